Source: an optimization exercise on an open RTL-to-GDS flow (aim: small area, a short achievable clock period and few clock cycles). Production flows keep margins and buffers that such runs may drop. At most, simulation tests tie the RTL to the original design; equivalence was not proved. Runs are listed by start time; runs that overlapped did not see each other's results, and the first one shown may already differ from the original design. Not every run is shown, and edits may drop behaviour that the tests do not exercise. The RTL of runs 2 to 7, 9, 10, 13, 14, 29 and 30 was laid out without a check of its function. Power and IR drop assume default switching activity.

<file path="config.mk">
export PLATFORM = sky130hd
export DESIGN_NAME = systolic_mac_top
export DESIGN_NICKNAME = systolic_mac_top
export VERILOG_FILES = /design/flow/design.v
export SDC_FILE = /design/flow/constraint.sdc
export NUM_CORES = 4
export LEC_CHECK = 0
export CAP_MARGIN = 20
export CORE_MARGIN = 2
export CORE_UTILIZATION = 40
export SLEW_MARGIN = 20
</file>
<file path="constraint.sdc">
create_clock -name core_clock -period 5.5 [get_ports {clk}]
set_input_delay 1.1000 -clock core_clock [delete_from_list [all_inputs] [get_ports {clk}]]
set_output_delay 1.1000 -clock core_clock [all_outputs]
set_load 0.01 [all_outputs]
</file>
<file path="design.v">
package systolic_pkg;
    localparam int GRID_SIZE = 4;
    localparam int DATA_WIDTH = 8;
    localparam int ACC_WIDTH  = 20;
    localparam int HALF = GRID_SIZE / 2;
endpackage
`timescale 1ns/1ps
import systolic_pkg::*;
module operand_prep (
    input  logic                            clk,
    input  logic                            rst,
    input  logic                            in_req,
    input  logic                            in_first,
    input  logic                            in_last,
    input  logic [GRID_SIZE*DATA_WIDTH-1:0] a_col,
    input  logic [GRID_SIZE*DATA_WIDTH-1:0] b_row,
    output logic                            in_ack,
    output logic                            ph_a,
    output logic                            ph_b,
    output logic                            run_first,
    output logic                            run_last,
    output logic                            start,
    output logic [HALF*DATA_WIDTH-1:0]      a_op,
    output logic [GRID_SIZE*DATA_WIDTH-1:0] b_op
);
    logic                       accept;
    logic [HALF*DATA_WIDTH-1:0] a_lo;
    assign accept = in_req & ~in_ack;
    assign start  = accept & in_first;
    always_ff @(posedge clk or negedge rst) begin
        if (!rst) begin
            in_ack <= 1'b0;
            ph_a   <= 1'b0;
            ph_b   <= 1'b0;
        end else begin
            in_ack <= in_req;
            ph_a   <= accept;
            ph_b   <= ph_a;
        end
    end
    always_ff @(posedge clk) begin
        if (accept) begin
            run_first <= in_first;
            run_last  <= in_last;
            b_op      <= b_row;
            a_op      <= a_col[HALF*DATA_WIDTH +: HALF*DATA_WIDTH];
            a_lo      <= a_col[0 +: HALF*DATA_WIDTH];
        end else if (ph_a) begin
            a_op      <= a_lo;
        end
    end
endmodule
`timescale 1ns/1ps
import systolic_pkg::*;
module booth_pe (
    input  logic                         clk,
    input  logic                         en,
    input  logic                         clear,
    input  logic [DATA_WIDTH-1:0]        a,
    input  logic [DATA_WIDTH-1:0]        b,
    output logic [ACC_WIDTH-1:0]         x,
    output logic [ACC_WIDTH-1:0]         y
);
    logic [ACC_WIDTH-1:0] base;
    logic [ACC_WIDTH-1:0] row0;
    logic [ACC_WIDTH-1:0] row1;
    logic [ACC_WIDTH-1:0] sum;
    assign base = clear ? '0 : y;
    logic w1;
    logic w2;
    logic w3;
    logic w4;
    logic w5;
    logic w6;
    logic w7;
    logic w8;
    logic w9;
    logic w10;
    logic w11;
    logic w12;
    logic w13;
    logic w14;
    logic w15;
    logic w16;
    logic w17;
    logic w18;
    logic w19;
    logic w20;
    logic w21;
    logic w22;
    logic w23;
    logic w24;
    logic w25;
    logic w26;
    logic w27;
    logic w28;
    logic w29;
    logic w30;
    logic w31;
    logic w32;
    logic w33;
    logic w34;
    logic w35;
    logic w36;
    logic w37;
    logic w38;
    logic w39;
    logic w40;
    logic w41;
    logic w42;
    logic w43;
    logic w44;
    logic w45;
    logic w46;
    logic w47;
    logic w48;
    logic w49;
    logic w50;
    logic w51;
    logic w52;
    logic w53;
    logic w54;
    logic w55;
    logic w56;
    logic w57;
    logic w58;
    logic w59;
    logic w60;
    logic w61;
    logic w62;
    logic w63;
    logic w64;
    logic w65;
    logic w66;
    logic w67;
    logic w68;
    logic w69;
    logic w70;
    logic w71;
    logic w72;
    logic w73;
    logic w74;
    logic w75;
    logic w76;
    logic w77;
    logic w78;
    logic w79;
    logic w80;
    logic w81;
    logic w82;
    logic w83;
    logic w84;
    logic w85;
    logic w86;
    logic w87;
    logic w88;
    logic bo0;
    logic bo1;
    logic bo2;
    logic bo3;
    logic bt0;
    logic bt1;
    logic bt2;
    logic bt3;
    logic bn0;
    logic bn1;
    logic bn2;
    logic bn3;
    logic pp0_0;
    logic pp0_1;
    logic pp0_2;
    logic pp0_3;
    logic pp0_4;
    logic pp0_5;
    logic pp0_6;
    logic pp0_7;
    logic pp0_8;
    logic pp1_0;
    logic pp1_1;
    logic pp1_2;
    logic pp1_3;
    logic pp1_4;
    logic pp1_5;
    logic pp1_6;
    logic pp1_7;
    logic pp1_8;
    logic pp2_0;
    logic pp2_1;
    logic pp2_2;
    logic pp2_3;
    logic pp2_4;
    logic pp2_5;
    logic pp2_6;
    logic pp2_7;
    logic pp2_8;
    logic pp3_0;
    logic pp3_1;
    logic pp3_2;
    logic pp3_3;
    logic pp3_4;
    logic pp3_5;
    logic pp3_6;
    logic pp3_7;
    logic pp3_8;
    logic pp0_8n;
    logic pp1_8n;
    logic pp2_8n;
    logic pp3_8n;
    assign bo0 = a[0] ^ 1'b0;
    assign bt0 = (a[1] & ~a[0] & ~1'b0) | (~a[1] & a[0] & 1'b0);
    assign bn0 = a[1];
    assign pp0_0 = (bo0 & b[0]) ^ bn0;
    assign pp0_1 = ((bo0 & b[1]) | (bt0 & b[0])) ^ bn0;
    assign pp0_2 = ((bo0 & b[2]) | (bt0 & b[1])) ^ bn0;
    assign pp0_3 = ((bo0 & b[3]) | (bt0 & b[2])) ^ bn0;
    assign pp0_4 = ((bo0 & b[4]) | (bt0 & b[3])) ^ bn0;
    assign pp0_5 = ((bo0 & b[5]) | (bt0 & b[4])) ^ bn0;
    assign pp0_6 = ((bo0 & b[6]) | (bt0 & b[5])) ^ bn0;
    assign pp0_7 = ((bo0 & b[7]) | (bt0 & b[6])) ^ bn0;
    assign pp0_8 = ((bo0 & b[7]) | (bt0 & b[7])) ^ bn0;
    assign pp0_8n = ~pp0_8;
    assign bo1 = a[2] ^ a[1];
    assign bt1 = (a[3] & ~a[2] & ~a[1]) | (~a[3] & a[2] & a[1]);
    assign bn1 = a[3];
    assign pp1_0 = (bo1 & b[0]) ^ bn1;
    assign pp1_1 = ((bo1 & b[1]) | (bt1 & b[0])) ^ bn1;
    assign pp1_2 = ((bo1 & b[2]) | (bt1 & b[1])) ^ bn1;
    assign pp1_3 = ((bo1 & b[3]) | (bt1 & b[2])) ^ bn1;
    assign pp1_4 = ((bo1 & b[4]) | (bt1 & b[3])) ^ bn1;
    assign pp1_5 = ((bo1 & b[5]) | (bt1 & b[4])) ^ bn1;
    assign pp1_6 = ((bo1 & b[6]) | (bt1 & b[5])) ^ bn1;
    assign pp1_7 = ((bo1 & b[7]) | (bt1 & b[6])) ^ bn1;
    assign pp1_8 = ((bo1 & b[7]) | (bt1 & b[7])) ^ bn1;
    assign pp1_8n = ~pp1_8;
    assign bo2 = a[4] ^ a[3];
    assign bt2 = (a[5] & ~a[4] & ~a[3]) | (~a[5] & a[4] & a[3]);
    assign bn2 = a[5];
    assign pp2_0 = (bo2 & b[0]) ^ bn2;
    assign pp2_1 = ((bo2 & b[1]) | (bt2 & b[0])) ^ bn2;
    assign pp2_2 = ((bo2 & b[2]) | (bt2 & b[1])) ^ bn2;
    assign pp2_3 = ((bo2 & b[3]) | (bt2 & b[2])) ^ bn2;
    assign pp2_4 = ((bo2 & b[4]) | (bt2 & b[3])) ^ bn2;
    assign pp2_5 = ((bo2 & b[5]) | (bt2 & b[4])) ^ bn2;
    assign pp2_6 = ((bo2 & b[6]) | (bt2 & b[5])) ^ bn2;
    assign pp2_7 = ((bo2 & b[7]) | (bt2 & b[6])) ^ bn2;
    assign pp2_8 = ((bo2 & b[7]) | (bt2 & b[7])) ^ bn2;
    assign pp2_8n = ~pp2_8;
    assign bo3 = a[6] ^ a[5];
    assign bt3 = (a[7] & ~a[6] & ~a[5]) | (~a[7] & a[6] & a[5]);
    assign bn3 = a[7];
    assign pp3_0 = (bo3 & b[0]) ^ bn3;
    assign pp3_1 = ((bo3 & b[1]) | (bt3 & b[0])) ^ bn3;
    assign pp3_2 = ((bo3 & b[2]) | (bt3 & b[1])) ^ bn3;
    assign pp3_3 = ((bo3 & b[3]) | (bt3 & b[2])) ^ bn3;
    assign pp3_4 = ((bo3 & b[4]) | (bt3 & b[3])) ^ bn3;
    assign pp3_5 = ((bo3 & b[5]) | (bt3 & b[4])) ^ bn3;
    assign pp3_6 = ((bo3 & b[6]) | (bt3 & b[5])) ^ bn3;
    assign pp3_7 = ((bo3 & b[7]) | (bt3 & b[6])) ^ bn3;
    assign pp3_8 = ((bo3 & b[7]) | (bt3 & b[7])) ^ bn3;
    assign pp3_8n = ~pp3_8;
    assign w1 = pp0_4 ^ pp1_2;
    assign w2 = pp0_4 & pp1_2;
    assign w3 = pp0_5 ^ pp1_3;
    assign w4 = pp0_5 & pp1_3;
    assign w5 = pp0_6 ^ pp1_4 ^ pp2_2;
    assign w6 = (pp0_6 & pp1_4) | (pp0_6 & pp2_2) | (pp1_4 & pp2_2);
    assign w7 = pp3_0 ^ bn3;
    assign w8 = pp3_0 & bn3;
    assign w9 = pp0_7 ^ pp1_5 ^ pp2_3;
    assign w10 = (pp0_7 & pp1_5) | (pp0_7 & pp2_3) | (pp1_5 & pp2_3);
    assign w11 = pp3_1 ^ base[7];
    assign w12 = pp3_1 & base[7];
    assign w13 = pp0_8n ^ pp1_6 ^ pp2_4;
    assign w14 = (pp0_8n & pp1_6) | (pp0_8n & pp2_4) | (pp1_6 & pp2_4);
    assign w15 = pp3_2 ^ base[8] ^ 1'b1;
    assign w16 = (pp3_2 & base[8]) | (pp3_2 & 1'b1) | (base[8] & 1'b1);
    assign w17 = pp1_7 ^ pp2_5 ^ pp3_3;
    assign w18 = (pp1_7 & pp2_5) | (pp1_7 & pp3_3) | (pp2_5 & pp3_3);
    assign w19 = base[9] ^ 1'b1;
    assign w20 = base[9] & 1'b1;
    assign w21 = pp1_8n ^ pp2_6 ^ pp3_4;
    assign w22 = (pp1_8n & pp2_6) | (pp1_8n & pp3_4) | (pp2_6 & pp3_4);
    assign w23 = pp2_7 ^ pp3_5;
    assign w24 = pp2_7 & pp3_5;
    assign w25 = pp0_2 ^ pp1_0;
    assign w26 = pp0_2 & pp1_0;
    assign w27 = pp0_3 ^ pp1_1;
    assign w28 = pp0_3 & pp1_1;
    assign w29 = w1 ^ pp2_0 ^ bn2;
    assign w30 = (w1 & pp2_0) | (w1 & bn2) | (pp2_0 & bn2);
    assign w31 = w2 ^ w3 ^ pp2_1;
    assign w32 = (w2 & w3) | (w2 & pp2_1) | (w3 & pp2_1);
    assign w33 = w4 ^ w5 ^ w7;
    assign w34 = (w4 & w5) | (w4 & w7) | (w5 & w7);
    assign w35 = w6 ^ w8 ^ w9;
    assign w36 = (w6 & w8) | (w6 & w9) | (w8 & w9);
    assign w37 = w10 ^ w12 ^ w13;
    assign w38 = (w10 & w12) | (w10 & w13) | (w12 & w13);
    assign w39 = w14 ^ w16 ^ w17;
    assign w40 = (w14 & w16) | (w14 & w17) | (w16 & w17);
    assign w41 = w18 ^ w20 ^ w21;
    assign w42 = (w18 & w20) | (w18 & w21) | (w20 & w21);
    assign w43 = w22 ^ w23 ^ base[11];
    assign w44 = (w22 & w23) | (w22 & base[11]) | (w23 & base[11]);
    assign w45 = w24 ^ pp2_8n ^ pp3_6;
    assign w46 = (w24 & pp2_8n) | (w24 & pp3_6) | (pp2_8n & pp3_6);
    assign w47 = pp3_7 ^ base[13];
    assign w48 = pp3_7 & base[13];
    assign w49 = pp0_0 ^ bn0;
    assign w50 = pp0_0 & bn0;
    assign w51 = pp0_1 ^ base[1];
    assign w52 = pp0_1 & base[1];
    assign w53 = w25 ^ bn1 ^ base[2];
    assign w54 = (w25 & bn1) | (w25 & base[2]) | (bn1 & base[2]);
    assign w55 = w26 ^ w27 ^ base[3];
    assign w56 = (w26 & w27) | (w26 & base[3]) | (w27 & base[3]);
    assign w57 = w28 ^ w29 ^ base[4];
    assign w58 = (w28 & w29) | (w28 & base[4]) | (w29 & base[4]);
    assign w59 = w30 ^ w31 ^ base[5];
    assign w60 = (w30 & w31) | (w30 & base[5]) | (w31 & base[5]);
    assign w61 = w32 ^ w33 ^ base[6];
    assign w62 = (w32 & w33) | (w32 & base[6]) | (w33 & base[6]);
    assign w63 = w34 ^ w35 ^ w11;
    assign w64 = (w34 & w35) | (w34 & w11) | (w35 & w11);
    assign w65 = w36 ^ w37 ^ w15;
    assign w66 = (w36 & w37) | (w36 & w15) | (w37 & w15);
    assign w67 = w38 ^ w39 ^ w19;
    assign w68 = (w38 & w39) | (w38 & w19) | (w39 & w19);
    assign w69 = w40 ^ w41 ^ base[10];
    assign w70 = (w40 & w41) | (w40 & base[10]) | (w41 & base[10]);
    assign w71 = w42 ^ w43 ^ 1'b1;
    assign w72 = (w42 & w43) | (w42 & 1'b1) | (w43 & 1'b1);
    assign w73 = w44 ^ w45 ^ base[12];
    assign w74 = (w44 & w45) | (w44 & base[12]) | (w45 & base[12]);
    assign w75 = w46 ^ w47 ^ 1'b1;
    assign w76 = (w46 & w47) | (w46 & 1'b1) | (w47 & 1'b1);
    assign w77 = w48 ^ pp3_8n ^ base[14];
    assign w78 = (w48 & pp3_8n) | (w48 & base[14]) | (pp3_8n & base[14]);
    assign w79 = base[15] ^ 1'b1;
    assign w80 = base[15] & 1'b1;
    assign w81 = base[16] ^ 1'b1;
    assign w82 = base[16] & 1'b1;
    assign w83 = base[17] ^ 1'b1;
    assign w84 = base[17] & 1'b1;
    assign w85 = base[18] ^ 1'b1;
    assign w86 = base[18] & 1'b1;
    assign w87 = base[19] ^ 1'b1;
    assign w88 = base[19] & 1'b1;
    assign row0[0] = w49;
    assign row1[0] = base[0];
    assign row0[1] = w50;
    assign row1[1] = w51;
    assign row0[2] = w52;
    assign row1[2] = w53;
    assign row0[3] = w54;
    assign row1[3] = w55;
    assign row0[4] = w56;
    assign row1[4] = w57;
    assign row0[5] = w58;
    assign row1[5] = w59;
    assign row0[6] = w60;
    assign row1[6] = w61;
    assign row0[7] = w62;
    assign row1[7] = w63;
    assign row0[8] = w64;
    assign row1[8] = w65;
    assign row0[9] = w66;
    assign row1[9] = w67;
    assign row0[10] = w68;
    assign row1[10] = w69;
    assign row0[11] = w70;
    assign row1[11] = w71;
    assign row0[12] = w72;
    assign row1[12] = w73;
    assign row0[13] = w74;
    assign row1[13] = w75;
    assign row0[14] = w76;
    assign row1[14] = w77;
    assign row0[15] = w78;
    assign row1[15] = w79;
    assign row0[16] = w80;
    assign row1[16] = w81;
    assign row0[17] = w82;
    assign row1[17] = w83;
    assign row0[18] = w84;
    assign row1[18] = w85;
    assign row0[19] = w86;
    assign row1[19] = w87;
    assign sum = row0 + row1;
    always_ff @(posedge clk) begin
        if (en) begin
            x <= sum;
            y <= x;
        end
    end
endmodule
`timescale 1ns/1ps
import systolic_pkg::*;
module pe_grid (
    input  logic                                     clk,
    input  logic                                     en,
    input  logic                                     clear,
    input  logic [HALF*DATA_WIDTH-1:0]               a_op,
    input  logic [GRID_SIZE*DATA_WIDTH-1:0]          b_op,
    output logic [GRID_SIZE*GRID_SIZE*ACC_WIDTH-1:0] acc
);
    for (genvar r = 0; r < HALF; r++) begin : g_row
        for (genvar j = 0; j < GRID_SIZE; j++) begin : g_col
            booth_pe i_pe (
                .clk   (clk),
                .en    (en),
                .clear (clear),
                .a     (a_op[r*DATA_WIDTH +: DATA_WIDTH]),
                .b     (b_op[j*DATA_WIDTH +: DATA_WIDTH]),
                .x     (acc[(r*GRID_SIZE+j)*ACC_WIDTH +: ACC_WIDTH]),
                .y     (acc[((r+HALF)*GRID_SIZE+j)*ACC_WIDTH +: ACC_WIDTH])
            );
        end
    end
endmodule
`timescale 1ns/1ps
import systolic_pkg::*;
module result_collector (
    input  logic clk,
    input  logic rst,
    input  logic start,
    input  logic ph_b,
    input  logic run_last,
    output logic done
);
    always_ff @(posedge clk or negedge rst) begin
        if (!rst) begin
            done <= 1'b0;
        end else if (start) begin
            done <= 1'b0;
        end else if (ph_b & run_last) begin
            done <= 1'b1;
        end
    end
endmodule
`timescale 1ns/1ps
import systolic_pkg::*;
module systolic_mac_top (
    input  logic                                     clk,
    input  logic                                     rst,
    input  logic                                     in_req,
    input  logic                                     in_first,
    input  logic                                     in_last,
    input  logic [GRID_SIZE*DATA_WIDTH-1:0]          a_col,
    input  logic [GRID_SIZE*DATA_WIDTH-1:0]          b_row,
    output logic                                     in_ack,
    output logic [GRID_SIZE*GRID_SIZE*ACC_WIDTH-1:0] c_mat,
    output logic                                     done
);
    logic                            ph_a;
    logic                            ph_b;
    logic                            run_first;
    logic                            run_last;
    logic                            start;
    logic [HALF*DATA_WIDTH-1:0]      a_op;
    logic [GRID_SIZE*DATA_WIDTH-1:0] b_op;
    operand_prep i_operand_prep (
        .clk       (clk),
        .rst       (rst),
        .in_req    (in_req),
        .in_first  (in_first),
        .in_last   (in_last),
        .a_col     (a_col),
        .b_row     (b_row),
        .in_ack    (in_ack),
        .ph_a      (ph_a),
        .ph_b      (ph_b),
        .run_first (run_first),
        .run_last  (run_last),
        .start     (start),
        .a_op      (a_op),
        .b_op      (b_op)
    );
    pe_grid i_pe_grid (
        .clk   (clk),
        .en    (ph_a | ph_b),
        .clear (run_first),
        .a_op  (a_op),
        .b_op  (b_op),
        .acc   (c_mat)
    );
    result_collector i_result_collector (
        .clk      (clk),
        .rst      (rst),
        .start    (start),
        .ph_b     (ph_b),
        .run_last (run_last),
        .done     (done)
    );
endmodule
</file>
<file path="run.sh">
#!/bin/bash
# synth_recipe.tcl (not shown) runs the flow's synth.tcl, then flattens the netlist and writes it again
# the make line also repeats each setting of config.mk as NAME=value (left out here)
make -C /OpenROAD-flow-scripts/flow DESIGN_CONFIG=/design/flow/config.mk WORK_HOME=/design/flow/orfs CLKGATE_MAP_FILE= SYNTH_SCRIPT=/design/flow/synth_recipe.tcl finish
</file>
==> results.json, run 1 <==
{
  "layout_setup_ws_ns": 0.339,
  "end_kind": "flop",
  "cp_data_arrival_time_ns": 5.50,
  "fillerInstances": 8307,
  "maxCapViolCount": 0,
  "synth_area_leaders": "edfxtp_1 (32%), fa_1 (11%), ha_1 (8.9%)",
  "worstPathCellList": "nand2_1 -> o22ai_1 -> nor2_1 -> nor2_1 -> a221oi_1 -> fa_1 -> inv_1 -> fa_1 -> inv_1 -> fa_1 -> ha_1 -> or2_2 -> o31ai_1 -> a21oi_1 -> a31oi_1 -> or3_1 -> o22ai_1 -> xor2_1",
  "finalMaxSlewViolations": 0,
  "critPathMaxStageDelay_ns": 0.52,
  "synth_edf_count": 386,
  "clock_path_buffers": 3,
  "path_max_fanout": 13,
  "routed_via_density": 5.48,
  "drc": 0,
  "dpl.hpwl_mm": 78.6,
  "fp.dieW_um": 303,
  "grt_pass1_wl_mm": 162,
  "grt_usage": 0.224,
  "rsz0062_at_grt": "no",
  "antenna_found_initial": 2,
  "clock_sinks": 390,
  "hold_viol": 0,
  "tns_ns": 0,
  "gp_congestion": 0.908,
  "antenna_cells": 0,
  "cts_buffers": 47,
  "yosys_warnings": 3,
  "cts-root-buf": "clkbuf_16",
  "post-route-util": 0.487,
  "ant_nets": 0,
  "htree_levels": 2,
  "ctsHoldBuffers": 0,
  "synthCells": 3942,
  "area_growth_pct": 20.3,
  "cts_tree": "built",
  "fp-row-count": 109,
  "layout_commonest_cell": "clkdlybuf4s50_1",
  "worst_ir_drop_vdd_v": 0.000388,
  "overflow": 0,
  "fp.dieH_um": 303,
  "critPathMostFrequentCell": "fa_1",
  "required_ns": 5.84,
  "core-area_um2": 88600,
  "die_area_um2": 92100,
  "cts_resized": 0,
  "port_buffers": 390,
  "grt_pass1_vias": 28600,
  "finalCriticalPeriod_ns": 5.16,
  "drive_gt1_frac": 0.0637,
  "synth.avg_cell_area_um2": 9.10,
  "fmax_ghz": 0.194,
  "period_share": 0.938,
  "status": "finished clean",
  "critical_path.top_delay_family": "adder cells",
  "worstMarginPinSlew_ns": 1.02,
  "synthesis.area_um2": 35900,
  "critPathSlowestCell": "edfxtp_1",
  "skew_ns": 0.0270,
  "wire_per_inst_um": 19.3,
  "synth_fp_nets": 4467,
  "clk_pin_slew_ns": 0.07,
  "vias": 29700,
  "ys.flop_type": "edfxtp_1",
  "ios": 391,
  "rrSetupSlack_ns": 0.34,
  "leakage_nw": 17.6,
  "setup_viol": 0,
  "hold_path.class": "reg2reg",
  "async_reset_ff_frac": 0.0103,
  "synth-seq-cells": 390,
  "yosysSeqAreaShare": 0.326,
  "drtPass1Iterations": 8,
  "p_per_area_nw_per_um2": 546,
  "wl_mm": 105,
  "startpoint_type": "flop",
  "place_ws_ns": 0.293,
  "yosys.area.top_type_share": 0.323,
  "netlist-cell-type-count": 75,
  "cp_num_buf_inv": 2,
  "grt_max_degree": 115,
  "fin_nets": 4743,
  "postCtsSetupBuffers": 0,
  "drt-initial-drc-count": 2120,
  "yosysTopAreaCell": "edfxtp_1",
  "slew_headroom": 0.317,
  "layout_common_cells": "clkdlybuf4s50_1 (390), edfxtp_1 (386), inv_1 (373), a21oi_1 (324), nor2_1 (285)",
  "clock_latency_ns": 0.61,
  "path_class": "reg2reg",
  "initial_core_util": 0.405
}
==> worst paths after layout <==
path | startpoint | to | cells past startpoint
setup / recovery | i_operand_prep.a_op[2] | i_pe_grid.g_row[0].g_col[2].i_pe.x[17] | 18
hold / removal | i_operand_prep.ph_a | i_operand_prep.ph_b | 0
setup reg to reg | i_operand_prep.a_op[2] | i_pe_grid.g_row[0].g_col[2].i_pe.x[17] | 18
hold reg to reg | i_operand_prep.ph_a | i_operand_prep.ph_b | 0
max in group asynchronous | rst | i_operand_prep.ph_a | 1
min in group asynchronous | rst | i_operand_prep.in_ack | 1
==> per-stage QoR <==
stage	power, mW	instances	cell area [um^2]	hold slack, ns
final	23.5	5422	43200	0.400
after global routing	25.7	5422	43200	0.429
after CTS	23.8	5422	43100	0.400
after detailed placement	20.1	5334	41500	0.388
after global placement	20.1	5334	41500	0.384
after floorplan	15.5	3942	35900	0.360
==> worst register-to-register path, stage by stage, from the launching register on <==
cell      delay [ns]
edfxtp_1        0.52
nand2_1         0.41
o22ai_1         0.15
nor2_1          0.13
nor2_1          0.05
a221oi_1        0.29
fa_1            0.47
inv_1           0.09
fa_1            0.47
inv_1           0.10
fa_1            0.42
ha_1            0.33
or2_2           0.31
o31ai_1         0.07
a21oi_1         0.09
a31oi_1         0.50
or3_1           0.24
o22ai_1         0.10
xor2_1          0.16
==> cell type report <==
type	instances	area [um^2]	area share
Sequential cell	390	11700	0.271
Tap cell	1165	1460	0.0338
Timing Repair Buffer	550	5310	0.123
Clock inverter	35	465	0.0108
Clock buffer	53	1220	0.0283
Inverter	390	1470	0.0340
Multi-Input combinational cell	2839	21500	0.499
==> Yosys cell counts, types with 36 or more instances <==
cell,instances
nor3_1,36
nor2_1,290
o22ai_1,121
xnor2_1,106
ha_1,256
maj3_1,67
xor2_1,63
inv_1,373
fa_1,200
a221oi_1,61
nor2b_1,134
clkbuf_1,273
nand2b_1,134
a21oi_1,324
buf_1,49
a22oi_1,60
nand3_1,63
o21ai_1,173
nand2_1,272
edfxtp_1,386
a21o_1,55
o21ai_0,66
==> cell families (layout without fill, tap and decap cells) <==
kind of cell | count (synthesis) | in the layout | synth area share
adders and majority gates | 523 | 523 | 0.220
AOI/OAI and AO/OA | 1080 | 1080 | 0.187
xor gates and xnor gates | 169 | 169 | 0.0413
muxes | 57 | 57 | 0.0167
DFF | 390 | 390 | 0.326
buffers and inverters | 713 | 1028 | 0.0746
and+or+nand+nor | 1010 | 1010 | 0.135
==> report_power, final <==
| part | switching [mW] | total [mW] | leakage, nW | internal [mW] |
|---|---|---|---|---|
| clock network | 1.37 | 3.45 | 0.815 | 2.08 |
| registers | 0.638 | 5.71 | 3.77 | 5.07 |
| logic | 7.87 | 14.4 | 13.0 | 6.51 |
| total | 9.88 | 23.5 | 17.6 | 13.7 |
==> registers in the layout (all words and copies together) (netlist names), 16 cells and up <==
name                          cells
i_operand_prep.b_op              32
i_operand_prep.a_op              16
i_operand_prep.a_lo              16
i_pe_grid.g_row.g_col.i_pe.y    160
i_pe_grid.g_row.g_col.i_pe.x    160
==> per-layer routing <==
metal	vias up	GRT usage	wire length, um
li1	14400	-	-
met1	14300	0.295	45000
met2	923	0.387	51400
met3	150	0.0268	5420
met4	4	0.0647	2870
met5	-	0	27
Testbench counts, summed over its fixed seeds: cycles 3,422.
==> run 2, diff against run 1 <==
==> design.v (replaced) <==
package systolic_pkg;
    localparam int GRID_SIZE = 4;
    localparam int DATA_WIDTH = 8;
    localparam int ACC_WIDTH  = 20;
    localparam int NUM_DIGITS = DATA_WIDTH / 2;
    localparam int DVEC_WIDTH = 3 * NUM_DIGITS;
    localparam int HALF = GRID_SIZE / 2;
endpackage
`timescale 1ns/1ps
import systolic_pkg::*;
module operand_prep (
    input  logic                            clk,
    input  logic                            rst,
    input  logic                            in_req,
    input  logic                            in_first,
    input  logic                            in_last,
    input  logic [GRID_SIZE*DATA_WIDTH-1:0] a_col,
    input  logic [GRID_SIZE*DATA_WIDTH-1:0] b_row,
    output logic                            in_ack,
    output logic                            start,
    output logic                            acc_en,
    output logic                            acc_clear,
    output logic                            acc_fin,
    output logic [HALF*DVEC_WIDTH-1:0]      a_op,
    output logic [GRID_SIZE*DATA_WIDTH-1:0] b_op
);
    function automatic logic [2:0] booth_digit(input logic [2:0] g);
        booth_digit[0] = g[1] ^ g[0];
        booth_digit[1] = (g[2] & ~g[1] & ~g[0]) | (~g[2] & g[1] & g[0]);
        booth_digit[2] = g[2];
    endfunction
    function automatic logic [DVEC_WIDTH-1:0] booth_recode(input logic [DATA_WIDTH-1:0] v);
        logic [DATA_WIDTH:0] ext;
        ext = {v, 1'b0};
        for (int k = 0; k < NUM_DIGITS; k++) begin
            booth_recode[3*k +: 3] = booth_digit(ext[2*k +: 3]);
        end
    endfunction
    logic                       accept;
    logic                       ph_a;
    logic                       ph_b;
    logic                       ph_c;
    logic                       run_first;
    logic                       run_last;
    logic                       first_d;
    logic                       last_d;
    logic [HALF*DVEC_WIDTH-1:0] a_hi_dig;
    logic [HALF*DVEC_WIDTH-1:0] a_lo_dig;
    logic [HALF*DVEC_WIDTH-1:0] a_lo_q;
    assign accept = in_req & ~in_ack;
    assign start  = accept & in_first;
    always_ff @(posedge clk or negedge rst) begin
        if (!rst) begin
            in_ack <= 1'b0;
            ph_a   <= 1'b0;
            ph_b   <= 1'b0;
            ph_c   <= 1'b0;
        end else begin
            in_ack <= in_req;
            ph_a   <= accept;
            ph_b   <= ph_a;
            ph_c   <= ph_b;
        end
    end
    always_comb begin
        for (int r = 0; r < HALF; r++) begin
            a_hi_dig[r*DVEC_WIDTH +: DVEC_WIDTH] = booth_recode(a_col[(r+HALF)*DATA_WIDTH +: DATA_WIDTH]);
            a_lo_dig[r*DVEC_WIDTH +: DVEC_WIDTH] = booth_recode(a_col[r*DATA_WIDTH +: DATA_WIDTH]);
        end
    end
    always_ff @(posedge clk) begin
        a_lo_q <= a_lo_dig;
        a_op   <= accept ? a_hi_dig : a_lo_q;
    end
    always_ff @(posedge clk) begin
        if (accept) begin
            run_first <= in_first;
            run_last  <= in_last;
            b_op      <= b_row;
        end
        if (ph_a) begin
            first_d <= run_first;
            last_d  <= run_last;
        end
    end
    assign acc_en    = ph_b | ph_c;
    assign acc_clear = first_d;
    assign acc_fin   = ph_c & last_d;
endmodule
`timescale 1ns/1ps
import systolic_pkg::*;
module booth_pe (
    input  logic                    clk,
    input  logic                    en,
    input  logic                    clear,
    input  logic [3*NUM_DIGITS-1:0] d,
    input  logic [DATA_WIDTH-1:0]   b,
    output logic [ACC_WIDTH-1:0]    x,
    output logic [ACC_WIDTH-1:0]    y
);
    logic pp0_0;
    logic pp0_1;
    logic pp0_2;
    logic pp0_3;
    logic pp0_4;
    logic pp0_5;
    logic pp0_6;
    logic pp0_7;
    logic pp0_8;
    logic pp0_8n;
    logic pp1_0;
    logic pp1_1;
    logic pp1_2;
    logic pp1_3;
    logic pp1_4;
    logic pp1_5;
    logic pp1_6;
    logic pp1_7;
    logic pp1_8;
    logic pp1_8n;
    logic pp2_0;
    logic pp2_1;
    logic pp2_2;
    logic pp2_3;
    logic pp2_4;
    logic pp2_5;
    logic pp2_6;
    logic pp2_7;
    logic pp2_8;
    logic pp2_8n;
    logic pp3_0;
    logic pp3_1;
    logic pp3_2;
    logic pp3_3;
    logic pp3_4;
    logic pp3_5;
    logic pp3_6;
    logic pp3_7;
    logic pp3_8;
    logic pp3_8n;
    logic s1_1;
    logic s1_2;
    logic s1_3;
    logic s1_4;
    logic s1_5;
    logic s1_6;
    logic s1_7;
    logic s1_8;
    logic s1_9;
    logic s1_10;
    logic s1_11;
    logic s1_12;
    logic s1_13;
    logic s1_14;
    logic s1_15;
    logic s1_16;
    logic s1_17;
    logic s1_18;
    logic s1_19;
    logic s1_20;
    logic s1_21;
    logic s1_22;
    logic s1_23;
    logic s1_24;
    logic s1_25;
    logic s1_26;
    logic s1_27;
    logic s1_28;
    logic s1_29;
    logic s1_30;
    logic s1_31;
    logic s1_32;
    logic s1_33;
    logic s1_34;
    logic s1_35;
    logic s1_36;
    logic s1_37;
    logic s1_38;
    logic s1_39;
    logic s1_40;
    logic s1_41;
    logic s1_42;
    logic s1_43;
    logic s1_44;
    logic s1_45;
    logic s1_46;
    logic s1_47;
    logic s1_48;
    logic [ACC_WIDTH-1:0] r0_q;
    logic [ACC_WIDTH-1:0] r1_q;
    logic [ACC_WIDTH-1:0] base;
    logic [ACC_WIDTH-1:0] row0;
    logic [ACC_WIDTH-1:0] row1;
    logic s2_1;
    logic s2_2;
    logic s2_3;
    logic s2_4;
    logic s2_5;
    logic s2_6;
    logic s2_7;
    logic s2_8;
    logic s2_9;
    logic s2_10;
    logic s2_11;
    logic s2_12;
    logic s2_13;
    logic s2_14;
    logic s2_15;
    logic s2_16;
    logic s2_17;
    logic s2_18;
    logic s2_19;
    logic s2_20;
    logic s2_21;
    logic s2_22;
    logic s2_23;
    logic s2_24;
    logic s2_25;
    logic s2_26;
    logic s2_27;
    logic s2_28;
    logic s2_29;
    logic s2_30;
    logic s2_31;
    logic s2_32;
    logic s2_33;
    logic s2_34;
    logic s2_35;
    logic s2_36;
    logic s2_37;
    logic s2_38;
    logic s2_39;
    logic s2_40;
    assign pp0_0 = (d[0] & b[0]) ^ d[2];
    assign pp0_1 = ((d[0] & b[1]) | (d[1] & b[0])) ^ d[2];
    assign pp0_2 = ((d[0] & b[2]) | (d[1] & b[1])) ^ d[2];
    assign pp0_3 = ((d[0] & b[3]) | (d[1] & b[2])) ^ d[2];
    assign pp0_4 = ((d[0] & b[4]) | (d[1] & b[3])) ^ d[2];
    assign pp0_5 = ((d[0] & b[5]) | (d[1] & b[4])) ^ d[2];
    assign pp0_6 = ((d[0] & b[6]) | (d[1] & b[5])) ^ d[2];
    assign pp0_7 = ((d[0] & b[7]) | (d[1] & b[6])) ^ d[2];
    assign pp0_8 = ((d[0] & b[7]) | (d[1] & b[7])) ^ d[2];
    assign pp0_8n = ~pp0_8;
    assign pp1_0 = (d[3] & b[0]) ^ d[5];
    assign pp1_1 = ((d[3] & b[1]) | (d[4] & b[0])) ^ d[5];
    assign pp1_2 = ((d[3] & b[2]) | (d[4] & b[1])) ^ d[5];
    assign pp1_3 = ((d[3] & b[3]) | (d[4] & b[2])) ^ d[5];
    assign pp1_4 = ((d[3] & b[4]) | (d[4] & b[3])) ^ d[5];
    assign pp1_5 = ((d[3] & b[5]) | (d[4] & b[4])) ^ d[5];
    assign pp1_6 = ((d[3] & b[6]) | (d[4] & b[5])) ^ d[5];
    assign pp1_7 = ((d[3] & b[7]) | (d[4] & b[6])) ^ d[5];
    assign pp1_8 = ((d[3] & b[7]) | (d[4] & b[7])) ^ d[5];
    assign pp1_8n = ~pp1_8;
    assign pp2_0 = (d[6] & b[0]) ^ d[8];
    assign pp2_1 = ((d[6] & b[1]) | (d[7] & b[0])) ^ d[8];
    assign pp2_2 = ((d[6] & b[2]) | (d[7] & b[1])) ^ d[8];
    assign pp2_3 = ((d[6] & b[3]) | (d[7] & b[2])) ^ d[8];
    assign pp2_4 = ((d[6] & b[4]) | (d[7] & b[3])) ^ d[8];
    assign pp2_5 = ((d[6] & b[5]) | (d[7] & b[4])) ^ d[8];
    assign pp2_6 = ((d[6] & b[6]) | (d[7] & b[5])) ^ d[8];
    assign pp2_7 = ((d[6] & b[7]) | (d[7] & b[6])) ^ d[8];
    assign pp2_8 = ((d[6] & b[7]) | (d[7] & b[7])) ^ d[8];
    assign pp2_8n = ~pp2_8;
    assign pp3_0 = (d[9] & b[0]) ^ d[11];
    assign pp3_1 = ((d[9] & b[1]) | (d[10] & b[0])) ^ d[11];
    assign pp3_2 = ((d[9] & b[2]) | (d[10] & b[1])) ^ d[11];
    assign pp3_3 = ((d[9] & b[3]) | (d[10] & b[2])) ^ d[11];
    assign pp3_4 = ((d[9] & b[4]) | (d[10] & b[3])) ^ d[11];
    assign pp3_5 = ((d[9] & b[5]) | (d[10] & b[4])) ^ d[11];
    assign pp3_6 = ((d[9] & b[6]) | (d[10] & b[5])) ^ d[11];
    assign pp3_7 = ((d[9] & b[7]) | (d[10] & b[6])) ^ d[11];
    assign pp3_8 = ((d[9] & b[7]) | (d[10] & b[7])) ^ d[11];
    assign pp3_8n = ~pp3_8;
    assign s1_1 = pp0_6 ^ pp1_4;
    assign s1_2 = pp0_6 & pp1_4;
    assign s1_3 = pp0_7 ^ pp1_5;
    assign s1_4 = pp0_7 & pp1_5;
    assign s1_5 = pp0_8n ^ pp1_6 ^ pp2_4;
    assign s1_6 = (pp0_8n & pp1_6) | (pp0_8n & pp2_4) | (pp1_6 & pp2_4);
    assign s1_7 = pp1_7 ^ pp2_5;
    assign s1_8 = pp1_7 & pp2_5;
    assign s1_9 = pp0_4 ^ pp1_2;
    assign s1_10 = pp0_4 & pp1_2;
    assign s1_11 = pp0_5 ^ pp1_3;
    assign s1_12 = pp0_5 & pp1_3;
    assign s1_13 = s1_1 ^ pp2_2 ^ pp3_0;
    assign s1_14 = (s1_1 & pp2_2) | (s1_1 & pp3_0) | (pp2_2 & pp3_0);
    assign s1_15 = s1_2 ^ s1_3 ^ pp2_3;
    assign s1_16 = (s1_2 & s1_3) | (s1_2 & pp2_3) | (s1_3 & pp2_3);
    assign s1_17 = s1_4 ^ s1_5 ^ pp3_2;
    assign s1_18 = (s1_4 & s1_5) | (s1_4 & pp3_2) | (s1_5 & pp3_2);
    assign s1_19 = s1_6 ^ s1_7 ^ pp3_3;
    assign s1_20 = (s1_6 & s1_7) | (s1_6 & pp3_3) | (s1_7 & pp3_3);
    assign s1_21 = s1_8 ^ pp1_8n ^ pp2_6;
    assign s1_22 = (s1_8 & pp1_8n) | (s1_8 & pp2_6) | (pp1_8n & pp2_6);
    assign s1_23 = pp2_7 ^ pp3_5;
    assign s1_24 = pp2_7 & pp3_5;
    assign s1_25 = pp0_2 ^ pp1_0;
    assign s1_26 = pp0_2 & pp1_0;
    assign s1_27 = pp0_3 ^ pp1_1;
    assign s1_28 = pp0_3 & pp1_1;
    assign s1_29 = s1_9 ^ pp2_0 ^ d[8];
    assign s1_30 = (s1_9 & pp2_0) | (s1_9 & d[8]) | (pp2_0 & d[8]);
    assign s1_31 = s1_10 ^ s1_11 ^ pp2_1;
    assign s1_32 = (s1_10 & s1_11) | (s1_10 & pp2_1) | (s1_11 & pp2_1);
    assign s1_33 = s1_12 ^ s1_13 ^ d[11];
    assign s1_34 = (s1_12 & s1_13) | (s1_12 & d[11]) | (s1_13 & d[11]);
    assign s1_35 = s1_14 ^ s1_15 ^ pp3_1;
    assign s1_36 = (s1_14 & s1_15) | (s1_14 & pp3_1) | (s1_15 & pp3_1);
    assign s1_37 = s1_16 ^ s1_17 ^ 1'b1;
    assign s1_38 = (s1_16 & s1_17) | (s1_16 & 1'b1) | (s1_17 & 1'b1);
    assign s1_39 = s1_18 ^ s1_19 ^ 1'b1;
    assign s1_40 = (s1_18 & s1_19) | (s1_18 & 1'b1) | (s1_19 & 1'b1);
    assign s1_41 = s1_20 ^ s1_21 ^ pp3_4;
    assign s1_42 = (s1_20 & s1_21) | (s1_20 & pp3_4) | (s1_21 & pp3_4);
    assign s1_43 = s1_22 ^ s1_23 ^ 1'b1;
    assign s1_44 = (s1_22 & s1_23) | (s1_22 & 1'b1) | (s1_23 & 1'b1);
    assign s1_45 = s1_24 ^ pp2_8n ^ pp3_6;
    assign s1_46 = (s1_24 & pp2_8n) | (s1_24 & pp3_6) | (pp2_8n & pp3_6);
    assign s1_47 = pp3_7 ^ 1'b1;
    assign s1_48 = pp3_7 & 1'b1;
    always_ff @(posedge clk) begin
        r0_q[0] <= pp0_0;
        r1_q[0] <= d[2];
        r0_q[1] <= pp0_1;
        r0_q[2] <= s1_25;
        r1_q[2] <= d[5];
        r0_q[3] <= s1_26;
        r1_q[3] <= s1_27;
        r0_q[4] <= s1_28;
        r1_q[4] <= s1_29;
        r0_q[5] <= s1_30;
        r1_q[5] <= s1_31;
        r0_q[6] <= s1_32;
        r1_q[6] <= s1_33;
        r0_q[7] <= s1_34;
        r1_q[7] <= s1_35;
        r0_q[8] <= s1_36;
        r1_q[8] <= s1_37;
        r0_q[9] <= s1_38;
        r1_q[9] <= s1_39;
        r0_q[10] <= s1_40;
        r1_q[10] <= s1_41;
        r0_q[11] <= s1_42;
        r1_q[11] <= s1_43;
        r0_q[12] <= s1_44;
        r1_q[12] <= s1_45;
        r0_q[13] <= s1_46;
        r1_q[13] <= s1_47;
        r0_q[14] <= s1_48;
        r1_q[14] <= pp3_8n;
    end
    assign r0_q[15] = 1'b0;
    assign r0_q[16] = 1'b0;
    assign r0_q[17] = 1'b0;
    assign r0_q[18] = 1'b0;
    assign r0_q[19] = 1'b0;
    assign r1_q[1] = 1'b0;
    assign r1_q[15] = 1'b0;
    assign r1_q[16] = 1'b0;
    assign r1_q[17] = 1'b0;
    assign r1_q[18] = 1'b0;
    assign r1_q[19] = 1'b0;
    assign base = clear ? '0 : y;
    assign s2_1 = base[0] ^ r0_q[0];
    assign s2_2 = base[0] & r0_q[0];
    assign s2_3 = base[1] ^ r0_q[1];
    assign s2_4 = base[1] & r0_q[1];
    assign s2_5 = base[2] ^ r0_q[2] ^ r1_q[2];
    assign s2_6 = (base[2] & r0_q[2]) | (base[2] & r1_q[2]) | (r0_q[2] & r1_q[2]);
    assign s2_7 = base[3] ^ r0_q[3] ^ r1_q[3];
    assign s2_8 = (base[3] & r0_q[3]) | (base[3] & r1_q[3]) | (r0_q[3] & r1_q[3]);
    assign s2_9 = base[4] ^ r0_q[4] ^ r1_q[4];
    assign s2_10 = (base[4] & r0_q[4]) | (base[4] & r1_q[4]) | (r0_q[4] & r1_q[4]);
    assign s2_11 = base[5] ^ r0_q[5] ^ r1_q[5];
    assign s2_12 = (base[5] & r0_q[5]) | (base[5] & r1_q[5]) | (r0_q[5] & r1_q[5]);
    assign s2_13 = base[6] ^ r0_q[6] ^ r1_q[6];
    assign s2_14 = (base[6] & r0_q[6]) | (base[6] & r1_q[6]) | (r0_q[6] & r1_q[6]);
    assign s2_15 = base[7] ^ r0_q[7] ^ r1_q[7];
    assign s2_16 = (base[7] & r0_q[7]) | (base[7] & r1_q[7]) | (r0_q[7] & r1_q[7]);
    assign s2_17 = base[8] ^ r0_q[8] ^ r1_q[8];
    assign s2_18 = (base[8] & r0_q[8]) | (base[8] & r1_q[8]) | (r0_q[8] & r1_q[8]);
    assign s2_19 = base[9] ^ r0_q[9] ^ r1_q[9];
    assign s2_20 = (base[9] & r0_q[9]) | (base[9] & r1_q[9]) | (r0_q[9] & r1_q[9]);
    assign s2_21 = base[10] ^ r0_q[10] ^ r1_q[10];
    assign s2_22 = (base[10] & r0_q[10]) | (base[10] & r1_q[10]) | (r0_q[10] & r1_q[10]);
    assign s2_23 = base[11] ^ r0_q[11] ^ r1_q[11];
    assign s2_24 = (base[11] & r0_q[11]) | (base[11] & r1_q[11]) | (r0_q[11] & r1_q[11]);
    assign s2_25 = base[12] ^ r0_q[12] ^ r1_q[12];
    assign s2_26 = (base[12] & r0_q[12]) | (base[12] & r1_q[12]) | (r0_q[12] & r1_q[12]);
    assign s2_27 = base[13] ^ r0_q[13] ^ r1_q[13];
    assign s2_28 = (base[13] & r0_q[13]) | (base[13] & r1_q[13]) | (r0_q[13] & r1_q[13]);
    assign s2_29 = base[14] ^ r0_q[14] ^ r1_q[14];
    assign s2_30 = (base[14] & r0_q[14]) | (base[14] & r1_q[14]) | (r0_q[14] & r1_q[14]);
    assign s2_31 = base[15] ^ 1'b1;
    assign s2_32 = base[15] & 1'b1;
    assign s2_33 = base[16] ^ 1'b1;
    assign s2_34 = base[16] & 1'b1;
    assign s2_35 = base[17] ^ 1'b1;
    assign s2_36 = base[17] & 1'b1;
    assign s2_37 = base[18] ^ 1'b1;
    assign s2_38 = base[18] & 1'b1;
    assign s2_39 = base[19] ^ 1'b1;
    assign s2_40 = base[19] & 1'b1;
    assign row0[0] = s2_1;
    assign row1[0] = r1_q[0];
    assign row0[1] = s2_2;
    assign row1[1] = s2_3;
    assign row0[2] = s2_4;
    assign row1[2] = s2_5;
    assign row0[3] = s2_6;
    assign row1[3] = s2_7;
    assign row0[4] = s2_8;
    assign row1[4] = s2_9;
    assign row0[5] = s2_10;
    assign row1[5] = s2_11;
    assign row0[6] = s2_12;
    assign row1[6] = s2_13;
    assign row0[7] = s2_14;
    assign row1[7] = s2_15;
    assign row0[8] = s2_16;
    assign row1[8] = s2_17;
    assign row0[9] = s2_18;
    assign row1[9] = s2_19;
    assign row0[10] = s2_20;
    assign row1[10] = s2_21;
    assign row0[11] = s2_22;
    assign row1[11] = s2_23;
    assign row0[12] = s2_24;
    assign row1[12] = s2_25;
    assign row0[13] = s2_26;
    assign row1[13] = s2_27;
    assign row0[14] = s2_28;
    assign row1[14] = s2_29;
    assign row0[15] = s2_30;
    assign row1[15] = s2_31;
    assign row0[16] = s2_32;
    assign row1[16] = s2_33;
    assign row0[17] = s2_34;
    assign row1[17] = s2_35;
    assign row0[18] = s2_36;
    assign row1[18] = s2_37;
    assign row0[19] = s2_38;
    assign row1[19] = s2_39;
    always_ff @(posedge clk) begin
        if (en) begin
            x <= row0 + row1;
            y <= x;
        end
    end
endmodule
`timescale 1ns/1ps
import systolic_pkg::*;
module pe_grid (
    input  logic                                     clk,
    input  logic                                     en,
    input  logic                                     clear,
    input  logic [HALF*DVEC_WIDTH-1:0]               a_op,
    input  logic [GRID_SIZE*DATA_WIDTH-1:0]          b_op,
    output logic [GRID_SIZE*GRID_SIZE*ACC_WIDTH-1:0] acc
);
    for (genvar r = 0; r < HALF; r++) begin : g_row
        for (genvar j = 0; j < GRID_SIZE; j++) begin : g_col
            booth_pe i_pe (
                .clk   (clk),
                .en    (en),
                .clear (clear),
                .d     (a_op[r*DVEC_WIDTH +: DVEC_WIDTH]),
                .b     (b_op[j*DATA_WIDTH +: DATA_WIDTH]),
                .x     (acc[(r*GRID_SIZE+j)*ACC_WIDTH +: ACC_WIDTH]),
                .y     (acc[((r+HALF)*GRID_SIZE+j)*ACC_WIDTH +: ACC_WIDTH])
            );
        end
    end
endmodule
`timescale 1ns/1ps
import systolic_pkg::*;
module result_collector (
    input  logic clk,
    input  logic rst,
    input  logic start,
    input  logic fin,
    output logic done
);
    always_ff @(posedge clk or negedge rst) begin
        if (!rst) begin
            done <= 1'b0;
        end else if (start) begin
            done <= 1'b0;
        end else if (fin) begin
            done <= 1'b1;
        end
    end
endmodule
`timescale 1ns/1ps
import systolic_pkg::*;
module systolic_mac_top (
    input  logic                                     clk,
    input  logic                                     rst,
    input  logic                                     in_req,
    input  logic                                     in_first,
    input  logic                                     in_last,
    input  logic [GRID_SIZE*DATA_WIDTH-1:0]          a_col,
    input  logic [GRID_SIZE*DATA_WIDTH-1:0]          b_row,
    output logic                                     in_ack,
    output logic [GRID_SIZE*GRID_SIZE*ACC_WIDTH-1:0] c_mat,
    output logic                                     done
);
    logic                            start;
    logic                            acc_en;
    logic                            acc_clear;
    logic                            acc_fin;
    logic [HALF*DVEC_WIDTH-1:0]      a_op;
    logic [GRID_SIZE*DATA_WIDTH-1:0] b_op;
    operand_prep i_operand_prep (
        .clk       (clk),
        .rst       (rst),
        .in_req    (in_req),
        .in_first  (in_first),
        .in_last   (in_last),
        .a_col     (a_col),
        .b_row     (b_row),
        .in_ack    (in_ack),
        .start     (start),
        .acc_en    (acc_en),
        .acc_clear (acc_clear),
        .acc_fin   (acc_fin),
        .a_op      (a_op),
        .b_op      (b_op)
    );
    pe_grid i_pe_grid (
        .clk   (clk),
        .en    (acc_en),
        .clear (acc_clear),
        .a_op  (a_op),
        .b_op  (b_op),
        .acc   (c_mat)
    );
    result_collector i_result_collector (
        .clk      (clk),
        .rst      (rst),
        .start    (start),
        .fin      (acc_fin),
        .done     (done)
    );
endmodule
==> results.json, run 2 <==
{
  "r2r_start": "i_operand_prep.first_d",
  "synthSimpleGateAreaFrac": 0.0715,
  "maxCapViolCount": 0,
  "r2r_cells": 12,
  "wire_per_inst_um": 17.9,
  "cp_data_arrival_time_ns": 4.37,
  "fmax_ghz": 0.250,
  "wl_mm": 93.0,
  "status": "finished clean",
  "netlist-cell-type-count": 70,
  "layout_common_cells": "inv_1 (642), clkdlybuf4s50_1 (390), edfxtp_1 (356), xnor2_1 (351), dfxtp_1 (257)",
  "synth_comb_area_leader": "adder cells",
  "area_growth_pct": 20.4,
  "drc": 0,
  "p_comb_frac": 0.518,
  "p_per_area_nw_per_um2": 622,
  "hold_path.class": "reg2reg",
  "async_reset_ff_frac": 0.00795,
  "yosys_warnings": 14,
  "clock_latency_ns": 0.64,
  "worst_ir_drop_vdd_v": 0.000341,
  "synth_edf_count": 356,
  "swShare": 0.384,
  "yosysSeqAreaShare": 0.429,
  "rrSetupSlack_ns": 1.51,
  "synth-seq-cells": 629,
  "crit_end": "i_pe_grid.g_row[0].g_col[2].i_pe.x[18]",
  "grt_max_degree": 122,
  "fp-row-count": 112,
  "leakage_nw": 19.6,
  "tns_ns": 0,
  "port_buffers": 390,
  "postCtsSetupBuffers": 0,
  "clock_sinks": 629,
  "slew_headroom": 0.286,
  "synthMuxAreaShare": 0.00349,
  "period_share": 0.726,
  "end_kind": "flop",
  "clk_pin_slew_ns": 0.06,
  "drt-initial-drc-count": 1703,
  "rsz0062_at_grt": "no",
  "finalCriticalPeriod_ns": 3.99,
  "layout_commonest_cell": "inv_1",
  "switchingPower_mw": 10.8,
  "worstMarginPinSlew_ns": 1.07,
  "startpoint": "i_operand_prep.first_d",
  "synth_area_leaders": "edfxtp_1 (28%), dfxtp_1 (14%), fa_1 (11%)",
  "skew_ns": 0.0194,
  "required_ns": 5.88,
  "cts-root-buf": "clkbuf_16",
  "yosysTopAreaCell": "edfxtp_1",
  "cts_resized": 0,
  "core-area_um2": 93300,
  "startpoint_type": "flop",
  "overflow": 0,
  "drtPass1Iterations": 6,
  "hold_viol": 0,
  "die_area_um2": 96700,
  "ys.flop_type": "edfxtp_1",
  "grt_usage": 0.192,
  "ctsHoldBuffers": 0,
  "p_int_mw": 17.4,
  "finalMaxSlewViolations": 0,
  "fin_nets": 4397,
  "path_class": "reg2reg",
  "reg2reg_to": "i_pe_grid.g_row[0].g_col[2].i_pe.x[18]",
  "synthCells": 3559,
  "setup_viol": 0,
  "grt_use_met3": 0.0413,
  "path_max_fanout": 79,
  "vias": 25700,
  "synth-xor-area-share": 0.102,
  "clock_power_share": 0.185,
  "grt_busiest_layer": "met2",
  "synth_fa_ha_area_frac": 0.191,
  "ant_nets": 0,
  "dpl.hpwl_mm": 67.8,
  "synth.top_cells.by_count": "inv_1 (643), edfxtp_1 (356), xnor2_1 (351), dfxtp_1 (268), ha_1 (256)",
  "yosys.area.top_type_share": 0.284,
  "grt_pass1_vias": 26100,
  "synthesis.area_um2": 37700,
  "cts_tree": "built",
  "post-route-util": 0.486,
  "routed_via_density": 4.95,
  "reg_top3": "i_pe_grid.g_row.g_col.i_pe.x: 160 flops, i_pe_grid.g_row.g_col.i_pe.y: 160 flops, i_pe_grid.g_row.g_col.i_pe.r0_q: 120 flops",
  "fp.dieW_um": 311,
  "htree_levels": 3,
  "use_met2": 0.313,
  "fp.dieH_um": 311,
  "antenna_found_initial": 10,
  "initial_core_util": 0.404,
  "drive_gt1_frac": 0.0486,
  "synth-compound-area-share": 0.120,
  "grtUsageMet1": 0.260,
  "yosysMostFrequentCell": "inv_1",
  "clock_path_buffers": 3,
  "grt_pass1_wl_mm": 148,
  "seqPwrFrac": 0.297,
  "synth_fp_nets": 4084,
  "ios": 391,
  "cts_buffers": 73,
  "gp_congestion": 0.847,
  "synth.avg_cell_area_um2": 10.6
}
==> run 2: cell types whose count changed after synthesis, moves of 107 or more <==
cell / previous run / this run
nor2_1: 290 / 90
a21oi_1: 324 / 116
dfxtp_1: 0 / 268
o21ai_1: 173 / 1
a22oi_1: 60 / 224
o22ai_1: 121 / 2
inv_1: 373 / 643
xnor2_1: 106 / 351
clkbuf_1: 273 / 166
nand2_1: 272 / 140
==> run 2: stage by stage <==
step	power (mW)	hold slack [ns]	setup slack (ns)	area, um^2	std cells
3_3_place_gp	23.1	0.364	1.63	42800	5051
2_1_floorplan	18.4	0.329	0.799	37700	3559
6_report	28.2	0.384	1.51	45400	5188
5_1_grt	30.7	0.398	1.25	45400	5187
3_5_place_dp	23.2	0.374	1.61	42800	5051
4_1_cts	28.6	0.389	1.60	45400	5187
==> run 2: cells by family (layout without fill, tap and decap cells) <==
family / count (synthesis) / count (layout)
mux: 12 / 12
fa+ha+maj: 456 / 456
simple gates: 524 / 524
other cells: 0 / 1
buf+inv: 830 / 1204
flops: 629 / 629
compound gates: 671 / 671
xor+xnor: 437 / 437
==> run 2: worst min-delay path by stage <==
stage | start | end | slack [ns] | depth (start not counted)
floorplan | i_operand_prep.a_op[2] | i_pe_grid.g_row[0].g_col[0].i_pe.r1_q[0] | 0.33 | 0
finish | i_operand_prep.ph_b | i_operand_prep.ph_c | 0.38 | 0
global route | i_operand_prep.ph_b | i_operand_prep.ph_c | 0.40 | 0
global placement | i_operand_prep.ph_b | i_operand_prep.ph_c | 0.36 | 0
CTS | i_operand_prep.ph_b | i_operand_prep.ph_c | 0.39 | 0
detailed placement | i_operand_prep.ph_b | i_operand_prep.ph_c | 0.37 | 0
==> run 2: worst max-delay path, cell delays in order (launching register included) <==
cell	delay (ns)
edfxtp_1	0.47
buf_12	0.22
nand2b_1	0.25
fa_1	0.53
inv_1	0.04
ha_1	0.32
a21oi_1	0.20
o21ai_0	0.12
a2111oi_0	0.73
o21a_1	0.30
o21a_1	0.19
o21ai_0	0.10
xor2_1	0.15
==> run 2: power groups by stage <==
stage / sequential (mW) / combinational (mW) / clock, mW
6_report: 8.40 / 14.6 / 5.22
2_1_floorplan: 8.52 / 9.93 / 0
3_5_place_dp: 8.50 / 14.7 / 0
4_1_cts: 8.44 / 14.8 / 5.36
5_1_grt: 8.58 / 16.5 / 5.55
3_3_place_gp: 8.52 / 14.6 / 0
==> run 2: final cells by class <==
class | count | area, um^2
diodes | 1 | 2.50
clock buffers | 98 | 2130
clock inverters | 38 | 460
fillers | 8724 | 47900
inverters | 645 | 2420
multi-input cells | 2100 | 18400
flip-flops and latches | 629 | 16200
well taps | 1254 | 1570
repair buffers | 423 | 4200
==> run 2: metal layers <==
layer	vias to the layer above	wire, um
met5	-	85
met3	117	5190
met4	12	1790
met1	12500	42300
li1	12400	-
met2	596	43600
==> run 3, diff against run 2 <==
--- a/config.mk
+++ b/config.mk
@@ -10,2 +10,4 @@
 export CORE_UTILIZATION = 40
+export SETUP_SLACK_MARGIN = 0.8
 export SLEW_MARGIN = 20
+export TNS_END_PERCENT = 100
==> results.json, run 3 <==
{
  "clock_latency_ns": 0.65,
  "dpl.hpwl_mm": 67.7,
  "switchingPower_mw": 10.8,
  "setup_viol": 0,
  "place_ws_ns": 1.42,
  "area_growth_pct": 20.2,
  "wire_per_inst_um": 17.8,
  "cts_buffers": 75,
  "leakage_nw": 19.6,
  "period_share": 0.747,
  "r2r_start": "i_operand_prep.first_d",
  "vias": 25700,
  "synth-seq-cells": 629,
  "synthSimpleGateAreaFrac": 0.0715,
  "synth-xor-area-share": 0.102,
  "clk_pin_slew_ns": 0.06,
  "skew_ns": 0.0323,
  "synth_edf_count": 356,
  "gp_congestion": 0.859,
  "r2r_cells": 12,
  "clock_sinks": 629,
  "reg2reg_to": "i_pe_grid.g_row[1].g_col[1].i_pe.x[14]",
  "cp_data_arrival_time_ns": 4.49,
  "status": "finished clean",
  "drc": 0,
  "ctsHoldBuffers": 0,
  "p_per_area_nw_per_um2": 619,
  "power.total_mw": 28.1,
  "reg_top3": "i_pe_grid.g_row.g_col.i_pe.x: 160 flops, i_pe_grid.g_row.g_col.i_pe.y: 160 flops, i_pe_grid.g_row.g_col.i_pe.r0_q: 120 flops",
  "drt-initial-drc-count": 1441,
  "synthCells": 3559,
  "synthMuxAreaShare": 0.00349,
  "synth.avg_cell_area_um2": 10.6,
  "area.sequential_um2": 16200,
  "netlist-cell-type-count": 70,
  "ios": 391,
  "fp-row-count": 112,
  "grt_usage": 0.190,
  "fillerInstances": 8655,
  "wl_mm": 92.4,
  "startpoint_type": "flop",
  "hold_viol": 0,
  "overflow": 0,
  "crit_end": "i_pe_grid.g_row[1].g_col[1].i_pe.x[14]",
  "synth_area_leaders": "edfxtp_1 (28%), dfxtp_1 (14%), fa_1 (11%)",
  "drtPass1Iterations": 5,
  "clock_path_buffers": 3,
  "layout_commonest_cell": "inv_1",
  "yosysSeqAreaShare": 0.429,
  "ys.flop_type": "edfxtp_1",
  "grt_pass1_wl_mm": 146,
  "synthesis.area_um2": 37700,
  "path_max_fanout": 69,
  "startpoint": "i_operand_prep.first_d",
  "yosysMostFrequentCell": "inv_1",
  "layout_setup_ws_ns": 1.39,
  "worstMarginPinSlew_ns": 1.02,
  "tns_ns": 0,
  "fin_nets": 4398,
  "worst_ir_drop_vdd_v": 0.000322,
  "htree_levels": 3,
  "synth_fa_ha_area_frac": 0.191,
  "clock_power_share": 0.180,
  "p_comb_frac": 0.520,
  "yosys_warnings": 14,
  "maxCapViolCount": 0,
  "yosys.area.top_type_share": 0.284,
  "grt_max_degree": 123,
  "async_reset_ff_frac": 0.00795,
  "core-area_um2": 93300,
  "routed_via_density": 4.96,
  "required_ns": 5.88,
  "port_buffers": 390,
  "layout_common_cells": "inv_1 (642), clkdlybuf4s50_1 (390), edfxtp_1 (356), xnor2_1 (351), dfxtp_1 (257)",
  "rsz0062_at_grt": "no",
  "path_class": "reg2reg",
  "rrSetupSlack_ns": 1.39,
  "die_area_um2": 96700,
  "swShare": 0.387,
  "fp.dieW_um": 311,
  "seqPwrFrac": 0.300,
  "slew_headroom": 0.320,
  "synth-compound-area-share": 0.120,
  "grt_pass1_vias": 26200,
  "initial_core_util": 0.404,
  "synth_fp_nets": 4084,
  "antenna_found_initial": 12,
  "synth.top_cells.by_count": "inv_1 (643), edfxtp_1 (356), xnor2_1 (351), dfxtp_1 (268), ha_1 (256)",
  "synth_comb_area_leader": "adder cells",
  "finalMaxSlewViolations": 0,
  "cts_tree": "built",
  "yosysTopAreaCell": "edfxtp_1",
  "p_int_mw": 17.2,
  "fmax_ghz": 0.244,
  "cts_resized": 0,
  "hold_path.class": "reg2reg",
  "cts-root-buf": "clkbuf_16",
  "drive_gt1_frac": 0.0473,
  "fp.dieH_um": 311,
  "ant_nets": 0,
  "finalCriticalPeriod_ns": 4.11,
  "multiInputGateArea_um2": 18400,
  "end_kind": "flop",
  "postCtsSetupBuffers": 0
}
[run 3: changes by cell type in the layout (fill, tap and decap cells not counted), sizes merged]
cell and change:
inv +1, clkinvlp -1, bufinv -5, diode +1, buf -1, clkbuf +9
[run 3: routing by layer]
metal / share of wire / track usage
met5: 0.0012 / 0
met4: 0.017 / 0.0498
met3: 0.057 / 0.0411
met2: 0.47 / 0.311
met1: 0.46 / 0.256
[run 3: power by group through the flow]
stage | combinational [mW] | clock, mW | sequential [mW]
after global routing | 16.6 | 5.37 | 8.61
after CTS | 14.8 | 5.18 | 8.46
after detailed placement | 14.6 | 0 | 8.53
after floorplan | 9.93 | 0 | 8.51
final | 14.6 | 5.04 | 8.42
after global placement | 14.6 | 0 | 8.54
[run 3: metrics by stage]
| step | cells | instance area, um^2 | hold WS [ns] | utilization |
|---|---|---|---|---|
| 2_1_floorplan | 3559 | 37700 | 0.329 | - |
| 3_3_place_gp | 5050 | 42800 | 0.364 | 0.458 |
| 3_5_place_dp | 5050 | 42800 | 0.368 | 0.458 |
| 4_1_cts | 5190 | 45300 | 0.375 | 0.485 |
| 5_1_grt | 5192 | 45300 | 0.379 | 0.485 |
| 6_report | 5192 | 45300 | 0.377 | 0.485 |
[run 3: area by class of cell]
class,instances,share of cell area
Clock buffer,107,0.0484
Multi-Input combinational cell,2100,0.406
Antenna cell,2,0.000110
Inverter,645,0.0534
Tap cell,1254,0.0346
Sequential cell,629,0.358
Timing Repair Buffer,422,0.0923
Clock inverter,33,0.00743
[run 3: worst min path at each step]
stage	from	cells after the start	endpoint
after CTS	i_operand_prep.ph_b	0	i_operand_prep.ph_c
after global routing	i_operand_prep.ph_b	0	i_operand_prep.ph_c
after floorplan	i_operand_prep.a_op[2]	0	i_pe_grid.g_row[0].g_col[0].i_pe.r1_q[0]
final	i_operand_prep.ph_b	0	i_operand_prep.ph_c
after detailed placement	i_operand_prep.ph_b	0	i_operand_prep.ph_c
after global placement	i_operand_prep.ph_b	0	i_operand_prep.ph_c
[run 3: worst max-delay path, cell delays in order (launching register included)]
cell	delay (ns)
edfxtp_1	0.39
buf_4	0.53
nor2b_1	0.12
ha_1	0.33
ha_1	0.23
fa_1	0.41
a21oi_1	0.22
o21ai_0	0.17
a2111oi_2	0.53
nor2_1	0.14
a41oi_1	0.36
o21ai_0	0.17
xor2_1	0.16
[run 3: cells by family (layout without fill, tap and decap cells)]
family,after synthesis,in the layout
buf+inv,830,1207
xor+xnor,437,437
flops,629,629
mux,12,12
simple gates,524,524
fa+ha+maj,456,456
compound gates,671,671
other cells,0,2
==> run 4, diff against run 3 <==
--- a/config.mk
+++ b/config.mk
@@ -10,3 +10,3 @@
 export CORE_UTILIZATION = 40
-export SETUP_SLACK_MARGIN = 0.8
+export SETUP_SLACK_MARGIN = 2.0
 export SLEW_MARGIN = 20
==> results.json, run 4 <==
{
  "antenna_found_initial": 19,
  "wire_per_inst_um": 19.4,
  "status": "finished clean",
  "rrSetupSlack_ns": 1.85,
  "area.sequential_um2": 16200,
  "clock_latency_ns": 0.65,
  "grt_usage": 0.205,
  "hold_viol": 0,
  "cp_data_arrival_time_ns": 4.05,
  "async_reset_ff_frac": 0.00795,
  "path_max_fanout": 11,
  "drtPass1Iterations": 8,
  "ys.flop_type": "edfxtp_1",
  "seqPwrFrac": 0.282,
  "yosysTopAreaCell": "edfxtp_1",
  "worst_ir_drop_vdd_v": 0.000323,
  "startpoint_type": "flop",
  "overflow": 0,
  "synth_fp_nets": 4084,
  "cts-root-buf": "clkbuf_16",
  "synthesis.area_um2": 37700,
  "grt_max_degree": 133,
  "yosysSeqAreaShare": 0.429,
  "port_buffers": 390,
  "place_ws_ns": 1.48,
  "slew_headroom": 0.227,
  "skew_ns": 0.0326,
  "maxCapViolCount": 0,
  "grt_pass1_vias": 26800,
  "setup_viol": 0,
  "fillerInstances": 8563,
  "core-area_um2": 93300,
  "rsz0062_at_grt": "yes",
  "finalCriticalPeriod_ns": 3.65,
  "period_share": 0.663,
  "dpl.hpwl_mm": 67.6,
  "r2r_cells": 13,
  "fp-row-count": 112,
  "reg_top3": "i_pe_grid.g_row.g_col.i_pe.x: 160 flops, i_pe_grid.g_row.g_col.i_pe.y: 160 flops, i_pe_grid.g_row.g_col.i_pe.r0_q: 120 flops",
  "routed_via_density": 5.03,
  "p_comb_frac": 0.554,
  "path_class": "reg2reg",
  "htree_levels": 3,
  "clk_pin_slew_ns": 0.05,
  "yosys.area.top_type_share": 0.284,
  "fmax_ghz": 0.274,
  "hold_end": "i_operand_prep.ph_c",
  "clock_sinks": 629,
  "worstMarginPinSlew_ns": 1.16,
  "cts_tree": "built",
  "end_kind": "flop",
  "fp.dieH_um": 311,
  "tns_ns": 0,
  "leakage_nw": 20.1,
  "r2r_start": "i_operand_prep.first_d",
  "p_per_area_nw_per_um2": 642,
  "layout_setup_ws_ns": 1.85,
  "required_ns": 5.90,
  "clock_path_buffers": 3,
  "switchingPower_mw": 11.8,
  "synthCells": 3559,
  "layout_commonest_cell": "inv_1",
  "swShare": 0.393,
  "die_area_um2": 96700,
  "ios": 391,
  "grt_pass1_wl_mm": 155,
  "finalMaxSlewViolations": 0,
  "synth_edf_count": 356,
  "hold_path.class": "reg2reg",
  "gp_congestion": 0.849,
  "vias": 26400,
  "synth-seq-cells": 629,
  "hp-start": "i_operand_prep.ph_b",
  "fin_nets": 4435,
  "initial_core_util": 0.404,
  "drc": 0,
  "fp.dieW_um": 311,
  "clock_power_share": 0.164,
  "cts_buffers": 77,
  "netlist-cell-type-count": 70,
  "hold_depth": 0,
  "yosysMostFrequentCell": "inv_1",
  "synth.avg_cell_area_um2": 10.6,
  "wl_mm": 101,
  "ctsHoldBuffers": 0,
  "synth.top_cells.by_count": "inv_1 (643), edfxtp_1 (356), xnor2_1 (351), dfxtp_1 (268), ha_1 (256)",
  "layout_common_cells": "inv_1 (638), clkdlybuf4s50_1 (390), edfxtp_1 (356), xnor2_1 (350), dfxtp_1 (259)",
  "drt-initial-drc-count": 1666,
  "ant_nets": 0,
  "p_int_mw": 18.3,
  "drive_gt1_frac": 0.101,
  "reg2reg_to": "i_pe_grid.g_row[0].g_col[3].i_pe.x[18]",
  "multiInputGateArea_um2": 19500,
  "synth_area_leaders": "edfxtp_1 (28%), dfxtp_1 (14%), fa_1 (11%)",
  "yosys_warnings": 14,
  "area_growth_pct": 24.5
}
## run 4: cell counts after synthesis
Identical to the previous run, type by type.
## run 4: timing repair
item                       4_1_cts  5_1_grt
pin swaps                       21       35
gates cloned                     9        2
setup buffers                   14       15
gates resized for setup        105      139
setup endpoints to repair       63       65
## run 4: cell type report
class	instances	area share
multi-input combinational	2100	0.417
sequential	629	0.345
timing repair buffer	457	0.0999
inverter	645	0.0516
clock buffer	106	0.0461
tap	1254	0.0334
clock inverter	37	0.00669
antenna	11	0.000587
## run 4: power by group through the flow
stage	Clock (mW)	Sequential [mW]	Combinational [mW]
finish	4.94	8.48	16.7
global route	5.27	8.65	18.6
CTS	5.08	8.49	15.6
detailed placement	0	8.55	14.7
global placement	0	8.56	14.7
floorplan	0	8.51	10.0
## run 4: logic make-up (layout without fill, tap and decap cells)
| kind of cell | after synthesis | count (layout) | share of synthesized area |
|---|---|---|---|
| AO/OA/AOI/OAI | 671 | 671 | 0.120 |
| buffers and inverters | 830 | 1245 | 0.0827 |
| multiplexers | 12 | 12 | 0.00349 |
| other | 0 | 11 | 0 |
| flip-flops | 629 | 629 | 0.429 |
| XOR/XNOR | 437 | 437 | 0.102 |
| AND/OR/NAND/NOR | 524 | 524 | 0.0715 |
| adder cells (fa/ha/maj) | 456 | 456 | 0.191 |
## run 4: worst max-delay path by stage
stage	from	end	slack [ns]	cells after the start
final	i_operand_prep.first_d	i_pe_grid.g_row[0].g_col[3].i_pe.x[18]	1.85	13
after floorplan	i_operand_prep.first_d	i_pe_grid.g_row[0].g_col[0].i_pe.x[19]	1.95	13
after global routing	i_operand_prep.first_d	i_pe_grid.g_row[0].g_col[3].i_pe.x[18]	1.72	13
after detailed placement	i_operand_prep.first_d	i_pe_grid.g_row[1].g_col[1].i_pe.x[14]	1.48	12
after global placement	i_operand_prep.first_d	i_pe_grid.g_row[1].g_col[1].i_pe.x[14]	1.61	12
after CTS	i_operand_prep.first_d	i_pe_grid.g_row[0].g_col[0].i_pe.x[19]	1.83	13
## run 4: stage by stage
stage	util	total power [mW]	area (um^2)	instances	hold WS, ns
2_1_floorplan	-	18.5	37800	3559	0.329
3_3_place_gp	0.458	23.3	42800	5045	0.358
3_5_place_dp	0.458	23.3	42800	5045	0.364
4_1_cts	0.493	29.2	46000	5211	0.383
5_1_grt	0.503	32.5	46900	5234	0.391
6_report	0.503	30.1	46900	5239	0.382
## run 4: worst max-delay path, stage by stage (launching register included)
cell      delay (ns)
edfxtp_1        0.41
buf_12          0.19
buf_16          0.18
nand2b_4        0.16
fa_1            0.53
inv_1           0.06
ha_4            0.23
and2_1          0.16
a221oi_2        0.30
a21bo_2         0.26
a41o_1          0.23
a2111o_1        0.41
o311a_1         0.12
xor2_1          0.14
## run 4: routing by layer
metal	wire [um]	up-vias	GRT usage
li1	-	12500	-
met1	44800	13000	0.274
met2	48500	705	0.341
met3	5660	141	0.0388
met4	2380	18	0.0548
met5	113	-	0
==> run 5, diff against run 4 <==
--- a/config.mk
+++ b/config.mk
@@ -10,3 +10,3 @@
 export CORE_UTILIZATION = 40
-export SETUP_SLACK_MARGIN = 2.0
+export SETUP_SLACK_MARGIN = 3.0
 export SLEW_MARGIN = 20
==> results.json, run 5 <==
{
  "status": "finished clean",
  "reg_top3": "i_pe_grid.g_row.g_col.i_pe.x: 160 flops, i_pe_grid.g_row.g_col.i_pe.y: 160 flops, i_pe_grid.g_row.g_col.i_pe.r0_q: 120 flops",
  "netlist-cell-type-count": 70,
  "path_class": "reg2reg",
  "hold_viol": 0,
  "synth_edf_count": 356,
  "antenna_found_initial": 17,
  "setup_viol": 0,
  "synth.top_cells.by_count": "inv_1 (643), edfxtp_1 (356), xnor2_1 (351), dfxtp_1 (268), ha_1 (256)",
  "worst_ir_drop_vdd_v": 0.000416,
  "layout_commonest_cell": "inv_1",
  "port_buffers": 390,
  "maxCapViolCount": 0,
  "die_area_um2": 96700,
  "ios": 391,
  "tns_ns": 0,
  "hold_depth": 0,
  "cts_tree": "built",
  "area_growth_pct": 42.7,
  "synthesis.area_um2": 37700,
  "gp_congestion": 0.838,
  "grt_pass1_vias": 28400,
  "vias": 28300,
  "dpl_cell_area_um2": 43700,
  "async_reset_ff_frac": 0.00795,
  "layout_common_cells": "inv_1 (593), edfxtp_1 (356), buf_4 (349), xnor2_1 (327), dfxtp_1 (252)",
  "finalMaxSlewViolations": 0,
  "end_kind": "flop",
  "grt_pass1_wl_mm": 164,
  "yosysTopAreaCell": "edfxtp_1",
  "power.total_mw": 35.9,
  "r2r_cells": 16,
  "cp_data_arrival_time_ns": 4.03,
  "drive_gt1_frac": 0.296,
  "cts-root-buf": "clkbuf_16",
  "path_max_fanout": 5,
  "fin_nets": 4870,
  "drt-initial-drc-count": 1815,
  "fp-row-count": 112,
  "skew_ns": 0.0200,
  "routed_via_density": 5.00,
  "startpoint_type": "flop",
  "initial_core_util": 0.404,
  "synthCells": 3559,
  "clock_sinks": 629,
  "period_share": 0.661,
  "yosys_warnings": 14,
  "clock_path_buffers": 3,
  "rsz0062_at_grt": "yes",
  "fmax_ghz": 0.275,
  "grt_usage": 0.218,
  "hold_end": "i_operand_prep.ph_c",
  "overflow": 0,
  "wl_mm": 112,
  "yosysMostFrequentCell": "inv_1",
  "dp.cells": 5049,
  "ant_nets": 0,
  "ctsHoldBuffers": 0,
  "required_ns": 5.90,
  "fp.dieH_um": 311,
  "synth_area_leaders": "edfxtp_1 (28%), dfxtp_1 (14%), fa_1 (11%)",
  "leakage_nw": 23.5,
  "drc": 0,
  "wire_per_inst_um": 19.7,
  "fp.dieW_um": 311,
  "cts_buffers": 76,
  "grt_max_degree": 141,
  "drtPass1Iterations": 5,
  "hold_path.class": "reg2reg",
  "layout_setup_ws_ns": 1.87,
  "finalCriticalPeriod_ns": 3.63,
  "p_per_area_nw_per_um2": 668,
  "reg2reg_to": "i_pe_grid.g_row[0].g_col[1].i_pe.x[12]",
  "worstMarginPinSlew_ns": 0.922,
  "htree_levels": 3,
  "core-area_um2": 93300,
  "synth.avg_cell_area_um2": 10.6,
  "yosys.area.top_type_share": 0.284,
  "r2r_start": "i_operand_prep.first_d",
  "clock_latency_ns": 0.66,
  "stdcell_area_um2": 53800,
  "dpl.hpwl_mm": 68.3,
  "ys.flop_type": "edfxtp_1",
  "hp-start": "i_operand_prep.ph_b",
  "synth_fp_nets": 4084,
  "synth-seq-cells": 629,
  "rrSetupSlack_ns": 1.87,
  "slew_headroom": 0.385,
  "instances_no_fill": 5669,
  "yosysSeqAreaShare": 0.429,
  "place_ws_ns": 1.84,
  "clk_pin_slew_ns": 0.06
}
==> run 5: cell count changes in the layout (fill, tap and decap cells not counted), sizes merged <==
cell	before	now
clkdlybuf4s15	0	147
bufbuf	4	1
buf	62	570
inv	651	654
clkbuf	107	132
bufinv	3	5
dlygate4sd2	0	84
diode	11	6
clkinvlp	4	0
clkdlybuf4s50	390	68
clkinv	24	19
==> run 5: worst max path at each step <==
stage	start	to	slack, ns	depth (start not counted)
2_1_floorplan	i_operand_prep.first_d	i_pe_grid.g_row[0].g_col[0].i_pe.x[19]	2.09	13
3_3_place_gp	i_operand_prep.first_d	i_pe_grid.g_row[0].g_col[0].i_pe.x[19]	1.91	12
3_5_place_dp	i_operand_prep.first_d	i_pe_grid.g_row[0].g_col[0].i_pe.x[19]	1.84	12
4_1_cts	i_operand_prep.first_d	i_pe_grid.g_row[0].g_col[0].i_pe.x[19]	1.93	13
5_1_grt	i_operand_prep.first_d	i_pe_grid.g_row[0].g_col[1].i_pe.x[12]	1.79	16
6_report	i_operand_prep.first_d	i_pe_grid.g_row[0].g_col[1].i_pe.x[12]	1.87	16
==> run 5: logic make-up after synthesis <==
kind of cell    after synthesis  synth area share
buf+inv                     830            0.0827
simple gates                524            0.0715
flops                       629             0.429
fa+ha+maj                   456             0.191
mux                          12           0.00349
xor+xnor                    437             0.102
compound gates              671             0.120
==> run 5: layout make-up <==
type | count | area (um^2)
Fill cell | 7734 | 39500
Multi-Input combinational cell | 2100 | 22400
Sequential cell | 629 | 16200
Timing Repair Buffer | 893 | 8630
Inverter | 645 | 2430
Clock buffer | 109 | 2110
Tap cell | 1254 | 1570
Clock inverter | 33 | 370
Antenna cell | 6 | 15.0
==> run 5: per-layer routing <==
metal,share of wire,up-vias,track usage
met4,0.019,14,0.0550
li1,-,13400,-
met5,0.00080,-,0
met3,0.059,139,0.0461
met2,0.48,791,0.356
met1,0.45,14000,0.295
==> run 5: through the flow <==
stage,hold slack [ns],util
finish,0.383,0.576
global placement,0.364,0.468
global route,0.399,0.576
detailed placement,0.374,0.468
floorplan,0.330,-
CTS,0.384,0.546
==> run 5: what timing repair did <==
| item | CTS | global route |
|---|---|---|
| setup buffers | 307 | 141 |
| pin swaps | 183 | 189 |
| gates cloned | 15 | 9 |
| endpoints found under the setup margin | 561 | 279 |
| gates resized for setup | 1148 | 357 |
==> run 5: where the power goes <==
group          internal, mW  leakage (nW)  total (mW)  switching, mW
registers              7.48          5.76        8.33          0.846
clock network          2.94          1.22        5.01           2.07
logic                  11.2          16.5        22.6           11.3
==> run 5: worst max-delay path, stage by stage, from the launching register on <==
cell and delay, ns:
edfxtp_1 0.44, buf_4 0.17, buf_8 0.15, clkbuf_16 0.19
nor2b_1 0.12, ha_1 0.24, ha_1 0.27, fa_2 0.40
a21o_1 0.20, a21oi_4 0.21, o21ai_2 0.09, a41oi_2 0.27
buf_4 0.16, buf_6 0.09, o21bai_1 0.08, a21oi_2 0.16
xnor2_1 0.11
==> run 6, diff against run 5 <==
--- a/design.v
+++ b/design.v
@@ -44,3 +44,2 @@
     logic                       run_last;
-    logic                       first_d;
     logic                       last_d;
@@ -81,3 +80,2 @@
         if (ph_a) begin
-            first_d <= run_first;
             last_d  <= run_last;
@@ -86,3 +84,3 @@
     assign acc_en    = ph_b | ph_c;
-    assign acc_clear = first_d;
+    assign acc_clear = run_first;
     assign acc_fin   = ph_c & last_d;
@@ -188,4 +186,45 @@
     logic s1_48;
+    logic s1_49;
+    logic s1_50;
+    logic s1_51;
+    logic s1_52;
+    logic s1_53;
+    logic s1_54;
+    logic s1_55;
+    logic s1_56;
+    logic s1_57;
+    logic s1_58;
+    logic s1_59;
+    logic s1_60;
+    logic s1_61;
+    logic s1_62;
+    logic s1_63;
+    logic s1_64;
+    logic s1_65;
+    logic s1_66;
+    logic s1_67;
+    logic s1_68;
+    logic s1_69;
+    logic s1_70;
+    logic s1_71;
+    logic s1_72;
+    logic s1_73;
+    logic s1_74;
+    logic s1_75;
+    logic s1_76;
+    logic s1_77;
+    logic s1_78;
+    logic s1_79;
+    logic s1_80;
+    logic s1_81;
+    logic s1_82;
+    logic s1_83;
+    logic s1_84;
+    logic s1_85;
+    logic s1_86;
+    logic s1_87;
+    logic s1_88;
     logic [ACC_WIDTH-1:0] r0_q;
     logic [ACC_WIDTH-1:0] r1_q;
+    logic [ACC_WIDTH-1:0] y_nxt;
     logic [ACC_WIDTH-1:0] base;
@@ -193,42 +232,4 @@
     logic [ACC_WIDTH-1:0] row1;
-    logic s2_1;
-    logic s2_2;
-    logic s2_3;
-    logic s2_4;
-    logic s2_5;
-    logic s2_6;
-    logic s2_7;
-    logic s2_8;
-    logic s2_9;
-    logic s2_10;
-    logic s2_11;
-    logic s2_12;
-    logic s2_13;
-    logic s2_14;
-    logic s2_15;
-    logic s2_16;
-    logic s2_17;
-    logic s2_18;
-    logic s2_19;
-    logic s2_20;
-    logic s2_21;
-    logic s2_22;
-    logic s2_23;
-    logic s2_24;
-    logic s2_25;
-    logic s2_26;
-    logic s2_27;
-    logic s2_28;
-    logic s2_29;
-    logic s2_30;
-    logic s2_31;
-    logic s2_32;
-    logic s2_33;
-    logic s2_34;
-    logic s2_35;
-    logic s2_36;
-    logic s2_37;
-    logic s2_38;
-    logic s2_39;
-    logic s2_40;
+    assign y_nxt = en ? x : y;
+    assign base  = clear ? '0 : y_nxt;
     assign pp0_0 = (d[0] & b[0]) ^ d[2];
@@ -273,24 +274,24 @@
     assign pp3_8n = ~pp3_8;
-    assign s1_1 = pp0_6 ^ pp1_4;
-    assign s1_2 = pp0_6 & pp1_4;
-    assign s1_3 = pp0_7 ^ pp1_5;
-    assign s1_4 = pp0_7 & pp1_5;
-    assign s1_5 = pp0_8n ^ pp1_6 ^ pp2_4;
-    assign s1_6 = (pp0_8n & pp1_6) | (pp0_8n & pp2_4) | (pp1_6 & pp2_4);
-    assign s1_7 = pp1_7 ^ pp2_5;
-    assign s1_8 = pp1_7 & pp2_5;
-    assign s1_9 = pp0_4 ^ pp1_2;
-    assign s1_10 = pp0_4 & pp1_2;
-    assign s1_11 = pp0_5 ^ pp1_3;
-    assign s1_12 = pp0_5 & pp1_3;
-    assign s1_13 = s1_1 ^ pp2_2 ^ pp3_0;
-    assign s1_14 = (s1_1 & pp2_2) | (s1_1 & pp3_0) | (pp2_2 & pp3_0);
-    assign s1_15 = s1_2 ^ s1_3 ^ pp2_3;
-    assign s1_16 = (s1_2 & s1_3) | (s1_2 & pp2_3) | (s1_3 & pp2_3);
-    assign s1_17 = s1_4 ^ s1_5 ^ pp3_2;
-    assign s1_18 = (s1_4 & s1_5) | (s1_4 & pp3_2) | (s1_5 & pp3_2);
-    assign s1_19 = s1_6 ^ s1_7 ^ pp3_3;
-    assign s1_20 = (s1_6 & s1_7) | (s1_6 & pp3_3) | (s1_7 & pp3_3);
-    assign s1_21 = s1_8 ^ pp1_8n ^ pp2_6;
-    assign s1_22 = (s1_8 & pp1_8n) | (s1_8 & pp2_6) | (pp1_8n & pp2_6);
+    assign s1_1 = pp0_4 ^ pp1_2;
+    assign s1_2 = pp0_4 & pp1_2;
+    assign s1_3 = pp0_5 ^ pp1_3;
+    assign s1_4 = pp0_5 & pp1_3;
+    assign s1_5 = pp0_6 ^ pp1_4 ^ pp2_2;
+    assign s1_6 = (pp0_6 & pp1_4) | (pp0_6 & pp2_2) | (pp1_4 & pp2_2);
+    assign s1_7 = pp3_0 ^ d[11];
+    assign s1_8 = pp3_0 & d[11];
+    assign s1_9 = pp0_7 ^ pp1_5 ^ pp2_3;
+    assign s1_10 = (pp0_7 & pp1_5) | (pp0_7 & pp2_3) | (pp1_5 & pp2_3);
+    assign s1_11 = pp3_1 ^ base[7];
+    assign s1_12 = pp3_1 & base[7];
+    assign s1_13 = pp0_8n ^ pp1_6 ^ pp2_4;
+    assign s1_14 = (pp0_8n & pp1_6) | (pp0_8n & pp2_4) | (pp1_6 & pp2_4);
+    assign s1_15 = pp3_2 ^ base[8] ^ 1'b1;
+    assign s1_16 = (pp3_2 & base[8]) | (pp3_2 & 1'b1) | (base[8] & 1'b1);
+    assign s1_17 = pp1_7 ^ pp2_5 ^ pp3_3;
+    assign s1_18 = (pp1_7 & pp2_5) | (pp1_7 & pp3_3) | (pp2_5 & pp3_3);
+    assign s1_19 = base[9] ^ 1'b1;
+    assign s1_20 = base[9] & 1'b1;
+    assign s1_21 = pp1_8n ^ pp2_6 ^ pp3_4;
+    assign s1_22 = (pp1_8n & pp2_6) | (pp1_8n & pp3_4) | (pp2_6 & pp3_4);
     assign s1_23 = pp2_7 ^ pp3_5;
@@ -301,145 +302,144 @@
     assign s1_28 = pp0_3 & pp1_1;
-    assign s1_29 = s1_9 ^ pp2_0 ^ d[8];
-    assign s1_30 = (s1_9 & pp2_0) | (s1_9 & d[8]) | (pp2_0 & d[8]);
-    assign s1_31 = s1_10 ^ s1_11 ^ pp2_1;
-    assign s1_32 = (s1_10 & s1_11) | (s1_10 & pp2_1) | (s1_11 & pp2_1);
-    assign s1_33 = s1_12 ^ s1_13 ^ d[11];
-    assign s1_34 = (s1_12 & s1_13) | (s1_12 & d[11]) | (s1_13 & d[11]);
-    assign s1_35 = s1_14 ^ s1_15 ^ pp3_1;
-    assign s1_36 = (s1_14 & s1_15) | (s1_14 & pp3_1) | (s1_15 & pp3_1);
-    assign s1_37 = s1_16 ^ s1_17 ^ 1'b1;
-    assign s1_38 = (s1_16 & s1_17) | (s1_16 & 1'b1) | (s1_17 & 1'b1);
-    assign s1_39 = s1_18 ^ s1_19 ^ 1'b1;
-    assign s1_40 = (s1_18 & s1_19) | (s1_18 & 1'b1) | (s1_19 & 1'b1);
-    assign s1_41 = s1_20 ^ s1_21 ^ pp3_4;
-    assign s1_42 = (s1_20 & s1_21) | (s1_20 & pp3_4) | (s1_21 & pp3_4);
-    assign s1_43 = s1_22 ^ s1_23 ^ 1'b1;
-    assign s1_44 = (s1_22 & s1_23) | (s1_22 & 1'b1) | (s1_23 & 1'b1);
+    assign s1_29 = s1_1 ^ pp2_0 ^ d[8];
+    assign s1_30 = (s1_1 & pp2_0) | (s1_1 & d[8]) | (pp2_0 & d[8]);
+    assign s1_31 = s1_2 ^ s1_3 ^ pp2_1;
+    assign s1_32 = (s1_2 & s1_3) | (s1_2 & pp2_1) | (s1_3 & pp2_1);
+    assign s1_33 = s1_4 ^ s1_5 ^ s1_7;
+    assign s1_34 = (s1_4 & s1_5) | (s1_4 & s1_7) | (s1_5 & s1_7);
+    assign s1_35 = s1_6 ^ s1_8 ^ s1_9;
+    assign s1_36 = (s1_6 & s1_8) | (s1_6 & s1_9) | (s1_8 & s1_9);
+    assign s1_37 = s1_10 ^ s1_12 ^ s1_13;
+    assign s1_38 = (s1_10 & s1_12) | (s1_10 & s1_13) | (s1_12 & s1_13);
+    assign s1_39 = s1_14 ^ s1_16 ^ s1_17;
+    assign s1_40 = (s1_14 & s1_16) | (s1_14 & s1_17) | (s1_16 & s1_17);
+    assign s1_41 = s1_18 ^ s1_20 ^ s1_21;
+    assign s1_42 = (s1_18 & s1_20) | (s1_18 & s1_21) | (s1_20 & s1_21);
+    assign s1_43 = s1_22 ^ s1_23 ^ base[11];
+    assign s1_44 = (s1_22 & s1_23) | (s1_22 & base[11]) | (s1_23 & base[11]);
     assign s1_45 = s1_24 ^ pp2_8n ^ pp3_6;
     assign s1_46 = (s1_24 & pp2_8n) | (s1_24 & pp3_6) | (pp2_8n & pp3_6);
-    assign s1_47 = pp3_7 ^ 1'b1;
-    assign s1_48 = pp3_7 & 1'b1;
+    assign s1_47 = pp3_7 ^ base[13];
+    assign s1_48 = pp3_7 & base[13];
+    assign s1_49 = pp0_0 ^ d[2];
+    assign s1_50 = pp0_0 & d[2];
+    assign s1_51 = pp0_1 ^ base[1];
+    assign s1_52 = pp0_1 & base[1];
+    assign s1_53 = s1_25 ^ d[5] ^ base[2];
+    assign s1_54 = (s1_25 & d[5]) | (s1_25 & base[2]) | (d[5] & base[2]);
+    assign s1_55 = s1_26 ^ s1_27 ^ base[3];
+    assign s1_56 = (s1_26 & s1_27) | (s1_26 & base[3]) | (s1_27 & base[3]);
+    assign s1_57 = s1_28 ^ s1_29 ^ base[4];
+    assign s1_58 = (s1_28 & s1_29) | (s1_28 & base[4]) | (s1_29 & base[4]);
+    assign s1_59 = s1_30 ^ s1_31 ^ base[5];
+    assign s1_60 = (s1_30 & s1_31) | (s1_30 & base[5]) | (s1_31 & base[5]);
+    assign s1_61 = s1_32 ^ s1_33 ^ base[6];
+    assign s1_62 = (s1_32 & s1_33) | (s1_32 & base[6]) | (s1_33 & base[6]);
+    assign s1_63 = s1_34 ^ s1_35 ^ s1_11;
+    assign s1_64 = (s1_34 & s1_35) | (s1_34 & s1_11) | (s1_35 & s1_11);
+    assign s1_65 = s1_36 ^ s1_37 ^ s1_15;
+    assign s1_66 = (s1_36 & s1_37) | (s1_36 & s1_15) | (s1_37 & s1_15);
+    assign s1_67 = s1_38 ^ s1_39 ^ s1_19;
+    assign s1_68 = (s1_38 & s1_39) | (s1_38 & s1_19) | (s1_39 & s1_19);
+    assign s1_69 = s1_40 ^ s1_41 ^ base[10];
+    assign s1_70 = (s1_40 & s1_41) | (s1_40 & base[10]) | (s1_41 & base[10]);
+    assign s1_71 = s1_42 ^ s1_43 ^ 1'b1;
+    assign s1_72 = (s1_42 & s1_43) | (s1_42 & 1'b1) | (s1_43 & 1'b1);
+    assign s1_73 = s1_44 ^ s1_45 ^ base[12];
+    assign s1_74 = (s1_44 & s1_45) | (s1_44 & base[12]) | (s1_45 & base[12]);
+    assign s1_75 = s1_46 ^ s1_47 ^ 1'b1;
+    assign s1_76 = (s1_46 & s1_47) | (s1_46 & 1'b1) | (s1_47 & 1'b1);
+    assign s1_77 = s1_48 ^ pp3_8n ^ base[14];
+    assign s1_78 = (s1_48 & pp3_8n) | (s1_48 & base[14]) | (pp3_8n & base[14]);
+    assign s1_79 = base[15] ^ 1'b1;
+    assign s1_80 = base[15] & 1'b1;
+    assign s1_81 = base[16] ^ 1'b1;
+    assign s1_82 = base[16] & 1'b1;
+    assign s1_83 = base[17] ^ 1'b1;
+    assign s1_84 = base[17] & 1'b1;
+    assign s1_85 = base[18] ^ 1'b1;
+    assign s1_86 = base[18] & 1'b1;
+    assign s1_87 = base[19] ^ 1'b1;
+    assign s1_88 = base[19] & 1'b1;
     always_ff @(posedge clk) begin
-        r0_q[0] <= pp0_0;
-        r1_q[0] <= d[2];
-        r0_q[1] <= pp0_1;
-        r0_q[2] <= s1_25;
-        r1_q[2] <= d[5];
-        r0_q[3] <= s1_26;
-        r1_q[3] <= s1_27;
-        r0_q[4] <= s1_28;
-        r1_q[4] <= s1_29;
-        r0_q[5] <= s1_30;
-        r1_q[5] <= s1_31;
-        r0_q[6] <= s1_32;
-        r1_q[6] <= s1_33;
-        r0_q[7] <= s1_34;
-        r1_q[7] <= s1_35;
-        r0_q[8] <= s1_36;
-        r1_q[8] <= s1_37;
-        r0_q[9] <= s1_38;
-        r1_q[9] <= s1_39;
-        r0_q[10] <= s1_40;
-        r1_q[10] <= s1_41;
-        r0_q[11] <= s1_42;
-        r1_q[11] <= s1_43;
-        r0_q[12] <= s1_44;
-        r1_q[12] <= s1_45;
-        r0_q[13] <= s1_46;
-        r1_q[13] <= s1_47;
-        r0_q[14] <= s1_48;
-        r1_q[14] <= pp3_8n;
+        r0_q[0] <= s1_49;
+        r1_q[0] <= base[0];
+        r0_q[1] <= s1_50;
+        r1_q[1] <= s1_51;
+        r0_q[2] <= s1_52;
+        r1_q[2] <= s1_53;
+        r0_q[3] <= s1_54;
+        r1_q[3] <= s1_55;
+        r0_q[4] <= s1_56;
+        r1_q[4] <= s1_57;
+        r0_q[5] <= s1_58;
+        r1_q[5] <= s1_59;
+        r0_q[6] <= s1_60;
+        r1_q[6] <= s1_61;
+        r0_q[7] <= s1_62;
+        r1_q[7] <= s1_63;
+        r0_q[8] <= s1_64;
+        r1_q[8] <= s1_65;
+        r0_q[9] <= s1_66;
+        r1_q[9] <= s1_67;
+        r0_q[10] <= s1_68;
+        r1_q[10] <= s1_69;
+        r0_q[11] <= s1_70;
+        r1_q[11] <= s1_71;
+        r0_q[12] <= s1_72;
+        r1_q[12] <= s1_73;
+        r0_q[13] <= s1_74;
+        r1_q[13] <= s1_75;
+        r0_q[14] <= s1_76;
+        r1_q[14] <= s1_77;
+        r0_q[15] <= s1_78;
+        r1_q[15] <= s1_79;
+        r0_q[16] <= s1_80;
+        r1_q[16] <= s1_81;
+        r0_q[17] <= s1_82;
+        r1_q[17] <= s1_83;
+        r0_q[18] <= s1_84;
+        r1_q[18] <= s1_85;
+        r0_q[19] <= s1_86;
+        r1_q[19] <= s1_87;
     end
-    assign r0_q[15] = 1'b0;
-    assign r0_q[16] = 1'b0;
-    assign r0_q[17] = 1'b0;
-    assign r0_q[18] = 1'b0;
-    assign r0_q[19] = 1'b0;
-    assign r1_q[1] = 1'b0;
-    assign r1_q[15] = 1'b0;
-    assign r1_q[16] = 1'b0;
-    assign r1_q[17] = 1'b0;
-    assign r1_q[18] = 1'b0;
-    assign r1_q[19] = 1'b0;
-    assign base = clear ? '0 : y;
-    assign s2_1 = base[0] ^ r0_q[0];
-    assign s2_2 = base[0] & r0_q[0];
-    assign s2_3 = base[1] ^ r0_q[1];
-    assign s2_4 = base[1] & r0_q[1];
-    assign s2_5 = base[2] ^ r0_q[2] ^ r1_q[2];
-    assign s2_6 = (base[2] & r0_q[2]) | (base[2] & r1_q[2]) | (r0_q[2] & r1_q[2]);
-    assign s2_7 = base[3] ^ r0_q[3] ^ r1_q[3];
-    assign s2_8 = (base[3] & r0_q[3]) | (base[3] & r1_q[3]) | (r0_q[3] & r1_q[3]);
-    assign s2_9 = base[4] ^ r0_q[4] ^ r1_q[4];
-    assign s2_10 = (base[4] & r0_q[4]) | (base[4] & r1_q[4]) | (r0_q[4] & r1_q[4]);
-    assign s2_11 = base[5] ^ r0_q[5] ^ r1_q[5];
-    assign s2_12 = (base[5] & r0_q[5]) | (base[5] & r1_q[5]) | (r0_q[5] & r1_q[5]);
-    assign s2_13 = base[6] ^ r0_q[6] ^ r1_q[6];
-    assign s2_14 = (base[6] & r0_q[6]) | (base[6] & r1_q[6]) | (r0_q[6] & r1_q[6]);
-    assign s2_15 = base[7] ^ r0_q[7] ^ r1_q[7];
-    assign s2_16 = (base[7] & r0_q[7]) | (base[7] & r1_q[7]) | (r0_q[7] & r1_q[7]);
-    assign s2_17 = base[8] ^ r0_q[8] ^ r1_q[8];
-    assign s2_18 = (base[8] & r0_q[8]) | (base[8] & r1_q[8]) | (r0_q[8] & r1_q[8]);
-    assign s2_19 = base[9] ^ r0_q[9] ^ r1_q[9];
-    assign s2_20 = (base[9] & r0_q[9]) | (base[9] & r1_q[9]) | (r0_q[9] & r1_q[9]);
-    assign s2_21 = base[10] ^ r0_q[10] ^ r1_q[10];
-    assign s2_22 = (base[10] & r0_q[10]) | (base[10] & r1_q[10]) | (r0_q[10] & r1_q[10]);
-    assign s2_23 = base[11] ^ r0_q[11] ^ r1_q[11];
-    assign s2_24 = (base[11] & r0_q[11]) | (base[11] & r1_q[11]) | (r0_q[11] & r1_q[11]);
-    assign s2_25 = base[12] ^ r0_q[12] ^ r1_q[12];
-    assign s2_26 = (base[12] & r0_q[12]) | (base[12] & r1_q[12]) | (r0_q[12] & r1_q[12]);
-    assign s2_27 = base[13] ^ r0_q[13] ^ r1_q[13];
-    assign s2_28 = (base[13] & r0_q[13]) | (base[13] & r1_q[13]) | (r0_q[13] & r1_q[13]);
-    assign s2_29 = base[14] ^ r0_q[14] ^ r1_q[14];
-    assign s2_30 = (base[14] & r0_q[14]) | (base[14] & r1_q[14]) | (r0_q[14] & r1_q[14]);
-    assign s2_31 = base[15] ^ 1'b1;
-    assign s2_32 = base[15] & 1'b1;
-    assign s2_33 = base[16] ^ 1'b1;
-    assign s2_34 = base[16] & 1'b1;
-    assign s2_35 = base[17] ^ 1'b1;
-    assign s2_36 = base[17] & 1'b1;
-    assign s2_37 = base[18] ^ 1'b1;
-    assign s2_38 = base[18] & 1'b1;
-    assign s2_39 = base[19] ^ 1'b1;
-    assign s2_40 = base[19] & 1'b1;
-    assign row0[0] = s2_1;
+    assign row0[0] = r0_q[0];
+    assign row0[1] = r0_q[1];
+    assign row0[2] = r0_q[2];
+    assign row0[3] = r0_q[3];
+    assign row0[4] = r0_q[4];
+    assign row0[5] = r0_q[5];
+    assign row0[6] = r0_q[6];
+    assign row0[7] = r0_q[7];
+    assign row0[8] = r0_q[8];
+    assign row0[9] = r0_q[9];
+    assign row0[10] = r0_q[10];
+    assign row0[11] = r0_q[11];
+    assign row0[12] = r0_q[12];
+    assign row0[13] = r0_q[13];
+    assign row0[14] = r0_q[14];
+    assign row0[15] = r0_q[15];
+    assign row0[16] = r0_q[16];
+    assign row0[17] = r0_q[17];
+    assign row0[18] = r0_q[18];
+    assign row0[19] = r0_q[19];
     assign row1[0] = r1_q[0];
-    assign row0[1] = s2_2;
-    assign row1[1] = s2_3;
-    assign row0[2] = s2_4;
-    assign row1[2] = s2_5;
-    assign row0[3] = s2_6;
-    assign row1[3] = s2_7;
-    assign row0[4] = s2_8;
-    assign row1[4] = s2_9;
-    assign row0[5] = s2_10;
-    assign row1[5] = s2_11;
-    assign row0[6] = s2_12;
-    assign row1[6] = s2_13;
-    assign row0[7] = s2_14;
-    assign row1[7] = s2_15;
-    assign row0[8] = s2_16;
-    assign row1[8] = s2_17;
-    assign row0[9] = s2_18;
-    assign row1[9] = s2_19;
-    assign row0[10] = s2_20;
-    assign row1[10] = s2_21;
-    assign row0[11] = s2_22;
-    assign row1[11] = s2_23;
-    assign row0[12] = s2_24;
-    assign row1[12] = s2_25;
-    assign row0[13] = s2_26;
-    assign row1[13] = s2_27;
-    assign row0[14] = s2_28;
-    assign row1[14] = s2_29;
-    assign row0[15] = s2_30;
-    assign row1[15] = s2_31;
-    assign row0[16] = s2_32;
-    assign row1[16] = s2_33;
-    assign row0[17] = s2_34;
-    assign row1[17] = s2_35;
-    assign row0[18] = s2_36;
-    assign row1[18] = s2_37;
-    assign row0[19] = s2_38;
-    assign row1[19] = s2_39;
+    assign row1[1] = r1_q[1];
+    assign row1[2] = r1_q[2];
+    assign row1[3] = r1_q[3];
+    assign row1[4] = r1_q[4];
+    assign row1[5] = r1_q[5];
+    assign row1[6] = r1_q[6];
+    assign row1[7] = r1_q[7];
+    assign row1[8] = r1_q[8];
+    assign row1[9] = r1_q[9];
+    assign row1[10] = r1_q[10];
+    assign row1[11] = r1_q[11];
+    assign row1[12] = r1_q[12];
+    assign row1[13] = r1_q[13];
+    assign row1[14] = r1_q[14];
+    assign row1[15] = r1_q[15];
+    assign row1[16] = r1_q[16];
+    assign row1[17] = r1_q[17];
+    assign row1[18] = r1_q[18];
+    assign row1[19] = r1_q[19];
     always_ff @(posedge clk) begin
@@ -447,5 +447,7 @@
             x <= row0 + row1;
-            y <= x;
         end
     end
+    always_ff @(posedge clk) begin
+        y <= y_nxt;
+    end
 endmodule
--- a/config.mk
+++ b/config.mk
@@ -10,4 +10,2 @@
 export CORE_UTILIZATION = 40
-export SETUP_SLACK_MARGIN = 3.0
 export SLEW_MARGIN = 20
-export TNS_END_PERCENT = 100
==> results.json, run 6 <==
{
  "synth_comb_area_leader": "adder cells",
  "drc": 0,
  "drt-initial-drc-count": 1444,
  "port_buffers": 390,
  "synth-compound-area-share": 0.117,
  "initial_core_util": 0.404,
  "drive_gt1_frac": 0.0971,
  "vias": 25900,
  "period_share": 0.614,
  "yosysSeqAreaShare": 0.432,
  "wire_per_inst_um": 19.5,
  "cts_resized": 0,
  "tns_ns": 0,
  "path_max_fanout": 26,
  "dp.cells": 4927,
  "finalCriticalPeriod_ns": 3.38,
  "routed_via_density": 5.10,
  "end_kind": "flop",
  "synth_area_leaders": "dfxtp_1 (28%), edfxtp_1 (15%), fa_1 (10%)",
  "path_class": "reg2reg",
  "cts-root-buf": "clkbuf_16",
  "synth.avg_cell_area_um2": 11.1,
  "cp_data_arrival_time_ns": 3.89,
  "clock_sinks": 728,
  "synthSimpleGateAreaFrac": 0.0768,
  "finalMaxSlewViolations": 0,
  "overflow": 0,
  "clock_latency_ns": 0.65,
  "async_reset_ff_frac": 0.00687,
  "worst_ir_drop_vdd_v": 0.000360,
  "yosysMostFrequentCell": "dfxtp_1",
  "worstMarginPinSlew_ns": 1.05,
  "yosys_warnings": 3,
  "clock_path_buffers": 3,
  "synthesis.area_um2": 38300,
  "layout_commonest_cell": "dfxtp_1",
  "area_growth_pct": 20.4,
  "fin_nets": 4263,
  "ios": 391,
  "startpoint_type": "flop",
  "status": "finished clean",
  "postCtsSetupBuffers": 0,
  "netlist-cell-type-count": 65,
  "yosys.area.top_type_share": 0.276,
  "synthMuxAreaShare": 0.0484,
  "wl_mm": 99.3,
  "ant_nets": 0,
  "ctsHoldBuffers": 0,
  "grt_pass1_wl_mm": 154,
  "dpl.hpwl_mm": 71.2,
  "grt_usage": 0.201,
  "ys.flop_type": "dfxtp_1",
  "p_per_area_nw_per_um2": 644,
  "fp.dieW_um": 313,
  "cts_buffers": 84,
  "synth-seq-cells": 728,
  "synth-xor-area-share": 0.0972,
  "synth_edf_count": 195,
  "skew_ns": 0.0264,
  "die_area_um2": 98200,
  "synth.top_cells.by_count": "dfxtp_1 (528), xnor2_1 (302), ha_1 (246), inv_1 (238), a22oi_1 (225)",
  "drtPass1Iterations": 6,
  "fp-row-count": 113,
  "fp.dieH_um": 313,
  "instances_no_fill": 5087,
  "yosysTopAreaCell": "dfxtp_1",
  "antenna_found_initial": 5,
  "hold_path.class": "reg2reg",
  "hold_viol": 0,
  "core-area_um2": 94900,
  "setup_viol": 0,
  "synthCells": 3435,
  "rsz0062_at_grt": "no",
  "slew_headroom": 0.299,
  "maxCapViolCount": 0,
  "cts_tree": "built",
  "synth_fa_ha_area_frac": 0.185,
  "htree_levels": 3,
  "leakage_nw": 18.7,
  "required_ns": 6.01,
  "post-route-util": 0.486,
  "layout_common_cells": "dfxtp_1 (516), clkdlybuf4s50_1 (390), xnor2_1 (302), ha_1 (246), inv_1 (237)",
  "clk_pin_slew_ns": 0.06,
  "grt_pass1_vias": 26500,
  "fillerInstances": 8672,
  "fmax_ghz": 0.296,
  "gp_congestion": 0.833,
  "grt_max_degree": 132,
  "synth_fp_nets": 3950
}
==> run 6: cell count changes after synthesis, sizes merged, moves of 93 or more <==
cell,delta
mux2,+127
inv,-406
nand2b,-115
edfxtp,-161
dfxtp,+260
nor2b,+93
==> run 6: kinds of logic after synthesis <==
group	Yosys count
mux	168
buf+inv	440
fa+ha+maj	446
compound gates	657
simple gates	571
xor+xnor	425
flops	728
==> run 6: layer usage <==
layer,vias up,part of all wire,global-route usage,wire [um]
li1,12500,-,-,-
met1,12700,0.44,0.262,43800
met2,597,0.49,0.345,48400
met3,130,0.049,0.0327,4850
met4,0,0.023,0.0538,2280
met5,-,0,0,0
==> run 6: report_power, final <==
part	switching (mW)	total [mW]	leakage, nW	internal (mW)
Combinational	7.38	14.5	11.0	7.09
Sequential	1.26	9.69	6.38	8.44
Clock	2.29	5.51	1.35	3.22
==> run 6: cell type report <==
type                    count  area [um^2]  share of cell area
flip-flops and latches    728        16600               0.360
clock inverters            43          350             0.00760
repair buffers            427         4210              0.0913
multi-input cells        2267        20100               0.436
well taps                1265         1580              0.0343
diodes                      2         5.00            0.000109
clock buffers             115         2370              0.0514
inverters                 240          908              0.0197
==> run 6: worst paths after layout <==
| check | slack, ns | cells after the start | end | startpoint |
|---|---|---|---|---|
| min in group asynchronous | 0.75 | 1 | i_operand_prep.ph_c | rst |
| setup / recovery | 2.12 | 8 | i_pe_grid.g_row[0].g_col[0].i_pe.r1_q[10] | i_operand_prep.a_op[3] |
| hold / removal | 0.40 | 0 | i_operand_prep.ph_b | i_operand_prep.ph_a |
| hold reg to reg | 0.40 | 0 | i_operand_prep.ph_b | i_operand_prep.ph_a |
| max in group asynchronous | 4.47 | 1 | i_operand_prep.ph_b | rst |
| setup reg to reg | 2.12 | 8 | i_pe_grid.g_row[0].g_col[0].i_pe.r1_q[10] | i_operand_prep.a_op[3] |
==> run 6: critical path: stages (launching register included) <==
cell     delay [ns]
dfxtp_1        1.01
buf_4          0.32
o21ai_0        0.12
xor2_1         0.21
fa_1           0.55
inv_1          0.05
fa_1           0.48
inv_1          0.05
fa_1           0.45
==> run 6: metrics by stage <==
step	power [mW]	hold slack (ns)	instance area [um^2]	worst slack [ns]
after detailed placement	24.4	0.388	43400	2.15
after floorplan	19.0	0.354	38300	0.964
after global placement	24.2	0.374	43400	2.17
final	29.7	0.396	46100	2.12
after CTS	30.1	0.401	46100	2.14
after global routing	32.1	0.414	46100	2.01
==> run 7, diff against run 6 <==
--- a/config.mk
+++ b/config.mk
@@ -10,2 +10,4 @@
 export CORE_UTILIZATION = 40
+export SETUP_SLACK_MARGIN = 2.0
 export SLEW_MARGIN = 20
+export TNS_END_PERCENT = 100
==> results.json, run 7 <==
{
  "grtUsageMet1": 0.260,
  "grt_pass1_vias": 27100,
  "htree_levels": 3,
  "cts_buffers": 83,
  "async_reset_ff_frac": 0.00687,
  "dpl.hpwl_mm": 71.5,
  "finalHoldWorstSlack_ns": 0.378,
  "required_ns": 6.03,
  "critPathMaxStageDelay_ns": 0.55,
  "port_buffers": 390,
  "wire_per_inst_um": 19.8,
  "yosysMostFrequentCell": "dfxtp_1",
  "fillerInstances": 8716,
  "finalMaxSlewViolations": 0,
  "yosys_warnings": 3,
  "startpoint_type": "flop",
  "fp.dieW_um": 313,
  "drtPass1Iterations": 8,
  "clock_latency_ns": 0.66,
  "grt_max_degree": 104,
  "yosys.area.top_type_share": 0.276,
  "critPathMostFrequentCell": "fa_1",
  "netlist-cell-type-count": 65,
  "synthCells": 3435,
  "dp.cells": 4931,
  "vias": 26000,
  "critical_path.top_delay_family": "adder cells",
  "setup_viol": 0,
  "worstPathCellList": "nor2_4 -> inv_8 -> buf_4 -> mux2_2 -> nand2b_1 -> ha_1 -> inv_1 -> fa_1 -> fa_1",
  "synth.avg_cell_area_um2": 11.1,
  "hold_viol": 0,
  "cts_tree": "built",
  "hold_path.class": "reg2reg",
  "synth_edf_count": 195,
  "initial_core_util": 0.404,
  "fp-row-count": 113,
  "grt_usage": 0.205,
  "routed_via_density": 5.12,
  "skew_ns": 0.0357,
  "grt_pass1_wl_mm": 156,
  "period_share": 0.584,
  "worstMarginPinSlew_ns": 1.14,
  "drive_gt1_frac": 0.0985,
  "fp.dieH_um": 313,
  "layout_commonest_cell": "dfxtp_1",
  "clock_path_buffers": 3,
  "grt_use_met3": 0.0430,
  "wl_mm": 101,
  "drc": 0,
  "ctsHoldBuffers": 0,
  "drt-initial-drc-count": 1456,
  "stdcell_area_um2": 46200,
  "p_per_area_nw_per_um2": 647,
  "yosysSeqAreaShare": 0.432,
  "finalCriticalPeriod_ns": 3.21,
  "synth_fp_nets": 3950,
  "instances_no_fill": 5089,
  "synth_area_leaders": "dfxtp_1 (28%), edfxtp_1 (15%), fa_1 (10%)",
  "die_area_um2": 98200,
  "yosysTopAreaCell": "dfxtp_1",
  "end_kind": "flop",
  "leakage_nw": 18.8,
  "synth.top_cells.by_count": "dfxtp_1 (528), xnor2_1 (302), ha_1 (246), inv_1 (238), a22oi_1 (225)",
  "cts-root-buf": "clkbuf_16",
  "ios": 391,
  "antenna_found_initial": 9,
  "maxCapViolCount": 0,
  "status": "finished clean",
  "path_max_fanout": 91,
  "area_growth_pct": 20.6,
  "postCtsSetupBuffers": 0,
  "clock_sinks": 728,
  "slew_headroom": 0.237,
  "ant_nets": 0,
  "multiInputGateArea_um2": 20100,
  "use_met2": 0.351,
  "dpl_cell_area_um2": 43400,
  "cp_num_buf_inv": 3,
  "cts_resized": 0,
  "fin_nets": 4266,
  "worst_ir_drop_vdd_v": 0.000337,
  "synthesis.area_um2": 38300,
  "path_class": "reg2reg",
  "post-route-util": 0.487,
  "rsz0062_at_grt": "no",
  "grt_busiest_layer": "met2",
  "ys.flop_type": "dfxtp_1",
  "overflow": 0,
  "fmax_ghz": 0.311,
  "clk_pin_slew_ns": 0.06,
  "synth-seq-cells": 728,
  "cp_data_arrival_time_ns": 3.74,
  "gp_congestion": 0.853,
  "layout_common_cells": "dfxtp_1 (518), clkdlybuf4s50_1 (390), xnor2_1 (302), ha_1 (246), inv_1 (237)",
  "area.sequential_um2": 16600,
  "core-area_um2": 94900,
  "critPathSlowestCell": "inv_8",
  "tns_ns": 0
}
==> run 7: cell counts after synthesis <==
No cell type changed its count.
==> run 7: area by class of cell <==
cell class | instances | share of cell area
antenna | 5 | 0.000271
timing repair buffer | 431 | 0.0915
clock buffer | 124 | 0.0550
clock inverter | 29 | 0.00542
multi-input combinational | 2267 | 0.435
inverter | 240 | 0.0197
tap | 1265 | 0.0343
sequential | 728 | 0.359
==> run 7: report_power, final <==
part | switching, mW | internal [mW] | total (mW)
Sequential | 1.25 | 8.43 | 9.68
Clock | 2.27 | 3.34 | 5.61
Combinational | 7.48 | 7.10 | 14.6
==> run 7: logic make-up after synthesis <==
group | count (synthesis) | synth area share
adder cells (fa/ha/maj) | 446 | 0.185
flip-flops | 728 | 0.432
AO/OA/AOI/OAI | 657 | 0.117
AND/OR/NAND/NOR | 571 | 0.0768
multiplexers | 168 | 0.0484
buffers and inverters | 440 | 0.0432
XOR/XNOR | 425 | 0.0972
==> run 7: layer usage <==
metal | wire length, um | vias up
met4 | 2550 | 8
met3 | 6520 | 164
met1 | 42500 | 12700
li1 | - | 12500
met5 | 50 | -
met2 | 49000 | 654
==> run 7: worst reg2reg max path: cells and delay by family (launching register included) <==
kind,cells,cell delay (ns)
DFF,1,0.38
muxes,1,0.39
adders and majority gates,3,1.07
and+or+nand+nor,2,0.18
buffers and inverters,3,1.08
==> run 7: per-stage QoR <==
stage / setup WS [ns] / power [mW]
after floorplan: 2.36 / 19.0
after global placement: 2.31 / 24.3
after detailed placement: 2.27 / 24.4
after CTS: 2.24 / 30.3
after global routing: 2.12 / 32.3
final: 2.29 / 29.9
==> run 7: path summary, 6_finish.rpt <==
path / start / end / slack (ns) / cells after the start
setup / recovery: i_operand_prep.ph_b / i_pe_grid.g_row[0].g_col[2].i_pe.r1_q[9] / 2.29 / 9
hold / removal: i_operand_prep.ph_a / i_operand_prep.ph_b / 0.38 / 0
setup reg to reg: i_operand_prep.ph_b / i_pe_grid.g_row[0].g_col[2].i_pe.r1_q[9] / 2.29 / 9
hold reg to reg: i_operand_prep.ph_a / i_operand_prep.ph_b / 0.38 / 0
max in group asynchronous: rst / i_operand_prep.ph_a / 4.55 / 1
min in group asynchronous: rst / i_operand_prep.in_ack / 0.71 / 1
==> run 8, diff against run 7 <==
--- a/design.v
+++ b/design.v
@@ -56,2 +56,3 @@
             ph_c   <= 1'b0;
+            acc_en <= 1'b0;
         end else begin
@@ -61,2 +62,3 @@
             ph_c   <= ph_b;
+            acc_en <= ph_a | ph_b;
         end
@@ -83,3 +85,2 @@
     end
-    assign acc_en    = ph_b | ph_c;
     assign acc_clear = run_first;
==> results.json, run 8 <==
{
  "finalMaxSlewViolations": 0,
  "swShare": 0.380,
  "startpoint": "i_operand_prep.a_op[0]",
  "end_kind": "flop",
  "clock_power_share": 0.177,
  "vias": 26500,
  "drtPass1Iterations": 6,
  "yosysTopAreaCell": "dfxtp_1",
  "hp-start": "i_operand_prep.ph_b",
  "postCtsSetupBuffers": 0,
  "wire_per_inst_um": 18.9,
  "synth_edf_count": 195,
  "gp_congestion": 0.867,
  "p_int_mw": 18.8,
  "setup_viol": 0,
  "fp.dieH_um": 316,
  "leakage_nw": 19.1,
  "initial_core_util": 0.402,
  "dpl.hpwl_mm": 71.9,
  "required_ns": 6.04,
  "fmax_ghz": 0.311,
  "synth_fp_nets": 4036,
  "wl_mm": 97.9,
  "ctsHoldBuffers": 0,
  "seqPwrFrac": 0.318,
  "overflow": 0,
  "grt_pass1_wl_mm": 153,
  "synth-seq-cells": 729,
  "grt_usage": 0.196,
  "worst_ir_drop_vdd_v": 0.000313,
  "path_max_fanout": 23,
  "power.total_mw": 30.4,
  "skew_ns": 0.0182,
  "port_buffers": 390,
  "hold_viol": 0,
  "area_growth_pct": 20.2,
  "p_per_area_nw_per_um2": 650,
  "layout_common_cells": "dfxtp_1 (516), clkdlybuf4s50_1 (390), xnor2_1 (294), inv_1 (255), ha_1 (240)",
  "layout_commonest_cell": "dfxtp_1",
  "synth.avg_cell_area_um2": 11.0,
  "rsz0062_at_grt": "no",
  "synthCells": 3521,
  "grt_max_degree": 70,
  "clock_sinks": 729,
  "clk_pin_slew_ns": 0.06,
  "drc": 0,
  "cts_resized": 0,
  "fp-row-count": 114,
  "clock_path_buffers": 3,
  "core-area_um2": 96600,
  "finalCriticalPeriod_ns": 3.21,
  "yosys.area.top_type_share": 0.272,
  "critPathSlowestCell": "dfxtp_1",
  "fin_nets": 4348,
  "startpoint_type": "flop",
  "post-route-util": 0.484,
  "finalHoldWorstSlack_ns": 0.370,
  "status": "finished clean",
  "synth_area_leaders": "dfxtp_1 (27%), edfxtp_1 (15%), fa_1 (10%)",
  "grt_pass1_vias": 27100,
  "fp.dieW_um": 316,
  "routed_via_density": 5.12,
  "critPathMaxStageDelay_ns": 0.95,
  "die_area_um2": 99700,
  "ys.flop_type": "dfxtp_1",
  "synthesis.area_um2": 38900,
  "p_comb_frac": 0.505,
  "worstMarginPinSlew_ns": 1.07,
  "cts_tree": "built",
  "maxCapViolCount": 0,
  "tns_ns": 0,
  "r2r_start": "i_operand_prep.a_op[0]",
  "critPathMostFrequentCell": "fa_1",
  "clock_latency_ns": 0.66,
  "netlist-cell-type-count": 70,
  "yosysMostFrequentCell": "dfxtp_1",
  "drt-initial-drc-count": 1514,
  "htree_levels": 3,
  "antenna_cells": 0,
  "drive_gt1_frac": 0.102,
  "synth.top_cells.by_count": "dfxtp_1 (528), xnor2_1 (294), inv_1 (256), ha_1 (246), a22oi_1 (229)",
  "hold_path.class": "reg2reg",
  "cts-root-buf": "clkbuf_16",
  "period_share": 0.584,
  "antenna_found_initial": 5,
  "ant_nets": 0,
  "slew_headroom": 0.287,
  "async_reset_ff_frac": 0.00823,
  "yosysSeqAreaShare": 0.426,
  "cts_buffers": 82,
  "path_class": "reg2reg",
  "cp_data_arrival_time_ns": 3.75,
  "ios": 391,
  "switchingPower_mw": 11.5,
  "yosys_warnings": 3,
  "worstPathCellList": "buf_4 -> a22oi_1 -> xor2_1 -> fa_1 -> inv_1 -> fa_1 -> fa_1"
}
==> run 8: changes by cell type after synthesis, sizes merged, moves of 11 or more <==
cell	delta
inv	+17
nor2	+13
a21oi	+47
nand3	-20
nor3	-15
o211ai	-15
a21o	+27
o21a	+11
o31ai	+19
==> run 8: worst paths after layout <==
check                                                                 to  slack [ns]  depth (start not counted)
worst min-delay path                                 i_operand_prep.ph_c        0.37                          0
worst min register to register                       i_operand_prep.ph_c        0.37                          0
min in group asynchronous                          i_operand_prep.in_ack        0.69                          1
max in group asynchronous                          i_operand_prep.acc_en        4.57                          1
worst max register to register  i_pe_grid.g_row[0].g_col[3].i_pe.r1_q[6]        2.29                          7
worst max-delay path            i_pe_grid.g_row[0].g_col[3].i_pe.r1_q[6]        2.29                          7
==> run 8: per-stage QoR <==
step	cells	cell area [um^2]	worst slack, ns
5_1_grt	5179	46700	2.16
2_1_floorplan	3521	39100	1.78
3_5_place_dp	5025	44100	2.13
3_3_place_gp	5025	44100	2.20
4_1_cts	5179	46700	2.14
6_report	5179	46700	2.29
==> run 8: layout make-up <==
| type | instances | area [um^2] |
|---|---|---|
| fill | 8840 | 49900 |
| clock inverter | 53 | 463 |
| tap | 1276 | 1600 |
| clock buffer | 101 | 2180 |
| inverter | 258 | 971 |
| multi-input combinational | 2322 | 20600 |
| timing repair buffer | 440 | 4330 |
| sequential | 729 | 16600 |
==> run 8: power by group through the flow <==
stage                     sequential, mW  combinational (mW)  clock [mW]
final                               9.65                15.3        5.39
after global routing                9.92                17.3        5.76
after CTS                           9.71                15.5        5.56
after detailed placement            9.78                15.4           0
after global placement              9.78                15.3           0
after floorplan                     9.90                9.78           0
==> run 8: cells by family after synthesis <==
logic type | count (synthesis) | share of synthesized area
AO/OA/AOI/OAI | 729 | 0.129
flip-flops | 729 | 0.426
AND/OR/NAND/NOR | 557 | 0.0741
buffers and inverters | 470 | 0.0457
adder cells (fa/ha/maj) | 446 | 0.182
XOR/XNOR | 418 | 0.0942
multiplexers | 172 | 0.0487
==> run 8: critical path, delay by kind of cell (launching register included) <==
kind,cells,cell delay (ns)
adders and majority gates,3,1.47
xor gates and xnor gates,1,0.20
DFF,1,0.95
AOI/OAI and AO/OA,1,0.10
buffers and inverters,2,0.35
==> run 8: metal layers <==
| layer | routed length [um] | global-route usage |
|---|---|---|
| met1 | 44900 | 0.270 |
| met2 | 45700 | 0.317 |
| met3 | 5160 | 0.0336 |
| met4 | 2140 | 0.0573 |
| met5 | 46 | 0 |
Testbench counts for the RTL of run 8, summed over its fixed seeds: cycles 3,614.
==> run 9, diff against run 8 <==
--- a/design.v
+++ b/design.v
@@ -227,4 +227,48 @@
     logic s1_88;
-    logic [ACC_WIDTH-1:0] r0_q;
-    logic [ACC_WIDTH-1:0] r1_q;
+    logic s1_89;
+    logic s1_90;
+    logic s1_91;
+    logic s1_92;
+    logic s1_93;
+    logic s1_94;
+    logic s1_95;
+    logic s1_96;
+    logic s1_97;
+    logic s1_98;
+    logic r0_q0;
+    logic r0_q1;
+    logic r0_q2;
+    logic r0_q3;
+    logic r0_q4;
+    logic cin_q;
+    logic r0_q5;
+    logic r1_q5;
+    logic r0_q6;
+    logic r1_q6;
+    logic r0_q7;
+    logic r1_q7;
+    logic r0_q8;
+    logic r1_q8;
+    logic r0_q9;
+    logic r1_q9;
+    logic r0_q10;
+    logic r1_q10;
+    logic r0_q11;
+    logic r1_q11;
+    logic r0_q12;
+    logic r1_q12;
+    logic r0_q13;
+    logic r1_q13;
+    logic r0_q14;
+    logic r1_q14;
+    logic r0_q15;
+    logic r1_q15;
+    logic r0_q16;
+    logic r1_q16;
+    logic r0_q17;
+    logic r1_q17;
+    logic r0_q18;
+    logic r1_q18;
+    logic r0_q19;
+    logic r1_q19;
     logic [ACC_WIDTH-1:0] y_nxt;
@@ -363,87 +407,95 @@
     assign s1_88 = base[19] & 1'b1;
+    assign s1_89 = s1_49 ^ base[0];
+    assign s1_90 = s1_49 & base[0];
+    assign s1_91 = s1_50 ^ s1_51 ^ s1_90;
+    assign s1_92 = (s1_50 & s1_51) | (s1_50 & s1_90) | (s1_51 & s1_90);
+    assign s1_93 = s1_52 ^ s1_53 ^ s1_92;
+    assign s1_94 = (s1_52 & s1_53) | (s1_52 & s1_92) | (s1_53 & s1_92);
+    assign s1_95 = s1_54 ^ s1_55 ^ s1_94;
+    assign s1_96 = (s1_54 & s1_55) | (s1_54 & s1_94) | (s1_55 & s1_94);
+    assign s1_97 = s1_56 ^ s1_57 ^ s1_96;
+    assign s1_98 = (s1_56 & s1_57) | (s1_56 & s1_96) | (s1_57 & s1_96);
     always_ff @(posedge clk) begin
-        r0_q[0] <= s1_49;
-        r1_q[0] <= base[0];
-        r0_q[1] <= s1_50;
-        r1_q[1] <= s1_51;
-        r0_q[2] <= s1_52;
-        r1_q[2] <= s1_53;
-        r0_q[3] <= s1_54;
-        r1_q[3] <= s1_55;
-        r0_q[4] <= s1_56;
-        r1_q[4] <= s1_57;
-        r0_q[5] <= s1_58;
-        r1_q[5] <= s1_59;
-        r0_q[6] <= s1_60;
-        r1_q[6] <= s1_61;
-        r0_q[7] <= s1_62;
-        r1_q[7] <= s1_63;
-        r0_q[8] <= s1_64;
-        r1_q[8] <= s1_65;
-        r0_q[9] <= s1_66;
-        r1_q[9] <= s1_67;
-        r0_q[10] <= s1_68;
-        r1_q[10] <= s1_69;
-        r0_q[11] <= s1_70;
-        r1_q[11] <= s1_71;
-        r0_q[12] <= s1_72;
-        r1_q[12] <= s1_73;
-        r0_q[13] <= s1_74;
-        r1_q[13] <= s1_75;
-        r0_q[14] <= s1_76;
-        r1_q[14] <= s1_77;
-        r0_q[15] <= s1_78;
-        r1_q[15] <= s1_79;
-        r0_q[16] <= s1_80;
-        r1_q[16] <= s1_81;
-        r0_q[17] <= s1_82;
-        r1_q[17] <= s1_83;
-        r0_q[18] <= s1_84;
-        r1_q[18] <= s1_85;
-        r0_q[19] <= s1_86;
-        r1_q[19] <= s1_87;
+        r0_q0 <= s1_89;
+        r0_q1 <= s1_91;
+        r0_q2 <= s1_93;
+        r0_q3 <= s1_95;
+        r0_q4 <= s1_97;
+        cin_q <= s1_98;
+        r0_q5 <= s1_58;
+        r1_q5 <= s1_59;
+        r0_q6 <= s1_60;
+        r1_q6 <= s1_61;
+        r0_q7 <= s1_62;
+        r1_q7 <= s1_63;
+        r0_q8 <= s1_64;
+        r1_q8 <= s1_65;
+        r0_q9 <= s1_66;
+        r1_q9 <= s1_67;
+        r0_q10 <= s1_68;
+        r1_q10 <= s1_69;
+        r0_q11 <= s1_70;
+        r1_q11 <= s1_71;
+        r0_q12 <= s1_72;
+        r1_q12 <= s1_73;
+        r0_q13 <= s1_74;
+        r1_q13 <= s1_75;
+        r0_q14 <= s1_76;
+        r1_q14 <= s1_77;
+        r0_q15 <= s1_78;
+        r1_q15 <= s1_79;
+        r0_q16 <= s1_80;
+        r1_q16 <= s1_81;
+        r0_q17 <= s1_82;
+        r1_q17 <= s1_83;
+        r0_q18 <= s1_84;
+        r1_q18 <= s1_85;
+        r0_q19 <= s1_86;
+        r1_q19 <= s1_87;
     end
-    assign row0[0] = r0_q[0];
-    assign row0[1] = r0_q[1];
-    assign row0[2] = r0_q[2];
-    assign row0[3] = r0_q[3];
-    assign row0[4] = r0_q[4];
-    assign row0[5] = r0_q[5];
-    assign row0[6] = r0_q[6];
-    assign row0[7] = r0_q[7];
-    assign row0[8] = r0_q[8];
-    assign row0[9] = r0_q[9];
-    assign row0[10] = r0_q[10];
-    assign row0[11] = r0_q[11];
-    assign row0[12] = r0_q[12];
-    assign row0[13] = r0_q[13];
-    assign row0[14] = r0_q[14];
-    assign row0[15] = r0_q[15];
-    assign row0[16] = r0_q[16];
-    assign row0[17] = r0_q[17];
-    assign row0[18] = r0_q[18];
-    assign row0[19] = r0_q[19];
-    assign row1[0] = r1_q[0];
-    assign row1[1] = r1_q[1];
-    assign row1[2] = r1_q[2];
-    assign row1[3] = r1_q[3];
-    assign row1[4] = r1_q[4];
-    assign row1[5] = r1_q[5];
-    assign row1[6] = r1_q[6];
-    assign row1[7] = r1_q[7];
-    assign row1[8] = r1_q[8];
-    assign row1[9] = r1_q[9];
-    assign row1[10] = r1_q[10];
-    assign row1[11] = r1_q[11];
-    assign row1[12] = r1_q[12];
-    assign row1[13] = r1_q[13];
-    assign row1[14] = r1_q[14];
-    assign row1[15] = r1_q[15];
-    assign row1[16] = r1_q[16];
-    assign row1[17] = r1_q[17];
-    assign row1[18] = r1_q[18];
-    assign row1[19] = r1_q[19];
+    assign row0[0] = r0_q0;
+    assign row0[1] = r0_q1;
+    assign row0[2] = r0_q2;
+    assign row0[3] = r0_q3;
+    assign row0[4] = r0_q4;
+    assign row0[5] = r0_q5;
+    assign row0[6] = r0_q6;
+    assign row0[7] = r0_q7;
+    assign row0[8] = r0_q8;
+    assign row0[9] = r0_q9;
+    assign row0[10] = r0_q10;
+    assign row0[11] = r0_q11;
+    assign row0[12] = r0_q12;
+    assign row0[13] = r0_q13;
+    assign row0[14] = r0_q14;
+    assign row0[15] = r0_q15;
+    assign row0[16] = r0_q16;
+    assign row0[17] = r0_q17;
+    assign row0[18] = r0_q18;
+    assign row0[19] = r0_q19;
+    assign row1[0] = 1'b0;
+    assign row1[1] = 1'b0;
+    assign row1[2] = 1'b0;
+    assign row1[3] = 1'b0;
+    assign row1[4] = 1'b0;
+    assign row1[5] = r1_q5;
+    assign row1[6] = r1_q6;
+    assign row1[7] = r1_q7;
+    assign row1[8] = r1_q8;
+    assign row1[9] = r1_q9;
+    assign row1[10] = r1_q10;
+    assign row1[11] = r1_q11;
+    assign row1[12] = r1_q12;
+    assign row1[13] = r1_q13;
+    assign row1[14] = r1_q14;
+    assign row1[15] = r1_q15;
+    assign row1[16] = r1_q16;
+    assign row1[17] = r1_q17;
+    assign row1[18] = r1_q18;
+    assign row1[19] = r1_q19;
+    logic [15:0] hi_sum;
+    assign hi_sum = {row0[19:5], 1'b1} + {row1[19:5], cin_q};
     always_ff @(posedge clk) begin
         if (en) begin
-            x <= row0 + row1;
+            x <= {hi_sum[15:1], row0[4:0]};
         end
--- a/config.mk
+++ b/config.mk
@@ -10,3 +10,3 @@
 export CORE_UTILIZATION = 40
-export SETUP_SLACK_MARGIN = 2.0
+export SETUP_SLACK_MARGIN = 3.0
 export SLEW_MARGIN = 20
==> results.json, run 9 <==
{
  "status": "finished clean",
  "layout_common_cells": "dfxtp_1 (475), inv_1 (348), dlygate4sd2_1 (291), xnor2_1 (217), ha_1 (197)",
  "dpl_cell_area_um2": 42500,
  "reg_top3": "i_pe_grid.g_row.g_col.i_pe.x: 160 flops, i_pe_grid.g_row.g_col.i_pe.y: 160 flops, i_operand_prep.b_op: 32 flops",
  "overflow": 0,
  "synth_edf_count": 195,
  "antenna_found_initial": 3,
  "finalMaxSlewViolations": 0,
  "wire_per_inst_um": 20.5,
  "synth.avg_cell_area_um2": 11.1,
  "yosys.area.top_type_share": 0.267,
  "wl_mm": 108,
  "skew_ns": 0.0189,
  "r2r_start": "i_operand_prep.acc_en",
  "rrSetupSlack_ns": 2.44,
  "critPathSlowestCell": "dfrtp_4",
  "startpoint_type": "flop",
  "async_reset_ff_frac": 0.00861,
  "yosysSeqAreaShare": 0.428,
  "rsz0062_at_grt": "yes",
  "tns_ns": 0,
  "required_ns": 6.00,
  "leakage_nw": 21.1,
  "synthesis.area_um2": 37200,
  "critical_path.top_delay_family": "adder cells",
  "path_max_fanout": 9,
  "critPathMaxStageDelay_ns": 0.47,
  "reg2reg_to": "i_pe_grid.g_row[1].g_col[3].i_pe.r0_q4",
  "clock_latency_ns": 0.63,
  "drtPass1Iterations": 5,
  "routed_via_density": 4.98,
  "hp-start": "i_operand_prep.ph_b",
  "yosys_warnings": 3,
  "cts-root-buf": "clkbuf_16",
  "htree_levels": 3,
  "ios": 391,
  "area_growth_pct": 32.3,
  "synthCells": 3346,
  "dpl.hpwl_mm": 71.0,
  "die_area_um2": 95600,
  "gp_congestion": 0.858,
  "cts_tree": "built",
  "synth.top_cells.by_count": "dfxtp_1 (496), inv_1 (404), fa_1 (232), a22oi_1 (225), xnor2_1 (217)",
  "layout_setup_ws_ns": 2.44,
  "clock_sinks": 697,
  "hold_viol": 0,
  "period_share": 0.556,
  "synth_fp_nets": 3861,
  "hold_path.class": "reg2reg",
  "p_per_area_nw_per_um2": 580,
  "worstMarginPinSlew_ns": 0.986,
  "setup_viol": 0,
  "drc": 0,
  "ant_nets": 0,
  "fp.dieH_um": 309,
  "yosysTopAreaCell": "dfxtp_1",
  "fp.dieW_um": 309,
  "worstPathCellList": "buf_12 -> mux2_2 -> nor2b_1 -> ha_1 -> fa_1 -> fa_1 -> inv_1 -> fa_1 -> inv_1 -> fa_1",
  "layout_commonest_cell": "dfxtp_1",
  "hold_depth": 0,
  "ys.flop_type": "dfxtp_1",
  "synth-seq-cells": 697,
  "maxCapViolCount": 0,
  "critPathMostFrequentCell": "fa_1",
  "netlist-cell-type-count": 69,
  "drive_gt1_frac": 0.235,
  "synth_area_leaders": "dfxtp_1 (27%), edfxtp_1 (16%), fa_1 (12%)",
  "port_buffers": 390,
  "grt_pass1_vias": 26300,
  "vias": 26200,
  "finalHoldWorstSlack_ns": 0.381,
  "grt_max_degree": 67,
  "finalCriticalPeriod_ns": 3.06,
  "cp_data_arrival_time_ns": 3.56,
  "cp_num_buf_inv": 3,
  "fin_nets": 4462,
  "slew_headroom": 0.336,
  "fp-row-count": 111,
  "grt_pass1_wl_mm": 159,
  "yosysMostFrequentCell": "dfxtp_1",
  "grt_usage": 0.219,
  "cts_buffers": 80,
  "hold_end": "i_operand_prep.ph_c",
  "core-area_um2": 91900,
  "worst_ir_drop_vdd_v": 0.000311,
  "clock_path_buffers": 3,
  "stdcell_area_um2": 49300,
  "initial_core_util": 0.405,
  "fillerInstances": 8122,
  "end_kind": "flop",
  "power.total_mw": 28.6,
  "ctsHoldBuffers": 0,
  "drt-initial-drc-count": 1780,
  "r2r_cells": 10,
  "clk_pin_slew_ns": 0.06,
  "path_class": "reg2reg",
  "fmax_ghz": 0.327,
  "place_ws_ns": 1.98
}
## run 9: layout make-up
| type | instances | area, um^2 | area share |
|---|---|---|---|
| clock buffer | 114 | 2360 | 0.0478 |
| timing repair buffer | 709 | 7270 | 0.147 |
| inverter | 404 | 1520 | 0.0308 |
| multi-input combinational | 2055 | 20100 | 0.408 |
| sequential | 697 | 16000 | 0.325 |
| clock inverter | 34 | 450 | 0.00914 |
| antenna | 2 | 5.00 | 0.000102 |
| tap | 1243 | 1560 | 0.0316 |
## run 9: cells by family after synthesis
kind of cell / count (synthesis) / synth area share
AO/OA/AOI/OAI: 568 / 0.104
buffers and inverters: 594 / 0.0600
adder cells (fa/ha/maj): 446 / 0.197
XOR/XNOR: 396 / 0.0931
multiplexers: 171 / 0.0505
AND/OR/NAND/NOR: 474 / 0.0676
flip-flops: 697 / 0.428
## run 9: report_power, final
| group | total [mW] | internal, mW | switching (mW) |
|---|---|---|---|
| clock network | 5.67 | 3.46 | 2.20 |
| logic | 13.8 | 6.41 | 7.41 |
| registers | 9.12 | 8.08 | 1.04 |
## run 9: how the worst max path moves through the flow
stage,startpoint,end,slack [ns],cells past startpoint
after floorplan,i_operand_prep.acc_en,i_pe_grid.g_row[1].g_col[2].i_pe.r0_q4,1.23,11
after global placement,i_operand_prep.a_op[13],i_pe_grid.g_row[1].g_col[0].i_pe.r0_q4,1.90,9
after detailed placement,i_operand_prep.acc_en,i_pe_grid.g_row[1].g_col[2].i_pe.r0_q4,1.98,9
after CTS,i_operand_prep.acc_en,i_pe_grid.g_row[1].g_col[2].i_pe.r0_q4,2.46,10
after global routing,i_operand_prep.acc_en,i_pe_grid.g_row[1].g_col[3].i_pe.r0_q4,2.34,10
final,i_operand_prep.acc_en,i_pe_grid.g_row[1].g_col[3].i_pe.r0_q4,2.44,10
## run 9: stage by stage
stage / instances / utilization
after global placement: 4824 / 0.462
after global routing: 5256 / 0.536
after CTS: 5177 / 0.522
final: 5258 / 0.536
after detailed placement: 4824 / 0.462
after floorplan: 3346 / -
## run 9: per-layer routing
layer / vias up / share of wire / track usage
met2: 808 / 0.47 / 0.357
met1: 12900 / 0.44 / 0.298
met4: 0 / 0.026 / 0.0650
met3: 163 / 0.062 / 0.0358
met5: - / 0 / 0
li1: 12400 / - / -
## run 9: repair_timing
| item | 4_1_cts | 5_1_grt |
|---|---|---|
| setup endpoints to repair | 536 | 166 |
| pin swaps | 94 | 109 |
| setup buffers | 197 | 73 |
| cloned | 8 | 6 |
| gates resized for setup | 606 | 166 |
==> run 10, diff against run 9 <==
--- a/config.mk
+++ b/config.mk
@@ -10,3 +10,3 @@
 export CORE_UTILIZATION = 40
-export SETUP_SLACK_MARGIN = 3.0
+export SETUP_SLACK_MARGIN = 2.5
 export SLEW_MARGIN = 20
==> results.json, run 10 <==
{
  "status": "finished clean",
  "synth_edf_count": 195,
  "cts-root-buf": "clkbuf_16",
  "synth-seq-cells": 697,
  "finalMaxSlewViolations": 0,
  "place_ws_ns": 1.99,
  "grt_pass1_wl_mm": 151,
  "drtPass1Iterations": 7,
  "drc": 0,
  "critPathMostFrequentCell": "fa_2",
  "yosys_warnings": 3,
  "dp.cells": 4835,
  "netlist-cell-type-count": 69,
  "cts_buffers": 79,
  "path_max_fanout": 6,
  "yosysMostFrequentCell": "dfxtp_1",
  "critPathMaxStageDelay_ns": 0.48,
  "critical_path.top_delay_family": "adder cells",
  "instances_no_fill": 5087,
  "fmax_ghz": 0.321,
  "power.total_mw": 28.5,
  "fp.dieW_um": 309,
  "grt_pass1_vias": 26100,
  "vias": 25100,
  "yosysTopAreaCell": "dfxtp_1",
  "layout_common_cells": "dfxtp_1 (480), clkdlybuf4s50_1 (390), inv_1 (387), a22oi_1 (225), xnor2_1 (217)",
  "rsz0062_at_grt": "yes",
  "grt_max_degree": 49,
  "slew_headroom": 0.443,
  "routed_via_density": 4.94,
  "gp_congestion": 0.851,
  "fp.dieH_um": 309,
  "cts_tree": "built",
  "required_ns": 6.01,
  "cp_num_buf_inv": 5,
  "finalHoldWorstSlack_ns": 0.365,
  "clk_pin_slew_ns": 0.06,
  "worst_ir_drop_vdd_v": 0.000264,
  "setup_viol": 0,
  "fp-row-count": 111,
  "ant_nets": 0,
  "overflow": 0,
  "maxCapViolCount": 0,
  "drt-initial-drc-count": 1692,
  "yosys.area.top_type_share": 0.267,
  "yosysSeqAreaShare": 0.428,
  "drive_gt1_frac": 0.151,
  "layout_setup_ws_ns": 2.39,
  "synthesis.area_um2": 37200,
  "critPathSlowestCell": "dfrtp_4",
  "synth_fp_nets": 3861,
  "port_buffers": 390,
  "wl_mm": 98.9,
  "worstMarginPinSlew_ns": 0.827,
  "worstPathCellList": "buf_12 -> buf_12 -> buf_16 -> mux2_4 -> nor2b_4 -> ha_4 -> fa_2 -> fa_2 -> inv_2 -> fa_2 -> inv_2 -> fa_1",
  "clock_path_buffers": 3,
  "cp_data_arrival_time_ns": 3.62,
  "antenna_found_initial": 0,
  "synth.avg_cell_area_um2": 11.1,
  "die_area_um2": 95600,
  "tns_ns": 0,
  "grt_usage": 0.207,
  "finalCriticalPeriod_ns": 3.11,
  "path_class": "reg2reg",
  "core-area_um2": 91900,
  "end_kind": "flop",
  "htree_levels": 3,
  "dpl.hpwl_mm": 70.1,
  "skew_ns": 0.0311,
  "synth.top_cells.by_count": "dfxtp_1 (496), inv_1 (404), fa_1 (232), a22oi_1 (225), xnor2_1 (217)",
  "ys.flop_type": "dfxtp_1",
  "clock_sinks": 697,
  "clock_latency_ns": 0.65,
  "hold_path.class": "reg2reg",
  "initial_core_util": 0.405,
  "fin_nets": 4294,
  "async_reset_ff_frac": 0.00861,
  "antenna_cells": 0,
  "wire_per_inst_um": 19.5,
  "layout_commonest_cell": "dfxtp_1",
  "synthCells": 3346,
  "ctsHoldBuffers": 0,
  "synth_area_leaders": "dfxtp_1 (27%), edfxtp_1 (16%), fa_1 (12%)",
  "reg_top3": "i_pe_grid.g_row.g_col.i_pe.x: 160 flops, i_pe_grid.g_row.g_col.i_pe.y: 160 flops, i_operand_prep.b_op: 32 flops",
  "period_share": 0.566,
  "hold_viol": 0,
  "fillerInstances": 8297,
  "p_per_area_nw_per_um2": 606,
  "leakage_nw": 19.7,
  "startpoint_type": "flop",
  "ios": 391,
  "area_growth_pct": 26.4
}
==> run 10: cell count changes in the layout (fill, tap and decap cells not counted), moves of 20 or more <==
cell             before  now
a22oi_1             133  225
a22oi_2              92    0
buf_4               169   99
buf_6                71    5
clkdlybuf4s15_1      20    0
clkdlybuf4s50_1      68  390
dlygate4sd2_1       291    0
fa_1                149  190
fa_2                 83   42
inv_1               348  387
inv_2                55   17
xor2_1              159  179
xor2_2               20    0
==> run 10: worst reg2reg max path, delay by kind of cell, from the launching register on <==
| family | cells | cell delay [ns] |
|---|---|---|
| adder cells (fa/ha/maj) | 5 | 1.50 |
| buffers and inverters | 5 | 0.55 |
| flip-flops | 1 | 0.48 |
| multiplexers | 1 | 0.31 |
| AND/OR/NAND/NOR | 1 | 0.13 |
==> run 10: where the power goes <==
part / internal, mW / switching (mW)
combinational: 6.83 / 7.05
sequential: 8.08 / 1.11
clock: 3.30 / 2.15
total: 18.2 / 10.3
==> run 10: final cells by class <==
class                      instances  area, um^2  area share
clock inverter                    33         387     0.00821
inverter                         404        1520      0.0322
multi-input combinational       2055       19600       0.416
timing repair buffer             542        5720       0.122
tap                             1243        1560      0.0330
clock buffer                     113        2310      0.0490
sequential                       697       16000       0.340
==> run 10: final timing paths <==
| path | endpoint | depth (start not counted) | slack [ns] | from |
|---|---|---|---|---|
| max | i_pe_grid.g_row[1].g_col[1].i_pe.r0_q4 | 12 | 2.39 | i_operand_prep.acc_en |
| min | i_operand_prep.ph_c | 0 | 0.37 | i_operand_prep.ph_b |
| max reg2reg | i_pe_grid.g_row[1].g_col[1].i_pe.r0_q4 | 12 | 2.39 | i_operand_prep.acc_en |
| min reg2reg | i_operand_prep.ph_c | 0 | 0.37 | i_operand_prep.ph_b |
| max in group asynchronous | i_operand_prep.acc_en | 1 | 4.46 | rst |
| min in group asynchronous | i_operand_prep.acc_en | 1 | 0.74 | rst |
==> run 10: what timing repair did <==
item | CTS | global route
setup buffers | 95 | 6
gates resized for setup | 92 | 33
pin swaps | 23 | 4
gates cloned | 4 | 1
endpoints found under the setup margin | 117 | 51
==> run 10: cells by family after synthesis <==
kind of cell,after synthesis,synth area share
DFF,697,0.428
buffers and inverters,594,0.0600
AOI/OAI and AO/OA,568,0.104
and+or+nand+nor,474,0.0676
adders and majority gates,446,0.197
xor gates and xnor gates,396,0.0931
muxes,171,0.0505
==> run 10: through the flow <==
step | cell area (um^2) | util
floorplan | 37600 | -
finish | 47100 | 0.512
global placement | 42600 | 0.463
global route | 47100 | 0.512
CTS | 46800 | 0.509
detailed placement | 42600 | 0.463
==> run 10: metal layers <==
metal	up-vias	GRT usage	share of wire
li1	12000	-	-
met5	-	0	0
met1	12200	0.277	0.45
met4	0	0.0729	0.035
met3	160	0.0445	0.059
met2	696	0.329	0.46
==> run 11, diff against run 10 <==
==> design.v: back to that of run 8 <==
==> flow/run.sh (new file) <==
#!/bin/bash
# The standard layout (standard.sh, standard synthesis included), with one change:
# the buffers that placement puts on every input and output port are sky130_fd_sc_hd__buf_2
# instead of the delay cell ORFS picks by default (clkdlybuf4s50_1, twice the area of buf_2).
set -euo pipefail
bash standard.sh 'BUFFER_PORTS_ARGS=-buffer_cell sky130_fd_sc_hd__buf_2' finish > standard_flow.log 2>&1
==> standard.sh (new file) <==
#!/bin/bash
# synth_recipe.tcl (not shown) runs the flow's synth.tcl, then flattens the netlist and writes it again
# the make line also repeats each setting of config.mk as NAME=value (left out here)
make -C /OpenROAD-flow-scripts/flow DESIGN_CONFIG=/design/flow/config.mk WORK_HOME=/design/flow/orfs CLKGATE_MAP_FILE= SYNTH_SCRIPT=/design/flow/synth_recipe.tcl "${@:-finish}"
removed: run.sh
==> results.json, run 11 <==
{
  "fp.dieW_um": 316,
  "ant_nets": 0,
  "use_met2": 0.316,
  "cts_buffers": 83,
  "maxCapViolCount": 0,
  "clk_pin_slew_ns": 0.06,
  "layout_commonest_cell": "dfxtp_1",
  "finalMaxSlewViolations": 0,
  "required_ns": 6.02,
  "path_max_fanout": 16,
  "initial_core_util": 0.402,
  "ios": 391,
  "routed_via_density": 5.09,
  "grt_usage": 0.191,
  "yosysSeqAreaShare": 0.426,
  "overflow": 0,
  "tns_ns": 0,
  "dpl.hpwl_mm": 69.8,
  "drt-initial-drc-count": 1548,
  "leakage_nw": 19.6,
  "grtUsageMet1": 0.256,
  "grt_pass1_vias": 26800,
  "cts_tree": "built",
  "worst_ir_drop_vdd_v": 0.000281,
  "clock_latency_ns": 0.66,
  "synth_area_leaders": "dfxtp_1 (27%), edfxtp_1 (15%), fa_1 (10%)",
  "synth-seq-cells": 729,
  "synthesis.area_um2": 38900,
  "synth_edf_count": 195,
  "yosys_warnings": 3,
  "status": "finished clean",
  "hold_viol": 0,
  "synthSimpleGateAreaFrac": 0.0741,
  "synthMuxAreaShare": 0.0487,
  "worstMarginPinSlew_ns": 0.902,
  "fp-row-count": 114,
  "startpoint_type": "flop",
  "synth.avg_cell_area_um2": 11.0,
  "netlist-cell-type-count": 70,
  "core-area_um2": 96600,
  "synth_comb_area_leader": "adder cells",
  "post-route-util": 0.475,
  "hold_path.class": "in2async",
  "port_buffers": 390,
  "yosys.area.top_type_share": 0.272,
  "wire_per_inst_um": 18.3,
  "fin_nets": 4401,
  "fillerInstances": 8887,
  "grt_use_met3": 0.0316,
  "htree_levels": 3,
  "rsz0062_at_grt": "yes",
  "grt_busiest_layer": "met2",
  "skew_ns": 0.0271,
  "area_growth_pct": 18.1,
  "path_class": "reg2reg",
  "yosysTopAreaCell": "dfxtp_1",
  "synth-xor-area-share": 0.0942,
  "synth-compound-area-share": 0.129,
  "cts-root-buf": "clkbuf_16",
  "synth_fp_nets": 4036,
  "slew_headroom": 0.399,
  "clock_sinks": 729,
  "drtPass1Iterations": 6,
  "p_per_area_nw_per_um2": 648,
  "ys.flop_type": "dfxtp_1",
  "ctsHoldBuffers": 0,
  "fp.dieH_um": 316,
  "finalCriticalPeriod_ns": 2.93,
  "end_kind": "flop",
  "vias": 26600,
  "layout_common_cells": "dfxtp_1 (511), buf_2 (390), xnor2_1 (294), inv_1 (241), a22oi_1 (229)",
  "synthCells": 3521,
  "yosysMostFrequentCell": "dfxtp_1",
  "drive_gt1_frac": 0.230,
  "grt_pass1_wl_mm": 150,
  "clock_path_buffers": 3,
  "synth.top_cells.by_count": "dfxtp_1 (528), xnor2_1 (294), inv_1 (256), ha_1 (246), a22oi_1 (229)",
  "drc": 0,
  "synth_fa_ha_area_frac": 0.182,
  "period_share": 0.533,
  "antenna_found_initial": 11,
  "wl_mm": 96.0,
  "cp_data_arrival_time_ns": 3.45,
  "die_area_um2": 99700,
  "grt_max_degree": 90,
  "gp_congestion": 0.845,
  "async_reset_ff_frac": 0.00823,
  "fmax_ghz": 0.341,
  "setup_viol": 0
}
-- run 11: where the power goes --
group,switching (mW),internal [mW],total [mW]
sequential,1.19,8.44,9.63
combinational,7.98,6.35,14.3
clock,2.28,3.53,5.81
-- run 11: cells by family (layout without fill, tap and decap cells) --
logic type	after synthesis	after routing
compound gates	729	729
flops	729	729
simple gates	557	557
buf+inv	470	905
fa+ha+maj	446	446
xor+xnor	418	418
mux	172	172
other cells	0	4
-- run 11: worst max-delay path, stage by stage (launching register included) --
cell and delay, ns:
edfxtp_1 0.83, a22oi_1 0.21, xor2_1 0.19, fa_1 0.50, inv_1 0.05, fa_1 0.57
fa_2 0.44
-- run 11: per-stage QoR --
step	setup slack (ns)	total power [mW]	hold slack, ns	std cells	instance area, um^2
floorplan	1.78	19.8	0.347	3521	39300
global placement	2.30	24.0	0.352	5017	42300
detailed placement	2.32	24.1	0.363	5017	42300
CTS	2.50	30.2	0.233	5204	45500
global route	2.46	32.4	0.251	5236	45900
finish	2.57	29.8	0.272	5236	45900
-- run 11: area by class of cell --
cell class                      instances  area [um^2]  share of cell area
Sequential cell                       729        16600               0.362
Clock inverter                         38          449             0.00978
Antenna cell                            4         10.0            0.000218
Tap cell                             1276         1600              0.0348
Inverter                              258          970              0.0211
Multi-Input combinational cell       2322        20800               0.453
Timing Repair Buffer                  492         2980              0.0649
Clock buffer                          117         2470              0.0537
-- run 11: final timing paths --
check | start | endpoint | slack, ns | depth (start not counted)
setup / recovery | i_operand_prep.b_op[2] | i_pe_grid.g_row[1].g_col[0].i_pe.r1_q[6] | 2.57 | 6
hold / removal | rst | i_result_collector.done | 0.27 | 1
setup reg to reg | i_operand_prep.b_op[2] | i_pe_grid.g_row[1].g_col[0].i_pe.r1_q[6] | 2.57 | 6
hold reg to reg | i_operand_prep.ph_b | i_operand_prep.ph_c | 0.38 | 0
max in group asynchronous | rst | i_operand_prep.acc_en | 5.05 | 1
min in group core_clock | i_operand_prep.ph_b | i_operand_prep.ph_c | 0.38 | 0
-- run 11: timing repair --
action	CTS	global route
resized for setup	13	8
setup buffers	32	28
pin swaps	0	0
setup endpoints to repair	57	46
-- run 11: routing by layer --
metal	up-vias	wire length [um]
li1	12900	-
met2	615	46000
met3	131	4900
met4	12	1980
met1	13000	43000
met5	-	91
Testbench counts for the RTL of run 11, summed over its fixed seeds: cycles 3,614.
==> run 12, diff against run 11 <==
==> run.sh (new file) <==
#!/bin/bash
# synth_recipe.tcl (not shown) runs the flow's synth.tcl, then flattens the netlist and writes it again
# the make line also repeats each setting of config.mk as NAME=value (left out here)
make -C /OpenROAD-flow-scripts/flow DESIGN_CONFIG=/design/flow/config.mk WORK_HOME=/design/flow/orfs CLKGATE_MAP_FILE= SYNTH_SCRIPT=/design/flow/synth_recipe.tcl finish
removed: flow/run.sh
removed: standard.sh
==> results.json, run 12 <==
{
  "fp-row-count": 114,
  "yosysMostFrequentCell": "dfxtp_1",
  "die_area_um2": 99700,
  "synth.top_cells.by_count": "dfxtp_1 (528), xnor2_1 (294), inv_1 (256), ha_1 (246), a22oi_1 (229)",
  "worstMarginPinSlew_ns": 1.08,
  "worst_ir_drop_vdd_v": 0.000313,
  "dpl.hpwl_mm": 69.3,
  "ctsHoldBuffers": 0,
  "clock_sinks": 729,
  "hold_viol": 0,
  "grt_usage": 0.192,
  "leakage_nw": 19.5,
  "synth_edf_count": 195,
  "status": "finished clean",
  "cts_tree": "built",
  "yosys_warnings": 3,
  "overflow": 0,
  "initial_core_util": 0.402,
  "clock_path_buffers": 3,
  "layout_commonest_cell": "dfxtp_1",
  "startpoint_type": "flop",
  "skew_ns": 0.0224,
  "ios": 391,
  "critPathMaxStageDelay_ns": 0.86,
  "layout_common_cells": "dfxtp_1 (510), clkdlybuf4s50_1 (390), xnor2_1 (294), inv_1 (241), a22oi_1 (229)",
  "synth.avg_cell_area_um2": 11.0,
  "synth_area_leaders": "dfxtp_1 (27%), edfxtp_1 (15%), fa_1 (10%)",
  "grt_pass1_wl_mm": 152,
  "cts-root-buf": "clkbuf_16",
  "finalCriticalPeriod_ns": 2.94,
  "critPathSlowestCell": "edfxtp_1",
  "synth-seq-cells": 729,
  "fp.dieW_um": 316,
  "layout_setup_ws_ns": 2.56,
  "rsz0062_at_grt": "no",
  "hold_path.class": "reg2reg",
  "clock_latency_ns": 0.65,
  "p_per_area_nw_per_um2": 648,
  "critPathMostFrequentCell": "fa_1",
  "synth_fp_nets": 4036,
  "yosysTopAreaCell": "dfxtp_1",
  "fillerInstances": 8765,
  "grt_max_degree": 83,
  "yosysSeqAreaShare": 0.426,
  "routed_via_density": 5.10,
  "port_buffers": 390,
  "place_ws_ns": 2.17,
  "htree_levels": 3,
  "antenna_found_initial": 10,
  "path_class": "reg2reg",
  "end_kind": "flop",
  "dp.cells": 5010,
  "wire_per_inst_um": 18.4,
  "required_ns": 6.01,
  "drive_gt1_frac": 0.127,
  "gp_congestion": 0.828,
  "grt_pass1_vias": 27200,
  "fmax_ghz": 0.340,
  "setup_viol": 0,
  "clk_pin_slew_ns": 0.06,
  "instances_no_fill": 5214,
  "vias": 26600,
  "ant_nets": 0,
  "path_max_fanout": 16,
  "stdcell_area_um2": 47600,
  "slew_headroom": 0.277,
  "synthesis.area_um2": 38900,
  "drt-initial-drc-count": 1666,
  "ys.flop_type": "dfxtp_1",
  "maxCapViolCount": 0,
  "yosys.area.top_type_share": 0.272,
  "tns_ns": 0,
  "drtPass1Iterations": 6,
  "cts_buffers": 81,
  "synthCells": 3521,
  "cp_data_arrival_time_ns": 3.46,
  "dpl_cell_area_um2": 44200,
  "core-area_um2": 96600,
  "finalMaxSlewViolations": 0,
  "async_reset_ff_frac": 0.00823,
  "netlist-cell-type-count": 70,
  "fin_nets": 4380,
  "drc": 0,
  "period_share": 0.535,
  "area_growth_pct": 22.5,
  "wl_mm": 96.0,
  "worstPathCellList": "a22oi_1 -> xor2_1 -> fa_1 -> inv_1 -> fa_1 -> fa_1",
  "fp.dieH_um": 316
}
## run 12: cell counts after synthesis
Identical to the previous run, type by type.
## run 12: logic make-up after synthesis
group,Yosys count,share of synthesized area
flip-flops,729,0.426
XOR/XNOR,418,0.0942
adder cells (fa/ha/maj),446,0.182
multiplexers,172,0.0487
AO/OA/AOI/OAI,729,0.129
AND/OR/NAND/NOR,557,0.0741
buffers and inverters,470,0.0457
## run 12: through the flow
stage	utilization	total power [mW]	hold slack (ns)
floorplan	-	19.8	0.347
global placement	0.458	25.1	0.349
detailed placement	0.458	25.3	0.367
CTS	0.488	31.2	0.371
global route	0.493	33.5	0.375
finish	0.493	30.8	0.373
## run 12: worst paths after layout
check | from | slack (ns) | cells past startpoint | end
max | i_operand_prep.b_op[10] | 2.56 | 6 | i_pe_grid.g_row[0].g_col[1].i_pe.r1_q[6]
min in group asynchronous | rst | 0.71 | 1 | i_operand_prep.in_ack
min | i_operand_prep.ph_b | 0.37 | 0 | i_operand_prep.ph_c
min reg2reg | i_operand_prep.ph_b | 0.37 | 0 | i_operand_prep.ph_c
max in group asynchronous | rst | 4.53 | 1 | i_operand_prep.acc_en
max reg2reg | i_operand_prep.b_op[10] | 2.56 | 6 | i_pe_grid.g_row[0].g_col[1].i_pe.r1_q[6]
## run 12: layer usage
| layer | wire length, um | track usage | vias to the layer above |
|---|---|---|---|
| met5 | 65 | 0 | - |
| met2 | 46500 | 0.321 | 653 |
| met3 | 4630 | 0.0339 | 111 |
| met1 | 43000 | 0.255 | 13000 |
| li1 | - | - | 12800 |
| met4 | 1800 | 0.0549 | 10 |
## run 12: final cells by class
type                    count  area, um^2  area share
inverters                 258         968      0.0203
diodes                      5        12.5    0.000263
flip-flops and latches    729       16600       0.349
repair buffers            473        4780       0.100
clock inverters            42         529      0.0111
well taps                1276        1600      0.0335
clock buffers             109        2260      0.0475
multi-input cells        2322       20800       0.438
## run 12: power by group
| group | total, mW | switching (mW) | internal, mW |
|---|---|---|---|
| clock | 5.67 | 2.28 | 3.39 |
| sequential | 9.66 | 1.22 | 8.44 |
| combinational | 15.5 | 8.02 | 7.49 |
## run 12: repair_timing
| item | 4_1_cts | 5_1_grt |
|---|---|---|
| endpoints found under the setup margin | 93 | 61 |
| cloned | 0 | 0 |
| hold endpoints to repair | 0 | 0 |
| setup buffers | 12 | 36 |
| resized for setup | 9 | 13 |
## run 12: worst max-delay path, delay by kind of cell (launching register included)
family	cells	cell delay, ns
XOR/XNOR	1	0.21
AO/OA/AOI/OAI	1	0.17
adder cells (fa/ha/maj)	3	1.53
buffers and inverters	1	0.05
flip-flops	1	0.86
==> run 13, diff against run 12 <==
--- a/design.v
+++ b/design.v
@@ -227,4 +227,42 @@
     logic s1_88;
-    logic [ACC_WIDTH-1:0] r0_q;
-    logic [ACC_WIDTH-1:0] r1_q;
+    logic r0_q0;
+    logic r1_q0;
+    logic r0_q1;
+    logic r1_q1;
+    logic r0_q2;
+    logic r1_q2;
+    logic r0_q3;
+    logic r1_q3;
+    logic r0_q4;
+    logic r1_q4;
+    logic r0_q5;
+    logic r1_q5;
+    logic r0_q6;
+    logic r1_q6;
+    logic r0_q7;
+    logic r1_q7;
+    logic r0_q8;
+    logic r1_q8;
+    logic r0_q9;
+    logic r1_q9;
+    logic r0_q10;
+    logic r1_q10;
+    logic r0_q11;
+    logic r1_q11;
+    logic r0_q12;
+    logic r1_q12;
+    logic r0_q13;
+    logic r1_q13;
+    logic r0_q14;
+    logic r1_q14;
+    logic r0_q15;
+    logic r1_q15;
+    logic r0_q16;
+    logic r1_q16;
+    logic r0_q17;
+    logic r1_q17;
+    logic r0_q18;
+    logic r1_q18;
+    logic r0_q19;
+    logic r1_q19;
     logic [ACC_WIDTH-1:0] y_nxt;
@@ -364,86 +402,363 @@
     always_ff @(posedge clk) begin
-        r0_q[0] <= s1_49;
-        r1_q[0] <= base[0];
-        r0_q[1] <= s1_50;
-        r1_q[1] <= s1_51;
-        r0_q[2] <= s1_52;
-        r1_q[2] <= s1_53;
-        r0_q[3] <= s1_54;
-        r1_q[3] <= s1_55;
-        r0_q[4] <= s1_56;
-        r1_q[4] <= s1_57;
-        r0_q[5] <= s1_58;
-        r1_q[5] <= s1_59;
-        r0_q[6] <= s1_60;
-        r1_q[6] <= s1_61;
-        r0_q[7] <= s1_62;
-        r1_q[7] <= s1_63;
-        r0_q[8] <= s1_64;
-        r1_q[8] <= s1_65;
-        r0_q[9] <= s1_66;
-        r1_q[9] <= s1_67;
-        r0_q[10] <= s1_68;
-        r1_q[10] <= s1_69;
-        r0_q[11] <= s1_70;
-        r1_q[11] <= s1_71;
-        r0_q[12] <= s1_72;
-        r1_q[12] <= s1_73;
-        r0_q[13] <= s1_74;
-        r1_q[13] <= s1_75;
-        r0_q[14] <= s1_76;
-        r1_q[14] <= s1_77;
-        r0_q[15] <= s1_78;
-        r1_q[15] <= s1_79;
-        r0_q[16] <= s1_80;
-        r1_q[16] <= s1_81;
-        r0_q[17] <= s1_82;
-        r1_q[17] <= s1_83;
-        r0_q[18] <= s1_84;
-        r1_q[18] <= s1_85;
-        r0_q[19] <= s1_86;
-        r1_q[19] <= s1_87;
+        r0_q0 <= s1_49;
+        r1_q0 <= base[0];
+        r0_q1 <= s1_50;
+        r1_q1 <= s1_51;
+        r0_q2 <= s1_52;
+        r1_q2 <= s1_53;
+        r0_q3 <= s1_54;
+        r1_q3 <= s1_55;
+        r0_q4 <= s1_56;
+        r1_q4 <= s1_57;
+        r0_q5 <= s1_58;
+        r1_q5 <= s1_59;
+        r0_q6 <= s1_60;
+        r1_q6 <= s1_61;
+        r0_q7 <= s1_62;
+        r1_q7 <= s1_63;
+        r0_q8 <= s1_64;
+        r1_q8 <= s1_65;
+        r0_q9 <= s1_66;
+        r1_q9 <= s1_67;
+        r0_q10 <= s1_68;
+        r1_q10 <= s1_69;
+        r0_q11 <= s1_70;
+        r1_q11 <= s1_71;
+        r0_q12 <= s1_72;
+        r1_q12 <= s1_73;
+        r0_q13 <= s1_74;
+        r1_q13 <= s1_75;
+        r0_q14 <= s1_76;
+        r1_q14 <= s1_77;
+        r0_q15 <= s1_78;
+        r1_q15 <= s1_79;
+        r0_q16 <= s1_80;
+        r1_q16 <= s1_81;
+        r0_q17 <= s1_82;
+        r1_q17 <= s1_83;
+        r0_q18 <= s1_84;
+        r1_q18 <= s1_85;
+        r0_q19 <= s1_86;
+        r1_q19 <= s1_87;
     end
-    assign row0[0] = r0_q[0];
-    assign row0[1] = r0_q[1];
-    assign row0[2] = r0_q[2];
-    assign row0[3] = r0_q[3];
-    assign row0[4] = r0_q[4];
-    assign row0[5] = r0_q[5];
-    assign row0[6] = r0_q[6];
-    assign row0[7] = r0_q[7];
-    assign row0[8] = r0_q[8];
-    assign row0[9] = r0_q[9];
-    assign row0[10] = r0_q[10];
-    assign row0[11] = r0_q[11];
-    assign row0[12] = r0_q[12];
-    assign row0[13] = r0_q[13];
-    assign row0[14] = r0_q[14];
-    assign row0[15] = r0_q[15];
-    assign row0[16] = r0_q[16];
-    assign row0[17] = r0_q[17];
-    assign row0[18] = r0_q[18];
-    assign row0[19] = r0_q[19];
-    assign row1[0] = r1_q[0];
-    assign row1[1] = r1_q[1];
-    assign row1[2] = r1_q[2];
-    assign row1[3] = r1_q[3];
-    assign row1[4] = r1_q[4];
-    assign row1[5] = r1_q[5];
-    assign row1[6] = r1_q[6];
-    assign row1[7] = r1_q[7];
-    assign row1[8] = r1_q[8];
-    assign row1[9] = r1_q[9];
-    assign row1[10] = r1_q[10];
-    assign row1[11] = r1_q[11];
-    assign row1[12] = r1_q[12];
-    assign row1[13] = r1_q[13];
-    assign row1[14] = r1_q[14];
-    assign row1[15] = r1_q[15];
-    assign row1[16] = r1_q[16];
-    assign row1[17] = r1_q[17];
-    assign row1[18] = r1_q[18];
-    assign row1[19] = r1_q[19];
+    assign row0[0] = r0_q0;
+    assign row0[1] = r0_q1;
+    assign row0[2] = r0_q2;
+    assign row0[3] = r0_q3;
+    assign row0[4] = r0_q4;
+    assign row0[5] = r0_q5;
+    assign row0[6] = r0_q6;
+    assign row0[7] = r0_q7;
+    assign row0[8] = r0_q8;
+    assign row0[9] = r0_q9;
+    assign row0[10] = r0_q10;
+    assign row0[11] = r0_q11;
+    assign row0[12] = r0_q12;
+    assign row0[13] = r0_q13;
+    assign row0[14] = r0_q14;
+    assign row0[15] = r0_q15;
+    assign row0[16] = r0_q16;
+    assign row0[17] = r0_q17;
+    assign row0[18] = r0_q18;
+    assign row0[19] = r0_q19;
+    assign row1[0] = r1_q0;
+    assign row1[1] = r1_q1;
+    assign row1[2] = r1_q2;
+    assign row1[3] = r1_q3;
+    assign row1[4] = r1_q4;
+    assign row1[5] = r1_q5;
+    assign row1[6] = r1_q6;
+    assign row1[7] = r1_q7;
+    assign row1[8] = r1_q8;
+    assign row1[9] = r1_q9;
+    assign row1[10] = r1_q10;
+    assign row1[11] = r1_q11;
+    assign row1[12] = r1_q12;
+    assign row1[13] = r1_q13;
+    assign row1[14] = r1_q14;
+    assign row1[15] = r1_q15;
+    assign row1[16] = r1_q16;
+    assign row1[17] = r1_q17;
+    assign row1[18] = r1_q18;
+    assign row1[19] = r1_q19;
+    logic [ACC_WIDTH-1:0] sum;
+    logic pg0;
+    logic pp0;
+    logic pg1;
+    logic pp1;
+    logic pg2;
+    logic pp2;
+    logic pg3;
+    logic pp3;
+    logic pg4;
+    logic pp4;
+    logic pg5;
+    logic pp5;
+    logic pg6;
+    logic pp6;
+    logic pg7;
+    logic pp7;
+    logic pg8;
+    logic pp8;
+    logic pg9;
+    logic pp9;
+    logic pg10;
+    logic pp10;
+    logic pg11;
+    logic pp11;
+    logic pg12;
+    logic pp12;
+    logic pg13;
+    logic pp13;
+    logic pg14;
+    logic pp14;
+    logic pg15;
+    logic pp15;
+    logic pg16;
+    logic pp16;
+    logic pg17;
+    logic pp17;
+    logic pg18;
+    logic pp18;
+    logic pg19;
+    logic pp19;
+    logic cg1;
+    logic cp1;
+    logic cg2;
+    logic cp2;
+    logic cg3;
+    logic cp3;
+    logic cg4;
+    logic cp4;
+    logic cg5;
+    logic cp5;
+    logic cg6;
+    logic cp6;
+    logic cg7;
+    logic cp7;
+    logic cg8;
+    logic cp8;
+    logic cg9;
+    logic cp9;
+    logic cg10;
+    logic cp10;
+    logic cg11;
+    logic cp11;
+    logic cg12;
+    logic cp12;
+    logic cg13;
+    logic cp13;
+    logic cg14;
+    logic cp14;
+    logic cg15;
+    logic cp15;
+    logic cg16;
+    logic cp16;
+    logic cg17;
+    logic cp17;
+    logic cg18;
+    logic cp18;
+    logic cg19;
+    logic cp19;
+    logic cg20;
+    logic cp20;
+    logic cg21;
+    logic cp21;
+    logic cg22;
+    logic cp22;
+    logic cg23;
+    logic cp23;
+    logic cg24;
+    logic cp24;
+    logic cg25;
+    logic cp25;
+    logic cg26;
+    logic cp26;
+    logic cg27;
+    logic cp27;
+    logic cg28;
+    logic cp28;
+    logic cg29;
+    logic cp29;
+    logic cg30;
+    logic cp30;
+    logic cg31;
+    logic cp31;
+    logic cg32;
+    logic cp32;
+    logic cg33;
+    logic cp33;
+    logic cg34;
+    logic cp34;
+    logic cg35;
+    logic cp35;
+    logic cg36;
+    logic cp36;
+    logic cg37;
+    logic cp37;
+    logic cg38;
+    logic cp38;
+    logic cg39;
+    logic cp39;
+    logic cg40;
+    logic cp40;
+    logic cg41;
+    logic cp41;
+    logic cg42;
+    logic cp42;
+    logic cg43;
+    logic cp43;
+    logic cg44;
+    logic cp44;
+    assign pg0 = row0[0] & row1[0];
+    assign pp0 = row0[0] ^ row1[0];
+    assign pg1 = row0[1] & row1[1];
+    assign pp1 = row0[1] ^ row1[1];
+    assign pg2 = row0[2] & row1[2];
+    assign pp2 = row0[2] ^ row1[2];
+    assign pg3 = row0[3] & row1[3];
+    assign pp3 = row0[3] ^ row1[3];
+    assign pg4 = row0[4] & row1[4];
+    assign pp4 = row0[4] ^ row1[4];
+    assign pg5 = row0[5] & row1[5];
+    assign pp5 = row0[5] ^ row1[5];
+    assign pg6 = row0[6] & row1[6];
+    assign pp6 = row0[6] ^ row1[6];
+    assign pg7 = row0[7] & row1[7];
+    assign pp7 = row0[7] ^ row1[7];
+    assign pg8 = row0[8] & row1[8];
+    assign pp8 = row0[8] ^ row1[8];
+    assign pg9 = row0[9] & row1[9];
+    assign pp9 = row0[9] ^ row1[9];
+    assign pg10 = row0[10] & row1[10];
+    assign pp10 = row0[10] ^ row1[10];
+    assign pg11 = row0[11] & row1[11];
+    assign pp11 = row0[11] ^ row1[11];
+    assign pg12 = row0[12] & row1[12];
+    assign pp12 = row0[12] ^ row1[12];
+    assign pg13 = row0[13] & row1[13];
+    assign pp13 = row0[13] ^ row1[13];
+    assign pg14 = row0[14] & row1[14];
+    assign pp14 = row0[14] ^ row1[14];
+    assign pg15 = row0[15] & row1[15];
+    assign pp15 = row0[15] ^ row1[15];
+    assign pg16 = row0[16] & row1[16];
+    assign pp16 = row0[16] ^ row1[16];
+    assign pg17 = row0[17] & row1[17];
+    assign pp17 = row0[17] ^ row1[17];
+    assign pg18 = row0[18] & row1[18];
+    assign pp18 = row0[18] ^ row1[18];
+    assign pg19 = row0[19] & row1[19];
+    assign pp19 = row0[19] ^ row1[19];
+    assign cg1 = pg1 | (pp1 & pg0);
+    assign cp1 = pp1 & pp0;
+    assign cg2 = pg3 | (pp3 & pg2);
+    assign cp2 = pp3 & pp2;
+    assign cg3 = pg5 | (pp5 & pg4);
+    assign cp3 = pp5 & pp4;
+    assign cg4 = pg7 | (pp7 & pg6);
+    assign cp4 = pp7 & pp6;
+    assign cg5 = pg9 | (pp9 & pg8);
+    assign cp5 = pp9 & pp8;
+    assign cg6 = pg11 | (pp11 & pg10);
+    assign cp6 = pp11 & pp10;
+    assign cg7 = pg13 | (pp13 & pg12);
+    assign cp7 = pp13 & pp12;
+    assign cg8 = pg15 | (pp15 & pg14);
+    assign cp8 = pp15 & pp14;
+    assign cg9 = pg17 | (pp17 & pg16);
+    assign cp9 = pp17 & pp16;
+    assign cg10 = pg19 | (pp19 & pg18);
+    assign cp10 = pp19 & pp18;
+    assign cg11 = cg2 | (cp2 & cg1);
+    assign cp11 = cp2 & cp1;
+    assign cg12 = cg3 | (cp3 & cg2);
+    assign cp12 = cp3 & cp2;
+    assign cg13 = cg4 | (cp4 & cg3);
+    assign cp13 = cp4 & cp3;
+    assign cg14 = cg5 | (cp5 & cg4);
+    assign cp14 = cp5 & cp4;
+    assign cg15 = cg6 | (cp6 & cg5);
+    assign cp15 = cp6 & cp5;
+    assign cg16 = cg7 | (cp7 & cg6);
+    assign cp16 = cp7 & cp6;
+    assign cg17 = cg8 | (cp8 & cg7);
+    assign cp17 = cp8 & cp7;
+    assign cg18 = cg9 | (cp9 & cg8);
+    assign cp18 = cp9 & cp8;
+    assign cg19 = cg10 | (cp10 & cg9);
+    assign cp19 = cp10 & cp9;
+    assign cg20 = cg12 | (cp12 & cg1);
+    assign cp20 = cp12 & cp1;
+    assign cg21 = cg13 | (cp13 & cg11);
+    assign cp21 = cp13 & cp11;
+    assign cg22 = cg14 | (cp14 & cg12);
+    assign cp22 = cp14 & cp12;
+    assign cg23 = cg15 | (cp15 & cg13);
+    assign cp23 = cp15 & cp13;
+    assign cg24 = cg16 | (cp16 & cg14);
+    assign cp24 = cp16 & cp14;
+    assign cg25 = cg17 | (cp17 & cg15);
+    assign cp25 = cp17 & cp15;
+    assign cg26 = cg18 | (cp18 & cg16);
+    assign cp26 = cp18 & cp16;
+    assign cg27 = cg19 | (cp19 & cg17);
+    assign cp27 = cp19 & cp17;
+    assign cg28 = cg22 | (cp22 & cg1);
+    assign cp28 = cp22 & cp1;
+    assign cg29 = cg23 | (cp23 & cg11);
+    assign cp29 = cp23 & cp11;
+    assign cg30 = cg24 | (cp24 & cg20);
+    assign cp30 = cp24 & cp20;
+    assign cg31 = cg25 | (cp25 & cg21);
+    assign cp31 = cp25 & cp21;
+    assign cg32 = cg26 | (cp26 & cg22);
+    assign cp32 = cp26 & cp22;
+    assign cg33 = cg27 | (cp27 & cg23);
+    assign cp33 = cp27 & cp23;
+    assign cg34 = cg32 | (cp32 & cg1);
+    assign cp34 = cp32 & cp1;
+    assign cg35 = cg33 | (cp33 & cg11);
+    assign cp35 = cp33 & cp11;
+    assign cg36 = pg2 | (pp2 & cg1);
+    assign cp36 = pp2 & cp1;
+    assign cg37 = pg4 | (pp4 & cg11);
+    assign cp37 = pp4 & cp11;
+    assign cg38 = pg6 | (pp6 & cg20);
+    assign cp38 = pp6 & cp20;
+    assign cg39 = pg8 | (pp8 & cg21);
+    assign cp39 = pp8 & cp21;
+    assign cg40 = pg10 | (pp10 & cg28);
+    assign cp40 = pp10 & cp28;
+    assign cg41 = pg12 | (pp12 & cg29);
+    assign cp41 = pp12 & cp29;
+    assign cg42 = pg14 | (pp14 & cg30);
+    assign cp42 = pp14 & cp30;
+    assign cg43 = pg16 | (pp16 & cg31);
+    assign cp43 = pp16 & cp31;
+    assign cg44 = pg18 | (pp18 & cg34);
+    assign cp44 = pp18 & cp34;
+    assign sum[0] = pp0;
+    assign sum[1] = (pp1 ^ pg0);
+    assign sum[2] = (pp2 ^ cg1);
+    assign sum[3] = (pp3 ^ cg36);
+    assign sum[4] = (pp4 ^ cg11);
+    assign sum[5] = (pp5 ^ cg37);
+    assign sum[6] = (pp6 ^ cg20);
+    assign sum[7] = (pp7 ^ cg38);
+    assign sum[8] = (pp8 ^ cg21);
+    assign sum[9] = (pp9 ^ cg39);
+    assign sum[10] = (pp10 ^ cg28);
+    assign sum[11] = (pp11 ^ cg40);
+    assign sum[12] = (pp12 ^ cg29);
+    assign sum[13] = (pp13 ^ cg41);
+    assign sum[14] = (pp14 ^ cg30);
+    assign sum[15] = (pp15 ^ cg42);
+    assign sum[16] = (pp16 ^ cg31);
+    assign sum[17] = (pp17 ^ cg43);
+    assign sum[18] = (pp18 ^ cg34);
+    assign sum[19] = (pp19 ^ cg44);
     always_ff @(posedge clk) begin
         if (en) begin
-            x <= row0 + row1;
+            x <= sum;
         end
==> flow/run.sh (new file) <==
#!/bin/bash
# The standard layout (standard.sh, standard synthesis included), with one change:
# the buffers that placement puts on every input and output port are sky130_fd_sc_hd__buf_2
# instead of the delay cell ORFS picks by default (clkdlybuf4s50_1, twice the area of buf_2).
set -euo pipefail
bash standard.sh 'BUFFER_PORTS_ARGS=-buffer_cell sky130_fd_sc_hd__buf_2' finish > standard_flow.log 2>&1
==> standard.sh (new file) <==
#!/bin/bash
# synth_recipe.tcl (not shown) runs the flow's synth.tcl, then flattens the netlist and writes it again
# the make line also repeats each setting of config.mk as NAME=value (left out here)
make -C /OpenROAD-flow-scripts/flow DESIGN_CONFIG=/design/flow/config.mk WORK_HOME=/design/flow/orfs CLKGATE_MAP_FILE= SYNTH_SCRIPT=/design/flow/synth_recipe.tcl "${@:-finish}"
removed: run.sh
==> results.json, run 13 <==
{
  "slew_headroom": 0.431,
  "skew_ns": 0.0280,
  "grt_usage": 0.189,
  "cts_buffers": 82,
  "yosys_warnings": 3,
  "period_share": 0.531,
  "ctsHoldBuffers": 0,
  "cts_tree": "built",
  "grt_max_degree": 130,
  "post-route-util": 0.479,
  "cp_data_arrival_time_ns": 3.42,
  "path_class": "reg2reg",
  "gp_congestion": 0.826,
  "synth_fp_nets": 3684,
  "area.sequential_um2": 16600,
  "instances_no_fill": 4773,
  "ys.flop_type": "dfxtp_1",
  "path_max_fanout": 62,
  "port_buffers": 390,
  "setup_viol": 0,
  "p_per_area_nw_per_um2": 606,
  "overflow": 0,
  "area_growth_pct": 18.5,
  "die_area_um2": 95000,
  "grt_pass1_wl_mm": 139,
  "drive_gt1_frac": 0.248,
  "antenna_cells": 0,
  "drtPass1Iterations": 5,
  "async_reset_ff_frac": 0.00823,
  "finalMaxSlewViolations": 0,
  "finalHoldWorstSlack_ns": 0.268,
  "synthCells": 3113,
  "clk_pin_slew_ns": 0.06,
  "antenna_found_initial": 4,
  "initial_core_util": 0.404,
  "rsz0062_at_grt": "yes",
  "yosys.area.top_type_share": 0.286,
  "core-area_um2": 91700,
  "netlist-cell-type-count": 48,
  "synth-seq-cells": 729,
  "wl_mm": 89.4,
  "end_kind": "flop",
  "finalCriticalPeriod_ns": 2.92,
  "fin_nets": 4090,
  "status": "finished clean",
  "fillerInstances": 8415,
  "layout_common_cells": "dfxtp_1 (512), buf_2 (390), inv_1 (315), fa_1 (260), xnor2_1 (233)",
  "cts-root-buf": "clkbuf_16",
  "synthesis.area_um2": 37000,
  "routed_via_density": 4.94,
  "yosysMostFrequentCell": "dfxtp_1",
  "clock_sinks": 729,
  "synth.avg_cell_area_um2": 11.9,
  "drc": 0,
  "yosysTopAreaCell": "dfxtp_1",
  "fp-row-count": 111,
  "ios": 391,
  "clock_path_buffers": 3,
  "synth_area_leaders": "dfxtp_1 (29%), edfxtp_1 (16%), fa_1 (15%)",
  "vias": 23600,
  "layout_commonest_cell": "dfxtp_1",
  "dp.cells": 4540,
  "multiInputGateArea_um2": 18900,
  "hold_path.class": "in2async",
  "fp.dieW_um": 308,
  "worstMarginPinSlew_ns": 0.854,
  "fmax_ghz": 0.343,
  "hold_viol": 0,
  "drt-initial-drc-count": 1568,
  "wire_per_inst_um": 18.7,
  "leakage_nw": 19.1,
  "fp.dieH_um": 308,
  "worst_ir_drop_vdd_v": 0.000256,
  "tns_ns": 0,
  "htree_levels": 3,
  "ant_nets": 0,
  "clock_latency_ns": 0.64,
  "synth_edf_count": 195,
  "startpoint_type": "flop",
  "maxCapViolCount": 0,
  "synth.top_cells.by_count": "dfxtp_1 (528), inv_1 (318), fa_1 (272), xnor2_1 (236), ha_1 (230)",
  "reg_top3": "i_pe_grid.g_row.g_col.i_pe.x: 160 flops, i_pe_grid.g_row.g_col.i_pe.y: 160 flops, i_operand_prep.b_op: 32 flops",
  "yosysSeqAreaShare": 0.448,
  "dpl.hpwl_mm": 63.3,
  "required_ns": 6.00,
  "grt_pass1_vias": 24200
}
run 13: changes by cell type after synthesis, sizes merged, moves of 20 or more:
| cell | change |
|---|---|
| a21oi | -95 |
| fa | +72 |
| nor2 | -72 |
| inv | +62 |
| xnor2 | -58 |
| a21o | -37 |
| clkbuf | -29 |
| o21ai | -29 |
| nor3 | -20 |
| o21bai | -20 |
run 13: layer usage:
| layer | GRT usage | share of wire | wire length, um |
|---|---|---|---|
| met5 | 0 | 0.00026 | 23 |
| met4 | 0.0493 | 0.021 | 1840 |
| met3 | 0.0338 | 0.054 | 4800 |
| met2 | 0.309 | 0.48 | 42500 |
| met1 | 0.258 | 0.45 | 40200 |
run 13: cells by family after synthesis:
logic type,synth area share
adders and majority gates,0.225
xor gates and xnor gates,0.0875
buffers and inverters,0.0512
and+or+nand+nor,0.0558
DFF,0.448
AOI/OAI and AO/OA,0.0827
muxes,0.0500
run 13: layout make-up:
cell class                      instances  share of cell area
Timing Repair Buffer                  506              0.0684
Inverter                              318              0.0272
Multi-Input combinational cell       1882               0.431
Tap cell                             1186              0.0338
Sequential cell                       729               0.379
Clock buffer                          123              0.0552
Clock inverter                         29             0.00496
run 13: power by group:
group	leakage (nW)	internal (mW)	switching, mW
clock network	1.30	3.07	2.25
registers	6.39	8.45	1.39
logic	11.4	5.32	6.13
run 13: timing repair:
| item | in CTS | in global routing |
|---|---|---|
| pin swaps | 1 | 24 |
| resized for setup | 34 | 48 |
| setup endpoints to repair | 89 | 68 |
| setup buffers | 47 | 34 |
run 13: per-stage QoR:
step	cell area, um^2	power [mW]	setup slack (ns)
6_report	43900	26.6	2.58
5_1_grt	43900	28.9	2.47
4_1_cts	43300	26.6	2.45
3_5_place_dp	40100	20.9	2.13
3_3_place_gp	40100	20.7	2.16
2_1_floorplan	37200	17.0	1.92
run 13: final timing paths:
path / slack, ns / from / end / depth (start not counted)
max reg2reg: 2.58 / i_operand_prep.acc_en / i_pe_grid.g_row[1].g_col[1].i_pe.r1_q8 / 6
min: 0.27 / rst / i_operand_prep.in_ack / 1
max in group asynchronous: 5.07 / rst / i_operand_prep.acc_en / 1
min in group core_clock: 0.37 / i_operand_prep.ph_b / i_operand_prep.ph_c / 0
min reg2reg: 0.37 / i_operand_prep.ph_b / i_operand_prep.ph_c / 0
max: 2.58 / i_operand_prep.acc_en / i_pe_grid.g_row[1].g_col[1].i_pe.r1_q8 / 6
run 13: worst max-delay path, stage by stage (launching register included):
cell and delay [ns]:
dfrtp_4 0.61, buf_12 0.33, mux2_2 0.40, nor2b_1 0.14, ha_1 0.24, fa_1 0.53, fa_1 0.42
==> run 14, diff against run 13 <==
--- a/design.v
+++ b/design.v
@@ -22,2 +22,3 @@
     output logic                            acc_clear,
+    output logic                            acc_clear_d,
     output logic                            acc_fin,
@@ -84,2 +85,3 @@
         end
+        acc_clear_d <= run_first;
     end
@@ -94,2 +96,3 @@
     input  logic                    clear,
+    input  logic                    clear_d,
     input  logic [3*NUM_DIGITS-1:0] d,
@@ -217,14 +220,3 @@
     logic s1_78;
-    logic s1_79;
-    logic s1_80;
-    logic s1_81;
-    logic s1_82;
-    logic s1_83;
-    logic s1_84;
-    logic s1_85;
-    logic s1_86;
-    logic s1_87;
-    logic s1_88;
     logic r0_q0;
-    logic r1_q0;
     logic r0_q1;
@@ -257,12 +249,4 @@
     logic r1_q14;
-    logic r0_q15;
-    logic r1_q15;
-    logic r0_q16;
-    logic r1_q16;
-    logic r0_q17;
-    logic r1_q17;
-    logic r0_q18;
-    logic r1_q18;
-    logic r0_q19;
-    logic r1_q19;
+    logic c_q;
+    logic [ACC_WIDTH-1:0] yb;
     logic [ACC_WIDTH-1:0] y_nxt;
@@ -273,2 +257,3 @@
     assign base  = clear ? '0 : y_nxt;
+    assign yb    = clear_d ? '0 : y;
     assign pp0_0 = (d[0] & b[0]) ^ d[2];
@@ -391,15 +376,4 @@
     assign s1_78 = (s1_48 & pp3_8n) | (s1_48 & base[14]) | (pp3_8n & base[14]);
-    assign s1_79 = base[15] ^ 1'b1;
-    assign s1_80 = base[15] & 1'b1;
-    assign s1_81 = base[16] ^ 1'b1;
-    assign s1_82 = base[16] & 1'b1;
-    assign s1_83 = base[17] ^ 1'b1;
-    assign s1_84 = base[17] & 1'b1;
-    assign s1_85 = base[18] ^ 1'b1;
-    assign s1_86 = base[18] & 1'b1;
-    assign s1_87 = base[19] ^ 1'b1;
-    assign s1_88 = base[19] & 1'b1;
     always_ff @(posedge clk) begin
         r0_q0 <= s1_49;
-        r1_q0 <= base[0];
         r0_q1 <= s1_50;
@@ -432,12 +406,3 @@
         r1_q14 <= s1_77;
-        r0_q15 <= s1_78;
-        r1_q15 <= s1_79;
-        r0_q16 <= s1_80;
-        r1_q16 <= s1_81;
-        r0_q17 <= s1_82;
-        r1_q17 <= s1_83;
-        r0_q18 <= s1_84;
-        r1_q18 <= s1_85;
-        r0_q19 <= s1_86;
-        r1_q19 <= s1_87;
+        c_q <= s1_78;
     end
@@ -458,8 +423,8 @@
     assign row0[14] = r0_q14;
-    assign row0[15] = r0_q15;
-    assign row0[16] = r0_q16;
-    assign row0[17] = r0_q17;
-    assign row0[18] = r0_q18;
-    assign row0[19] = r0_q19;
-    assign row1[0] = r1_q0;
+    assign row0[15] = yb[15];
+    assign row0[16] = yb[16];
+    assign row0[17] = yb[17];
+    assign row0[18] = yb[18];
+    assign row0[19] = yb[19];
+    assign row1[0] = yb[0];
     assign row1[1] = r1_q1;
@@ -478,7 +443,7 @@
     assign row1[14] = r1_q14;
-    assign row1[15] = r1_q15;
-    assign row1[16] = r1_q16;
-    assign row1[17] = r1_q17;
-    assign row1[18] = r1_q18;
-    assign row1[19] = r1_q19;
+    assign row1[15] = ~c_q;
+    assign row1[16] = ~c_q;
+    assign row1[17] = ~c_q;
+    assign row1[18] = ~c_q;
+    assign row1[19] = ~c_q;
     logic [ACC_WIDTH-1:0] sum;
@@ -775,2 +740,3 @@
     input  logic                                     clear,
+    input  logic                                     clear_d,
     input  logic [HALF*DVEC_WIDTH-1:0]               a_op,
@@ -784,3 +750,4 @@
                 .en    (en),
-                .clear (clear),
+                .clear   (clear),
+                .clear_d (clear_d),
                 .d     (a_op[r*DVEC_WIDTH +: DVEC_WIDTH]),
@@ -829,2 +796,3 @@
     logic                            acc_clear;
+    logic                            acc_clear_d;
     logic                            acc_fin;
@@ -843,3 +811,4 @@
         .acc_en    (acc_en),
-        .acc_clear (acc_clear),
+        .acc_clear   (acc_clear),
+        .acc_clear_d (acc_clear_d),
         .acc_fin   (acc_fin),
@@ -851,3 +820,4 @@
         .en    (acc_en),
-        .clear (acc_clear),
+        .clear   (acc_clear),
+        .clear_d (acc_clear_d),
         .a_op  (a_op),
==> results.json, run 14 <==
{
  "status": "finished clean",
  "r2r_start": "i_operand_prep.acc_clear_d",
  "gp_congestion": 0.838,
  "slew_headroom": 0.464,
  "clock_latency_ns": 0.63,
  "yosys_warnings": 3,
  "cts_buffers": 76,
  "die_area_um2": 91100,
  "async_reset_ff_frac": 0.00923,
  "overflow": 0,
  "path_max_fanout": 6,
  "synth_fa_ha_area_frac": 0.234,
  "finalCriticalPeriod_ns": 3.06,
  "wire_per_inst_um": 20.0,
  "cts-root-buf": "clkbuf_16",
  "yosysTopAreaCell": "dfxtp_1",
  "core-area_um2": 88100,
  "vias": 23100,
  "synth_area_leaders": "dfxtp_1 (23%), edfxtp_1 (21%), fa_1 (15%)",
  "stdcell_area_um2": 43200,
  "clock_path_buffers": 3,
  "worst_ir_drop_vdd_v": 0.000355,
  "cp_num_buf_inv": 2,
  "worstMarginPinSlew_ns": 0.805,
  "htree_levels": 3,
  "reg2reg_to": "i_pe_grid.g_row[1].g_col[3].i_pe.x[19]",
  "yosysSeqAreaShare": 0.436,
  "yosys.area.top_type_share": 0.226,
  "clk_pin_slew_ns": 0.07,
  "fin_nets": 4001,
  "fp.dieH_um": 302,
  "critPathSlowestCell": "dfxtp_4",
  "largest_reg_flops": 160,
  "fmax_ghz": 0.327,
  "layout_setup_ws_ns": 2.44,
  "area_growth_pct": 21.8,
  "rsz0062_at_grt": "yes",
  "grt_usage": 0.203,
  "end_kind": "flop",
  "ys.flop_type": "dfxtp_1",
  "leakage_nw": 18.4,
  "antenna_found_initial": 9,
  "required_ns": 5.86,
  "layout_common_cells": "buf_2 (390), dfxtp_1 (383), inv_1 (279), edfxtp_1 (243), xnor2_1 (240)",
  "synth.avg_cell_area_um2": 11.9,
  "routed_via_density": 4.96,
  "instances_no_fill": 4661,
  "critical_path.top_delay_family": "adder cells",
  "initial_core_util": 0.403,
  "finalMaxSlewViolations": 0,
  "grt_pass1_wl_mm": 141,
  "period_share": 0.556,
  "drc": 0,
  "synth_edf_count": 243,
  "yosysMostFrequentCell": "dfxtp_1",
  "ios": 391,
  "layout_commonest_cell": "buf_2",
  "synthCells": 2986,
  "drt-initial-drc-count": 1371,
  "tns_ns": 0,
  "dp.cells": 4399,
  "synth_fp_nets": 3557,
  "cts_tree": "built",
  "fp-row-count": 109,
  "wl_mm": 93.1,
  "critPathMaxStageDelay_ns": 0.42,
  "cp_data_arrival_time_ns": 3.42,
  "regMostFlops": "i_pe_grid.g_row.g_col.i_pe.x",
  "clock_sinks": 650,
  "synth-xor-area-share": 0.0913,
  "dpl_cell_area_um2": 38800,
  "dpl.hpwl_mm": 63.8,
  "synth-seq-cells": 650,
  "synthMuxAreaShare": 0.0381,
  "worstPathCellList": "buf_12 -> nor2b_4 -> ha_4 -> inv_2 -> fa_2 -> nor2b_2 -> o211ai_1 -> a21oi_2 -> nor2_4 -> o311a_1 -> fa_2 -> xnor2_1 -> xnor2_1",
  "path_class": "reg2reg",
  "synthSimpleGateAreaFrac": 0.0626,
  "port_buffers": 390,
  "drive_gt1_frac": 0.275,
  "synth-compound-area-share": 0.0871,
  "drtPass1Iterations": 5,
  "skew_ns": 0.0235,
  "ant_nets": 0,
  "netlist-cell-type-count": 56,
  "startpoint_type": "flop",
  "r2r_cells": 13,
  "setup_viol": 0,
  "place_ws_ns": 1.70,
  "synth_comb_area_leader": "adder cells",
  "maxCapViolCount": 0,
  "grt_pass1_vias": 23900,
  "reg_top3": "i_pe_grid.g_row.g_col.i_pe.x: 160 flops, i_pe_grid.g_row.g_col.i_pe.y: 152 flops, i_operand_prep.b_op: 32 flops",
  "hold_path.class": "in2async",
  "synth.top_cells.by_count": "dfxtp_1 (401), inv_1 (290), fa_1 (272), xnor2_1 (244), edfxtp_1 (243)",
  "fp.dieW_um": 302,
  "grt_max_degree": 75,
  "hold_viol": 0,
  "post-route-util": 0.491,
  "p_per_area_nw_per_um2": 590,
  "rrSetupSlack_ns": 2.44,
  "ctsHoldBuffers": 0,
  "synthesis.area_um2": 35500
}
## run 14: worst max path at each step
| stage | from | endpoint | slack (ns) | depth (start not counted) |
|---|---|---|---|---|
| floorplan | i_operand_prep.acc_en | i_pe_grid.g_row[1].g_col[0].i_pe.r1_q8 | 1.50 | 7 |
| global placement | i_operand_prep.acc_clear_d | i_pe_grid.g_row[0].g_col[2].i_pe.x[13] | 1.71 | 11 |
| detailed placement | i_operand_prep.acc_clear_d | i_pe_grid.g_row[0].g_col[1].i_pe.x[19] | 1.70 | 12 |
| CTS | i_operand_prep.acc_clear_d | i_pe_grid.g_row[0].g_col[0].i_pe.x[11] | 2.37 | 10 |
| global route | i_operand_prep.acc_clear_d | i_pe_grid.g_row[1].g_col[1].i_pe.x[19] | 2.35 | 15 |
| finish | i_operand_prep.acc_clear_d | i_pe_grid.g_row[1].g_col[3].i_pe.x[19] | 2.44 | 13 |
## run 14: metrics by stage
stage / power (mW) / hold WS, ns
final: 25.5 / 0.291
after global routing: 27.7 / 0.264
after CTS: 25.4 / 0.242
after detailed placement: 19.9 / 0.358
after global placement: 19.6 / 0.350
after floorplan: 16.2 / 0.347
## run 14: repair_timing
action / 4_1_cts / 5_1_grt
hold endpoints to repair: 0 / 0
pin swaps: 26 / 45
gates cloned: 1 / 0
setup buffers: 53 / 64
resized for setup: 75 / 77
setup endpoints to repair: 183 / 102
## run 14: kinds of logic after synthesis
kind of cell,count (synthesis)
compound gates,451
xor+xnor,370
fa+ha+maj,502
buf+inv,468
flops,650
mux,120
simple gates,425
## run 14: cell type report
class	count	area [um^2]
well taps	1165	1460
clock buffers	108	2220
clock inverters	33	337
inverters	290	1090
diodes	3	7.51
flip-flops and latches	650	15500
fillers	7961	44900
repair buffers	544	3610
multi-input cells	1868	19000
## run 14: where the power goes
| part | internal [mW] | switching [mW] | total, mW | leakage (nW) |
|---|---|---|---|---|
| Sequential | 7.71 | 1.31 | 9.02 | 5.80 |
| Combinational | 5.26 | 6.12 | 11.4 | 11.3 |
| Clock | 2.98 | 2.12 | 5.10 | 1.25 |
## run 14: layer usage
layer | share of wire | global-route usage | wire length (um) | vias to the layer above
met4 | 0.020 | 0.0535 | 1890 | 2
met5 | 0.00014 | 0 | 13 | -
met3 | 0.056 | 0.0363 | 5250 | 105
li1 | - | - | - | 10900
met1 | 0.45 | 0.274 | 41500 | 11500
met2 | 0.48 | 0.337 | 44500 | 595
==> run 15, diff against run 14 <==
--- a/design.v
+++ b/design.v
@@ -448,282 +448,5 @@
     assign row1[19] = ~c_q;
-    logic [ACC_WIDTH-1:0] sum;
-    logic pg0;
-    logic pp0;
-    logic pg1;
-    logic pp1;
-    logic pg2;
-    logic pp2;
-    logic pg3;
-    logic pp3;
-    logic pg4;
-    logic pp4;
-    logic pg5;
-    logic pp5;
-    logic pg6;
-    logic pp6;
-    logic pg7;
-    logic pp7;
-    logic pg8;
-    logic pp8;
-    logic pg9;
-    logic pp9;
-    logic pg10;
-    logic pp10;
-    logic pg11;
-    logic pp11;
-    logic pg12;
-    logic pp12;
-    logic pg13;
-    logic pp13;
-    logic pg14;
-    logic pp14;
-    logic pg15;
-    logic pp15;
-    logic pg16;
-    logic pp16;
-    logic pg17;
-    logic pp17;
-    logic pg18;
-    logic pp18;
-    logic pg19;
-    logic pp19;
-    logic cg1;
-    logic cp1;
-    logic cg2;
-    logic cp2;
-    logic cg3;
-    logic cp3;
-    logic cg4;
-    logic cp4;
-    logic cg5;
-    logic cp5;
-    logic cg6;
-    logic cp6;
-    logic cg7;
-    logic cp7;
-    logic cg8;
-    logic cp8;
-    logic cg9;
-    logic cp9;
-    logic cg10;
-    logic cp10;
-    logic cg11;
-    logic cp11;
-    logic cg12;
-    logic cp12;
-    logic cg13;
-    logic cp13;
-    logic cg14;
-    logic cp14;
-    logic cg15;
-    logic cp15;
-    logic cg16;
-    logic cp16;
-    logic cg17;
-    logic cp17;
-    logic cg18;
-    logic cp18;
-    logic cg19;
-    logic cp19;
-    logic cg20;
-    logic cp20;
-    logic cg21;
-    logic cp21;
-    logic cg22;
-    logic cp22;
-    logic cg23;
-    logic cp23;
-    logic cg24;
-    logic cp24;
-    logic cg25;
-    logic cp25;
-    logic cg26;
-    logic cp26;
-    logic cg27;
-    logic cp27;
-    logic cg28;
-    logic cp28;
-    logic cg29;
-    logic cp29;
-    logic cg30;
-    logic cp30;
-    logic cg31;
-    logic cp31;
-    logic cg32;
-    logic cp32;
-    logic cg33;
-    logic cp33;
-    logic cg34;
-    logic cp34;
-    logic cg35;
-    logic cp35;
-    logic cg36;
-    logic cp36;
-    logic cg37;
-    logic cp37;
-    logic cg38;
-    logic cp38;
-    logic cg39;
-    logic cp39;
-    logic cg40;
-    logic cp40;
-    logic cg41;
-    logic cp41;
-    logic cg42;
-    logic cp42;
-    logic cg43;
-    logic cp43;
-    logic cg44;
-    logic cp44;
-    assign pg0 = row0[0] & row1[0];
-    assign pp0 = row0[0] ^ row1[0];
-    assign pg1 = row0[1] & row1[1];
-    assign pp1 = row0[1] ^ row1[1];
-    assign pg2 = row0[2] & row1[2];
-    assign pp2 = row0[2] ^ row1[2];
-    assign pg3 = row0[3] & row1[3];
-    assign pp3 = row0[3] ^ row1[3];
-    assign pg4 = row0[4] & row1[4];
-    assign pp4 = row0[4] ^ row1[4];
-    assign pg5 = row0[5] & row1[5];
-    assign pp5 = row0[5] ^ row1[5];
-    assign pg6 = row0[6] & row1[6];
-    assign pp6 = row0[6] ^ row1[6];
-    assign pg7 = row0[7] & row1[7];
-    assign pp7 = row0[7] ^ row1[7];
-    assign pg8 = row0[8] & row1[8];
-    assign pp8 = row0[8] ^ row1[8];
-    assign pg9 = row0[9] & row1[9];
-    assign pp9 = row0[9] ^ row1[9];
-    assign pg10 = row0[10] & row1[10];
-    assign pp10 = row0[10] ^ row1[10];
-    assign pg11 = row0[11] & row1[11];
-    assign pp11 = row0[11] ^ row1[11];
-    assign pg12 = row0[12] & row1[12];
-    assign pp12 = row0[12] ^ row1[12];
-    assign pg13 = row0[13] & row1[13];
-    assign pp13 = row0[13] ^ row1[13];
-    assign pg14 = row0[14] & row1[14];
-    assign pp14 = row0[14] ^ row1[14];
-    assign pg15 = row0[15] & row1[15];
-    assign pp15 = row0[15] ^ row1[15];
-    assign pg16 = row0[16] & row1[16];
-    assign pp16 = row0[16] ^ row1[16];
-    assign pg17 = row0[17] & row1[17];
-    assign pp17 = row0[17] ^ row1[17];
-    assign pg18 = row0[18] & row1[18];
-    assign pp18 = row0[18] ^ row1[18];
-    assign pg19 = row0[19] & row1[19];
-    assign pp19 = row0[19] ^ row1[19];
-    assign cg1 = pg1 | (pp1 & pg0);
-    assign cp1 = pp1 & pp0;
-    assign cg2 = pg3 | (pp3 & pg2);
-    assign cp2 = pp3 & pp2;
-    assign cg3 = pg5 | (pp5 & pg4);
-    assign cp3 = pp5 & pp4;
-    assign cg4 = pg7 | (pp7 & pg6);
-    assign cp4 = pp7 & pp6;
-    assign cg5 = pg9 | (pp9 & pg8);
-    assign cp5 = pp9 & pp8;
-    assign cg6 = pg11 | (pp11 & pg10);
-    assign cp6 = pp11 & pp10;
-    assign cg7 = pg13 | (pp13 & pg12);
-    assign cp7 = pp13 & pp12;
-    assign cg8 = pg15 | (pp15 & pg14);
-    assign cp8 = pp15 & pp14;
-    assign cg9 = pg17 | (pp17 & pg16);
-    assign cp9 = pp17 & pp16;
-    assign cg10 = pg19 | (pp19 & pg18);
-    assign cp10 = pp19 & pp18;
-    assign cg11 = cg2 | (cp2 & cg1);
-    assign cp11 = cp2 & cp1;
-    assign cg12 = cg3 | (cp3 & cg2);
-    assign cp12 = cp3 & cp2;
-    assign cg13 = cg4 | (cp4 & cg3);
-    assign cp13 = cp4 & cp3;
-    assign cg14 = cg5 | (cp5 & cg4);
-    assign cp14 = cp5 & cp4;
-    assign cg15 = cg6 | (cp6 & cg5);
-    assign cp15 = cp6 & cp5;
-    assign cg16 = cg7 | (cp7 & cg6);
-    assign cp16 = cp7 & cp6;
-    assign cg17 = cg8 | (cp8 & cg7);
-    assign cp17 = cp8 & cp7;
-    assign cg18 = cg9 | (cp9 & cg8);
-    assign cp18 = cp9 & cp8;
-    assign cg19 = cg10 | (cp10 & cg9);
-    assign cp19 = cp10 & cp9;
-    assign cg20 = cg12 | (cp12 & cg1);
-    assign cp20 = cp12 & cp1;
-    assign cg21 = cg13 | (cp13 & cg11);
-    assign cp21 = cp13 & cp11;
-    assign cg22 = cg14 | (cp14 & cg12);
-    assign cp22 = cp14 & cp12;
-    assign cg23 = cg15 | (cp15 & cg13);
-    assign cp23 = cp15 & cp13;
-    assign cg24 = cg16 | (cp16 & cg14);
-    assign cp24 = cp16 & cp14;
-    assign cg25 = cg17 | (cp17 & cg15);
-    assign cp25 = cp17 & cp15;
-    assign cg26 = cg18 | (cp18 & cg16);
-    assign cp26 = cp18 & cp16;
-    assign cg27 = cg19 | (cp19 & cg17);
-    assign cp27 = cp19 & cp17;
-    assign cg28 = cg22 | (cp22 & cg1);
-    assign cp28 = cp22 & cp1;
-    assign cg29 = cg23 | (cp23 & cg11);
-    assign cp29 = cp23 & cp11;
-    assign cg30 = cg24 | (cp24 & cg20);
-    assign cp30 = cp24 & cp20;
-    assign cg31 = cg25 | (cp25 & cg21);
-    assign cp31 = cp25 & cp21;
-    assign cg32 = cg26 | (cp26 & cg22);
-    assign cp32 = cp26 & cp22;
-    assign cg33 = cg27 | (cp27 & cg23);
-    assign cp33 = cp27 & cp23;
-    assign cg34 = cg32 | (cp32 & cg1);
-    assign cp34 = cp32 & cp1;
-    assign cg35 = cg33 | (cp33 & cg11);
-    assign cp35 = cp33 & cp11;
-    assign cg36 = pg2 | (pp2 & cg1);
-    assign cp36 = pp2 & cp1;
-    assign cg37 = pg4 | (pp4 & cg11);
-    assign cp37 = pp4 & cp11;
-    assign cg38 = pg6 | (pp6 & cg20);
-    assign cp38 = pp6 & cp20;
-    assign cg39 = pg8 | (pp8 & cg21);
-    assign cp39 = pp8 & cp21;
-    assign cg40 = pg10 | (pp10 & cg28);
-    assign cp40 = pp10 & cp28;
-    assign cg41 = pg12 | (pp12 & cg29);
-    assign cp41 = pp12 & cp29;
-    assign cg42 = pg14 | (pp14 & cg30);
-    assign cp42 = pp14 & cp30;
-    assign cg43 = pg16 | (pp16 & cg31);
-    assign cp43 = pp16 & cp31;
-    assign cg44 = pg18 | (pp18 & cg34);
-    assign cp44 = pp18 & cp34;
-    assign sum[0] = pp0;
-    assign sum[1] = (pp1 ^ pg0);
-    assign sum[2] = (pp2 ^ cg1);
-    assign sum[3] = (pp3 ^ cg36);
-    assign sum[4] = (pp4 ^ cg11);
-    assign sum[5] = (pp5 ^ cg37);
-    assign sum[6] = (pp6 ^ cg20);
-    assign sum[7] = (pp7 ^ cg38);
-    assign sum[8] = (pp8 ^ cg21);
-    assign sum[9] = (pp9 ^ cg39);
-    assign sum[10] = (pp10 ^ cg28);
-    assign sum[11] = (pp11 ^ cg40);
-    assign sum[12] = (pp12 ^ cg29);
-    assign sum[13] = (pp13 ^ cg41);
-    assign sum[14] = (pp14 ^ cg30);
-    assign sum[15] = (pp15 ^ cg42);
-    assign sum[16] = (pp16 ^ cg31);
-    assign sum[17] = (pp17 ^ cg43);
-    assign sum[18] = (pp18 ^ cg34);
-    assign sum[19] = (pp19 ^ cg44);
     always_ff @(posedge clk) begin
         if (en) begin
-            x <= sum;
+            x <= row0 + row1;
         end
--- a/config.mk
+++ b/config.mk
@@ -9,3 +9,3 @@
 export CORE_MARGIN = 2
-export CORE_UTILIZATION = 40
+export CORE_UTILIZATION = 55
 export SETUP_SLACK_MARGIN = 2.5
==> results.json, run 15 <==
{
  "status": "finished clean",
  "area.sequential_um2": 15500,
  "reg2reg_to": "i_pe_grid.g_row[0].g_col[3].i_pe.x[18]",
  "yosys.area.top_type_share": 0.221,
  "place_ws_ns": 1.89,
  "synth_fp_nets": 3725,
  "grt_max_degree": 114,
  "reg_top3": "i_pe_grid.g_row.g_col.i_pe.x: 160 flops, i_pe_grid.g_row.g_col.i_pe.y: 152 flops, i_operand_prep.b_op: 32 flops",
  "path_max_fanout": 11,
  "multiInputGateArea_um2": 19900,
  "drc": 0,
  "layout_setup_ws_ns": 2.53,
  "cts-root-buf": "clkbuf_16",
  "tns_ns": 0,
  "synth-seq-cells": 650,
  "worst_ir_drop_vdd_v": 0.000404,
  "grt_pass1_vias": 26200,
  "clk_pin_slew_ns": 0.06,
  "ys.flop_type": "dfxtp_1",
  "port_buffers": 390,
  "async_reset_ff_frac": 0.00923,
  "gp_congestion": 0.868,
  "yosysTopAreaCell": "dfxtp_1",
  "area_growth_pct": 17.8,
  "synth_edf_count": 243,
  "required_ns": 5.86,
  "seqPwrFrac": 0.323,
  "fillerInstances": 5188,
  "yosysMostFrequentCell": "dfxtp_1",
  "r2r_cells": 11,
  "ant_nets": 0,
  "overflow": 0,
  "wl_mm": 93.8,
  "end_kind": "flop",
  "largest_reg_flops": 160,
  "r2r_start": "i_operand_prep.acc_clear_d",
  "routed_via_density": 5.67,
  "drive_gt1_frac": 0.233,
  "hold_viol": 0,
  "layout_common_cells": "buf_2 (390), dfxtp_1 (385), xnor2_1 (301), edfxtp_1 (243), ha_1 (237)",
  "clock_sinks": 650,
  "rrSetupSlack_ns": 2.53,
  "fp.dieH_um": 261,
  "layout_commonest_cell": "buf_2",
  "cp_data_arrival_time_ns": 3.33,
  "drtPass1Iterations": 5,
  "dpl.hpwl_mm": 67.8,
  "yosys_warnings": 3,
  "die_area_um2": 68200,
  "synthesis.area_um2": 36300,
  "rsz0062_at_grt": "yes",
  "p_comb_frac": 0.490,
  "clock_power_share": 0.187,
  "leakage_nw": 17.9,
  "grt_usage": 0.270,
  "period_share": 0.540,
  "finalHoldWorstSlack_ns": 0.299,
  "drt-initial-drc-count": 2057,
  "cts_tree": "built",
  "skew_ns": 0.0199,
  "synth.top_cells.by_count": "dfxtp_1 (401), xnor2_1 (301), ha_1 (246), edfxtp_1 (243), a22oi_1 (224)",
  "cts_buffers": 74,
  "wire_per_inst_um": 20.7,
  "path_class": "reg2reg",
  "p_int_mw": 16.6,
  "netlist-cell-type-count": 63,
  "finalCriticalPeriod_ns": 2.97,
  "yosysSeqAreaShare": 0.426,
  "grt_pass1_wl_mm": 144,
  "fp.dieW_um": 261,
  "switchingPower_mw": 10.4,
  "fmax_ghz": 0.337,
  "finalMaxSlewViolations": 0,
  "startpoint_type": "flop",
  "clock_path_buffers": 3,
  "slew_headroom": 0.282,
  "synth_area_leaders": "dfxtp_1 (22%), edfxtp_1 (20%), fa_1 (11%)",
  "setup_viol": 0,
  "ios": 391,
  "vias": 25700,
  "fin_nets": 4116,
  "initial_core_util": 0.554,
  "core-area_um2": 65600,
  "maxCapViolCount": 0,
  "worstMarginPinSlew_ns": 1.08,
  "swShare": 0.385,
  "synth.avg_cell_area_um2": 11.3,
  "clock_latency_ns": 0.62,
  "antenna_found_initial": 13,
  "htree_levels": 3,
  "fp-row-count": 94,
  "regMostFlops": "i_pe_grid.g_row.g_col.i_pe.x",
  "hold_path.class": "in2async",
  "synthCells": 3210,
  "p_per_area_nw_per_um2": 631,
  "ctsHoldBuffers": 0
}
run 15: worst max path at each step:
| stage | from | endpoint | depth (start not counted) |
|---|---|---|---|
| 2_1_floorplan | i_operand_prep.acc_en | i_pe_grid.g_row[0].g_col[0].i_pe.r1_q8 | 7 |
| 4_1_cts | i_operand_prep.acc_clear_d | i_pe_grid.g_row[0].g_col[3].i_pe.x[18] | 11 |
| 6_report | i_operand_prep.acc_clear_d | i_pe_grid.g_row[0].g_col[3].i_pe.x[18] | 11 |
| 3_5_place_dp | i_operand_prep.acc_clear_d | i_pe_grid.g_row[1].g_col[1].i_pe.x[14] | 11 |
| 5_1_grt | i_operand_prep.acc_clear_d | i_pe_grid.g_row[0].g_col[3].i_pe.x[18] | 11 |
| 3_3_place_gp | i_operand_prep.acc_clear_d | i_pe_grid.g_row[1].g_col[1].i_pe.x[14] | 11 |
run 15: power groups by stage:
stage / Combinational [mW] / Clock (mW) / Sequential (mW)
floorplan: 8.68 / 0 / 9.03
global placement: 12.6 / 0 / 8.84
detailed placement: 12.9 / 0 / 8.86
CTS: 13.1 / 5.17 / 8.78
global route: 14.8 / 5.35 / 8.94
finish: 13.2 / 5.06 / 8.73
run 15: cells by family (layout without fill, tap and decap cells):
logic type      Yosys count  in the layout  share of synthesized area
other cells               0              5                          0
mux                     126            126                     0.0389
xor+xnor                426            426                      0.103
flops                   650            650                      0.426
simple gates            532            532                     0.0781
fa+ha+maj               446            446                      0.195
compound gates          670            670                      0.123
buf+inv                 360            811                     0.0372
run 15: worst max-delay path, cell delays in order, from the launching register on:
cell       delay [ns]
dfxtp_4          0.36
buf_4            0.17
buf_8            0.18
nor2b_1          0.07
ha_1             0.24
fa_2             0.43
a211oi_2         0.23
o21a_1           0.19
o31a_1           0.24
nor4_1           0.10
a2111oi_1        0.40
xnor2_1          0.11
run 15: layout make-up:
class / instances / area share
Clock buffer: 99 / 0.0512
Inverter: 178 / 0.0156
Timing Repair Buffer: 497 / 0.0714
Clock inverter: 37 / 0.00769
Tap cell: 864 / 0.0252
Sequential cell: 650 / 0.363
Antenna cell: 5 / 0.000292
Multi-Input combinational cell: 2200 / 0.466
run 15: routing by layer:
metal  global-route usage  share of wire  vias up
li1                     -              -    12000
met1                0.332           0.41    12700
met2                0.479           0.51      754
met3               0.0435          0.054      170
met4               0.0967          0.031       10
met5                    0        0.00071        -
run 15: repair_timing:
| action | in CTS | in global routing |
|---|---|---|
| gates resized for setup | 28 | 39 |
| setup endpoints to repair | 128 | 52 |
| pin swaps | 8 | 16 |
| setup buffers | 27 | 41 |
run 15: per-stage QoR:
| stage | instances | util | total power, mW | area (um^2) |
|---|---|---|---|---|
| finish | 4530 | 0.652 | 27.0 | 42800 |
| global route | 4527 | 0.652 | 29.1 | 42800 |
| CTS | 4484 | 0.643 | 27.0 | 42200 |
| detailed placement | 4321 | 0.600 | 21.8 | 39400 |
| global placement | 4320 | 0.599 | 21.5 | 39300 |
| floorplan | 3210 | - | 17.7 | 36700 |
Testbench counts for the RTL of run 15, summed over its fixed seeds: cycles 3,614.
==> run 16, diff against run 15 <==
--- a/config.mk
+++ b/config.mk
@@ -9,3 +9,3 @@
 export CORE_MARGIN = 2
-export CORE_UTILIZATION = 55
+export CORE_UTILIZATION = 40
 export SETUP_SLACK_MARGIN = 2.5
==> results.json, run 16 <==
{
  "startpoint_type": "flop",
  "worst_ir_drop_vdd_v": 0.000299,
  "layout_commonest_cell": "buf_2",
  "antenna_found_initial": 22,
  "gp_congestion": 0.844,
  "core-area_um2": 90000,
  "synth_area_leaders": "dfxtp_1 (22%), edfxtp_1 (20%), fa_1 (11%)",
  "finalMaxSlewViolations": 0,
  "clock_path_buffers": 3,
  "reg2reg_to": "i_pe_grid.g_row[1].g_col[3].i_pe.x[18]",
  "largest_reg_flops": 160,
  "wire_per_inst_um": 19.8,
  "netlist-cell-type-count": 63,
  "synth_fp_nets": 3725,
  "overflow": 0,
  "layout_common_cells": "buf_2 (390), dfxtp_1 (380), xnor2_1 (301), edfxtp_1 (243), ha_1 (238)",
  "synthCells": 3210,
  "area_growth_pct": 19.4,
  "yosysTopAreaCell": "dfxtp_1",
  "rsz0062_at_grt": "yes",
  "synth-seq-cells": 650,
  "worstMarginPinSlew_ns": 0.882,
  "period_share": 0.529,
  "dp.cells": 4636,
  "required_ns": 6.00,
  "path_class": "reg2reg",
  "rrSetupSlack_ns": 2.59,
  "p_per_area_nw_per_um2": 611,
  "grt_max_degree": 114,
  "slew_headroom": 0.412,
  "finalHoldWorstSlack_ns": 0.285,
  "grt_usage": 0.204,
  "yosysSeqAreaShare": 0.426,
  "ios": 391,
  "synth_edf_count": 243,
  "synthesis.area_um2": 36300,
  "clk_pin_slew_ns": 0.06,
  "clock_latency_ns": 0.63,
  "fillerInstances": 8325,
  "yosysMostFrequentCell": "dfxtp_1",
  "reg_top3": "i_pe_grid.g_row.g_col.i_pe.x: 160 flops, i_pe_grid.g_row.g_col.i_pe.y: 152 flops, i_operand_prep.b_op: 32 flops",
  "synth.top_cells.by_count": "dfxtp_1 (401), xnor2_1 (301), ha_1 (246), edfxtp_1 (243), a22oi_1 (224)",
  "clock_sinks": 650,
  "tns_ns": 0,
  "cp_data_arrival_time_ns": 3.40,
  "status": "finished clean",
  "regMostFlops": "i_pe_grid.g_row.g_col.i_pe.x",
  "setup_viol": 0,
  "die_area_um2": 93300,
  "cp_num_buf_inv": 0,
  "critical_path.top_delay_family": "compound AO/OA/AOI/OAI gates",
  "finalCriticalPeriod_ns": 2.91,
  "htree_levels": 3,
  "dpl.hpwl_mm": 69.3,
  "ant_nets": 0,
  "instances_no_fill": 4869,
  "end_kind": "flop",
  "maxCapViolCount": 0,
  "fp.dieW_um": 305,
  "fin_nets": 4140,
  "grt_pass1_wl_mm": 147,
  "cts_buffers": 73,
  "ctsHoldBuffers": 0,
  "cts-root-buf": "clkbuf_16",
  "vias": 25100,
  "drtPass1Iterations": 5,
  "yosys.area.top_type_share": 0.221,
  "ys.flop_type": "dfxtp_1",
  "skew_ns": 0.0326,
  "drt-initial-drc-count": 1464,
  "hold_path.class": "in2async",
  "wl_mm": 96.6,
  "routed_via_density": 5.16,
  "grt_pass1_vias": 25300,
  "synth.avg_cell_area_um2": 11.3,
  "port_buffers": 390,
  "critPathMaxStageDelay_ns": 0.48,
  "critPathSlowestCell": "or4b_1",
  "cts_tree": "built",
  "fmax_ghz": 0.344,
  "yosys_warnings": 3,
  "leakage_nw": 18.0,
  "hold_viol": 0,
  "initial_core_util": 0.404,
  "fp-row-count": 110,
  "path_max_fanout": 4,
  "fp.dieH_um": 305,
  "worstPathCellList": "nor2b_1 -> ha_1 -> fa_2 -> a21oi_2 -> o22ai_2 -> a211o_1 -> a221o_1 -> or4b_1 -> nand3_1",
  "drc": 0,
  "async_reset_ff_frac": 0.00923,
  "r2r_cells": 9,
  "drive_gt1_frac": 0.232
}
-- run 16: cell counts after synthesis --
Identical to the previous run, type by type.
-- run 16: power breakdown --
part           switching, mW  internal (mW)
clock                   2.00           2.88
sequential              1.05           7.69
combinational           7.11           5.79
-- run 16: cell families after synthesis --
family	Yosys count	synth area share
adder cells (fa/ha/maj)	446	0.195
XOR/XNOR	426	0.103
buffers and inverters	360	0.0372
multiplexers	126	0.0389
AND/OR/NAND/NOR	532	0.0781
flip-flops	650	0.426
AO/OA/AOI/OAI	670	0.123
-- run 16: cell type report --
class | count | area [um^2] | area share
sequential | 650 | 15500 | 0.358
tap | 1176 | 1470 | 0.0339
clock buffer | 102 | 2110 | 0.0487
antenna | 8 | 20.0 | 0.000461
inverter | 178 | 668 | 0.0154
timing repair buffer | 522 | 3420 | 0.0789
clock inverter | 33 | 293 | 0.00674
multi-input combinational | 2200 | 19900 | 0.458
-- run 16: worst max path at each step --
stage / start / to / slack [ns] / cells past startpoint
CTS: flop / i_pe_grid.g_row[1].g_col[3].i_pe.x[18] / 2.46 / 9
global route: flop / i_pe_grid.g_row[1].g_col[3].i_pe.x[18] / 2.41 / 9
floorplan: i_operand_prep.acc_en / i_pe_grid.g_row[0].g_col[0].i_pe.r1_q8 / 1.43 / 7
detailed placement: i_operand_prep.acc_clear_d / i_pe_grid.g_row[1].g_col[3].i_pe.x[18] / 2.07 / 9
global placement: i_operand_prep.acc_clear_d / i_pe_grid.g_row[1].g_col[3].i_pe.x[18] / 2.09 / 9
finish: flop / i_pe_grid.g_row[1].g_col[3].i_pe.x[18] / 2.59 / 9
-- run 16: worst reg2reg max path, cell delays in order, from the launching register on --
cell and delay [ns]:
edfxtp_1 0.41, nor2b_1 0.16, ha_1 0.24, fa_2 0.42, a21oi_2 0.19, o22ai_2 0.13
a211o_1 0.32, a221o_1 0.37, or4b_1 0.48, nand3_1 0.08
-- run 16: metrics by stage --
step	power (mW)	util	worst slack (ns)	cell area, um^2
after floorplan	17.7	-	1.43	36700
after CTS	26.8	0.476	2.46	42800
after global routing	28.8	0.482	2.41	43400
after global placement	21.5	0.442	2.09	39700
final	26.5	0.482	2.59	43400
after detailed placement	21.7	0.442	2.07	39800
-- run 16: what timing repair did --
action                     4_1_cts  5_1_grt
setup endpoints to repair      132       56
pin swaps                        0       10
resized for setup               17       30
gates cloned                     0        0
setup buffers                   52       38
-- run 16: metal layers --
metal	up-vias	track usage	wire, um
li1	12100	-	-
met1	12200	0.260	41100
met2	671	0.347	47500
met3	141	0.0422	5810
met4	22	0.0615	2150
met5	-	0	141
==> run 17, diff against run 16 <==
--- a/config.mk
+++ b/config.mk
@@ -10,2 +10,4 @@
 export CORE_UTILIZATION = 40
+export CTS_CLUSTER_DIAMETER = 100
+export CTS_CLUSTER_SIZE = 20
 export SETUP_SLACK_MARGIN = 2.5
==> results.json, run 17 <==
{
  "status": "finished clean",
  "gp_congestion": 0.844,
  "cts_buffers": 41,
  "ios": 391,
  "finalCriticalPeriod_ns": 2.88,
  "tns_ns": 0,
  "skew_ns": 0.0308,
  "clock_latency_ns": 0.60,
  "port_buffers": 390,
  "required_ns": 6.02,
  "fp-row-count": 110,
  "largest_reg_flops": 160,
  "dpl_cell_area_um2": 39800,
  "path_class": "reg2reg",
  "hold_viol": 0,
  "routed_via_density": 5.21,
  "startpoint_type": "flop",
  "synth_fp_nets": 3725,
  "antenna_found_initial": 22,
  "hold_path.class": "in2async",
  "layout_common_cells": "buf_2 (390), dfxtp_1 (380), xnor2_1 (301), edfxtp_1 (243), ha_1 (238)",
  "synth_area_leaders": "dfxtp_1 (22%), edfxtp_1 (20%), fa_1 (11%)",
  "yosysTopAreaCell": "dfxtp_1",
  "synth-seq-cells": 650,
  "maxCapViolCount": 0,
  "area_growth_pct": 16.2,
  "initial_core_util": 0.404,
  "slew_headroom": 0.421,
  "yosysMostFrequentCell": "dfxtp_1",
  "regMostFlops": "i_pe_grid.g_row.g_col.i_pe.x",
  "grt_pass1_vias": 25000,
  "instances_no_fill": 4801,
  "leakage_nw": 17.5,
  "place_ws_ns": 2.07,
  "drt-initial-drc-count": 1572,
  "grt_max_degree": 114,
  "fmax_ghz": 0.347,
  "worstPathCellList": "buf_4 -> o21ai_0 -> xor2_1 -> fa_1 -> inv_1 -> fa_1 -> inv_1 -> fa_2",
  "layout_commonest_cell": "buf_2",
  "ant_nets": 0,
  "fin_nets": 4105,
  "htree_levels": 2,
  "grt_pass1_wl_mm": 147,
  "async_reset_ff_frac": 0.00923,
  "finalMaxSlewViolations": 0,
  "clk_pin_slew_ns": 0.08,
  "critPathMaxStageDelay_ns": 0.56,
  "die_area_um2": 93300,
  "grt_usage": 0.201,
  "cp_data_arrival_time_ns": 3.40,
  "layout_setup_ws_ns": 2.62,
  "synth.top_cells.by_count": "dfxtp_1 (401), xnor2_1 (301), ha_1 (246), edfxtp_1 (243), a22oi_1 (224)",
  "fp.dieW_um": 305,
  "reg_top3": "i_pe_grid.g_row.g_col.i_pe.x: 160 flops, i_pe_grid.g_row.g_col.i_pe.y: 152 flops, i_operand_prep.b_op: 32 flops",
  "fp.dieH_um": 305,
  "critPathSlowestCell": "fa_1",
  "ctsHoldBuffers": 0,
  "clock_sinks": 650,
  "p_per_area_nw_per_um2": 589,
  "synth.avg_cell_area_um2": 11.3,
  "clock_path_buffers": 3,
  "rsz0062_at_grt": "no",
  "dpl.hpwl_mm": 69.3,
  "synthCells": 3210,
  "core-area_um2": 90000,
  "cts_tree": "built",
  "period_share": 0.524,
  "ys.flop_type": "dfxtp_1",
  "drtPass1Iterations": 10,
  "stdcell_area_um2": 42300,
  "setup_viol": 0,
  "cts-root-buf": "clkbuf_16",
  "yosys.area.top_type_share": 0.221,
  "post-route-util": 0.469,
  "worst_ir_drop_vdd_v": 0.000263,
  "dp.cells": 4636,
  "drive_gt1_frac": 0.221,
  "yosysSeqAreaShare": 0.426,
  "worstMarginPinSlew_ns": 0.869,
  "path_max_fanout": 22,
  "synth_edf_count": 243,
  "synthesis.area_um2": 36300,
  "wl_mm": 95.9,
  "wire_per_inst_um": 20.0,
  "fillerInstances": 8411,
  "yosys_warnings": 3,
  "netlist-cell-type-count": 63,
  "end_kind": "flop",
  "overflow": 0,
  "drc": 0,
  "vias": 25000
}
-- run 17: metrics by stage --
stage	power, mW	hold WS, ns
after floorplan	17.7	0.347
after global placement	21.5	0.350
after detailed placement	21.7	0.365
after CTS	25.1	0.263
after global routing	27.0	0.281
final	24.9	0.310
-- run 17: cells by family after synthesis --
logic type / share of synthesized area
compound gates: 0.123
xor+xnor: 0.103
fa+ha+maj: 0.195
buf+inv: 0.0372
flops: 0.426
mux: 0.0389
simple gates: 0.0781
-- run 17: power breakdown --
group	switching [mW]	internal (mW)
Clock	1.72	1.53
Combinational	7.11	5.79
Sequential	1.05	7.67
Total	9.89	15.0
-- run 17: path summary, 6_finish.rpt --
check	slack, ns	startpoint	cells past startpoint	to
worst max-delay path	2.62	i_operand_prep.a_op[16]	8	i_pe_grid.g_row[1].g_col[0].i_pe.r1_q10
worst min-delay path	0.31	rst	1	i_result_collector.done
worst max register to register	2.62	i_operand_prep.a_op[16]	8	i_pe_grid.g_row[1].g_col[0].i_pe.r1_q10
worst min register to register	0.38	i_operand_prep.ph_b	0	i_operand_prep.ph_c
max in group asynchronous	5.02	rst	1	i_operand_prep.acc_en
min in group core_clock	0.38	i_operand_prep.ph_b	0	i_operand_prep.ph_c
-- run 17: timing repair --
item / in CTS / in global routing
pin swaps: 0 / 13
setup buffers: 48 / 39
endpoints found under the setup margin: 137 / 53
gates resized for setup: 19 / 30
-- run 17: layout make-up --
type	count	area, um^2	share of cell area
clock inverters	9	91.3	0.00216
flip-flops and latches	650	15500	0.368
repair buffers	519	3390	0.0802
multi-input cells	2200	19900	0.471
diodes	3	7.51	0.000178
clock buffers	66	1190	0.0283
inverters	178	668	0.0158
well taps	1176	1470	0.0348
-- run 17: layer usage --
| layer | vias to the layer above | GRT usage | wire [um] |
|---|---|---|---|
| met1 | 12200 | 0.262 | 41500 |
| li1 | 12000 | - | - |
| met5 | - | 0 | 126 |
| met2 | 644 | 0.350 | 47400 |
| met4 | 20 | 0.0377 | 1560 |
| met3 | 127 | 0.0344 | 5290 |
-- run 17: worst max-delay path: cells and delay by family, from the launching register on --
kind            cells  cell delay, ns
buf+inv             3            0.43
fa+ha+maj           3            1.57
xor+xnor            1            0.18
compound gates      1            0.14
flops               1            0.47
==> run 18, diff against run 17 <==
--- a/design.v
+++ b/design.v
@@ -48,3 +48,3 @@
     logic [HALF*DVEC_WIDTH-1:0] a_lo_dig;
-    logic [HALF*DVEC_WIDTH-1:0] a_lo_q;
+    logic [HALF*DATA_WIDTH-1:0] a_lo_q;
     assign accept = in_req & ~in_ack;
@@ -69,3 +69,3 @@
             a_hi_dig[r*DVEC_WIDTH +: DVEC_WIDTH] = booth_recode(a_col[(r+HALF)*DATA_WIDTH +: DATA_WIDTH]);
-            a_lo_dig[r*DVEC_WIDTH +: DVEC_WIDTH] = booth_recode(a_col[r*DATA_WIDTH +: DATA_WIDTH]);
+            a_lo_dig[r*DVEC_WIDTH +: DVEC_WIDTH] = booth_recode(a_lo_q[r*DATA_WIDTH +: DATA_WIDTH]);
         end
@@ -73,4 +73,4 @@
     always_ff @(posedge clk) begin
-        a_lo_q <= a_lo_dig;
-        a_op   <= accept ? a_hi_dig : a_lo_q;
+        a_lo_q <= a_col[0 +: HALF*DATA_WIDTH];
+        a_op   <= accept ? a_hi_dig : a_lo_dig;
     end
--- a/config.mk
+++ b/config.mk
@@ -10,4 +10,2 @@
 export CORE_UTILIZATION = 40
-export CTS_CLUSTER_DIAMETER = 100
-export CTS_CLUSTER_SIZE = 20
 export SETUP_SLACK_MARGIN = 2.5
==> results.json, run 18 <==
{
  "worstMarginPinSlew_ns": 0.738,
  "dp.cells": 4586,
  "clock_sinks": 642,
  "layout_commonest_cell": "buf_2",
  "synthCells": 3163,
  "layout_common_cells": "buf_2 (390), dfxtp_1 (375), xnor2_1 (308), edfxtp_1 (243), ha_1 (237)",
  "yosysTopAreaCell": "dfxtp_1",
  "r2r_cells": 8,
  "cp.depth": 8,
  "synthesis.area_um2": 36100,
  "cts_buffers": 74,
  "core-area_um2": 89700,
  "fmax_ghz": 0.346,
  "dpl.hpwl_mm": 64.8,
  "instances_no_fill": 4807,
  "worst_ir_drop_vdd_v": 0.000361,
  "wire_per_inst_um": 18.5,
  "async_reset_ff_frac": 0.00935,
  "port_buffers": 390,
  "startpoint": "i_operand_prep.a_op[3]",
  "synth.avg_cell_area_um2": 11.4,
  "place_ws_ns": 2.14,
  "gp_congestion": 0.846,
  "p_per_area_nw_per_um2": 618,
  "clock_path_buffers": 3,
  "leakage_nw": 18.0,
  "yosys.area.top_type_share": 0.218,
  "ant_nets": 0,
  "status": "finished clean",
  "clock_latency_ns": 0.64,
  "reg2reg_to": "i_pe_grid.g_row[0].g_col[3].i_pe.r1_q10",
  "clk_pin_slew_ns": 0.06,
  "post-route-util": 0.480,
  "yosysMostFrequentCell": "dfxtp_1",
  "reg_top3": "i_pe_grid.g_row.g_col.i_pe.x: 160 flops, i_pe_grid.g_row.g_col.i_pe.y: 152 flops, i_operand_prep.b_op: 32 flops",
  "worstPathCellList": "buf_4 -> o21ai_0 -> xor2_1 -> fa_1 -> inv_1 -> fa_1 -> inv_1 -> fa_2",
  "fp-row-count": 110,
  "ys.flop_type": "dfxtp_1",
  "path_class": "reg2reg",
  "hold_viol": 0,
  "largest_reg_flops": 160,
  "grt_pass1_wl_mm": 141,
  "drive_gt1_frac": 0.240,
  "area_growth_pct": 19.2,
  "end_kind": "flop",
  "grt_max_degree": 60,
  "critPathSlowestCell": "fa_1",
  "path_max_fanout": 36,
  "netlist-cell-type-count": 74,
  "power.total_mw": 26.6,
  "maxCapViolCount": 0,
  "finalCriticalPeriod_ns": 2.89,
  "cp_num_buf_inv": 3,
  "synth-seq-cells": 642,
  "r2r_start": "i_operand_prep.a_op[3]",
  "rrSetupSlack_ns": 2.61,
  "tns_ns": 0,
  "drtPass1Iterations": 5,
  "synth_fp_nets": 3678,
  "grt_usage": 0.191,
  "synth_edf_count": 243,
  "regMostFlops": "i_pe_grid.g_row.g_col.i_pe.x",
  "required_ns": 6.07,
  "ios": 391,
  "overflow": 0,
  "synth.top_cells.by_count": "dfxtp_1 (393), xnor2_1 (308), ha_1 (246), edfxtp_1 (243), a22oi_1 (224)",
  "rsz0062_at_grt": "no",
  "grt_pass1_vias": 24900,
  "htree_levels": 3,
  "drt-initial-drc-count": 1404,
  "slew_headroom": 0.508,
  "period_share": 0.525,
  "skew_ns": 0.0185,
  "finalHoldWorstSlack_ns": 0.281,
  "stdcell_area_um2": 43000,
  "routed_via_density": 5.10,
  "vias": 24500,
  "hold_path.class": "in2async",
  "antenna_found_initial": 13,
  "dpl_cell_area_um2": 39500,
  "ctsHoldBuffers": 0,
  "critPathMaxStageDelay_ns": 0.56,
  "fp.dieW_um": 304,
  "finalMaxSlewViolations": 0,
  "fin_nets": 4079,
  "yosys_warnings": 3,
  "setup_viol": 0,
  "die_area_um2": 92700,
  "yosysSeqAreaShare": 0.424,
  "initial_core_util": 0.402,
  "cp_data_arrival_time_ns": 3.46,
  "layout_setup_ws_ns": 2.61,
  "cts-root-buf": "clkbuf_16",
  "wl_mm": 89.0,
  "critical_path.top_delay_family": "adder cells",
  "cts_tree": "built",
  "synth_area_leaders": "dfxtp_1 (22%), edfxtp_1 (20%), fa_1 (11%)",
  "startpoint_type": "flop",
  "fp.dieH_um": 304,
  "fillerInstances": 8209,
  "drc": 0,
  "crit_end": "i_pe_grid.g_row[0].g_col[3].i_pe.r1_q10"
}
==> run 18: kinds of logic after synthesis <==
logic type | after synthesis | share of synthesized area
AND/OR/NAND/NOR | 474 | 0.0690
AO/OA/AOI/OAI | 665 | 0.127
flip-flops | 642 | 0.424
XOR/XNOR | 426 | 0.103
multiplexers | 133 | 0.0414
buffers and inverters | 377 | 0.0393
adder cells (fa/ha/maj) | 446 | 0.196
==> run 18: layout make-up <==
cell class / count / area (um^2) / area share
clock inverters: 26 / 293 / 0.00680
flip-flops and latches: 642 / 15400 / 0.357
repair buffers: 512 / 3140 / 0.0729
multi-input cells: 2144 / 19800 / 0.459
clock buffers: 112 / 2270 / 0.0528
inverters: 190 / 713 / 0.0166
well taps: 1176 / 1470 / 0.0342
diodes: 5 / 12.5 / 0.000291
==> run 18: routing by layer <==
layer	up-vias	wire [um]	part of all wire	global-route usage
li1	11900	-	-	-
met1	11900	39400	0.44	0.251
met2	585	43300	0.49	0.321
met3	118	4270	0.048	0.0363
met4	18	1870	0.021	0.0528
met5	-	122	0.0014	0
==> run 18: worst reg2reg max path, stage by stage, from the launching register on <==
cell     delay [ns]
dfxtp_1        0.30
buf_4          0.39
o21ai_0        0.26
xor2_1         0.19
fa_1           0.56
inv_1          0.06
fa_1           0.47
inv_1          0.05
fa_2           0.54
==> run 18: timing repair <==
action                     in CTS  in global routing
pin swaps                       1                  7
setup endpoints to repair      90                 58
gates resized for setup        19                 18
setup buffers                  17                 60
==> run 18: worst min-delay path by stage <==
stage,cells after the start,startpoint,endpoint
5_1_grt,1,rst,i_result_collector.done
6_report,1,rst,i_result_collector.done
3_5_place_dp,0,i_operand_prep.ph_b,i_operand_prep.ph_c
3_3_place_gp,0,i_operand_prep.ph_b,i_operand_prep.ph_c
4_1_cts,1,rst,i_operand_prep.in_ack
2_1_floorplan,0,i_operand_prep.ph_b,i_operand_prep.ph_c
==> run 18: where the power goes <==
group | total [mW] | leakage, nW | switching [mW] | internal [mW]
sequential | 8.66 | 5.73 | 1.03 | 7.63
combinational | 12.9 | 11.1 | 7.00 | 5.86
clock | 5.07 | 1.26 | 2.00 | 3.07
Testbench counts for the RTL of run 18, summed over its fixed seeds: cycles 3,614.
==> run 19, diff against run 18 <==
--- a/design.v
+++ b/design.v
@@ -48,3 +48,3 @@
     logic [HALF*DVEC_WIDTH-1:0] a_lo_dig;
-    logic [HALF*DATA_WIDTH-1:0] a_lo_q;
+    logic [HALF*DVEC_WIDTH-1:0] a_lo_q;
     assign accept = in_req & ~in_ack;
@@ -69,3 +69,3 @@
             a_hi_dig[r*DVEC_WIDTH +: DVEC_WIDTH] = booth_recode(a_col[(r+HALF)*DATA_WIDTH +: DATA_WIDTH]);
-            a_lo_dig[r*DVEC_WIDTH +: DVEC_WIDTH] = booth_recode(a_lo_q[r*DATA_WIDTH +: DATA_WIDTH]);
+            a_lo_dig[r*DVEC_WIDTH +: DVEC_WIDTH] = booth_recode(a_col[r*DATA_WIDTH +: DATA_WIDTH]);
         end
@@ -73,4 +73,4 @@
     always_ff @(posedge clk) begin
-        a_lo_q <= a_col[0 +: HALF*DATA_WIDTH];
-        a_op   <= accept ? a_hi_dig : a_lo_dig;
+        a_lo_q <= a_lo_dig;
+        a_op   <= accept ? a_hi_dig : a_lo_q;
     end
--- a/config.mk
+++ b/config.mk
@@ -10,2 +10,4 @@
 export CORE_UTILIZATION = 40
+export CTS_CLUSTER_DIAMETER = 100
+export CTS_CLUSTER_SIZE = 25
 export SETUP_SLACK_MARGIN = 2.5
==> results.json, run 19 <==
{
  "path_max_fanout": 22,
  "fp.dieW_um": 305,
  "grt_pass1_wl_mm": 146,
  "synthesis.area_um2": 36300,
  "ant_nets": 0,
  "startpoint_type": "flop",
  "drc": 0,
  "fillerInstances": 8450,
  "yosysTopAreaCell": "dfxtp_1",
  "gp_congestion": 0.844,
  "drive_gt1_frac": 0.222,
  "finalMaxSlewViolations": 0,
  "r2r_start": "i_operand_prep.a_op[16]",
  "wl_mm": 95.7,
  "synth.avg_cell_area_um2": 11.3,
  "place_ws_ns": 2.07,
  "synthSimpleGateAreaFrac": 0.0781,
  "cp_data_arrival_time_ns": 3.41,
  "slew_headroom": 0.357,
  "antenna_found_initial": 21,
  "ctsHoldBuffers": 0,
  "status": "finished clean",
  "maxCapViolCount": 0,
  "setup_viol": 0,
  "post-route-util": 0.468,
  "core-area_um2": 90000,
  "synth-seq-cells": 650,
  "critPathMaxStageDelay_ns": 0.56,
  "fp.dieH_um": 305,
  "synth_area_leaders": "dfxtp_1 (22%), edfxtp_1 (20%), fa_1 (11%)",
  "ios": 391,
  "instances_no_fill": 4794,
  "yosysMostFrequentCell": "dfxtp_1",
  "die_area_um2": 93300,
  "grt_pass1_vias": 24900,
  "fin_nets": 4105,
  "cts-root-buf": "clkbuf_16",
  "hold_path.class": "in2async",
  "required_ns": 6.02,
  "ys.flop_type": "dfxtp_1",
  "synthCells": 3210,
  "yosys.area.top_type_share": 0.221,
  "wire_per_inst_um": 20.0,
  "synth-compound-area-share": 0.123,
  "layout_commonest_cell": "buf_2",
  "synth-xor-area-share": 0.103,
  "area_growth_pct": 15.8,
  "synth_comb_area_leader": "adder cells",
  "fmax_ghz": 0.346,
  "dpl.hpwl_mm": 69.3,
  "yosysSeqAreaShare": 0.426,
  "path_class": "reg2reg",
  "vias": 25000,
  "leakage_nw": 17.4,
  "stdcell_area_um2": 42100,
  "synth_edf_count": 243,
  "reg_top3": "i_pe_grid.g_row.g_col.i_pe.x: 160 flops, i_pe_grid.g_row.g_col.i_pe.y: 152 flops, i_operand_prep.b_op: 32 flops",
  "startpoint": "i_operand_prep.a_op[16]",
  "regMostFlops": "i_pe_grid.g_row.g_col.i_pe.x",
  "tns_ns": 0,
  "fp-row-count": 110,
  "layout_setup_ws_ns": 2.61,
  "synth_fp_nets": 3725,
  "drtPass1Iterations": 5,
  "p_per_area_nw_per_um2": 584,
  "rsz0062_at_grt": "yes",
  "hold_viol": 0,
  "netlist-cell-type-count": 63,
  "end_kind": "flop",
  "clock_path_buffers": 3,
  "clk_pin_slew_ns": 0.10,
  "synth_fa_ha_area_frac": 0.195,
  "dp.cells": 4636,
  "largest_reg_flops": 160,
  "worst_ir_drop_vdd_v": 0.000285,
  "synthMuxAreaShare": 0.0389,
  "cts_buffers": 35,
  "worstMarginPinSlew_ns": 0.965,
  "clock_sinks": 650,
  "port_buffers": 390,
  "grt_usage": 0.201,
  "routed_via_density": 5.21,
  "cts_tree": "built",
  "overflow": 0,
  "finalCriticalPeriod_ns": 2.89,
  "clock_latency_ns": 0.59,
  "initial_core_util": 0.404,
  "drt-initial-drc-count": 1542,
  "async_reset_ff_frac": 0.00923,
  "synth.top_cells.by_count": "dfxtp_1 (401), xnor2_1 (301), ha_1 (246), edfxtp_1 (243), a22oi_1 (224)",
  "skew_ns": 0.0294,
  "layout_common_cells": "buf_2 (390), dfxtp_1 (380), xnor2_1 (301), edfxtp_1 (243), ha_1 (237)",
  "period_share": 0.526,
  "htree_levels": 2,
  "worstPathCellList": "buf_4 -> o21ai_0 -> xor2_1 -> fa_1 -> inv_1 -> fa_1 -> inv_1 -> fa_2",
  "dpl_cell_area_um2": 39800,
  "critPathSlowestCell": "fa_1",
  "yosys_warnings": 3,
  "grt_max_degree": 114
}
[run 19: logic make-up after synthesis]
family                   Yosys count
AO/OA/AOI/OAI                    670
adder cells (fa/ha/maj)          446
XOR/XNOR                         426
AND/OR/NAND/NOR                  532
multiplexers                     126
buffers and inverters            360
flip-flops                       650
[run 19: worst paths after layout]
check                                                          end  slack (ns)  cells after the start
min in group core_clock                        i_operand_prep.ph_c        0.39                      0
min reg2reg                                    i_operand_prep.ph_c        0.39                      0
max reg2reg                i_pe_grid.g_row[1].g_col[0].i_pe.r1_q10        2.61                      8
max in group asynchronous                    i_operand_prep.acc_en        5.03                      1
max                        i_pe_grid.g_row[1].g_col[0].i_pe.r1_q10        2.61                      8
min                                          i_operand_prep.in_ack        0.31                      1
[run 19: area by class of cell]
cell class                      instances  area [um^2]  share of cell area
Antenna cell                            4         10.0            0.000238
Sequential cell                       650        15500               0.369
Clock inverter                         11          133             0.00315
Timing Repair Buffer                  525         3410              0.0810
Tap cell                             1176         1470              0.0350
Multi-Input combinational cell       2200        19900               0.472
Inverter                              178          668              0.0159
Clock buffer                           50          975              0.0232
[run 19: per-stage QoR]
step	hold WS, ns	power (mW)
6_report	0.313	24.6
3_3_place_gp	0.350	21.5
4_1_cts	0.275	24.9
2_1_floorplan	0.347	17.7
3_5_place_dp	0.365	21.7
5_1_grt	0.294	26.8
[run 19: power by group]
part	internal [mW]	total, mW	switching (mW)
Clock	1.30	2.98	1.69
Sequential	7.67	8.72	1.05
Combinational	5.79	12.9	7.11
Total	14.8	24.6	9.84
[run 19: worst max-delay path, delay by kind of cell (launching register included)]
| family | cells | cell delay, ns |
|---|---|---|
| AOI/OAI and AO/OA | 1 | 0.14 |
| xor gates and xnor gates | 1 | 0.18 |
| adders and majority gates | 3 | 1.57 |
| buffers and inverters | 3 | 0.44 |
| DFF | 1 | 0.48 |
[run 19: layer usage]
layer,global-route usage,share of wire
met5,0,0.0012
met4,0.0491,0.022
met3,0.0373,0.058
met2,0.346,0.49
met1,0.259,0.43
[run 19: timing repair]
item,4_1_cts,5_1_grt
setup buffers,55,38
pin swaps,0,9
gates resized for setup,19,28
hold endpoints to repair,0,0
setup endpoints to repair,130,53
Testbench counts for the RTL of run 19, summed over its fixed seeds: cycles 3,614.
==> run 20, diff against run 19 <==
--- a/design.v
+++ b/design.v
@@ -48,3 +48,3 @@
     logic [HALF*DVEC_WIDTH-1:0] a_lo_dig;
-    logic [HALF*DVEC_WIDTH-1:0] a_lo_q;
+    logic [HALF*DATA_WIDTH-1:0] a_lo_q;
     assign accept = in_req & ~in_ack;
@@ -69,3 +69,3 @@
             a_hi_dig[r*DVEC_WIDTH +: DVEC_WIDTH] = booth_recode(a_col[(r+HALF)*DATA_WIDTH +: DATA_WIDTH]);
-            a_lo_dig[r*DVEC_WIDTH +: DVEC_WIDTH] = booth_recode(a_col[r*DATA_WIDTH +: DATA_WIDTH]);
+            a_lo_dig[r*DVEC_WIDTH +: DVEC_WIDTH] = booth_recode(a_lo_q[r*DATA_WIDTH +: DATA_WIDTH]);
         end
@@ -73,4 +73,4 @@
     always_ff @(posedge clk) begin
-        a_lo_q <= a_lo_dig;
-        a_op   <= accept ? a_hi_dig : a_lo_q;
+        a_lo_q <= a_col[0 +: HALF*DATA_WIDTH];
+        a_op   <= accept ? a_hi_dig : a_lo_dig;
     end
==> flow/run.sh (replaced) <==
#!/bin/bash
# The standard layout (standard.sh, standard synthesis included), with one change:
# the buffers that placement puts on every input and output port are sky130_fd_sc_hd__buf_1
# instead of the delay cell ORFS picks by default (clkdlybuf4s50_1, twice the area of buf_2).
set -euo pipefail
bash standard.sh 'BUFFER_PORTS_ARGS=-buffer_cell sky130_fd_sc_hd__buf_1' finish > standard_flow.log 2>&1
--- a/config.mk
+++ b/config.mk
@@ -11,3 +11,3 @@
 export CTS_CLUSTER_DIAMETER = 100
-export CTS_CLUSTER_SIZE = 25
+export CTS_CLUSTER_SIZE = 20
 export SETUP_SLACK_MARGIN = 2.5
==> results.json, run 20 <==
{
  "status": "finished clean",
  "die_area_um2": 92700,
  "swShare": 0.398,
  "startpoint": "i_operand_prep.a_op[10]",
  "ys.flop_type": "dfxtp_1",
  "synth.top_cells.by_count": "dfxtp_1 (393), xnor2_1 (308), ha_1 (246), edfxtp_1 (243), a22oi_1 (224)",
  "synthCells": 3163,
  "routed_via_density": 5.13,
  "synth_fp_nets": 3678,
  "yosysSeqAreaShare": 0.424,
  "async_reset_ff_frac": 0.00935,
  "synth.avg_cell_area_um2": 11.4,
  "r2r_start": "i_operand_prep.a_op[10]",
  "synthesis.area_um2": 36100,
  "fin_nets": 4050,
  "clock_latency_ns": 0.59,
  "drtPass1Iterations": 6,
  "cts-root-buf": "clkbuf_16",
  "p_comb_frac": 0.517,
  "grt_pass1_vias": 24700,
  "gp_congestion": 0.851,
  "hold_path.class": "reg2reg",
  "drc": 0,
  "finalCriticalPeriod_ns": 2.92,
  "post-route-util": 0.459,
  "rrSetupSlack_ns": 2.58,
  "seqPwrFrac": 0.355,
  "power.total_mw": 24.4,
  "fmax_ghz": 0.343,
  "yosysMostFrequentCell": "dfxtp_1",
  "drive_gt1_frac": 0.115,
  "fp.dieH_um": 304,
  "cts_tree": "built",
  "overflow": 0,
  "hp-start": "i_operand_prep.ph_b",
  "ctsHoldBuffers": 0,
  "required_ns": 6.03,
  "worst_ir_drop_vdd_v": 0.000324,
  "place_ws_ns": 2.11,
  "synth-seq-cells": 642,
  "yosys_warnings": 3,
  "vias": 24300,
  "hold_viol": 0,
  "startpoint_type": "flop",
  "finalMaxSlewViolations": 0,
  "synth_edf_count": 243,
  "initial_core_util": 0.402,
  "wl_mm": 88.8,
  "path_max_fanout": 22,
  "ant_nets": 0,
  "crit_end": "i_pe_grid.g_row[0].g_col[3].i_pe.r1_q10",
  "cp_data_arrival_time_ns": 3.44,
  "htree_levels": 2,
  "antenna_found_initial": 8,
  "maxCapViolCount": 0,
  "clock_sinks": 642,
  "p_int_mw": 14.7,
  "cts_buffers": 40,
  "ios": 391,
  "drt-initial-drc-count": 1567,
  "regMostFlops": "i_pe_grid.g_row.g_col.i_pe.x",
  "tns_ns": 0,
  "layout_setup_ws_ns": 2.58,
  "worstMarginPinSlew_ns": 0.951,
  "clock_path_buffers": 3,
  "netlist-cell-type-count": 74,
  "yosysTopAreaCell": "dfxtp_1",
  "fp.dieW_um": 304,
  "fp-row-count": 110,
  "period_share": 0.530,
  "port_buffers": 390,
  "dpl.hpwl_mm": 64.5,
  "skew_ns": 0.0215,
  "core-area_um2": 89700,
  "largest_reg_flops": 160,
  "clock_power_share": 0.128,
  "layout_commonest_cell": "buf_1",
  "switchingPower_mw": 9.71,
  "grt_max_degree": 47,
  "yosys.area.top_type_share": 0.218,
  "wire_per_inst_um": 18.7,
  "leakage_nw": 16.3,
  "area_growth_pct": 14.0,
  "synth_area_leaders": "dfxtp_1 (22%), edfxtp_1 (20%), fa_1 (11%)",
  "grt_pass1_wl_mm": 139,
  "grt_usage": 0.188,
  "reg_top3": "i_pe_grid.g_row.g_col.i_pe.x: 160 flops, i_pe_grid.g_row.g_col.i_pe.y: 152 flops, i_operand_prep.b_op: 32 flops",
  "rsz0062_at_grt": "yes",
  "end_kind": "flop",
  "layout_common_cells": "buf_1 (390), dfxtp_1 (376), xnor2_1 (308), edfxtp_1 (243), ha_1 (237)",
  "r2r_cells": 8,
  "setup_viol": 0,
  "p_per_area_nw_per_um2": 593,
  "path_class": "reg2reg",
  "slew_headroom": 0.365,
  "reg2reg_to": "i_pe_grid.g_row[0].g_col[3].i_pe.r1_q10",
  "clk_pin_slew_ns": 0.08
}
-- run 20: cell types whose count changed after synthesis, moves of 10 or more --
cell,previous run,this run
and3_1,24,11
nand3_1,11,21
nor2b_1,167,149
a211oi_1,36,24
o21ai_0,129,70
nor2_1,70,85
nand2_1,132,101
inv_1,178,189
a31oi_1,20,7
o21ai_1,0,29
o21a_1,9,23
a21o_1,40,62
-- run 20: final cells by class --
cell class	instances	area (um^2)
Antenna cell	2	5.00
Clock inverter	6	95.1
Fill cell	8438	48600
Clock buffer	66	1120
Tap cell	1176	1470
Sequential cell	642	15400
Multi-Input combinational cell	2144	19700
Inverter	190	713
Timing Repair Buffer	517	2660
-- run 20: routing by layer --
metal  part of all wire  global-route usage  up-vias  wire [um]
li1                   -                   -    11700          -
met1               0.44               0.250    11900      39500
met2               0.48               0.313      598      42300
met3              0.054              0.0346      119       4780
met4              0.024              0.0547       14       2170
met5             0.0011                   0        -        101
-- run 20: critical path, cell delays in order (launching register included) --
cell and delay, ns:
dfxtp_2 0.62, buf_4 0.28, a22oi_1 0.11, xnor2_1 0.19, fa_1 0.49, inv_1 0.05
fa_1 0.47, inv_1 0.07, fa_2 0.56
-- run 20: cell families (layout without fill, tap and decap cells) --
family                     count (synthesis)  in the layout  share of synthesized area
buffers and inverters                    377            779                     0.0393
DFF                                      642            642                      0.424
other                                      0              2                          0
adders and majority gates                446            446                      0.196
and+or+nand+nor                          474            474                     0.0690
muxes                                    133            133                     0.0414
AOI/OAI and AO/OA                        665            665                      0.127
xor gates and xnor gates                 426            426                      0.103
-- run 20: worst min-delay path by stage --
stage	to	slack, ns	cells after the start
4_1_cts	i_result_collector.done	0.35	1
3_5_place_dp	i_operand_prep.ph_c	0.36	0
5_1_grt	i_result_collector.done	0.38	1
6_report	i_operand_prep.ph_c	0.37	0
3_3_place_gp	i_operand_prep.ph_c	0.35	0
2_1_floorplan	i_operand_prep.ph_c	0.35	0
-- run 20: repair_timing --
| action | 4_1_cts | 5_1_grt |
|---|---|---|
| setup buffers | 32 | 50 |
| pin swaps | 0 | 4 |
| gates cloned | 0 | 0 |
| gates resized for setup | 14 | 18 |
| endpoints found under the setup margin | 125 | 50 |
-- run 20: through the flow --
stage | hold slack [ns] | area (um^2) | cells
finish | 0.372 | 41200 | 4743
global route | 0.378 | 41100 | 4741
CTS | 0.348 | 40600 | 4691
detailed placement | 0.357 | 39000 | 4587
global placement | 0.351 | 39000 | 4587
floorplan | 0.347 | 36500 | 3163
-- run 20: power groups by stage --
stage / combinational, mW / clock [mW] / sequential [mW]
floorplan: 8.81 / 0 / 8.97
global placement: 12.3 / 0 / 8.82
detailed placement: 12.5 / 0 / 8.82
CTS: 12.6 / 3.25 / 8.72
global route: 14.3 / 3.43 / 8.88
finish: 12.6 / 3.13 / 8.65
Testbench counts for the RTL of run 20, summed over its fixed seeds: cycles 3,614.
==> run 21, diff against run 20 <==
==> flow/run.sh (replaced) <==
#!/bin/bash
# The standard layout (standard.sh, standard synthesis included), with one change:
# the buffers that placement puts on every input and output port are sky130_fd_sc_hd__buf_2
# instead of the delay cell ORFS picks by default (clkdlybuf4s50_1, twice the area of buf_2).
set -euo pipefail
bash standard.sh 'BUFFER_PORTS_ARGS=-buffer_cell sky130_fd_sc_hd__buf_2' finish > standard_flow.log 2>&1
--- a/config.mk
+++ b/config.mk
@@ -12,3 +12,3 @@
 export CTS_CLUSTER_SIZE = 20
-export SETUP_SLACK_MARGIN = 2.5
+export SETUP_SLACK_MARGIN = 2.7
 export SLEW_MARGIN = 20
==> results.json, run 21 <==
{
  "status": "finished clean",
  "drc": 0,
  "die_area_um2": 92700,
  "fp.dieH_um": 304,
  "instances_no_fill": 4791,
  "initial_core_util": 0.402,
  "yosysTopAreaCell": "dfxtp_1",
  "skew_ns": 0.0244,
  "fp.dieW_um": 304,
  "reg2reg_to": "i_pe_grid.g_row[0].g_col[1].i_pe.x[12]",
  "finalMaxSlewViolations": 0,
  "grt_max_degree": 68,
  "ys.flop_type": "dfxtp_1",
  "vias": 24800,
  "end_kind": "flop",
  "area_growth_pct": 17.3,
  "synth.top_cells.by_count": "dfxtp_1 (393), xnor2_1 (308), ha_1 (246), edfxtp_1 (243), a22oi_1 (224)",
  "slew_headroom": 0.450,
  "layout_common_cells": "buf_2 (390), dfxtp_1 (372), xnor2_1 (308), edfxtp_1 (243), ha_1 (234)",
  "finalCriticalPeriod_ns": 2.83,
  "worst_ir_drop_vdd_v": 0.000290,
  "clock_sinks": 642,
  "r2r_start": "i_operand_prep.acc_clear_d",
  "startpoint_type": "flop",
  "clock_latency_ns": 0.59,
  "clock_path_buffers": 3,
  "wl_mm": 92.4,
  "fmax_ghz": 0.353,
  "grt_pass1_vias": 24900,
  "yosys_warnings": 3,
  "startpoint": "i_operand_prep.acc_clear_d",
  "cp_data_arrival_time_ns": 3.15,
  "yosys.area.top_type_share": 0.218,
  "maxCapViolCount": 0,
  "drtPass1Iterations": 5,
  "fp-row-count": 110,
  "tns_ns": 0,
  "routed_via_density": 5.18,
  "port_buffers": 390,
  "grt_pass1_wl_mm": 142,
  "synthCells": 3163,
  "synth_area_leaders": "dfxtp_1 (22%), edfxtp_1 (20%), fa_1 (11%)",
  "antenna_found_initial": 13,
  "synth_fp_nets": 3678,
  "required_ns": 5.82,
  "gp_congestion": 0.840,
  "synth_edf_count": 243,
  "hold_path.class": "in2async",
  "grt_usage": 0.193,
  "synth.avg_cell_area_um2": 11.4,
  "path_class": "reg2reg",
  "netlist-cell-type-count": 74,
  "fin_nets": 4096,
  "critPathMaxStageDelay_ns": 0.48,
  "drive_gt1_frac": 0.245,
  "yosysMostFrequentCell": "dfxtp_1",
  "clk_pin_slew_ns": 0.09,
  "crit_end": "i_pe_grid.g_row[0].g_col[1].i_pe.x[12]",
  "yosysSeqAreaShare": 0.424,
  "largest_reg_flops": 160,
  "ios": 391,
  "period_share": 0.515,
  "worstMarginPinSlew_ns": 0.823,
  "hold_viol": 0,
  "critPathSlowestCell": "fa_1",
  "overflow": 0,
  "dp.cells": 4586,
  "core-area_um2": 89700,
  "dpl.hpwl_mm": 64.8,
  "async_reset_ff_frac": 0.00935,
  "r2r_cells": 12,
  "layout_commonest_cell": "buf_2",
  "ctsHoldBuffers": 0,
  "p_per_area_nw_per_um2": 587,
  "regMostFlops": "i_pe_grid.g_row.g_col.i_pe.x",
  "path_max_fanout": 4,
  "leakage_nw": 17.7,
  "ant_nets": 0,
  "setup_viol": 0,
  "synth-seq-cells": 642,
  "cts_tree": "built",
  "rrSetupSlack_ns": 2.67,
  "reg_top3": "i_pe_grid.g_row.g_col.i_pe.x: 160 flops, i_pe_grid.g_row.g_col.i_pe.y: 152 flops, i_operand_prep.b_op: 32 flops",
  "drt-initial-drc-count": 1482,
  "htree_levels": 2,
  "wire_per_inst_um": 19.3,
  "cts_buffers": 40,
  "worstPathCellList": "buf_12 -> buf_4 -> nor2b_1 -> ha_1 -> fa_1 -> a21o_1 -> a21oi_4 -> o21ai_1 -> nand2_1 -> o21a_1 -> o21bai_1 -> xor2_1",
  "cts-root-buf": "clkbuf_16",
  "rsz0062_at_grt": "yes",
  "synthesis.area_um2": 36100
}
==> run 21: cell counts after synthesis <==
Identical to the previous run, type by type.
==> run 21: report_power, final <==
| part | total, mW | switching (mW) | internal (mW) |
|---|---|---|---|
| registers | 8.62 | 1.01 | 7.61 |
| logic | 13.1 | 7.12 | 5.98 |
| clock network | 3.13 | 1.67 | 1.47 |
| total | 24.9 | 9.80 | 15.1 |
==> run 21: per-stage QoR <==
step / utilization / instance area (um^2) / worst slack (ns) / total power, mW / hold WS [ns]
after global routing: 0.472 / 42300 / 2.56 / 27.1 / 0.298
final: 0.472 / 42400 / 2.67 / 24.9 / 0.324
after global placement: 0.440 / 39500 / 2.14 / 21.4 / 0.352
after detailed placement: 0.440 / 39500 / 2.10 / 21.5 / 0.362
after floorplan: - / 36500 / 1.43 / 17.8 / 0.347
after CTS: 0.467 / 41900 / 2.57 / 25.0 / 0.280
==> run 21: cells by family after synthesis <==
group | after synthesis | synth area share
muxes | 133 | 0.0414
AOI/OAI and AO/OA | 665 | 0.127
xor gates and xnor gates | 426 | 0.103
DFF | 642 | 0.424
and+or+nand+nor | 474 | 0.0690
adders and majority gates | 446 | 0.196
buffers and inverters | 377 | 0.0393
==> run 21: critical path: cells and delay by family (launching register included) <==
| family | cells | cell delay [ns] |
|---|---|---|
| compound gates | 5 | 0.78 |
| xor+xnor | 1 | 0.14 |
| fa+ha+maj | 2 | 0.73 |
| buf+inv | 2 | 0.32 |
| flops | 1 | 0.38 |
| simple gates | 2 | 0.20 |
==> run 21: how the worst min path moves through the flow <==
stage,from,to,cells past startpoint
detailed placement,i_operand_prep.ph_b,i_operand_prep.ph_c,0
floorplan,i_operand_prep.ph_b,i_operand_prep.ph_c,0
finish,rst,i_operand_prep.in_ack,1
global placement,i_operand_prep.ph_b,i_operand_prep.ph_c,0
global route,rst,i_operand_prep.acc_en,1
CTS,rst,i_operand_prep.in_ack,1
==> run 21: what timing repair did <==
| item | in CTS | in global routing |
|---|---|---|
| hold endpoints to repair | 0 | 0 |
| pin swaps | 7 | 33 |
| gates cloned | 0 | 1 |
| gates resized for setup | 43 | 56 |
| setup endpoints to repair | 201 | 66 |
| setup buffers | 110 | 18 |
==> run 21: area by class of cell <==
| cell class | instances | area [um^2] |
|---|---|---|
| fillers | 8292 | 47400 |
| multi-input cells | 2144 | 19900 |
| flip-flops and latches | 642 | 15400 |
| repair buffers | 563 | 3640 |
| well taps | 1176 | 1470 |
| clock buffers | 67 | 1150 |
| inverters | 190 | 713 |
| clock inverters | 5 | 61.3 |
| diodes | 4 | 10.0 |
==> run 21: per-layer routing <==
layer / GRT usage / up-vias / share of wire / wire length, um
li1: - / 11800 / - / -
met1: 0.260 / 12200 / 0.45 / 41500
met2: 0.325 / 648 / 0.48 / 44400
met3: 0.0286 / 123 / 0.050 / 4620
met4: 0.0452 / 16 / 0.020 / 1870
met5: 0 / - / 0.0011 / 106
==> run 22, diff against run 21 <==
==> flow/run.sh (replaced) <==
#!/bin/bash
# The standard layout (standard.sh, standard synthesis included), with one change:
# the buffers that placement puts on every input and output port are sky130_fd_sc_hd__buf_1
# instead of the delay cell ORFS picks by default (clkdlybuf4s50_1, twice the area of buf_2).
set -euo pipefail
bash standard.sh 'BUFFER_PORTS_ARGS=-buffer_cell sky130_fd_sc_hd__buf_1' finish > standard_flow.log 2>&1
==> results.json, run 22 <==
{
  "grt_max_degree": 67,
  "setup_viol": 0,
  "r2r_cells": 11,
  "stdcell_area_um2": 41900,
  "overflow": 0,
  "antenna_found_initial": 11,
  "drc": 0,
  "antenna_cells": 0,
  "clock_sinks": 642,
  "fmax_ghz": 0.366,
  "grt_usage": 0.192,
  "yosysSeqAreaShare": 0.424,
  "status": "finished clean",
  "vias": 24700,
  "ctsHoldBuffers": 0,
  "drtPass1Iterations": 5,
  "synthCells": 3163,
  "wire_per_inst_um": 19.1,
  "skew_ns": 0.0298,
  "dpl_cell_area_um2": 39000,
  "clk_pin_slew_ns": 0.09,
  "fin_nets": 4091,
  "period_share": 0.497,
  "htree_levels": 2,
  "reg_top3": "i_pe_grid.g_row.g_col.i_pe.x: 160 flops, i_pe_grid.g_row.g_col.i_pe.y: 152 flops, i_operand_prep.b_op: 32 flops",
  "drt-initial-drc-count": 1569,
  "regMostFlops": "i_pe_grid.g_row.g_col.i_pe.x",
  "finalCriticalPeriod_ns": 2.74,
  "cts_buffers": 41,
  "netlist-cell-type-count": 74,
  "finalMaxSlewViolations": 0,
  "core-area_um2": 89700,
  "fillerInstances": 8353,
  "port_buffers": 390,
  "synthesis.area_um2": 36100,
  "yosysTopAreaCell": "dfxtp_1",
  "path_max_fanout": 7,
  "slew_headroom": 0.396,
  "cts_tree": "built",
  "largest_reg_flops": 160,
  "fp.dieH_um": 304,
  "dpl.hpwl_mm": 64.9,
  "p_per_area_nw_per_um2": 589,
  "clock_path_buffers": 3,
  "rrSetupSlack_ns": 2.76,
  "worst_ir_drop_vdd_v": 0.000278,
  "required_ns": 5.84,
  "layout_setup_ws_ns": 2.76,
  "ant_nets": 0,
  "synth_area_leaders": "dfxtp_1 (22%), edfxtp_1 (20%), fa_1 (11%)",
  "layout_commonest_cell": "buf_1",
  "drive_gt1_frac": 0.134,
  "initial_core_util": 0.402,
  "yosys_warnings": 3,
  "r2r_start": "i_operand_prep.acc_clear_d",
  "area_growth_pct": 16.1,
  "tns_ns": 0,
  "synth.top_cells.by_count": "dfxtp_1 (393), xnor2_1 (308), ha_1 (246), edfxtp_1 (243), a22oi_1 (224)",
  "path_class": "reg2reg",
  "wl_mm": 91.6,
  "yosys.area.top_type_share": 0.218,
  "yosysMostFrequentCell": "dfxtp_1",
  "grt_pass1_wl_mm": 141,
  "ios": 391,
  "async_reset_ff_frac": 0.00935,
  "startpoint": "i_operand_prep.acc_clear_d",
  "synth_edf_count": 243,
  "rsz0062_at_grt": "yes",
  "startpoint_type": "flop",
  "cts-root-buf": "clkbuf_16",
  "routed_via_density": 5.17,
  "fp.dieW_um": 304,
  "ys.flop_type": "dfxtp_1",
  "layout_common_cells": "buf_1 (390), dfxtp_1 (374), xnor2_1 (308), edfxtp_1 (243), ha_1 (234)",
  "gp_congestion": 0.837,
  "leakage_nw": 16.6,
  "maxCapViolCount": 0,
  "cp_data_arrival_time_ns": 3.08,
  "synth_fp_nets": 3678,
  "place_ws_ns": 2.23,
  "hold_path.class": "in2async",
  "end_kind": "flop",
  "clock_latency_ns": 0.60,
  "synth-seq-cells": 642,
  "grt_pass1_vias": 24800,
  "worstMarginPinSlew_ns": 0.903,
  "die_area_um2": 92700,
  "fp-row-count": 110,
  "hold_viol": 0,
  "synth.avg_cell_area_um2": 11.4
}
run 22: final timing paths:
check                                                          to
max reg2reg                i_pe_grid.g_row[1].g_col[3].i_pe.x[14]
max in group asynchronous                   i_operand_prep.acc_en
min                                           i_operand_prep.ph_a
max                        i_pe_grid.g_row[1].g_col[3].i_pe.x[14]
min in group core_clock                       i_operand_prep.ph_c
min reg2reg                                   i_operand_prep.ph_c
run 22: timing repair:
item	4_1_cts	5_1_grt
gates resized for setup	45	50
setup endpoints to repair	169	56
pin swaps	9	27
hold endpoints to repair	0	0
setup buffers	111	13
run 22: metal layers:
metal / share of wire / vias up / track usage
li1: - / 11800 / -
met1: 0.45 / 12100 / 0.258
met2: 0.47 / 669 / 0.318
met3: 0.054 / 136 / 0.0326
met4: 0.026 / 22 / 0.0523
met5: 0.0017 / - / 0
run 22: report_power, final:
part           switching (mW)  total (mW)  leakage [nW]  internal, mW
clock                    1.71        3.25         0.620          1.54
sequential               1.04        8.65          5.73          7.62
combinational            7.12        12.8          10.3          5.68
run 22: final cells by class:
cell class	count	area (um^2)	area share
clock buffers	68	1200	0.0287
clock inverters	7	86.3	0.00206
inverters	190	713	0.0170
flip-flops and latches	642	15400	0.367
multi-input cells	2144	19900	0.474
repair buffers	557	3180	0.0759
well taps	1176	1470	0.0351
run 22: stage by stage:
step	instances	util	total power, mW	hold slack, ns
after floorplan	3163	-	17.8	0.347
after global placement	4585	0.435	21.1	0.355
after detailed placement	4585	0.435	21.3	0.364
after CTS	4771	0.463	24.9	0.321
after global routing	4784	0.467	26.9	0.382
final	4784	0.467	24.7	0.375
run 22: critical path, cell delays in order, from the launching register on:
cell and delay [ns]:
dfxtp_4 0.38, buf_12 0.15, nor2b_4 0.06, ha_4 0.16
fa_2 0.37, a211o_1 0.33, a21oi_2 0.17, o211ai_1 0.17
a21oi_1 0.16, nor2_1 0.08, o41ai_2 0.30, xnor2_1 0.11
run 22: cells by family (layout without fill, tap and decap cells):
kind of cell / Yosys count / in the layout / synth area share
AOI/OAI and AO/OA: 665 / 665 / 0.127
xor gates and xnor gates: 426 / 426 / 0.103
buffers and inverters: 377 / 822 / 0.0393
DFF: 642 / 642 / 0.424
and+or+nand+nor: 474 / 474 / 0.0690
muxes: 133 / 133 / 0.0414
adders and majority gates: 446 / 446 / 0.196
==> run 23, diff against run 22 <==
--- a/config.mk
+++ b/config.mk
@@ -12,3 +12,3 @@
 export CTS_CLUSTER_SIZE = 20
-export SETUP_SLACK_MARGIN = 2.7
+export SETUP_SLACK_MARGIN = 2.9
 export SLEW_MARGIN = 20
==> results.json, run 23 <==
{
  "p_int_mw": 15.3,
  "yosysTopAreaCell": "dfxtp_1",
  "port_buffers": 390,
  "yosysSeqAreaShare": 0.424,
  "synth.avg_cell_area_um2": 11.4,
  "setup_viol": 0,
  "worstMarginPinSlew_ns": 0.905,
  "cts-root-buf": "clkbuf_16",
  "swShare": 0.400,
  "path_max_fanout": 6,
  "antenna_found_initial": 13,
  "wl_met1_mm": 43.6,
  "fp.dieW_um": 304,
  "layout_common_cells": "buf_1 (390), dfxtp_1 (370), xnor2_1 (292), edfxtp_1 (243), ha_1 (230)",
  "grt_pass1_wl_mm": 146,
  "finalMaxSlewViolations": 0,
  "critPathSlowestCell": "fa_2",
  "p_per_area_nw_per_um2": 573,
  "wl_mm": 98.2,
  "clock_sinks": 642,
  "rrSetupSlack_ns": 2.78,
  "synth-seq-cells": 642,
  "yosysMostFrequentCell": "dfxtp_1",
  "finalHoldWorstSlack_ns": 0.373,
  "synth_area_leaders": "dfxtp_1 (22%), edfxtp_1 (20%), fa_1 (11%)",
  "critical_path.top_delay_family": "adder cells",
  "required_ns": 5.97,
  "cp_num_buf_inv": 2,
  "ant_nets": 0,
  "fp.dieH_um": 304,
  "met2_length_mm": 46.1,
  "drc": 0,
  "seqPwrFrac": 0.339,
  "routed_via_density": 5.18,
  "status": "finished clean",
  "largest_reg_flops": 160,
  "hold_path.class": "in2async",
  "clk_pin_slew_ns": 0.08,
  "p_comb_frac": 0.533,
  "yosys_warnings": 3,
  "regMostFlops": "i_pe_grid.g_row.g_col.i_pe.x",
  "fillerInstances": 8150,
  "gp_congestion": 0.837,
  "worstPathCellList": "buf_4 -> clkbuf_16 -> a22oi_2 -> xnor2_1 -> fa_2 -> fa_2 -> fa_2",
  "reg2reg_to": "i_pe_grid.g_row[1].g_col[1].i_pe.r1_q7",
  "synth_edf_count": 243,
  "skew_ns": 0.0321,
  "switchingPower_mw": 10.2,
  "slew_headroom": 0.395,
  "routed.top_layer": "met5",
  "area_growth_pct": 23.0,
  "fp-row-count": 110,
  "end_kind": "flop",
  "cts_buffers": 41,
  "stdcell_area_um2": 44400,
  "path_class": "reg2reg",
  "ys.flop_type": "dfxtp_1",
  "post-route-util": 0.495,
  "synthesis.area_um2": 36100,
  "clock_latency_ns": 0.61,
  "dpl.hpwl_mm": 64.9,
  "r2r_cells": 7,
  "overflow": 0,
  "r2r_start": "i_operand_prep.b_op[12]",
  "finalCriticalPeriod_ns": 2.72,
  "wire_per_inst_um": 20.0,
  "netlist-cell-type-count": 74,
  "hold_viol": 0,
  "drtPass1Iterations": 5,
  "synthCells": 3163,
  "leakage_nw": 17.6,
  "clock_power_share": 0.128,
  "grt_max_degree": 67,
  "drt-initial-drc-count": 1564,
  "period_share": 0.495,
  "core-area_um2": 89700,
  "async_reset_ff_frac": 0.00935,
  "drive_gt1_frac": 0.213,
  "yosys.area.top_type_share": 0.218,
  "htree_levels": 2,
  "fmax_ghz": 0.368,
  "ctsHoldBuffers": 0,
  "cp_data_arrival_time_ns": 3.19,
  "initial_core_util": 0.402,
  "die_area_um2": 92700,
  "clock_path_buffers": 3,
  "vias": 25500,
  "grt_usage": 0.201,
  "reg_top3": "i_pe_grid.g_row.g_col.i_pe.x: 160 flops, i_pe_grid.g_row.g_col.i_pe.y: 152 flops, i_operand_prep.b_op: 32 flops",
  "grt_pass1_vias": 25500,
  "synth_fp_nets": 3678,
  "wl_met3_mm": 5.96,
  "synth.top_cells.by_count": "dfxtp_1 (393), xnor2_1 (308), ha_1 (246), edfxtp_1 (243), a22oi_1 (224)",
  "critPathMaxStageDelay_ns": 0.56,
  "rsz0062_at_grt": "yes",
  "layout_commonest_cell": "buf_1",
  "fin_nets": 4221,
  "tns_ns": 0,
  "cts_tree": "built",
  "ios": 391,
  "worst_ir_drop_vdd_v": 0.000282,
  "dpl_cell_area_um2": 39000,
  "maxCapViolCount": 0,
  "startpoint_type": "flop",
  "critPathMostFrequentCell": "fa_2"
}
[run 23: how the worst max path moves through the flow]
| stage | from | end | cells after the start |
|---|---|---|---|
| floorplan | i_operand_prep.acc_en | i_pe_grid.g_row[0].g_col[0].i_pe.r1_q8 | 7 |
| global placement | i_operand_prep.a_op[3] | i_pe_grid.g_row[0].g_col[3].i_pe.r1_q10 | 8 |
| detailed placement | i_operand_prep.a_op[3] | i_pe_grid.g_row[0].g_col[3].i_pe.r1_q10 | 8 |
| CTS | i_operand_prep.b_op[14] | i_pe_grid.g_row[0].g_col[1].i_pe.r1_q10 | 8 |
| global route | i_operand_prep.acc_clear_d | i_pe_grid.g_row[1].g_col[3].i_pe.x[14] | 11 |
| finish | i_operand_prep.b_op[12] | i_pe_grid.g_row[1].g_col[1].i_pe.r1_q7 | 7 |
[run 23: final cells by class]
type	instances	area, um^2	share of cell area
Multi-Input combinational cell	2144	20800	0.468
Sequential cell	642	15400	0.347
Timing Repair Buffer	687	4750	0.107
Tap cell	1176	1470	0.0331
Clock buffer	68	1200	0.0270
Inverter	190	713	0.0161
Clock inverter	7	86.3	0.00194
Antenna cell	3	7.51	0.000169
[run 23: through the flow]
step,power [mW],std cells,setup slack [ns]
6_report,25.4,4917,2.78
5_1_grt,27.6,4914,2.71
4_1_cts,25.2,4827,2.84
3_5_place_dp,21.3,4585,2.23
3_3_place_gp,21.1,4585,2.26
2_1_floorplan,17.8,3163,1.43
[run 23: worst reg2reg max path, cell delays in order, from the launching register on]
cell       delay (ns)
edfxtp_1         0.44
buf_4            0.18
clkbuf_16        0.16
a22oi_2          0.16
xnor2_1          0.17
fa_2             0.49
fa_2             0.56
fa_2             0.44
[run 23: power groups by stage]
stage                     combinational [mW]  sequential, mW  clock, mW
final                                   13.6            8.63       3.25
after global routing                    15.2            8.85       3.54
after CTS                               13.2            8.66       3.37
after detailed placement                12.4            8.85          0
after global placement                  12.3            8.84          0
after floorplan                         8.81            8.97          0
[run 23: logic make-up after synthesis]
family | share of synthesized area
compound gates | 0.127
flops | 0.424
simple gates | 0.0690
fa+ha+maj | 0.196
xor+xnor | 0.103
buf+inv | 0.0393
mux | 0.0414
[run 23: metal layers]
metal	up-vias	global-route usage
met5	-	0
li1	12100	-
met3	141	0.0387
met1	12500	0.270
met2	679	0.329
met4	18	0.0601
[run 23: timing repair]
action                                  in CTS  in global routing
cloned                                       5                  8
gates resized for setup                    146                206
pin swaps                                   58                160
setup buffers                              162                 79
endpoints found under the setup margin     250                106
==> run 24, diff against run 23 <==
--- a/config.mk
+++ b/config.mk
@@ -12,3 +12,3 @@
 export CTS_CLUSTER_SIZE = 20
-export SETUP_SLACK_MARGIN = 2.9
+export SETUP_SLACK_MARGIN = 3.1
 export SLEW_MARGIN = 20
==> results.json, run 24 <==
{
  "yosysMostFrequentCell": "dfxtp_1",
  "cp_data_arrival_time_ns": 3.17,
  "yosys.area.top_type_share": 0.218,
  "fp.dieH_um": 304,
  "fp-row-count": 110,
  "layout_commonest_cell": "buf_1",
  "period_share": 0.490,
  "gp_congestion": 0.837,
  "core-area_um2": 89700,
  "overflow": 0,
  "clk_pin_slew_ns": 0.08,
  "synth_fp_nets": 3678,
  "clock_path_buffers": 3,
  "synthCells": 3163,
  "reg2reg_to": "i_pe_grid.g_row[0].g_col[3].i_pe.r1_q6",
  "skew_ns": 0.0333,
  "cts_buffers": 41,
  "rsz0062_at_grt": "yes",
  "drt-initial-drc-count": 1491,
  "largest_reg_flops": 160,
  "ios": 391,
  "path_class": "reg2reg",
  "r2r_start": "i_operand_prep.a_op[0]",
  "initial_core_util": 0.402,
  "cts_tree": "built",
  "status": "finished clean",
  "leakage_nw": 18.5,
  "routed_via_density": 5.23,
  "fmax_ghz": 0.371,
  "netlist-cell-type-count": 74,
  "layout_common_cells": "buf_1 (390), dfxtp_1 (370), xnor2_1 (281), edfxtp_1 (243), buf_4 (218)",
  "end_kind": "flop",
  "layout_setup_ws_ns": 2.80,
  "drive_gt1_frac": 0.290,
  "setup_viol": 0,
  "dpl.hpwl_mm": 64.9,
  "regMostFlops": "i_pe_grid.g_row.g_col.i_pe.x",
  "area_growth_pct": 29.7,
  "maxCapViolCount": 0,
  "hold_path.class": "in2async",
  "grt_pass1_wl_mm": 155,
  "ys.flop_type": "dfxtp_1",
  "slew_headroom": 0.439,
  "finalMaxSlewViolations": 0,
  "clock_latency_ns": 0.61,
  "path_max_fanout": 6,
  "finalCriticalPeriod_ns": 2.70,
  "required_ns": 5.97,
  "port_buffers": 390,
  "hold_viol": 0,
  "yosys_warnings": 3,
  "synth_edf_count": 243,
  "synth_area_leaders": "dfxtp_1 (22%), edfxtp_1 (20%), fa_1 (11%)",
  "fin_nets": 4313,
  "synthesis.area_um2": 36100,
  "wire_per_inst_um": 20.7,
  "fp.dieW_um": 304,
  "synth.top_cells.by_count": "dfxtp_1 (393), xnor2_1 (308), ha_1 (246), edfxtp_1 (243), a22oi_1 (224)",
  "ant_nets": 0,
  "tns_ns": 0,
  "rrSetupSlack_ns": 2.80,
  "ctsHoldBuffers": 0,
  "startpoint": "i_operand_prep.a_op[0]",
  "startpoint_type": "flop",
  "async_reset_ff_frac": 0.00935,
  "p_per_area_nw_per_um2": 571,
  "grt_max_degree": 67,
  "clock_sinks": 642,
  "worst_ir_drop_vdd_v": 0.000289,
  "reg_top3": "i_pe_grid.g_row.g_col.i_pe.x: 160 flops, i_pe_grid.g_row.g_col.i_pe.y: 152 flops, i_operand_prep.b_op: 32 flops",
  "r2r_cells": 8,
  "grt_usage": 0.215,
  "drtPass1Iterations": 8,
  "htree_levels": 2,
  "place_ws_ns": 2.23,
  "worstMarginPinSlew_ns": 0.837,
  "yosysTopAreaCell": "dfxtp_1",
  "cts-root-buf": "clkbuf_16",
  "drc": 0,
  "wl_mm": 104,
  "antenna_found_initial": 13,
  "synth.avg_cell_area_um2": 11.4,
  "die_area_um2": 92700,
  "grt_pass1_vias": 26300,
  "synth-seq-cells": 642,
  "yosysSeqAreaShare": 0.424,
  "vias": 26200
}
-- run 24: cell counts after synthesis --
No cell type changed its count.
-- run 24: cell type report --
type	instances	area (um^2)
Fill cell	7885	42900
Multi-Input combinational cell	2145	22000
Clock buffer	68	1200
Timing Repair Buffer	778	5990
Inverter	190	716
Clock inverter	7	86.3
Sequential cell	642	15400
Antenna cell	2	5.00
Tap cell	1176	1470
-- run 24: worst max path at each step --
stage | endpoint | cells past startpoint | slack, ns
2_1_floorplan | i_pe_grid.g_row[0].g_col[0].i_pe.r1_q8 | 7 | 1.43
3_3_place_gp | i_pe_grid.g_row[0].g_col[3].i_pe.r1_q10 | 8 | 2.26
3_5_place_dp | i_pe_grid.g_row[0].g_col[3].i_pe.r1_q10 | 8 | 2.23
4_1_cts | i_pe_grid.g_row[0].g_col[1].i_pe.r1_q6 | 7 | 2.85
5_1_grt | i_pe_grid.g_row[0].g_col[3].i_pe.r1_q6 | 8 | 2.73
6_report | i_pe_grid.g_row[0].g_col[3].i_pe.r1_q6 | 8 | 2.80
-- run 24: critical path, stage by stage (launching register included) --
cell and delay (ns):
dfxtp_4 0.41, buf_12 0.15, buf_12 0.12, a22oi_2 0.20
xor2_2 0.10, fa_1 0.56, inv_2 0.04, fa_2 0.54
fa_2 0.43
-- run 24: cell families after synthesis --
kind of cell	after synthesis	synth area share
fa+ha+maj	446	0.196
flops	642	0.424
buf+inv	377	0.0393
compound gates	665	0.127
xor+xnor	426	0.103
mux	133	0.0414
simple gates	474	0.0690
-- run 24: power breakdown --
group | internal (mW) | switching, mW | leakage (nW) | total [mW]
logic | 6.91 | 7.96 | 12.2 | 14.9
clock network | 1.54 | 1.73 | 0.620 | 3.27
registers | 7.62 | 1.02 | 5.73 | 8.64
-- run 24: routing by layer --
layer,GRT usage,up-vias,share of wire
li1,-,12300,-
met5,0,-,0.0015
met2,0.353,729,0.47
met1,0.293,13000,0.44
met3,0.0374,148,0.059
met4,0.0539,22,0.024
-- run 24: repair_timing --
action                                  in CTS  in global routing
pin swaps                                  192                253
setup buffers                              251                 76
endpoints found under the setup margin     318                198
gates cloned                                16                  3
resized for setup                          404                324
-- run 24: per-stage QoR --
stage | power (mW) | cells | cell area [um^2] | utilization | hold slack (ns)
after floorplan | 17.8 | 3163 | 36500 | - | 0.347
after global placement | 21.1 | 4585 | 39000 | 0.435 | 0.355
after detailed placement | 21.3 | 4585 | 39000 | 0.435 | 0.364
after CTS | 26.1 | 4927 | 44800 | 0.499 | 0.321
after global routing | 29.0 | 5007 | 46800 | 0.522 | 0.389
final | 26.8 | 5008 | 46900 | 0.522 | 0.363
==> run 25, diff against run 24 <==
--- a/flow/run.sh
+++ b/flow/run.sh
@@ -3,3 +3,3 @@
 # the buffers that placement puts on every input and output port are sky130_fd_sc_hd__buf_1
-# instead of the delay cell ORFS picks by default (clkdlybuf4s50_1, twice the area of buf_2).
+# instead of the delay cell ORFS picks by default (clkdlybuf4s50_1, 2.7 times the area of buf_1).
 set -euo pipefail
--- a/config.mk
+++ b/config.mk
@@ -12,3 +12,3 @@
 export CTS_CLUSTER_SIZE = 20
-export SETUP_SLACK_MARGIN = 3.1
+export SETUP_SLACK_MARGIN = 2.7
 export SLEW_MARGIN = 20
==> results.json, run 25 <==
{
  "status": "finished clean",
  "yosysMostFrequentCell": "dfxtp_1",
  "end_kind": "flop",
  "period_share": 0.497,
  "critical_path.top_delay_family": "compound AO/OA/AOI/OAI gates",
  "drc": 0,
  "initial_core_util": 0.402,
  "port_buffers": 390,
  "routed_via_density": 5.17,
  "vias": 24700,
  "fp.dieH_um": 304,
  "critPathSlowestCell": "dfxtp_4",
  "antenna_cells": 0,
  "drt-initial-drc-count": 1569,
  "drive_gt1_frac": 0.134,
  "path_max_fanout": 7,
  "worstMarginPinSlew_ns": 0.903,
  "setup_viol": 0,
  "synth_edf_count": 243,
  "htree_levels": 2,
  "async_reset_ff_frac": 0.00935,
  "cp_num_buf_inv": 1,
  "worstPathCellList": "buf_12 -> nor2b_4 -> ha_4 -> fa_2 -> a211o_1 -> a21oi_2 -> o211ai_1 -> a21oi_1 -> nor2_1 -> o41ai_2 -> xnor2_1",
  "layout_commonest_cell": "buf_1",
  "ant_nets": 0,
  "path_class": "reg2reg",
  "cts-root-buf": "clkbuf_16",
  "worst_ir_drop_vdd_v": 0.000278,
  "clock_latency_ns": 0.60,
  "netlist-cell-type-count": 74,
  "cts_buffers": 41,
  "ios": 391,
  "slew_headroom": 0.396,
  "rsz0062_at_grt": "yes",
  "leakage_nw": 16.6,
  "switchingPower_mw": 9.87,
  "cp.depth": 11,
  "dpl.hpwl_mm": 64.9,
  "clk_pin_slew_ns": 0.09,
  "synth.top_cells.by_count": "dfxtp_1 (393), xnor2_1 (308), ha_1 (246), edfxtp_1 (243), a22oi_1 (224)",
  "r2r_cells": 11,
  "synth_fp_nets": 3678,
  "overflow": 0,
  "grt_usage": 0.192,
  "crit_end": "i_pe_grid.g_row[1].g_col[3].i_pe.x[14]",
  "grt_pass1_vias": 24800,
  "yosysSeqAreaShare": 0.424,
  "antenna_found_initial": 11,
  "yosysTopAreaCell": "dfxtp_1",
  "skew_ns": 0.0298,
  "wl_mm": 91.6,
  "fmax_ghz": 0.366,
  "synthCells": 3163,
  "grt_max_degree": 67,
  "startpoint": "i_operand_prep.acc_clear_d",
  "fp.dieW_um": 304,
  "ys.flop_type": "dfxtp_1",
  "ctsHoldBuffers": 0,
  "hold_path.class": "in2async",
  "p_comb_frac": 0.518,
  "tns_ns": 0,
  "required_ns": 5.84,
  "rrSetupSlack_ns": 2.76,
  "die_area_um2": 92700,
  "cp_data_arrival_time_ns": 3.08,
  "wire_per_inst_um": 19.1,
  "maxCapViolCount": 0,
  "layout_common_cells": "buf_1 (390), dfxtp_1 (374), xnor2_1 (308), edfxtp_1 (243), ha_1 (234)",
  "fillerInstances": 8353,
  "synth.avg_cell_area_um2": 11.4,
  "synthesis.area_um2": 36100,
  "hold_viol": 0,
  "reg2reg_to": "i_pe_grid.g_row[1].g_col[3].i_pe.x[14]",
  "area_growth_pct": 16.1,
  "layout_setup_ws_ns": 2.76,
  "synth_area_leaders": "dfxtp_1 (22%), edfxtp_1 (20%), fa_1 (11%)",
  "finalMaxSlewViolations": 0,
  "clock_sinks": 642,
  "clock_path_buffers": 3,
  "synth-seq-cells": 642,
  "clock_power_share": 0.131,
  "cts_tree": "built",
  "critPathMaxStageDelay_ns": 0.38,
  "core-area_um2": 89700,
  "p_per_area_nw_per_um2": 589,
  "finalHoldWorstSlack_ns": 0.375,
  "grt_pass1_wl_mm": 141,
  "post-route-util": 0.467,
  "largest_reg_flops": 160,
  "yosys.area.top_type_share": 0.218,
  "fp-row-count": 110,
  "regMostFlops": "i_pe_grid.g_row.g_col.i_pe.x",
  "swShare": 0.400,
  "fin_nets": 4091,
  "yosys_warnings": 3,
  "seqPwrFrac": 0.350,
  "drtPass1Iterations": 5,
  "startpoint_type": "flop",
  "r2r_start": "i_operand_prep.acc_clear_d",
  "p_int_mw": 14.8,
  "place_ws_ns": 2.23,
  "gp_congestion": 0.837,
  "finalCriticalPeriod_ns": 2.74,
  "reg_top3": "i_pe_grid.g_row.g_col.i_pe.x: 160 flops, i_pe_grid.g_row.g_col.i_pe.y: 152 flops, i_operand_prep.b_op: 32 flops"
}
==> run 25: how the worst min path moves through the flow <==
stage                        start                       to  slack, ns
4_1_cts                        rst  i_result_collector.done       0.32
6_report                       rst      i_operand_prep.ph_a       0.38
2_1_floorplan  i_operand_prep.ph_b      i_operand_prep.ph_c       0.35
3_5_place_dp   i_operand_prep.ph_b      i_operand_prep.ph_c       0.36
3_3_place_gp   i_operand_prep.ph_b      i_operand_prep.ph_c       0.36
5_1_grt                        rst      i_operand_prep.ph_a       0.38
==> run 25: power groups by stage <==
stage,Combinational [mW],Sequential [mW],Clock (mW)
4_1_cts,12.8,8.70,3.37
3_3_place_gp,12.3,8.84,0
3_5_place_dp,12.4,8.85,0
2_1_floorplan,8.81,8.97,0
5_1_grt,14.5,8.87,3.54
6_report,12.8,8.65,3.25
==> run 25: cell type report <==
| cell class | instances | area (um^2) | area share |
|---|---|---|---|
| Sequential cell | 642 | 15400 | 0.367 |
| Clock buffer | 68 | 1200 | 0.0287 |
| Inverter | 190 | 713 | 0.0170 |
| Clock inverter | 7 | 86.3 | 0.00206 |
| Multi-Input combinational cell | 2144 | 19900 | 0.474 |
| Tap cell | 1176 | 1470 | 0.0351 |
| Timing Repair Buffer | 557 | 3180 | 0.0759 |
==> run 25: per-stage QoR <==
| stage | std cells | power, mW | cell area [um^2] |
|---|---|---|---|
| 3_5_place_dp | 4585 | 21.3 | 39000 |
| 5_1_grt | 4784 | 26.9 | 41900 |
| 3_3_place_gp | 4585 | 21.1 | 39000 |
| 2_1_floorplan | 3163 | 17.8 | 36500 |
| 4_1_cts | 4771 | 24.9 | 41500 |
| 6_report | 4784 | 24.7 | 41900 |
==> run 25: logic make-up (layout without fill, tap and decap cells) <==
logic type / Yosys count / count (layout) / synth area share
AND/OR/NAND/NOR: 474 / 474 / 0.0690
flip-flops: 642 / 642 / 0.424
buffers and inverters: 377 / 822 / 0.0393
adder cells (fa/ha/maj): 446 / 446 / 0.196
AO/OA/AOI/OAI: 665 / 665 / 0.127
multiplexers: 133 / 133 / 0.0414
XOR/XNOR: 426 / 426 / 0.103
==> run 25: timing repair <==
| action | in CTS | in global routing |
|---|---|---|
| gates resized for setup | 45 | 50 |
| setup buffers | 111 | 13 |
| pin swaps | 9 | 27 |
| setup endpoints to repair | 169 | 56 |
==> run 25: worst register-to-register path, stage by stage (launching register included) <==
cell      delay, ns
dfxtp_4        0.38
buf_12         0.15
nor2b_4        0.10
ha_4           0.16
fa_2           0.37
a211o_1        0.33
a21oi_2        0.17
o211ai_1       0.17
a21oi_1        0.16
nor2_1         0.08
o41ai_2        0.30
xnor2_1        0.11
==> run 25: layer usage <==
layer,vias to the layer above,track usage,share of wire
li1,11800,-,-
met1,12100,0.258,0.45
met2,669,0.318,0.47
met3,136,0.0326,0.054
met4,22,0.0523,0.026
met5,-,0,0.0017
==> run 26, diff against run 25 <==
--- a/flow/run.sh
+++ b/flow/run.sh
@@ -3,3 +3,3 @@
 # the buffers that placement puts on every input and output port are sky130_fd_sc_hd__buf_1
-# instead of the delay cell ORFS picks by default (clkdlybuf4s50_1, 2.7 times the area of buf_1).
+# instead of the delay cell ORFS picks by default (clkdlybuf4s50_1, twice the area of buf_2).
 set -euo pipefail
--- a/config.mk
+++ b/config.mk
@@ -12,2 +12,3 @@
 export CTS_CLUSTER_SIZE = 20
+export PLACE_DENSITY = 0.7
 export SETUP_SLACK_MARGIN = 2.7
==> results.json, run 26 <==
{
  "drc": 0,
  "cts_buffers": 41,
  "cts_tree": "built",
  "maxCapViolCount": 0,
  "p_per_area_nw_per_um2": 590,
  "yosysMostFrequentCell": "dfxtp_1",
  "synth-xor-area-share": 0.103,
  "vias": 25100,
  "leakage_nw": 16.7,
  "dpl.hpwl_mm": 64.7,
  "dp.cells": 4588,
  "hold_viol": 0,
  "grt_pass1_vias": 25100,
  "routed_via_density": 5.24,
  "clock_path_buffers": 3,
  "worstMarginPinSlew_ns": 0.730,
  "grt_usage": 0.190,
  "ys.flop_type": "dfxtp_1",
  "synth_fa_ha_area_frac": 0.196,
  "instances_no_fill": 4791,
  "path_max_fanout": 7,
  "startpoint": "i_operand_prep.acc_clear_d",
  "synthesis.area_um2": 36100,
  "largest_reg_flops": 160,
  "overflow": 0,
  "async_reset_ff_frac": 0.00935,
  "synth-compound-area-share": 0.127,
  "reg2reg_to": "i_pe_grid.g_row[0].g_col[0].i_pe.x[18]",
  "dpl_cell_area_um2": 39100,
  "r2r_start": "i_operand_prep.acc_clear_d",
  "ctsHoldBuffers": 0,
  "drive_gt1_frac": 0.135,
  "synth_comb_area_leader": "adder cells",
  "r2r_cells": 12,
  "required_ns": 5.91,
  "power.total_mw": 24.8,
  "grt_pass1_wl_mm": 140,
  "tns_ns": 0,
  "rsz0062_at_grt": "yes",
  "fmax_ghz": 0.362,
  "initial_core_util": 0.402,
  "synth_fp_nets": 3678,
  "gp_congestion": 0.852,
  "hold_path.class": "in2async",
  "synth_edf_count": 243,
  "layout_commonest_cell": "buf_1",
  "cp_data_arrival_time_ns": 3.17,
  "synth-seq-cells": 642,
  "path_class": "reg2reg",
  "rrSetupSlack_ns": 2.74,
  "drtPass1Iterations": 7,
  "synthSimpleGateAreaFrac": 0.0690,
  "finalHoldWorstSlack_ns": 0.364,
  "yosys_warnings": 3,
  "synth.top_cells.by_count": "dfxtp_1 (393), xnor2_1 (308), ha_1 (246), edfxtp_1 (243), a22oi_1 (224)",
  "fin_nets": 4102,
  "fp-row-count": 110,
  "fp.dieW_um": 304,
  "port_buffers": 390,
  "regMostFlops": "i_pe_grid.g_row.g_col.i_pe.x",
  "htree_levels": 2,
  "yosysTopAreaCell": "dfxtp_1",
  "period_share": 0.502,
  "place_ws_ns": 2.06,
  "finalCriticalPeriod_ns": 2.76,
  "antenna_found_initial": 5,
  "fp.dieH_um": 304,
  "worst_ir_drop_vdd_v": 0.000296,
  "ios": 391,
  "grt_max_degree": 74,
  "stdcell_area_um2": 42000,
  "slew_headroom": 0.513,
  "core-area_um2": 89700,
  "netlist-cell-type-count": 74,
  "end_kind": "flop",
  "clk_pin_slew_ns": 0.08,
  "die_area_um2": 92700,
  "startpoint_type": "flop",
  "status": "finished clean",
  "setup_viol": 0,
  "ant_nets": 0,
  "wire_per_inst_um": 19.0,
  "clock_latency_ns": 0.60,
  "reg_top3": "i_pe_grid.g_row.g_col.i_pe.x: 160 flops, i_pe_grid.g_row.g_col.i_pe.y: 152 flops, i_operand_prep.b_op: 32 flops",
  "post-route-util": 0.467,
  "synth_area_leaders": "dfxtp_1 (22%), edfxtp_1 (20%), fa_1 (11%)",
  "cts-root-buf": "clkbuf_16",
  "drt-initial-drc-count": 1649,
  "synthCells": 3163,
  "wl_mm": 90.9,
  "layout_setup_ws_ns": 2.74,
  "antenna_cells": 0,
  "layout_common_cells": "buf_1 (390), dfxtp_1 (376), xnor2_1 (308), edfxtp_1 (243), ha_1 (234)",
  "yosysSeqAreaShare": 0.424,
  "clock_sinks": 642,
  "finalMaxSlewViolations": 0,
  "yosys.area.top_type_share": 0.218,
  "area_growth_pct": 16.2,
  "synth.avg_cell_area_um2": 11.4,
  "skew_ns": 0.0289,
  "synthMuxAreaShare": 0.0414
}
## run 26: cell counts after synthesis
Identical to the previous run, type by type.
## run 26: cells by family (layout without fill, tap and decap cells)
family	count (synthesis)	count (layout)
fa+ha+maj	446	446
simple gates	474	474
buf+inv	377	829
xor+xnor	426	426
mux	133	133
flops	642	642
compound gates	665	665
## run 26: worst max path at each step
| stage | end | slack [ns] | depth (start not counted) |
|---|---|---|---|
| final | i_pe_grid.g_row[0].g_col[0].i_pe.x[18] | 2.74 | 12 |
| after detailed placement | i_pe_grid.g_row[1].g_col[1].i_pe.x[16] | 2.06 | 10 |
| after floorplan | i_pe_grid.g_row[0].g_col[0].i_pe.r1_q8 | 1.43 | 7 |
| after CTS | i_pe_grid.g_row[1].g_col[1].i_pe.x[16] | 2.68 | 11 |
| after global placement | i_pe_grid.g_row[1].g_col[1].i_pe.x[16] | 2.06 | 10 |
| after global routing | i_pe_grid.g_row[1].g_col[3].i_pe.x[14] | 2.57 | 11 |
## run 26: power by group
part | total (mW) | leakage [nW] | switching [mW] | internal, mW
sequential | 8.66 | 5.73 | 1.05 | 7.62
clock | 3.24 | 0.614 | 1.71 | 1.54
combinational | 12.8 | 10.3 | 7.15 | 5.69
total | 24.8 | 16.7 | 9.91 | 14.8
## run 26: final cells by class
cell class	count	area, um^2
clock buffer	63	1150
clock inverter	8	128
fill	8220	47800
inverter	190	713
multi-input combinational	2144	19800
sequential	642	15400
tap	1176	1470
timing repair buffer	568	3270
## run 26: what timing repair did
| action | CTS | global route |
|---|---|---|
| setup endpoints to repair | 189 | 58 |
| setup buffers | 101 | 29 |
| pin swaps | 5 | 23 |
| resized for setup | 38 | 53 |
| gates cloned | 0 | 2 |
| endpoints found under the hold margin | 0 | 0 |
## run 26: metal layers
metal	vias to the layer above	wire (um)	share of wire	GRT usage
met1	12400	38800	0.43	0.248
met5	-	64	0.00070	0
met3	126	5210	0.057	0.0293
li1	11800	-	-	-
met2	734	44800	0.49	0.329
met4	10	1990	0.022	0.0472
## run 26: critical path: stages (launching register included)
cell,delay [ns]
dfxtp_4,0.37
buf_12,0.17
buf_12,0.12
nor2b_1,0.04
ha_2,0.20
fa_2,0.36
a21o_1,0.20
a21oi_2,0.17
o21ai_2,0.09
a41oi_2,0.27
o211ai_2,0.11
a2111o_1,0.39
o311ai_1,0.09
==> run 27, diff against run 26 <==
--- a/config.mk
+++ b/config.mk
@@ -12,3 +12,3 @@
 export CTS_CLUSTER_SIZE = 20
-export PLACE_DENSITY = 0.7
+export GPL_ROUTABILITY_DRIVEN = 0
 export SETUP_SLACK_MARGIN = 2.7
==> results.json, run 27 <==
{
  "synth_edf_count": 243,
  "clk_pin_slew_ns": 0.09,
  "worstMarginPinSlew_ns": 0.903,
  "hold_path.class": "in2async",
  "drc": 0,
  "synthesis.area_um2": 36100,
  "ios": 391,
  "antenna_found_initial": 11,
  "multiInputGateArea_um2": 19900,
  "fillerInstances": 8353,
  "netlist-cell-type-count": 74,
  "tns_ns": 0,
  "port_buffers": 390,
  "drive_gt1_frac": 0.134,
  "clock_sinks": 642,
  "reg2reg_to": "i_pe_grid.g_row[1].g_col[3].i_pe.x[14]",
  "status": "finished clean",
  "r2r_start": "i_operand_prep.acc_clear_d",
  "htree_levels": 2,
  "rsz0062_at_grt": "yes",
  "fin_nets": 4091,
  "hold_viol": 0,
  "drtPass1Iterations": 5,
  "end_kind": "flop",
  "area.sequential_um2": 15400,
  "cts-root-buf": "clkbuf_16",
  "async_reset_ff_frac": 0.00935,
  "clock_path_buffers": 3,
  "antenna_cells": 0,
  "worst_ir_drop_vdd_v": 0.000278,
  "layout_commonest_cell": "buf_1",
  "maxCapViolCount": 0,
  "skew_ns": 0.0298,
  "dpl.hpwl_mm": 64.9,
  "yosysMostFrequentCell": "dfxtp_1",
  "clock_latency_ns": 0.60,
  "path_max_fanout": 7,
  "layout_common_cells": "buf_1 (390), dfxtp_1 (374), xnor2_1 (308), edfxtp_1 (243), ha_1 (234)",
  "rrSetupSlack_ns": 2.76,
  "synthCells": 3163,
  "drt-initial-drc-count": 1569,
  "wl_mm": 91.6,
  "r2r_cells": 11,
  "overflow": 0,
  "core-area_um2": 89700,
  "grt_pass1_vias": 24800,
  "area_growth_pct": 16.1,
  "grt_usage": 0.192,
  "instances_no_fill": 4784,
  "finalMaxSlewViolations": 0,
  "largest_reg_flops": 160,
  "dp.cells": 4585,
  "yosysSeqAreaShare": 0.424,
  "ys.flop_type": "dfxtp_1",
  "initial_core_util": 0.402,
  "routed_via_density": 5.17,
  "fp.dieH_um": 304,
  "slew_headroom": 0.396,
  "yosys_warnings": 3,
  "period_share": 0.497,
  "stdcell_area_um2": 41900,
  "cts_buffers": 41,
  "dpl_cell_area_um2": 39000,
  "synth.top_cells.by_count": "dfxtp_1 (393), xnor2_1 (308), ha_1 (246), edfxtp_1 (243), a22oi_1 (224)",
  "startpoint_type": "flop",
  "finalCriticalPeriod_ns": 2.74,
  "yosysTopAreaCell": "dfxtp_1",
  "required_ns": 5.84,
  "wire_per_inst_um": 19.1,
  "cts_tree": "built",
  "ant_nets": 0,
  "synth-seq-cells": 642,
  "regMostFlops": "i_pe_grid.g_row.g_col.i_pe.x",
  "fp.dieW_um": 304,
  "grt_max_degree": 67,
  "cp_data_arrival_time_ns": 3.08,
  "fp-row-count": 110,
  "synth_area_leaders": "dfxtp_1 (22%), edfxtp_1 (20%), fa_1 (11%)",
  "vias": 24700,
  "yosys.area.top_type_share": 0.218,
  "reg_top3": "i_pe_grid.g_row.g_col.i_pe.x: 160 flops, i_pe_grid.g_row.g_col.i_pe.y: 152 flops, i_operand_prep.b_op: 32 flops",
  "p_per_area_nw_per_um2": 589,
  "leakage_nw": 16.6,
  "synth.avg_cell_area_um2": 11.4,
  "setup_viol": 0,
  "die_area_um2": 92700,
  "synth_fp_nets": 3678,
  "path_class": "reg2reg",
  "fmax_ghz": 0.366,
  "grt_pass1_wl_mm": 141
}
-- run 27: cell count changes in the layout (fill, tap and decap cells not counted), sizes merged --
cell,previous run,this run
clkbuf,67,68
buf,564,557
clkinv,1,0
bufinv,1,0
inv,196,197
-- run 27: worst max-delay path, cell delays in order, from the launching register on --
cell      delay [ns]
dfxtp_4         0.38
buf_12          0.15
nor2b_4         0.06
ha_4            0.16
fa_2            0.37
a211o_1         0.33
a21oi_2         0.17
o211ai_1        0.17
a21oi_1         0.16
nor2_1          0.08
o41ai_2         0.30
xnor2_1         0.11
-- run 27: repair_timing --
action                                  4_1_cts  5_1_grt
hold buffers                                  0        0
gates resized for setup                      45       50
pin swaps                                     9       27
setup buffers                               111       13
endpoints found under the setup margin      169       56
-- run 27: through the flow --
stage                     power (mW)  hold WS, ns  worst slack [ns]   util
after floorplan                 17.8        0.347              1.43      -
after global placement          21.1        0.355              2.26  0.435
after detailed placement        21.3        0.364              2.23  0.435
after global routing            26.9        0.382              2.59  0.467
after CTS                       24.9        0.321              2.71  0.463
final                           24.7        0.375              2.76  0.467
-- run 27: logic make-up (layout without fill, tap and decap cells) --
logic type | after synthesis | after routing | synth area share
compound gates | 665 | 665 | 0.127
flops | 642 | 642 | 0.424
simple gates | 474 | 474 | 0.0690
fa+ha+maj | 446 | 446 | 0.196
xor+xnor | 426 | 426 | 0.103
buf+inv | 377 | 822 | 0.0393
mux | 133 | 133 | 0.0414
-- run 27: worst max path at each step --
stage,from,end,slack (ns),depth (start not counted)
CTS,flop,i_pe_grid.g_row[0].g_col[0].i_pe.x[18],2.71,10
global route,i_operand_prep.acc_clear_d,i_pe_grid.g_row[1].g_col[3].i_pe.x[14],2.59,11
finish,i_operand_prep.acc_clear_d,i_pe_grid.g_row[1].g_col[3].i_pe.x[14],2.76,11
detailed placement,i_operand_prep.a_op[3],i_pe_grid.g_row[0].g_col[3].i_pe.r1_q10,2.23,8
global placement,i_operand_prep.a_op[3],i_pe_grid.g_row[0].g_col[3].i_pe.r1_q10,2.26,8
floorplan,i_operand_prep.acc_en,i_pe_grid.g_row[0].g_col[0].i_pe.r1_q8,1.43,7
-- run 27: where the power goes --
group	total [mW]	switching (mW)	internal (mW)
clock network	3.25	1.71	1.54
registers	8.65	1.04	7.62
logic	12.8	7.12	5.68
total	24.7	9.87	14.8
-- run 27: routing by layer --
| layer | GRT usage | up-vias | share of wire |
|---|---|---|---|
| met3 | 0.0326 | 136 | 0.054 |
| met1 | 0.258 | 12100 | 0.45 |
| met2 | 0.318 | 669 | 0.47 |
| met5 | 0 | - | 0.0017 |
| li1 | - | 11800 | - |
| met4 | 0.0523 | 22 | 0.026 |
-- run 27: area by class of cell --
class,count,area share
clock buffers,68,0.0287
clock inverters,7,0.00206
inverters,190,0.0170
multi-input cells,2144,0.474
flip-flops and latches,642,0.367
well taps,1176,0.0351
repair buffers,557,0.0759
==> run 28, diff against run 27 <==
--- a/config.mk
+++ b/config.mk
@@ -9,6 +9,5 @@
 export CORE_MARGIN = 2
-export CORE_UTILIZATION = 40
+export CORE_UTILIZATION = 50
 export CTS_CLUSTER_DIAMETER = 100
 export CTS_CLUSTER_SIZE = 20
-export GPL_ROUTABILITY_DRIVEN = 0
 export SETUP_SLACK_MARGIN = 2.7
==> results.json, run 28 <==
{
  "finalMaxSlewViolations": 0,
  "initial_core_util": 0.505,
  "core-area_um2": 71500,
  "fp.dieH_um": 273,
  "path_max_fanout": 33,
  "wl_mm": 93.2,
  "async_reset_ff_frac": 0.00935,
  "clk_pin_slew_ns": 0.08,
  "layout_commonest_cell": "buf_1",
  "status": "finished clean",
  "hold_path.class": "reg2reg",
  "required_ns": 5.96,
  "period_share": 0.505,
  "cp_data_arrival_time_ns": 3.24,
  "fillerInstances": 6044,
  "yosysMostFrequentCell": "dfxtp_1",
  "synth.top_cells.by_count": "dfxtp_1 (393), xnor2_1 (308), ha_1 (246), edfxtp_1 (243), a22oi_1 (224)",
  "fmax_ghz": 0.360,
  "routed_via_density": 5.57,
  "overflow": 0,
  "die_area_um2": 74400,
  "synth_edf_count": 243,
  "startpoint_type": "flop",
  "wire_per_inst_um": 20.5,
  "drtPass1Iterations": 7,
  "critical_path.top_delay_family": "adder cells",
  "dp.cells": 4354,
  "regMostFlops": "i_pe_grid.g_row.g_col.i_pe.x",
  "yosys.area.top_type_share": 0.218,
  "port_buffers": 390,
  "area_growth_pct": 14.7,
  "skew_ns": 0.0305,
  "tns_ns": 0,
  "largest_reg_flops": 160,
  "reg_top3": "i_pe_grid.g_row.g_col.i_pe.x: 160 flops, i_pe_grid.g_row.g_col.i_pe.y: 152 flops, i_operand_prep.b_op: 32 flops",
  "cp_num_buf_inv": 1,
  "maxCapViolCount": 0,
  "dpl.hpwl_mm": 65.5,
  "critPathMaxStageDelay_ns": 0.55,
  "netlist-cell-type-count": 74,
  "yosys_warnings": 3,
  "critPathSlowestCell": "dfrtp_4",
  "p_per_area_nw_per_um2": 599,
  "yosysTopAreaCell": "dfxtp_1",
  "clock_path_buffers": 3,
  "cts-root-buf": "clkbuf_16",
  "rsz0062_at_grt": "yes",
  "crit_end": "i_pe_grid.g_row[1].g_col[3].i_pe.r1_q8",
  "path_class": "reg2reg",
  "finalCriticalPeriod_ns": 2.78,
  "htree_levels": 2,
  "r2r_start": "i_operand_prep.acc_en",
  "grt_pass1_vias": 26000,
  "cp.depth": 6,
  "startpoint": "i_operand_prep.acc_en",
  "drc": 0,
  "clock_latency_ns": 0.60,
  "end_kind": "flop",
  "yosysSeqAreaShare": 0.424,
  "leakage_nw": 16.5,
  "synth.avg_cell_area_um2": 11.4,
  "worstPathCellList": "buf_4 -> mux2_4 -> nor2b_1 -> ha_2 -> fa_1 -> fa_2",
  "hold_viol": 0,
  "grt_max_degree": 70,
  "gp_congestion": 0.885,
  "ys.flop_type": "dfxtp_1",
  "fp.dieW_um": 273,
  "synthCells": 3163,
  "worstMarginPinSlew_ns": 0.753,
  "clock_sinks": 642,
  "cts_tree": "built",
  "rrSetupSlack_ns": 2.72,
  "ctsHoldBuffers": 0,
  "ios": 391,
  "ant_nets": 0,
  "antenna_found_initial": 11,
  "reg2reg_to": "i_pe_grid.g_row[1].g_col[3].i_pe.r1_q8",
  "r2r_cells": 6,
  "synthesis.area_um2": 36100,
  "synth_fp_nets": 3678,
  "grt_pass1_wl_mm": 144,
  "fin_nets": 4091,
  "drive_gt1_frac": 0.131,
  "synth-seq-cells": 642,
  "fp-row-count": 98,
  "cts_buffers": 39,
  "grt_usage": 0.244,
  "layout_common_cells": "buf_1 (390), dfxtp_1 (375), xnor2_1 (308), edfxtp_1 (243), ha_1 (235)",
  "synth_area_leaders": "dfxtp_1 (22%), edfxtp_1 (20%), fa_1 (11%)",
  "worst_ir_drop_vdd_v": 0.000340,
  "vias": 25400,
  "instances_no_fill": 4558,
  "slew_headroom": 0.498,
  "drt-initial-drc-count": 1876,
  "setup_viol": 0
}
-- run 28: changes by cell type in the layout (fill, tap and decap cells not counted), sizes merged --
cell / previous run / this run
inv: 197 / 192
clkinv: 0 / 2
diode: 0 / 2
buf: 557 / 558
-- run 28: per-stage QoR --
stage | power [mW] | instance area [um^2] | utilization | hold slack (ns) | setup WS (ns)
detailed placement | 21.5 | 38700 | 0.541 | 0.366 | 2.15
floorplan | 17.8 | 36500 | - | 0.347 | 1.43
global route | 26.9 | 41400 | 0.579 | 0.385 | 2.65
global placement | 21.2 | 38700 | 0.541 | 0.351 | 2.21
CTS | 24.8 | 41000 | 0.573 | 0.371 | 2.60
finish | 24.8 | 41400 | 0.579 | 0.376 | 2.72
-- run 28: routing by layer --
| metal | wire length (um) | track usage | up-vias |
|---|---|---|---|
| met3 | 5020 | 0.0364 | 171 |
| met5 | 123 | 0 | - |
| li1 | - | - | 11800 |
| met4 | 2310 | 0.0667 | 20 |
| met2 | 45300 | 0.413 | 747 |
| met1 | 40500 | 0.327 | 12600 |
-- run 28: power breakdown --
group	internal (mW)	switching [mW]
Clock	1.42	1.64
Combinational	5.72	7.38
Sequential	7.61	1.02
Total	14.8	10.0
-- run 28: cell type report --
type | instances | area [um^2] | share of cell area
inverters | 190 | 713 | 0.0172
multi-input cells | 2144 | 19800 | 0.479
clock inverters | 4 | 47.5 | 0.00115
flip-flops and latches | 642 | 15400 | 0.371
diodes | 2 | 5.00 | 0.000121
repair buffers | 559 | 3130 | 0.0755
well taps | 950 | 1190 | 0.0287
clock buffers | 67 | 1120 | 0.0271
-- run 28: worst min-delay path by stage --
| stage | from | to | slack [ns] | depth (start not counted) |
|---|---|---|---|---|
| global route | i_operand_prep.ph_b | i_operand_prep.ph_c | 0.38 | 0 |
| CTS | rst | i_result_collector.done | 0.37 | 1 |
| finish | i_operand_prep.ph_b | i_operand_prep.ph_c | 0.38 | 0 |
| global placement | i_operand_prep.ph_b | i_operand_prep.ph_c | 0.35 | 0 |
| detailed placement | i_operand_prep.ph_b | i_operand_prep.ph_c | 0.37 | 0 |
| floorplan | i_operand_prep.ph_b | i_operand_prep.ph_c | 0.35 | 0 |
-- run 28: logic make-up (layout without fill, tap and decap cells) --
| logic type | Yosys count | count (layout) | share of synthesized area |
|---|---|---|---|
| and+or+nand+nor | 474 | 474 | 0.0690 |
| DFF | 642 | 642 | 0.424 |
| other | 0 | 2 | 0 |
| buffers and inverters | 377 | 820 | 0.0393 |
| xor gates and xnor gates | 426 | 426 | 0.103 |
| muxes | 133 | 133 | 0.0414 |
| AOI/OAI and AO/OA | 665 | 665 | 0.127 |
| adders and majority gates | 446 | 446 | 0.196 |
-- run 28: repair_timing --
item / CTS / global route
cloned: 0 / 1
resized for setup: 41 / 45
setup endpoints to repair: 197 / 66
setup buffers: 103 / 26
pin swaps: 7 / 21
==> run 29, diff against run 28 <==
--- a/design.v
+++ b/design.v
@@ -448,5 +448,282 @@
     assign row1[19] = ~c_q;
+    logic [ACC_WIDTH-1:0] sum;
+    logic pg0;
+    logic pp0;
+    logic pg1;
+    logic pp1;
+    logic pg2;
+    logic pp2;
+    logic pg3;
+    logic pp3;
+    logic pg4;
+    logic pp4;
+    logic pg5;
+    logic pp5;
+    logic pg6;
+    logic pp6;
+    logic pg7;
+    logic pp7;
+    logic pg8;
+    logic pp8;
+    logic pg9;
+    logic pp9;
+    logic pg10;
+    logic pp10;
+    logic pg11;
+    logic pp11;
+    logic pg12;
+    logic pp12;
+    logic pg13;
+    logic pp13;
+    logic pg14;
+    logic pp14;
+    logic pg15;
+    logic pp15;
+    logic pg16;
+    logic pp16;
+    logic pg17;
+    logic pp17;
+    logic pg18;
+    logic pp18;
+    logic pg19;
+    logic pp19;
+    logic cg1;
+    logic cp1;
+    logic cg2;
+    logic cp2;
+    logic cg3;
+    logic cp3;
+    logic cg4;
+    logic cp4;
+    logic cg5;
+    logic cp5;
+    logic cg6;
+    logic cp6;
+    logic cg7;
+    logic cp7;
+    logic cg8;
+    logic cp8;
+    logic cg9;
+    logic cp9;
+    logic cg10;
+    logic cp10;
+    logic cg11;
+    logic cp11;
+    logic cg12;
+    logic cp12;
+    logic cg13;
+    logic cp13;
+    logic cg14;
+    logic cp14;
+    logic cg15;
+    logic cp15;
+    logic cg16;
+    logic cp16;
+    logic cg17;
+    logic cp17;
+    logic cg18;
+    logic cp18;
+    logic cg19;
+    logic cp19;
+    logic cg20;
+    logic cp20;
+    logic cg21;
+    logic cp21;
+    logic cg22;
+    logic cp22;
+    logic cg23;
+    logic cp23;
+    logic cg24;
+    logic cp24;
+    logic cg25;
+    logic cp25;
+    logic cg26;
+    logic cp26;
+    logic cg27;
+    logic cp27;
+    logic cg28;
+    logic cp28;
+    logic cg29;
+    logic cp29;
+    logic cg30;
+    logic cp30;
+    logic cg31;
+    logic cp31;
+    logic cg32;
+    logic cp32;
+    logic cg33;
+    logic cp33;
+    logic cg34;
+    logic cp34;
+    logic cg35;
+    logic cp35;
+    logic cg36;
+    logic cp36;
+    logic cg37;
+    logic cp37;
+    logic cg38;
+    logic cp38;
+    logic cg39;
+    logic cp39;
+    logic cg40;
+    logic cp40;
+    logic cg41;
+    logic cp41;
+    logic cg42;
+    logic cp42;
+    logic cg43;
+    logic cp43;
+    logic cg44;
+    logic cp44;
+    assign pg0 = row0[0] & row1[0];
+    assign pp0 = row0[0] ^ row1[0];
+    assign pg1 = row0[1] & row1[1];
+    assign pp1 = row0[1] ^ row1[1];
+    assign pg2 = row0[2] & row1[2];
+    assign pp2 = row0[2] ^ row1[2];
+    assign pg3 = row0[3] & row1[3];
+    assign pp3 = row0[3] ^ row1[3];
+    assign pg4 = row0[4] & row1[4];
+    assign pp4 = row0[4] ^ row1[4];
+    assign pg5 = row0[5] & row1[5];
+    assign pp5 = row0[5] ^ row1[5];
+    assign pg6 = row0[6] & row1[6];
+    assign pp6 = row0[6] ^ row1[6];
+    assign pg7 = row0[7] & row1[7];
+    assign pp7 = row0[7] ^ row1[7];
+    assign pg8 = row0[8] & row1[8];
+    assign pp8 = row0[8] ^ row1[8];
+    assign pg9 = row0[9] & row1[9];
+    assign pp9 = row0[9] ^ row1[9];
+    assign pg10 = row0[10] & row1[10];
+    assign pp10 = row0[10] ^ row1[10];
+    assign pg11 = row0[11] & row1[11];
+    assign pp11 = row0[11] ^ row1[11];
+    assign pg12 = row0[12] & row1[12];
+    assign pp12 = row0[12] ^ row1[12];
+    assign pg13 = row0[13] & row1[13];
+    assign pp13 = row0[13] ^ row1[13];
+    assign pg14 = row0[14] & row1[14];
+    assign pp14 = row0[14] ^ row1[14];
+    assign pg15 = row0[15] & row1[15];
+    assign pp15 = row0[15] ^ row1[15];
+    assign pg16 = row0[16] & row1[16];
+    assign pp16 = row0[16] ^ row1[16];
+    assign pg17 = row0[17] & row1[17];
+    assign pp17 = row0[17] ^ row1[17];
+    assign pg18 = row0[18] & row1[18];
+    assign pp18 = row0[18] ^ row1[18];
+    assign pg19 = row0[19] & row1[19];
+    assign pp19 = row0[19] ^ row1[19];
+    assign cg1 = pg1 | (pp1 & pg0);
+    assign cp1 = pp1 & pp0;
+    assign cg2 = pg3 | (pp3 & pg2);
+    assign cp2 = pp3 & pp2;
+    assign cg3 = pg5 | (pp5 & pg4);
+    assign cp3 = pp5 & pp4;
+    assign cg4 = pg7 | (pp7 & pg6);
+    assign cp4 = pp7 & pp6;
+    assign cg5 = pg9 | (pp9 & pg8);
+    assign cp5 = pp9 & pp8;
+    assign cg6 = pg11 | (pp11 & pg10);
+    assign cp6 = pp11 & pp10;
+    assign cg7 = pg13 | (pp13 & pg12);
+    assign cp7 = pp13 & pp12;
+    assign cg8 = pg15 | (pp15 & pg14);
+    assign cp8 = pp15 & pp14;
+    assign cg9 = pg17 | (pp17 & pg16);
+    assign cp9 = pp17 & pp16;
+    assign cg10 = pg19 | (pp19 & pg18);
+    assign cp10 = pp19 & pp18;
+    assign cg11 = cg2 | (cp2 & cg1);
+    assign cp11 = cp2 & cp1;
+    assign cg12 = cg3 | (cp3 & cg2);
+    assign cp12 = cp3 & cp2;
+    assign cg13 = cg4 | (cp4 & cg3);
+    assign cp13 = cp4 & cp3;
+    assign cg14 = cg5 | (cp5 & cg4);
+    assign cp14 = cp5 & cp4;
+    assign cg15 = cg6 | (cp6 & cg5);
+    assign cp15 = cp6 & cp5;
+    assign cg16 = cg7 | (cp7 & cg6);
+    assign cp16 = cp7 & cp6;
+    assign cg17 = cg8 | (cp8 & cg7);
+    assign cp17 = cp8 & cp7;
+    assign cg18 = cg9 | (cp9 & cg8);
+    assign cp18 = cp9 & cp8;
+    assign cg19 = cg10 | (cp10 & cg9);
+    assign cp19 = cp10 & cp9;
+    assign cg20 = cg12 | (cp12 & cg1);
+    assign cp20 = cp12 & cp1;
+    assign cg21 = cg13 | (cp13 & cg11);
+    assign cp21 = cp13 & cp11;
+    assign cg22 = cg14 | (cp14 & cg12);
+    assign cp22 = cp14 & cp12;
+    assign cg23 = cg15 | (cp15 & cg13);
+    assign cp23 = cp15 & cp13;
+    assign cg24 = cg16 | (cp16 & cg14);
+    assign cp24 = cp16 & cp14;
+    assign cg25 = cg17 | (cp17 & cg15);
+    assign cp25 = cp17 & cp15;
+    assign cg26 = cg18 | (cp18 & cg16);
+    assign cp26 = cp18 & cp16;
+    assign cg27 = cg19 | (cp19 & cg17);
+    assign cp27 = cp19 & cp17;
+    assign cg28 = cg22 | (cp22 & cg1);
+    assign cp28 = cp22 & cp1;
+    assign cg29 = cg23 | (cp23 & cg11);
+    assign cp29 = cp23 & cp11;
+    assign cg30 = cg24 | (cp24 & cg20);
+    assign cp30 = cp24 & cp20;
+    assign cg31 = cg25 | (cp25 & cg21);
+    assign cp31 = cp25 & cp21;
+    assign cg32 = cg26 | (cp26 & cg22);
+    assign cp32 = cp26 & cp22;
+    assign cg33 = cg27 | (cp27 & cg23);
+    assign cp33 = cp27 & cp23;
+    assign cg34 = cg32 | (cp32 & cg1);
+    assign cp34 = cp32 & cp1;
+    assign cg35 = cg33 | (cp33 & cg11);
+    assign cp35 = cp33 & cp11;
+    assign cg36 = pg2 | (pp2 & cg1);
+    assign cp36 = pp2 & cp1;
+    assign cg37 = pg4 | (pp4 & cg11);
+    assign cp37 = pp4 & cp11;
+    assign cg38 = pg6 | (pp6 & cg20);
+    assign cp38 = pp6 & cp20;
+    assign cg39 = pg8 | (pp8 & cg21);
+    assign cp39 = pp8 & cp21;
+    assign cg40 = pg10 | (pp10 & cg28);
+    assign cp40 = pp10 & cp28;
+    assign cg41 = pg12 | (pp12 & cg29);
+    assign cp41 = pp12 & cp29;
+    assign cg42 = pg14 | (pp14 & cg30);
+    assign cp42 = pp14 & cp30;
+    assign cg43 = pg16 | (pp16 & cg31);
+    assign cp43 = pp16 & cp31;
+    assign cg44 = pg18 | (pp18 & cg34);
+    assign cp44 = pp18 & cp34;
+    assign sum[0] = pp0;
+    assign sum[1] = (pp1 ^ pg0);
+    assign sum[2] = (pp2 ^ cg1);
+    assign sum[3] = (pp3 ^ cg36);
+    assign sum[4] = (pp4 ^ cg11);
+    assign sum[5] = (pp5 ^ cg37);
+    assign sum[6] = (pp6 ^ cg20);
+    assign sum[7] = (pp7 ^ cg38);
+    assign sum[8] = (pp8 ^ cg21);
+    assign sum[9] = (pp9 ^ cg39);
+    assign sum[10] = (pp10 ^ cg28);
+    assign sum[11] = (pp11 ^ cg40);
+    assign sum[12] = (pp12 ^ cg29);
+    assign sum[13] = (pp13 ^ cg41);
+    assign sum[14] = (pp14 ^ cg30);
+    assign sum[15] = (pp15 ^ cg42);
+    assign sum[16] = (pp16 ^ cg31);
+    assign sum[17] = (pp17 ^ cg43);
+    assign sum[18] = (pp18 ^ cg34);
+    assign sum[19] = (pp19 ^ cg44);
     always_ff @(posedge clk) begin
         if (en) begin
-            x <= row0 + row1;
+            x <= sum;
         end
--- a/config.mk
+++ b/config.mk
@@ -9,3 +9,3 @@
 export CORE_MARGIN = 2
-export CORE_UTILIZATION = 50
+export CORE_UTILIZATION = 40
 export CTS_CLUSTER_DIAMETER = 100
==> results.json, run 29 <==
{
  "grt_pass1_vias": 23900,
  "drc": 0,
  "clock_sinks": 642,
  "synth-seq-cells": 642,
  "tns_ns": 0,
  "synth_edf_count": 243,
  "p_per_area_nw_per_um2": 569,
  "startpoint_type": "flop",
  "cts_buffers": 39,
  "ctsHoldBuffers": 0,
  "reg2reg_to": "i_pe_grid.g_row[0].g_col[3].i_pe.x[19]",
  "slew_headroom": 0.342,
  "maxCapViolCount": 0,
  "area_growth_pct": 18.7,
  "reg_top3": "i_pe_grid.g_row.g_col.i_pe.x: 160 flops, i_pe_grid.g_row.g_col.i_pe.y: 152 flops, i_operand_prep.b_op: 32 flops",
  "grt_usage": 0.202,
  "synthCells": 2905,
  "synth_fp_nets": 3476,
  "dpl_cell_area_um2": 38200,
  "clock_path_buffers": 3,
  "cts-root-buf": "clkbuf_16",
  "ys.flop_type": "dfxtp_1",
  "async_reset_ff_frac": 0.00935,
  "wl_mm": 93.1,
  "skew_ns": 0.0209,
  "netlist-cell-type-count": 51,
  "overflow": 0,
  "synth_area_leaders": "dfxtp_1 (22%), edfxtp_1 (21%), fa_1 (15%)",
  "drtPass1Iterations": 5,
  "initial_core_util": 0.405,
  "fmax_ghz": 0.308,
  "largest_reg_flops": 160,
  "finalCriticalPeriod_ns": 3.25,
  "clk_pin_slew_ns": 0.09,
  "ant_nets": 0,
  "stdcell_area_um2": 41800,
  "fp.dieW_um": 301,
  "leakage_nw": 16.9,
  "rsz0062_at_grt": "yes",
  "layout_commonest_cell": "buf_1",
  "die_area_um2": 90500,
  "htree_levels": 2,
  "yosys_warnings": 3,
  "end_kind": "flop",
  "ios": 391,
  "fp-row-count": 108,
  "synthesis.area_um2": 35200,
  "yosysSeqAreaShare": 0.435,
  "fp.dieH_um": 301,
  "required_ns": 5.85,
  "grt_max_degree": 114,
  "core-area_um2": 87000,
  "r2r_cells": 15,
  "finalMaxSlewViolations": 0,
  "fin_nets": 3943,
  "hold_viol": 0,
  "routed_via_density": 5.03,
  "cp_data_arrival_time_ns": 3.60,
  "drt-initial-drc-count": 1281,
  "grt_pass1_wl_mm": 140,
  "setup_viol": 0,
  "port_buffers": 390,
  "cts_tree": "built",
  "fillerInstances": 8010,
  "antenna_found_initial": 4,
  "path_max_fanout": 6,
  "yosys.area.top_type_share": 0.223,
  "regMostFlops": "i_pe_grid.g_row.g_col.i_pe.x",
  "synth.top_cells.by_count": "dfxtp_1 (393), inv_1 (282), fa_1 (272), xnor2_1 (244), edfxtp_1 (243)",
  "dpl.hpwl_mm": 64.0,
  "status": "finished clean",
  "post-route-util": 0.481,
  "synth.avg_cell_area_um2": 12.1,
  "layout_common_cells": "buf_1 (390), dfxtp_1 (374), inv_1 (260), edfxtp_1 (243), xnor2_1 (240)",
  "wire_per_inst_um": 20.4,
  "r2r_start": "i_operand_prep.acc_clear_d",
  "worst_ir_drop_vdd_v": 0.000330,
  "period_share": 0.591,
  "clock_latency_ns": 0.59,
  "gp_congestion": 0.841,
  "hold_path.class": "in2async",
  "yosysTopAreaCell": "dfxtp_1",
  "path_class": "reg2reg",
  "vias": 22900,
  "place_ws_ns": 1.85,
  "rrSetupSlack_ns": 2.25,
  "yosysMostFrequentCell": "dfxtp_1",
  "worstMarginPinSlew_ns": 0.985,
  "drive_gt1_frac": 0.183,
  "layout_setup_ws_ns": 2.25
}
-- run 29: changes by cell type after synthesis, sizes merged, moves of 16 or more --
cell    delta
inv       +92
buf       +19
ha        -16
nand2b    +16
a211oi    -20
o21a      -16
o21ai     -31
fa        +72
nand2     -37
nor2      -44
xnor2     -64
clkbuf    -29
a21oi     -95
-- run 29: per-layer routing --
metal | wire length [um] | global-route usage | vias to the layer above
li1 | - | - | 10700
met4 | 2820 | 0.0620 | 4
met1 | 39400 | 0.257 | 11500
met3 | 3560 | 0.0229 | 166
met5 | 30 | 0 | -
met2 | 47200 | 0.359 | 548
-- run 29: where the power goes --
| part | internal [mW] | switching, mW |
|---|---|---|
| Sequential | 7.64 | 1.35 |
| Combinational | 5.41 | 6.29 |
| Clock | 1.43 | 1.67 |
| Total | 14.5 | 9.32 |
-- run 29: through the flow --
stage	hold slack, ns	instances	power, mW
after floorplan	0.347	2905	16.2
after global placement	0.352	4318	19.4
after detailed placement	0.361	4318	19.7
after CTS	0.348	4518	23.7
after global routing	0.378	4556	25.9
final	0.378	4557	23.8
-- run 29: worst max path at each step --
stage	startpoint	endpoint	depth (start not counted)	slack, ns
4_1_cts	i_operand_prep.acc_clear_d	i_pe_grid.g_row[0].g_col[0].i_pe.x[19]	15	2.27
3_5_place_dp	i_operand_prep.acc_clear_d	i_pe_grid.g_row[0].g_col[2].i_pe.x[19]	13	1.85
6_report	i_operand_prep.acc_clear_d	i_pe_grid.g_row[0].g_col[3].i_pe.x[19]	15	2.25
5_1_grt	i_operand_prep.acc_clear_d	i_pe_grid.g_row[0].g_col[1].i_pe.x[19]	13	2.11
3_3_place_gp	flop	i_pe_grid.g_row[0].g_col[3].i_pe.x[19]	13	1.86
2_1_floorplan	i_operand_prep.acc_en	i_pe_grid.g_row[0].g_col[0].i_pe.r1_q8	7	1.52
-- run 29: kinds of logic after synthesis --
| logic type | Yosys count | share of synthesized area |
|---|---|---|
| DFF | 642 | 0.435 |
| adders and majority gates | 502 | 0.236 |
| buffers and inverters | 459 | 0.0501 |
| AOI/OAI and AO/OA | 453 | 0.0912 |
| xor gates and xnor gates | 370 | 0.0920 |
| and+or+nand+nor | 349 | 0.0544 |
| muxes | 130 | 0.0415 |
-- run 29: layout make-up --
type,instances,area (um^2),area share
Clock inverter,4,43.8,0.00105
Tap cell,1155,1450,0.0345
Multi-Input combinational cell,1804,19100,0.456
Sequential cell,642,15400,0.368
Inverter,282,1060,0.0253
Antenna cell,1,2.50,0.0000598
Clock buffer,66,1130,0.0270
Timing Repair Buffer,603,3670,0.0877
-- run 29: critical path, cell delays in order, from the launching register on --
cell and delay, ns:
dfxtp_4 0.43, buf_12 0.18, buf_8 0.12, nor2b_4 0.18, ha_2 0.21, inv_2 0.04, fa_2 0.36, nor2b_4 0.17
o2111ai_4 0.17, a21oi_2 0.20, nor2_4 0.08, nand3_2 0.07, o211ai_1 0.12, fa_2 0.40, xnor2_2 0.15, xnor2_1 0.13
-- run 29: timing repair --
action,in CTS,in global routing
cloned,0,0
setup buffers,130,38
setup endpoints to repair,208,109
gates resized for setup,138,94
pin swaps,55,41
==> run 30, diff against run 29 <==
--- a/design.v
+++ b/design.v
@@ -555,24 +555,2 @@
     logic cp33;
-    logic cg34;
-    logic cp34;
-    logic cg35;
-    logic cp35;
-    logic cg36;
-    logic cp36;
-    logic cg37;
-    logic cp37;
-    logic cg38;
-    logic cp38;
-    logic cg39;
-    logic cp39;
-    logic cg40;
-    logic cp40;
-    logic cg41;
-    logic cp41;
-    logic cg42;
-    logic cp42;
-    logic cg43;
-    logic cp43;
-    logic cg44;
-    logic cp44;
     assign pg0 = row0[0] & row1[0];
@@ -639,68 +617,46 @@
     assign cp11 = cp2 & cp1;
-    assign cg12 = cg3 | (cp3 & cg2);
-    assign cp12 = cp3 & cp2;
-    assign cg13 = cg4 | (cp4 & cg3);
-    assign cp13 = cp4 & cp3;
-    assign cg14 = cg5 | (cp5 & cg4);
-    assign cp14 = cp5 & cp4;
-    assign cg15 = cg6 | (cp6 & cg5);
-    assign cp15 = cp6 & cp5;
-    assign cg16 = cg7 | (cp7 & cg6);
-    assign cp16 = cp7 & cp6;
-    assign cg17 = cg8 | (cp8 & cg7);
-    assign cp17 = cp8 & cp7;
-    assign cg18 = cg9 | (cp9 & cg8);
-    assign cp18 = cp9 & cp8;
-    assign cg19 = cg10 | (cp10 & cg9);
-    assign cp19 = cp10 & cp9;
-    assign cg20 = cg12 | (cp12 & cg1);
-    assign cp20 = cp12 & cp1;
-    assign cg21 = cg13 | (cp13 & cg11);
-    assign cp21 = cp13 & cp11;
-    assign cg22 = cg14 | (cp14 & cg12);
-    assign cp22 = cp14 & cp12;
-    assign cg23 = cg15 | (cp15 & cg13);
-    assign cp23 = cp15 & cp13;
-    assign cg24 = cg16 | (cp16 & cg14);
-    assign cp24 = cp16 & cp14;
-    assign cg25 = cg17 | (cp17 & cg15);
-    assign cp25 = cp17 & cp15;
-    assign cg26 = cg18 | (cp18 & cg16);
-    assign cp26 = cp18 & cp16;
-    assign cg27 = cg19 | (cp19 & cg17);
-    assign cp27 = cp19 & cp17;
-    assign cg28 = cg22 | (cp22 & cg1);
-    assign cp28 = cp22 & cp1;
-    assign cg29 = cg23 | (cp23 & cg11);
-    assign cp29 = cp23 & cp11;
-    assign cg30 = cg24 | (cp24 & cg20);
-    assign cp30 = cp24 & cp20;
-    assign cg31 = cg25 | (cp25 & cg21);
-    assign cp31 = cp25 & cp21;
-    assign cg32 = cg26 | (cp26 & cg22);
-    assign cp32 = cp26 & cp22;
-    assign cg33 = cg27 | (cp27 & cg23);
-    assign cp33 = cp27 & cp23;
-    assign cg34 = cg32 | (cp32 & cg1);
-    assign cp34 = cp32 & cp1;
-    assign cg35 = cg33 | (cp33 & cg11);
-    assign cp35 = cp33 & cp11;
-    assign cg36 = pg2 | (pp2 & cg1);
-    assign cp36 = pp2 & cp1;
-    assign cg37 = pg4 | (pp4 & cg11);
-    assign cp37 = pp4 & cp11;
-    assign cg38 = pg6 | (pp6 & cg20);
-    assign cp38 = pp6 & cp20;
-    assign cg39 = pg8 | (pp8 & cg21);
-    assign cp39 = pp8 & cp21;
-    assign cg40 = pg10 | (pp10 & cg28);
-    assign cp40 = pp10 & cp28;
-    assign cg41 = pg12 | (pp12 & cg29);
-    assign cp41 = pp12 & cp29;
-    assign cg42 = pg14 | (pp14 & cg30);
-    assign cp42 = pp14 & cp30;
-    assign cg43 = pg16 | (pp16 & cg31);
-    assign cp43 = pp16 & cp31;
-    assign cg44 = pg18 | (pp18 & cg34);
-    assign cp44 = pp18 & cp34;
+    assign cg12 = cg4 | (cp4 & cg3);
+    assign cp12 = cp4 & cp3;
+    assign cg13 = cg6 | (cp6 & cg5);
+    assign cp13 = cp6 & cp5;
+    assign cg14 = cg8 | (cp8 & cg7);
+    assign cp14 = cp8 & cp7;
+    assign cg15 = cg10 | (cp10 & cg9);
+    assign cp15 = cp10 & cp9;
+    assign cg16 = cg12 | (cp12 & cg11);
+    assign cp16 = cp12 & cp11;
+    assign cg17 = cg14 | (cp14 & cg13);
+    assign cp17 = cp14 & cp13;
+    assign cg18 = cg17 | (cp17 & cg16);
+    assign cp18 = cp17 & cp16;
+    assign cg19 = cg13 | (cp13 & cg16);
+    assign cp19 = cp13 & cp16;
+    assign cg20 = cg15 | (cp15 & cg18);
+    assign cp20 = cp15 & cp18;
+    assign cg21 = cg3 | (cp3 & cg11);
+    assign cp21 = cp3 & cp11;
+    assign cg22 = cg5 | (cp5 & cg16);
+    assign cp22 = cp5 & cp16;
+    assign cg23 = cg7 | (cp7 & cg19);
+    assign cp23 = cp7 & cp19;
+    assign cg24 = cg9 | (cp9 & cg18);
+    assign cp24 = cp9 & cp18;
+    assign cg25 = pg2 | (pp2 & cg1);
+    assign cp25 = pp2 & cp1;
+    assign cg26 = pg4 | (pp4 & cg11);
+    assign cp26 = pp4 & cp11;
+    assign cg27 = pg6 | (pp6 & cg21);
+    assign cp27 = pp6 & cp21;
+    assign cg28 = pg8 | (pp8 & cg16);
+    assign cp28 = pp8 & cp16;
+    assign cg29 = pg10 | (pp10 & cg22);
+    assign cp29 = pp10 & cp22;
+    assign cg30 = pg12 | (pp12 & cg19);
+    assign cp30 = pp12 & cp19;
+    assign cg31 = pg14 | (pp14 & cg23);
+    assign cp31 = pp14 & cp23;
+    assign cg32 = pg16 | (pp16 & cg18);
+    assign cp32 = pp16 & cp18;
+    assign cg33 = pg18 | (pp18 & cg24);
+    assign cp33 = pp18 & cp24;
     assign sum[0] = pp0;
@@ -708,19 +664,19 @@
     assign sum[2] = (pp2 ^ cg1);
-    assign sum[3] = (pp3 ^ cg36);
+    assign sum[3] = (pp3 ^ cg25);
     assign sum[4] = (pp4 ^ cg11);
-    assign sum[5] = (pp5 ^ cg37);
-    assign sum[6] = (pp6 ^ cg20);
-    assign sum[7] = (pp7 ^ cg38);
-    assign sum[8] = (pp8 ^ cg21);
-    assign sum[9] = (pp9 ^ cg39);
-    assign sum[10] = (pp10 ^ cg28);
-    assign sum[11] = (pp11 ^ cg40);
-    assign sum[12] = (pp12 ^ cg29);
-    assign sum[13] = (pp13 ^ cg41);
-    assign sum[14] = (pp14 ^ cg30);
-    assign sum[15] = (pp15 ^ cg42);
-    assign sum[16] = (pp16 ^ cg31);
-    assign sum[17] = (pp17 ^ cg43);
-    assign sum[18] = (pp18 ^ cg34);
-    assign sum[19] = (pp19 ^ cg44);
+    assign sum[5] = (pp5 ^ cg26);
+    assign sum[6] = (pp6 ^ cg21);
+    assign sum[7] = (pp7 ^ cg27);
+    assign sum[8] = (pp8 ^ cg16);
+    assign sum[9] = (pp9 ^ cg28);
+    assign sum[10] = (pp10 ^ cg22);
+    assign sum[11] = (pp11 ^ cg29);
+    assign sum[12] = (pp12 ^ cg19);
+    assign sum[13] = (pp13 ^ cg30);
+    assign sum[14] = (pp14 ^ cg23);
+    assign sum[15] = (pp15 ^ cg31);
+    assign sum[16] = (pp16 ^ cg18);
+    assign sum[17] = (pp17 ^ cg32);
+    assign sum[18] = (pp18 ^ cg24);
+    assign sum[19] = (pp19 ^ cg33);
     always_ff @(posedge clk) begin
==> results.json, run 30 <==
{
  "fp.dieH_um": 302,
  "maxCapViolCount": 0,
  "synthesis.area_um2": 35400,
  "clock_latency_ns": 0.60,
  "gp_congestion": 0.810,
  "drtPass1Iterations": 7,
  "routed_via_density": 5.03,
  "fp-row-count": 109,
  "r2r_start": "i_operand_prep.acc_clear_d",
  "port_buffers": 390,
  "vias": 23300,
  "grt_usage": 0.209,
  "die_area_um2": 90900,
  "critPathSlowestCell": "fa_2",
  "critical_path.top_delay_family": "adder cells",
  "cts_buffers": 41,
  "cts_tree": "built",
  "slew_headroom": 0.430,
  "hold_path.class": "reg2reg",
  "initial_core_util": 0.402,
  "finalCriticalPeriod_ns": 3.10,
  "yosysMostFrequentCell": "dfxtp_1",
  "finalMaxSlewViolations": 0,
  "instances_no_fill": 4624,
  "critPathMostFrequentCell": "buf_4",
  "yosys_warnings": 3,
  "largest_reg_flops": 160,
  "skew_ns": 0.0360,
  "grt_pass1_wl_mm": 144,
  "path_max_fanout": 6,
  "wl_mm": 99.1,
  "wire_per_inst_um": 21.4,
  "tns_ns": 0,
  "ios": 391,
  "drc": 0,
  "worstMarginPinSlew_ns": 0.855,
  "netlist-cell-type-count": 49,
  "ctsHoldBuffers": 0,
  "critPathMaxStageDelay_ns": 0.53,
  "htree_levels": 2,
  "yosys.area.top_type_share": 0.222,
  "end_kind": "flop",
  "leakage_nw": 17.2,
  "synth_edf_count": 243,
  "fmax_ghz": 0.323,
  "area_growth_pct": 19.4,
  "reg_top3": "i_pe_grid.g_row.g_col.i_pe.x: 160 flops, i_pe_grid.g_row.g_col.i_pe.y: 152 flops, i_operand_prep.b_op: 32 flops",
  "startpoint": "i_operand_prep.acc_clear_d",
  "fp.dieW_um": 302,
  "drive_gt1_frac": 0.150,
  "synth_fp_nets": 3542,
  "clock_sinks": 642,
  "clock_path_buffers": 3,
  "grt_max_degree": 73,
  "fin_nets": 3996,
  "worst_ir_drop_vdd_v": 0.000328,
  "worstPathCellList": "buf_12 -> nor2b_2 -> ha_2 -> inv_2 -> fa_2 -> nor2b_4 -> buf_6 -> buf_4 -> buf_4 -> buf_4 -> buf_4 -> buf_4 -> buf_4 -> buf_4 -> o21a_1 -> nor2_1 -> fa_2 -> inv_1",
  "startpoint_type": "flop",
  "antenna_found_initial": 9,
  "hold_viol": 0,
  "drt-initial-drc-count": 1360,
  "synth-seq-cells": 642,
  "layout_common_cells": "buf_1 (390), dfxtp_1 (372), inv_1 (352), xnor2_1 (266), edfxtp_1 (243)",
  "path_class": "reg2reg",
  "layout_commonest_cell": "buf_1",
  "dpl.hpwl_mm": 64.6,
  "synthCells": 2971,
  "dp.cells": 4380,
  "cts-root-buf": "clkbuf_16",
  "period_share": 0.563,
  "clk_pin_slew_ns": 0.09,
  "yosysSeqAreaShare": 0.432,
  "hp-start": "i_operand_prep.ph_b",
  "cp_data_arrival_time_ns": 3.46,
  "p_per_area_nw_per_um2": 553,
  "regMostFlops": "i_pe_grid.g_row.g_col.i_pe.x",
  "cp_num_buf_inv": 11,
  "synth_area_leaders": "dfxtp_1 (22%), edfxtp_1 (21%), fa_1 (15%)",
  "grt_pass1_vias": 23700,
  "ant_nets": 0,
  "async_reset_ff_frac": 0.00935,
  "yosysTopAreaCell": "dfxtp_1",
  "core-area_um2": 88100,
  "ys.flop_type": "dfxtp_1",
  "overflow": 0,
  "status": "finished clean",
  "required_ns": 5.86,
  "setup_viol": 0,
  "fillerInstances": 8043,
  "rsz0062_at_grt": "yes",
  "power.total_mw": 23.4,
  "synth.top_cells.by_count": "dfxtp_1 (393), inv_1 (358), xnor2_1 (273), fa_1 (272), edfxtp_1 (243)",
  "synth.avg_cell_area_um2": 11.9
}
## run 30: logic make-up after synthesis
group | after synthesis | share of synthesized area
and+or+nand+nor | 343 | 0.0524
muxes | 130 | 0.0413
DFF | 642 | 0.432
AOI/OAI and AO/OA | 449 | 0.0884
buffers and inverters | 535 | 0.0589
adders and majority gates | 502 | 0.235
xor gates and xnor gates | 370 | 0.0915
## run 30: layout make-up
cell class / count / area [um^2] / area share
multi-input cells: 1794 / 18900 / 0.448
inverters: 358 / 1340 / 0.0318
clock inverters: 11 / 108 / 0.00254
well taps: 1165 / 1460 / 0.0345
flip-flops and latches: 642 / 15400 / 0.364
clock buffers: 65 / 1170 / 0.0276
repair buffers: 588 / 3860 / 0.0913
diodes: 1 / 2.50 / 0.0000592
## run 30: worst paths after layout
check                      slack (ns)  cells after the start                               endpoint
min                              0.36                      0                    i_operand_prep.ph_c
max in group asynchronous        4.82                      1                  i_operand_prep.acc_en
min reg2reg                      0.36                      0                    i_operand_prep.ph_c
max                              2.40                     18  i_pe_grid.g_row[0].g_col[1].i_pe.x[4]
max reg2reg                      2.40                     18  i_pe_grid.g_row[0].g_col[1].i_pe.x[4]
min in group asynchronous        0.37                      1                  i_operand_prep.acc_en
## run 30: power by group
| group | total [mW] | switching, mW | leakage (nW) | internal (mW) |
|---|---|---|---|---|
| Combinational | 11.2 | 6.22 | 10.9 | 5.03 |
| Clock | 3.23 | 1.72 | 0.613 | 1.51 |
| Sequential | 8.90 | 1.27 | 5.73 | 7.63 |
| Total | 23.4 | 9.21 | 17.2 | 14.2 |
## run 30: what timing repair did
action	in CTS	in global routing
pin swaps	35	53
gates cloned	1	5
endpoints found under the setup margin	237	101
setup buffers	126	35
resized for setup	99	81
## run 30: worst register-to-register path, stage by stage, from the launching register on
cell     delay [ns]
dfxtp_4        0.40
buf_12         0.15
nor2b_2        0.10
ha_2           0.17
inv_2          0.04
fa_2           0.38
nor2b_4        0.17
buf_6          0.12
buf_4          0.10
buf_4          0.09
buf_4          0.09
buf_4          0.09
buf_4          0.09
buf_4          0.09
buf_4          0.09
o21a_1         0.11
nor2_1         0.06
fa_2           0.53
inv_1          0.04
## run 30: metrics by stage
| step | cell area, um^2 | hold WS [ns] | util | setup WS [ns] |
|---|---|---|---|---|
| after floorplan | 35700 | 0.347 | - | 1.52 |
| after global placement | 38200 | 0.350 | 0.434 | 1.70 |
| after detailed placement | 38200 | 0.357 | 0.434 | 1.66 |
| after CTS | 41400 | 0.337 | 0.470 | 2.40 |
| after global routing | 42300 | 0.381 | 0.480 | 2.31 |
| final | 42300 | 0.361 | 0.480 | 2.40 |
## run 30: metal layers
layer	share of wire	track usage	up-vias
li1	-	-	10800
met1	0.43	0.273	11700
met2	0.49	0.362	646
met3	0.059	0.0364	140
met4	0.020	0.0475	14
met5	0.00080	0	-
==> run 31, diff against run 30 <==
--- a/design.v
+++ b/design.v
@@ -221,2 +221,3 @@
     logic r0_q0;
+    logic r1_q0;
     logic r0_q1;
@@ -378,2 +379,3 @@
         r0_q0 <= s1_49;
+        r1_q0 <= base[0];
         r0_q1 <= s1_50;
@@ -428,3 +430,3 @@
     assign row0[19] = yb[19];
-    assign row1[0] = yb[0];
+    assign row1[0] = r1_q0;
     assign row1[1] = r1_q1;
@@ -448,238 +450,5 @@
     assign row1[19] = ~c_q;
-    logic [ACC_WIDTH-1:0] sum;
-    logic pg0;
-    logic pp0;
-    logic pg1;
-    logic pp1;
-    logic pg2;
-    logic pp2;
-    logic pg3;
-    logic pp3;
-    logic pg4;
-    logic pp4;
-    logic pg5;
-    logic pp5;
-    logic pg6;
-    logic pp6;
-    logic pg7;
-    logic pp7;
-    logic pg8;
-    logic pp8;
-    logic pg9;
-    logic pp9;
-    logic pg10;
-    logic pp10;
-    logic pg11;
-    logic pp11;
-    logic pg12;
-    logic pp12;
-    logic pg13;
-    logic pp13;
-    logic pg14;
-    logic pp14;
-    logic pg15;
-    logic pp15;
-    logic pg16;
-    logic pp16;
-    logic pg17;
-    logic pp17;
-    logic pg18;
-    logic pp18;
-    logic pg19;
-    logic pp19;
-    logic cg1;
-    logic cp1;
-    logic cg2;
-    logic cp2;
-    logic cg3;
-    logic cp3;
-    logic cg4;
-    logic cp4;
-    logic cg5;
-    logic cp5;
-    logic cg6;
-    logic cp6;
-    logic cg7;
-    logic cp7;
-    logic cg8;
-    logic cp8;
-    logic cg9;
-    logic cp9;
-    logic cg10;
-    logic cp10;
-    logic cg11;
-    logic cp11;
-    logic cg12;
-    logic cp12;
-    logic cg13;
-    logic cp13;
-    logic cg14;
-    logic cp14;
-    logic cg15;
-    logic cp15;
-    logic cg16;
-    logic cp16;
-    logic cg17;
-    logic cp17;
-    logic cg18;
-    logic cp18;
-    logic cg19;
-    logic cp19;
-    logic cg20;
-    logic cp20;
-    logic cg21;
-    logic cp21;
-    logic cg22;
-    logic cp22;
-    logic cg23;
-    logic cp23;
-    logic cg24;
-    logic cp24;
-    logic cg25;
-    logic cp25;
-    logic cg26;
-    logic cp26;
-    logic cg27;
-    logic cp27;
-    logic cg28;
-    logic cp28;
-    logic cg29;
-    logic cp29;
-    logic cg30;
-    logic cp30;
-    logic cg31;
-    logic cp31;
-    logic cg32;
-    logic cp32;
-    logic cg33;
-    logic cp33;
-    assign pg0 = row0[0] & row1[0];
-    assign pp0 = row0[0] ^ row1[0];
-    assign pg1 = row0[1] & row1[1];
-    assign pp1 = row0[1] ^ row1[1];
-    assign pg2 = row0[2] & row1[2];
-    assign pp2 = row0[2] ^ row1[2];
-    assign pg3 = row0[3] & row1[3];
-    assign pp3 = row0[3] ^ row1[3];
-    assign pg4 = row0[4] & row1[4];
-    assign pp4 = row0[4] ^ row1[4];
-    assign pg5 = row0[5] & row1[5];
-    assign pp5 = row0[5] ^ row1[5];
-    assign pg6 = row0[6] & row1[6];
-    assign pp6 = row0[6] ^ row1[6];
-    assign pg7 = row0[7] & row1[7];
-    assign pp7 = row0[7] ^ row1[7];
-    assign pg8 = row0[8] & row1[8];
-    assign pp8 = row0[8] ^ row1[8];
-    assign pg9 = row0[9] & row1[9];
-    assign pp9 = row0[9] ^ row1[9];
-    assign pg10 = row0[10] & row1[10];
-    assign pp10 = row0[10] ^ row1[10];
-    assign pg11 = row0[11] & row1[11];
-    assign pp11 = row0[11] ^ row1[11];
-    assign pg12 = row0[12] & row1[12];
-    assign pp12 = row0[12] ^ row1[12];
-    assign pg13 = row0[13] & row1[13];
-    assign pp13 = row0[13] ^ row1[13];
-    assign pg14 = row0[14] & row1[14];
-    assign pp14 = row0[14] ^ row1[14];
-    assign pg15 = row0[15] & row1[15];
-    assign pp15 = row0[15] ^ row1[15];
-    assign pg16 = row0[16] & row1[16];
-    assign pp16 = row0[16] ^ row1[16];
-    assign pg17 = row0[17] & row1[17];
-    assign pp17 = row0[17] ^ row1[17];
-    assign pg18 = row0[18] & row1[18];
-    assign pp18 = row0[18] ^ row1[18];
-    assign pg19 = row0[19] & row1[19];
-    assign pp19 = row0[19] ^ row1[19];
-    assign cg1 = pg1 | (pp1 & pg0);
-    assign cp1 = pp1 & pp0;
-    assign cg2 = pg3 | (pp3 & pg2);
-    assign cp2 = pp3 & pp2;
-    assign cg3 = pg5 | (pp5 & pg4);
-    assign cp3 = pp5 & pp4;
-    assign cg4 = pg7 | (pp7 & pg6);
-    assign cp4 = pp7 & pp6;
-    assign cg5 = pg9 | (pp9 & pg8);
-    assign cp5 = pp9 & pp8;
-    assign cg6 = pg11 | (pp11 & pg10);
-    assign cp6 = pp11 & pp10;
-    assign cg7 = pg13 | (pp13 & pg12);
-    assign cp7 = pp13 & pp12;
-    assign cg8 = pg15 | (pp15 & pg14);
-    assign cp8 = pp15 & pp14;
-    assign cg9 = pg17 | (pp17 & pg16);
-    assign cp9 = pp17 & pp16;
-    assign cg10 = pg19 | (pp19 & pg18);
-    assign cp10 = pp19 & pp18;
-    assign cg11 = cg2 | (cp2 & cg1);
-    assign cp11 = cp2 & cp1;
-    assign cg12 = cg4 | (cp4 & cg3);
-    assign cp12 = cp4 & cp3;
-    assign cg13 = cg6 | (cp6 & cg5);
-    assign cp13 = cp6 & cp5;
-    assign cg14 = cg8 | (cp8 & cg7);
-    assign cp14 = cp8 & cp7;
-    assign cg15 = cg10 | (cp10 & cg9);
-    assign cp15 = cp10 & cp9;
-    assign cg16 = cg12 | (cp12 & cg11);
-    assign cp16 = cp12 & cp11;
-    assign cg17 = cg14 | (cp14 & cg13);
-    assign cp17 = cp14 & cp13;
-    assign cg18 = cg17 | (cp17 & cg16);
-    assign cp18 = cp17 & cp16;
-    assign cg19 = cg13 | (cp13 & cg16);
-    assign cp19 = cp13 & cp16;
-    assign cg20 = cg15 | (cp15 & cg18);
-    assign cp20 = cp15 & cp18;
-    assign cg21 = cg3 | (cp3 & cg11);
-    assign cp21 = cp3 & cp11;
-    assign cg22 = cg5 | (cp5 & cg16);
-    assign cp22 = cp5 & cp16;
-    assign cg23 = cg7 | (cp7 & cg19);
-    assign cp23 = cp7 & cp19;
-    assign cg24 = cg9 | (cp9 & cg18);
-    assign cp24 = cp9 & cp18;
-    assign cg25 = pg2 | (pp2 & cg1);
-    assign cp25 = pp2 & cp1;
-    assign cg26 = pg4 | (pp4 & cg11);
-    assign cp26 = pp4 & cp11;
-    assign cg27 = pg6 | (pp6 & cg21);
-    assign cp27 = pp6 & cp21;
-    assign cg28 = pg8 | (pp8 & cg16);
-    assign cp28 = pp8 & cp16;
-    assign cg29 = pg10 | (pp10 & cg22);
-    assign cp29 = pp10 & cp22;
-    assign cg30 = pg12 | (pp12 & cg19);
-    assign cp30 = pp12 & cp19;
-    assign cg31 = pg14 | (pp14 & cg23);
-    assign cp31 = pp14 & cp23;
-    assign cg32 = pg16 | (pp16 & cg18);
-    assign cp32 = pp16 & cp18;
-    assign cg33 = pg18 | (pp18 & cg24);
-    assign cp33 = pp18 & cp24;
-    assign sum[0] = pp0;
-    assign sum[1] = (pp1 ^ pg0);
-    assign sum[2] = (pp2 ^ cg1);
-    assign sum[3] = (pp3 ^ cg25);
-    assign sum[4] = (pp4 ^ cg11);
-    assign sum[5] = (pp5 ^ cg26);
-    assign sum[6] = (pp6 ^ cg21);
-    assign sum[7] = (pp7 ^ cg27);
-    assign sum[8] = (pp8 ^ cg16);
-    assign sum[9] = (pp9 ^ cg28);
-    assign sum[10] = (pp10 ^ cg22);
-    assign sum[11] = (pp11 ^ cg29);
-    assign sum[12] = (pp12 ^ cg19);
-    assign sum[13] = (pp13 ^ cg30);
-    assign sum[14] = (pp14 ^ cg23);
-    assign sum[15] = (pp15 ^ cg31);
-    assign sum[16] = (pp16 ^ cg18);
-    assign sum[17] = (pp17 ^ cg32);
-    assign sum[18] = (pp18 ^ cg24);
-    assign sum[19] = (pp19 ^ cg33);
     always_ff @(posedge clk) begin
         if (en) begin
-            x <= sum;
+            x <= row0 + row1;
         end
==> results.json, run 31 <==
{
  "fp.dieH_um": 306,
  "layout_commonest_cell": "buf_1",
  "slew_headroom": 0.539,
  "grt_usage": 0.192,
  "path_class": "reg2reg",
  "status": "finished clean",
  "yosysSeqAreaShare": 0.423,
  "drive_gt1_frac": 0.117,
  "layout_common_cells": "buf_1 (390), dfxtp_1 (389), xnor2_1 (293), ha_1 (245), edfxtp_1 (235)",
  "cts_tree": "built",
  "fillerInstances": 8493,
  "leakage_nw": 16.6,
  "antenna_found_initial": 5,
  "cts-root-buf": "clkbuf_16",
  "cts_buffers": 41,
  "rsz0062_at_grt": "yes",
  "fp.dieW_um": 306,
  "netlist-cell-type-count": 71,
  "async_reset_ff_frac": 0.00923,
  "worstMarginPinSlew_ns": 0.691,
  "clk_pin_slew_ns": 0.08,
  "clock_sinks": 650,
  "initial_core_util": 0.404,
  "gp_congestion": 0.820,
  "critPathMaxStageDelay_ns": 0.55,
  "synthesis.area_um2": 36400,
  "core-area_um2": 90000,
  "vias": 24900,
  "wl_mm": 92.2,
  "synth_edf_count": 235,
  "routed_via_density": 5.16,
  "critPathSlowestCell": "fa_2",
  "htree_levels": 2,
  "hold_path.class": "in2async",
  "yosys.area.top_type_share": 0.225,
  "drc": 0,
  "grt_max_degree": 73,
  "synth_area_leaders": "dfxtp_1 (23%), edfxtp_1 (19%), fa_1 (11%)",
  "dpl.hpwl_mm": 66.9,
  "ios": 391,
  "multiInputGateArea_um2": 19800,
  "yosys_warnings": 3,
  "reg_top3": "i_pe_grid.g_row.g_col.i_pe.x: 160 flops, i_pe_grid.g_row.g_col.i_pe.y: 160 flops, i_operand_prep.b_op: 32 flops",
  "area.sequential_um2": 15500,
  "worst_ir_drop_vdd_v": 0.000336,
  "fp-row-count": 110,
  "yosysMostFrequentCell": "dfxtp_1",
  "die_area_um2": 93400,
  "ant_nets": 0,
  "drt-initial-drc-count": 1490,
  "p_per_area_nw_per_um2": 588,
  "post-route-util": 0.463,
  "synth.avg_cell_area_um2": 11.3,
  "synth.top_cells.by_count": "dfxtp_1 (409), xnor2_1 (293), ha_1 (246), edfxtp_1 (235), a22oi_1 (225)",
  "path_max_fanout": 14,
  "hold_viol": 0,
  "area_growth_pct": 14.5,
  "antenna_cells": 0,
  "synth_fp_nets": 3737,
  "finalCriticalPeriod_ns": 2.74,
  "cp_num_buf_inv": 3,
  "port_buffers": 390,
  "grt_pass1_vias": 24700,
  "cp_data_arrival_time_ns": 3.27,
  "clock_path_buffers": 3,
  "synthCells": 3222,
  "worstPathCellList": "buf_4 -> xnor2_1 -> fa_1 -> inv_1 -> fa_1 -> inv_1 -> fa_2",
  "ctsHoldBuffers": 0,
  "finalMaxSlewViolations": 0,
  "critical_path.top_delay_family": "adder cells",
  "grt_pass1_wl_mm": 142,
  "end_kind": "flop",
  "drtPass1Iterations": 5,
  "skew_ns": 0.0258,
  "startpoint_type": "flop",
  "period_share": 0.499,
  "wire_per_inst_um": 19.1,
  "maxCapViolCount": 0,
  "synth-seq-cells": 650,
  "fmax_ghz": 0.365,
  "ys.flop_type": "dfxtp_1",
  "tns_ns": 0,
  "clock_latency_ns": 0.60,
  "setup_viol": 0,
  "yosysTopAreaCell": "dfxtp_1",
  "required_ns": 6.03,
  "fin_nets": 4129,
  "overflow": 0
}
[run 31: final timing paths]
check | startpoint | endpoint | slack [ns] | cells after the start
worst max-delay path | i_operand_prep.a_op[8] | i_pe_grid.g_row[0].g_col[3].i_pe.r1_q10 | 2.76 | 7
worst min-delay path | rst | i_operand_prep.in_ack | 0.37 | 1
worst max register to register | i_operand_prep.a_op[8] | i_pe_grid.g_row[0].g_col[3].i_pe.r1_q10 | 2.76 | 7
worst min register to register | i_operand_prep.ph_b | i_operand_prep.ph_c | 0.38 | 0
max in group asynchronous | rst | i_operand_prep.acc_en | 4.84 | 1
min in group core_clock | i_operand_prep.ph_b | i_operand_prep.ph_c | 0.38 | 0
[run 31: repair_timing]
item | CTS | global route
gates resized for setup | 37 | 32
cloned | 0 | 0
endpoints found under the setup margin | 142 | 74
hold endpoints to repair | 0 | 0
setup buffers | 92 | 8
pin swaps | 1 | 4
[run 31: logic make-up after synthesis]
| logic type | Yosys count | synth area share |
|---|---|---|
| compound gates | 655 | 0.122 |
| flops | 650 | 0.423 |
| simple gates | 535 | 0.0763 |
| fa+ha+maj | 446 | 0.195 |
| xor+xnor | 420 | 0.101 |
| buf+inv | 372 | 0.0384 |
| mux | 144 | 0.0444 |
[run 31: layer usage]
metal  share of wire  track usage  vias up  routed length, um
met1            0.46        0.266    12100              42200
met2            0.46        0.310      658              42400
met3           0.063       0.0374      105               5760
met5         0.00036            0        -                 33
li1                -            -    12000                  -
met4           0.020       0.0439        6               1860
[run 31: report_power, final]
part	switching (mW)	leakage (nW)	internal [mW]	total [mW]
Clock	1.71	0.618	1.51	3.22
Combinational	7.03	10.2	5.46	12.5
Sequential	1.09	5.78	7.68	8.76
Total	9.82	16.6	14.6	24.5
[run 31: cell type report]
| class | count | area share |
|---|---|---|
| clock inverters | 11 | 0.00231 |
| multi-input cells | 2200 | 0.476 |
| flip-flops and latches | 650 | 0.371 |
| inverters | 183 | 0.0165 |
| repair buffers | 538 | 0.0698 |
| clock buffers | 64 | 0.0282 |
| well taps | 1176 | 0.0353 |
[run 31: worst reg2reg max path, cell delays in order, from the launching register on]
cell and delay, ns:
dfxtp_4 0.54, buf_4 0.35, xnor2_1 0.15, fa_1 0.51, inv_1 0.05, fa_1 0.47
inv_1 0.06, fa_2 0.55
[run 31: stage by stage]
stage | cells | hold slack (ns) | setup WS, ns | instance area, um^2 | power, mW
final | 4822 | 0.372 | 2.76 | 41600 | 24.5
after global routing | 4822 | 0.368 | 2.69 | 41600 | 26.7
after CTS | 4814 | 0.348 | 2.69 | 41400 | 24.7
after detailed placement | 4647 | 0.357 | 2.19 | 39100 | 21.2
after global placement | 4647 | 0.352 | 2.24 | 39100 | 21.0
after floorplan | 3222 | 0.347 | 1.50 | 36600 | 17.6
Testbench counts for the RTL of run 31, summed over its fixed seeds: cycles 3,614.
==> run 32, diff against run 31 <==
--- a/config.mk
+++ b/config.mk
@@ -12,3 +12,3 @@
 export CTS_CLUSTER_SIZE = 20
-export SETUP_SLACK_MARGIN = 2.7
+export SETUP_SLACK_MARGIN = 2.8
 export SLEW_MARGIN = 20
==> results.json, run 32 <==
{
  "layout_common_cells": "buf_1 (390), dfxtp_1 (386), xnor2_1 (293), ha_1 (244), edfxtp_1 (235)",
  "drive_gt1_frac": 0.139,
  "fp.dieW_um": 306,
  "swShare": 0.402,
  "switchingPower_mw": 9.90,
  "worst_ir_drop_vdd_v": 0.000334,
  "grtUsageMet1": 0.269,
  "maxCapViolCount": 0,
  "critPathMaxStageDelay_ns": 0.55,
  "synthesis.area_um2": 36400,
  "clk_pin_slew_ns": 0.08,
  "grt_pass1_wl_mm": 143,
  "antenna_found_initial": 5,
  "ant_nets": 0,
  "tns_ns": 0,
  "grt_use_met3": 0.0406,
  "cts-root-buf": "clkbuf_16",
  "ios": 391,
  "yosys_warnings": 3,
  "area_growth_pct": 16.5,
  "p_comb_frac": 0.514,
  "reg_top3": "i_pe_grid.g_row.g_col.i_pe.x: 160 flops, i_pe_grid.g_row.g_col.i_pe.y: 160 flops, i_operand_prep.b_op: 32 flops",
  "p_per_area_nw_per_um2": 582,
  "worstMarginPinSlew_ns": 0.686,
  "yosysMostFrequentCell": "dfxtp_1",
  "instances_no_fill": 4875,
  "clock_sinks": 650,
  "dpl_cell_area_um2": 39100,
  "power.total_mw": 24.7,
  "wl_mm": 95.1,
  "core-area_um2": 90000,
  "port_buffers": 390,
  "worstPathCellList": "buf_6 -> xnor2_1 -> fa_1 -> inv_1 -> fa_1 -> inv_1 -> fa_2",
  "skew_ns": 0.0266,
  "hold_viol": 0,
  "synth-seq-cells": 650,
  "routed_via_density": 5.15,
  "use_met2": 0.313,
  "synth_fp_nets": 3737,
  "leakage_nw": 16.9,
  "fp.dieH_um": 306,
  "p_int_mw": 14.7,
  "rsz0062_at_grt": "yes",
  "yosysTopAreaCell": "dfxtp_1",
  "cts_buffers": 41,
  "grt_usage": 0.194,
  "critPathSlowestCell": "dfxtp_4",
  "synth.top_cells.by_count": "dfxtp_1 (409), xnor2_1 (293), ha_1 (246), edfxtp_1 (235), a22oi_1 (225)",
  "synth_edf_count": 235,
  "finalCriticalPeriod_ns": 2.66,
  "synth.avg_cell_area_um2": 11.3,
  "clock_path_buffers": 3,
  "stdcell_area_um2": 42400,
  "fmax_ghz": 0.376,
  "finalMaxSlewViolations": 0,
  "layout_commonest_cell": "buf_1",
  "vias": 25100,
  "grt_busiest_layer": "met2",
  "startpoint_type": "flop",
  "synthCells": 3222,
  "fin_nets": 4181,
  "slew_headroom": 0.543,
  "setup_viol": 0,
  "netlist-cell-type-count": 71,
  "drc": 0,
  "drt-initial-drc-count": 1451,
  "ys.flop_type": "dfxtp_1",
  "fp-row-count": 110,
  "wire_per_inst_um": 19.5,
  "clock_power_share": 0.131,
  "drtPass1Iterations": 5,
  "dpl.hpwl_mm": 66.9,
  "cts_tree": "built",
  "path_class": "reg2reg",
  "period_share": 0.484,
  "hold_path.class": "in2async",
  "synth_area_leaders": "dfxtp_1 (23%), edfxtp_1 (19%), fa_1 (11%)",
  "grt_pass1_vias": 24900,
  "overflow": 0,
  "required_ns": 6.03,
  "yosys.area.top_type_share": 0.225,
  "dp.cells": 4647,
  "status": "finished clean",
  "end_kind": "flop",
  "ctsHoldBuffers": 0,
  "path_max_fanout": 14,
  "async_reset_ff_frac": 0.00923,
  "seqPwrFrac": 0.355,
  "gp_congestion": 0.820,
  "htree_levels": 2,
  "cp_data_arrival_time_ns": 3.19,
  "initial_core_util": 0.404,
  "clock_latency_ns": 0.60,
  "die_area_um2": 93400,
  "grt_max_degree": 73,
  "yosysSeqAreaShare": 0.423
}
run 32: cell counts after synthesis:
No cell type changed its count.
run 32: stage by stage:
stage	util	hold WS, ns	worst slack [ns]
final	0.471	0.370	2.84
after global routing	0.471	0.368	2.69
after CTS	0.463	0.348	2.79
after detailed placement	0.435	0.357	2.19
after global placement	0.435	0.352	2.24
after floorplan	-	0.347	1.50
run 32: cells by family (layout without fill, tap and decap cells):
kind of cell               after synthesis  in the layout  synth area share
AOI/OAI and AO/OA                      655            655             0.122
muxes                                  144            144            0.0444
and+or+nand+nor                        535            535            0.0763
other                                    0              1                 0
buffers and inverters                  372            848            0.0384
adders and majority gates              446            446             0.195
xor gates and xnor gates               420            420             0.101
DFF                                    650            650             0.423
run 32: critical path, delay by kind of cell (launching register included):
kind | cells | cell delay [ns]
xor+xnor | 1 | 0.12
fa+ha+maj | 3 | 1.53
buf+inv | 3 | 0.37
flops | 1 | 0.55
run 32: routing by layer:
layer,vias to the layer above,part of all wire
met5,-,0.00034
met4,6,0.020
met3,106,0.064
met2,666,0.46
met1,12300,0.46
li1,12100,-
run 32: final timing paths:
path	from	endpoint	slack [ns]	cells past startpoint
worst max-delay path	i_operand_prep.a_op[8]	i_pe_grid.g_row[0].g_col[3].i_pe.r1_q10	2.84	7
worst min-delay path	rst	i_operand_prep.in_ack	0.37	1
worst max register to register	i_operand_prep.a_op[8]	i_pe_grid.g_row[0].g_col[3].i_pe.r1_q10	2.84	7
worst min register to register	i_operand_prep.ph_b	i_operand_prep.ph_c	0.38	0
max in group asynchronous	rst	i_operand_prep.acc_en	4.85	1
min in group core_clock	i_operand_prep.ph_b	i_operand_prep.ph_c	0.38	0
run 32: what timing repair did:
action,CTS,global route
pin swaps,5,35
setup buffers,109,41
gates resized for setup,64,74
setup endpoints to repair,174,76
cloned,0,2
run 32: cell type report:
type                            instances  area (um^2)
Antenna cell                            1         2.50
Clock buffer                           64         1180
Clock inverter                         11         96.3
Fill cell                            8449        47600
Inverter                              183          687
Multi-Input combinational cell       2200        20000
Sequential cell                       650        15500
Tap cell                             1176         1470
Timing Repair Buffer                  590         3450
run 32: power by group through the flow:
| stage | Clock [mW] | Combinational, mW | Sequential (mW) |
|---|---|---|---|
| 2_1_floorplan | 0 | 8.59 | 9.04 |
| 3_3_place_gp | 0 | 12.1 | 8.96 |
| 3_5_place_dp | 0 | 12.2 | 8.95 |
| 4_1_cts | 3.34 | 12.6 | 8.79 |
| 5_1_grt | 3.52 | 14.4 | 8.98 |
| 6_report | 3.23 | 12.7 | 8.75 |
==> run 33, diff against run 32 <==
--- a/flow/run.sh
+++ b/flow/run.sh
@@ -3,3 +3,3 @@
 # the buffers that placement puts on every input and output port are sky130_fd_sc_hd__buf_1
-# instead of the delay cell ORFS picks by default (clkdlybuf4s50_1, twice the area of buf_2).
+# instead of the delay cell ORFS picks by default (clkdlybuf4s50_1, 2.7 times the area of buf_1).
 set -euo pipefail
==> results.json, run 33 <==
{
  "cp_data_arrival_time_ns": 3.19,
  "synth.top_cells.by_count": "dfxtp_1 (409), xnor2_1 (293), ha_1 (246), edfxtp_1 (235), a22oi_1 (225)",
  "leakage_nw": 16.9,
  "ant_nets": 0,
  "fp-row-count": 110,
  "netlist-cell-type-count": 71,
  "yosysSeqAreaShare": 0.423,
  "clock_sinks": 650,
  "fmax_ghz": 0.376,
  "die_area_um2": 93400,
  "required_ns": 6.03,
  "port_buffers": 390,
  "htree_levels": 2,
  "reg2reg_to": "i_pe_grid.g_row[0].g_col[3].i_pe.r1_q10",
  "hold_path.class": "in2async",
  "post-route-util": 0.471,
  "synthesis.area_um2": 36400,
  "fp.dieH_um": 306,
  "dp.cells": 4647,
  "hold_viol": 0,
  "yosys.area.top_type_share": 0.225,
  "slew_headroom": 0.543,
  "p_per_area_nw_per_um2": 582,
  "end_kind": "flop",
  "startpoint_type": "flop",
  "reg_top3": "i_pe_grid.g_row.g_col.i_pe.x: 160 flops, i_pe_grid.g_row.g_col.i_pe.y: 160 flops, i_operand_prep.b_op: 32 flops",
  "synthCells": 3222,
  "clk_pin_slew_ns": 0.08,
  "cts_tree": "built",
  "stdcell_area_um2": 42400,
  "antenna_found_initial": 5,
  "crit_end": "i_pe_grid.g_row[0].g_col[3].i_pe.r1_q10",
  "clock_latency_ns": 0.60,
  "async_reset_ff_frac": 0.00923,
  "routed_via_density": 5.15,
  "r2r_start": "i_operand_prep.a_op[8]",
  "gp_congestion": 0.820,
  "synth_area_leaders": "dfxtp_1 (23%), edfxtp_1 (19%), fa_1 (11%)",
  "grt_pass1_wl_mm": 143,
  "use_met2": 0.313,
  "ys.flop_type": "dfxtp_1",
  "ios": 391,
  "rrSetupSlack_ns": 2.84,
  "overflow": 0,
  "cts_buffers": 41,
  "wl_mm": 95.1,
  "area_growth_pct": 16.5,
  "clock_path_buffers": 3,
  "drive_gt1_frac": 0.139,
  "layout_commonest_cell": "buf_1",
  "yosys_warnings": 3,
  "finalCriticalPeriod_ns": 2.66,
  "dpl_cell_area_um2": 39100,
  "synth_edf_count": 235,
  "vias": 25100,
  "grt_pass1_vias": 24900,
  "r2r_cells": 7,
  "yosysMostFrequentCell": "dfxtp_1",
  "path_max_fanout": 14,
  "finalMaxSlewViolations": 0,
  "synth_fp_nets": 3737,
  "fin_nets": 4181,
  "grt_usage": 0.194,
  "drtPass1Iterations": 5,
  "rsz0062_at_grt": "yes",
  "skew_ns": 0.0266,
  "startpoint": "i_operand_prep.a_op[8]",
  "cts-root-buf": "clkbuf_16",
  "instances_no_fill": 4875,
  "maxCapViolCount": 0,
  "tns_ns": 0,
  "dpl.hpwl_mm": 66.9,
  "path_class": "reg2reg",
  "drc": 0,
  "grt_use_met3": 0.0406,
  "yosysTopAreaCell": "dfxtp_1",
  "synth-seq-cells": 650,
  "fp.dieW_um": 306,
  "worstMarginPinSlew_ns": 0.686,
  "layout_common_cells": "buf_1 (390), dfxtp_1 (386), xnor2_1 (293), ha_1 (244), edfxtp_1 (235)",
  "grtUsageMet1": 0.269,
  "worst_ir_drop_vdd_v": 0.000334,
  "drt-initial-drc-count": 1451,
  "fillerInstances": 8449,
  "ctsHoldBuffers": 0,
  "period_share": 0.484,
  "grt_max_degree": 73,
  "status": "finished clean",
  "grt_busiest_layer": "met2",
  "synth.avg_cell_area_um2": 11.3,
  "setup_viol": 0,
  "core-area_um2": 90000,
  "wire_per_inst_um": 19.5,
  "initial_core_util": 0.404
}
run 33: stage by stage:
stage | total power [mW] | hold slack (ns) | setup WS, ns
after floorplan | 17.6 | 0.347 | 1.50
after global placement | 21.0 | 0.352 | 2.24
after detailed placement | 21.2 | 0.357 | 2.19
after CTS | 24.8 | 0.348 | 2.79
after global routing | 26.9 | 0.368 | 2.69
final | 24.7 | 0.370 | 2.84
run 33: area by class of cell:
type	count	area (um^2)	share of cell area
inverter	183	687	0.0162
clock inverter	11	96.3	0.00227
tap	1176	1470	0.0347
timing repair buffer	590	3450	0.0815
multi-input combinational	2200	20000	0.472
clock buffer	64	1180	0.0278
sequential	650	15500	0.365
antenna	1	2.50	0.0000591
run 33: what timing repair did:
action / CTS / global route
setup buffers: 109 / 41
gates resized for setup: 64 / 74
gates cloned: 0 / 2
pin swaps: 5 / 35
endpoints found under the setup margin: 174 / 76
run 33: kinds of logic after synthesis:
family,count (synthesis),share of synthesized area
XOR/XNOR,420,0.101
AO/OA/AOI/OAI,655,0.122
flip-flops,650,0.423
multiplexers,144,0.0444
adder cells (fa/ha/maj),446,0.195
buffers and inverters,372,0.0384
AND/OR/NAND/NOR,535,0.0763
run 33: critical path: stages, from the launching register on:
cell and delay (ns):
dfxtp_4 0.55, buf_6 0.26, xnor2_1 0.12, fa_1 0.51
inv_1 0.05, fa_1 0.47, inv_1 0.06, fa_2 0.55
run 33: worst min-delay path by stage:
stage | to | slack [ns] | cells after the start
floorplan | i_operand_prep.ph_c | 0.35 | 0
CTS | i_operand_prep.in_ack | 0.35 | 1
detailed placement | i_operand_prep.ph_c | 0.36 | 0
global placement | i_operand_prep.ph_c | 0.35 | 0
global route | i_operand_prep.ph_a | 0.37 | 1
finish | i_operand_prep.in_ack | 0.37 | 1
run 33: per-layer routing:
layer | vias up | share of wire
li1 | 12100 | -
met1 | 12300 | 0.46
met2 | 666 | 0.46
met3 | 106 | 0.064
met4 | 6 | 0.020
met5 | - | 0.00034
run 33: report_power, final:
| part | internal (mW) | switching, mW |
|---|---|---|
| logic | 5.56 | 7.12 |
| clock network | 1.51 | 1.71 |
| registers | 7.68 | 1.07 |
| total | 14.7 | 9.90 |
==> run 34, diff against run 33 <==
--- a/flow/run.sh
+++ b/flow/run.sh
@@ -3,3 +3,3 @@
 # the buffers that placement puts on every input and output port are sky130_fd_sc_hd__buf_1
-# instead of the delay cell ORFS picks by default (clkdlybuf4s50_1, 2.7 times the area of buf_1).
+# instead of the delay cell ORFS picks by default (clkdlybuf4s50_1, twice the area of buf_2).
 set -euo pipefail
--- a/config.mk
+++ b/config.mk
@@ -7,2 +7,3 @@
 export LEC_CHECK = 0
+export ABC_AREA = 1
 export CAP_MARGIN = 20
==> results.json, run 34 <==
{
  "status": "finished clean",
  "hold_viol": 0,
  "gp_congestion": 0.890,
  "layout_commonest_cell": "nand2_1",
  "synthMuxAreaShare": 0,
  "core-area_um2": 96700,
  "clock_sinks": 650,
  "yosys_warnings": 3,
  "grt_pass1_vias": 29700,
  "finalCriticalPeriod_ns": 2.73,
  "synth_fp_nets": 4905,
  "required_ns": 6.00,
  "cp_data_arrival_time_ns": 3.23,
  "cts_buffers": 41,
  "yosysTopAreaCell": "dfxtp_1",
  "reg_top3": "i_pe_grid.g_row.g_col.i_pe.x: 160 flops, i_pe_grid.g_row.g_col.i_pe.y: 160 flops, i_operand_prep.b_op: 32 flops",
  "area_growth_pct": 16.0,
  "synth_fa_ha_area_frac": 0.182,
  "end_kind": "flop",
  "routed_via_density": 5.02,
  "die_area_um2": 100000,
  "yosys.area.top_type_share": 0.210,
  "fmax_ghz": 0.366,
  "ios": 391,
  "tns_ns": 0,
  "drc": 0,
  "synthCells": 4390,
  "clock_path_buffers": 3,
  "grt_pass1_wl_mm": 177,
  "wl_mm": 120,
  "grt_usage": 0.233,
  "path_max_fanout": 28,
  "fp-row-count": 114,
  "swShare": 0.451,
  "post-route-util": 0.468,
  "hold_path.class": "in2async",
  "synth_comb_area_leader": "adder cells",
  "clock_power_share": 0.132,
  "layout_common_cells": "nand2_1 (1203), inv_1 (495), dfxtp_1 (392), buf_1 (390), xor2_1 (323)",
  "ys.flop_type": "dfxtp_1",
  "wire_per_inst_um": 19.5,
  "vias": 30900,
  "cts_tree": "built",
  "critPathMaxStageDelay_ns": 0.56,
  "period_share": 0.496,
  "drt-initial-drc-count": 2422,
  "fp.dieH_um": 316,
  "reg2reg_to": "i_pe_grid.g_row[1].g_col[0].i_pe.r1_q6",
  "critPathSlowestCell": "fa_1",
  "cts-root-buf": "clkbuf_16",
  "path_class": "reg2reg",
  "async_reset_ff_frac": 0.00923,
  "synth-compound-area-share": 0.0914,
  "htree_levels": 2,
  "yosysMostFrequentCell": "nand2_1",
  "maxCapViolCount": 0,
  "dpl.hpwl_mm": 85.2,
  "yosysSeqAreaShare": 0.395,
  "port_buffers": 390,
  "setup_viol": 0,
  "drive_gt1_frac": 0.109,
  "dp.cells": 5945,
  "critPathMostFrequentCell": "fa_1",
  "synth-xor-area-share": 0.0802,
  "netlist-cell-type-count": 41,
  "fp.dieW_um": 316,
  "leakage_nw": 21.1,
  "initial_core_util": 0.403,
  "overflow": 0,
  "antenna_found_initial": 10,
  "r2r_start": "i_operand_prep.a_op[13]",
  "grt_max_degree": 56,
  "worstMarginPinSlew_ns": 1.03,
  "synth_edf_count": 235,
  "p_comb_frac": 0.527,
  "synthSimpleGateAreaFrac": 0.177,
  "synth-seq-cells": 650,
  "rsz0062_at_grt": "yes",
  "skew_ns": 0.0428,
  "finalMaxSlewViolations": 0,
  "synth.top_cells.by_count": "nand2_1 (1204), inv_1 (532), dfxtp_1 (409), xor2_1 (342), ha_1 (246)",
  "slew_headroom": 0.309,
  "worst_ir_drop_vdd_v": 0.000269,
  "synth.avg_cell_area_um2": 8.88,
  "fin_nets": 5358,
  "fillerInstances": 9338,
  "r2r_cells": 7,
  "clock_latency_ns": 0.66,
  "worstPathCellList": "inv_4 -> o22ai_1 -> xor2_1 -> fa_1 -> inv_2 -> fa_1 -> fa_1",
  "p_per_area_nw_per_um2": 546,
  "startpoint_type": "flop",
  "ctsHoldBuffers": 0,
  "synthesis.area_um2": 39000,
  "seqPwrFrac": 0.341,
  "rrSetupSlack_ns": 2.77,
  "drtPass1Iterations": 6,
  "switchingPower_mw": 11.1,
  "synth_area_leaders": "dfxtp_1 (21%), edfxtp_1 (18%), nand2_1 (12%)",
  "clk_pin_slew_ns": 0.09,
  "ant_nets": 0,
  "p_int_mw": 13.6,
  "instances_no_fill": 6153
}
## run 34: area by class of cell
class	instances	area, um^2	area share
Multi-Input combinational cell	3029	21100	0.466
Sequential cell	650	15400	0.341
Timing Repair Buffer	549	3440	0.0761
Inverter	570	2390	0.0529
Tap cell	1276	1600	0.0353
Clock buffer	62	1110	0.0246
Clock inverter	14	135	0.00299
Timing Repair inverter	2	17.5	0.000387
Antenna cell	1	2.50	0.0000553
## run 34: what timing repair did
item / 4_1_cts / 5_1_grt
gates cloned: 6 / 7
resized for setup: 111 / 110
pin swaps: 0 / 30
setup buffers: 102 / 16
endpoints found under the setup margin: 161 / 72
## run 34: per-layer routing
metal | wire (um) | vias up | share of wire | track usage
met1 | 53300 | 14700 | 0.44 | 0.321
met4 | 3440 | 12 | 0.029 | 0.0658
met3 | 9780 | 179 | 0.081 | 0.0549
met5 | 76 | - | 0.00063 | 0
met2 | 53600 | 1027 | 0.45 | 0.365
li1 | - | 15000 | - | -
## run 34: power groups by stage
| stage | sequential [mW] | combinational, mW | clock [mW] |
|---|---|---|---|
| floorplan | 8.66 | 8.72 | 0 |
| CTS | 8.42 | 13.0 | 3.36 |
| global route | 8.58 | 14.9 | 3.51 |
| global placement | 8.51 | 12.5 | 0 |
| finish | 8.41 | 13.0 | 3.27 |
| detailed placement | 8.49 | 12.8 | 0 |
## run 34: cells by family after synthesis
group           Yosys count
compound gates          532
xor+xnor                357
fa+ha+maj               446
buf+inv                 711
flops                   650
simple gates           1694
## run 34: worst max-delay path: cells and delay by family, from the launching register on
family / cells / cell delay [ns]
buffers and inverters: 2 / 0.35
adder cells (fa/ha/maj): 3 / 1.53
AO/OA/AOI/OAI: 1 / 0.15
XOR/XNOR: 1 / 0.18
flip-flops: 1 / 0.37
## run 34: how the worst max path moves through the flow
stage | slack, ns | endpoint | cells after the start | from
detailed placement | 2.15 | i_pe_grid.g_row[1].g_col[0].i_pe.r1_q10 | 8 | i_operand_prep.a_op[17]
global route | 2.69 | i_pe_grid.g_row[1].g_col[2].i_pe.r1_q6 | 8 | i_operand_prep.b_op[20]
CTS | 2.77 | i_pe_grid.g_row[1].g_col[0].i_pe.r1_q10 | 9 | i_operand_prep.a_op[17]
finish | 2.77 | i_pe_grid.g_row[1].g_col[0].i_pe.r1_q6 | 7 | i_operand_prep.a_op[13]
global placement | 2.20 | i_pe_grid.g_row[1].g_col[2].i_pe.r1_q10 | 8 | i_operand_prep.a_op[17]
floorplan | 1.85 | i_pe_grid.g_row[0].g_col[0].i_pe.r1_q8 | 7 | i_operand_prep.acc_en
## run 34: per-stage QoR
| step | hold WS, ns | setup slack, ns | cell area, um^2 | power, mW |
|---|---|---|---|---|
| 2_1_floorplan | 0.343 | 1.85 | 39100 | 17.4 |
| 3_3_place_gp | 0.353 | 2.20 | 41600 | 21.0 |
| 3_5_place_dp | 0.355 | 2.15 | 41600 | 21.3 |
| 4_1_cts | 0.280 | 2.77 | 44400 | 24.8 |
| 5_1_grt | 0.331 | 2.69 | 45200 | 27.0 |
| 6_report | 0.309 | 2.77 | 45200 | 24.7 |
==> run 35, diff against run 34 <==
--- a/config.mk
+++ b/config.mk
@@ -7,3 +7,2 @@
 export LEC_CHECK = 0
-export ABC_AREA = 1
 export CAP_MARGIN = 20
@@ -13,2 +12,3 @@
 export CTS_CLUSTER_SIZE = 20
+export GPL_TIMING_DRIVEN = 0
 export SETUP_SLACK_MARGIN = 2.8
==> results.json, run 35 <==
{
  "status": "finished clean",
  "maxCapViolCount": 0,
  "synth.avg_cell_area_um2": 11.3,
  "path_max_fanout": 8,
  "clock_latency_ns": 0.61,
  "skew_ns": 0.0405,
  "yosysMostFrequentCell": "dfxtp_1",
  "p_int_mw": 15.3,
  "multiInputGateArea_um2": 21300,
  "layout_common_cells": "dfxtp_1 (396), buf_1 (390), xnor2_1 (272), edfxtp_1 (235), ha_1 (224)",
  "startpoint_type": "flop",
  "htree_levels": 2,
  "synthCells": 3222,
  "routed_via_density": 5.38,
  "fp.dieW_um": 306,
  "port_buffers": 390,
  "ios": 391,
  "clock_sinks": 650,
  "slew_headroom": 0.362,
  "fp-row-count": 110,
  "area.sequential_um2": 15400,
  "cp_data_arrival_time_ns": 3.45,
  "initial_core_util": 0.404,
  "drive_gt1_frac": 0.227,
  "synth.top_cells.by_count": "dfxtp_1 (409), xnor2_1 (293), ha_1 (246), edfxtp_1 (235), a22oi_1 (225)",
  "worstPathCellList": "clkbuf_8 -> clkbuf_16 -> a22oi_2 -> xnor2_2 -> fa_1 -> inv_2 -> fa_1 -> inv_2 -> fa_2",
  "switchingPower_mw": 10.7,
  "fin_nets": 4297,
  "required_ns": 6.04,
  "wire_per_inst_um": 24.2,
  "layout_setup_ws_ns": 2.60,
  "post-route-util": 0.505,
  "drt-initial-drc-count": 2100,
  "cts_buffers": 42,
  "critPathMaxStageDelay_ns": 0.55,
  "core-area_um2": 90000,
  "place_ws_ns": 1.15,
  "critPathSlowestCell": "fa_1",
  "worst_ir_drop_vdd_v": 0.000350,
  "netlist-cell-type-count": 71,
  "instances_no_fill": 4994,
  "synthesis.area_um2": 36400,
  "synth_fp_nets": 3737,
  "dp.cells": 4797,
  "yosys_warnings": 3,
  "hold_path.class": "in2async",
  "die_area_um2": 93400,
  "drtPass1Iterations": 6,
  "yosysSeqAreaShare": 0.423,
  "clock_path_buffers": 3,
  "setup_viol": 0,
  "fp.dieH_um": 306,
  "synth_edf_count": 235,
  "cts-root-buf": "clkbuf_16",
  "async_reset_ff_frac": 0.00923,
  "finalMaxSlewViolations": 0,
  "period_share": 0.528,
  "clk_pin_slew_ns": 0.08,
  "rsz0062_at_grt": "yes",
  "gp_congestion": 0.952,
  "fillerInstances": 8299,
  "leakage_nw": 18.1,
  "overflow": 0,
  "end_kind": "flop",
  "antenna_found_initial": 11,
  "tns_ns": 0,
  "path_class": "reg2reg",
  "ant_nets": 0,
  "dpl.hpwl_mm": 88.4,
  "power.total_mw": 26.0,
  "cts_tree": "built",
  "grt_max_degree": 40,
  "wl_mm": 121,
  "vias": 26900,
  "yosys.area.top_type_share": 0.225,
  "swShare": 0.412,
  "grt_usage": 0.253,
  "clock_power_share": 0.127,
  "finalCriticalPeriod_ns": 2.90,
  "seqPwrFrac": 0.333,
  "p_comb_frac": 0.539,
  "grt_pass1_vias": 26400,
  "synth-seq-cells": 650,
  "yosysTopAreaCell": "dfxtp_1",
  "p_per_area_nw_per_um2": 573,
  "grt_pass1_wl_mm": 175,
  "synth_area_leaders": "dfxtp_1 (23%), edfxtp_1 (19%), fa_1 (11%)",
  "hold_viol": 0,
  "ys.flop_type": "dfxtp_1",
  "fmax_ghz": 0.345,
  "drc": 0,
  "worstMarginPinSlew_ns": 0.958,
  "ctsHoldBuffers": 0,
  "area_growth_pct": 24.9,
  "layout_commonest_cell": "dfxtp_1",
  "reg_top3": "i_pe_grid.g_row.g_col.i_pe.x: 160 flops, i_pe_grid.g_row.g_col.i_pe.y: 160 flops, i_operand_prep.b_op: 32 flops"
}
run 35: cell families after synthesis:
logic type,count (synthesis),share of synthesized area
mux,144,0.0444
fa+ha+maj,446,0.195
simple gates,535,0.0763
flops,650,0.423
compound gates,655,0.122
buf+inv,372,0.0384
xor+xnor,420,0.101
run 35: area by class of cell:
type,count,area share
timing repair buffer,516,0.0648
buffer,189,0.0513
sequential,650,0.340
inverter,183,0.0151
tap,1176,0.0324
clock inverter,8,0.00234
multi-input combinational,2200,0.468
antenna,3,0.000165
clock buffer,69,0.0263
run 35: what timing repair did:
action	4_1_cts	5_1_grt
gates resized for setup	655	289
gates cloned	9	2
setup buffers	72	34
endpoints found under the setup margin	382	148
pin swaps	131	182
run 35: power groups by stage:
stage / Combinational, mW / Clock [mW] / Sequential [mW]
after floorplan: 8.59 / 0 / 9.04
after global placement: 12.7 / 0 / 8.84
after detailed placement: 12.9 / 0 / 8.80
after CTS: 13.7 / 3.41 / 8.70
after global routing: 15.7 / 3.58 / 8.90
final: 14.0 / 3.31 / 8.68
run 35: layer usage:
| metal | up-vias | GRT usage | wire [um] |
|---|---|---|---|
| met5 | - | 0 | 48 |
| met3 | 221 | 0.0498 | 9870 |
| met2 | 1115 | 0.389 | 53900 |
| met1 | 13200 | 0.356 | 53000 |
| met4 | 8 | 0.0815 | 4040 |
| li1 | 12300 | - | - |
run 35: final timing paths:
kind / cells after the start / slack (ns) / start / to
worst max-delay path: 9 / 2.60 / i_operand_prep.b_op[30] / i_pe_grid.g_row[1].g_col[3].i_pe.r1_q10
worst min-delay path: 1 / 0.36 / rst / i_operand_prep.in_ack
worst max register to register: 9 / 2.60 / i_operand_prep.b_op[30] / i_pe_grid.g_row[1].g_col[3].i_pe.r1_q10
worst min register to register: 0 / 0.38 / i_operand_prep.ph_b / i_operand_prep.ph_c
max in group asynchronous: 1 / 4.85 / rst / i_operand_prep.acc_en
min in group core_clock: 0 / 0.38 / i_operand_prep.ph_b / i_operand_prep.ph_c
run 35: worst max-delay path: cells and delay by family (launching register included):
kind                     cells  cell delay [ns]
AO/OA/AOI/OAI                1             0.24
XOR/XNOR                     1             0.10
adder cells (fa/ha/maj)      3             1.58
buffers and inverters        4             0.44
flip-flops                   1             0.47
run 35: metrics by stage:
stage	area (um^2)	hold slack, ns
2_1_floorplan	36600	0.347
3_3_place_gp	39500	0.351
3_5_place_dp	39700	0.368
4_1_cts	44100	0.347
5_1_grt	45400	0.363
6_report	45400	0.362
==> run 36, diff against run 35 <==
--- a/config.mk
+++ b/config.mk
@@ -11,4 +11,3 @@
 export CTS_CLUSTER_DIAMETER = 100
-export CTS_CLUSTER_SIZE = 20
-export GPL_TIMING_DRIVEN = 0
+export CTS_CLUSTER_SIZE = 25
 export SETUP_SLACK_MARGIN = 2.8
==> results.json, run 36 <==
{
  "antenna_found_initial": 5,
  "yosys_warnings": 3,
  "clk_pin_slew_ns": 0.11,
  "finalMaxSlewViolations": 0,
  "ios": 391,
  "fmax_ghz": 0.376,
  "slew_headroom": 0.539,
  "synth-seq-cells": 650,
  "rsz0062_at_grt": "yes",
  "layout_commonest_cell": "buf_1",
  "grt_pass1_vias": 24900,
  "layout_setup_ws_ns": 2.84,
  "grt_max_degree": 73,
  "reg_top3": "i_pe_grid.g_row.g_col.i_pe.x: 160 flops, i_pe_grid.g_row.g_col.i_pe.y: 160 flops, i_operand_prep.b_op: 32 flops",
  "die_area_um2": 93400,
  "startpoint_type": "flop",
  "dpl_cell_area_um2": 39100,
  "core-area_um2": 90000,
  "clock_sinks": 650,
  "path_max_fanout": 14,
  "drive_gt1_frac": 0.143,
  "worstMarginPinSlew_ns": 0.692,
  "multiInputGateArea_um2": 20100,
  "wire_per_inst_um": 19.6,
  "yosysSeqAreaShare": 0.423,
  "clock_path_buffers": 3,
  "end_kind": "flop",
  "antenna_cells": 0,
  "cp_data_arrival_time_ns": 3.14,
  "power.total_mw": 24.5,
  "leakage_nw": 16.9,
  "clock_latency_ns": 0.60,
  "port_buffers": 390,
  "ant_nets": 0,
  "drtPass1Iterations": 5,
  "fp.dieH_um": 306,
  "finalCriticalPeriod_ns": 2.66,
  "layout_common_cells": "buf_1 (390), dfxtp_1 (385), xnor2_1 (291), ha_1 (243), edfxtp_1 (235)",
  "cts_tree": "built",
  "synth.avg_cell_area_um2": 11.3,
  "gp_congestion": 0.820,
  "synth_edf_count": 235,
  "fillerInstances": 8422,
  "area.sequential_um2": 15500,
  "routed_via_density": 5.18,
  "htree_levels": 2,
  "hold_viol": 0,
  "drt-initial-drc-count": 1485,
  "vias": 25200,
  "async_reset_ff_frac": 0.00923,
  "ctsHoldBuffers": 0,
  "stdcell_area_um2": 42400,
  "dpl.hpwl_mm": 66.9,
  "path_class": "reg2reg",
  "grt_pass1_wl_mm": 143,
  "hold_path.class": "in2async",
  "initial_core_util": 0.404,
  "tns_ns": 0,
  "synth_area_leaders": "dfxtp_1 (23%), edfxtp_1 (19%), fa_1 (11%)",
  "setup_viol": 0,
  "yosysTopAreaCell": "dfxtp_1",
  "ys.flop_type": "dfxtp_1",
  "area_growth_pct": 16.5,
  "synth.top_cells.by_count": "dfxtp_1 (409), xnor2_1 (293), ha_1 (246), edfxtp_1 (235), a22oi_1 (225)",
  "period_share": 0.484,
  "fin_nets": 4180,
  "yosys.area.top_type_share": 0.225,
  "drc": 0,
  "place_ws_ns": 2.19,
  "fp.dieW_um": 306,
  "p_per_area_nw_per_um2": 578,
  "yosysMostFrequentCell": "dfxtp_1",
  "worst_ir_drop_vdd_v": 0.000335,
  "synth_fp_nets": 3737,
  "maxCapViolCount": 0,
  "status": "finished clean",
  "synthesis.area_um2": 36400,
  "skew_ns": 0.0418,
  "cts-root-buf": "clkbuf_16",
  "fp-row-count": 110,
  "synthCells": 3222,
  "required_ns": 5.97,
  "cts_buffers": 35,
  "wl_mm": 95.2,
  "overflow": 0,
  "grt_usage": 0.194,
  "netlist-cell-type-count": 71
}
## run 36: cell types whose count changed in the layout (fill, tap and decap cells not counted), moves of 24 or more
cell	before	now
buf_4	83	158
a22oi_1	128	195
a22oi_2	97	30
fa_1	121	177
fa_2	79	23
clkbuf_8	44	2
inv_1	143	182
inv_2	40	1
clkbuf_16	77	42
buf_6	37	11
clkbuf_2	25	0
clkbuf_4	25	1
## run 36: cell families after synthesis
kind of cell	share of synthesized area
compound gates	0.122
flops	0.423
simple gates	0.0763
fa+ha+maj	0.195
xor+xnor	0.101
buf+inv	0.0384
mux	0.0444
## run 36: worst max-delay path, stage by stage, from the launching register on
cell and delay, ns:
edfxtp_1 0.44, buf_12 0.18, buf_4 0.15, a22oi_1 0.17, xnor2_1 0.12, fa_1 0.57, fa_1 0.45, fa_1 0.46
## run 36: where the power goes
| group | leakage, nW | internal [mW] | switching, mW |
|---|---|---|---|
| Combinational | 10.6 | 5.57 | 7.14 |
| Sequential | 5.79 | 7.67 | 1.06 |
| Clock | 0.562 | 1.38 | 1.68 |
## run 36: per-layer routing
metal | vias to the layer above | track usage | part of all wire
met2 | 685 | 0.314 | 0.46
met3 | 100 | 0.0362 | 0.064
li1 | 12100 | - | -
met5 | - | 0 | 0.00034
met4 | 6 | 0.0404 | 0.019
met1 | 12300 | 0.271 | 0.46
## run 36: area by class of cell
cell class	instances	area share
well taps	1176	0.0347
flip-flops and latches	650	0.365
clock buffers	55	0.0249
inverters	183	0.0162
clock inverters	8	0.00245
repair buffers	595	0.0828
multi-input cells	2200	0.474
## run 36: final timing paths
path	startpoint	to	slack [ns]	cells after the start
worst min-delay path	rst	i_result_collector.done	0.35	1
worst min register to register	i_operand_prep.ph_b	i_operand_prep.ph_c	0.38	0
worst max-delay path	i_operand_prep.b_op[12]	i_pe_grid.g_row[0].g_col[1].i_pe.r1_q7	2.84	7
worst max register to register	i_operand_prep.b_op[12]	i_pe_grid.g_row[0].g_col[1].i_pe.r1_q7	2.84	7
min in group core_clock	i_operand_prep.ph_b	i_operand_prep.ph_c	0.38	0
max in group asynchronous	rst	i_operand_prep.acc_en	4.85	1
## run 36: per-stage QoR
stage	util	std cells	hold WS, ns
floorplan	-	3222	0.347
global placement	0.435	4647	0.352
detailed placement	0.435	4647	0.357
CTS	0.462	4818	0.333
global route	0.471	4867	0.366
finish	0.471	4867	0.353
## run 36: repair_timing
item                       4_1_cts  5_1_grt
setup buffers                  108       46
gates resized for setup         62       92
cloned                           0        3
setup endpoints to repair      173       73
pin swaps                        2       39

port drivers added, routing unchanged:
The flow's constraints put no driver on any port. The routed layouts listed below were extracted and timed again, unchanged, in two steps. Step 1 (the two cells are an assumption about what drives the block):
set clk [get_ports {clk}]
set_driving_cell -lib_cell sky130_fd_sc_hd__clkbuf_16 $clk
set_driving_cell -lib_cell sky130_fd_sc_hd__buf_2 [delete_from_list [all_inputs] $clk]
Step 2 adds t to the input delays and takes it off the output delays; t is the mean of the earliest and latest rising clock arrival at the registers after step 1. Input paths then give back, and output paths get back, about the clock's delay inside the block. a / b / c = no drivers / after step 1 / after step 2; a / b = the first two.
run	shift t [ns]	setup slack, ns	clock arrival spread, ns	cell pins on the clock port's net
run 1	0.657	0.339 / 0.339 / 0.339	0.028 / 0.028	1
run 2	0.697	1.508 / 1.508 / 1.508	0.019 / 0.020	1
run 3	0.702	1.394 / 1.394 / 1.394	0.035 / 0.035	1
run 4	0.703	1.853 / 1.853 / 1.853	0.036 / 0.036	1
run 5	0.718	1.866 / 1.866 / 1.866	0.021 / 0.021	1
run 6	0.708	2.123 / 2.123 / 2.123	0.027 / 0.027	1
run 7	0.706	2.286 / 2.286 / 2.286	0.037 / 0.037	1
run 8	0.714	2.287 / 2.287 / 2.287	0.019 / 0.019	1
run 9	0.684	2.444 / 2.444 / 2.444	0.023 / 0.023	1
run 10	0.706	2.389 / 2.389 / 2.318	0.031 / 0.031	1
run 11	0.709	2.570 / 2.570 / 2.500	0.028 / 0.028	1
run 12	0.710	2.558 / 2.558 / 2.351	0.029 / 0.029	1
run 13	0.688	2.581 / 2.581 / 2.581	0.036 / 0.036	1
run 14	0.683	2.442 / 2.442 / 2.442	0.027 / 0.027	1
run 15	0.673	2.531 / 2.531 / 2.531	0.024 / 0.024	1
run 16	0.677	2.593 / 2.593 / 2.593	0.033 / 0.033	1
run 17	0.651	2.620 / 2.620 / 2.620	0.032 / 0.032	1
run 18	0.694	2.611 / 2.611 / 2.611	0.022 / 0.022	1
run 19	0.643	2.606 / 2.606 / 2.606	0.036 / 0.035	1
run 20	0.641	2.584 / 2.584 / 2.561	0.027 / 0.026	1
run 21	0.645	2.670 / 2.670 / 2.507	0.027 / 0.027	1
run 22	0.647	2.765 / 2.765 / 2.447	0.031 / 0.031	1
run 23	0.649	2.779 / 2.779 / 2.445	0.038 / 0.038	1
run 24	0.657	2.805 / 2.805 / 2.664	0.037 / 0.037	1
run 25	0.647	2.765 / 2.765 / 2.447	0.031 / 0.031	1
run 26	0.651	2.736 / 2.736 / 2.736	0.031 / 0.031	1
run 27	0.647	2.765 / 2.765 / 2.447	0.031 / 0.031	1
run 28	0.653	2.723 / 2.723 / 2.723	0.032 / 0.033	1
run 29	0.647	2.249 / 2.249 / 2.249	0.023 / 0.023	1
run 30	0.647	2.401 / 2.401 / 2.401	0.037 / 0.037	1
run 31	0.647	2.757 / 2.757 / 2.538	0.027 / 0.027	1
run 32	0.647	2.837 / 2.837 / 2.525	0.027 / 0.027	1
run 33	0.647	2.837 / 2.837 / 2.525	0.027 / 0.027	1
run 34	0.703	2.770 / 2.770 / 2.595	0.047 / 0.048	1
run 35	0.655	2.598 / 2.598 / 2.598	0.046 / 0.046	1
run 36	0.639	2.839 / 2.839 / 2.513	0.043 / 0.043	1
After both steps setup and hold are still met in every run listed. For run 23, which loses most, drivers alone change the setup slack by 0.000 ns; drivers and shift together by -0.334 ns.
